What follows belongs to an exercise in optimizing a design on an open flow for small area, a short achievable clock period and few clock cycles per item; a production flow would make more cautious choices. At most, simulation tests tie the RTL to the original design; equivalence was not proved. The runs stand in the order in which they began. Some may have run side by side, so a run need not build on the results above it, and the first need not be the original design. Some runs may be left out. An edit can pass the tests and still lose a function that they never use. For runs 2 to 10, 12, 13, 23 and 28, only the layout was checked, not whether the RTL still works. Power figures rest on the tool's default switching activity, not on a simulated workload.

==> design/flow/design.v <==
package gzb_pkg;
  localparam int GRID_COLS   = 4;
  localparam int GRID_ROWS   = 4;
  localparam int MAX_PLANES  = 256;
  localparam int ZONE_COUNT  = GRID_COLS * GRID_ROWS;
  localparam int MAX_RESULTS = 16;
  localparam int ZONE_W    = (ZONE_COUNT > 1) ? $clog2(ZONE_COUNT) : 1;
  localparam int PLANE_W   = (MAX_PLANES > 1) ? $clog2(MAX_PLANES) : 1;
  localparam int FILL_W    = $clog2(MAX_PLANES + 1);
  localparam int MEM_DEPTH = ZONE_COUNT * MAX_PLANES;
  localparam int MEM_AW    = (MEM_DEPTH > 1) ? $clog2(MEM_DEPTH) : 1;
  localparam int RES_CNT_W = $clog2(MAX_RESULTS + 1);
  localparam int SCR_W     = 12;
  localparam int ID_W      = 8;
  localparam int POS_W     = 13;
  localparam int SIZE_W    = 9;
  localparam int COORD_W   = 14;
  localparam int ZIDX_W    = 4;
  localparam int SLOT_W    = 8;
  localparam int DIV_SHIFT  = 16;
  localparam int RECIP_W    = DIV_SHIFT + 1;
  localparam int PROD_W     = SCR_W + RECIP_W;
  localparam int COLS_RECIP = (1 << DIV_SHIFT) / GRID_COLS;
  localparam int ROWS_RECIP = (1 << DIV_SHIFT) / GRID_ROWS;
  localparam int REM_W      = SCR_W + 5;
  localparam logic [SCR_W-1:0] SCR_W_RESET = SCR_W'(800);
  localparam logic [SCR_W-1:0] SCR_H_RESET = SCR_W'(600);
  localparam int CFG_IDX_W = 1;
  localparam logic [CFG_IDX_W-1:0] CFG_SCREEN_WIDTH  = 1'b0;
  localparam logic [CFG_IDX_W-1:0] CFG_SCREEN_HEIGHT = 1'b1;
  localparam logic OP_CLEAR  = 1'b0;
  localparam logic OP_INSERT = 1'b1;
  typedef logic signed [COORD_W-1:0] coord_t;
  typedef struct packed {
    logic                     op;
    logic [ID_W-1:0]          plane_id;
    logic signed [POS_W-1:0]  plane_left;
    logic signed [POS_W-1:0]  plane_top;
    logic [SIZE_W-1:0]        plane_width;
    logic [SIZE_W-1:0]        plane_height;
  } item_t;
  typedef struct packed {
    logic load;
    logic size_est;
    logic size_fix;
    logic mask;
    logic walk;
  } cmd_t;
  typedef struct packed {
    logic walk_done;
  } sts_t;
endpackage
import gzb_pkg::*;
module gzb_ctrl (
  input  logic          clk,
  input  logic          rst_n,
  input  logic          in_tvalid,
  output logic          in_tready,
  output gzb_pkg::cmd_t cmd,
  input  gzb_pkg::sts_t sts
);
  typedef enum logic [4:0] {
    ST_IDLE = 5'b00001,
    ST_EST  = 5'b00010,
    ST_FIX  = 5'b00100,
    ST_MASK = 5'b01000,
    ST_WALK = 5'b10000
  } state_t;
  state_t state_r, state_nxt;
  assign in_tready = (state_r == ST_IDLE);
  always_comb begin
    state_nxt = state_r;
    case (state_r)
      ST_IDLE: if (in_tvalid) state_nxt = ST_EST;
      ST_EST:  state_nxt = ST_FIX;
      ST_FIX:  state_nxt = ST_MASK;
      ST_MASK: state_nxt = ST_WALK;
      ST_WALK: if (sts.walk_done) state_nxt = ST_IDLE;
      default: state_nxt = ST_IDLE;
    endcase
  end
  always_comb begin
    cmd          = '0;
    cmd.load     = in_tvalid && (state_r == ST_IDLE);
    cmd.size_est = (state_r == ST_EST);
    cmd.size_fix = (state_r == ST_FIX);
    cmd.mask     = (state_r == ST_MASK);
    cmd.walk     = (state_r == ST_WALK);
  end
  always_ff @(posedge clk) begin
    if (!rst_n) begin
      state_r <= ST_IDLE;
    end else begin
      state_r <= state_nxt;
    end
  end
endmodule
import gzb_pkg::*;
module gzb_datapath (
  input  logic                              clk,
  input  logic                              rst_n,
  input  logic                              cfg_wr,
  input  logic [gzb_pkg::CFG_IDX_W-1:0]     cfg_index,
  input  logic [gzb_pkg::SCR_W-1:0]         cfg_data,
  input  gzb_pkg::item_t                    item,
  input  gzb_pkg::cmd_t                     cmd,
  output gzb_pkg::sts_t                     sts,
  input  logic                              out_ready,
  output logic                              out_valid,
  output logic [gzb_pkg::ZIDX_W-1:0]        out_zone,
  output logic [gzb_pkg::SLOT_W-1:0]        out_slot,
  output logic                              out_hit,
  output logic                              out_ovf,
  output logic                              out_last
);
  logic [SCR_W-1:0]      scr_w_r, scr_h_r;
  logic                  op_r;
  gzb_pkg::coord_t                x0_r, x1_r, y0_r, y1_r;
  logic [SCR_W-1:0]      zw_est_r, zh_est_r, zw_r, zh_r;
  logic [ZONE_COUNT-1:0] pend_r;
  logic [RES_CNT_W-1:0]  cnt_r;
  logic [FILL_W-1:0]     fill_r [ZONE_COUNT];
  logic                  out_valid_r;
  logic [ZIDX_W-1:0]     out_zone_r;
  logic [SLOT_W-1:0]     out_slot_r;
  logic                  out_hit_r, out_ovf_r, out_last_r;
  logic [PROD_W-1:0]     w_prod, h_prod;
  logic [REM_W-1:0]      w_rem, h_rem;
  logic [GRID_COLS-1:0]  col_hit;
  logic [GRID_ROWS-1:0]  row_hit;
  logic [ZONE_COUNT-1:0] zmask;
  gzb_pkg::coord_t                lo, hi;
  logic [ZONE_W-1:0]     cur_z;
  logic [ZONE_COUNT-1:0] cur_oh, rest;
  logic                  any, full, step, report, last_c, done;
  logic [FILL_W-1:0]     fill_cur;
  assign w_prod = PROD_W'(scr_w_r) * PROD_W'(COLS_RECIP);
  assign h_prod = PROD_W'(scr_h_r) * PROD_W'(ROWS_RECIP);
  assign w_rem  = REM_W'(scr_w_r) - REM_W'(zw_est_r) * REM_W'(GRID_COLS);
  assign h_rem  = REM_W'(scr_h_r) - REM_W'(zh_est_r) * REM_W'(GRID_ROWS);
  always_comb begin
    col_hit = '0;
    row_hit = '0;
    lo      = '0;
    hi      = '0;
    for (int c = 0; c < GRID_COLS; c++) begin
      lo = COORD_W'(SCR_W'(SCR_W'(c) * zw_r));
      hi = lo + COORD_W'(zw_r);
      col_hit[c] = ((x0_r >= lo) && (x0_r <= hi)) || ((x1_r >= lo) && (x1_r <= hi));
    end
    for (int r = 0; r < GRID_ROWS; r++) begin
      lo = COORD_W'(SCR_W'(SCR_W'(r) * zh_r));
      hi = lo + COORD_W'(zh_r);
      row_hit[r] = ((y0_r >= lo) && (y0_r <= hi)) || ((y1_r >= lo) && (y1_r <= hi));
    end
    for (int r = 0; r < GRID_ROWS; r++) begin
      for (int c = 0; c < GRID_COLS; c++) begin
        zmask[r*GRID_COLS + c] = row_hit[r] && col_hit[c] && (op_r == OP_INSERT);
      end
    end
  end
  always_comb begin
    cur_z = '0;
    for (int i = ZONE_COUNT - 1; i >= 0; i--) begin
      if (pend_r[i]) cur_z = ZONE_W'(i);
    end
  end
  assign cur_oh   = ZONE_COUNT'(1) << cur_z;
  assign rest     = pend_r & ~cur_oh;
  assign any      = |pend_r;
  assign fill_cur = fill_r[cur_z];
  assign full     = fill_cur >= FILL_W'(MAX_PLANES);
  assign step     = cmd.walk && (!out_valid_r || out_ready);
  assign report   = cnt_r < RES_CNT_W'(MAX_RESULTS);
  assign last_c   = !any || (rest == '0) || (cnt_r == RES_CNT_W'(MAX_RESULTS - 1));
  assign done     = step && (!any || (rest == '0));
  assign sts.walk_done = done;
  always_ff @(posedge clk) begin
    if (!rst_n) begin
      scr_w_r <= SCR_W_RESET;
      scr_h_r <= SCR_H_RESET;
    end else if (cfg_wr) begin
      case (cfg_index)
        CFG_SCREEN_WIDTH:  scr_w_r <= cfg_data;
        CFG_SCREEN_HEIGHT: scr_h_r <= cfg_data;
        default: ;
      endcase
    end
  end
  always_ff @(posedge clk) begin
    if (cmd.load) begin
      op_r <= item.op;
      x0_r <= COORD_W'(item.plane_left);
      y0_r <= COORD_W'(item.plane_top);
      x1_r <= COORD_W'(item.plane_left) + COORD_W'(item.plane_width);
      y1_r <= COORD_W'(item.plane_top) + COORD_W'(item.plane_height);
    end
    if (cmd.size_est) begin
      zw_est_r <= SCR_W'(w_prod >> DIV_SHIFT);
      zh_est_r <= SCR_W'(h_prod >> DIV_SHIFT);
    end
    if (cmd.size_fix) begin
      zw_r <= (w_rem >= REM_W'(GRID_COLS)) ? zw_est_r + 1'b1 : zw_est_r;
      zh_r <= (h_rem >= REM_W'(GRID_ROWS)) ? zh_est_r + 1'b1 : zh_est_r;
    end
    if (step && report) begin
      out_zone_r <= any ? ZIDX_W'(cur_z) : '0;
      out_slot_r <= (any && !full) ? SLOT_W'(fill_cur) : '0;
      out_hit_r  <= any;
      out_ovf_r  <= any && full;
      out_last_r <= last_c;
    end
  end
  always_ff @(posedge clk) begin
    if (!rst_n) begin
      pend_r      <= '0;
      cnt_r       <= '0;
      out_valid_r <= 1'b0;
      for (int i = 0; i < ZONE_COUNT; i++) begin
        fill_r[i] <= '0;
      end
    end else begin
      out_valid_r <= (out_valid_r && !out_ready) || (step && report);
      if (cmd.mask) begin
        pend_r <= zmask;
        cnt_r  <= '0;
      end else if (step) begin
        pend_r <= rest;
        if (report) cnt_r <= cnt_r + 1'b1;
        if (!any && (op_r == OP_CLEAR)) begin
          for (int i = 0; i < ZONE_COUNT; i++) begin
            fill_r[i] <= '0;
          end
        end else if (any && !full) begin
          fill_r[cur_z] <= fill_cur + 1'b1;
        end
      end
    end
  end
  assign out_valid = out_valid_r;
  assign out_zone  = out_zone_r;
  assign out_slot  = out_slot_r;
  assign out_hit   = out_hit_r;
  assign out_ovf   = out_ovf_r;
  assign out_last  = out_last_r;
endmodule
import gzb_pkg::*;
module grid_zone_binning (
  input  logic                           clk,
  input  logic                           rst_n,
  input  logic                           in_tvalid,
  output logic                           in_tready,
  input  logic [55:0]                    in_tdata,    
  input  logic                           in_tuser,    
  output logic                           out_tvalid,
  input  logic                           out_tready,
  output logic [15:0]                    out_tdata,   
  output logic [1:0]                     out_tuser,   
  output logic                           out_tlast,
  input  logic                           cfg_valid,
  output logic                           cfg_ready,
  input  logic [gzb_pkg::CFG_IDX_W-1:0]  cfg_index,
  input  logic [gzb_pkg::SCR_W-1:0]      cfg_data
);
  gzb_pkg::item_t             item;
  gzb_pkg::cmd_t              cmd;
  gzb_pkg::sts_t              sts;
  logic [ZIDX_W-1:0] zone;
  logic [SLOT_W-1:0] slot;
  logic              hit, ovf;
  assign cfg_ready = 1'b1;
  assign item.op           = in_tuser;
  assign item.plane_id     = in_tdata[7:0];
  assign item.plane_left   = in_tdata[20:8];
  assign item.plane_top    = in_tdata[33:21];
  assign item.plane_width  = in_tdata[42:34];
  assign item.plane_height = in_tdata[51:43];
  gzb_ctrl u_ctrl (
    .clk       (clk),
    .rst_n     (rst_n),
    .in_tvalid (in_tvalid),
    .in_tready (in_tready),
    .cmd       (cmd),
    .sts       (sts)
  );
  gzb_datapath u_dp (
    .clk       (clk),
    .rst_n     (rst_n),
    .cfg_wr    (cfg_valid && cfg_ready),
    .cfg_index (cfg_index),
    .cfg_data  (cfg_data),
    .item      (item),
    .cmd       (cmd),
    .sts       (sts),
    .out_ready (out_tready),
    .out_valid (out_tvalid),
    .out_zone  (zone),
    .out_slot  (slot),
    .out_hit   (hit),
    .out_ovf   (ovf),
    .out_last  (out_tlast)
  );
  assign out_tdata = {4'b0000, slot, zone};
  assign out_tuser = {ovf, hit};
endmodule
==> design/flow/run.sh <==
#!/bin/bash
# synth_recipe.tcl (not shown) runs the flow's synth.tcl, then flattens the netlist and writes it again
# the make line also repeats each setting of config.mk as NAME=value (left out here)
make -C /OpenROAD-flow-scripts/flow DESIGN_CONFIG=/design/flow/config.mk WORK_HOME=/design/flow/orfs CLKGATE_MAP_FILE= SYNTH_SCRIPT=/design/flow/synth_recipe.tcl finish
==> design/flow/config.mk <==
export PLATFORM = sky130hd
export DESIGN_NAME = grid_zone_binning
export DESIGN_NICKNAME = grid_zone_binning
export VERILOG_FILES = /design/flow/design.v
export SDC_FILE = /design/flow/constraint.sdc
export NUM_CORES = 4
export LEC_CHECK = 0
export CAP_MARGIN = 20
export CORE_MARGIN = 2
export CORE_UTILIZATION = 40
export PLACE_DENSITY = 0.6
export SLEW_MARGIN = 20
==> design/flow/constraint.sdc <==
create_clock -name core_clock -period 6.0 [get_ports {clk}]
set_input_delay 1.2000 -clock core_clock [delete_from_list [all_inputs] [get_ports {clk}]]
set_output_delay 1.2000 -clock core_clock [all_outputs]
set_load 0.01 [all_outputs]
==> notes.md, run 1 <==
Layout:
- Compared with the post-synthesis result, the final layout area differs by 13.9%.
- The count of antenna diodes in the layout is 0.
- In the final layout, the share of cells above drive strength 1 is 0.0641.
- For this run, the share of the core covered by cells in the final layout is 0.460.
- In the final design database the tool counted 2540 nets.
- The count of filler cells inserted in the layout is 4821.

Job:
- The tool flagged a number of max-cap violations equal to 0.

Critical path:
- The required time at the worst-slack endpoint is 6.52 ns.
- The worst setup path is launched from a flip-flop.
- The largest driver fanout on the critical path is 8.
- The capturing element type of the critical path is a flip-flop.
- The worst setup path is of the flip-flop to flip-flop kind.
- At the worst endpoint, the arrival time is 6.00 ns.

Timing:
- Headroom to the max-slew limit came out at 0.275.
- Of the available clock period, the critical path in the final layout requires 0.913.
- The total of endpoints with negative setup slack in the final report is 0.
- The final critical-path required period is 5.48 ns.
- Setup repair after global routing left no endpoint under its margin.
- The maximum clock frequency is 183 MHz.
- Across all setup checks in the final design, the least slack found is 0.521 ns.
- The worst clock skew on the final layout is 0.0336 ns.
- The final-report hold violation count is 0.
- The max-slew violation count is 0.
- The actual slew at the worst max-slew pin is 1.08 ns.
- The sum of negative setup slack is 0 ns.

Logic synthesis:
- The post-synthesis cell type with the largest combined area is sky130_fd_sc_hd__edfxtp_1.
- The number of synthesized flops with an enable pin is 256.
- Of the post-synthesis cell area, the dominant cell type holds 0.371.
- The Yosys step of the flow raised 2 warnings.
- The netlist uses 88 different library cells.
- Ranked by total cell area, the synthesized netlist is headed by sky130_fd_sc_hd__edfxtp_1 (37%), sky130_fd_sc_hd__ha_1 (16%), sky130_fd_sc_hd__dfxtp_1 (4.5%), sky130_fd_sc_hd__nor2_1 (3.7%), sky130_fd_sc_hd__nand2_1 (3.1%).
- Counting flops and latches in the post-synthesis netlist gives 303.
- Summing every instance area after synthesis gives 0.0207 sq mm.
- The async set or reset register ratio after synthesis is 0.
- The mean instance size in the synthesized netlist is 9.92 sq um.
- The share of the Yosys chip area taken by registers is 0.416.
- The count of mapped cells out of synthesis is 2090.
- The leading register cell type out of synthesis is sky130_fd_sc_hd__edfxtp_1.

Min path:
- The classification of the worst-slack hold path is flip-flop to flip-flop.

Detailed routing:
- In this run the remaining antenna-violating nets after routing total 0.
- The routed design uses 28.4 mm of met2 wire.
- The number of search-and-repair iterations in the first detailed-routing pass is 5.
- Wires add up to 59.8 mm.
- The routed design uses 3.48 mm of met3 wire.
- After detailed routing, the wire length on met1 is 26.1 mm.
- Dividing the detail-routed via count by the number of cells gives 5.72.
- The residual DRC count is 0.
- The top layer used by detailed routing is met5.
- The vias after detailed routing is 16600.
- The average routed wire per standard cell is 20.7 um.
- After the first detailed-routing iteration, the DRC count stood at 1273.

CTS:
- The number of clock buffers inserted by TritonCTS is 37.
- The hold buffer count at CTS is 0.
- The clock latency at the later pin of the worst-skew pair is 0.58 ns.
- Once the clock tree was built, the setup fixing pass inserted 0 buffers.
- The clock-pin slew on the worst setup and hold paths is 0.06 ns.
- The H-tree depth reported by CTS is 2.
- The tree is rooted in a sky130_fd_sc_hd__clkbuf_16.
- The number of cells upsized or downsized after cts is 0.
- In this run the deepest clock path goes through 3 buffers.
- The clock tree from TritonCTS is built.
- The number of sinks on the clock net is 303.

Placed design:
- Input and output buffers added on the ports amount to 77.
- The weighted congestion reported at the end of routability-driven placement is 0.942.
- The post-placement worst setup slack is 0.604 ns.
- Detailed placement finished with a half-perimeter wire length of 44.7 mm.

Die:
- The number of rows created at floorplan is 83.
- The height of the chip is 232 um.
- For this configuration, the core starts out at a cell density of 0.404.
- The area of the placeable core is 0.0513 sq mm.
- The die covers 0.0537 sq mm.
- For this design the top-level I/O count stands at 97.
- The floorplan step set the die width to 232 um.

Global route:
- The via count of the first global-routing pass was 16400.
- The number of antenna violations at the first check in global routing is 1.
- Entering global routing, the biggest net connects 43 pins.
- The first-pass GRT wire length is 93.2 mm.
- Across every metal layer, demand over resource in global routing totals 0.224.
- The aggregate global routing overflow is 0.

Power and ir drop:
- For this design the ratio of total power to cell area is 223 mW/mm^2.
- The leakage power summed over all cells is 9.68 nW.
- The largest vdd supply drop is 0.000182 V.

Run status:
- The flow ran to the end and the layout has no timing, DRC or antenna violations.
[worst max-delay path: stages (launching register included)]
cell and delay (ns):
sky130_fd_sc_hd__edfxtp_1 0.55, sky130_fd_sc_hd__ha_1 0.32, sky130_fd_sc_hd__fa_1 0.43, sky130_fd_sc_hd__a21o_1 0.19, sky130_fd_sc_hd__a21oi_1 0.16, sky130_fd_sc_hd__xnor2_1 0.17, sky130_fd_sc_hd__ha_1 0.30, sky130_fd_sc_hd__nor2b_1 0.15
sky130_fd_sc_hd__a31o_2 0.22, sky130_fd_sc_hd__o41ai_1 0.29, sky130_fd_sc_hd__buf_4 0.19, sky130_fd_sc_hd__o21bai_1 0.06, sky130_fd_sc_hd__a21oi_1 0.17, sky130_fd_sc_hd__xor2_1 0.12, sky130_fd_sc_hd__ha_1 0.33, sky130_fd_sc_hd__and3_1 0.16
sky130_fd_sc_hd__nand3_1 0.10, sky130_fd_sc_hd__nor4_1 0.44, sky130_fd_sc_hd__a31oi_1 0.09, sky130_fd_sc_hd__maj3_1 0.37, sky130_fd_sc_hd__nand2_1 0.07, sky130_fd_sc_hd__a31oi_1 0.15, sky130_fd_sc_hd__o21ai_0 0.23, sky130_fd_sc_hd__o211a_1 0.18
[cell families (layout without fill, tap and decap cells)]
kind of cell / count (synthesis) / in the layout / share of synthesized area
XOR/XNOR: 86 / 86 / 0.0367
AND/OR/NAND/NOR: 724 / 724 / 0.173
flip-flops: 303 / 303 / 0.416
AO/OA/AOI/OAI: 480 / 480 / 0.158
other: 2 / 5 / 0.000362
buffers and inverters: 202 / 326 / 0.0396
multiplexers: 18 / 18 / 0.00881
adder cells (fa/ha/maj): 275 / 275 / 0.168
[cells in the mapped netlist (25+ instances only)]
| master | instances |
|---|---|
| sky130_fd_sc_hd__ha_1 | 267 |
| sky130_fd_sc_hd__edfxtp_1 | 256 |
| sky130_fd_sc_hd__nor2_1 | 203 |
| sky130_fd_sc_hd__nand2_1 | 173 |
| sky130_fd_sc_hd__inv_1 | 138 |
| sky130_fd_sc_hd__a21oi_1 | 97 |
| sky130_fd_sc_hd__o21ai_0 | 96 |
| sky130_fd_sc_hd__nand3_1 | 71 |
| sky130_fd_sc_hd__xnor2_1 | 55 |
| sky130_fd_sc_hd__nor3_1 | 53 |
| sky130_fd_sc_hd__dfxtp_1 | 47 |
| sky130_fd_sc_hd__a211oi_1 | 42 |
| sky130_fd_sc_hd__and3_1 | 37 |
| sky130_fd_sc_hd__nand4_1 | 34 |
| sky130_fd_sc_hd__a21o_1 | 32 |
| sky130_fd_sc_hd__clkbuf_1 | 32 |
| sky130_fd_sc_hd__nor2b_1 | 32 |
| sky130_fd_sc_hd__o211ai_1 | 31 |
| sky130_fd_sc_hd__xor2_1 | 30 |
| sky130_fd_sc_hd__a21boi_0 | 25 |
[sequential cells by signal, summed over array words and instances (netlist names), 11 cells and up]
signal       flops
u_dp.y1_r       14
u_dp.pend_r     16
u_dp.zh_r       11
u_dp.x1_r       14
u_dp.x0_r       13
u_dp.zw_r       11
u_dp.fill_r    144
u_dp.y0_r       13
[layer usage]
metal  up-vias  GRT usage
met4         2     0.0795
met2       504      0.373
met5         -          0
met3       121     0.0358
met1      7954      0.293
li1       7976          -
[layout by cell type (no fill, tap or decap), drive strengths merged, types with 8 or more instances in the layout]
cell type / instances
o22ai: 8
o21ai: 98
mux2i: 16
or3: 9
xor2: 30
o211ai: 31
a31oi: 16
o21a: 23
nor2: 204
o31ai: 8
ha: 267
nor2b: 32
nand4: 35
clkinv: 13
buf: 45
nand2b: 20
a21boi: 25
nand2: 174
nand3: 72
nor3b: 9
a2111oi: 8
clkbuf: 48
clkdlybuf4s50: 77
a211oi: 42
a21oi: 98
o21bai: 11
nor4: 17
xnor2: 56
nor3: 65
inv: 140
dfxtp: 47
and3: 37
edfxtp: 256
a21o: 32
and2: 21
[final cells by class]
type                            instances  area (sq um)  share of cell area
Multi-Input combinational cell       1588         11300               0.479
Inverter                              140           526              0.0223
Tap cell                              680           851              0.0360
Timing Repair Buffer                  122          1110              0.0470
Clock inverter                         16           185             0.00784
Sequential cell                       303          8630               0.366
Clock buffer                           48           997              0.0422
[path summary, 6_finish.rpt]
kind,slack [ns],cells past startpoint,from,endpoint
max,0.52,23,u_dp.zh_r[0],u_dp.pend_r[13]
min reg2reg,0.47,0,u_dp.scr_w_r[2],u_dp.zw_est_r[0]
max reg2reg,0.52,23,u_dp.zh_r[0],u_dp.pend_r[13]
min,0.47,0,u_dp.scr_w_r[2],u_dp.zw_est_r[0]
[stage by stage]
stage	instance area [sq um]	power (mW)	instances	hold slack (ns)
final	23600	5.27	2897	0.466
after global routing	23600	5.48	2897	0.481
after CTS	23600	5.32	2897	0.462
after detailed placement	22400	3.09	2833	0.454
after global placement	22400	3.08	2833	0.448
after floorplan	20700	2.87	2093	0.430
[report_power, final]
group,internal [mW],switching [mW],leakage [nW],total (mW)
clock network,1.27,0.943,0.578,2.22
registers,2.38,0.0882,2.91,2.46
logic,0.254,0.340,6.19,0.594
total,3.90,1.37,9.68,5.27
Testbench counts, summed over its fixed seeds: cycles 27,953, items 4,800.
==> run 2: changes to the inputs <==
==> design/flow/design.v (replaced) <==
package gzb_pkg;
  localparam int GRID_COLS  = 4;
  localparam int GRID_ROWS  = 4;
  localparam int ZONE_COUNT = GRID_COLS * GRID_ROWS;
  localparam int FILL_W     = 9;     
  localparam int SCR_W      = 12;
  localparam int ZS_W       = SCR_W - 2;    
  localparam int COORD_W    = 14;
  localparam logic [SCR_W-1:0] SCR_W_RESET = SCR_W'(800);
  localparam logic [SCR_W-1:0] SCR_H_RESET = SCR_W'(600);
  localparam logic OP_CLEAR  = 1'b0;
  localparam logic OP_INSERT = 1'b1;
endpackage
import gzb_pkg::*;
module gzb_lanes (
  input  logic [gzb_pkg::ZS_W-1:0]   zs,
  input  logic signed [12:0]         p0,
  input  logic [8:0]                 len,
  output logic [3:0]                 hit
);
  logic signed [13:0] e0, e1;
  logic [11:0]        b1, b2, b3, b4;
  logic [4:0]         ge0, le0, ge1, le1;
  assign e0 = 14'(p0);
  assign e1 = 14'(p0) + 14'(len);
  assign b1 = 12'(zs);
  assign b2 = {1'b0, zs, 1'b0};
  assign b3 = b1 + b2;
  assign b4 = {zs, 2'b00};
  always_comb begin
    ge0[0] = !e0[13];
    le0[0] = e0[13] || (e0 == 14'sd0);
    ge1[0] = !e1[13];
    le1[0] = e1[13] || (e1 == 14'sd0);
    ge0[1] = (e0 >= $signed({2'b00, b1}));  le0[1] = (e0 <= $signed({2'b00, b1}));
    ge0[2] = (e0 >= $signed({2'b00, b2}));  le0[2] = (e0 <= $signed({2'b00, b2}));
    ge0[3] = (e0 >= $signed({2'b00, b3}));  le0[3] = (e0 <= $signed({2'b00, b3}));
    ge0[4] = (e0 >= $signed({2'b00, b4}));  le0[4] = (e0 <= $signed({2'b00, b4}));
    ge1[1] = (e1 >= $signed({2'b00, b1}));  le1[1] = (e1 <= $signed({2'b00, b1}));
    ge1[2] = (e1 >= $signed({2'b00, b2}));  le1[2] = (e1 <= $signed({2'b00, b2}));
    ge1[3] = (e1 >= $signed({2'b00, b3}));  le1[3] = (e1 <= $signed({2'b00, b3}));
    ge1[4] = (e1 >= $signed({2'b00, b4}));  le1[4] = (e1 <= $signed({2'b00, b4}));
    for (int k = 0; k < 4; k++)
      hit[k] = (ge0[k] && le0[k+1]) || (ge1[k] && le1[k+1]);
  end
endmodule
import gzb_pkg::*;
module grid_zone_binning (
  input  logic                           clk,
  input  logic                           rst_n,
  input  logic                           in_tvalid,
  output logic                           in_tready,
  input  logic [55:0]                    in_tdata,
  input  logic                           in_tuser,
  output logic                           out_tvalid,
  input  logic                           out_tready,
  output logic [15:0]                    out_tdata,
  output logic [1:0]                     out_tuser,
  output logic                           out_tlast,
  input  logic                           cfg_valid,
  output logic                           cfg_ready,
  input  logic [0:0]                     cfg_index,
  input  logic [11:0]                    cfg_data
);
  logic [ZS_W-1:0] zw_r, zh_r;
  logic        rdy_r, rv_r, rop_r;
  logic [12:0] rx_r, ry_r;
  logic [8:0]  rw_r, rh_r;
  logic        acc;
  logic [3:0]  col_hit, row_hit;
  logic        f1v, f2v, f1op, f2op;
  logic [3:0]  f1r, f1c, f2r, f2c;
  logic        hv, hop;
  logic [3:0]  hr, hc, hcl;
  logic [3:0]  rsel, csel;
  logic        step, pop, last, last_c, hit;
  logic [1:0]  n_nxt;
  logic [15:0] sel, we, full;
  logic [3:0]  zone;
  logic [8:0]  fs, inc;
  logic [8:0]  fill_r [ZONE_COUNT];
  logic [15:0] fv_r;
  logic        ov_r, ohit_r, oovf_r, olast_r;
  logic [3:0]  ozone_r;
  logic [7:0]  oslot_r;
  assign cfg_ready = 1'b1;
  assign in_tready = rdy_r;
  assign acc       = in_tvalid && rdy_r;
  always_ff @(posedge clk) begin
    if (!rst_n) begin
      zw_r <= SCR_W_RESET[SCR_W-1:2];
      zh_r <= SCR_H_RESET[SCR_W-1:2];
    end else if (cfg_valid) begin
      if (cfg_index == 1'b0) zw_r <= cfg_data[SCR_W-1:2];
      else                   zh_r <= cfg_data[SCR_W-1:2];
    end
  end
  always_ff @(posedge clk) begin
    rop_r <= in_tuser;
    rx_r  <= in_tdata[20:8];
    ry_r  <= in_tdata[33:21];
    rw_r  <= in_tdata[42:34];
    rh_r  <= in_tdata[51:43];
  end
  gzb_lanes u_cols (.zs(zw_r), .p0(rx_r), .len(rw_r), .hit(col_hit));
  gzb_lanes u_rows (.zs(zh_r), .p0(ry_r), .len(rh_r), .hit(row_hit));
  always_comb begin
    rsel = '0;
    csel = '0;
    for (int i = 3; i >= 0; i--) begin
      if (hr[i])  rsel = 4'(1) << i;
      if (hcl[i]) csel = 4'(1) << i;
    end
    for (int r = 0; r < 4; r++)
      for (int c = 0; c < 4; c++)
        sel[4*r+c] = rsel[r] && csel[c] && hop && hv;
  end
  assign hit    = hv && hop && (hr != '0) && (hc != '0);
  assign last_c = (hcl & ~csel) == '0;
  assign last   = !hit || (last_c && ((hr & ~rsel) == '0));
  assign zone   = hit ? {rsel[3] | rsel[2], rsel[3] | rsel[1],
                         csel[3] | csel[2], csel[3] | csel[1]} : 4'd0;
  always_comb begin
    fs = '0;
    for (int z = 0; z < ZONE_COUNT; z++) begin
      fs      = fs | ({9{sel[z] && fv_r[z]}} & fill_r[z]);
      full[z] = fv_r[z] && fill_r[z][8];
    end
  end
  assign inc  = fs + 9'd1;
  assign step = !ov_r || out_tready;
  assign pop  = !hv || (step && last);
  assign we   = step ? (sel & ~full) : '0;
  assign n_nxt = 2'(hv) + 2'(f1v) + 2'(f2v) - 2'(hv && pop);
  always_ff @(posedge clk) begin
    if (!rst_n) begin
      hv  <= 1'b0;
      f1v <= 1'b0;
      f2v <= 1'b0;
    end else begin
      hv  <= pop ? (f1v || rv_r) : 1'b1;
      f1v <= pop ? (f2v || (f1v && rv_r)) : (f1v || (hv && rv_r));
      f2v <= pop ? (f2v && rv_r) : (f2v || (f1v && rv_r));
    end
  end
  always_ff @(posedge clk) begin
    if (pop) begin
      if (f1v) begin
        hop <= f1op;
        hr  <= f1r;
        hc  <= f1c;
        hcl <= f1c;
      end else begin
        hop <= rop_r;
        hr  <= row_hit;
        hc  <= col_hit;
        hcl <= col_hit;
      end
    end else if (step) begin
      if (last_c) begin
        hr  <= hr & ~rsel;
        hcl <= hc;
      end else begin
        hcl <= hcl & ~csel;
      end
    end
    if (pop ? f2v : 1'b0) begin
      f1op <= f2op;
      f1r  <= f2r;
      f1c  <= f2c;
    end else if (n_nxt == 2'd1) begin
      f1op <= rop_r;
      f1r  <= row_hit;
      f1c  <= col_hit;
    end
    if (n_nxt == 2'd2) begin
      f2op <= rop_r;
      f2r  <= row_hit;
      f2c  <= col_hit;
    end
  end
  always_ff @(posedge clk) begin
    if (!rst_n) begin
      rv_r  <= 1'b0;
      rdy_r <= 1'b0;
    end else begin
      rv_r  <= acc;
      rdy_r <= (3'(n_nxt) + 3'(rv_r) + 3'(acc)) <= 3'd2;
    end
  end
  always_ff @(posedge clk) begin
    if (!rst_n) begin
      fv_r <= '0;
    end else if (step && hv && (hop == OP_CLEAR)) begin
      fv_r <= '0;
    end else begin
      fv_r <= fv_r | we;
    end
  end
  always_ff @(posedge clk) begin
    for (int z = 0; z < ZONE_COUNT; z++)
      if (we[z]) fill_r[z] <= inc;
  end
  always_ff @(posedge clk) begin
    if (!rst_n) begin
      ov_r <= 1'b0;
    end else if (step) begin
      ov_r <= hv;
    end
  end
  always_ff @(posedge clk) begin
    if (step) begin
      ozone_r <= zone;
      oslot_r <= fs[7:0];
      ohit_r  <= hit;
      oovf_r  <= fs[8];
      olast_r <= last;
    end
  end
  assign out_tvalid = ov_r;
  assign out_tdata  = {4'b0000, oslot_r, ozone_r};
  assign out_tuser  = {oovf_r, ohit_r};
  assign out_tlast  = olast_r;
endmodule
==> run 2 against run 1 <==
Still clean on timing, DRC and antenna. Largest cell class unchanged. Clock skew is 0.014 ns lower. Critical path depth is 5 lower. Largest power group unchanged. Sequential power is 12% lower. Clock power is 13% lower. Synthesized area is 22% lower. Fmax is 20% higher. Hold slack hardly changed.
==> notes.md, run 2 <==
Timing:
- Setup repair after global routing left no endpoint under its margin.
- The maximum clock frequency is 218 MHz (+20%).
- The headroom to the max-slew limit is 0.319 (+0.0440).
- The worst clock skew on the final layout is 0.0193 ns (-0.0143 ns).
- The actual slew at the worst max-slew pin came to 1.02 ns (-0.0561 ns).
- The final-report hold violation count came to 0 (unchanged).
- The max-slew violation count is 0 (unchanged).
- The total of endpoints with negative setup slack in the final report was 0 (unchanged).
- The sum of negative setup slack is 0 ns (unchanged).
- The final critical-path required period is 4.58 ns (-0.902 ns).
- The final critical-path share of the clock period is 0.763 (-0.150).

Detailed routing:
- The number of search-and-repair iterations in the first detailed-routing pass came to 5 (unchanged).
- The routed wire length came to 41.7 mm (-30%).
- The remaining number of nets flagged by the antenna check after routing came to 0 (unchanged).
- The average routed wire per standard cell is 19.9 um (-3.9%).
- The vias after detailed routing came to 11800 (-29%).
- The average vias per placed instance was 5.63 (-1.4%).
- The starting DRC count in detailed routing came to 678 (-47%).
- The residual DRC count came to 0 (unchanged).

Logic synthesis:
- The number of distinct library cells after synthesis is 93 (+5.7%).
- After synthesis, the most frequently instantiated cells are sky130_fd_sc_hd__ha_1 (208), sky130_fd_sc_hd__edfxtp_1 (190), sky130_fd_sc_hd__nand2_1 (95), sky130_fd_sc_hd__dfxtp_1 (87), sky130_fd_sc_hd__a21oi_1 (84).
- The number of synthesized flops with an enable pin is 190 (-26%).
- The flip-flop and latch count after synthesis came to 277 (-8.6%).
- The number of synthesis warnings was 3 (+1).
- The count of mapped cells out of synthesis came to 1469 (-30%).
- The mean instance size in the synthesized netlist is 11.0 sq um (+11%).
- The area of the mapped netlist is 0.0162 sq mm (-22%).
- The share of the synthesized area in the top cell type was 0.353 (-0.0182).
- The most used flip-flop cell after synthesis is sky130_fd_sc_hd__edfxtp_1.
- The most common cell in the netlist is sky130_fd_sc_hd__ha_1.
- By area the synthesized netlist is led by sky130_fd_sc_hd__edfxtp_1 (35%), sky130_fd_sc_hd__ha_1 (16%), sky130_fd_sc_hd__dfxtp_1 (11%), sky130_fd_sc_hd__a21oi_1 (2.6%), sky130_fd_sc_hd__nand2_1 (2.2%).
- The post-synthesis cell type with the largest combined area is sky130_fd_sc_hd__edfxtp_1.
- The async set or reset register ratio after synthesis was 0 (unchanged).
- The fraction of the yosys area taken by sequential cells was 0.460 (+0.0441).

Die:
- The top-level port count is 97 (unchanged).
- The width of the chip is 205 um (-11%).
- The height of the chip came to 205 um (-11%).
- The number of rows created at floorplan is 73 (-12%).
- The starting density of the core is 0.406 (+0.00222).
- The area of the placeable core is 0.0398 sq mm (-22%).
- The die footprint is 0.0421 sq mm (-22%).

Layout:
- Compared with the post-synthesis result, the final layout area differs by 14.7%.
- More flip-flops sit in one register than any other, and that register is fill_r.
- The number of flip-flops under the largest register name is 144 (unchanged).
- The net total in the final layout is 1840 (-28%).
- The share of final-layout standard cells stronger than drive strength 1 is 0.0730 (+0.00897).
- The top cell types in the final layout, fill and taps aside, are sky130_fd_sc_hd__ha_1 (208), sky130_fd_sc_hd__edfxtp_1 (190), sky130_fd_sc_hd__nand2_1 (95).
- The end-of-flow core utilization came to 0.466 (+0.00572).
- The count of antenna diodes in the layout is 0 (unchanged).
- The count of filler cells inserted in the layout is 3742 (-22%).
- The largest registers in the layout are fill_r x144, fv_r x16.
- The library cell used most frequently in the layout, excluding fill and tap cells, is sky130_fd_sc_hd__ha_1.

CTS:
- The clock-pin slew on the worst setup and hold paths is 0.06 ns (about the same).
- The hold buffer count at CTS is 0 (unchanged).
- The clock latency at the later pin of the worst-skew pair is 0.58 ns (about the same).
- The H-tree depth reported by CTS is 1 (-1).
- The number of buffers inserted by post-CTS setup repair is 0 (unchanged).
- The number of clock buffers inserted by TritonCTS is 30 (-19%).
- The buffer depth of the longest clock path was 3 (unchanged).
- The number of cells upsized or downsized after cts is 0 (unchanged).
- The number of sinks on the clock net is 277 (-8.6%).
- The clock tree from TritonCTS is built.
- The clock root buffer is sky130_fd_sc_hd__clkbuf_16.

Global route:
- The via count of the first global-routing pass was 11800 (-28%).
- The number of antenna violations at the first check in global routing was 0 (-1).
- The aggregate global routing overflow is 0 (unchanged).
- The maximum number of pins on one net before global-route repair was 28 (-35%).
- The overall fraction of global-route tracks in use was 0.201 (-0.0231).
- The first-pass GRT wire length is 66.0 mm (-29%).

Critical path:
- The data arrival time of the critical path is 4.91 ns (-1.09 ns).
- The delay contributed by the slowest stage of the critical path is 0.56 ns (about the same).
- The capture point of the critical path is f1r[2].
- The worst setup path is launched from a flip-flop.
- Walking the worst path, the cells encountered are inv_1 -> fa_1 -> nand2b_1 -> a21oi_1 -> nand3_1 -> nand2_1 -> a21o_1 -> a21oi_1 -> xnor2_1 -> ha_1 -> nand4_1 -> nor3_1 -> nand2b_1 -> a21oi_1 -> a222oi_1 -> and3_1 -> o21ai_1 -> mux2_2.
- The cell with the biggest individual delay on the critical path is sky130_fd_sc_hd__xnor2_1.
- The worst setup path is captured at a flip-flop.
- The worst register-to-register path ends at f1r[2].
- The beginning of the critical path is ry_r[1].
- The largest driver fanout on the critical path is 5 (-3).
- The critical register-to-register path startpoint is ry_r[1].
- The most numerous cell type found on the critical path is sky130_fd_sc_hd__a21oi_1.
- The setup slack on the worst flop-to-flop path is 1.42 ns (+0.90 ns).
- The number of cells on the worst reg-to-reg path is 18 (-22%).
- The class of the most critical setup path is flip-flop to flip-flop.
- The required time at the worst-slack endpoint is 6.33 ns (-0.19 ns).

Power and ir drop:
- The leakage power summed over all cells is 7.38 nW (-24%).
- The total power density per cell area came to 273 mW/mm^2 (+22%).
- The largest vdd supply drop is 0.000215 V (+18%).

Placed design:
- The count of port buffers added during placement is 77 (unchanged).
- The detailed placement HPWL is 31.0 mm (-31%).
- The weighted congestion reported at the end of routability-driven placement came to 0.908 (-3.6%).

Min path:
- The classification of the worst-slack hold path is flip-flop to flip-flop.

Run status:
- The run finished with no timing, DRC or antenna violations.

Job:
- The number of maximum-capacitance constraint violations is 0 (unchanged).
==> run 2: changes by cell type after synthesis, sizes merged, moves of 22 or more <==
cell | previous run | this run
nand3 | 72 | 47
ha | 267 | 208
a211oi | 42 | 20
edfxtp | 256 | 190
nor3 | 65 | 26
nand2 | 174 | 97
dfxtp | 47 | 87
o21ai | 98 | 55
inv | 139 | 69
xnor2 | 56 | 27
nor2 | 204 | 71
==> run 2: worst max-delay path, delay by kind of cell (launching register included) <==
kind            cells  cell delay (ns)
buf+inv             1             0.13
xor+xnor            1             0.56
flops               1             0.43
compound gates      6             1.13
simple gates        7             0.95
mux                 1             0.29
fa+ha+maj           2             0.84
==> run 2: cell type report <==
cell class              count  area [sq um]  area share
clock buffers              36           803      0.0433
clock inverters            20           243      0.0131
inverters                  71           268      0.0144
multi-input cells        1072          8200       0.442
flip-flops and latches    277          7450       0.401
well taps                 525           657      0.0354
repair buffers             99           936      0.0504
==> run 2: cell families (layout without fill, tap and decap cells) <==
kind of cell	count (synthesis)	count (layout)	synth area share
multiplexers	9	9	0.00619
AND/OR/NAND/NOR	416	416	0.141
other	2	5	0.000464
adder cells (fa/ha/maj)	215	215	0.169
flip-flops	277	277	0.460
XOR/XNOR	40	40	0.0217
AO/OA/AOI/OAI	387	387	0.166
buffers and inverters	123	226	0.0348
==> run 2: per-layer routing <==
metal	GRT usage	vias to the layer above	share of wire
met3	0.0264	70	0.043
met4	0.0596	0	0.025
li1	-	5804	-
met2	0.342	264	0.48
met5	0	-	0
met1	0.266	5691	0.45
==> run 2: report_power, final <==
group,internal (mW),switching [mW]
logic,0.420,0.533
registers,2.08,0.0786
clock network,1.17,0.775
total,3.67,1.39
==> run 2: stage by stage <==
| step | worst slack [ns] | instances | instance area, sq um | total power, mW | hold slack [ns] |
|---|---|---|---|---|---|
| 2_1_floorplan | 2.05 | 1472 | 16200 | 2.85 | 0.421 |
| 3_3_place_gp | 1.64 | 2044 | 17500 | 3.10 | 0.443 |
| 3_5_place_dp | 1.54 | 2044 | 17500 | 3.14 | 0.462 |
| 4_1_cts | 1.54 | 2100 | 18500 | 5.09 | 0.472 |
| 5_1_grt | 1.22 | 2100 | 18600 | 5.31 | 0.489 |
| 6_report | 1.42 | 2100 | 18600 | 5.06 | 0.467 |
==> run 2: how the worst min path moves through the flow <==
stage                       start       to  slack (ns)  cells after the start
after detailed placement    rop_r     f2op        0.46                      0
after global placement    fv_r[1]  fv_r[1]        0.44                      2
after global routing        rop_r     f2op        0.49                      0
final                     fv_r[1]  fv_r[1]        0.47                      2
after floorplan             rop_r     f2op        0.42                      0
after CTS                 fv_r[1]  fv_r[1]        0.47                      2
==> run 3: changes to the inputs <==
--- a/design/flow/config.mk
+++ b/design/flow/config.mk
@@ -5,8 +5,10 @@
 export SDC_FILE = /design/flow/constraint.sdc
 export NUM_CORES = 4
 export LEC_CHECK = 0
+export ABC_CLOCK_PERIOD_IN_PS = 2700
 export CAP_MARGIN = 20
 export CORE_MARGIN = 2
 export CORE_UTILIZATION = 40
 export PLACE_DENSITY = 0.6
+export SETUP_SLACK_MARGIN = 3.3
 export SLEW_MARGIN = 20
==> run 3 against run 2 <==
Setup slack improved by 0.93 ns. Final area rose by 16%. Hold slack better by 0.024 ns. Critical endpoint is now hcl[1]. Die area is the same. Still clean on timing, DRC and antenna. Critical path depth rose by 2. Sequential cell count did not move. Clock-buffer cell count increased by 4. Clock skew increased by 0.012 ns. Fmax is 25% higher. Clock power fell by 3%. Critical path type unchanged.
==> notes.md, run 3 <==
Run status:
- The flow ran to the end and the layout has no timing, DRC or antenna violations.

Critical path:
- The critical path is of the flip-flop to flip-flop type.
- In this run the critical register-to-register path is captured at hcl[1].
- The largest driver fanout on the critical path is 4 (-1).
- The data arrival time of the critical path is 3.94 ns (-0.97 ns).
- In this run the worst setup path begins at rx_r[0].
- The critical register-to-register path startpoint is rx_r[0].
- The nature of the critical path startpoint is a flip-flop.
- The capture point of the critical path is hcl[1].
- The worst setup path is captured at a flip-flop.
- The setup slack on the worst flop-to-flop path came to 2.35 ns (+0.93 ns).
- The delay contributed by the slowest stage of the critical path was 0.36 ns (-0.20 ns).
- Traced cell by cell, the critical path runs through ha_4 -> inv_2 -> fa_2 -> nor2b_2 -> o211ai_1 -> buf_4 -> a21oi_4 -> nor2_4 -> xnor2_2 -> buf_6 -> ha_4 -> and3_4 -> nand3_4 -> a31oi_4 -> o21bai_4 -> nand2_1 -> nand3_1 -> o311ai_2 -> buf_4 -> a31oi_1.
- The cell with the biggest individual delay on the critical path is sky130_fd_sc_hd__dfxtp_4.
- The required time at the worst-slack endpoint is 6.28 ns (-0.05 ns).
- The number of cells on the worst reg-to-reg path is 20 (+2).

CTS:
- The H-tree depth reported by CTS came to 1 (unchanged).
- The buffer depth of the longest clock path is 3 (unchanged).
- The clock latency at the later pin of the worst-skew pair is 0.59 ns (about the same).
- The clock-pin slew on the worst setup and hold paths came to 0.06 ns (about the same).
- The number of clock buffers inserted by TritonCTS is 31 (+3.3%).
- The clock root buffer is sky130_fd_sc_hd__clkbuf_16.
- TritonCTS built the clock tree.
- The number of sinks on the clock net came to 277 (unchanged).

Logic synthesis:
- The count of mapped cells out of synthesis came to 1469 (unchanged).
- The area of the mapped netlist is 0.0162 sq mm (unchanged).
- The fraction of the yosys area taken by sequential cells was 0.460 (unchanged).
- The mean instance size in the synthesized netlist came to 11.0 sq um (unchanged).
- The share of the synthesized area in the top cell type came to 0.353 (unchanged).
- Ranked by total cell area, the synthesized netlist is headed by sky130_fd_sc_hd__edfxtp_1 (35%), sky130_fd_sc_hd__ha_1 (16%), sky130_fd_sc_hd__dfxtp_1 (11%), sky130_fd_sc_hd__a21oi_1 (2.6%), sky130_fd_sc_hd__nand2_1 (2.2%).
- The number of synthesis warnings was 3 (unchanged).
- The async set or reset register ratio after synthesis is 0 (unchanged).
- The number of distinct library cells after synthesis was 93 (unchanged).
- The flip-flop and latch count after synthesis is 277 (unchanged).
- The leading register cell type out of synthesis is sky130_fd_sc_hd__edfxtp_1.
- The number of synthesized flops with an enable pin came to 190 (unchanged).
- After synthesis, the most frequently instantiated cells are sky130_fd_sc_hd__ha_1 (208), sky130_fd_sc_hd__edfxtp_1 (190), sky130_fd_sc_hd__nand2_1 (95), sky130_fd_sc_hd__dfxtp_1 (87), sky130_fd_sc_hd__a21oi_1 (84).
- Among all cell types in the netlist, the one instantiated most often is sky130_fd_sc_hd__ha_1.
- The post-synthesis cell type with the largest combined area is sky130_fd_sc_hd__edfxtp_1.

Min path:
- The worst hold path begins at fv_r[1].
- The min-delay analysis places its worst path in the category flip-flop to flip-flop.

Timing:
- The final critical-path share of the clock period is 0.608 (-0.154).
- The worst clock skew on the final layout was 0.0316 ns (+0.0123 ns).
- The actual slew at the worst max-slew pin was 0.994 ns (-0.0278 ns).
- The total of endpoints with negative setup slack in the final report is 0 (unchanged).
- The headroom to the max-slew limit is 0.338 (+0.0185).
- The maximum clock frequency was 274 MHz (+25%).
- The final critical-path required period came to 3.65 ns (-0.926 ns).
- Setup repair after global routing could not meet its margin everywhere.
- The final-report hold violation count is 0 (unchanged).
- The sum of negative setup slack is 0 ns (unchanged).
- The post-route worst setup slack was 2.35 ns (+0.926 ns).
- The max-slew violation count is 0 (unchanged).

Layout:
- The library cell used most frequently in the layout, excluding fill and tap cells, is sky130_fd_sc_hd__edfxtp_1.
- The end-of-flow core utilization came to 0.541 (+0.0756).
- The count of filler cells inserted in the layout is 3423 (-8.5%).
- The number of flip-flops under the largest register name is 144 (unchanged).
- The share of final-layout standard cells stronger than drive strength 1 came to 0.285 (+0.212).
- The net total in the final layout is 1989 (+8.1%).
- The count of antenna diodes in the layout came to 0 (unchanged).
- From synthesis to final layout, the design area changed by 33.3%.
- Counting flops per register, the top entry is fill_r.
- The area occupied by registers is 0.00750 sq mm (+0.76%).
- In the layout the commonest cells are sky130_fd_sc_hd__edfxtp_1 (190), sky130_fd_sc_hd__ha_1 (173), sky130_fd_sc_hd__buf_4 (117).
- The largest registers in the layout are fill_r x144, fv_r x16.
- The area occupied by multi-input gates was 0.00980 sq mm (+20%).

Detailed routing:
- The remaining number of nets flagged by the antenna check after routing came to 0 (unchanged).
- The average vias per placed instance came to 5.68 (+0.79%).
- The number of search-and-repair iterations in the first detailed-routing pass was 5 (unchanged).
- The starting DRC count in detailed routing is 735 (+8.4%).
- The routed wire length is 46.7 mm (+12%).
- The average routed wire per standard cell came to 20.8 um (+4.6%).
- The vias after detailed routing is 12800 (+7.9%).
- The residual DRC count was 0 (unchanged).

Power and ir drop:
- The switching power of the nets was 1.56 mW (+13%).
- The power share of the sequential group came to 0.396 (-0.031).
- The power share of the clock group is 0.347 (-0.037).
- The total power density per cell area is 251 mW/mm^2 (-7.9%).
- The largest vdd supply drop is 0.000225 V (+4.6%).
- The leakage power summed over all cells is 8.61 nW (+17%).
- The switching portion of total power is 0.288 (+0.0141).
- The share of total power in combinational logic is 0.258 (+0.070).
- The total internal power was 3.85 mW (+4.9%).

Global route:
- The maximum number of pins on one net before global-route repair is 28 (unchanged).
- The aggregate global routing overflow is 0 (unchanged).
- The overall fraction of global-route tracks in use is 0.221 (+0.0203).
- The via count of the first global-routing pass is 13000 (+10%).
- The first-pass GRT wire length came to 72.0 mm (+9.0%).
- The number of antenna violations at the first check in global routing is 1 (+1).

Placed design:
- The post-placement worst setup slack is 1.88 ns (+0.341 ns).
- The detailed placement HPWL is 31.4 mm (+1.3%).
- The count of port buffers added during placement is 77 (unchanged).
- The weighted congestion reported at the end of routability-driven placement came to 0.925 (+1.9%).

Die:
- The width of the chip is 205 um (unchanged).
- The starting density of the core is 0.406 (unchanged).
- The height of the chip is 205 um (unchanged).
- The number of rows created at floorplan is 73 (unchanged).
- The die footprint is 0.0421 sq mm (unchanged).
- The area of the placeable core is 0.0398 sq mm (unchanged).
- The top-level port count is 97 (unchanged).

Job:
- The number of maximum-capacitance constraint violations came to 0 (unchanged).
-- run 3: stage by stage --
step / hold WS (ns) / cell area (sq um) / std cells / power [mW]
floorplan: 0.421 / 16700 / 1472 / 2.91
global placement: 0.443 / 18000 / 2040 / 3.17
detailed placement: 0.478 / 18000 / 2040 / 3.19
CTS: 0.492 / 20900 / 2217 / 5.31
global route: 0.518 / 21600 / 2249 / 5.66
finish: 0.490 / 21600 / 2249 / 5.41
-- run 3: how the worst min path moves through the flow --
stage / end / slack, ns / depth (start not counted)
2_1_floorplan: f2op / 0.42 / 0
3_3_place_gp: fv_r[1] / 0.44 / 2
3_5_place_dp: fv_r[1] / 0.48 / 2
4_1_cts: fv_r[1] / 0.49 / 2
5_1_grt: fv_r[1] / 0.52 / 2
6_report: fv_r[1] / 0.49 / 2
-- run 3: final cells by class --
type	instances	share of cell area
timing repair inverter	2	0.000754
tap	525	0.0305
clock inverter	17	0.00807
multi-input combinational	1074	0.455
inverter	71	0.0138
clock buffer	40	0.0380
sequential	277	0.348
timing repair buffer	243	0.106
-- run 3: critical path, delay by kind of cell, from the launching register on --
family	cells	cell delay, ns
buf+inv	4	0.55
xor+xnor	1	0.13
compound gates	6	0.91
simple gates	6	0.66
flops	1	0.36
fa+ha+maj	3	0.74
-- run 3: logic make-up (layout without fill, tap and decap cells) --
| kind of cell | count (synthesis) | count (layout) | share of synthesized area |
|---|---|---|---|
| AND/OR/NAND/NOR | 416 | 418 | 0.141 |
| AO/OA/AOI/OAI | 387 | 387 | 0.166 |
| flip-flops | 277 | 277 | 0.460 |
| adder cells (fa/ha/maj) | 215 | 215 | 0.169 |
| buffers and inverters | 123 | 373 | 0.0348 |
| XOR/XNOR | 40 | 40 | 0.0217 |
| multiplexers | 9 | 9 | 0.00619 |
| other | 2 | 5 | 0.000464 |
-- run 3: metal layers --
metal | vias to the layer above | track usage | part of all wire
met5 | - | 0 | 0.00021
met4 | 2 | 0.0766 | 0.032
met3 | 97 | 0.0267 | 0.046
met2 | 323 | 0.386 | 0.49
met1 | 6231 | 0.281 | 0.43
li1 | 6115 | - | -
-- run 3: timing repair --
item,4_1_cts,5_1_grt
cloned,8,1
pin swaps,96,61
resized for setup,203,89
hold buffers,0,0
setup buffers,112,31
endpoints found under the setup margin,262,204
-- run 3: power by group through the flow --
stage	Sequential (mW)	Clock [mW]	Combinational [mW]
global placement	2.20	0	0.963
global route	2.15	1.98	1.53
detailed placement	2.20	0	0.985
finish	2.14	1.88	1.40
floorplan	2.16	0	0.747
CTS	2.14	1.91	1.26
==> run 4: changes to the inputs <==
--- a/design/flow/design.v
+++ b/design/flow/design.v
@@ -14,34 +14,27 @@
 import gzb_pkg::*;
 module gzb_lanes (
   input  logic [gzb_pkg::ZS_W-1:0]   zs,
-  input  logic signed [12:0]         p0,
-  input  logic [8:0]                 len,
+  input  logic [11:0]                b3,
+  input  logic signed [13:0]         p,
   output logic [3:0]                 hit
 );
-  logic signed [13:0] e0, e1;
-  logic [11:0]        b1, b2, b3, b4;
-  logic [4:0]         ge0, le0, ge1, le1;
-  assign e0 = 14'(p0);
-  assign e1 = 14'(p0) + 14'(len);
-  assign b1 = 12'(zs);
-  assign b2 = {1'b0, zs, 1'b0};
-  assign b3 = b1 + b2;
-  assign b4 = {zs, 2'b00};
+  logic [11:0] b [5];
+  logic [4:0]  lt, eq;
+  logic        neg, big;
+  assign b[0] = 12'd0;
+  assign b[1] = 12'(zs);
+  assign b[2] = {1'b0, zs, 1'b0};
+  assign b[3] = b3;
+  assign b[4] = {zs, 2'b00};
+  assign neg  = p[13];
+  assign big  = !p[13] && p[12];
   always_comb begin
-    ge0[0] = !e0[13];
-    le0[0] = e0[13] || (e0 == 14'sd0);
-    ge1[0] = !e1[13];
-    le1[0] = e1[13] || (e1 == 14'sd0);
-    ge0[1] = (e0 >= $signed({2'b00, b1}));  le0[1] = (e0 <= $signed({2'b00, b1}));
-    ge0[2] = (e0 >= $signed({2'b00, b2}));  le0[2] = (e0 <= $signed({2'b00, b2}));
-    ge0[3] = (e0 >= $signed({2'b00, b3}));  le0[3] = (e0 <= $signed({2'b00, b3}));
-    ge0[4] = (e0 >= $signed({2'b00, b4}));  le0[4] = (e0 <= $signed({2'b00, b4}));
-    ge1[1] = (e1 >= $signed({2'b00, b1}));  le1[1] = (e1 <= $signed({2'b00, b1}));
-    ge1[2] = (e1 >= $signed({2'b00, b2}));  le1[2] = (e1 <= $signed({2'b00, b2}));
-    ge1[3] = (e1 >= $signed({2'b00, b3}));  le1[3] = (e1 <= $signed({2'b00, b3}));
-    ge1[4] = (e1 >= $signed({2'b00, b4}));  le1[4] = (e1 <= $signed({2'b00, b4}));
+    for (int k = 0; k < 5; k++) begin
+      lt[k] = neg || (!big && (p[11:0] < b[k]));
+      eq[k] = !neg && !big && (p[11:0] == b[k]);
+    end
     for (int k = 0; k < 4; k++)
-      hit[k] = (ge0[k] && le0[k+1]) || (ge1[k] && le1[k+1]);
+      hit[k] = !lt[k] && (lt[k+1] || eq[k+1]);
   end
 endmodule
 import gzb_pkg::*;
@@ -63,9 +56,12 @@
   input  logic [11:0]                    cfg_data
 );
   logic [ZS_W-1:0] zw_r, zh_r;
+  logic [11:0]     bw3_r, bh3_r, b3_new;
   logic        rdy_r, rv_r, rop_r;
-  logic [12:0] rx_r, ry_r;
-  logic [8:0]  rw_r, rh_r;
+  logic [3:0]  rc0_r, rr0_r;
+  logic [13:0] rx1_r, ry1_r;
+  logic [3:0]  c0_hit, r0_hit, c1_hit, r1_hit;
+  logic [13:0] x0, y0, x1, y1;
   logic        acc;
   logic [3:0]  col_hit, row_hit;
   logic        f1v, f2v, f1op, f2op;
@@ -80,30 +76,45 @@
   logic [8:0]  fs, inc;
   logic [8:0]  fill_r [ZONE_COUNT];
   logic [15:0] fv_r;
-  logic        ov_r, ohit_r, oovf_r, olast_r;
-  logic [3:0]  ozone_r;
-  logic [7:0]  oslot_r;
+  logic        ov_r, sv_r, take;
+  logic [14:0] res, o_r, s_r;    
   assign cfg_ready = 1'b1;
   assign in_tready = rdy_r;
   assign acc       = in_tvalid && rdy_r;
-  always_ff @(posedge clk) begin
-    if (!rst_n) begin
-      zw_r <= SCR_W_RESET[SCR_W-1:2];
-      zh_r <= SCR_H_RESET[SCR_W-1:2];
+  assign b3_new = 12'(cfg_data[SCR_W-1:2]) + {1'b0, cfg_data[SCR_W-1:2], 1'b0};
+  always_ff @(posedge clk) begin
+    if (!rst_n) begin
+      zw_r  <= SCR_W_RESET[SCR_W-1:2];
+      zh_r  <= SCR_H_RESET[SCR_W-1:2];
+      bw3_r <= 12'(3 * (SCR_W_RESET / 4));
+      bh3_r <= 12'(3 * (SCR_H_RESET / 4));
     end else if (cfg_valid) begin
-      if (cfg_index == 1'b0) zw_r <= cfg_data[SCR_W-1:2];
-      else                   zh_r <= cfg_data[SCR_W-1:2];
-    end
-  end
+      if (cfg_index == 1'b0) begin
+        zw_r  <= cfg_data[SCR_W-1:2];
+        bw3_r <= b3_new;
+      end else begin
+        zh_r  <= cfg_data[SCR_W-1:2];
+        bh3_r <= b3_new;
+      end
+    end
+  end
+  assign x0 = 14'($signed(in_tdata[20:8]));
+  assign y0 = 14'($signed(in_tdata[33:21]));
+  assign x1 = x0 + 14'(in_tdata[42:34]);
+  assign y1 = y0 + 14'(in_tdata[51:43]);
+  gzb_lanes u_c0 (.zs(zw_r), .b3(bw3_r), .p(x0), .hit(c0_hit));
+  gzb_lanes u_r0 (.zs(zh_r), .b3(bh3_r), .p(y0), .hit(r0_hit));
   always_ff @(posedge clk) begin
     rop_r <= in_tuser;
-    rx_r  <= in_tdata[20:8];
-    ry_r  <= in_tdata[33:21];
-    rw_r  <= in_tdata[42:34];
-    rh_r  <= in_tdata[51:43];
-  end
-  gzb_lanes u_cols (.zs(zw_r), .p0(rx_r), .len(rw_r), .hit(col_hit));
-  gzb_lanes u_rows (.zs(zh_r), .p0(ry_r), .len(rh_r), .hit(row_hit));
+    rc0_r <= c0_hit;
+    rr0_r <= r0_hit;
+    rx1_r <= x1;
+    ry1_r <= y1;
+  end
+  gzb_lanes u_c1 (.zs(zw_r), .b3(bw3_r), .p(rx1_r), .hit(c1_hit));
+  gzb_lanes u_r1 (.zs(zh_r), .b3(bh3_r), .p(ry1_r), .hit(r1_hit));
+  assign col_hit = rc0_r | c1_hit;
+  assign row_hit = rr0_r | r1_hit;
   always_comb begin
     rsel = '0;
     csel = '0;
@@ -128,9 +139,10 @@
     end
   end
   assign inc  = fs + 9'd1;
-  assign step = !ov_r || out_tready;
+  assign step = !sv_r;
   assign pop  = !hv || (step && last);
   assign we   = step ? (sel & ~full) : '0;
+  assign res  = {fs[8], hit, last, fs[7:0], zone};
   assign n_nxt = 2'(hv) + 2'(f1v) + 2'(f2v) - 2'(hv && pop);
   always_ff @(posedge clk) begin
     if (!rst_n) begin
@@ -201,24 +213,22 @@
     for (int z = 0; z < ZONE_COUNT; z++)
       if (we[z]) fill_r[z] <= inc;
   end
+  assign take = ov_r && out_tready;
   always_ff @(posedge clk) begin
     if (!rst_n) begin
       ov_r <= 1'b0;
-    end else if (step) begin
-      ov_r <= hv;
-    end
-  end
-  always_ff @(posedge clk) begin
-    if (step) begin
-      ozone_r <= zone;
-      oslot_r <= fs[7:0];
-      ohit_r  <= hit;
-      oovf_r  <= fs[8];
-      olast_r <= last;
-    end
+      sv_r <= 1'b0;
+    end else begin
+      ov_r <= (ov_r && !out_tready) || sv_r || (step && hv);
+      sv_r <= (ov_r && !out_tready) && (sv_r || (step && hv));
+    end
+  end
+  always_ff @(posedge clk) begin
+    if (!ov_r || take) o_r <= sv_r ? s_r : res;
+    if (step)          s_r <= res;
   end
   assign out_tvalid = ov_r;
-  assign out_tdata  = {4'b0000, oslot_r, ozone_r};
-  assign out_tuser  = {oovf_r, ohit_r};
-  assign out_tlast  = olast_r;
+  assign out_tdata  = {4'b0000, o_r[11:0]};
+  assign out_tuser  = {o_r[14], o_r[13]};
+  assign out_tlast  = o_r[12];
 endmodule
==> run 4 against run 3 <==
Clock power barely moved. First-iteration DRC count is 5.3% higher. Critical path type unchanged. Critical path depth decreased by 9. Die area grew 3.8%. Clock-buffer cell count fell by 3. Sequential cell count is 30 higher. Power down 3.2%. Cell count decreased by 0.18%. Setup slack better by 0.46 ns. Clock skew shrank 0.018 ns. Still clean. Non-clock buffer count is 46 lower. Combinational power decreased by 32%.
==> notes.md, run 4 <==
Run status:
- The flow ran to the end and the layout has no timing, DRC or antenna violations.

Critical path:
- The nature of the critical path startpoint is a flip-flop.
- The family of cells with the greatest summed delay on the critical path is adder cells.
- The required time at the worst-slack endpoint was 6.48 ns (+0.20 ns).
- The endpoint identified for the worst register-to-register timing path is rdy_r.
- The total number of cells along the worst setup path came to 11 (-45%).
- The slowest stage of the critical path belongs to the cell sky130_fd_sc_hd__edfxtp_1.
- The buffering stage count on the worst path with inverters included is 0 (-4).
- The class of the most critical setup path is flip-flop to flip-flop.
- STA classifies the critical path endpoint as a flip-flop.
- The number of cells on the worst reg-to-reg path is 11 (-45%).
- The setup slack on the worst flop-to-flop path is 2.81 ns (+0.46 ns).
- The delay contributed by the slowest stage of the critical path is 0.47 ns (+0.11 ns).
- The signal on the critical path passes through maj3_2 -> o211ai_1 -> nand4_1 -> and2_4 -> nor2_4 -> ha_4 -> fa_2 -> fa_2 -> ha_4 -> and3b_1 -> o21a_1.
- The data arrival time of the critical path is 3.67 ns (-0.27 ns).
- The largest driver fanout on the critical path is 4 (unchanged).
- The worst register-to-register path begins at hcl[2].

Timing:
- The worst clock skew on the final layout is 0.0135 ns (-0.0181 ns).
- The final critical-path required period was 3.19 ns (-0.464 ns).
- The maximum clock frequency was 314 MHz (+15%).
- The actual slew at the worst max-slew pin was 1.19 ns (+0.194 ns).
- The headroom to the max-slew limit is 0.208 (-0.129).
- The total of endpoints with negative setup slack in the final report was 0 (unchanged).
- Setup repair after global routing could not meet its margin everywhere.
- The final critical-path share of the clock period is 0.531 (-0.0773).
- The post-route worst setup slack is 2.81 ns (+0.464 ns).
- The final-report hold violation count is 0 (unchanged).
- The max-slew violation count is 0 (unchanged).
- The sum of negative setup slack is 0 ns (unchanged).

Die:
- The number of rows created at floorplan is 75 (+2.7%).
- The die footprint is 0.0437 sq mm (+3.8%).
- The width of the chip came to 209 um (+1.9%).
- The height of the chip is 209 um (+1.9%).
- The top-level port count is 97 (unchanged).
- The starting density of the core was 0.403 (-0.00285).
- The area of the placeable core came to 0.0417 sq mm (+4.6%).

Detailed routing:
- The remaining number of nets flagged by the antenna check after routing is 0 (unchanged).
- The vias after detailed routing is 12600 (-1.7%).
- The average vias per placed instance is 5.59 (-1.5%).
- The highest layer touched by signal routing is met4.
- The total length of routed met2 wires came to 22.7 mm (-1.3%).
- The residual DRC count is 0 (unchanged).
- The average routed wire per standard cell is 20.1 um (-3.2%).
- The routed metal-1 wirelength is 19.1 mm (-4.3%).
- The number of search-and-repair iterations in the first detailed-routing pass came to 5 (unchanged).
- The starting DRC count in detailed routing is 774 (+5.3%).
- The routed wire length is 45.1 mm (-3.4%).
- The total met3 wirelength after detailed routing came to 1.83 mm (-14%).

Placed design:
- The detailed placement HPWL came to 30.9 mm (-1.6%).
- The post-placement worst setup slack is 2.01 ns (+0.121 ns).
- The weighted congestion reported at the end of routability-driven placement is 0.821 (-11%).
- The count of port buffers added during placement came to 77 (unchanged).

Layout:
- The count of filler cells inserted in the layout was 3692 (+7.9%).
- The library cell used most frequently in the layout, excluding fill and tap cells, is sky130_fd_sc_hd__edfxtp_1.
- The library cells used most frequently in the layout, excluding fill and tap cells, are sky130_fd_sc_hd__edfxtp_1 (190), sky130_fd_sc_hd__ha_1 (184), sky130_fd_sc_hd__dfxtp_1 (116).
- The number of flip-flops under the largest register name came to 144 (unchanged).
- fill_r holds more flip-flops than any other register.
- The net total in the final layout came to 1958 (-1.6%).
- The area growth from synthesis to layout is 26.8%.
- In the final layout, the registers with the most flip-flops are fill_r x144, fv_r x16.
- The count of antenna diodes in the layout is 0 (unchanged).
- The share of final-layout standard cells stronger than drive strength 1 is 0.236 (-0.0486).

Global route:
- The overall fraction of global-route tracks in use is 0.195 (-0.0258).
- The first-pass GRT wire length is 67.5 mm (-6.2%).
- The maximum number of pins on one net before global-route repair came to 28 (unchanged).
- The aggregate global routing overflow is 0 (unchanged).
- The via count of the first global-routing pass is 12400 (-4.5%).
- The number of antenna violations at the first check in global routing is 0 (-1).

Logic synthesis:
- The most common cell in the netlist is sky130_fd_sc_hd__ha_1.
- By area the synthesized netlist is led by sky130_fd_sc_hd__edfxtp_1 (34%), sky130_fd_sc_hd__ha_1 (15%), sky130_fd_sc_hd__dfxtp_1 (14%), sky130_fd_sc_hd__a21oi_1 (2.5%), sky130_fd_sc_hd__nand2_1 (2.3%).
- The fraction of the yosys area taken by sequential cells came to 0.479 (+0.0185).
- The count of mapped cells out of synthesis is 1500 (+2.1%).
- The commonest cells after synthesis are sky130_fd_sc_hd__ha_1 (197), sky130_fd_sc_hd__edfxtp_1 (190), sky130_fd_sc_hd__dfxtp_1 (117), sky130_fd_sc_hd__nand2_1 (101), sky130_fd_sc_hd__inv_1 (92).
- Of all cell types, the one taking the most synthesized area is sky130_fd_sc_hd__edfxtp_1.
- The share of the synthesized area in the top cell type is 0.339 (-0.0132).
- Among all flip-flop cells after synthesis, the most frequent one is sky130_fd_sc_hd__edfxtp_1.
- The flip-flop and latch count after synthesis is 307 (+11%).
- The number of synthesis warnings is 4 (+1).
- The area of the mapped netlist is 0.0168 sq mm (+3.9%).
- The number of synthesized flops with an enable pin came to 190 (unchanged).
- The number of distinct library cells after synthesis was 97 (+4.3%).
- The mean instance size in the synthesized netlist is 11.2 sq um (+1.7%).
- The async set or reset register ratio after synthesis is 0 (unchanged).

CTS:
- The hold buffer count at CTS was 0 (unchanged).
- The clock root buffer is sky130_fd_sc_hd__clkbuf_16.
- The number of clock buffers inserted by TritonCTS came to 31 (unchanged).
- The buffer depth of the longest clock path was 3 (unchanged).
- The clock latency at the later pin of the worst-skew pair is 0.58 ns (about the same).
- The number of sinks on the clock net is 307 (+11%).
- The clock tree from TritonCTS is built.
- The clock-pin slew on the worst setup and hold paths is 0.06 ns (about the same).
- The H-tree depth reported by CTS is 1 (unchanged).

Power and ir drop:
- The power share of the clock group came to 0.365 (+0.018).
- The largest vdd supply drop came to 0.000213 V (-5.3%).
- The power share of the sequential group was 0.452 (+0.056).
- The total internal power is 3.84 mW (-0.40%).
- The switching power of the nets was 1.40 mW (-10%).
- The switching portion of total power came to 0.268 (-0.0203).
- The share of total power in combinational logic is 0.183 (-0.075).
- The total power density per cell area came to 246 mW/mm^2 (-2.0%).
- The leakage power summed over all cells is 8.88 nW (+3.2%).

Min path:
- The worst hold path begins at s_r[2].
- The worst hold path belongs to the class flip-flop to flip-flop.
- The worst hold path terminates at s_r[2].
- The worst hold path stage count was 2 (unchanged).

Job:
- The number of maximum-capacitance constraint violations is 0 (unchanged).
==> run 4: logic make-up (layout without fill, tap and decap cells) <==
logic type                 count (synthesis)  count (layout)  share of synthesized area
DFF                                      307             307                      0.479
other                                      2               5                   0.000447
adders and majority gates                203             203                      0.153
buffers and inverters                    148             350                     0.0412
muxes                                     22              22                     0.0159
and+or+nand+nor                          388             389                      0.126
AOI/OAI and AO/OA                        398             398                      0.167
xor gates and xnor gates                  32              32                     0.0167
==> run 4: routing by layer <==
layer | vias up | global-route usage
met5 | - | 0
met2 | 317 | 0.348
met1 | 6117 | 0.246
met4 | 0 | 0.0616
met3 | 81 | 0.0236
li1 | 6038 | -
==> run 4: what timing repair did <==
item	CTS	global route
setup endpoints to repair	294	247
hold endpoints to repair	0	0
resized for setup	150	153
setup buffers	59	37
pin swaps	44	63
gates cloned	2	9
==> run 4: layout make-up <==
| cell class | count | area [sq um] | area share |
|---|---|---|---|
| clock buffers | 37 | 802 | 0.0376 |
| clock inverters | 21 | 201 | 0.00945 |
| inverters | 94 | 379 | 0.0178 |
| multi-input cells | 1049 | 9270 | 0.435 |
| flip-flops and latches | 307 | 8050 | 0.378 |
| well taps | 539 | 674 | 0.0316 |
| repair buffers | 197 | 1930 | 0.0906 |
| repair inverters | 1 | 7.51 | 0.000352 |
==> run 4: metrics by stage <==
step | hold slack [ns] | util | cell area (sq um) | std cells | total power, mW
after floorplan | 0.412 | - | 17000 | 1503 | 2.96
after global placement | 0.430 | 0.437 | 18200 | 2080 | 3.19
after detailed placement | 0.436 | 0.437 | 18200 | 2080 | 3.22
after CTS | 0.453 | 0.488 | 20300 | 2199 | 5.20
after global routing | 0.461 | 0.511 | 21300 | 2245 | 5.47
final | 0.447 | 0.511 | 21300 | 2245 | 5.24
==> run 4: worst max path at each step <==
stage            from             to  slack [ns]
6_report       hcl[2]          rdy_r        2.81
5_1_grt        hcl[2]          rdy_r        2.73
4_1_cts        hcl[2]          rdy_r        2.78
3_5_place_dp    hr[0]  fill_r[12][6]        2.01
3_3_place_gp    hr[0]   fill_r[8][6]        2.07
2_1_floorplan  hcl[2]          rdy_r        2.93
==> run 4: tightest hold or removal path, delay by kind of cell, from the launching register on <==
family,cells,cell delay (ns)
flops,1,0.31
simple gates,2,0.11
==> run 4: power groups by stage <==
| stage | Sequential, mW | Clock, mW | Combinational (mW) |
|---|---|---|---|
| finish | 2.37 | 1.91 | 0.958 |
| global route | 2.38 | 2.03 | 1.07 |
| CTS | 2.37 | 1.95 | 0.890 |
| detailed placement | 2.43 | 0 | 0.786 |
| global placement | 2.43 | 0 | 0.755 |
| floorplan | 2.39 | 0 | 0.574 |
==> run 5: changes to the inputs <==
==> design/flow/config.mk (replaced) <==
export PLATFORM = sky130hd
export DESIGN_NAME = grid_zone_binning
export DESIGN_NICKNAME = grid_zone_binning
export VERILOG_FILES = /design/flow/design.v
export SDC_FILE = /design/flow/constraint.sdc
export NUM_CORES = 4
export LEC_CHECK = 0
export ABC_CLOCK_PERIOD_IN_PS = 2400
export CAP_MARGIN = 20
export CORE_MARGIN = 2
export CORE_UTILIZATION = 40
export PLACE_DENSITY = 0.6
export SETUP_SLACK_MARGIN = 3.6
export SLEW_MARGIN = 20
==> run 5 against run 4 <==
Hold slack about the same. Final area up 4.6%. Via count up 2.4%. Sequential power about the same. Clock-buffer cell count up 11. Non-clock buffer count up 24. Synthesized area unchanged. Fmax up 2.0%. Power up 4.6%. Largest cell class unchanged.
==> notes.md, run 5 <==
Layout:
- Ranked by flip-flop count, first place goes to fill_r.
- The count of filler cells inserted in the layout came to 3623 (-1.9%).
- The count of antenna diodes in the layout is 0 (unchanged).
- The number of flip-flops under the largest register name is 144 (unchanged).
- The net total in the final layout came to 1986 (+1.4%).
- The area growth from synthesis to layout is 32.6%.
- The share of final-layout standard cells stronger than drive strength 1 is 0.315 (+0.0785).
- Leaving out fill and tap cells, the most frequent cell in the layout is sky130_fd_sc_hd__edfxtp_1.
- In the final layout, the registers with the most flip-flops are fill_r x144, fv_r x16.
- The top cell types in the final layout, fill and taps aside, are sky130_fd_sc_hd__edfxtp_1 (190), sky130_fd_sc_hd__ha_1 (155), sky130_fd_sc_hd__buf_4 (108).

Logic synthesis:
- The count of mapped cells out of synthesis is 1500 (unchanged).
- The post-synthesis cell type with the largest combined area is sky130_fd_sc_hd__edfxtp_1.
- The number of synthesis warnings is 4 (unchanged).
- By count the netlist is led by sky130_fd_sc_hd__ha_1 (197), sky130_fd_sc_hd__edfxtp_1 (190), sky130_fd_sc_hd__dfxtp_1 (117), sky130_fd_sc_hd__nand2_1 (101), sky130_fd_sc_hd__inv_1 (92).
- The most common cell in the netlist is sky130_fd_sc_hd__ha_1.
- The number of distinct library cells after synthesis was 97 (unchanged).
- The async set or reset register ratio after synthesis was 0 (unchanged).
- In the synthesized netlist the dominant register cell turns out to be sky130_fd_sc_hd__edfxtp_1.
- Sorting the synthesized cells by area gives the leading types as sky130_fd_sc_hd__edfxtp_1 (34%), sky130_fd_sc_hd__ha_1 (15%), sky130_fd_sc_hd__dfxtp_1 (14%), sky130_fd_sc_hd__a21oi_1 (2.5%), sky130_fd_sc_hd__nand2_1 (2.3%).
- The share of the synthesized area in the top cell type is 0.339 (unchanged).
- The mean instance size in the synthesized netlist is 11.2 sq um (unchanged).
- The fraction of the yosys area taken by sequential cells is 0.479 (unchanged).
- The flip-flop and latch count after synthesis was 307 (unchanged).
- The number of synthesized flops with an enable pin is 190 (unchanged).
- The area of the mapped netlist is 0.0168 sq mm (unchanged).

Min path:
- The classification of the worst-slack hold path is flip-flop to flip-flop.

Power and ir drop:
- The leakage power summed over all cells is 9.11 nW (+2.5%).
- The largest vdd supply drop is 0.000161 V (-24%).
- The total power density per cell area was 246 mW/mm^2 (about the same).

Die:
- The height of the chip is 209 um (unchanged).
- The die footprint came to 0.0437 sq mm (unchanged).
- The area of the placeable core is 0.0417 sq mm (unchanged).
- The starting density of the core is 0.403 (unchanged).
- The width of the chip is 209 um (unchanged).
- The top-level port count is 97 (unchanged).
- The number of rows created at floorplan is 75 (unchanged).

Detailed routing:
- The number of search-and-repair iterations in the first detailed-routing pass is 5 (unchanged).
- The routed wire length came to 46.1 mm (+2.2%).
- The starting DRC count in detailed routing is 647 (-16%).
- The average vias per placed instance is 5.65 (+1.1%).
- The vias after detailed routing is 12800 (+2.4%).
- The remaining number of nets flagged by the antenna check after routing is 0 (unchanged).
- The residual DRC count was 0 (unchanged).
- The average routed wire per standard cell is 20.3 um (+0.86%).

CTS:
- The buffer depth of the longest clock path was 3 (unchanged).
- The H-tree depth reported by CTS is 2 (+1).
- The number of clock buffers inserted by TritonCTS is 34 (+9.7%).
- The hold buffer count at CTS is 0 (unchanged).
- The number of sinks on the clock net was 307 (unchanged).
- The clock-pin slew on the worst setup and hold paths is 0.06 ns (about the same).
- TritonCTS built the clock tree.
- The clock root buffer is sky130_fd_sc_hd__clkbuf_16.
- The clock latency at the later pin of the worst-skew pair is 0.54 ns (-0.04 ns).

Critical path:
- The largest driver fanout on the critical path was 4 (unchanged).
- The worst setup path is launched from a flip-flop.
- The critical path goes through maj3_2 -> o221ai_2 -> nand4_1 -> and2_4 -> nor2_4 -> ha_4 -> fa_2 -> fa_2 -> ha_4 -> and3b_1 -> o21a_1.
- The delay contributed by the slowest stage of the critical path was 0.46 ns (about the same).
- The setup slack on the worst flop-to-flop path is 2.88 ns (+0.06 ns).
- The data arrival time of the critical path was 3.54 ns (-0.13 ns).
- The class of the most critical setup path is flip-flop to flip-flop.
- The buffering stage count on the worst path with inverters included was 0 (unchanged).
- STA classifies the critical path endpoint as a flip-flop.
- The required time at the worst-slack endpoint was 6.42 ns (-0.06 ns).
- The cell family contributing the most delay on the critical path is adder cells.
- The cell with the biggest individual delay on the critical path is sky130_fd_sc_hd__edfxtp_1.

Global route:
- The aggregate global routing overflow is 0 (unchanged).
- The number of antenna violations at the first check in global routing was 0 (unchanged).
- The first-pass GRT wire length came to 71.6 mm (+6.1%).
- The via count of the first global-routing pass came to 13000 (+4.8%).
- The maximum number of pins on one net before global-route repair was 53 (+89%).
- The overall fraction of global-route tracks in use came to 0.208 (+0.0133).

Timing:
- The worst slack on hold paths is 0.448 ns (+0.000370 ns).
- The final critical-path required period is 3.12 ns (-0.0637 ns).
- The actual slew at the worst max-slew pin is 0.914 ns (-0.273 ns).
- The final critical-path share of the clock period is 0.521 (-0.0106).
- The total of endpoints with negative setup slack in the final report is 0 (unchanged).
- The final-report hold violation count is 0 (unchanged).
- The sum of negative setup slack is 0 ns (unchanged).
- Setup repair after global routing could not meet its margin everywhere.
- The worst clock skew on the final layout is 0.0234 ns (+0.00992 ns).
- The max-slew violation count is 0 (unchanged).
- The headroom to the max-slew limit is 0.386 (+0.178).
- The maximum clock frequency is 320 MHz (+2.0%).

Placed design:
- The detailed placement HPWL is 31.5 mm (+1.7%).
- The count of port buffers added during placement was 77 (unchanged).
- The weighted congestion reported at the end of routability-driven placement is 0.844 (+2.9%).

Job:
- The number of maximum-capacitance constraint violations is 0 (unchanged).

Run status:
- The flow ran to the end and the layout has no timing, DRC or antenna violations.
## run 5: cell counts after synthesis
Identical to the previous run, type by type.
## run 5: area by class of cell
| type | count | area (sq um) | area share |
|---|---|---|---|
| multi-input cells | 1051 | 9900 | 0.444 |
| flip-flops and latches | 307 | 8080 | 0.362 |
| repair buffers | 221 | 2130 | 0.0954 |
| clock buffers | 48 | 986 | 0.0442 |
| well taps | 539 | 674 | 0.0303 |
| inverters | 94 | 404 | 0.0181 |
| clock inverters | 14 | 120 | 0.00539 |
## run 5: through the flow
| step | instance area (sq um) | setup slack (ns) | util | std cells | power [mW] |
|---|---|---|---|---|---|
| detailed placement | 18500 | 2.10 | 0.444 | 2073 | 3.23 |
| global route | 22300 | 2.74 | 0.535 | 2274 | 5.72 |
| floorplan | 17400 | 2.93 | - | 1503 | 2.97 |
| global placement | 18500 | 2.12 | 0.444 | 2073 | 3.20 |
| CTS | 21600 | 2.83 | 0.518 | 2242 | 5.44 |
| finish | 22300 | 2.88 | 0.535 | 2274 | 5.48 |
## run 5: worst reg2reg max path, cell delays in order (launching register included)
cell	delay, ns
sky130_fd_sc_hd__edfxtp_1	0.46
sky130_fd_sc_hd__maj3_2	0.39
sky130_fd_sc_hd__o221ai_2	0.17
sky130_fd_sc_hd__nand4_1	0.12
sky130_fd_sc_hd__and2_4	0.17
sky130_fd_sc_hd__nor2_4	0.12
sky130_fd_sc_hd__ha_4	0.21
sky130_fd_sc_hd__fa_2	0.44
sky130_fd_sc_hd__fa_2	0.39
sky130_fd_sc_hd__ha_4	0.22
sky130_fd_sc_hd__and3b_1	0.16
sky130_fd_sc_hd__o21a_1	0.16
## run 5: repair_timing
action,4_1_cts,5_1_grt
gates cloned,3,2
setup buffers,104,30
endpoints found under the setup margin,395,313
gates resized for setup,379,132
pin swaps,100,62
## run 5: logic make-up (layout without fill, tap and decap cells)
kind of cell,after synthesis,after routing,synth area share
adders and majority gates,203,203,0.153
xor gates and xnor gates,32,32,0.0167
and+or+nand+nor,388,390,0.126
AOI/OAI and AO/OA,398,399,0.167
other,2,5,0.000447
buffers and inverters,148,377,0.0412
muxes,22,22,0.0159
DFF,307,307,0.479
## run 5: routing by layer
layer,share of wire,global-route usage,wire length (um),vias to the layer above
met5,0,0,0,-
met4,0.030,0.0670,1390,0
met3,0.038,0.0234,1740,86
met2,0.50,0.373,23100,301
met1,0.43,0.263,19900,6352
li1,-,-,-,6110
## run 5: path summary, 6_finish.rpt
check            start        end  cells after the start
max             hcl[1]      rdy_r                     11
min          bh3_r[10]  bh3_r[10]                      2
max reg2reg     hcl[1]      rdy_r                     11
min reg2reg  bh3_r[10]  bh3_r[10]                      2
## run 5: where the power goes
part           internal [mW]  switching, mW
logic                  0.496          0.542
clock network           1.20          0.858
registers               2.30         0.0847
total                   3.99           1.49
==> run 6: changes to the inputs <==
--- a/design/flow/design.v
+++ b/design/flow/design.v
@@ -69,10 +69,13 @@
   logic        hv, hop;
   logic [3:0]  hr, hc, hcl;
   logic [3:0]  rsel, csel;
-  logic        step, pop, last, last_c, hit;
+  logic        step, pop, popd, last, last_c, hit;
   logic [1:0]  n_nxt;
+  logic [2:0]  n_all;
+  logic [3:0]  zone;
+  logic        pv_r, phit_r, plast_r, pclr_r;
+  logic [3:0]  pzone_r;
   logic [15:0] sel, we, full;
-  logic [3:0]  zone;
   logic [8:0]  fs, inc;
   logic [8:0]  fill_r [ZONE_COUNT];
   logic [15:0] fv_r;
@@ -122,28 +125,43 @@
       if (hr[i])  rsel = 4'(1) << i;
       if (hcl[i]) csel = 4'(1) << i;
     end
-    for (int r = 0; r < 4; r++)
-      for (int c = 0; c < 4; c++)
-        sel[4*r+c] = rsel[r] && csel[c] && hop && hv;
   end
   assign hit    = hv && hop && (hr != '0) && (hc != '0);
   assign last_c = (hcl & ~csel) == '0;
   assign last   = !hit || (last_c && ((hr & ~rsel) == '0));
   assign zone   = hit ? {rsel[3] | rsel[2], rsel[3] | rsel[1],
                          csel[3] | csel[2], csel[3] | csel[1]} : 4'd0;
+  assign step   = !sv_r;
+  assign pop    = !hv || (step && last);
+  assign popd   = hv && step && last;
+  always_ff @(posedge clk) begin
+    if (!rst_n) begin
+      pv_r <= 1'b0;
+    end else if (step) begin
+      pv_r <= hv;
+    end
+  end
+  always_ff @(posedge clk) begin
+    if (step) begin
+      phit_r  <= hit;
+      plast_r <= last;
+      pclr_r  <= hop == OP_CLEAR;
+      pzone_r <= zone;
+    end
+  end
   always_comb begin
     fs = '0;
     for (int z = 0; z < ZONE_COUNT; z++) begin
+      sel[z]  = (pzone_r == 4'(z)) && phit_r;
       fs      = fs | ({9{sel[z] && fv_r[z]}} & fill_r[z]);
       full[z] = fv_r[z] && fill_r[z][8];
     end
   end
   assign inc  = fs + 9'd1;
-  assign step = !sv_r;
-  assign pop  = !hv || (step && last);
-  assign we   = step ? (sel & ~full) : '0;
-  assign res  = {fs[8], hit, last, fs[7:0], zone};
-  assign n_nxt = 2'(hv) + 2'(f1v) + 2'(f2v) - 2'(hv && pop);
+  assign we   = (step && pv_r) ? (sel & ~full) : '0;
+  assign res  = {fs[8], phit_r, plast_r, fs[7:0], pzone_r};
+  assign n_nxt = 2'(hv) + 2'(f1v) + 2'(f2v) - 2'(popd);
+  assign n_all = 3'(hv) + 3'(f1v) + 3'(f2v) + 3'(rv_r);
   always_ff @(posedge clk) begin
     if (!rst_n) begin
       hv  <= 1'b0;
@@ -197,13 +215,14 @@
       rdy_r <= 1'b0;
     end else begin
       rv_r  <= acc;
-      rdy_r <= (3'(n_nxt) + 3'(rv_r) + 3'(acc)) <= 3'd2;
+      if (acc) rdy_r <= popd ? (n_all <= 3'd2) : (n_all <= 3'd1);
+      else     rdy_r <= popd ? (n_all <= 3'd3) : (n_all <= 3'd2);
     end
   end
   always_ff @(posedge clk) begin
     if (!rst_n) begin
       fv_r <= '0;
-    end else if (step && hv && (hop == OP_CLEAR)) begin
+    end else if (step && pv_r && pclr_r) begin
       fv_r <= '0;
     end else begin
       fv_r <= fv_r | we;
@@ -219,8 +238,8 @@
       ov_r <= 1'b0;
       sv_r <= 1'b0;
     end else begin
-      ov_r <= (ov_r && !out_tready) || sv_r || (step && hv);
-      sv_r <= (ov_r && !out_tready) && (sv_r || (step && hv));
+      ov_r <= (ov_r && !out_tready) || sv_r || (step && pv_r);
+      sv_r <= (ov_r && !out_tready) && (sv_r || (step && pv_r));
     end
   end
   always_ff @(posedge clk) begin
==> design/flow/config.mk (replaced) <==
export PLATFORM = sky130hd
export DESIGN_NAME = grid_zone_binning
export DESIGN_NICKNAME = grid_zone_binning
export VERILOG_FILES = /design/flow/design.v
export SDC_FILE = /design/flow/constraint.sdc
export NUM_CORES = 4
export LEC_CHECK = 0
export ABC_CLOCK_PERIOD_IN_PS = 2600
export CAP_MARGIN = 20
export CORE_MARGIN = 2
export CORE_UTILIZATION = 40
export PLACE_DENSITY = 0.6
export SETUP_SLACK_MARGIN = 3.4
export SLEW_MARGIN = 20
==> run 6 against run 5 <==
Global-route usage is 1.4 points higher. Register-to-register slack better by 0.20 ns. Fmax rose by 6.7%. Power shrank 1.3%. Cell count rose by 7.9%. First-iteration DRC count is 67% higher. Synthesized cell count up 11%. Critical endpoint is now fill_r[2][7].
==> notes.md, run 6 <==
Global route:
- The number of antenna violations at the first check in global routing was 2 (+2).
- The aggregate global routing overflow is 0 (unchanged).
- The first-pass GRT wire length is 77.9 mm (+8.8%).
- The overall fraction of global-route tracks in use is 0.223 (+0.0144).
- The maximum number of pins on one net before global-route repair is 56 (+5.7%).
- The via count of the first global-routing pass is 13600 (+4.8%).

CTS:
- The number of clock buffers inserted by TritonCTS is 36 (+5.9%).
- The buffer depth of the longest clock path came to 3 (unchanged).
- The hold buffer count at CTS was 0 (unchanged).
- The clock root buffer is sky130_fd_sc_hd__clkbuf_16.
- The clock-pin slew on the worst setup and hold paths is 0.06 ns (about the same).
- The H-tree depth reported by CTS is 2 (unchanged).
- The number of sinks on the clock net is 315 (+2.6%).
- The clock latency at the later pin of the worst-skew pair is 0.58 ns (+0.04 ns).
- The clock tree from TritonCTS is built.

Critical path:
- The largest driver fanout on the critical path is 15 (+11).
- The worst setup path is captured at a flip-flop.
- The required time at the worst-slack endpoint is 6.31 ns (-0.11 ns).
- In this run the worst setup path begins at pzone_r[1].
- The worst setup path is of the flip-flop to flip-flop kind.
- The setup slack on the worst flop-to-flop path came to 3.07 ns (+0.20 ns).
- STA classifies the critical path startpoint as a flip-flop.
- The critical register-to-register path startpoint is pzone_r[1].
- The data arrival time of the critical path is 3.24 ns (-0.30 ns).

Logic synthesis:
- The synthesized-area fraction occupied by adder cells is 0.149 (-0.00425).
- The post-synthesis cell type with the largest combined area is sky130_fd_sc_hd__edfxtp_1.
- The number of synthesized flops with an enable pin is 197 (+3.7%).
- The async set or reset register ratio after synthesis is 0 (unchanged).
- The area of the mapped netlist was 0.0175 sq mm (+4.3%).
- The simple-gate share of the synthesized area is 0.168 (+0.0420).
- The fraction of the yosys area taken by sequential cells is 0.472 (-0.00682).
- The flip-flop and latch count after synthesis is 315 (+2.6%).
- The proportion of synthesized area in mux cells is 0.0180 (+0.00205).
- Sorting the synthesized cells by how often they occur yields sky130_fd_sc_hd__ha_1 (200), sky130_fd_sc_hd__edfxtp_1 (197), sky130_fd_sc_hd__nand2_1 (184), sky130_fd_sc_hd__dfxtp_1 (118), sky130_fd_sc_hd__inv_1 (109).
- The mean instance size in the synthesized netlist is 10.5 sq um (-6.2%).
- The synthesized-area fraction occupied by ao, oa, aoi and oai cells is 0.129 (-0.0386).
- The count of mapped cells out of synthesis came to 1668 (+11%).
- The post-synthesis share of cell area spent on xor and xnor gates is 0.0190 (+0.00230).
- The number of synthesis warnings came to 4 (unchanged).
- The most common cell in the netlist is sky130_fd_sc_hd__ha_1.
- By area, the combinational part of the netlist is dominated by simple AND/OR/NAND/NOR gates.
- The share of the synthesized area in the top cell type was 0.337 (-0.00216).
- The number of distinct library cells after synthesis is 82 (-15%).
- After synthesis, the cell types taking the most area are sky130_fd_sc_hd__edfxtp_1 (34%), sky130_fd_sc_hd__ha_1 (14%), sky130_fd_sc_hd__dfxtp_1 (13%), sky130_fd_sc_hd__nand2_1 (3.9%), sky130_fd_sc_hd__nor3_1 (2.6%).
- In the synthesized netlist the dominant register cell turns out to be sky130_fd_sc_hd__edfxtp_1.

Timing:
- The maximum clock frequency was 342 MHz (+6.7%).
- The total of endpoints with negative setup slack in the final report came to 0 (unchanged).
- The worst slack on hold paths is 0.461 ns (+0.0130 ns).
- The sum of negative setup slack is 0 ns (unchanged).
- Setup repair after global routing could not meet its margin everywhere.
- The headroom to the max-slew limit is 0.394 (+0.00715).
- The final critical-path required period is 2.93 ns (-0.196 ns).
- The final-report hold violation count came to 0 (unchanged).
- The max-slew violation count is 0 (unchanged).
- The post-route worst setup slack was 3.07 ns (+0.196 ns).
- The worst clock skew on the final layout came to 0.0318 ns (+0.00843 ns).
- The final critical-path share of the clock period is 0.488 (-0.0326).
- The actual slew at the worst max-slew pin is 0.910 ns (-0.00460 ns).

Detailed routing:
- The starting DRC count in detailed routing was 1083 (+67%).
- The vias after detailed routing came to 13800 (+7.4%).
- The residual DRC count is 0 (unchanged).
- The average routed wire per standard cell came to 20.8 um (+2.5%).
- The remaining number of nets flagged by the antenna check after routing is 0 (unchanged).
- The number of search-and-repair iterations in the first detailed-routing pass is 5 (unchanged).
- The average vias per placed instance is 5.63 (-0.42%).
- The routed wire length came to 51.0 mm (+11%).

Placed design:
- The detailed placement HPWL is 33.8 mm (+7.3%).
- The cell area after placement is 0.0190 sq mm (+2.7%).
- The count of port buffers added during placement is 77 (unchanged).
- The post-placement worst setup slack was 1.80 ns (-0.300 ns).
- The placed instance count is 2287 (+10%).
- The weighted congestion reported at the end of routability-driven placement is 0.876 (+3.8%).

Run status:
- The run finished with no timing, DRC or antenna violations.

Die:
- The width of the chip is 213 um (+2.1%).
- The area of the placeable core came to 0.0432 sq mm (+3.6%).
- The starting density of the core came to 0.406 (+0.00285).
- The number of rows created at floorplan is 76 (+1.3%).
- The height of the chip is 213 um (+2.1%).
- The die footprint is 0.0455 sq mm (+4.3%).
- The top-level port count came to 97 (unchanged).

Min path:
- The worst hold path begins at bh3_r[10].
- The tightest min-delay check is of the flip-flop to flip-flop type.

Layout:
- The layout overhead on the synthesized area is 28.4%.
- The share of final-layout standard cells stronger than drive strength 1 was 0.224 (-0.0904).
- fill_r holds more flip-flops than any other register.
- Leaving out fill and tap cells, the most frequent cells in the layout are sky130_fd_sc_hd__edfxtp_1 (197), sky130_fd_sc_hd__ha_1 (184), sky130_fd_sc_hd__nand2_1 (178).
- The count of filler cells inserted in the layout was 3799 (+4.9%).
- The most common library cell in the layout ignoring fill and taps is sky130_fd_sc_hd__edfxtp_1.
- The final instance area was 0.0225 sq mm (+1.1%).
- The largest registers in the layout are fill_r x144, fv_r x16.
- The net total in the final layout is 2121 (+6.8%).
- The final cell count without fillers was 2453 (+7.9%).
- The number of flip-flops under the largest register name is 144 (unchanged).
- The count of antenna diodes in the layout is 0 (unchanged).

Job:
- The number of maximum-capacitance constraint violations is 0 (unchanged).

Power and ir drop:
- The total power density per cell area came to 240 mW/mm^2 (-2.3%).
- The leakage power summed over all cells is 9.32 nW (+2.3%).
- The largest vdd supply drop was 0.000212 V (+32%).
[run 6: logic make-up after synthesis]
| family | Yosys count |
|---|---|
| simple gates | 571 |
| compound gates | 331 |
| flops | 315 |
| fa+ha+maj | 206 |
| buf+inv | 178 |
| xor+xnor | 38 |
| mux | 27 |
| other cells | 2 |
[run 6: final cells by class]
class,count,area [sq um],area share
Multi-Input combinational cell,1184,10100,0.448
Sequential cell,315,8280,0.368
Timing Repair Buffer,193,1880,0.0836
Clock buffer,46,948,0.0421
Tap cell,585,732,0.0325
Inverter,111,429,0.0191
Clock inverter,19,158,0.00700
[run 6: repair_timing]
action,CTS,global route
endpoints found under the setup margin,296,218
gates resized for setup,274,104
pin swaps,50,28
gates cloned,7,3
setup buffers,75,16
[run 6: metrics by stage]
stage / power, mW / utilization
final: 5.41 / 0.522
after detailed placement: 3.24 / 0.441
after floorplan: 2.99 / -
after global placement: 3.20 / 0.441
after CTS: 5.39 / 0.508
after global routing: 5.64 / 0.522
[run 6: final timing paths]
path | end | cells after the start
max | fill_r[2][7] | 12
min | bh3_r[10] | 2
max reg2reg | fill_r[2][7] | 12
min reg2reg | bh3_r[10] | 2
[run 6: worst max-delay path, cell delays in order, from the launching register on]
cell	delay [ns]
sky130_fd_sc_hd__edfxtp_1	0.45
sky130_fd_sc_hd__buf_4	0.17
sky130_fd_sc_hd__or3b_4	0.46
sky130_fd_sc_hd__buf_12	0.20
sky130_fd_sc_hd__nor3_2	0.26
sky130_fd_sc_hd__a2111oi_2	0.09
sky130_fd_sc_hd__nand4_2	0.15
sky130_fd_sc_hd__nand4_4	0.13
sky130_fd_sc_hd__buf_4	0.16
sky130_fd_sc_hd__nor3b_4	0.22
sky130_fd_sc_hd__xor2_2	0.10
sky130_fd_sc_hd__buf_6	0.14
sky130_fd_sc_hd__buf_8	0.14
[run 6: power by group]
part	leakage (nW)	total, mW	internal (mW)	switching (mW)
clock	0.542	2.12	1.18	0.945
combinational	5.55	0.842	0.386	0.456
sequential	3.23	2.44	2.36	0.0838
total	9.32	5.41	3.92	1.49
[run 6: metal layers]
metal  wire length [um]  vias up  track usage
li1                   -     6521            -
met1              22200     6656        0.297
met2              23400      497        0.364
met3               3250      124       0.0346
met4               2030        4       0.0881
met5                 26        -            0
==> run 7: changes to the inputs <==
--- a/design/flow/design.v
+++ b/design/flow/design.v
@@ -79,8 +79,8 @@
   logic [8:0]  fs, inc;
   logic [8:0]  fill_r [ZONE_COUNT];
   logic [15:0] fv_r;
-  logic        ov_r, sv_r, take;
-  logic [14:0] res, o_r, s_r;    
+  logic        ov_r;
+  logic [14:0] res, o_r;         
   assign cfg_ready = 1'b1;
   assign in_tready = rdy_r;
   assign acc       = in_tvalid && rdy_r;
@@ -131,7 +131,7 @@
   assign last   = !hit || (last_c && ((hr & ~rsel) == '0));
   assign zone   = hit ? {rsel[3] | rsel[2], rsel[3] | rsel[1],
                          csel[3] | csel[2], csel[3] | csel[1]} : 4'd0;
-  assign step   = !sv_r;
+  assign step   = !ov_r || out_tready;
   assign pop    = !hv || (step && last);
   assign popd   = hv && step && last;
   always_ff @(posedge clk) begin
@@ -232,19 +232,15 @@
     for (int z = 0; z < ZONE_COUNT; z++)
       if (we[z]) fill_r[z] <= inc;
   end
-  assign take = ov_r && out_tready;
   always_ff @(posedge clk) begin
     if (!rst_n) begin
       ov_r <= 1'b0;
-      sv_r <= 1'b0;
-    end else begin
-      ov_r <= (ov_r && !out_tready) || sv_r || (step && pv_r);
-      sv_r <= (ov_r && !out_tready) && (sv_r || (step && pv_r));
-    end
-  end
-  always_ff @(posedge clk) begin
-    if (!ov_r || take) o_r <= sv_r ? s_r : res;
-    if (step)          s_r <= res;
+    end else if (step) begin
+      ov_r <= pv_r;
+    end
+  end
+  always_ff @(posedge clk) begin
+    if (step) o_r <= res;
   end
   assign out_tvalid = ov_r;
   assign out_tdata  = {4'b0000, o_r[11:0]};
==> run 7 against run 6 <==
Still clean on timing, DRC and antenna. Utilization about the same. Via count decreased by 1.1%. Fmax decreased by 1.7%. Critical path depth decreased by 1. Die area decreased by 3.0%. Register-to-register slack got worse by 0.05 ns. Final area decreased by 2.8%. Hold slack got worse by 0.043 ns. First-iteration DRC count decreased by 0.46%. Largest power group unchanged.
==> notes.md, run 7 <==
Critical path:
- The largest driver fanout on the critical path is 16 (+1).
- The required time at the worst-slack endpoint came to 6.26 ns (-0.05 ns).
- The signal on the critical path passes through buf_12 -> and3b_2 -> and3_4 -> buf_4 -> a2111oi_2 -> nand4_1 -> buf_4 -> nand2_4 -> nor4b_4 -> xor2_4 -> buf_12.
- The beginning of the critical path is phit_r.
- The number of cells on the worst reg-to-reg path is 11 (-1).
- Following the worst setup path forward leads to its endpoint at fill_r[13][7].
- STA classifies the critical path endpoint as a flip-flop.
- The family of cells with the greatest summed delay on the critical path is simple AND/OR/NAND/NOR gates.
- The data arrival time of the critical path came to 3.24 ns (about the same).
- The total number of cells along the worst setup path was 11 (-1).
- The cell with the biggest individual delay on the critical path is sky130_fd_sc_hd__a2111oi_2.
- The setup slack on the worst flop-to-flop path was 3.02 ns (-0.05 ns).
- The capturing point of the worst reg2reg path is fill_r[13][7].
- The nature of the critical path startpoint is a flip-flop.
- The delay contributed by the slowest stage of the critical path came to 0.57 ns (+0.11 ns).
- The critical register-to-register path startpoint is phit_r.
- The buffering stage count on the worst path with inverters included is 4 (-1).
- The setup path with the least slack is of type flip-flop to flip-flop.

Detailed routing:
- The average routed wire per standard cell came to 20.9 um (+0.73%).
- The remaining number of nets flagged by the antenna check after routing was 0 (unchanged).
- The residual DRC count came to 0 (unchanged).
- The average vias per placed instance came to 5.74 (+2.1%).
- The routed wire length is 49.7 mm (-2.4%).
- The vias after detailed routing is 13600 (-1.1%).
- The number of search-and-repair iterations in the first detailed-routing pass is 6 (+1).
- The starting DRC count in detailed routing came to 1078 (-0.46%).

Layout:
- The net total in the final layout is 2092 (-1.4%).
- Leaving out fill and tap cells, the most frequent cell in the layout is sky130_fd_sc_hd__edfxtp_1.
- The largest registers in the layout are fill_r x144, fv_r x16, o_r x15.
- The area growth from synthesis to layout is 28.7%.
- More flip-flops sit in one register than any other, and that register is fill_r.
- The share of final-layout standard cells stronger than drive strength 1 is 0.223 (-0.00111).
- The count of antenna diodes in the layout is 0 (unchanged).
- The final cell count without fillers is 2376 (-3.1%).
- The number of flip-flops under the largest register name is 144 (unchanged).
- In the layout the commonest cells are sky130_fd_sc_hd__edfxtp_1 (197), sky130_fd_sc_hd__nand2_1 (190), sky130_fd_sc_hd__ha_1 (186).

Logic synthesis:
- The simple-gate share of the synthesized area came to 0.173 (+0.00519).
- The async set or reset register ratio after synthesis was 0 (unchanged).
- After synthesis, the most frequently instantiated cells are sky130_fd_sc_hd__ha_1 (201), sky130_fd_sc_hd__nand2_1 (201), sky130_fd_sc_hd__edfxtp_1 (197), sky130_fd_sc_hd__dfxtp_1 (102), sky130_fd_sc_hd__nor3_1 (102).
- The synthesized-area fraction occupied by ao, oa, aoi and oai cells is 0.135 (+0.00638).
- The proportion of synthesized area in mux cells is 0.00927 (-0.00871).
- The mean instance size in the synthesized netlist came to 10.4 sq um (-1.2%).
- The synthesized-area fraction occupied by adder cells came to 0.154 (+0.00532).
- The share of the synthesized area in the top cell type is 0.348 (+0.0105).
- The fraction of the yosys area taken by sequential cells was 0.468 (-0.00408).
- By area the synthesized netlist is led by sky130_fd_sc_hd__edfxtp_1 (35%), sky130_fd_sc_hd__ha_1 (15%), sky130_fd_sc_hd__dfxtp_1 (12%), sky130_fd_sc_hd__nand2_1 (4.4%), sky130_fd_sc_hd__nor3_1 (3.0%).
- The post-synthesis share of cell area spent on xor and xnor gates is 0.0191 (+0.0000784).
- The post-synthesis cell type with the largest combined area is sky130_fd_sc_hd__edfxtp_1.
- After synthesis, the largest family of logic cells by area is simple AND/OR/NAND/NOR gates.
- The number of synthesized flops with an enable pin came to 197 (unchanged).
- The number of synthesis warnings is 4 (unchanged).
- The count of mapped cells out of synthesis is 1637 (-1.9%).
- The number of distinct library cells after synthesis is 79 (-3.7%).
- The flip-flop and latch count after synthesis is 299 (-5.1%).
- The area of the mapped netlist is 0.0170 sq mm (-3.0%).
- The leading register cell type out of synthesis is sky130_fd_sc_hd__edfxtp_1.

Power and ir drop:
- The leakage power summed over all cells was 8.52 nW (-8.6%).
- The power share of the clock group came to 0.390 (-0.003).
- The largest vdd supply drop is 0.000190 V (-11%).
- The switching portion of total power came to 0.266 (-0.00897).
- The total power density per cell area is 240 mW/mm^2 (-0.24%).
- The switching power of the nets is 1.39 mW (-6.2%).
- The power share of the sequential group is 0.447 (-0.005).
- The total internal power is 3.85 mW (-1.8%).
- The share of total power in combinational logic is 0.163 (+0.007).

CTS:
- The number of sinks on the clock net is 299 (-5.1%).
- The buffer depth of the longest clock path came to 3 (unchanged).
- The hold buffer count at CTS was 0 (unchanged).
- The clock-pin slew on the worst setup and hold paths was 0.06 ns (about the same).
- The H-tree depth reported by CTS was 2 (unchanged).
- The clock latency at the later pin of the worst-skew pair was 0.54 ns (-0.04 ns).
- The clock tree from TritonCTS is built.
- The number of clock buffers inserted by TritonCTS came to 35 (-2.8%).
- The tree is rooted in a sky130_fd_sc_hd__clkbuf_16.

Timing:
- The final critical-path share of the clock period is 0.497 (+0.00866).
- The sum of negative setup slack is 0 ns (unchanged).
- The headroom to the max-slew limit is 0.292 (-0.102).
- The total of endpoints with negative setup slack in the final report was 0 (unchanged).
- The maximum clock frequency came to 336 MHz (-1.7%).
- The worst slack on hold paths is 0.417 ns (-0.0434 ns).
- The worst clock skew on the final layout is 0.0204 ns (-0.0114 ns).
- The final-report hold violation count is 0 (unchanged).
- Setup repair after global routing could not meet its margin everywhere.
- The final critical-path required period is 2.98 ns (+0.0520 ns).
- The actual slew at the worst max-slew pin was 1.06 ns (+0.152 ns).
- The max-slew violation count is 0 (unchanged).

Die:
- The starting density of the core came to 0.405 (-0.000814).
- The area of the placeable core is 0.0419 sq mm (-2.8%).
- The width of the chip is 210 um (-1.5%).
- The number of rows created at floorplan is 75 (-1.3%).
- The die footprint is 0.0442 sq mm (-3.0%).
- The top-level port count was 97 (unchanged).
- The height of the chip is 210 um (-1.5%).

Job:
- The number of maximum-capacitance constraint violations was 0 (unchanged).

Placed design:
- The weighted congestion reported at the end of routability-driven placement is 0.915 (+4.4%).
- The placed instance count is 2206 (-3.5%).
- The count of port buffers added during placement is 77 (unchanged).
- The detailed placement HPWL is 33.2 mm (-1.5%).

Global route:
- The maximum number of pins on one net before global-route repair was 55 (-1.8%).
- The via count of the first global-routing pass is 13200 (-2.8%).
- The overall fraction of global-route tracks in use was 0.216 (-0.00675).
- The number of antenna violations at the first check in global routing is 2 (unchanged).
- The aggregate global routing overflow was 0 (unchanged).
- The first-pass GRT wire length is 74.6 mm (-4.3%).

Min path:
- The worst hold path belongs to the class flip-flop to flip-flop.
- The worst hold path stage count came to 0 (-2).

Run status:
- The flow ran to the end and the layout has no timing, DRC or antenna violations.
[run 7: cell types whose count changed after synthesis, sizes merged, moves of 6 or more]
cell / before / now
a21oi: 63 / 72
nor2: 87 / 78
o21ai: 63 / 52
nand4: 38 / 48
inv: 110 / 92
nand2: 186 / 202
dfxtp: 118 / 102
a2111oi: 32 / 39
nor3: 97 / 104
and3: 16 / 22
mux2: 26 / 14
nor3b: 10 / 3
[run 7: metal layers]
layer	wire length, um	up-vias	share of wire	track usage
li1	-	6439	-	-
met1	21400	6578	0.43	0.287
met2	23300	507	0.47	0.358
met3	3050	118	0.061	0.0340
met4	1910	4	0.038	0.0783
met5	20	-	0.00040	0
[run 7: metrics by stage]
stage | instance area (sq um) | util | setup slack (ns) | power, mW
floorplan | 17400 | - | 2.69 | 2.90
global placement | 18600 | 0.443 | 1.43 | 3.12
detailed placement | 18600 | 0.443 | 1.38 | 3.15
CTS | 20900 | 0.499 | 3.13 | 5.23
global route | 21900 | 0.522 | 2.97 | 5.48
finish | 21900 | 0.522 | 3.02 | 5.25
[run 7: worst reg2reg max path, delay by kind of cell (launching register included)]
kind | cells | cell delay (ns)
AO/OA/AOI/OAI | 1 | 0.57
flip-flops | 1 | 0.42
XOR/XNOR | 1 | 0.19
buffers and inverters | 4 | 0.70
AND/OR/NAND/NOR | 5 | 0.83
[run 7: worst min path at each step]
| stage | slack, ns | to | from |
|---|---|---|---|
| floorplan | 0.40 | o_r[12] | plast_r |
| global placement | 0.40 | o_r[12] | plast_r |
| detailed placement | 0.41 | o_r[12] | plast_r |
| CTS | 0.42 | o_r[12] | plast_r |
| global route | 0.43 | o_r[12] | plast_r |
| finish | 0.42 | o_r[12] | plast_r |
[run 7: cells by family after synthesis]
| family | after synthesis |
|---|---|
| buffers and inverters | 159 |
| xor gates and xnor gates | 37 |
| DFF | 299 |
| adders and majority gates | 207 |
| other | 2 |
| and+or+nand+nor | 585 |
| AOI/OAI and AO/OA | 334 |
| muxes | 14 |
[run 7: what timing repair did]
| action | in CTS | in global routing |
|---|---|---|
| resized for setup | 208 | 154 |
| pin swaps | 59 | 61 |
| cloned | 4 | 3 |
| endpoints found under the setup margin | 393 | 260 |
| setup buffers | 57 | 43 |
[run 7: layout make-up]
type                       count  area (sq um)
multi-input combinational   1185          9900
tap                          539           674
timing repair inverter         1          5.00
clock inverter                15           135
sequential                   299          7960
fill                        3648         20100
clock buffer                  48           956
inverter                      93           362
timing repair buffer         196          1900
[run 7: power by group through the flow]
stage          registers, mW  logic (mW)  clock network, mW
3_5_place_dp            2.39       0.763                  0
3_3_place_gp            2.38       0.734                  0
2_1_floorplan           2.34       0.552                  0
5_1_grt                 2.35       0.968               2.17
4_1_cts                 2.34       0.814               2.08
6_report                2.34       0.857               2.05
==> run 8: changes to the inputs <==
--- a/design/flow/design.v
+++ b/design/flow/design.v
@@ -75,7 +75,7 @@
   logic [3:0]  zone;
   logic        pv_r, phit_r, plast_r, pclr_r;
   logic [3:0]  pzone_r;
-  logic [15:0] sel, we, full;
+  logic [15:0] sel, sel_r, we, full;
   logic [8:0]  fs, inc;
   logic [8:0]  fill_r [ZONE_COUNT];
   logic [15:0] fv_r;
@@ -125,6 +125,9 @@
       if (hr[i])  rsel = 4'(1) << i;
       if (hcl[i]) csel = 4'(1) << i;
     end
+    for (int r = 0; r < 4; r++)
+      for (int c = 0; c < 4; c++)
+        sel[4*r+c] = rsel[r] && csel[c] && hit;
   end
   assign hit    = hv && hop && (hr != '0) && (hc != '0);
   assign last_c = (hcl & ~csel) == '0;
@@ -147,18 +150,18 @@
       plast_r <= last;
       pclr_r  <= hop == OP_CLEAR;
       pzone_r <= zone;
+      sel_r   <= sel;
     end
   end
   always_comb begin
     fs = '0;
     for (int z = 0; z < ZONE_COUNT; z++) begin
-      sel[z]  = (pzone_r == 4'(z)) && phit_r;
-      fs      = fs | ({9{sel[z] && fv_r[z]}} & fill_r[z]);
+      fs      = fs | ({9{sel_r[z] && fv_r[z]}} & fill_r[z]);
       full[z] = fv_r[z] && fill_r[z][8];
     end
   end
   assign inc  = fs + 9'd1;
-  assign we   = (step && pv_r) ? (sel & ~full) : '0;
+  assign we   = (step && pv_r) ? (sel_r & ~full) : '0;
   assign res  = {fs[8], phit_r, plast_r, fs[7:0], pzone_r};
   assign n_nxt = 2'(hv) + 2'(f1v) + 2'(f2v) - 2'(popd);
   assign n_all = 3'(hv) + 3'(f1v) + 3'(f2v) + 3'(rv_r);
==> run 8 against run 7 <==
Non-clock buffer count down 36. Largest cell class unchanged. Power up 2.8%. Still clean on timing, DRC and antenna. Combinational power down 0.5%.
==> notes.md, run 8 <==
Run status:
- The run finished with no timing, DRC or antenna violations.

Placed design:
- The post-placement worst setup slack came to 2.24 ns (+0.857 ns).
- The count of port buffers added during placement is 77 (unchanged).
- The weighted congestion reported at the end of routability-driven placement is 0.864 (-5.5%).
- The detailed placement HPWL was 33.8 mm (+1.6%).
- The cell area after placement is 0.0188 sq mm (+1.2%).
- The placed instance count is 2195 (-0.50%).

Min path:
- The classification of the worst-slack hold path is flip-flop to flip-flop.

Layout:
- The end-of-flow core utilization is 0.497 (-0.0254).
- The count of filler cells inserted in the layout was 3816 (+4.6%).
- The area occupied by multi-input gates is 0.00885 sq mm (-11%).
- The number of flip-flops under the largest register name is 144 (unchanged).
- The layout overhead on the synthesized area is 21.9%.
- The final cell count without fillers is 2333 (-1.8%).
- The top cell types in the final layout, fill and taps aside, are sky130_fd_sc_hd__edfxtp_1 (213), sky130_fd_sc_hd__ha_1 (188), sky130_fd_sc_hd__nand3_1 (161).
- Leaving out fill and tap cells, the most frequent cell in the layout is sky130_fd_sc_hd__edfxtp_1.
- The final instance area is 0.0210 sq mm (-4.2%).
- The largest registers in the layout are fill_r x144, fv_r x16, sel_r x16.
- The count of antenna diodes in the layout is 0 (unchanged).
- The net total in the final layout came to 2050 (-2.0%).
- The largest register by flop count is fill_r.
- The share of final-layout standard cells stronger than drive strength 1 came to 0.164 (-0.0593).
- The area occupied by registers is 0.00845 sq mm (+6.2%).

Die:
- The area of the placeable core came to 0.0422 sq mm (+0.67%).
- The top-level port count is 97 (unchanged).
- The number of rows created at floorplan is 75 (unchanged).
- The starting density of the core is 0.407 (+0.00198).
- The width of the chip is 211 um (+0.57%).
- The height of the chip came to 211 um (+0.57%).
- The die footprint is 0.0447 sq mm (+1.1%).

Critical path:
- The slowest stage of the critical path is the sky130_fd_sc_hd__fa_2 cell.
- The class of the most critical setup path is flip-flop to flip-flop.
- The worst setup path is captured at a flip-flop.
- The cell that appears most often on the critical path is sky130_fd_sc_hd__inv_2.
- The largest driver fanout on the critical path is 9 (-7).
- The nature of the critical path startpoint is a flip-flop.
- The delay contributed by the slowest stage of the critical path is 0.47 ns (-0.10 ns).
- The critical path goes through maj3_2 -> o21a_1 -> o41ai_4 -> o21bai_4 -> inv_2 -> ha_4 -> inv_2 -> fa_2 -> nor2_4 -> buf_12.
- The required time at the worst-slack endpoint is 6.24 ns (-0.02 ns).
- The data arrival time of the critical path came to 3.01 ns (-0.23 ns).

Timing:
- The final critical-path required period was 2.77 ns (-0.209 ns).
- The worst clock skew on the final layout is 0.0168 ns (-0.00358 ns).
- The max-slew violation count came to 0 (unchanged).
- The actual slew at the worst max-slew pin is 0.933 ns (-0.129 ns).
- The post-route worst setup slack is 3.23 ns (+0.209 ns).
- Setup repair after global routing could not meet its margin everywhere.
- The sum of negative setup slack is 0 ns (unchanged).
- The final critical-path share of the clock period is 0.462 (-0.0348).
- The worst slack on hold paths is 0.422 ns (+0.00455 ns).
- The total of endpoints with negative setup slack in the final report is 0 (unchanged).
- The maximum clock frequency is 361 MHz (+7.5%).
- The headroom to the max-slew limit is 0.377 (+0.0850).
- The final-report hold violation count is 0 (unchanged).

Detailed routing:
- The average routed wire per standard cell is 20.6 um (-1.5%).
- The remaining number of nets flagged by the antenna check after routing is 0 (unchanged).
- The starting DRC count in detailed routing is 919 (-15%).
- The vias after detailed routing is 13200 (-3.4%).
- The routed wire length is 48.1 mm (-3.3%).
- The average vias per placed instance is 5.65 (-1.6%).
- The residual DRC count is 0 (unchanged).
- The number of search-and-repair iterations in the first detailed-routing pass is 5 (-1).

CTS:
- The root buffer cell chosen for the clock tree is sky130_fd_sc_hd__clkbuf_16.
- The clock-pin slew on the worst setup and hold paths came to 0.06 ns (about the same).
- The number of sinks on the clock net is 315 (+5.4%).
- TritonCTS built the clock tree.
- The H-tree depth reported by CTS is 2 (unchanged).
- The clock latency at the later pin of the worst-skew pair is 0.53 ns (about the same).
- The hold buffer count at CTS is 0 (unchanged).
- The number of clock buffers inserted by TritonCTS is 35 (unchanged).
- The buffer depth of the longest clock path is 3 (unchanged).

Logic synthesis:
- Among all flip-flop cells after synthesis, the most frequent one is sky130_fd_sc_hd__edfxtp_1.
- In the post-synthesis netlist, the biggest area contributors are sky130_fd_sc_hd__edfxtp_1 (37%), sky130_fd_sc_hd__ha_1 (15%), sky130_fd_sc_hd__dfxtp_1 (12%), sky130_fd_sc_hd__nand3_1 (4.7%), sky130_fd_sc_hd__a21oi_1 (3.4%).
- The number of synthesis warnings is 4 (unchanged).
- The flip-flop and latch count after synthesis came to 315 (+5.4%).
- The area of the mapped netlist came to 0.0172 sq mm (+1.2%).
- The async set or reset register ratio after synthesis is 0 (unchanged).
- The number of synthesized flops with an enable pin is 213 (+8.1%).
- The share of the synthesized area in the top cell type is 0.372 (+0.0239).
- The mean instance size in the synthesized netlist is 10.5 sq um (+1.3%).
- The fraction of the yosys area taken by sequential cells came to 0.490 (+0.0226).
- The commonest cells after synthesis are sky130_fd_sc_hd__edfxtp_1 (213), sky130_fd_sc_hd__ha_1 (201), sky130_fd_sc_hd__nand3_1 (162), sky130_fd_sc_hd__a21oi_1 (117), sky130_fd_sc_hd__nand2_1 (117).
- The post-synthesis cell type with the largest combined area is sky130_fd_sc_hd__edfxtp_1.
- sky130_fd_sc_hd__edfxtp_1 is the most common cell in the netlist.
- The number of distinct library cells after synthesis is 74 (-6.3%).
- The count of mapped cells out of synthesis is 1634 (-0.18%).

Global route:
- The aggregate global routing overflow was 0 (unchanged).
- The via count of the first global-routing pass is 13000 (-1.7%).
- The first-pass GRT wire length is 72.9 mm (-2.3%).
- The overall fraction of global-route tracks in use was 0.214 (-0.00227).
- The number of antenna violations at the first check in global routing is 0 (-2).
- The maximum number of pins on one net before global-route repair is 39 (-29%).

Power and ir drop:
- The total power density per cell area was 257 mW/mm^2 (+7.4%).
- The total power is 5.39 mW (+2.8%).
- The leakage power summed over all cells is 8.33 nW (-2.1%).
- The largest vdd supply drop came to 0.000211 V (+11%).

Job:
- The number of maximum-capacitance constraint violations came to 0 (unchanged).
## run 8: cell types whose count changed in the layout (fill, tap and decap cells not counted), moves of 16 or more
cell,before,now
sky130_fd_sc_hd__inv_1,76,100
sky130_fd_sc_hd__nor3_2,27,0
sky130_fd_sc_hd__a21oi_1,57,95
sky130_fd_sc_hd__nor3_1,66,15
sky130_fd_sc_hd__edfxtp_1,197,213
sky130_fd_sc_hd__nor2_1,70,93
sky130_fd_sc_hd__nand2_1,190,105
sky130_fd_sc_hd__nand4_1,44,67
sky130_fd_sc_hd__a21boi_0,20,2
sky130_fd_sc_hd__nand3_1,22,161
## run 8: path summary, 6_finish.rpt
kind              startpoint       to  slack, ns  cells past startpoint
setup reg to reg      hcl[2]   f2c[0]       3.23                     10
hold reg to reg      plast_r  o_r[12]       0.42                      0
hold / removal       plast_r  o_r[12]       0.42                      0
setup / recovery      hcl[2]   f2c[0]       3.23                     10
## run 8: cell type report
| type | instances | share of cell area |
|---|---|---|
| clock buffer | 47 | 0.0445 |
| inverter | 111 | 0.0210 |
| timing repair buffer | 160 | 0.0702 |
| multi-input combinational | 1146 | 0.422 |
| sequential | 315 | 0.403 |
| tap | 539 | 0.0322 |
| clock inverter | 15 | 0.00716 |
## run 8: routing by layer
metal	part of all wire	routed length [um]	global-route usage
met3	0.047	2270	0.0289
met1	0.44	21100	0.278
met5	0	0	0
met2	0.48	23300	0.368
met4	0.029	1370	0.0699
## run 8: critical path: cells and delay by family (launching register included)
| kind | cells | cell delay (ns) |
|---|---|---|
| AOI/OAI and AO/OA | 3 | 0.62 |
| adders and majority gates | 3 | 1.03 |
| and+or+nand+nor | 1 | 0.12 |
| buffers and inverters | 3 | 0.25 |
| DFF | 1 | 0.45 |
## run 8: kinds of logic after synthesis
kind of cell,count (synthesis),synth area share
fa+ha+maj,207,0.153
flops,315,0.490
xor+xnor,32,0.0163
mux,13,0.00996
other cells,2,0.000437
simple gates,560,0.163
buf+inv,177,0.0414
compound gates,328,0.125
## run 8: timing repair
action / in CTS / in global routing
gates resized for setup: 106 / 95
cloned: 2 / 0
setup endpoints to repair: 366 / 130
setup buffers: 57 / 17
pin swaps: 29 / 33
hold endpoints to repair: 0 / 0
## run 8: report_power, final
| group | total (mW) | internal (mW) | switching, mW |
|---|---|---|---|
| clock | 2.06 | 1.18 | 0.873 |
| combinational | 0.853 | 0.389 | 0.465 |
| sequential | 2.48 | 2.38 | 0.105 |
==> run 9: changes to the inputs <==
--- a/design/flow/config.mk
+++ b/design/flow/config.mk
@@ -8,7 +8,7 @@
 export ABC_CLOCK_PERIOD_IN_PS = 2600
 export CAP_MARGIN = 20
 export CORE_MARGIN = 2
-export CORE_UTILIZATION = 40
-export PLACE_DENSITY = 0.6
+export CORE_UTILIZATION = 65
+export PLACE_DENSITY = 0.8
 export SETUP_SLACK_MARGIN = 3.4
 export SLEW_MARGIN = 20
==> run 9 against run 8 <==
Synthesized cell count unchanged. Combinational power increased by 2.7%. First-iteration DRC count up 61%. Clock power is 3% lower. Highest routed layer unchanged. Register-to-register slack got worse by 0.04 ns. Cell count down 7.8%. Hold slack worse by 0.0044 ns. Die area down 38%. Via count grew 5.6%. Final area is 0.32% lower. Fmax shrank 1.3%. Critical path depth is the same.
==> notes.md, run 9 <==
Logic synthesis:
- The most common cell in the netlist is sky130_fd_sc_hd__edfxtp_1.
- By count the netlist is led by sky130_fd_sc_hd__edfxtp_1 (213), sky130_fd_sc_hd__ha_1 (201), sky130_fd_sc_hd__nand3_1 (162), sky130_fd_sc_hd__a21oi_1 (117), sky130_fd_sc_hd__nand2_1 (117).
- The mean instance size in the synthesized netlist is 10.5 sq um (unchanged).
- The number of distinct library cells after synthesis is 74 (unchanged).
- The count of mapped cells out of synthesis is 1634 (unchanged).
- The post-synthesis cell type with the largest combined area is sky130_fd_sc_hd__edfxtp_1.
- The area of the mapped netlist was 0.0172 sq mm (unchanged).
- The flip-flop and latch count after synthesis was 315 (unchanged).
- The number of synthesized flops with an enable pin is 213 (unchanged).
- The share of the synthesized area in the top cell type came to 0.372 (unchanged).
- The async set or reset register ratio after synthesis is 0 (unchanged).
- The fraction of the yosys area taken by sequential cells is 0.490 (unchanged).
- The leading register cell type out of synthesis is sky130_fd_sc_hd__edfxtp_1.
- After synthesis, the cell types taking the most area are sky130_fd_sc_hd__edfxtp_1 (37%), sky130_fd_sc_hd__ha_1 (15%), sky130_fd_sc_hd__dfxtp_1 (12%), sky130_fd_sc_hd__nand3_1 (4.7%), sky130_fd_sc_hd__a21oi_1 (3.4%).
- The number of synthesis warnings was 4 (unchanged).

Timing:
- The total of endpoints with negative setup slack in the final report is 0 (unchanged).
- The max-slew violation count came to 0 (unchanged).
- The final critical-path required period is 2.81 ns (+0.0378 ns).
- The final-report hold violation count is 0 (unchanged).
- The sum of negative setup slack is 0 ns (unchanged).
- The final critical-path share of the clock period is 0.468 (+0.00631).
- The headroom to the max-slew limit is 0.415 (+0.0386).
- The worst clock skew on the final layout came to 0.0197 ns (+0.00288 ns).
- The actual slew at the worst max-slew pin is 0.877 ns (-0.0556 ns).
- Setup repair after global routing could not meet its margin everywhere.
- The maximum clock frequency is 356 MHz (-1.3%).

Die:
- The die footprint came to 0.0278 sq mm (-38%).
- The number of rows created at floorplan is 59 (-21%).
- The top-level port count was 97 (unchanged).
- The width of the chip is 167 um (-21%).
- The height of the chip was 167 um (-21%).
- The area of the placeable core is 0.0261 sq mm (-38%).
- The starting density of the core was 0.660 (+0.253).

CTS:
- The tree is rooted in a sky130_fd_sc_hd__clkbuf_16.
- The H-tree depth reported by CTS is 2 (unchanged).
- The clock tree from TritonCTS is built.
- The number of sinks on the clock net came to 315 (unchanged).
- The number of clock buffers inserted by TritonCTS is 34 (-2.9%).
- The clock-pin slew on the worst setup and hold paths is 0.06 ns (about the same).
- The buffer depth of the longest clock path was 3 (unchanged).
- The clock latency at the later pin of the worst-skew pair is 0.51 ns (-0.02 ns).

Layout:
- In the layout the commonest cells are sky130_fd_sc_hd__edfxtp_1 (213), sky130_fd_sc_hd__ha_1 (188), sky130_fd_sc_hd__nand3_1 (162).
- The share of final-layout standard cells stronger than drive strength 1 is 0.173 (+0.00912).
- The count of antenna diodes in the layout is 0 (unchanged).
- Leaving out fill and tap cells, the most frequent cell in the layout is sky130_fd_sc_hd__edfxtp_1.
- The final cell count without fillers is 2150 (-7.8%).
- The layout overhead on the synthesized area is 21.5%.
- The largest register by flop count is fill_r.
- The number of flip-flops under the largest register name is 144 (unchanged).
- The net total in the final layout is 2071 (+1.0%).
- The largest registers in the layout are fill_r x144, fv_r x16, sel_r x16.
- The count of filler cells inserted in the layout came to 1571 (-59%).

Critical path:
- The largest driver fanout on the critical path is 5 (-4).
- The capturing element type of the critical path is a flip-flop.
- The nature of the critical path startpoint is a flip-flop.
- The setup slack on the worst flop-to-flop path was 3.19 ns (-0.04 ns).
- Among cell families on the critical path, the largest total delay comes from adder cells.
- The required time at the worst-slack endpoint is 6.21 ns (-0.03 ns).
- The buffering stage count on the worst path with inverters included is 2 (-1).
- On the critical path, the stage with the largest delay is an instance of sky130_fd_sc_hd__fa_2.
- The signal on the critical path passes through maj3_2 -> o21a_1 -> o41ai_4 -> o21bai_4 -> inv_2 -> ha_4 -> inv_2 -> fa_2 -> nand2_4 -> nand2_4.
- The delay contributed by the slowest stage of the critical path is 0.64 ns (+0.17 ns).
- The class of the most critical setup path is flip-flop to flip-flop.
- The data arrival time of the critical path came to 3.02 ns (about the same).

Detailed routing:
- The number of search-and-repair iterations in the first detailed-routing pass is 6 (+1).
- The starting DRC count in detailed routing came to 1480 (+61%).
- The residual DRC count is 0 (unchanged).
- The routed wire length is 47.0 mm (-2.3%).
- The remaining number of nets flagged by the antenna check after routing is 0 (unchanged).
- The average routed wire per standard cell is 21.9 um (+6.0%).
- The vias after detailed routing is 13900 (+5.6%).
- The average vias per placed instance is 6.47 (+15%).

Power and ir drop:
- The largest vdd supply drop is 0.000259 V (+23%).
- The switching portion of total power is 0.263 (-0.00469).
- The leakage power summed over all cells is 8.40 nW (+0.81%).
- The total power density per cell area came to 256 mW/mm^2 (-0.62%).
- The total internal power came to 3.94 mW (-0.31%).
- The switching power of the nets came to 1.40 mW (-2.7%).
- The power share of the clock group was 0.374 (-0.007).
- The power share of the sequential group came to 0.462 (+0.002).
- The share of total power in combinational logic is 0.164 (+0.006).

Global route:
- The via count of the first global-routing pass is 13600 (+4.6%).
- The first-pass GRT wire length came to 72.2 mm (-0.92%).
- The maximum number of pins on one net before global-route repair came to 41 (+5.1%).
- The aggregate global routing overflow is 0 (unchanged).
- The overall fraction of global-route tracks in use came to 0.328 (+0.114).
- The number of antenna violations at the first check in global routing was 0 (unchanged).

Placed design:
- The count of port buffers added during placement came to 77 (unchanged).
- The weighted congestion reported at the end of routability-driven placement is 0.877 (+1.5%).
- The detailed placement HPWL is 30.9 mm (-8.4%).
- The placed instance count was 1987 (-9.5%).

Job:
- The number of maximum-capacitance constraint violations came to 0 (unchanged).

Run status:
- The run finished with no timing, DRC or antenna violations.

Min path:
- The classification of the worst-slack hold path is flip-flop to flip-flop.
==> run 9: cell count changes in the layout (fill, tap and decap cells not counted), sizes merged, moves of 2 or more <==
cell	delta
clkdlybuf4s50	+7
clkbuf	-5
dlygate4sd2	-3
inv	+2
buf	+21
==> run 9: power groups by stage <==
stage / clock (mW) / combinational, mW / sequential [mW]
floorplan: 0 / 0.572 / 2.47
global placement: 0 / 0.734 / 2.51
detailed placement: 0 / 0.774 / 2.52
CTS: 2.00 / 0.828 / 2.47
global route: 2.09 / 0.979 / 2.48
finish: 2.00 / 0.876 / 2.47
==> run 9: routing by layer <==
layer,vias to the layer above,wire [um],global-route usage
met5,-,0,0
met4,0,1970,0.138
met3,160,3790,0.0551
met2,698,22600,0.552
met1,6655,18700,0.423
li1,6403,-,-
==> run 9: through the flow <==
stage / area [sq um] / utilization / power, mW / setup slack (ns) / hold WS [ns]
2_1_floorplan: 17600 / - / 3.04 / 2.37 / 0.400
3_3_place_gp: 18500 / 0.711 / 3.25 / 1.85 / 0.401
3_5_place_dp: 18500 / 0.711 / 3.29 / 1.76 / 0.405
4_1_cts: 20400 / 0.782 / 5.29 / 3.16 / 0.418
5_1_grt: 20900 / 0.802 / 5.54 / 3.12 / 0.421
6_report: 20900 / 0.802 / 5.34 / 3.19 / 0.418
==> run 9: final timing paths <==
| path | from | to | cells after the start |
|---|---|---|---|
| setup / recovery | hcl[1] | f1r[0] | 10 |
| hold / removal | phit_r | o_r[13] | 0 |
| setup reg to reg | hcl[1] | f1r[0] | 10 |
| hold reg to reg | phit_r | o_r[13] | 0 |
==> run 9: worst register-to-register path: stages (launching register included) <==
cell and delay, ns:
sky130_fd_sc_hd__edfxtp_1 0.43, sky130_fd_sc_hd__maj3_2 0.37, sky130_fd_sc_hd__o21a_1 0.23, sky130_fd_sc_hd__o41ai_4 0.30, sky130_fd_sc_hd__o21bai_4 0.10, sky130_fd_sc_hd__inv_2 0.08
sky130_fd_sc_hd__ha_4 0.12, sky130_fd_sc_hd__inv_2 0.03, sky130_fd_sc_hd__fa_2 0.64, sky130_fd_sc_hd__nand2_4 0.10, sky130_fd_sc_hd__nand2_4 0.12
==> run 9: repair_timing <==
action	in CTS	in global routing
endpoints found under the setup margin	386	283
setup buffers	51	46
gates resized for setup	121	73
pin swaps	39	26
cloned	4	1
hold buffers	0	0
==> run 9: kinds of logic (layout without fill, tap and decap cells) <==
family / Yosys count / count (layout) / share of synthesized area
mux: 13 / 13 / 0.00996
compound gates: 328 / 328 / 0.125
xor+xnor: 32 / 32 / 0.0163
fa+ha+maj: 207 / 207 / 0.153
flops: 315 / 315 / 0.490
simple gates: 560 / 563 / 0.163
buf+inv: 177 / 352 / 0.0414
other cells: 2 / 5 / 0.000437
==> run 9: final cells by class <==
type	count	area, sq um	share of cell area
clock inverter	15	100	0.00479
multi-input combinational	1148	8840	0.423
sequential	315	8460	0.405
timing repair buffer	179	1680	0.0803
clock buffer	46	957	0.0458
timing repair inverter	1	7.51	0.000359
tap	335	419	0.0201
inverter	111	440	0.0211
==> run 10: changes to the inputs <==
--- a/design/flow/design.v
+++ b/design/flow/design.v
@@ -75,11 +75,12 @@
   logic [3:0]  zone;
   logic        pv_r, phit_r, plast_r, pclr_r;
   logic [3:0]  pzone_r;
-  logic [15:0] sel, sel_r, we, full;
-  logic [8:0]  fs, inc;
+  logic [15:0] sel, sel_r, we;
+  logic [8:0]  fs_raw, fs, inc;
+  logic        same;
   logic [8:0]  fill_r [ZONE_COUNT];
   logic [15:0] fv_r;
-  logic        ov_r;
+  logic        ov_r, oclr_r;
   logic [14:0] res, o_r;         
   assign cfg_ready = 1'b1;
   assign in_tready = rdy_r;
@@ -154,15 +155,18 @@
     end
   end
   always_comb begin
-    fs = '0;
-    for (int z = 0; z < ZONE_COUNT; z++) begin
-      fs      = fs | ({9{sel_r[z] && fv_r[z]}} & fill_r[z]);
-      full[z] = fv_r[z] && fill_r[z][8];
-    end
-  end
-  assign inc  = fs + 9'd1;
-  assign we   = (step && pv_r) ? (sel_r & ~full) : '0;
+    fs_raw = '0;
+    for (int z = 0; z < ZONE_COUNT; z++)
+      fs_raw = fs_raw | ({9{sel_r[z] && fv_r[z]}} & fill_r[z]);
+  end
+  assign inc  = o_r[14] ? 9'd256 : ({1'b0, o_r[11:4]} + 9'd1);
+  assign same = phit_r && ov_r && o_r[13] && (o_r[3:0] == pzone_r);
+  assign fs   = (ov_r && oclr_r) ? 9'd0 : (same ? inc : fs_raw);
   assign res  = {fs[8], phit_r, plast_r, fs[7:0], pzone_r};
+  always_comb begin
+    for (int z = 0; z < ZONE_COUNT; z++)
+      we[z] = step && ov_r && o_r[13] && !o_r[14] && (o_r[3:0] == 4'(z));
+  end
   assign n_nxt = 2'(hv) + 2'(f1v) + 2'(f2v) - 2'(popd);
   assign n_all = 3'(hv) + 3'(f1v) + 3'(f2v) + 3'(rv_r);
   always_ff @(posedge clk) begin
@@ -225,7 +229,7 @@
   always_ff @(posedge clk) begin
     if (!rst_n) begin
       fv_r <= '0;
-    end else if (step && pv_r && pclr_r) begin
+    end else if (step && ov_r && oclr_r) begin
       fv_r <= '0;
     end else begin
       fv_r <= fv_r | we;
@@ -243,7 +247,10 @@
     end
   end
   always_ff @(posedge clk) begin
-    if (step) o_r <= res;
+    if (step) begin
+      o_r    <= res;
+      oclr_r <= pclr_r;
+    end
   end
   assign out_tvalid = ov_r;
   assign out_tdata  = {4'b0000, o_r[11:0]};
--- a/design/flow/config.mk
+++ b/design/flow/config.mk
@@ -8,7 +8,7 @@
 export ABC_CLOCK_PERIOD_IN_PS = 2600
 export CAP_MARGIN = 20
 export CORE_MARGIN = 2
-export CORE_UTILIZATION = 65
-export PLACE_DENSITY = 0.8
+export CORE_UTILIZATION = 40
+export PLACE_DENSITY = 0.6
 export SETUP_SLACK_MARGIN = 3.4
 export SLEW_MARGIN = 20
==> run 10 against run 9 <==
Clock-buffer cell count shrank 4. Highest routed layer is now met5. Non-clock buffer count shrank 44. Setup slack lost 0.090 ns. Register-to-register slack lost 0.08 ns. Critical path depth grew 2. Power shrank 2.3%. Via count shrank 11%. Critical path type is now input port to flip-flop.
==> notes.md, run 10 <==
Run status:
- The run finished with no timing, DRC or antenna violations.

CTS:
- The clock root buffer is sky130_fd_sc_hd__clkbuf_16.
- The buffer depth of the longest clock path is 3 (unchanged).
- The clock latency at the later pin of the worst-skew pair is 0.58 ns (+0.07 ns).
- TritonCTS built the clock tree.
- The clock-pin slew on the worst setup and hold paths is 0.06 ns (about the same).
- The number of clock buffers inserted by TritonCTS is 31 (-8.8%).
- The H-tree depth reported by CTS is 1 (-1).
- The hold buffer count at CTS came to 0 (unchanged).
- The number of sinks on the clock net came to 316 (+0.32%).

Logic synthesis:
- The number of distinct library cells after synthesis was 83 (+12%).
- The mean instance size in the synthesized netlist is 11.2 sq um (+6.7%).
- The number of synthesis warnings is 4 (unchanged).
- Counting instances in the post-synthesis netlist gives the leading cell types as sky130_fd_sc_hd__edfxtp_1 (214), sky130_fd_sc_hd__ha_1 (201), sky130_fd_sc_hd__dfxtp_1 (102), sky130_fd_sc_hd__inv_1 (100), sky130_fd_sc_hd__nand2_1 (99).
- The area of the mapped netlist is 0.0171 sq mm (-0.57%).
- In the post-synthesis netlist, the cell with the most instances is sky130_fd_sc_hd__edfxtp_1.
- The number of synthesized flops with an enable pin is 214 (+0.47%).
- The flip-flop and latch count after synthesis is 316 (+0.32%).
- The share of the synthesized area in the top cell type is 0.376 (+0.00388).
- The async set or reset register ratio after synthesis is 0 (unchanged).
- The leading register cell type out of synthesis is sky130_fd_sc_hd__edfxtp_1.
- The largest total area in the synthesized netlist belongs to sky130_fd_sc_hd__edfxtp_1.
- The fraction of the yosys area taken by sequential cells is 0.495 (+0.00455).
- Sorting the synthesized cells by area gives the leading types as sky130_fd_sc_hd__edfxtp_1 (38%), sky130_fd_sc_hd__ha_1 (15%), sky130_fd_sc_hd__dfxtp_1 (12%), sky130_fd_sc_hd__a21oi_1 (2.6%), sky130_fd_sc_hd__inv_1 (2.2%).
- The count of mapped cells out of synthesis is 1523 (-6.8%).

Die:
- The area of the placeable core came to 0.0420 sq mm (+61%).
- The starting density of the core came to 0.407 (-0.253).
- The height of the chip is 211 um (+26%).
- The die footprint was 0.0444 sq mm (+60%).
- The number of rows created at floorplan was 75 (+27%).
- The width of the chip came to 211 um (+26%).
- The top-level port count is 97 (unchanged).

Timing:
- Setup repair after global routing could not meet its margin everywhere.
- The final critical-path required period was 2.90 ns (+0.0896 ns).
- The maximum clock frequency was 345 MHz (-3.1%).
- The worst slack on hold paths is 0.425 ns (+0.00794 ns).
- The final-report hold violation count was 0 (unchanged).
- The total of endpoints with negative setup slack in the final report is 0 (unchanged).
- The max-slew violation count is 0 (unchanged).
- The worst clock skew on the final layout was 0.0109 ns (-0.00883 ns).
- The sum of negative setup slack is 0 ns (unchanged).
- The final critical-path share of the clock period came to 0.483 (+0.0149).
- The actual slew at the worst max-slew pin is 1.03 ns (+0.150 ns).
- The headroom to the max-slew limit is 0.313 (-0.103).

Critical path:
- The worst setup path is launched from an input port.
- In this run the critical register-to-register path is launched from hcl[2].
- The number of cells on the worst reg-to-reg path is 12 (+2).
- The capturing element type of the critical path is a flip-flop.
- The capturing point of the worst reg2reg path is f2c[1].
- The setup slack on the worst flop-to-flop path is 3.11 ns (-0.08 ns).
- The required time at the worst-slack endpoint is 6.30 ns (+0.09 ns).
- The data arrival time of the critical path is 3.20 ns (+0.18 ns).
- The largest driver fanout on the critical path is 9 (+4).
- The class of the most critical setup path is input port to flip-flop.

Layout:
- The count of antenna diodes in the layout was 0 (unchanged).
- The end-of-flow core utilization is 0.480 (-0.322).
- The number of flip-flops under the largest register name was 144 (unchanged).
- The layout overhead on the synthesized area is 18.0%.
- The largest registers in the layout are fill_r x144, fv_r x16, sel_r x16.
- The final cell count without fillers came to 2206 (+2.6%).
- fill_r holds more flip-flops than any other register.
- The share of final-layout standard cells stronger than drive strength 1 came to 0.136 (-0.0368).
- The net total in the final layout is 1923 (-7.1%).
- In the layout the commonest cells are sky130_fd_sc_hd__edfxtp_1 (214), sky130_fd_sc_hd__ha_1 (187), sky130_fd_sc_hd__dfxtp_1 (100).
- The library cell used most frequently in the layout, excluding fill and tap cells, is sky130_fd_sc_hd__edfxtp_1.

Global route:
- The first-pass GRT wire length is 68.3 mm (-5.4%).
- The aggregate global routing overflow is 0 (unchanged).
- The overall fraction of global-route tracks in use was 0.196 (-0.132).
- The number of antenna violations at the first check in global routing is 1 (+1).
- The maximum number of pins on one net before global-route repair came to 41 (unchanged).
- The via count of the first global-routing pass was 12500 (-8.1%).

Placed design:
- The placed instance count is 2101 (+5.7%).
- The weighted congestion reported at the end of routability-driven placement is 0.846 (-3.6%).
- The count of port buffers added during placement is 77 (unchanged).
- The detailed placement HPWL was 31.3 mm (+1.3%).

Min path:
- The worst hold path belongs to the class flip-flop to flip-flop.
- The worst hold path terminates at o_r[12].
- In this run the most critical hold path is launched from plast_r.
- The worst hold path stage count came to 0 (unchanged).

Detailed routing:
- The starting DRC count in detailed routing came to 737 (-50%).
- The residual DRC count was 0 (unchanged).
- The remaining number of nets flagged by the antenna check after routing is 0 (unchanged).
- The vias after detailed routing came to 12300 (-11%).
- The average vias per placed instance is 5.60 (-14%).
- The number of search-and-repair iterations in the first detailed-routing pass came to 6 (unchanged).
- The average routed wire per standard cell is 19.7 um (-9.9%).
- The routed wire length was 43.4 mm (-7.6%).

Power and ir drop:
- The total power density per cell area was 259 mW/mm^2 (+1.2%).
- The leakage power summed over all cells is 8.41 nW (about the same).
- The largest vdd supply drop was 0.000256 V (-0.88%).

Job:
- The number of maximum-capacitance constraint violations is 0 (unchanged).
[run 10: cell count changes after synthesis, moves of 8 or more]
| cell | delta |
|---|---|
| sky130_fd_sc_hd__a21o_1 | +8 |
| sky130_fd_sc_hd__a21oi_1 | -29 |
| sky130_fd_sc_hd__a221oi_1 | +33 |
| sky130_fd_sc_hd__a22o_1 | +31 |
| sky130_fd_sc_hd__a22oi_1 | +10 |
| sky130_fd_sc_hd__and2_1 | +14 |
| sky130_fd_sc_hd__clkbuf_1 | -17 |
| sky130_fd_sc_hd__inv_1 | -10 |
| sky130_fd_sc_hd__nand2_1 | -18 |
| sky130_fd_sc_hd__nand3_1 | -136 |
| sky130_fd_sc_hd__nand4_1 | -25 |
| sky130_fd_sc_hd__nor4_1 | -12 |
| sky130_fd_sc_hd__o21a_1 | +11 |
[run 10: worst max path at each step]
stage                     from  endpoint  cells past startpoint
floorplan           out_tready    f1c[0]                     10
global placement    out_tready    f2c[2]                     10
CTS                     hcl[2]    f2c[2]                     12
global route            hcl[2]    f2c[2]                     12
detailed placement  out_tready    f2c[2]                     10
finish              out_tready    f2c[1]                     12
[run 10: area by class of cell]
type / instances / area [sq um]
clock buffers: 42 / 867
well taps: 539 / 674
multi-input cells: 1055 / 8450
flip-flops and latches: 316 / 8470
clock inverters: 16 / 124
repair buffers: 135 / 1200
inverters: 103 / 395
fillers: 3881 / 21900
[run 10: kinds of logic (layout without fill, tap and decap cells)]
| family | count (synthesis) | count (layout) | synth area share |
|---|---|---|---|
| xor gates and xnor gates | 35 | 35 | 0.0179 |
| DFF | 316 | 316 | 0.495 |
| and+or+nand+nor | 396 | 396 | 0.118 |
| other | 2 | 5 | 0.000439 |
| buffers and inverters | 155 | 296 | 0.0368 |
| AOI/OAI and AO/OA | 391 | 391 | 0.163 |
| adders and majority gates | 207 | 207 | 0.154 |
| muxes | 21 | 21 | 0.0148 |
[run 10: worst max-delay path, stage by stage]
cell and delay, ns:
sky130_fd_sc_hd__dlygate4sd2_1 0.33, sky130_fd_sc_hd__nor2b_4 0.22, sky130_fd_sc_hd__clkinvlp_4 0.12, sky130_fd_sc_hd__nand2_2 0.07, sky130_fd_sc_hd__nor2_1 0.05, sky130_fd_sc_hd__ha_1 0.27
sky130_fd_sc_hd__inv_1 0.04, sky130_fd_sc_hd__fa_2 0.35, sky130_fd_sc_hd__xnor2_2 0.16, sky130_fd_sc_hd__buf_4 0.15, sky130_fd_sc_hd__nor2_4 0.09, sky130_fd_sc_hd__buf_12 0.14
[run 10: metrics by stage]
stage	setup slack, ns	instance area [sq um]	power (mW)
after floorplan	2.46	17300	3.05
final	3.10	20200	5.22
after detailed placement	2.20	18600	3.30
after global placement	2.22	18500	3.27
after global routing	2.94	20200	5.46
after CTS	3.09	19900	5.22
[run 10: routing by layer]
layer,vias to the layer above,global-route usage,share of wire
li1,6011,-,-
met1,5977,0.242,0.42
met2,287,0.363,0.51
met3,69,0.0245,0.043
met4,2,0.0469,0.022
met5,-,0,0.00028
[run 10: power by group]
group	internal, mW	leakage (nW)	total (mW)	switching, mW
Clock	1.06	0.485	1.89	0.836
Combinational	0.391	4.77	0.855	0.463
Sequential	2.39	3.15	2.47	0.0829
[run 10: timing repair]
item | CTS | global route
pin swaps | 18 | 23
setup buffers | 26 | 21
gates resized for setup | 115 | 46
setup endpoints to repair | 218 | 103
==> run 11: changes to the inputs <==
--- a/design/flow/design.v
+++ b/design/flow/design.v
@@ -75,12 +75,11 @@
   logic [3:0]  zone;
   logic        pv_r, phit_r, plast_r, pclr_r;
   logic [3:0]  pzone_r;
-  logic [15:0] sel, sel_r, we;
-  logic [8:0]  fs_raw, fs, inc;
-  logic        same;
+  logic [15:0] sel, sel_r, we, full;
+  logic [8:0]  fs, inc;
   logic [8:0]  fill_r [ZONE_COUNT];
   logic [15:0] fv_r;
-  logic        ov_r, oclr_r;
+  logic        ov_r;
   logic [14:0] res, o_r;         
   assign cfg_ready = 1'b1;
   assign in_tready = rdy_r;
@@ -102,8 +101,8 @@
       end
     end
   end
-  assign x0 = 14'($signed(in_tdata[20:8]));
-  assign y0 = 14'($signed(in_tdata[33:21]));
+  assign x0 = {in_tdata[20], in_tdata[20:8]};
+  assign y0 = {in_tdata[33], in_tdata[33:21]};
   assign x1 = x0 + 14'(in_tdata[42:34]);
   assign y1 = y0 + 14'(in_tdata[51:43]);
   gzb_lanes u_c0 (.zs(zw_r), .b3(bw3_r), .p(x0), .hit(c0_hit));
@@ -155,18 +154,15 @@
     end
   end
   always_comb begin
-    fs_raw = '0;
-    for (int z = 0; z < ZONE_COUNT; z++)
-      fs_raw = fs_raw | ({9{sel_r[z] && fv_r[z]}} & fill_r[z]);
-  end
-  assign inc  = o_r[14] ? 9'd256 : ({1'b0, o_r[11:4]} + 9'd1);
-  assign same = phit_r && ov_r && o_r[13] && (o_r[3:0] == pzone_r);
-  assign fs   = (ov_r && oclr_r) ? 9'd0 : (same ? inc : fs_raw);
+    fs = '0;
+    for (int z = 0; z < ZONE_COUNT; z++) begin
+      fs      = fs | ({9{sel_r[z] && fv_r[z]}} & fill_r[z]);
+      full[z] = fv_r[z] && fill_r[z][8];
+    end
+  end
+  assign inc  = fs + 9'd1;
+  assign we   = (step && pv_r) ? (sel_r & ~full) : '0;
   assign res  = {fs[8], phit_r, plast_r, fs[7:0], pzone_r};
-  always_comb begin
-    for (int z = 0; z < ZONE_COUNT; z++)
-      we[z] = step && ov_r && o_r[13] && !o_r[14] && (o_r[3:0] == 4'(z));
-  end
   assign n_nxt = 2'(hv) + 2'(f1v) + 2'(f2v) - 2'(popd);
   assign n_all = 3'(hv) + 3'(f1v) + 3'(f2v) + 3'(rv_r);
   always_ff @(posedge clk) begin
@@ -229,7 +225,7 @@
   always_ff @(posedge clk) begin
     if (!rst_n) begin
       fv_r <= '0;
-    end else if (step && ov_r && oclr_r) begin
+    end else if (step && pv_r && pclr_r) begin
       fv_r <= '0;
     end else begin
       fv_r <= fv_r | we;
@@ -247,10 +243,7 @@
     end
   end
   always_ff @(posedge clk) begin
-    if (step) begin
-      o_r    <= res;
-      oclr_r <= pclr_r;
-    end
+    if (step) o_r <= res;
   end
   assign out_tvalid = ov_r;
   assign out_tdata  = {4'b0000, o_r[11:0]};
==> run 11 against run 10 <==
Utilization grew 1.7 points. Critical endpoint is now f2c[0]. Still clean. Fmax increased by 4.6%. Critical path depth shrank 2. Via count rose by 6.7%. Power grew 3.3%. Synthesized cell count grew 7.3%. Clock power increased by 9%. Clock-buffer cell count grew 5. First-iteration DRC count increased by 25%. Non-clock buffer count increased by 25. Wire length grew 11%.
==> notes.md, run 11 <==
Critical path:
- The capturing point of the worst reg2reg path is f2c[0].
- The worst setup path is launched from a flip-flop.
- The critical register-to-register path startpoint is hcl[2].
- The required time at the worst-slack endpoint is 6.24 ns (-0.06 ns).
- The capturing element type of the critical path is a flip-flop.
- The most common cell type on the critical path is sky130_fd_sc_hd__inv_2.
- The cell with the biggest individual delay on the critical path is sky130_fd_sc_hd__fa_2.
- The signal on the critical path passes through maj3_2 -> o21a_1 -> o41ai_4 -> o21bai_4 -> inv_2 -> ha_4 -> inv_2 -> fa_2 -> nor2_4 -> buf_12.
- The number of cells on the worst reg-to-reg path came to 10 (-2).
- The delay contributed by the slowest stage of the critical path was 0.47 ns (+0.12 ns).
- The data arrival time of the critical path came to 3.01 ns (-0.19 ns).
- The critical path is of the flip-flop to flip-flop type.
- The setup slack on the worst flop-to-flop path is 3.23 ns (+0.12 ns).
- The largest driver fanout on the critical path was 9 (unchanged).

Logic synthesis:
- The area of the mapped netlist is 0.0172 sq mm (+0.57%).
- By count the netlist is led by sky130_fd_sc_hd__edfxtp_1 (213), sky130_fd_sc_hd__ha_1 (201), sky130_fd_sc_hd__nand3_1 (162), sky130_fd_sc_hd__a21oi_1 (117), sky130_fd_sc_hd__nand2_1 (117).
- The most common cell in the netlist is sky130_fd_sc_hd__edfxtp_1.
- The share of the synthesized area in the top cell type is 0.372 (-0.00388).
- The leading register cell type out of synthesis is sky130_fd_sc_hd__edfxtp_1.
- The count of mapped cells out of synthesis is 1634 (+7.3%).
- The flip-flop and latch count after synthesis was 315 (-0.32%).
- The mean instance size in the synthesized netlist came to 10.5 sq um (-6.3%).
- The post-synthesis cell type with the largest combined area is sky130_fd_sc_hd__edfxtp_1.
- The number of synthesis warnings was 4 (unchanged).
- The fraction of the yosys area taken by sequential cells is 0.490 (-0.00455).
- The async set or reset register ratio after synthesis is 0 (unchanged).
- By area the synthesized netlist is led by sky130_fd_sc_hd__edfxtp_1 (37%), sky130_fd_sc_hd__ha_1 (15%), sky130_fd_sc_hd__dfxtp_1 (12%), sky130_fd_sc_hd__nand3_1 (4.7%), sky130_fd_sc_hd__a21oi_1 (3.4%).
- The number of synthesized flops with an enable pin came to 213 (-0.47%).
- The number of distinct library cells after synthesis came to 74 (-11%).

Layout:
- The net total in the final layout is 2050 (+6.6%).
- The largest register by flop count is fill_r.
- In the final layout, the registers with the most flip-flops are fill_r x144, fv_r x16, sel_r x16.
- The layout overhead on the synthesized area is 21.9%.
- In the layout the commonest cells are sky130_fd_sc_hd__edfxtp_1 (213), sky130_fd_sc_hd__ha_1 (188), sky130_fd_sc_hd__nand3_1 (161).
- The number of flip-flops under the largest register name is 144 (unchanged).
- The count of antenna diodes in the layout was 0 (unchanged).
- The final instance area is 0.0210 sq mm (+3.9%).
- The share of final-layout standard cells stronger than drive strength 1 is 0.164 (+0.0277).
- The most common library cell in the layout ignoring fill and taps is sky130_fd_sc_hd__edfxtp_1.

Power and ir drop:
- The largest vdd supply drop was 0.000211 V (-18%).
- The leakage power summed over all cells is 8.33 nW (-0.88%).
- The total power density per cell area is 257 mW/mm^2 (-0.53%).

Placed design:
- The weighted congestion reported at the end of routability-driven placement was 0.864 (+2.2%).
- The cell area after placement is 0.0188 sq mm (+1.3%).
- The count of port buffers added during placement was 77 (unchanged).
- The detailed placement HPWL is 33.8 mm (+7.8%).
- The post-placement worst setup slack is 2.24 ns (+0.0383 ns).

Global route:
- The overall fraction of global-route tracks in use is 0.214 (+0.0178).
- The global routing stage identified its most utilized layer as met2.
- The met2 routing resource usage after global routing is 0.368 (+0.00482).
- The via count of the first global-routing pass was 13000 (+4.0%).
- The first-pass GRT wire length was 72.9 mm (+6.7%).
- The maximum number of pins on one net before global-route repair was 39 (-4.9%).
- The aggregate global routing overflow is 0 (unchanged).
- The global routing usage on met1 is 0.278 (+0.0363).
- The global routing met3 resource utilization was 0.0289 (+0.00440).
- The number of antenna violations at the first check in global routing is 0 (-1).

Detailed routing:
- The routed wire length is 48.1 mm (+11%).
- The number of search-and-repair iterations in the first detailed-routing pass is 5 (-1).
- The average routed wire per standard cell came to 20.6 um (+4.7%).
- The vias after detailed routing is 13200 (+6.7%).
- The average vias per placed instance was 5.65 (+0.93%).
- The starting DRC count in detailed routing is 919 (+25%).
- The remaining number of nets flagged by the antenna check after routing is 0 (unchanged).
- The residual DRC count is 0 (unchanged).

Timing:
- The maximum clock frequency is 361 MHz (+4.6%).
- The final critical-path required period is 2.77 ns (-0.127 ns).
- The actual slew at the worst max-slew pin is 0.933 ns (-0.0947 ns).
- The post-route worst setup slack came to 3.23 ns (+0.127 ns).
- The max-slew violation count is 0 (unchanged).
- The final critical-path share of the clock period is 0.462 (-0.0212).
- The final-report hold violation count is 0 (unchanged).
- The headroom to the max-slew limit is 0.377 (+0.0641).
- The worst clock skew on the final layout is 0.0168 ns (+0.00594 ns).
- The sum of negative setup slack is 0 ns (unchanged).
- The total of endpoints with negative setup slack in the final report is 0 (unchanged).
- Setup repair after global routing could not meet its margin everywhere.

Die:
- The width of the chip is 211 um (+0.28%).
- The starting density of the core is 0.407 (+0.000503).
- The top-level port count is 97 (unchanged).
- The height of the chip is 211 um (+0.28%).
- The number of rows created at floorplan is 75 (unchanged).
- The die footprint is 0.0447 sq mm (+0.56%).
- The area of the placeable core is 0.0422 sq mm (+0.45%).

CTS:
- The number of sinks on the clock net is 315 (-0.32%).
- The number of clock buffers inserted by TritonCTS came to 35 (+13%).
- The clock latency at the later pin of the worst-skew pair is 0.53 ns (-0.05 ns).
- Clock tree synthesis selected as its root buffer the cell sky130_fd_sc_hd__clkbuf_16.
- The buffer depth of the longest clock path came to 3 (unchanged).
- The clock tree from TritonCTS is built.
- The H-tree depth reported by CTS is 2 (+1).
- The clock-pin slew on the worst setup and hold paths was 0.06 ns (about the same).

Job:
- The number of maximum-capacitance constraint violations is 0 (unchanged).

Run status:
- The run finished with no timing, DRC or antenna violations.

Min path:
- The worst hold path stage count is 0 (unchanged).
- The startpoint identified for the worst hold timing path is plast_r.
- The classification of the worst-slack hold path is flip-flop to flip-flop.
- The endpoint of the worst hold-timing path is o_r[12].
-- run 11: cell count changes after synthesis, moves of 11 or more --
cell / before / now
sky130_fd_sc_hd__a221oi_1: 35 / 2
sky130_fd_sc_hd__a21oi_1: 88 / 117
sky130_fd_sc_hd__and2_1: 20 / 6
sky130_fd_sc_hd__nand4_1: 42 / 67
sky130_fd_sc_hd__nand3_1: 26 / 162
sky130_fd_sc_hd__o21a_1: 39 / 28
sky130_fd_sc_hd__nor4_1: 7 / 19
sky130_fd_sc_hd__nand2_1: 99 / 117
sky130_fd_sc_hd__a22o_1: 31 / 0
sky130_fd_sc_hd__clkbuf_1: 40 / 57
-- run 11: critical path: cells and delay by family (launching register included) --
family	cells	cell delay, ns
simple gates	1	0.12
buf+inv	3	0.25
fa+ha+maj	3	1.03
flops	1	0.45
compound gates	3	0.62
-- run 11: worst max path at each step --
stage	to	slack (ns)	start
detailed placement	fill_r[5][3]	2.24	out_tready
floorplan	f1c[0]	2.37	out_tready
global route	f2c[3]	3.11	hcl[2]
global placement	fill_r[5][0]	2.26	out_tready
CTS	f1c[3]	3.09	hcl[1]
finish	f2c[0]	3.23	hcl[2]
-- run 11: metal layers --
layer,part of all wire,up-vias
met1,0.44,6423
met4,0.029,0
li1,-,6346
met5,0,-
met2,0.48,324
met3,0.047,85
-- run 11: what timing repair did --
| action | 4_1_cts | 5_1_grt |
|---|---|---|
| hold endpoints to repair | 0 | 0 |
| setup endpoints to repair | 366 | 130 |
| setup buffers | 57 | 17 |
| hold buffers | 0 | 0 |
| gates resized for setup | 106 | 95 |
| pin swaps | 29 | 33 |
| cloned | 2 | 0 |
-- run 11: cell families after synthesis --
family,synth area share
simple gates,0.163
mux,0.00996
compound gates,0.125
fa+ha+maj,0.153
flops,0.490
other cells,0.000437
buf+inv,0.0414
xor+xnor,0.0163
-- run 11: stage by stage --
step | utilization | cells | hold slack [ns] | power, mW
after global routing | 0.497 | 2333 | 0.432 | 5.64
after detailed placement | 0.445 | 2195 | 0.410 | 3.31
after global placement | 0.445 | 2195 | 0.407 | 3.27
after CTS | 0.488 | 2316 | 0.424 | 5.39
final | 0.497 | 2333 | 0.422 | 5.39
after floorplan | - | 1637 | 0.400 | 3.04
-- run 11: cell type report --
cell class,instances,area [sq um]
Tap cell,539,674
Multi-Input combinational cell,1146,8850
Inverter,111,440
Fill cell,3816,21300
Timing Repair Buffer,160,1470
Clock inverter,15,150
Sequential cell,315,8450
Clock buffer,47,932
-- run 11: power by group --
part	switching, mW	internal, mW
registers	0.105	2.38
clock network	0.873	1.18
logic	0.465	0.389
total	1.44	3.95
Testbench counts for the RTL of run 11, summed over its fixed seeds: cycles 8,777, items 4,800.
==> run 12: changes to the inputs <==
--- a/design/flow/design.v
+++ b/design/flow/design.v
@@ -70,16 +70,17 @@
   logic [3:0]  hr, hc, hcl;
   logic [3:0]  rsel, csel;
   logic        step, pop, popd, last, last_c, hit;
-  logic [1:0]  n_nxt;
+  logic        f1_ld, f2_ld;
   logic [2:0]  n_all;
   logic [3:0]  zone;
   logic        pv_r, phit_r, plast_r, pclr_r;
   logic [3:0]  pzone_r;
-  logic [15:0] sel, sel_r, we, full;
-  logic [8:0]  fs, inc;
+  logic [15:0] sel, sel_r, we;
+  logic [8:0]  fs_raw, fs, inc;
+  logic        same;
   logic [8:0]  fill_r [ZONE_COUNT];
   logic [15:0] fv_r;
-  logic        ov_r;
+  logic        ov_r, oclr_r;
   logic [14:0] res, o_r;         
   assign cfg_ready = 1'b1;
   assign in_tready = rdy_r;
@@ -154,16 +155,20 @@
     end
   end
   always_comb begin
-    fs = '0;
-    for (int z = 0; z < ZONE_COUNT; z++) begin
-      fs      = fs | ({9{sel_r[z] && fv_r[z]}} & fill_r[z]);
-      full[z] = fv_r[z] && fill_r[z][8];
-    end
-  end
-  assign inc  = fs + 9'd1;
-  assign we   = (step && pv_r) ? (sel_r & ~full) : '0;
+    fs_raw = '0;
+    for (int z = 0; z < ZONE_COUNT; z++)
+      fs_raw = fs_raw | ({9{sel_r[z] && fv_r[z]}} & fill_r[z]);
+  end
+  assign inc  = o_r[14] ? 9'd256 : ({1'b0, o_r[11:4]} + 9'd1);
+  assign same = phit_r && ov_r && o_r[13] && (o_r[3:0] == pzone_r);
+  assign fs   = (ov_r && oclr_r) ? 9'd0 : (same ? inc : fs_raw);
   assign res  = {fs[8], phit_r, plast_r, fs[7:0], pzone_r};
-  assign n_nxt = 2'(hv) + 2'(f1v) + 2'(f2v) - 2'(popd);
+  always_comb begin
+    for (int z = 0; z < ZONE_COUNT; z++)
+      we[z] = step && ov_r && o_r[13] && !o_r[14] && (o_r[3:0] == 4'(z));
+  end
+  assign f1_ld = popd ? (f2v || (rv_r && f1v)) : (rv_r && hv && !f1v);
+  assign f2_ld = rv_r && (popd ? f2v : (f1v && !f2v));
   assign n_all = 3'(hv) + 3'(f1v) + 3'(f2v) + 3'(rv_r);
   always_ff @(posedge clk) begin
     if (!rst_n) begin
@@ -197,16 +202,12 @@
         hcl <= hcl & ~csel;
       end
     end
-    if (pop ? f2v : 1'b0) begin
-      f1op <= f2op;
-      f1r  <= f2r;
-      f1c  <= f2c;
-    end else if (n_nxt == 2'd1) begin
-      f1op <= rop_r;
-      f1r  <= row_hit;
-      f1c  <= col_hit;
-    end
-    if (n_nxt == 2'd2) begin
+    if (f1_ld) begin
+      f1op <= f2v ? f2op : rop_r;
+      f1r  <= f2v ? f2r  : row_hit;
+      f1c  <= f2v ? f2c  : col_hit;
+    end
+    if (f2_ld) begin
       f2op <= rop_r;
       f2r  <= row_hit;
       f2c  <= col_hit;
@@ -225,7 +226,7 @@
   always_ff @(posedge clk) begin
     if (!rst_n) begin
       fv_r <= '0;
-    end else if (step && pv_r && pclr_r) begin
+    end else if (step && ov_r && oclr_r) begin
       fv_r <= '0;
     end else begin
       fv_r <= fv_r | we;
@@ -243,7 +244,10 @@
     end
   end
   always_ff @(posedge clk) begin
-    if (step) o_r <= res;
+    if (step) begin
+      o_r    <= res;
+      oclr_r <= pclr_r;
+    end
   end
   assign out_tvalid = ov_r;
   assign out_tdata  = {4'b0000, o_r[11:0]};
==> run 12 against run 11 <==
Critical endpoint is now fill_r[1][8]. Still clean on timing, DRC and antenna. Power fell by 0.37%. Sequential cell count rose by 1. Utilization fell by 1.6 points.
==> notes.md, run 12 <==
Run status:
- The run finished with no timing, DRC or antenna violations.

Global route:
- The global routing stage identified its most utilized layer as met2.
- The global routing usage on met1 came to 0.266 (-0.0122).
- The number of antenna violations at the first check in global routing is 1 (+1).
- The met2 routing resource usage after global routing is 0.349 (-0.0180).
- The overall fraction of global-route tracks in use came to 0.203 (-0.0107).
- The aggregate global routing overflow is 0 (unchanged).
- The maximum number of pins on one net before global-route repair is 40 (+2.6%).
- The first-pass GRT wire length is 70.0 mm (-4.0%).
- The via count of the first global-routing pass came to 12400 (-4.7%).
- The global routing met3 resource utilization was 0.0317 (+0.00281).

Logic synthesis:
- The area of the mapped netlist was 0.0171 sq mm (-0.78%).
- The number of distinct library cells after synthesis is 80 (+8.1%).
- The flip-flop and latch count after synthesis is 316 (+0.32%).
- The post-synthesis cell type with the largest combined area is sky130_fd_sc_hd__edfxtp_1.
- The count of mapped cells out of synthesis is 1566 (-4.2%).
- The share of the synthesized area in the top cell type is 0.376 (+0.00467).
- After synthesis, the cell types taking the most area are sky130_fd_sc_hd__edfxtp_1 (38%), sky130_fd_sc_hd__ha_1 (15%), sky130_fd_sc_hd__dfxtp_1 (12%), sky130_fd_sc_hd__a21oi_1 (2.6%), sky130_fd_sc_hd__nor2_1 (2.5%).
- The async set or reset register ratio after synthesis is 0 (unchanged).
- The number of synthesis warnings is 4 (unchanged).
- By instance count, the leading cell after synthesis is sky130_fd_sc_hd__edfxtp_1.
- The fraction of the yosys area taken by sequential cells is 0.496 (+0.00561).
- The mean instance size in the synthesized netlist is 10.9 sq um (+3.5%).
- The number of synthesized flops with an enable pin is 214 (+0.47%).
- After synthesis, the most frequently instantiated cells are sky130_fd_sc_hd__edfxtp_1 (214), sky130_fd_sc_hd__ha_1 (200), sky130_fd_sc_hd__nor2_1 (115), sky130_fd_sc_hd__inv_1 (113).
- The most used flip-flop cell after synthesis is sky130_fd_sc_hd__edfxtp_1.

Power and ir drop:
- The total power density per cell area is 266 mW/mm^2 (+3.4%).
- The total internal power was 3.94 mW (-0.33%).
- The power share of the sequential group is 0.461 (about the same).
- The power share of the clock group was 0.383 (+0.002).
- The switching power of the nets was 1.44 mW (-0.50%).
- The share of total power in combinational logic is 0.156 (-0.002).
- The largest vdd supply drop is 0.000216 V (+2.4%).
- The leakage power summed over all cells is 8.21 nW (-1.5%).
- The switching portion of total power is 0.267 (-0.000345).

Critical path:
- The largest driver fanout on the critical path is 10 (+1).
- The data arrival time of the critical path is 2.78 ns (-0.23 ns).
- The worst setup path is launched from an input port.
- The capturing element type of the critical path is a flip-flop.
- The required time at the worst-slack endpoint came to 6.16 ns (-0.08 ns).
- The number of cells on the worst reg-to-reg path came to 7 (-3).
- The class of the most critical setup path is input port to flip-flop.

Layout:
- The count of filler cells inserted in the layout is 3863 (+1.2%).
- The layout overhead on the synthesized area is 18.4%.
- The final instance area is 0.0202 sq mm (-3.6%).
- The number of flip-flops under the largest register name is 144 (unchanged).
- The end-of-flow core utilization is 0.481 (-0.0158).
- The final cell count without fillers is 2246 (-3.7%).
- fill_r holds more flip-flops than any other register.
- In the final layout, the registers with the most flip-flops are fill_r x144, fv_r x16, sel_r x16.
- The count of antenna diodes in the layout is 0 (unchanged).
- The share of final-layout standard cells stronger than drive strength 1 is 0.129 (-0.0344).
- The library cell used most frequently in the layout, excluding fill and tap cells, is sky130_fd_sc_hd__edfxtp_1.
- The library cells used most frequently in the layout, excluding fill and tap cells, are sky130_fd_sc_hd__edfxtp_1 (214), sky130_fd_sc_hd__ha_1 (190), sky130_fd_sc_hd__inv_1 (102).
- The net total in the final layout is 1960 (-4.4%).

Timing:
- The maximum clock frequency came to 382 MHz (+5.9%).
- The max-slew violation count was 0 (unchanged).
- The final-report hold violation count is 0 (unchanged).
- The total of endpoints with negative setup slack in the final report is 0 (unchanged).
- Setup repair after global routing could not meet its margin everywhere.
- The headroom to the max-slew limit was 0.290 (-0.0865).
- The post-route worst setup slack was 3.38 ns (+0.155 ns).
- The sum of negative setup slack is 0 ns (unchanged).
- The final critical-path required period is 2.62 ns (-0.155 ns).
- The final critical-path share of the clock period is 0.436 (-0.0258).
- The worst clock skew on the final layout came to 0.0246 ns (+0.00779 ns).
- The actual slew at the worst max-slew pin came to 1.06 ns (+0.128 ns).

Placed design:
- The placed instance count is 2150 (-2.1%).
- The count of port buffers added during placement is 77 (unchanged).
- The post-placement worst setup slack was 2.37 ns (+0.127 ns).
- The weighted congestion reported at the end of routability-driven placement was 0.865 (about the same).
- The detailed placement HPWL came to 32.0 mm (-5.4%).
- The cell area after placement was 0.0185 sq mm (-1.4%).

Detailed routing:
- The vias after detailed routing is 12700 (-3.9%).
- The remaining number of nets flagged by the antenna check after routing is 0 (unchanged).
- The residual DRC count is 0 (unchanged).
- The starting DRC count in detailed routing is 835 (-9.1%).
- The average vias per placed instance came to 5.64 (-0.14%).
- The routed wire length is 45.3 mm (-5.9%).
- The average routed wire per standard cell is 20.2 um (-2.2%).
- The number of search-and-repair iterations in the first detailed-routing pass is 6 (+1).

Die:
- The number of rows created at floorplan came to 75 (unchanged).
- The top-level port count was 97 (unchanged).
- The die footprint came to 0.0443 sq mm (-0.76%).
- The width of the chip is 211 um (-0.38%).
- The area of the placeable core was 0.0420 sq mm (-0.44%).
- The height of the chip was 211 um (-0.38%).
- The starting density of the core is 0.406 (-0.00137).

CTS:
- The clock tree from TritonCTS is built.
- The clock latency at the later pin of the worst-skew pair came to 0.54 ns (about the same).
- The number of sinks on the clock net is 316 (+0.32%).
- The buffer depth of the longest clock path is 3 (unchanged).
- The number of clock buffers inserted by TritonCTS was 34 (-2.9%).
- The clock root buffer is sky130_fd_sc_hd__clkbuf_16.
- The H-tree depth reported by CTS came to 2 (unchanged).
- The clock-pin slew on the worst setup and hold paths came to 0.06 ns (about the same).

Min path:
- The worst hold path stage count is 0 (unchanged).
- In this run the worst hold path is classified as flip-flop to flip-flop.

Job:
- The number of maximum-capacitance constraint violations is 0 (unchanged).
-- run 12: cells by family (layout without fill, tap and decap cells) --
logic type | count (synthesis) | in the layout | share of synthesized area
XOR/XNOR | 33 | 33 | 0.0169
AND/OR/NAND/NOR | 427 | 427 | 0.123
multiplexers | 12 | 12 | 0.00762
buffers and inverters | 168 | 306 | 0.0391
adder cells (fa/ha/maj) | 205 | 205 | 0.152
AO/OA/AOI/OAI | 403 | 403 | 0.165
other | 2 | 5 | 0.000440
flip-flops | 316 | 316 | 0.496
-- run 12: routing by layer --
| layer | wire length, um | vias up |
|---|---|---|
| li1 | - | 6113 |
| met1 | 19800 | 6178 |
| met2 | 22200 | 307 |
| met3 | 2260 | 69 |
| met4 | 998 | 2 |
| met5 | 13 | - |
-- run 12: power by group through the flow --
| stage | Sequential [mW] | Combinational, mW | Clock (mW) |
|---|---|---|---|
| after global routing | 2.48 | 0.952 | 2.18 |
| after CTS | 2.47 | 0.809 | 2.09 |
| after floorplan | 2.48 | 0.568 | 0 |
| after global placement | 2.52 | 0.755 | 0 |
| final | 2.47 | 0.838 | 2.06 |
| after detailed placement | 2.52 | 0.784 | 0 |
-- run 12: layout make-up --
class / instances / area (sq um) / area share
well taps: 539 / 674 / 0.0334
multi-input cells: 1085 / 8370 / 0.414
inverters: 114 / 435 / 0.0215
flip-flops and latches: 316 / 8470 / 0.419
repair buffers: 130 / 1170 / 0.0581
clock inverters: 19 / 168 / 0.00830
clock buffers: 43 / 916 / 0.0453
-- run 12: final timing paths --
path	slack (ns)	startpoint	to
worst max register to register	3.44	hcl[1]	f1r[0]
worst min register to register	0.42	pclr_r	oclr_r
worst max-delay path	3.38	out_tready	fill_r[1][8]
worst min-delay path	0.42	pclr_r	oclr_r
-- run 12: metrics by stage --
| stage | power (mW) | hold slack, ns |
|---|---|---|
| global route | 5.62 | 0.430 |
| floorplan | 3.04 | 0.400 |
| detailed placement | 3.30 | 0.408 |
| global placement | 3.27 | 0.405 |
| finish | 5.37 | 0.421 |
| CTS | 5.37 | 0.423 |
-- run 12: what timing repair did --
item,4_1_cts,5_1_grt
resized for setup,112,57
hold buffers,0,0
endpoints found under the setup margin,206,108
pin swaps,21,24
setup buffers,25,9
-- run 12: worst max-delay path, stage by stage --
cell                            delay [ns]
sky130_fd_sc_hd__dlygate4sd2_1        0.40
sky130_fd_sc_hd__nand4b_1             0.23
sky130_fd_sc_hd__nor2_1               0.14
sky130_fd_sc_hd__nand2_1              0.16
sky130_fd_sc_hd__nor3_4               0.63
==> run 13: changes to the inputs <==
--- a/design/flow/design.v
+++ b/design/flow/design.v
@@ -56,7 +56,7 @@
   input  logic [11:0]                    cfg_data
 );
   logic [ZS_W-1:0] zw_r, zh_r;
-  logic [11:0]     bw3_r, bh3_r, b3_new;
+  logic [11:0]     bw3, bh3;
   logic        rdy_r, rv_r, rop_r;
   logic [3:0]  rc0_r, rr0_r;
   logic [13:0] rx1_r, ry1_r;
@@ -85,29 +85,23 @@
   assign cfg_ready = 1'b1;
   assign in_tready = rdy_r;
   assign acc       = in_tvalid && rdy_r;
-  assign b3_new = 12'(cfg_data[SCR_W-1:2]) + {1'b0, cfg_data[SCR_W-1:2], 1'b0};
-  always_ff @(posedge clk) begin
-    if (!rst_n) begin
-      zw_r  <= SCR_W_RESET[SCR_W-1:2];
-      zh_r  <= SCR_H_RESET[SCR_W-1:2];
-      bw3_r <= 12'(3 * (SCR_W_RESET / 4));
-      bh3_r <= 12'(3 * (SCR_H_RESET / 4));
+  always_ff @(posedge clk) begin
+    if (!rst_n) begin
+      zw_r <= SCR_W_RESET[SCR_W-1:2];
+      zh_r <= SCR_H_RESET[SCR_W-1:2];
     end else if (cfg_valid) begin
-      if (cfg_index == 1'b0) begin
-        zw_r  <= cfg_data[SCR_W-1:2];
-        bw3_r <= b3_new;
-      end else begin
-        zh_r  <= cfg_data[SCR_W-1:2];
-        bh3_r <= b3_new;
-      end
-    end
-  end
+      if (cfg_index == 1'b0) zw_r <= cfg_data[SCR_W-1:2];
+      else                   zh_r <= cfg_data[SCR_W-1:2];
+    end
+  end
+  assign bw3 = 12'(zw_r) + {1'b0, zw_r, 1'b0};
+  assign bh3 = 12'(zh_r) + {1'b0, zh_r, 1'b0};
   assign x0 = {in_tdata[20], in_tdata[20:8]};
   assign y0 = {in_tdata[33], in_tdata[33:21]};
   assign x1 = x0 + 14'(in_tdata[42:34]);
   assign y1 = y0 + 14'(in_tdata[51:43]);
-  gzb_lanes u_c0 (.zs(zw_r), .b3(bw3_r), .p(x0), .hit(c0_hit));
-  gzb_lanes u_r0 (.zs(zh_r), .b3(bh3_r), .p(y0), .hit(r0_hit));
+  gzb_lanes u_c0 (.zs(zw_r), .b3(bw3), .p(x0), .hit(c0_hit));
+  gzb_lanes u_r0 (.zs(zh_r), .b3(bh3), .p(y0), .hit(r0_hit));
   always_ff @(posedge clk) begin
     rop_r <= in_tuser;
     rc0_r <= c0_hit;
@@ -115,8 +109,8 @@
     rx1_r <= x1;
     ry1_r <= y1;
   end
-  gzb_lanes u_c1 (.zs(zw_r), .b3(bw3_r), .p(rx1_r), .hit(c1_hit));
-  gzb_lanes u_r1 (.zs(zh_r), .b3(bh3_r), .p(ry1_r), .hit(r1_hit));
+  gzb_lanes u_c1 (.zs(zw_r), .b3(bw3), .p(rx1_r), .hit(c1_hit));
+  gzb_lanes u_r1 (.zs(zh_r), .b3(bh3), .p(ry1_r), .hit(r1_hit));
   assign col_hit = rc0_r | c1_hit;
   assign row_hit = rr0_r | r1_hit;
   always_comb begin
==> run 13 against run 12 <==
Global-route usage fell by 0.40 points. Fmax fell by 26%. Wire length fell by 3.0%. Power fell by 2.6%. Critical path depth rose by 9. Setup slack got worse by 0.92 ns. Critical path type is now flip-flop to flip-flop. Largest cell class is now multi-input gates.
==> notes.md, run 13 <==
Critical path:
- The family of cells with the greatest summed delay on the critical path is adder cells.
- Following the worst setup path forward leads to its endpoint at hr[3].
- The critical path goes through ha_4 -> fa_2 -> a21o_1 -> a21oi_2 -> xor2_2 -> ha_1 -> a21o_1 -> maj3_2 -> a221oi_2 -> o221ai_2 -> maj3_2 -> a31oi_1 -> a21o_1 -> a21oi_1.
- STA classifies the critical path endpoint as a flip-flop.
- The most common cell type on the critical path is sky130_fd_sc_hd__a21o_1.
- The delay contributed by the slowest stage of the critical path was 0.36 ns (-0.27 ns).
- The largest individual stage delay along the critical path comes from the cell sky130_fd_sc_hd__dfxtp_4.
- The capturing point of the worst reg2reg path is hr[3].
- The number of cells on the worst reg-to-reg path is 14 (+7).
- The buffering stage count on the worst path with inverters included is 0 (-1).
- The critical register-to-register path startpoint is zh_r[1].
- The total number of cells along the worst setup path was 14 (+9).
- The setup slack on the worst flop-to-flop path is 2.46 ns (-0.98 ns).
- The required time at the worst-slack endpoint is 6.33 ns (+0.17 ns).
- The largest driver fanout on the critical path came to 3 (-7).
- STA classifies the critical path startpoint as a flip-flop.
- The class of the most critical setup path is flip-flop to flip-flop.
- Tracing the worst setup path back leads to its startpoint at zh_r[1].
- The data arrival time of the critical path was 3.87 ns (+1.09 ns).

Placed design:
- The count of port buffers added during placement was 77 (unchanged).
- The weighted congestion reported at the end of routability-driven placement is 0.840 (-2.8%).
- The cell area after placement was 0.0182 sq mm (-1.8%).
- The detailed placement HPWL is 31.2 mm (-2.3%).
- The placed instance count is 2065 (-4.0%).

Timing:
- The actual slew at the worst max-slew pin is 1.06 ns (+0.00395 ns).
- The sum of negative setup slack is 0 ns (unchanged).
- The final critical-path required period is 3.54 ns (+0.923 ns).
- The total of endpoints with negative setup slack in the final report is 0 (unchanged).
- The headroom to the max-slew limit is 0.289 (-0.00148).
- The worst clock skew on the final layout came to 0.00928 ns (-0.0153 ns).
- Setup repair after global routing could not meet its margin everywhere.
- The max-slew violation count is 0 (unchanged).
- The final-report hold violation count was 0 (unchanged).
- The final critical-path share of the clock period is 0.590 (+0.154).
- The maximum clock frequency is 283 MHz (-26%).

Layout:
- The final cell count without fillers is 2205 (-1.8%).
- The count of filler cells inserted in the layout is 3704 (-4.1%).
- The net total in the final layout is 1926 (-1.7%).
- The share of final-layout standard cells stronger than drive strength 1 is 0.198 (+0.0690).
- The layout overhead on the synthesized area is 23.9%.
- The most common library cell in the layout ignoring fill and taps is sky130_fd_sc_hd__edfxtp_1.
- The count of antenna diodes in the layout was 0 (unchanged).
- The largest registers in the layout are fill_r x144, fv_r x16, sel_r x16.
- The number of flip-flops under the largest register name came to 144 (unchanged).
- The final instance area is 0.0206 sq mm (+1.8%).
- The top cell types in the final layout, fill and taps aside, are sky130_fd_sc_hd__edfxtp_1 (214), sky130_fd_sc_hd__ha_1 (173), sky130_fd_sc_hd__nand2_1 (95).
- The largest register by flop count is fill_r.

Logic synthesis:
- The area of the mapped netlist is 0.0166 sq mm (-2.7%).
- The mean instance size in the synthesized netlist was 11.1 sq um (+2.2%).
- The synthesized design spends more area on one cell type than any other, namely sky130_fd_sc_hd__edfxtp_1.
- Ranked by total cell area, the synthesized netlist is headed by sky130_fd_sc_hd__edfxtp_1 (39%), sky130_fd_sc_hd__ha_1 (15%), sky130_fd_sc_hd__dfxtp_1 (9.6%), sky130_fd_sc_hd__nor2_1 (2.4%), sky130_fd_sc_hd__nand2_1 (2.2%).
- The most common cell in the netlist is sky130_fd_sc_hd__edfxtp_1.
- The share of the synthesized area in the top cell type was 0.387 (+0.0103).
- The flip-flop and latch count after synthesis is 294 (-7.0%).
- The fraction of the yosys area taken by sequential cells was 0.483 (-0.0129).
- The leading register cell type out of synthesis is sky130_fd_sc_hd__edfxtp_1.
- Sorting the synthesized cells by how often they occur yields sky130_fd_sc_hd__edfxtp_1 (214), sky130_fd_sc_hd__ha_1 (197), sky130_fd_sc_hd__nor2_1 (107), sky130_fd_sc_hd__nand2_1 (99), sky130_fd_sc_hd__dfxtp_1 (80).
- The count of mapped cells out of synthesis is 1491 (-4.8%).
- The number of distinct library cells after synthesis is 81 (+1.3%).
- The async set or reset register ratio after synthesis is 0 (unchanged).
- The number of synthesized flops with an enable pin is 214 (unchanged).
- The number of synthesis warnings was 4 (unchanged).

Detailed routing:
- The starting DRC count in detailed routing came to 720 (-14%).
- The number of search-and-repair iterations in the first detailed-routing pass was 5 (-1).
- The average routed wire per standard cell is 19.9 um (-1.2%).
- The vias after detailed routing came to 12400 (-1.8%).
- The residual DRC count is 0 (unchanged).
- The average vias per placed instance is 5.64 (about the same).
- The remaining number of nets flagged by the antenna check after routing was 0 (unchanged).
- The routed wire length is 43.9 mm (-3.0%).

CTS:
- The buffer depth of the longest clock path was 3 (unchanged).
- The number of sinks on the clock net is 294 (-7.0%).
- TritonCTS built the clock tree.
- The clock-pin slew on the worst setup and hold paths is 0.06 ns (about the same).
- The H-tree depth reported by CTS came to 1 (-1).
- The hold buffer count at CTS is 0 (unchanged).
- The root buffer cell chosen for the clock tree is sky130_fd_sc_hd__clkbuf_16.
- The clock latency at the later pin of the worst-skew pair was 0.58 ns (+0.04 ns).
- The number of clock buffers inserted by TritonCTS came to 30 (-12%).

Min path:
- The worst hold path stage count is 0 (unchanged).
- The classification of the worst-slack hold path is flip-flop to flip-flop.

Job:
- The number of maximum-capacitance constraint violations is 0 (unchanged).

Global route:
- The first-pass GRT wire length came to 68.3 mm (-2.4%).
- The met2 routing resource usage after global routing is 0.350 (+0.000833).
- The overall fraction of global-route tracks in use is 0.199 (-0.00397).
- The global routing met3 resource utilization came to 0.0278 (-0.00390).
- The number of antenna violations at the first check in global routing is 2 (+1).
- The via count of the first global-routing pass came to 12300 (-0.81%).
- The aggregate global routing overflow was 0 (unchanged).
- met2 is the most crowded layer.
- The global routing usage on met1 was 0.256 (-0.00962).
- The maximum number of pins on one net before global-route repair is 29 (-28%).

Die:
- The width of the chip was 208 um (-1.3%).
- The die footprint is 0.0432 sq mm (-2.6%).
- The number of rows created at floorplan was 74 (-1.3%).
- The top-level port count is 97 (unchanged).
- The starting density of the core was 0.406 (about the same).
- The area of the placeable core is 0.0409 sq mm (-2.7%).
- The height of the chip is 208 um (-1.3%).

Power and ir drop:
- The leakage power summed over all cells is 8.17 nW (-0.50%).
- The total power is 5.23 mW (-2.6%).
- The total power density per cell area came to 254 mW/mm^2 (-4.3%).
- The largest vdd supply drop is 0.000203 V (-6.0%).

Run status:
- The flow ran to the end and the layout has no timing, DRC or antenna violations.
run 13: cell types whose count changed after synthesis, moves of 8 or more:
cell                       delta
sky130_fd_sc_hd__a221oi_1    +12
sky130_fd_sc_hd__nor2_1       -8
sky130_fd_sc_hd__a21oi_1     -21
sky130_fd_sc_hd__xor2_1      +10
sky130_fd_sc_hd__nor2b_1      +8
sky130_fd_sc_hd__a22o_1      +14
sky130_fd_sc_hd__inv_1       -42
sky130_fd_sc_hd__dfxtp_1     -22
sky130_fd_sc_hd__a22oi_1     -29
sky130_fd_sc_hd__a21boi_0    +22
sky130_fd_sc_hd__nand4_1      -9
sky130_fd_sc_hd__a21o_1      +14
run 13: power breakdown:
part	leakage, nW	internal, mW	total (mW)	switching (mW)
logic	4.89	0.514	1.05	0.539
registers	2.78	2.22	2.31	0.0845
clock network	0.501	1.08	1.88	0.793
run 13: logic make-up after synthesis:
group,Yosys count,synth area share
other cells,2,0.000452
compound gates,390,0.170
simple gates,414,0.123
mux,14,0.00911
xor+xnor,47,0.0264
fa+ha+maj,210,0.159
flops,294,0.483
buf+inv,120,0.0284
run 13: worst min-delay path by stage:
| stage | start | end |
|---|---|---|
| floorplan | plast_r | o_r[12] |
| global placement | pclr_r | oclr_r |
| detailed placement | plast_r | o_r[12] |
| CTS | plast_r | o_r[12] |
| global route | plast_r | o_r[12] |
| finish | pclr_r | oclr_r |
run 13: routing by layer:
layer  vias to the layer above  wire length [um]
met5                         -                23
met4                         4              1130
met3                        73              2050
met2                       317             21700
met1                      6058             19000
li1                       5987                 -
run 13: through the flow:
stage | hold slack (ns) | util | worst slack (ns)
after global placement | 0.407 | 0.444 | 2.19
final | 0.434 | 0.503 | 2.46
after CTS | 0.430 | 0.494 | 2.40
after floorplan | 0.400 | - | 2.65
after global routing | 0.452 | 0.503 | 2.31
after detailed placement | 0.415 | 0.445 | 2.19
run 13: what timing repair did:
item	in CTS	in global routing
gates cloned	1	0
pin swaps	79	45
endpoints found under the setup margin	273	175
setup buffers	67	15
gates resized for setup	150	69
run 13: final cells by class:
cell class,count,area [sq um],area share
Timing Repair inverter,1,7.51,0.000365
Timing Repair Buffer,169,1520,0.0737
Sequential cell,294,8050,0.391
Tap cell,532,666,0.0323
Clock inverter,13,116,0.00565
Inverter,73,290,0.0141
Multi-Input combinational cell,1080,9040,0.439
Clock buffer,43,893,0.0434
run 13: worst register-to-register path, cell delays in order, from the launching register on:
cell	delay (ns)
sky130_fd_sc_hd__dfxtp_4	0.36
sky130_fd_sc_hd__ha_4	0.16
sky130_fd_sc_hd__fa_2	0.36
sky130_fd_sc_hd__a21o_1	0.18
sky130_fd_sc_hd__a21oi_2	0.18
sky130_fd_sc_hd__xor2_2	0.16
sky130_fd_sc_hd__ha_1	0.26
sky130_fd_sc_hd__a21o_1	0.18
sky130_fd_sc_hd__maj3_2	0.30
sky130_fd_sc_hd__a221oi_2	0.24
sky130_fd_sc_hd__o221ai_2	0.15
sky130_fd_sc_hd__maj3_2	0.35
sky130_fd_sc_hd__a31oi_1	0.15
sky130_fd_sc_hd__a21o_1	0.19
sky130_fd_sc_hd__a21oi_1	0.08
==> run 14: changes to the inputs <==
--- a/design/flow/design.v
+++ b/design/flow/design.v
@@ -56,7 +56,7 @@
   input  logic [11:0]                    cfg_data
 );
   logic [ZS_W-1:0] zw_r, zh_r;
-  logic [11:0]     bw3, bh3;
+  logic [11:0]     bw3_r, bh3_r, b3_new;
   logic        rdy_r, rv_r, rop_r;
   logic [3:0]  rc0_r, rr0_r;
   logic [13:0] rx1_r, ry1_r;
@@ -80,28 +80,34 @@
   logic        same;
   logic [8:0]  fill_r [ZONE_COUNT];
   logic [15:0] fv_r;
-  logic        ov_r, oclr_r;
+  logic        ov_r, oclr_r, wpend_r;
   logic [14:0] res, o_r;         
   assign cfg_ready = 1'b1;
   assign in_tready = rdy_r;
   assign acc       = in_tvalid && rdy_r;
-  always_ff @(posedge clk) begin
-    if (!rst_n) begin
-      zw_r <= SCR_W_RESET[SCR_W-1:2];
-      zh_r <= SCR_H_RESET[SCR_W-1:2];
+  assign b3_new = 12'(cfg_data[SCR_W-1:2]) + {1'b0, cfg_data[SCR_W-1:2], 1'b0};
+  always_ff @(posedge clk) begin
+    if (!rst_n) begin
+      zw_r  <= SCR_W_RESET[SCR_W-1:2];
+      zh_r  <= SCR_H_RESET[SCR_W-1:2];
+      bw3_r <= 12'(3 * (SCR_W_RESET / 4));
+      bh3_r <= 12'(3 * (SCR_H_RESET / 4));
     end else if (cfg_valid) begin
-      if (cfg_index == 1'b0) zw_r <= cfg_data[SCR_W-1:2];
-      else                   zh_r <= cfg_data[SCR_W-1:2];
-    end
-  end
-  assign bw3 = 12'(zw_r) + {1'b0, zw_r, 1'b0};
-  assign bh3 = 12'(zh_r) + {1'b0, zh_r, 1'b0};
+      if (cfg_index == 1'b0) begin
+        zw_r  <= cfg_data[SCR_W-1:2];
+        bw3_r <= b3_new;
+      end else begin
+        zh_r  <= cfg_data[SCR_W-1:2];
+        bh3_r <= b3_new;
+      end
+    end
+  end
   assign x0 = {in_tdata[20], in_tdata[20:8]};
   assign y0 = {in_tdata[33], in_tdata[33:21]};
   assign x1 = x0 + 14'(in_tdata[42:34]);
   assign y1 = y0 + 14'(in_tdata[51:43]);
-  gzb_lanes u_c0 (.zs(zw_r), .b3(bw3), .p(x0), .hit(c0_hit));
-  gzb_lanes u_r0 (.zs(zh_r), .b3(bh3), .p(y0), .hit(r0_hit));
+  gzb_lanes u_c0 (.zs(zw_r), .b3(bw3_r), .p(x0), .hit(c0_hit));
+  gzb_lanes u_r0 (.zs(zh_r), .b3(bh3_r), .p(y0), .hit(r0_hit));
   always_ff @(posedge clk) begin
     rop_r <= in_tuser;
     rc0_r <= c0_hit;
@@ -109,8 +115,8 @@
     rx1_r <= x1;
     ry1_r <= y1;
   end
-  gzb_lanes u_c1 (.zs(zw_r), .b3(bw3), .p(rx1_r), .hit(c1_hit));
-  gzb_lanes u_r1 (.zs(zh_r), .b3(bh3), .p(ry1_r), .hit(r1_hit));
+  gzb_lanes u_c1 (.zs(zw_r), .b3(bw3_r), .p(rx1_r), .hit(c1_hit));
+  gzb_lanes u_r1 (.zs(zh_r), .b3(bh3_r), .p(ry1_r), .hit(r1_hit));
   assign col_hit = rc0_r | c1_hit;
   assign row_hit = rr0_r | r1_hit;
   always_comb begin
@@ -159,7 +165,7 @@
   assign res  = {fs[8], phit_r, plast_r, fs[7:0], pzone_r};
   always_comb begin
     for (int z = 0; z < ZONE_COUNT; z++)
-      we[z] = step && ov_r && o_r[13] && !o_r[14] && (o_r[3:0] == 4'(z));
+      we[z] = wpend_r && o_r[13] && !o_r[14] && (o_r[3:0] == 4'(z));
   end
   assign f1_ld = popd ? (f2v || (rv_r && f1v)) : (rv_r && hv && !f1v);
   assign f2_ld = rv_r && (popd ? f2v : (f1v && !f2v));
@@ -220,7 +226,7 @@
   always_ff @(posedge clk) begin
     if (!rst_n) begin
       fv_r <= '0;
-    end else if (step && ov_r && oclr_r) begin
+    end else if (wpend_r && oclr_r) begin
       fv_r <= '0;
     end else begin
       fv_r <= fv_r | we;
@@ -232,9 +238,11 @@
   end
   always_ff @(posedge clk) begin
     if (!rst_n) begin
-      ov_r <= 1'b0;
-    end else if (step) begin
-      ov_r <= pv_r;
+      ov_r    <= 1'b0;
+      wpend_r <= 1'b0;
+    end else begin
+      if (step) ov_r <= pv_r;
+      wpend_r <= step && pv_r;
     end
   end
   always_ff @(posedge clk) begin
==> run 14 against run 13 <==
Wire length is 4.9% higher. Utilization decreased by 2.1 points. Via count rose by 2.4%. Cell count is 1.9% higher.
==> notes.md, run 14 <==
Run status:
- The flow ran to the end and the layout has no timing, DRC or antenna violations.

Detailed routing:
- The vias after detailed routing is 12700 (+2.4%).
- The average vias per placed instance is 5.67 (+0.51%).
- The starting DRC count in detailed routing was 870 (+21%).
- The routed wire length was 46.1 mm (+4.9%).
- The average routed wire per standard cell is 20.5 um (+3.0%).
- The residual DRC count is 0 (unchanged).
- The remaining number of nets flagged by the antenna check after routing is 0 (unchanged).
- The number of search-and-repair iterations in the first detailed-routing pass is 5 (unchanged).

Logic synthesis:
- After synthesis, the cell types taking the most area are sky130_fd_sc_hd__edfxtp_1 (37%), sky130_fd_sc_hd__ha_1 (15%), sky130_fd_sc_hd__dfxtp_1 (12%), sky130_fd_sc_hd__a21oi_1 (3.0%), sky130_fd_sc_hd__nand2_1 (2.4%).
- The mean instance size in the synthesized netlist was 11.0 sq um (-1.2%).
- The fraction of the yosys area taken by sequential cells is 0.494 (+0.0109).
- After synthesis, the most frequently instantiated cells are sky130_fd_sc_hd__edfxtp_1 (214), sky130_fd_sc_hd__ha_1 (200), sky130_fd_sc_hd__nand2_1 (112), sky130_fd_sc_hd__dfxtp_1 (103), sky130_fd_sc_hd__a21oi_1 (102).
- The count of mapped cells out of synthesis is 1561 (+4.7%).
- By instance count, the leading cell after synthesis is sky130_fd_sc_hd__edfxtp_1.
- The number of synthesized flops with an enable pin is 214 (unchanged).
- The share of the synthesized area in the top cell type is 0.374 (-0.0127).
- The async set or reset register ratio after synthesis is 0 (unchanged).
- The number of synthesis warnings is 4 (unchanged).
- The flip-flop and latch count after synthesis is 317 (+7.8%).
- The leading register cell type out of synthesis is sky130_fd_sc_hd__edfxtp_1.
- The area of the mapped netlist is 0.0172 sq mm (+3.4%).
- The post-synthesis cell type with the largest combined area is sky130_fd_sc_hd__edfxtp_1.
- The number of distinct library cells after synthesis came to 77 (-4.9%).

Placed design:
- The count of port buffers added during placement came to 77 (unchanged).
- The detailed placement HPWL is 32.0 mm (+2.5%).
- The weighted congestion reported at the end of routability-driven placement is 0.859 (+2.2%).

Timing:
- The headroom to the max-slew limit came to 0.324 (+0.0355).
- The actual slew at the worst max-slew pin came to 1.01 ns (-0.0548 ns).
- The final-report hold violation count is 0 (unchanged).
- The total of endpoints with negative setup slack in the final report is 0 (unchanged).
- Setup repair after global routing could not meet its margin everywhere.
- The final critical-path share of the clock period is 0.428 (-0.162).
- The sum of negative setup slack is 0 ns (unchanged).
- The maximum clock frequency is 389 MHz (+38%).
- The worst clock skew on the final layout came to 0.0241 ns (+0.0149 ns).
- The worst slack on hold paths is 0.425 ns (-0.00949 ns).
- The final critical-path required period came to 2.57 ns (-0.970 ns).
- The max-slew violation count is 0 (unchanged).

Die:
- The top-level port count came to 97 (unchanged).
- The die footprint is 0.0446 sq mm (+3.3%).
- The starting density of the core came to 0.408 (+0.00174).
- The width of the chip was 211 um (+1.7%).
- The number of rows created at floorplan is 75 (+1.4%).
- The height of the chip is 211 um (+1.7%).
- The area of the placeable core came to 0.0421 sq mm (+3.0%).

CTS:
- The hold buffer count at CTS is 0 (unchanged).
- The clock root buffer is sky130_fd_sc_hd__clkbuf_16.
- The buffer depth of the longest clock path is 3 (unchanged).
- The number of clock buffers inserted by TritonCTS was 37 (+23%).
- The clock-pin slew on the worst setup and hold paths came to 0.06 ns (about the same).
- The number of sinks on the clock net was 317 (+7.8%).
- The clock tree from TritonCTS is built.
- The clock latency at the later pin of the worst-skew pair came to 0.55 ns (-0.03 ns).
- The H-tree depth reported by CTS is 2 (+1).

Critical path:
- STA classifies the critical path startpoint as an input port.
- The required time at the worst-slack endpoint was 6.44 ns (+0.11 ns).
- The class of the most critical setup path is input port to flip-flop.
- The largest driver fanout on the critical path is 5 (+2).
- STA classifies the critical path endpoint as a flip-flop.
- The data arrival time of the critical path is 3.01 ns (-0.86 ns).
- The setup slack on the worst flop-to-flop path is 3.47 ns (+1.01 ns).

Min path:
- The classification of the worst-slack hold path is flip-flop to flip-flop.

Layout:
- Relative to the synthesized area, the layout overhead comes to 18.2%.
- The count of antenna diodes in the layout came to 0 (unchanged).
- The library cell used most frequently in the layout, excluding fill and tap cells, is sky130_fd_sc_hd__edfxtp_1.
- The end-of-flow core utilization is 0.482 (-0.0213).
- The share of final-layout standard cells stronger than drive strength 1 is 0.136 (-0.0626).
- The library cells used most frequently in the layout, excluding fill and tap cells, are sky130_fd_sc_hd__edfxtp_1 (214), sky130_fd_sc_hd__ha_1 (190), sky130_fd_sc_hd__nand2_1 (111).
- The net total in the final layout is 1961 (+1.8%).
- The number of flip-flops under the largest register name came to 144 (unchanged).
- In the final layout, the registers with the most flip-flops are fill_r x144, fv_r x16, sel_r x16.
- Ranked by flip-flop count, first place goes to fill_r.

Global route:
- The aggregate global routing overflow is 0 (unchanged).
- The number of antenna violations at the first check in global routing is 1 (-1).
- The maximum number of pins on one net before global-route repair is 41 (+41%).
- The overall fraction of global-route tracks in use is 0.207 (+0.00777).
- The via count of the first global-routing pass was 12500 (+1.8%).
- The first-pass GRT wire length is 71.2 mm (+4.3%).

Power and ir drop:
- The total power density per cell area is 272 mW/mm^2 (+7.0%).
- The leakage power summed over all cells is 8.11 nW (-0.76%).
- The largest vdd supply drop came to 0.000206 V (+1.7%).

Job:
- The number of maximum-capacitance constraint violations is 0 (unchanged).
==> run 14: per-layer routing <==
layer,track usage,vias to the layer above,wire length (um)
met5,0,-,13
met1,0.274,6217,20600
li1,-,6156,-
met2,0.357,303,22300
met4,0.0520,2,789
met3,0.0290,62,2300
==> run 14: area by class of cell <==
type                       count  area (sq um)
fill                        3866         21800
sequential                   317          8500
multi-input combinational   1087          8380
timing repair buffer         137          1160
clock buffer                  43           958
tap                          539           674
inverter                     102           394
clock inverter                22           234
==> run 14: cell families after synthesis <==
| family | count (synthesis) | share of synthesized area |
|---|---|---|
| xor gates and xnor gates | 30 | 0.0153 |
| other | 2 | 0.000437 |
| AOI/OAI and AO/OA | 414 | 0.169 |
| buffers and inverters | 160 | 0.0371 |
| muxes | 18 | 0.0111 |
| DFF | 317 | 0.494 |
| adders and majority gates | 205 | 0.151 |
| and+or+nand+nor | 415 | 0.122 |
==> run 14: timing repair <==
item | in CTS | in global routing
endpoints found under the setup margin | 78 | 71
pin swaps | 15 | 25
setup buffers | 17 | 23
resized for setup | 94 | 82
==> run 14: metrics by stage <==
stage / setup slack (ns) / power [mW] / instance area, sq um / instances
global placement: 2.35 / 3.27 / 18600 / 2142
global route: 3.35 / 5.76 / 20300 / 2247
finish: 3.43 / 5.52 / 20300 / 2247
CTS: 3.21 / 5.52 / 20000 / 2224
floorplan: 3.00 / 3.04 / 17300 / 1564
detailed placement: 2.34 / 3.31 / 18600 / 2142
==> run 14: final timing paths <==
kind | start | to | cells after the start
worst min-delay path | plast_r | o_r[12] | 0
worst max-delay path | in_tdata[23] | ry1_r[10] | 8
worst max register to register | hcl[1] | f2r[0] | 8
worst min register to register | plast_r | o_r[12] | 0
==> run 14: report_power, final <==
part | total [mW] | internal [mW] | switching [mW] | leakage [nW]
registers | 2.49 | 2.39 | 0.0995 | 2.89
clock network | 2.21 | 1.29 | 0.927 | 0.582
logic | 0.823 | 0.370 | 0.452 | 4.64
total | 5.52 | 4.04 | 1.48 | 8.11
==> run 14: worst max-delay path, stage by stage <==
cell,delay (ns)
sky130_fd_sc_hd__buf_2,0.18
sky130_fd_sc_hd__ha_4,0.23
sky130_fd_sc_hd__nor2b_2,0.15
sky130_fd_sc_hd__o21ai_2,0.18
sky130_fd_sc_hd__a21boi_2,0.08
sky130_fd_sc_hd__o311a_1,0.40
sky130_fd_sc_hd__or4b_4,0.50
sky130_fd_sc_hd__o311ai_2,0.09
Testbench counts for the RTL of run 14, summed over its fixed seeds: cycles 8,777, items 4,800.
==> run 15: changes to the inputs <==
==> design/flow/flow/run.sh (new file) <==
#!/bin/bash
# standard layout, with plain buffers (not delay cells) on the ports
set -o pipefail
export BUFFER_PORTS_ARGS="-buffer_cell sky130_fd_sc_hd__buf_2"
bash standard.sh > standard.log 2>&1
==> design/flow/standard.sh (new file) <==
#!/bin/bash
# synth_recipe.tcl (not shown) runs the flow's synth.tcl, then flattens the netlist and writes it again
# the make line also repeats each setting of config.mk as NAME=value (left out here)
make -C /OpenROAD-flow-scripts/flow DESIGN_CONFIG=/design/flow/config.mk WORK_HOME=/design/flow/orfs CLKGATE_MAP_FILE= SYNTH_SCRIPT=/design/flow/synth_recipe.tcl "${@:-finish}"
removed: design/flow/run.sh
==> run 15 against run 14 <==
Fmax decreased by 0.37%. Highest routed layer unchanged. Combinational power down 3.9%. Synthesized area unchanged. Clock power is 4% lower. Clock skew decreased by 0.010 ns. Power down 2.2%. Critical path type unchanged. Die area stayed put. Sequential cell count did not move. Sequential power about the same. Still clean on timing, DRC and antenna.
==> notes.md, run 15 <==
Timing:
- The max-slew violation count came to 0 (unchanged).
- The maximum clock frequency is 388 MHz (-0.37%).
- The post-route worst setup slack was 3.42 ns (-0.00949 ns).
- The final critical-path required period is 2.58 ns (+0.00949 ns).
- The actual slew at the worst max-slew pin is 1.02 ns (+0.0111 ns).
- Setup repair after global routing could not meet its margin everywhere.
- The total of endpoints with negative setup slack in the final report is 0 (unchanged).
- The final-report hold violation count is 0 (unchanged).
- The worst clock skew on the final layout is 0.0137 ns (-0.0104 ns).
- The sum of negative setup slack is 0 ns (unchanged).
- The final critical-path share of the clock period came to 0.430 (+0.00158).
- The worst slack on hold paths is 0.418 ns (-0.00640 ns).
- The headroom to the max-slew limit is 0.317 (-0.00740).

CTS:
- The number of clock buffers inserted by TritonCTS came to 35 (-5.4%).
- The buffer depth of the longest clock path was 3 (unchanged).
- The H-tree depth reported by CTS is 2 (unchanged).
- The number of sinks on the clock net came to 317 (unchanged).
- The clock root buffer is sky130_fd_sc_hd__clkbuf_16.
- The clock latency at the later pin of the worst-skew pair is 0.54 ns (about the same).
- TritonCTS built the clock tree.
- The hold buffer count at CTS is 0 (unchanged).
- The clock-pin slew on the worst setup and hold paths is 0.06 ns (about the same).

Detailed routing:
- The average routed wire per standard cell came to 20.5 um (about the same).
- The number of search-and-repair iterations in the first detailed-routing pass came to 5 (unchanged).
- The residual DRC count is 0 (unchanged).
- The remaining number of nets flagged by the antenna check after routing came to 0 (unchanged).
- The starting DRC count in detailed routing is 842 (-3.2%).
- The average vias per placed instance is 5.74 (+1.2%).
- The vias after detailed routing was 12800 (+0.27%).
- The routed wire length is 45.6 mm (-0.91%).

Critical path:
- The delay contributed by the slowest stage of the critical path is 0.52 ns (+0.02 ns).
- The buffering stage count on the worst path with inverters included is 2 (+1).
- The largest driver fanout on the critical path is 3 (-2).
- The number of cells on the worst reg-to-reg path is 8 (unchanged).
- The total number of cells along the worst setup path is 10 (+2).
- The critical path starts at in_tdata[21].
- The required time at the worst-slack endpoint is 6.44 ns (about the same).
- The family of cells with the greatest summed delay on the critical path is compound AO/OA/AOI/OAI gates.
- The largest individual stage delay along the critical path comes from the cell sky130_fd_sc_hd__or4b_1.
- The startpoint identified for the worst register-to-register timing path is zw_r[5].
- The data arrival time of the critical path is 3.02 ns (about the same).
- The setup slack on the worst flop-to-flop path is 3.49 ns (+0.02 ns).
- The endpoint identified for the worst register-to-register timing path is f1c[0].
- The most critical setup path has its endpoint at ry1_r[10].
- The critical path is of the input port to flip-flop type.
- Traced cell by cell, the critical path runs through buf_8 -> ha_4 -> inv_2 -> fa_2 -> nor2b_2 -> o21ai_2 -> a21boi_2 -> o311a_1 -> or4b_1 -> o311ai_1.
- The nature of the critical path startpoint is an input port.
- The capturing element type of the critical path is a flip-flop.

Power and ir drop:
- The total power was 5.40 mW (-2.2%).
- The total internal power is 3.96 mW (-2.0%).
- The switching power of the nets came to 1.44 mW (-2.9%).
- The switching portion of total power came to 0.266 (-0.00185).
- The share of total power in combinational logic is 0.146 (-0.003).
- The total power density per cell area is 275 mW/mm^2 (+0.89%).
- The power share of the clock group is 0.393 (-0.008).
- The power share of the sequential group is 0.460 (+0.010).
- The leakage power summed over all cells came to 7.84 nW (-3.3%).
- The largest vdd supply drop came to 0.000212 V (+2.6%).

Die:
- The top-level port count came to 97 (unchanged).
- The width of the chip is 211 um (unchanged).
- The die footprint came to 0.0446 sq mm (unchanged).
- The starting density of the core is 0.408 (unchanged).
- The height of the chip was 211 um (unchanged).
- The number of rows created at floorplan is 75 (unchanged).
- The area of the placeable core is 0.0421 sq mm (unchanged).

Min path:
- In this run the most critical hold path is launched from pclr_r.
- In this run the worst hold path is classified as flip-flop to flip-flop.

Layout:
- The share of final-layout standard cells stronger than drive strength 1 is 0.146 (+0.00990).
- The area occupied by multi-input gates is 0.00826 sq mm (-1.4%).
- The count of antenna diodes in the layout is 0 (unchanged).
- The end-of-flow core utilization is 0.467 (-0.0149).
- The number of flip-flops under the largest register name came to 144 (unchanged).
- The net total in the final layout was 1940 (-1.1%).
- In the layout the commonest cells are sky130_fd_sc_hd__edfxtp_1 (214), sky130_fd_sc_hd__ha_1 (196), sky130_fd_sc_hd__nand2_1 (111).
- The largest registers in the layout are fill_r x144, fv_r x16, sel_r x16.
- The largest register by flop count is fill_r.
- The final cell count without fillers came to 2227 (-0.89%).
- The area occupied by registers was 0.00849 sq mm (about the same).
- Compared with the post-synthesis result, the final layout area differs by 14.5%.
- The most common library cell in the layout ignoring fill and taps is sky130_fd_sc_hd__edfxtp_1.
- The final instance area is 0.0197 sq mm (-3.1%).
- The count of filler cells inserted in the layout is 3894 (+0.72%).

Logic synthesis:
- The simple-gate share of the synthesized area is 0.122 (unchanged).
- The mean instance size in the synthesized netlist is 11.0 sq um (unchanged).
- After synthesis, the largest family of logic cells by area is compound AO/OA/AOI/OAI gates.
- Among all cell types in the netlist, the one instantiated most often is sky130_fd_sc_hd__edfxtp_1.
- The proportion of synthesized area in mux cells came to 0.0111 (unchanged).
- The share of the synthesized area in the top cell type is 0.374 (unchanged).
- The post-synthesis share of cell area spent on xor and xnor gates was 0.0153 (unchanged).
- Sorting the synthesized cells by how often they occur yields sky130_fd_sc_hd__edfxtp_1 (214), sky130_fd_sc_hd__ha_1 (200), sky130_fd_sc_hd__nand2_1 (112), sky130_fd_sc_hd__dfxtp_1 (103), sky130_fd_sc_hd__a21oi_1 (102).
- The number of synthesis warnings is 4 (unchanged).
- The synthesized-area fraction occupied by ao, oa, aoi and oai cells came to 0.169 (unchanged).
- The area of the mapped netlist was 0.0172 sq mm (unchanged).
- By area the synthesized netlist is led by sky130_fd_sc_hd__edfxtp_1 (37%), sky130_fd_sc_hd__ha_1 (15%), sky130_fd_sc_hd__dfxtp_1 (12%), sky130_fd_sc_hd__a21oi_1 (3.0%), sky130_fd_sc_hd__nand2_1 (2.4%).
- The count of mapped cells out of synthesis is 1561 (unchanged).
- The fraction of the yosys area taken by sequential cells was 0.494 (unchanged).
- The synthesized-area fraction occupied by adder cells is 0.151 (unchanged).
- The number of synthesized flops with an enable pin is 214 (unchanged).
- The biggest area contributor in the post-synthesis netlist is sky130_fd_sc_hd__edfxtp_1.
- The leading register cell type out of synthesis is sky130_fd_sc_hd__edfxtp_1.
- The async set or reset register ratio after synthesis was 0 (unchanged).
- The number of distinct library cells after synthesis is 77 (unchanged).
- The flip-flop and latch count after synthesis came to 317 (unchanged).

Global route:
- The first-pass GRT wire length is 70.2 mm (-1.4%).
- The via count of the first global-routing pass is 12600 (+0.72%).
- The overall fraction of global-route tracks in use was 0.204 (-0.00318).
- The aggregate global routing overflow is 0 (unchanged).
- The number of antenna violations at the first check in global routing is 1 (unchanged).
- The maximum number of pins on one net before global-route repair came to 27 (-34%).

Job:
- The number of maximum-capacitance constraint violations is 0 (unchanged).

Placed design:
- The cell area after placement was 0.0182 sq mm (-2.0%).
- The detailed placement HPWL came to 32.0 mm (about the same).
- The placed instance count is 2143 (+0.047%).
- The post-placement worst setup slack is 2.23 ns (-0.109 ns).
- The count of port buffers added during placement is 77 (unchanged).
- The weighted congestion reported at the end of routability-driven placement is 0.891 (+3.7%).

Run status:
- The run finished with no timing, DRC or antenna violations.
==> run 15: changes by cell type in the layout (fill, tap and decap cells not counted), moves of 4 or more <==
cell,previous run,this run
sky130_fd_sc_hd__buf_2,3,72
sky130_fd_sc_hd__buf_4,58,40
sky130_fd_sc_hd__clkbuf_2,12,0
sky130_fd_sc_hd__clkdlybuf4s15_1,4,0
sky130_fd_sc_hd__clkdlybuf4s50_1,19,0
sky130_fd_sc_hd__dlygate4sd2_1,27,0
sky130_fd_sc_hd__dlymetal6s2s_1,6,0
sky130_fd_sc_hd__ha_1,190,196
sky130_fd_sc_hd__ha_4,9,4
==> run 15: how the worst min path moves through the flow <==
stage                    to  slack, ns  depth (start not counted)
floorplan           o_r[12]       0.40                          0
global placement    o_r[12]       0.40                          0
detailed placement   oclr_r       0.41                          0
CTS                  oclr_r       0.42                          0
global route         oclr_r       0.42                          0
finish               oclr_r       0.42                          0
==> run 15: worst register-to-register path, delay by kind of cell (launching register included) <==
| family | cells | cell delay [ns] |
|---|---|---|
| buf+inv | 1 | 0.12 |
| fa+ha+maj | 1 | 0.32 |
| compound gates | 3 | 0.60 |
| simple gates | 2 | 0.62 |
| mux | 1 | 0.26 |
| flops | 1 | 0.35 |
==> run 15: layer usage <==
layer / global-route usage / vias up / part of all wire
met5: 0 / - / 0.00028
met4: 0.0685 / 2 / 0.028
met3: 0.0349 / 91 / 0.059
met2: 0.341 / 372 / 0.47
met1: 0.267 / 6207 / 0.44
li1: - / 6103 / -
==> run 15: cell type report <==
cell class              instances  area share
flip-flops and latches        317       0.432
multi-input cells            1087       0.420
clock buffers                  47      0.0489
repair buffers                116      0.0361
well taps                     539      0.0343
inverters                     102      0.0198
clock inverters                17     0.00871
repair inverters                2    0.000509
==> run 15: cell families after synthesis <==
group                    Yosys count
AND/OR/NAND/NOR                  415
AO/OA/AOI/OAI                    414
flip-flops                       317
adder cells (fa/ha/maj)          205
buffers and inverters            160
XOR/XNOR                          30
multiplexers                      18
other                              2
==> run 15: power groups by stage <==
stage               Sequential (mW)  Combinational, mW  Clock, mW
finish                         2.49              0.791       2.12
global route                   2.49              0.902       2.26
CTS                            2.48              0.762       2.18
detailed placement             2.53              0.750          0
global placement               2.53              0.716          0
floorplan                      2.48              0.561          0
==> run 15: what timing repair did <==
action                                  CTS  global route
resized for setup                         9            32
endpoints found under the setup margin   32            38
gates cloned                              2             0
setup buffers                             4            13
pin swaps                                 4            16
==> run 16: changes to the inputs <==
--- a/design/flow/config.mk
+++ b/design/flow/config.mk
@@ -9,6 +9,7 @@
 export CAP_MARGIN = 20
 export CORE_MARGIN = 2
 export CORE_UTILIZATION = 40
+export CTS_BUF_LIST = sky130_fd_sc_hd__clkbuf_8
 export PLACE_DENSITY = 0.6
 export SETUP_SLACK_MARGIN = 3.4
 export SLEW_MARGIN = 20
==> run 16 against run 15 <==
Utilization is 0.59 points lower. Synthesized area did not move. Global-route usage rose by 0.076 points.
==> notes.md, run 16 <==
Run status:
- The flow ran to the end and the layout has no timing, DRC or antenna violations.

Critical path:
- In this run the critical register-to-register path is captured at f1r[1].
- The signal on the critical path passes through buf_2.
- The setup slack on the worst flop-to-flop path was 3.49 ns (about the same).
- The number of cells on the worst reg-to-reg path came to 8 (unchanged).
- The family of cells with the greatest summed delay on the critical path is flip-flops.
- The capture point of the critical path is out_tdata[1].
- Tracing the worst setup path back leads to its startpoint at o_r[1].
- The required time at the worst-slack endpoint is 4.80 ns (-1.64 ns).
- The buffering stage count on the worst path with inverters included came to 1 (-1).
- The largest driver fanout on the critical path is 6 (+3).
- In this run the critical register-to-register path is launched from zh_r[2].
- The worst setup path is of the flip-flop to output pin kind.
- The delay contributed by the slowest stage of the critical path is 0.51 ns (about the same).
- The slowest stage of the critical path belongs to the cell sky130_fd_sc_hd__edfxtp_1.
- The nature of the critical path startpoint is a flip-flop.
- STA classifies the critical path endpoint as an output pin.
- The total number of cells along the worst setup path is 1 (-9).
- The data arrival time of the critical path is 1.32 ns (-1.70 ns).

Timing:
- The final-report hold violation count is 0 (unchanged).
- The worst clock skew on the final layout came to 0.0203 ns (+0.00655 ns).
- The max-slew violation count is 0 (unchanged).
- The final critical-path required period is 2.52 ns (-0.0567 ns).
- The sum of negative setup slack is 0 ns (unchanged).
- The maximum clock frequency is 397 MHz (+2.2%).
- Setup repair after global routing could not meet its margin everywhere.
- The headroom to the max-slew limit is 0.315 (-0.00209).
- The final critical-path share of the clock period is 0.420 (-0.00945).
- The actual slew at the worst max-slew pin is 1.02 ns (+0.00313 ns).
- The total of endpoints with negative setup slack in the final report is 0 (unchanged).

Logic synthesis:
- The number of synthesized flops with an enable pin came to 214 (unchanged).
- The count of mapped cells out of synthesis is 1561 (unchanged).
- sky130_fd_sc_hd__edfxtp_1 is the most common cell in the netlist.
- The number of synthesis warnings is 4 (unchanged).
- The mean instance size in the synthesized netlist was 11.0 sq um (unchanged).
- The fraction of the yosys area taken by sequential cells is 0.494 (unchanged).
- The flip-flop and latch count after synthesis was 317 (unchanged).
- The share of the synthesized area in the top cell type is 0.374 (unchanged).
- Sorting the synthesized cells by how often they occur yields sky130_fd_sc_hd__edfxtp_1 (214), sky130_fd_sc_hd__ha_1 (200), sky130_fd_sc_hd__nand2_1 (112), sky130_fd_sc_hd__dfxtp_1 (103), sky130_fd_sc_hd__a21oi_1 (102).
- The leading register cell type out of synthesis is sky130_fd_sc_hd__edfxtp_1.
- By area the synthesized netlist is led by sky130_fd_sc_hd__edfxtp_1 (37%), sky130_fd_sc_hd__ha_1 (15%), sky130_fd_sc_hd__dfxtp_1 (12%), sky130_fd_sc_hd__a21oi_1 (3.0%), sky130_fd_sc_hd__nand2_1 (2.4%).
- The post-synthesis cell type with the largest combined area is sky130_fd_sc_hd__edfxtp_1.
- The async set or reset register ratio after synthesis came to 0 (unchanged).
- The area of the mapped netlist is 0.0172 sq mm (unchanged).
- The number of distinct library cells after synthesis is 77 (unchanged).

Min path:
- The startpoint of the most critical hold path is pclr_r.
- The classification of the worst-slack hold path is flip-flop to flip-flop.

Detailed routing:
- The starting DRC count in detailed routing is 749 (-11%).
- The number of search-and-repair iterations in the first detailed-routing pass is 5 (unchanged).
- The remaining number of nets flagged by the antenna check after routing was 0 (unchanged).
- The residual DRC count is 0 (unchanged).
- The average routed wire per standard cell is 20.4 um (-0.48%).
- The routed wire length is 45.8 mm (+0.42%).
- The vias after detailed routing was 12800 (+0.11%).
- The average vias per placed instance is 5.69 (-0.78%).

Placed design:
- The detailed placement HPWL was 32.0 mm (unchanged).
- The count of port buffers added during placement is 77 (unchanged).
- The weighted congestion reported at the end of routability-driven placement came to 0.891 (unchanged).

Layout:
- The net total in the final layout was 1951 (+0.57%).
- The layout overhead on the synthesized area is 13.1%.
- The count of antenna diodes in the layout was 0 (unchanged).
- The largest registers in the layout are fill_r x144, fv_r x16, sel_r x16.
- The share of final-layout standard cells stronger than drive strength 1 is 0.142 (-0.00346).
- The number of flip-flops under the largest register name was 144 (unchanged).
- The library cell used most frequently in the layout, excluding fill and tap cells, is sky130_fd_sc_hd__edfxtp_1.
- The top cell types in the final layout, fill and taps aside, are sky130_fd_sc_hd__edfxtp_1 (214), sky130_fd_sc_hd__ha_1 (196), sky130_fd_sc_hd__inv_1 (114).
- The count of filler cells inserted in the layout is 3940 (+1.2%).
- Ranked by flip-flop count, first place goes to fill_r.

Job:
- The number of maximum-capacitance constraint violations is 0 (unchanged).

CTS:
- The clock-pin slew on the worst setup and hold paths was 0.06 ns (about the same).
- The clock latency at the later pin of the worst-skew pair is 0.62 ns (+0.08 ns).
- TritonCTS built the clock tree.
- The H-tree depth reported by CTS is 2 (unchanged).
- The number of clock buffers inserted by TritonCTS is 52 (+49%).
- The number of sinks on the clock net is 317 (unchanged).
- The clock root buffer is sky130_fd_sc_hd__clkbuf_8.
- The buffer depth of the longest clock path is 3 (unchanged).

Global route:
- The number of antenna violations at the first check in global routing is 1 (unchanged).
- The maximum number of pins on one net before global-route repair is 27 (unchanged).
- The overall fraction of global-route tracks in use is 0.204 (+0.000760).
- The aggregate global routing overflow came to 0 (unchanged).
- The via count of the first global-routing pass is 12700 (+0.66%).
- The first-pass GRT wire length is 70.5 mm (+0.40%).

Die:
- The height of the chip came to 211 um (unchanged).
- The number of rows created at floorplan is 75 (unchanged).
- The top-level port count was 97 (unchanged).
- The width of the chip was 211 um (unchanged).
- The area of the placeable core is 0.0421 sq mm (unchanged).
- The starting density of the core came to 0.408 (unchanged).
- The die footprint is 0.0446 sq mm (unchanged).

Power and ir drop:
- The largest vdd supply drop is 0.000154 V (-27%).
- The leakage power summed over all cells is 7.83 nW (-0.21%).
- The total power density per cell area is 262 mW/mm^2 (-4.6%).
- The total power was 5.09 mW (-5.8%).
[run 16: layout make-up]
type,instances,area (sq um),area share
Timing Repair Buffer,110,633,0.0326
Clock inverter,34,218,0.0112
Tap cell,539,674,0.0347
Inverter,102,390,0.0201
Timing Repair inverter,2,12.5,0.000644
Multi-Input combinational cell,1087,8230,0.424
Clock buffer,56,771,0.0397
Sequential cell,317,8490,0.437
[run 16: logic make-up (layout without fill, tap and decap cells)]
logic type / count (synthesis) / in the layout / synth area share
AO/OA/AOI/OAI: 414 / 414 / 0.169
XOR/XNOR: 30 / 30 / 0.0153
adder cells (fa/ha/maj): 205 / 205 / 0.151
buffers and inverters: 160 / 304 / 0.0371
flip-flops: 317 / 317 / 0.494
multiplexers: 18 / 18 / 0.0111
other: 2 / 5 / 0.000437
AND/OR/NAND/NOR: 415 / 415 / 0.122
[run 16: worst min path at each step]
stage | end | slack [ns] | depth (start not counted)
6_report | oclr_r | 0.42 | 0
5_1_grt | oclr_r | 0.42 | 0
4_1_cts | oclr_r | 0.42 | 0
3_5_place_dp | oclr_r | 0.41 | 0
3_3_place_gp | o_r[12] | 0.40 | 0
2_1_floorplan | o_r[12] | 0.40 | 0
[run 16: where the power goes]
part	internal [mW]	leakage [nW]	total [mW]	switching (mW)
Sequential	2.39	2.89	2.49	0.0990
Combinational	0.338	4.35	0.777	0.439
Clock	0.951	0.585	1.82	0.872
[run 16: stage by stage]
step / hold slack, ns / worst slack (ns) / cells / util / area [sq um]
final: 0.418 / 3.48 / 2247 / 0.461 / 19400
after global routing: 0.423 / 3.33 / 2247 / 0.461 / 19400
after CTS: 0.421 / 3.40 / 2238 / 0.458 / 19300
after detailed placement: 0.407 / 2.23 / 2143 / 0.433 / 18200
after global placement: 0.405 / 2.26 / 2143 / 0.433 / 18200
after floorplan: 0.400 / 3.00 / 1564 / - / 17300
[run 16: repair_timing]
| action | 4_1_cts | 5_1_grt |
|---|---|---|
| resized for setup | 7 | 15 |
| setup endpoints to repair | 28 | 31 |
| gates cloned | 2 | 0 |
| hold buffers | 0 | 0 |
| setup buffers | 3 | 9 |
| pin swaps | 1 | 6 |
[run 16: metal layers]
metal  vias to the layer above  GRT usage  wire length (um)
li1                       6136          -                 -
met1                      6210      0.268             20200
met2                       362      0.344             21600
met3                        79     0.0336              2760
met4                         2     0.0675              1220
met5                         -          0                13
==> run 17: changes to the inputs <==
--- a/design/flow/config.mk
+++ b/design/flow/config.mk
@@ -9,7 +9,7 @@
 export CAP_MARGIN = 20
 export CORE_MARGIN = 2
 export CORE_UTILIZATION = 40
-export CTS_BUF_LIST = sky130_fd_sc_hd__clkbuf_8
+export CTS_BUF_LIST = sky130_fd_sc_hd__clkbuf_4
 export PLACE_DENSITY = 0.6
 export SETUP_SLACK_MARGIN = 3.4
 export SLEW_MARGIN = 20
==> run 17 against run 16 <==
Sequential power about the same. Clock power increased by 8%. Final area increased by 1.8%. Critical path type unchanged. Critical path depth unchanged. First-iteration DRC count increased by 14%. Sequential share of layout area decreased by 0.76 points. Die area unchanged.
==> notes.md, run 17 <==
Layout:
- From synthesis to final layout, the design area changed by 15.1%.
- The share of final-layout standard cells stronger than drive strength 1 is 0.190 (+0.0476).
- The net total in the final layout is 2008 (+2.9%).
- The largest register by flop count is fill_r.
- The library cell used most frequently in the layout, excluding fill and tap cells, is sky130_fd_sc_hd__edfxtp_1.
- In the layout the commonest cells are sky130_fd_sc_hd__edfxtp_1 (214), sky130_fd_sc_hd__ha_1 (195), sky130_fd_sc_hd__clkbuf_4 (128).
- In the final layout, the registers with the most flip-flops are fill_r x144, fv_r x16, sel_r x16.
- The final instance area was 0.0198 sq mm (+1.8%).
- The final cell count without fillers is 2338 (+4.0%).
- The number of flip-flops under the largest register name is 144 (unchanged).
- The count of filler cells inserted in the layout is 3918 (-0.56%).

Logic synthesis:
- The number of synthesized flops with an enable pin was 214 (unchanged).
- The fraction of the yosys area taken by sequential cells is 0.494 (unchanged).
- The count of mapped cells out of synthesis is 1561 (unchanged).
- Sorting the synthesized cells by area gives the leading types as sky130_fd_sc_hd__edfxtp_1 (37%), sky130_fd_sc_hd__ha_1 (15%), sky130_fd_sc_hd__dfxtp_1 (12%), sky130_fd_sc_hd__a21oi_1 (3.0%), sky130_fd_sc_hd__nand2_1 (2.4%).
- The mean instance size in the synthesized netlist is 11.0 sq um (unchanged).
- The number of synthesis warnings is 4 (unchanged).
- Sorting the synthesized cells by how often they occur yields sky130_fd_sc_hd__edfxtp_1 (214), sky130_fd_sc_hd__ha_1 (200), sky130_fd_sc_hd__nand2_1 (112), sky130_fd_sc_hd__dfxtp_1 (103), sky130_fd_sc_hd__a21oi_1 (102).
- The number of distinct library cells after synthesis is 77 (unchanged).
- The leading register cell type out of synthesis is sky130_fd_sc_hd__edfxtp_1.
- The async set or reset register ratio after synthesis is 0 (unchanged).
- The biggest area contributor in the post-synthesis netlist is sky130_fd_sc_hd__edfxtp_1.
- The most common cell in the netlist is sky130_fd_sc_hd__edfxtp_1.
- The flip-flop and latch count after synthesis is 317 (unchanged).
- The share of the synthesized area in the top cell type was 0.374 (unchanged).
- The area of the mapped netlist is 0.0172 sq mm (unchanged).

Critical path:
- The required time at the worst-slack endpoint is 4.80 ns (about the same).
- The cell with the biggest individual delay on the critical path is sky130_fd_sc_hd__edfxtp_1.
- Among cell families on the critical path, the largest total delay comes from flip-flops.
- The largest driver fanout on the critical path came to 2 (-4).
- The class of the most critical setup path is flip-flop to output pin.
- Traced cell by cell, the critical path runs through buf_2.
- The capture point of the critical path is out_tuser[1].
- The number of cells on the worst reg-to-reg path is 8 (unchanged).
- Tracing the worst setup path back leads to its startpoint at o_r[14].
- The buffering stage count on the worst path with inverters included is 1 (unchanged).
- The delay contributed by the slowest stage of the critical path is 0.45 ns (-0.06 ns).
- The critical register-to-register path startpoint is zh_r[2].
- The worst setup path is captured at an output pin.
- The setup slack on the worst flop-to-flop path is 3.50 ns (about the same).
- The data arrival time of the critical path came to 1.36 ns (+0.04 ns).
- The nature of the critical path startpoint is a flip-flop.
- The total number of cells along the worst setup path is 1 (unchanged).
- The capturing point of the worst reg2reg path is f1r[1].

Placed design:
- The cell area after placement is 0.0182 sq mm (unchanged).
- The count of port buffers added during placement is 77 (unchanged).
- The placed instance count is 2143 (unchanged).
- The detailed placement HPWL is 32.0 mm (unchanged).
- The weighted congestion reported at the end of routability-driven placement came to 0.891 (unchanged).

Timing:
- Setup repair after global routing could not meet its margin everywhere.
- The worst slack on hold paths is 0.421 ns (+0.00334 ns).
- The headroom to the max-slew limit is 0.274 (-0.0409).
- The final critical-path required period is 2.56 ns (+0.0381 ns).
- The sum of negative setup slack was 0 ns (unchanged).
- The maximum clock frequency came to 391 MHz (-1.5%).
- The final-report hold violation count is 0 (unchanged).
- The max-slew violation count is 0 (unchanged).
- The actual slew at the worst max-slew pin is 1.09 ns (+0.0611 ns).
- The final critical-path share of the clock period is 0.427 (+0.00636).
- The worst clock skew on the final layout is 0.0521 ns (+0.0318 ns).
- The total of endpoints with negative setup slack in the final report is 0 (unchanged).

CTS:
- The buffer depth of the longest clock path was 3 (unchanged).
- The clock-pin slew on the worst setup and hold paths was 0.06 ns (about the same).
- The clock tree from TritonCTS is built.
- The clock latency at the later pin of the worst-skew pair came to 0.77 ns (+0.15 ns).
- The number of sinks on the clock net came to 317 (unchanged).
- In this run the clock root is driven by a sky130_fd_sc_hd__clkbuf_4.
- The H-tree depth reported by CTS came to 3 (+1).
- The number of clock buffers inserted by TritonCTS is 86 (+65%).

Detailed routing:
- The starting DRC count in detailed routing came to 852 (+14%).
- The residual DRC count is 0 (unchanged).
- The average vias per placed instance is 5.63 (-1.1%).
- The remaining number of nets flagged by the antenna check after routing is 0 (unchanged).
- The routed wire length is 46.9 mm (+2.3%).
- The number of search-and-repair iterations in the first detailed-routing pass is 7 (+2).
- The vias after detailed routing is 13200 (+2.9%).
- The average routed wire per standard cell came to 20.0 um (-1.7%).

Die:
- The area of the placeable core is 0.0421 sq mm (unchanged).
- The number of rows created at floorplan was 75 (unchanged).
- The width of the chip was 211 um (unchanged).
- The height of the chip is 211 um (unchanged).
- The die footprint is 0.0446 sq mm (unchanged).
- The top-level port count is 97 (unchanged).
- The starting density of the core is 0.408 (unchanged).

Global route:
- The via count of the first global-routing pass came to 13100 (+3.3%).
- The overall fraction of global-route tracks in use is 0.210 (+0.00511).
- The number of antenna violations at the first check in global routing came to 3 (+2).
- The first-pass GRT wire length is 71.8 mm (+1.8%).
- The maximum number of pins on one net before global-route repair is 27 (unchanged).
- The aggregate global routing overflow is 0 (unchanged).

Power and ir drop:
- The leakage power summed over all cells is 8.03 nW (+2.6%).
- The total power is 5.23 mW (+2.9%).
- The total power density per cell area is 265 mW/mm^2 (+1.1%).
- The largest vdd supply drop came to 0.000182 V (+18%).

Run status:
- The run finished with no timing, DRC or antenna violations.

Min path:
- The startpoint of the most critical hold path is pclr_r.
- The classification of the worst-slack hold path is flip-flop to flip-flop.

Job:
- The number of maximum-capacitance constraint violations was 0 (unchanged).
## run 17: cell counts after synthesis
No cell type changed its count.
## run 17: cell type report
cell class	instances	area [sq um]	area share
Multi-Input combinational cell	1087	8250	0.417
Timing Repair inverter	2	10.0	0.000506
Sequential cell	317	8490	0.430
Inverter	102	390	0.0197
Timing Repair Buffer	133	832	0.0421
Clock inverter	27	156	0.00791
Antenna cell	3	7.51	0.000380
Clock buffer	128	961	0.0486
Tap cell	539	674	0.0341
## run 17: metal layers
| metal | vias to the layer above | track usage | part of all wire |
|---|---|---|---|
| li1 | 6307 | - | - |
| met1 | 6373 | 0.268 | 0.43 |
| met2 | 390 | 0.351 | 0.48 |
| met3 | 84 | 0.0456 | 0.061 |
| met4 | 2 | 0.0716 | 0.024 |
| met5 | - | 0 | 0.00028 |
## run 17: what timing repair did
item,in CTS,in global routing
pin swaps,1,6
hold buffers,0,0
setup buffers,19,14
resized for setup,12,18
gates cloned,2,0
setup endpoints to repair,40,42
## run 17: worst min path at each step
stage	end	slack (ns)	cells after the start
after floorplan	o_r[12]	0.40	0
after global placement	o_r[12]	0.40	0
after detailed placement	oclr_r	0.41	0
after CTS	oclr_r	0.43	0
after global routing	oclr_r	0.43	0
final	oclr_r	0.42	0
## run 17: cells by family (layout without fill, tap and decap cells)
kind of cell | Yosys count | after routing | share of synthesized area
buf+inv | 160 | 392 | 0.0371
fa+ha+maj | 205 | 205 | 0.151
flops | 317 | 317 | 0.494
simple gates | 415 | 415 | 0.122
xor+xnor | 30 | 30 | 0.0153
compound gates | 414 | 414 | 0.169
mux | 18 | 18 | 0.0111
other cells | 2 | 8 | 0.000437
## run 17: power by group
part / internal (mW) / leakage [nW] / switching [mW] / total (mW)
logic: 0.344 / 4.48 / 0.446 / 0.790
clock network: 1.03 / 0.660 / 0.930 / 1.96
registers: 2.39 / 2.89 / 0.0996 / 2.49
total: 3.76 / 8.03 / 1.48 / 5.23
## run 17: metrics by stage
step	utilization	setup WS (ns)
5_1_grt	0.469	3.33
6_report	0.469	3.44
3_3_place_gp	0.433	2.26
2_1_floorplan	-	3.00
3_5_place_dp	0.433	2.23
4_1_cts	0.464	3.36
==> run 18: changes to the inputs <==
--- a/design/flow/design.v
+++ b/design/flow/design.v
@@ -15,26 +15,24 @@
 module gzb_lanes (
   input  logic [gzb_pkg::ZS_W-1:0]   zs,
   input  logic [11:0]                b3,
-  input  logic signed [13:0]         p,
+  input  logic [11:0]                u,
+  input  logic                       oor,
   output logic [3:0]                 hit
 );
   logic [11:0] b [5];
-  logic [4:0]  lt, eq;
-  logic        neg, big;
+  logic [4:0]  lt, le;
   assign b[0] = 12'd0;
   assign b[1] = 12'(zs);
   assign b[2] = {1'b0, zs, 1'b0};
   assign b[3] = b3;
   assign b[4] = {zs, 2'b00};
-  assign neg  = p[13];
-  assign big  = !p[13] && p[12];
   always_comb begin
     for (int k = 0; k < 5; k++) begin
-      lt[k] = neg || (!big && (p[11:0] < b[k]));
-      eq[k] = !neg && !big && (p[11:0] == b[k]);
+      lt[k] = u < b[k];
+      le[k] = u <= b[k];
     end
     for (int k = 0; k < 4; k++)
-      hit[k] = !lt[k] && (lt[k+1] || eq[k+1]);
+      hit[k] = !oor && !lt[k] && le[k+1];
   end
 endmodule
 import gzb_pkg::*;
@@ -59,9 +57,9 @@
   logic [11:0]     bw3_r, bh3_r, b3_new;
   logic        rdy_r, rv_r, rop_r;
   logic [3:0]  rc0_r, rr0_r;
-  logic [13:0] rx1_r, ry1_r;
+  logic [12:0] rx1_r, ry1_r;    
   logic [3:0]  c0_hit, r0_hit, c1_hit, r1_hit;
-  logic [13:0] x0, y0, x1, y1;
+  logic [13:0] x1, y1;
   logic        acc;
   logic [3:0]  col_hit, row_hit;
   logic        f1v, f2v, f1op, f2op;
@@ -102,21 +100,19 @@
       end
     end
   end
-  assign x0 = {in_tdata[20], in_tdata[20:8]};
-  assign y0 = {in_tdata[33], in_tdata[33:21]};
-  assign x1 = x0 + 14'(in_tdata[42:34]);
-  assign y1 = y0 + 14'(in_tdata[51:43]);
-  gzb_lanes u_c0 (.zs(zw_r), .b3(bw3_r), .p(x0), .hit(c0_hit));
-  gzb_lanes u_r0 (.zs(zh_r), .b3(bh3_r), .p(y0), .hit(r0_hit));
+  assign x1 = {in_tdata[20], in_tdata[20:8]} + 14'(in_tdata[42:34]);
+  assign y1 = {in_tdata[33], in_tdata[33:21]} + 14'(in_tdata[51:43]);
+  gzb_lanes u_c0 (.zs(zw_r), .b3(bw3_r), .u(in_tdata[19:8]),  .oor(in_tdata[20]), .hit(c0_hit));
+  gzb_lanes u_r0 (.zs(zh_r), .b3(bh3_r), .u(in_tdata[32:21]), .oor(in_tdata[33]), .hit(r0_hit));
   always_ff @(posedge clk) begin
     rop_r <= in_tuser;
     rc0_r <= c0_hit;
     rr0_r <= r0_hit;
-    rx1_r <= x1;
-    ry1_r <= y1;
-  end
-  gzb_lanes u_c1 (.zs(zw_r), .b3(bw3_r), .p(rx1_r), .hit(c1_hit));
-  gzb_lanes u_r1 (.zs(zh_r), .b3(bh3_r), .p(ry1_r), .hit(r1_hit));
+    rx1_r <= {x1[13] | x1[12], x1[11:0]};
+    ry1_r <= {y1[13] | y1[12], y1[11:0]};
+  end
+  gzb_lanes u_c1 (.zs(zw_r), .b3(bw3_r), .u(rx1_r[11:0]), .oor(rx1_r[12]), .hit(c1_hit));
+  gzb_lanes u_r1 (.zs(zh_r), .b3(bh3_r), .u(ry1_r[11:0]), .oor(ry1_r[12]), .hit(r1_hit));
   assign col_hit = rc0_r | c1_hit;
   assign row_hit = rr0_r | r1_hit;
   always_comb begin
--- a/design/flow/config.mk
+++ b/design/flow/config.mk
@@ -9,7 +9,7 @@
 export CAP_MARGIN = 20
 export CORE_MARGIN = 2
 export CORE_UTILIZATION = 40
-export CTS_BUF_LIST = sky130_fd_sc_hd__clkbuf_4
+export CTS_BUF_LIST = sky130_fd_sc_hd__clkbuf_8
 export PLACE_DENSITY = 0.6
 export SETUP_SLACK_MARGIN = 3.4
 export SLEW_MARGIN = 20
==> run 18 against run 17 <==
Still clean on timing, DRC and antenna. Die area down 1.0%. Synthesized area down 1.0%. Sequential power about the same. Via count down 4.5%. Non-clock buffer count down 29. Sequential cell count down 2. Register-to-register slack better by 0.03 ns. Critical endpoint is now rr0_r[1].
==> notes.md, run 18 <==
Power and ir drop:
- The switching portion of total power came to 0.285 (+0.00354).
- The share of total power in combinational logic came to 0.167 (+0.016).
- The largest vdd supply drop was 0.000135 V (-26%).
- The switching power of the nets was 1.41 mW (-4.7%).
- The leakage power summed over all cells is 7.74 nW (-3.6%).
- The total internal power is 3.52 mW (-6.4%).
- The total power density per cell area is 258 mW/mm^2 (-2.6%).
- The power share of the sequential group is 0.507 (+0.032).
- The power share of the clock group came to 0.327 (-0.047).

Timing:
- The final critical-path share of the clock period is 0.435 (+0.00815).
- The max-slew violation count came to 0 (unchanged).
- The maximum clock frequency is 383 MHz (-1.9%).
- The final-report hold violation count came to 0 (unchanged).
- The sum of negative setup slack is 0 ns (unchanged).
- The final critical-path required period is 2.61 ns (+0.0489 ns).
- The headroom to the max-slew limit is 0.299 (+0.0254).
- The actual slew at the worst max-slew pin came to 1.05 ns (-0.0380 ns).
- Setup repair after global routing left no endpoint under its margin.
- The total of endpoints with negative setup slack in the final report came to 0 (unchanged).
- The worst clock skew on the final layout is 0.0191 ns (-0.0330 ns).

Global route:
- The first-pass GRT wire length was 69.4 mm (-3.4%).
- The number of antenna violations at the first check in global routing came to 3 (unchanged).
- The aggregate global routing overflow was 0 (unchanged).
- The maximum number of pins on one net before global-route repair is 33 (+22%).
- The overall fraction of global-route tracks in use is 0.201 (-0.00864).
- The via count of the first global-routing pass is 12400 (-5.1%).

Min path:
- The classification of the worst-slack hold path is flip-flop to flip-flop.
- The startpoint of the most critical hold path is plast_r.

Critical path:
- The setup slack on the worst flop-to-flop path is 3.53 ns (+0.03 ns).
- The required time at the worst-slack endpoint is 6.46 ns (+1.66 ns).
- The class of the most critical setup path is input port to flip-flop.
- STA classifies the critical path endpoint as a flip-flop.
- The capture point of the critical path is rr0_r[1].
- The capturing point of the worst reg2reg path is fill_r[8][3].
- The largest driver fanout on the critical path is 5 (+3).
- The critical register-to-register path startpoint is o_r[14].
- The nature of the critical path startpoint is an input port.
- The number of cells on the worst reg-to-reg path is 5 (-3).
- The beginning of the critical path is in_tdata[28].
- The data arrival time of the critical path came to 3.07 ns (+1.71 ns).

Logic synthesis:
- The mean instance size in the synthesized netlist is 11.0 sq um (-0.27%).
- The leading register cell type out of synthesis is sky130_fd_sc_hd__edfxtp_1.
- The synthesized-area fraction occupied by ao, oa, aoi and oai cells came to 0.169 (+0.000805).
- The post-synthesis cell type with the largest combined area is sky130_fd_sc_hd__edfxtp_1.
- The synthesized-area fraction occupied by adder cells is 0.153 (+0.00158).
- Ranked by instance count, the synthesized netlist is headed by sky130_fd_sc_hd__edfxtp_1 (214), sky130_fd_sc_hd__ha_1 (200), sky130_fd_sc_hd__nor2_1 (114), sky130_fd_sc_hd__dfxtp_1 (101).
- By area, the combinational part of the netlist is dominated by compound AO/OA/AOI/OAI gates.
- The fraction of the yosys area taken by sequential cells is 0.497 (+0.00281).
- The simple-gate share of the synthesized area is 0.120 (-0.00211).
- The area of the mapped netlist was 0.0170 sq mm (-1.0%).
- The post-synthesis share of cell area spent on xor and xnor gates is 0.0160 (+0.000675).
- Among all cell types in the netlist, the one instantiated most often is sky130_fd_sc_hd__edfxtp_1.
- The number of synthesis warnings is 4 (unchanged).
- The flip-flop and latch count after synthesis is 315 (-0.63%).
- The number of distinct library cells after synthesis is 77 (unchanged).
- Ranked by total cell area, the synthesized netlist is headed by sky130_fd_sc_hd__edfxtp_1 (38%), sky130_fd_sc_hd__ha_1 (15%), sky130_fd_sc_hd__dfxtp_1 (12%), sky130_fd_sc_hd__a21oi_1 (2.7%), sky130_fd_sc_hd__nor2_1 (2.5%).
- The number of synthesized flops with an enable pin is 214 (unchanged).
- The share of the synthesized area in the top cell type came to 0.378 (+0.00391).
- The proportion of synthesized area in mux cells is 0.00832 (-0.00283).
- The count of mapped cells out of synthesis came to 1549 (-0.77%).
- The async set or reset register ratio after synthesis was 0 (unchanged).

Layout:
- The area growth from synthesis to layout is 12.3%.
- The final instance area came to 0.0191 sq mm (-3.4%).
- The number of flip-flops under the largest register name is 144 (unchanged).
- Leaving out fill and tap cells, the most frequent cells in the layout are sky130_fd_sc_hd__edfxtp_1 (214), sky130_fd_sc_hd__ha_1 (197), sky130_fd_sc_hd__inv_1 (112).
- The end-of-flow core utilization is 0.455 (-0.0139).
- The net total in the final layout is 1933 (-3.7%).
- The most common library cell in the layout ignoring fill and taps is sky130_fd_sc_hd__edfxtp_1.
- The share of final-layout standard cells stronger than drive strength 1 was 0.130 (-0.0604).
- In the final layout, the registers with the most flip-flops are fill_r x144, fv_r x16, sel_r x16.
- The largest register by flop count is fill_r.
- The count of filler cells inserted in the layout came to 3922 (+0.10%).

CTS:
- The number of sinks on the clock net came to 315 (-0.63%).
- The clock tree from TritonCTS is built.
- The clock-pin slew on the worst setup and hold paths is 0.06 ns (about the same).
- The clock latency at the later pin of the worst-skew pair came to 0.59 ns (-0.18 ns).
- The buffer depth of the longest clock path is 3 (unchanged).
- The tree is rooted in a sky130_fd_sc_hd__clkbuf_8.
- The hold buffer count at CTS came to 0 (unchanged).
- The H-tree depth reported by CTS was 2 (-1).
- The number of clock buffers inserted by TritonCTS is 49 (-43%).

Placed design:
- The cell area after placement was 0.0181 sq mm (-0.99%).
- The weighted congestion reported at the end of routability-driven placement is 0.866 (-2.8%).
- The count of port buffers added during placement came to 77 (unchanged).
- The detailed placement HPWL was 31.6 mm (-1.4%).

Run status:
- The run finished with no timing, DRC or antenna violations.

Die:
- The top-level port count was 97 (unchanged).
- The area of the placeable core came to 0.0419 sq mm (-0.45%).
- The height of the chip is 210 um (-0.51%).
- The starting density of the core is 0.405 (-0.00241).
- The width of the chip is 210 um (-0.51%).
- The number of rows created at floorplan is 75 (unchanged).
- The die footprint is 0.0442 sq mm (-1.0%).

Detailed routing:
- The average vias per placed instance is 5.63 (about the same).
- The average routed wire per standard cell is 19.8 um (-1.2%).
- The remaining number of nets flagged by the antenna check after routing came to 0 (unchanged).
- The routed wire length is 44.2 mm (-5.8%).
- The vias after detailed routing is 12600 (-4.5%).
- The residual DRC count is 0 (unchanged).
- The starting DRC count in detailed routing is 852 (unchanged).
- The number of search-and-repair iterations in the first detailed-routing pass is 7 (unchanged).

Job:
- The number of maximum-capacitance constraint violations came to 0 (unchanged).
==> run 18: changes by cell type after synthesis, moves of 10 or more <==
cell                       previous run  this run
sky130_fd_sc_hd__a22oi_1             10        46
sky130_fd_sc_hd__a211oi_1            10        20
sky130_fd_sc_hd__a21o_1              21        36
sky130_fd_sc_hd__nand2_1            112        96
sky130_fd_sc_hd__a22o_1              33        13
sky130_fd_sc_hd__o21a_1              44        30
sky130_fd_sc_hd__nor2_1              91       114
sky130_fd_sc_hd__a221oi_1            37        14
sky130_fd_sc_hd__a21oi_1            102        91
==> run 18: worst min-delay path by stage <==
stage | end | slack [ns] | cells after the start
floorplan | o_r[12] | 0.40 | 0
global placement | o_r[12] | 0.41 | 0
detailed placement | o_r[12] | 0.41 | 0
CTS | o_r[12] | 0.43 | 0
global route | o_r[12] | 0.44 | 0
finish | o_r[12] | 0.42 | 0
==> run 18: worst max-delay path, stage by stage <==
cell	delay (ns)
sky130_fd_sc_hd__buf_2	0.15
sky130_fd_sc_hd__ha_1	0.33
sky130_fd_sc_hd__a211o_1	0.27
sky130_fd_sc_hd__a2111oi_1	0.65
sky130_fd_sc_hd__nand2_1	0.11
sky130_fd_sc_hd__a211oi_1	0.34
==> run 18: per-stage QoR <==
step | power (mW) | instances | setup slack (ns) | hold WS (ns)
2_1_floorplan | 3.10 | 1552 | 3.00 | 0.400
3_3_place_gp | 3.30 | 2129 | 2.25 | 0.406
3_5_place_dp | 3.34 | 2130 | 2.17 | 0.411
4_1_cts | 4.95 | 2225 | 3.41 | 0.426
5_1_grt | 5.19 | 2231 | 3.39 | 0.436
6_report | 4.93 | 2231 | 3.39 | 0.423
==> run 18: kinds of logic after synthesis <==
kind of cell / after synthesis
compound gates: 417
flops: 315
fa+ha+maj: 205
buf+inv: 153
xor+xnor: 31
other cells: 2
mux: 13
simple gates: 413
==> run 18: power groups by stage <==
stage	Clock [mW]	Sequential [mW]	Combinational [mW]
global placement	0	2.54	0.759
detailed placement	0	2.54	0.798
floorplan	0	2.48	0.612
CTS	1.65	2.49	0.810
finish	1.61	2.49	0.820
global route	1.75	2.51	0.938
==> run 18: what timing repair did <==
item                                   4_1_cts  5_1_grt
gates cloned                                 2        0
setup buffers                                5        5
setup endpoints to repair                   21       52
endpoints found under the hold margin        0        0
resized for setup                            3       11
pin swaps                                    1        4
==> run 18: layer usage <==
| layer | part of all wire | vias to the layer above | global-route usage | wire length, um |
|---|---|---|---|---|
| met5 | 0.00038 | - | 0 | 17 |
| met1 | 0.43 | 6058 | 0.253 | 19000 |
| met3 | 0.049 | 79 | 0.0299 | 2160 |
| li1 | - | 6063 | - | - |
| met2 | 0.50 | 362 | 0.357 | 21900 |
| met4 | 0.023 | 4 | 0.0580 | 1030 |
==> run 18: area by class of cell <==
type	instances	area, sq um	share of cell area
Antenna cell	1	2.50	0.000131
Clock buffer	50	688	0.0360
Clock inverter	38	164	0.00858
Inverter	98	374	0.0196
Multi-Input combinational cell	1084	8120	0.425
Sequential cell	315	8450	0.442
Tap cell	539	674	0.0353
Timing Repair Buffer	104	613	0.0321
Timing Repair inverter	2	12.5	0.000655
Testbench counts for the RTL of run 18, summed over its fixed seeds: cycles 8,777, items 4,800.
==> run 19: changes to the inputs <==
--- a/design/flow/config.mk
+++ b/design/flow/config.mk
@@ -11,5 +11,5 @@
 export CORE_UTILIZATION = 40
 export CTS_BUF_LIST = sky130_fd_sc_hd__clkbuf_8
 export PLACE_DENSITY = 0.6
-export SETUP_SLACK_MARGIN = 3.4
+export SETUP_SLACK_MARGIN = 3.6
 export SLEW_MARGIN = 20
==> run 19 against run 18 <==
Utilization up 2.3 points. Combinational power rose by 11%. Clock power increased by 16%. Largest power group unchanged.
==> notes.md, run 19 <==
Die:
- The number of rows created at floorplan is 75 (unchanged).
- The width of the chip is 210 um (unchanged).
- The top-level port count came to 97 (unchanged).
- The area of the placeable core is 0.0419 sq mm (unchanged).
- The height of the chip came to 210 um (unchanged).
- The starting density of the core is 0.405 (unchanged).
- The die footprint is 0.0442 sq mm (unchanged).

Critical path:
- The critical register-to-register path startpoint is hcl[2].
- STA classifies the critical path endpoint as an output pin.
- On the critical path, the stage with the largest delay is an instance of sky130_fd_sc_hd__edfxtp_1.
- The class of the most critical setup path is flip-flop to output pin.
- The delay contributed by the slowest stage of the critical path came to 0.45 ns (-0.20 ns).
- The number of cells on the worst reg-to-reg path came to 8 (+3).
- The largest driver fanout on the critical path is 3 (-2).
- The buffering stage count on the worst path with inverters included is 1 (unchanged).
- The nature of the critical path startpoint is a flip-flop.
- The setup slack on the worst flop-to-flop path is 3.64 ns (+0.11 ns).
- Traced cell by cell, the critical path runs through buf_2.
- The required time at the worst-slack endpoint is 4.80 ns (-1.66 ns).
- In this design, the largest share of critical-path delay is due to flip-flops.
- The data arrival time of the critical path is 1.25 ns (-1.82 ns).
- The endpoint identified for the worst register-to-register timing path is f2c[2].

Detailed routing:
- The starting DRC count in detailed routing is 770 (-9.6%).
- The average routed wire per standard cell was 19.7 um (-0.69%).
- The routed wire length is 44.7 mm (+1.3%).
- The number of search-and-repair iterations in the first detailed-routing pass was 5 (-2).
- The remaining number of nets flagged by the antenna check after routing is 0 (unchanged).
- The residual DRC count is 0 (unchanged).
- The average vias per placed instance is 5.57 (-1.0%).
- The vias after detailed routing is 12700 (+0.92%).

CTS:
- The cell sitting at the root of the clock tree is a sky130_fd_sc_hd__clkbuf_8.
- The H-tree depth reported by CTS is 2 (unchanged).
- The number of clock buffers inserted by TritonCTS is 50 (+2.0%).
- The buffer depth of the longest clock path was 3 (unchanged).
- TritonCTS built the clock tree.
- The clock latency at the later pin of the worst-skew pair is 0.61 ns (+0.02 ns).
- The number of sinks on the clock net is 315 (unchanged).
- The clock-pin slew on the worst setup and hold paths is 0.06 ns (about the same).

Layout:
- The count of filler cells inserted in the layout came to 3809 (-2.9%).
- The most common library cell in the layout ignoring fill and taps is sky130_fd_sc_hd__edfxtp_1.
- The number of flip-flops under the largest register name is 144 (unchanged).
- The largest registers in the layout are fill_r x144, fv_r x16, sel_r x16.
- The register with the most flip-flops in the final layout is fill_r.
- The library cells used most frequently in the layout, excluding fill and tap cells, are sky130_fd_sc_hd__edfxtp_1 (214), sky130_fd_sc_hd__ha_1 (181), sky130_fd_sc_hd__nor2_1 (105).
- The end-of-flow core utilization is 0.478 (+0.0228).
- The net total in the final layout is 1973 (+2.1%).
- The share of final-layout standard cells stronger than drive strength 1 came to 0.200 (+0.0710).
- The layout overhead on the synthesized area is 18.0%.
- The count of antenna diodes in the layout is 0 (-1).

Logic synthesis:
- The mean instance size in the synthesized netlist was 11.0 sq um (unchanged).
- The count of mapped cells out of synthesis came to 1549 (unchanged).
- The area of the mapped netlist is 0.0170 sq mm (unchanged).
- By count the netlist is led by sky130_fd_sc_hd__edfxtp_1 (214), sky130_fd_sc_hd__ha_1 (200), sky130_fd_sc_hd__nor2_1 (114), sky130_fd_sc_hd__dfxtp_1 (101).
- The async set or reset register ratio after synthesis was 0 (unchanged).
- The post-synthesis cell type with the largest combined area is sky130_fd_sc_hd__edfxtp_1.
- The fraction of the yosys area taken by sequential cells is 0.497 (unchanged).
- The number of distinct library cells after synthesis is 77 (unchanged).
- The flip-flop and latch count after synthesis is 315 (unchanged).
- The share of the synthesized area in the top cell type came to 0.378 (unchanged).
- The number of synthesized flops with an enable pin came to 214 (unchanged).
- The number of synthesis warnings came to 4 (unchanged).
- The leading register cell type out of synthesis is sky130_fd_sc_hd__edfxtp_1.
- By instance count, the leading cell after synthesis is sky130_fd_sc_hd__edfxtp_1.
- Sorting the synthesized cells by area gives the leading types as sky130_fd_sc_hd__edfxtp_1 (38%), sky130_fd_sc_hd__ha_1 (15%), sky130_fd_sc_hd__dfxtp_1 (12%), sky130_fd_sc_hd__a21oi_1 (2.7%), sky130_fd_sc_hd__nor2_1 (2.5%).

Timing:
- The headroom to the max-slew limit is 0.298 (-0.000816).
- Setup repair after global routing could not meet its margin everywhere.
- The final critical-path share of the clock period came to 0.408 (-0.0273).
- The worst slack on hold paths is 0.407 ns (-0.0164 ns).
- The final critical-path required period is 2.45 ns (-0.164 ns).
- The max-slew violation count is 0 (unchanged).
- The total of endpoints with negative setup slack in the final report is 0 (unchanged).
- The actual slew at the worst max-slew pin is 1.05 ns (+0.00122 ns).
- The final-report hold violation count was 0 (unchanged).
- The sum of negative setup slack is 0 ns (unchanged).
- The maximum clock frequency is 409 MHz (+6.7%).
- The worst clock skew on the final layout came to 0.0261 ns (+0.00699 ns).

Power and ir drop:
- The total internal power is 3.80 mW (+7.9%).
- The largest vdd supply drop came to 0.000163 V (+21%).
- The share of total power in combinational logic is 0.173 (+0.006).
- The total power density per cell area is 263 mW/mm^2 (+1.9%).
- The switching portion of total power was 0.280 (-0.00592).
- The power share of the clock group is 0.353 (+0.026).
- The switching power of the nets was 1.47 mW (+4.7%).
- The power share of the sequential group is 0.474 (-0.033).
- The leakage power summed over all cells is 8.09 nW (+4.5%).

Placed design:
- The count of port buffers added during placement is 77 (unchanged).
- The weighted congestion reported at the end of routability-driven placement is 0.882 (+1.8%).
- The detailed placement HPWL is 31.8 mm (+0.68%).

Global route:
- The overall fraction of global-route tracks in use is 0.199 (-0.00148).
- The aggregate global routing overflow is 0 (unchanged).
- The maximum number of pins on one net before global-route repair came to 42 (+27%).
- The number of antenna violations at the first check in global routing is 3 (unchanged).
- The via count of the first global-routing pass is 12500 (+0.64%).
- The first-pass GRT wire length is 68.8 mm (-0.80%).

Run status:
- The flow ran to the end and the layout has no timing, DRC or antenna violations.

Min path:
- The min-delay analysis places its worst path in the category flip-flop to flip-flop.
- The startpoint identified for the worst hold timing path is plast_r.
- The worst hold path terminates at o_r[12].
- The worst hold path stage count is 0 (unchanged).

Job:
- The number of maximum-capacitance constraint violations is 0 (unchanged).
-- run 19: changes by cell type in the layout (fill, tap and decap cells not counted), moves of 14 or more --
cell                      previous run  this run
sky130_fd_sc_hd__buf_4              25        66
sky130_fd_sc_hd__dfxtp_1           100        83
sky130_fd_sc_hd__dfxtp_2             1        17
sky130_fd_sc_hd__ha_1              197       181
sky130_fd_sc_hd__ha_4                3        19
sky130_fd_sc_hd__inv_1             112        95
sky130_fd_sc_hd__o21ai_0            57        43
-- run 19: cell families after synthesis --
kind of cell,Yosys count,share of synthesized area
AO/OA/AOI/OAI,417,0.169
XOR/XNOR,31,0.0160
adder cells (fa/ha/maj),205,0.153
buffers and inverters,153,0.0361
flip-flops,315,0.497
multiplexers,13,0.00832
other,2,0.000442
AND/OR/NAND/NOR,413,0.120
-- run 19: worst max-delay path by stage --
stage / from / endpoint / cells past startpoint
floorplan: out_tready / f2c[0] / 6
global placement: out_tready / f1op / 6
detailed placement: out_tready / f1c[0] / 6
CTS: o_r[0] / out_tdata[0] / 1
global route: o_r[14] / out_tuser[1] / 1
finish: o_r[14] / out_tuser[1] / 1
-- run 19: per-layer routing --
layer  GRT usage  share of wire  vias up
met1       0.251           0.43     6119
met4      0.0521          0.020        6
met2       0.358           0.50      319
met3      0.0288          0.046       77
li1            -              -     6160
met5           0        0.00089        -
-- run 19: layout make-up --
type | count | area [sq um] | share of cell area
Clock buffer | 59 | 812 | 0.0405
Sequential cell | 315 | 8470 | 0.422
Tap cell | 539 | 674 | 0.0336
Clock inverter | 35 | 219 | 0.0109
Timing Repair Buffer | 145 | 1010 | 0.0502
Multi-Input combinational cell | 1084 | 8490 | 0.424
Inverter | 98 | 377 | 0.0188
-- run 19: what timing repair did --
action                                  CTS  global route
cloned                                    0             1
setup buffers                            30            19
pin swaps                                10            30
hold buffers                              0             0
endpoints found under the setup margin   98            75
resized for setup                        30            81
-- run 19: metrics by stage --
step | cell area [sq um] | setup WS [ns] | power, mW | instances
floorplan | 17300 | 3.00 | 3.11 | 1552
global placement | 18200 | 2.54 | 3.31 | 2130
detailed placement | 18200 | 2.51 | 3.36 | 2131
CTS | 19600 | 3.46 | 5.24 | 2255
global route | 20100 | 3.50 | 5.53 | 2275
finish | 20100 | 3.55 | 5.27 | 2275
-- run 19: power by group through the flow --
stage                     clock network (mW)  registers, mW  logic [mW]
after global routing                    2.00           2.51        1.03
final                                   1.86           2.50       0.914
after detailed placement                   0           2.54       0.818
after floorplan                            0           2.48       0.623
after global placement                     0           2.54       0.778
after CTS                               1.90           2.49       0.852
==> run 20: changes to the inputs <==
==> design/flow/config.mk (replaced) <==
export PLATFORM = sky130hd
export DESIGN_NAME = grid_zone_binning
export DESIGN_NICKNAME = grid_zone_binning
export VERILOG_FILES = /design/flow/design.v
export SDC_FILE = /design/flow/constraint.sdc
export NUM_CORES = 4
export LEC_CHECK = 0
export ABC_CLOCK_PERIOD_IN_PS = 2300
export CAP_MARGIN = 20
export CORE_MARGIN = 2
export CORE_UTILIZATION = 40
export CTS_BUF_LIST = sky130_fd_sc_hd__clkbuf_8
export PLACE_DENSITY = 0.6
export SETUP_SLACK_MARGIN = 3.5
export SLEW_MARGIN = 20
==> run 20 against run 19 <==
Critical path depth did not move. Cell count shrank 0.84%. Clock power decreased by 4%. Fmax down 2.5%. Largest power group unchanged. Hold slack improved by 0.013 ns. Non-clock buffer count down 21. Via count is 1.3% higher. Register-to-register slack lost 0.10 ns.
==> notes.md, run 20 <==
Logic synthesis:
- The fraction of the yosys area taken by sequential cells is 0.497 (unchanged).
- The number of synthesis warnings is 4 (unchanged).
- The share of the synthesized area in the top cell type was 0.378 (unchanged).
- Yosys instantiated no cell more often than sky130_fd_sc_hd__edfxtp_1.
- The number of distinct library cells after synthesis is 77 (unchanged).
- The flip-flop and latch count after synthesis is 315 (unchanged).
- The area of the mapped netlist came to 0.0170 sq mm (unchanged).
- The largest total area in the synthesized netlist belongs to sky130_fd_sc_hd__edfxtp_1.
- The mean instance size in the synthesized netlist is 11.0 sq um (unchanged).
- Sorting the synthesized cells by area gives the leading types as sky130_fd_sc_hd__edfxtp_1 (38%), sky130_fd_sc_hd__ha_1 (15%), sky130_fd_sc_hd__dfxtp_1 (12%), sky130_fd_sc_hd__a21oi_1 (2.7%), sky130_fd_sc_hd__nor2_1 (2.5%).
- The number of synthesized flops with an enable pin is 214 (unchanged).
- The count of mapped cells out of synthesis is 1549 (unchanged).
- Ranked by instance count, the synthesized netlist is headed by sky130_fd_sc_hd__edfxtp_1 (214), sky130_fd_sc_hd__ha_1 (200), sky130_fd_sc_hd__nor2_1 (114), sky130_fd_sc_hd__dfxtp_1 (101).
- The async set or reset register ratio after synthesis is 0 (unchanged).
- The leading register cell type out of synthesis is sky130_fd_sc_hd__edfxtp_1.

Critical path:
- The required time at the worst-slack endpoint is 4.80 ns (about the same).
- The largest driver fanout on the critical path is 2 (-1).
- The total number of cells along the worst setup path came to 1 (unchanged).
- The delay contributed by the slowest stage of the critical path was 0.51 ns (+0.06 ns).
- In this run the worst setup path begins at o_r[1].
- The capturing element type of the critical path is an output pin.
- The family of cells with the greatest summed delay on the critical path is flip-flops.
- Among all stages on the critical path, the largest delay is contributed by sky130_fd_sc_hd__edfxtp_1.
- The number of cells on the worst reg-to-reg path is 9 (+1).
- The setup slack on the worst flop-to-flop path was 3.54 ns (-0.10 ns).
- The data arrival time of the critical path is 1.31 ns (+0.06 ns).
- The worst register-to-register path ends at f1c[1].
- The worst setup path is launched from a flip-flop.
- The critical register-to-register path startpoint is zw_r[2].
- The buffering stage count on the worst path with inverters included is 1 (unchanged).
- The signal on the critical path passes through buf_2.
- Following the worst setup path forward leads to its endpoint at out_tdata[1].
- The class of the most critical setup path is flip-flop to output pin.

Die:
- The number of rows created at floorplan is 75 (unchanged).
- The die footprint is 0.0442 sq mm (unchanged).
- The height of the chip is 210 um (unchanged).
- The width of the chip was 210 um (unchanged).
- The top-level port count is 97 (unchanged).
- The area of the placeable core is 0.0419 sq mm (unchanged).
- The starting density of the core is 0.405 (unchanged).

Timing:
- The sum of negative setup slack is 0 ns (unchanged).
- The worst slack on hold paths is 0.419 ns (+0.0126 ns).
- The actual slew at the worst max-slew pin was 0.986 ns (-0.0630 ns).
- The total of endpoints with negative setup slack in the final report is 0 (unchanged).
- The headroom to the max-slew limit is 0.341 (+0.0421).
- The final critical-path share of the clock period is 0.418 (+0.0103).
- The post-route worst setup slack was 3.49 ns (-0.0618 ns).
- The worst clock skew on the final layout is 0.0140 ns (-0.0121 ns).
- The final critical-path required period is 2.51 ns (+0.0618 ns).
- The max-slew violation count is 0 (unchanged).
- The final-report hold violation count is 0 (unchanged).
- The maximum clock frequency is 399 MHz (-2.5%).
- Setup repair after global routing could not meet its margin everywhere.

Detailed routing:
- The residual DRC count came to 0 (unchanged).
- The number of search-and-repair iterations in the first detailed-routing pass is 5 (unchanged).
- The average vias per placed instance came to 5.70 (+2.2%).
- The remaining number of nets flagged by the antenna check after routing came to 0 (unchanged).
- The routed wire length is 45.5 mm (+1.7%).
- The starting DRC count in detailed routing is 810 (+5.2%).
- The vias after detailed routing came to 12800 (+1.3%).
- The average routed wire per standard cell is 20.2 um (+2.6%).

CTS:
- The clock latency at the later pin of the worst-skew pair is 0.60 ns (about the same).
- The buffer depth of the longest clock path was 3 (unchanged).
- The number of clock buffers inserted by TritonCTS is 50 (unchanged).
- The number of sinks on the clock net came to 315 (unchanged).
- The clock root buffer is sky130_fd_sc_hd__clkbuf_8.
- The clock-pin slew on the worst setup and hold paths is 0.06 ns (about the same).
- The hold buffer count at CTS is 0 (unchanged).
- The H-tree depth reported by CTS came to 2 (unchanged).
- The clock tree from TritonCTS is built.

Layout:
- The final cell count without fillers was 2256 (-0.84%).
- The count of antenna diodes in the layout is 0 (unchanged).
- The net total in the final layout is 1954 (-0.96%).
- The register with the most flip-flops in the final layout is fill_r.
- The area growth from synthesis to layout is 14.8%.
- The count of filler cells inserted in the layout is 3901 (+2.4%).
- The largest registers in the layout are fill_r x144, fv_r x16, sel_r x16.
- Leaving out fill and tap cells, the most frequent cells in the layout are sky130_fd_sc_hd__edfxtp_1 (214), sky130_fd_sc_hd__ha_1 (194), sky130_fd_sc_hd__inv_1 (110).
- The library cell used most frequently in the layout, excluding fill and tap cells, is sky130_fd_sc_hd__edfxtp_1.
- The area occupied by registers was 0.00846 sq mm (-0.16%).
- The number of flip-flops under the largest register name came to 144 (unchanged).
- The share of final-layout standard cells stronger than drive strength 1 is 0.161 (-0.0391).
- The area occupied by multi-input gates is 0.00823 sq mm (-3.1%).

Global route:
- The number of antenna violations at the first check in global routing is 2 (-1).
- The maximum number of pins on one net before global-route repair is 32 (-24%).
- The first-pass GRT wire length is 71.3 mm (+3.6%).
- The via count of the first global-routing pass came to 12800 (+2.4%).
- The overall fraction of global-route tracks in use is 0.207 (+0.00754).
- The aggregate global routing overflow is 0 (unchanged).

Min path:
- The min-delay analysis places its worst path in the category flip-flop to flip-flop.

Run status:
- The flow ran to the end and the layout has no timing, DRC or antenna violations.

Placed design:
- The weighted congestion reported at the end of routability-driven placement was 0.885 (+0.43%).
- The placed instance count is 2131 (unchanged).
- The post-placement worst setup slack was 2.25 ns (-0.260 ns).
- The count of port buffers added during placement is 77 (unchanged).
- The detailed placement HPWL is 32.2 mm (+1.3%).

Power and ir drop:
- The total power density per cell area is 264 mW/mm^2 (+0.54%).
- The total power is 5.15 mW (-2.2%).
- The leakage power summed over all cells is 7.94 nW (-1.8%).
- The largest vdd supply drop is 0.000154 V (-5.6%).

Job:
- The number of maximum-capacitance constraint violations came to 0 (unchanged).
==> run 20: cell counts after synthesis <==
Identical to the previous run, type by type.
==> run 20: cells by family (layout without fill, tap and decap cells) <==
group / count (synthesis) / after routing / synth area share
fa+ha+maj: 205 / 205 / 0.153
xor+xnor: 31 / 31 / 0.0160
other cells: 2 / 5 / 0.000442
simple gates: 413 / 413 / 0.120
mux: 13 / 13 / 0.00832
flops: 315 / 315 / 0.497
compound gates: 417 / 417 / 0.169
buf+inv: 153 / 318 / 0.0361
==> run 20: routing by layer <==
metal  global-route usage  part of all wire  vias up  wire length (um)
li1                     -                 -     6125                 -
met1                0.256              0.42     6270             19200
met2                0.372              0.50      353             22700
met3               0.0308             0.052       97              2370
met4               0.0629             0.028        4              1260
met5                    0           0.00057        -                26
==> run 20: cell type report <==
type / instances / area share
inverters: 98 / 0.0192
flip-flops and latches: 315 / 0.433
repair buffers: 124 / 0.0399
repair inverters: 2 / 0.000641
well taps: 539 / 0.0346
clock inverters: 39 / 0.0117
clock buffers: 55 / 0.0388
multi-input cells: 1084 / 0.422
==> run 20: per-stage QoR <==
step                cell area, sq um   util
finish                         19500  0.465
global route                   19500  0.465
CTS                            19300  0.460
detailed placement             18100  0.432
global placement               18100  0.431
floorplan                      17200      -
==> run 20: how the worst min path moves through the flow <==
stage / start / to / slack (ns) / cells past startpoint
floorplan: plast_r / o_r[12] / 0.40 / 0
global placement: pclr_r / oclr_r / 0.40 / 0
detailed placement: plast_r / o_r[12] / 0.41 / 0
CTS: plast_r / o_r[12] / 0.42 / 0
global route: plast_r / o_r[12] / 0.45 / 0
finish: plast_r / o_r[12] / 0.42 / 0
==> run 20: power breakdown <==
group	internal (mW)	switching (mW)	total [mW]	leakage, nW
registers	2.39	0.106	2.50	2.86
clock network	0.934	0.861	1.79	0.588
logic	0.376	0.487	0.862	4.49
==> run 20: timing repair <==
item / in CTS / in global routing
setup buffers: 17 / 10
endpoints found under the setup margin: 64 / 75
pin swaps: 10 / 21
resized for setup: 15 / 34
cloned: 2 / 0
==> run 21: changes to the inputs <==
--- a/design/flow/design.v
+++ b/design/flow/design.v
@@ -77,7 +77,8 @@
   logic [8:0]  fs_raw, fs, inc;
   logic        same;
   logic [8:0]  fill_r [ZONE_COUNT];
-  logic [15:0] fv_r;
+  logic        fclr;
+  logic [8:0]  fbus;
   logic        ov_r, oclr_r, wpend_r;
   logic [14:0] res, o_r;         
   assign cfg_ready = 1'b1;
@@ -153,7 +154,7 @@
   always_comb begin
     fs_raw = '0;
     for (int z = 0; z < ZONE_COUNT; z++)
-      fs_raw = fs_raw | ({9{sel_r[z] && fv_r[z]}} & fill_r[z]);
+      fs_raw = fs_raw | ({9{sel_r[z]}} & fill_r[z]);
   end
   assign inc  = o_r[14] ? 9'd256 : ({1'b0, o_r[11:4]} + 9'd1);
   assign same = phit_r && ov_r && o_r[13] && (o_r[3:0] == pzone_r);
@@ -219,18 +220,11 @@
       else     rdy_r <= popd ? (n_all <= 3'd3) : (n_all <= 3'd2);
     end
   end
-  always_ff @(posedge clk) begin
-    if (!rst_n) begin
-      fv_r <= '0;
-    end else if (wpend_r && oclr_r) begin
-      fv_r <= '0;
-    end else begin
-      fv_r <= fv_r | we;
-    end
-  end
+  assign fclr = !rst_n || (wpend_r && oclr_r);
+  assign fbus = inc & {9{!fclr}};
   always_ff @(posedge clk) begin
     for (int z = 0; z < ZONE_COUNT; z++)
-      if (we[z]) fill_r[z] <= inc;
+      if (we[z] || fclr) fill_r[z] <= fbus;
   end
   always_ff @(posedge clk) begin
     if (!rst_n) begin
==> run 21 against run 20 <==
Critical path depth is the same. Global-route usage is essentially flat. Highest routed layer is now met4. Largest power group unchanged. Clock-buffer cell count shrank 1. Via count shrank 5.1%. Setup slack gained 0.0058 ns. Sequential power is essentially flat. Wire length shrank 3.6%. Largest cell class unchanged. Hold slack gained 0.0044 ns. Still clean on timing, DRC and antenna.
==> notes.md, run 21 <==
Critical path:
- The required time at the worst-slack endpoint came to 4.80 ns (about the same).
- The data arrival time of the critical path is 1.30 ns (about the same).
- The setup slack on the worst flop-to-flop path is 3.51 ns (-0.03 ns).
- The number of cells on the worst reg-to-reg path is 8 (-1).
- The buffering stage count on the worst path with inverters included is 1 (unchanged).
- STA classifies the critical path startpoint as a flip-flop.
- The class of the most critical setup path is flip-flop to output pin.
- Broken down by cell family, the worst path's largest delay share belongs to flip-flops.
- The delay contributed by the slowest stage of the critical path came to 0.49 ns (-0.02 ns).
- The capturing element type of the critical path is an output pin.
- The largest driver fanout on the critical path is 3 (+1).
- The cell with the biggest individual delay on the critical path is sky130_fd_sc_hd__edfxtp_1.
- The total number of cells along the worst setup path was 1 (unchanged).
- The critical path goes through buf_2.

Logic synthesis:
- The number of synthesized flops with an enable pin is 214 (unchanged).
- By area the synthesized netlist is led by sky130_fd_sc_hd__edfxtp_1 (39%), sky130_fd_sc_hd__ha_1 (15%), sky130_fd_sc_hd__dfxtp_1 (10%), sky130_fd_sc_hd__o21ai_0 (2.4%), sky130_fd_sc_hd__nand2_1 (2.3%).
- The async set or reset register ratio after synthesis is 0 (unchanged).
- By count the netlist is led by sky130_fd_sc_hd__edfxtp_1 (214), sky130_fd_sc_hd__ha_1 (200), sky130_fd_sc_hd__nand2_1 (101), sky130_fd_sc_hd__inv_1 (97), sky130_fd_sc_hd__nor2_1 (88).
- The number of synthesis warnings was 4 (unchanged).
- The area of the mapped netlist is 0.0164 sq mm (-3.3%).
- The most used flip-flop cell after synthesis is sky130_fd_sc_hd__edfxtp_1.
- The most common cell in the netlist is sky130_fd_sc_hd__edfxtp_1.
- The biggest area contributor in the post-synthesis netlist is sky130_fd_sc_hd__edfxtp_1.
- The flip-flop and latch count after synthesis is 299 (-5.1%).
- The fraction of the yosys area taken by sequential cells is 0.494 (-0.00258).
- The share of the synthesized area in the top cell type is 0.391 (+0.0129).
- The number of distinct library cells after synthesis is 75 (-2.6%).
- The count of mapped cells out of synthesis is 1484 (-4.2%).
- The mean instance size in the synthesized netlist is 11.1 sq um (+0.95%).

Detailed routing:
- The residual DRC count is 0 (unchanged).
- The routed wire length is 43.9 mm (-3.6%).
- The vias after detailed routing was 12200 (-5.1%).
- The average routed wire per standard cell is 20.2 um (about the same).
- The average vias per placed instance is 5.61 (-1.6%).
- The starting DRC count in detailed routing is 821 (+1.4%).
- The number of search-and-repair iterations in the first detailed-routing pass is 5 (unchanged).
- The remaining number of nets flagged by the antenna check after routing is 0 (unchanged).

CTS:
- The clock-pin slew on the worst setup and hold paths is 0.06 ns (about the same).
- The number of sinks on the clock net was 299 (-5.1%).
- The buffer depth of the longest clock path is 3 (unchanged).
- The hold buffer count at CTS is 0 (unchanged).
- The clock latency at the later pin of the worst-skew pair is 0.63 ns (+0.03 ns).
- The clock root buffer is sky130_fd_sc_hd__clkbuf_8.
- The clock tree from TritonCTS is built.
- The number of clock buffers inserted by TritonCTS is 50 (unchanged).
- The H-tree depth reported by CTS is 2 (unchanged).

Run status:
- The flow ran to the end and the layout has no timing, DRC or antenna violations.

Power and ir drop:
- The share of total power in combinational logic is 0.174 (+0.007).
- The switching portion of total power is 0.286 (+0.00352).
- The total power density per cell area is 270 mW/mm^2 (+2.2%).
- The largest vdd supply drop is 0.000181 V (+17%).
- The switching power of the nets is 1.46 mW (+0.71%).
- The total internal power is 3.66 mW (-1.0%).
- The power share of the clock group is 0.342 (-0.006).
- The total power came to 5.13 mW (-0.53%).
- The leakage power summed over all cells is 7.85 nW (-1.1%).
- The power share of the sequential group is 0.484 (about the same).

Timing:
- The final critical-path share of the clock period came to 0.417 (-0.000965).
- The maximum clock frequency is 400 MHz (+0.23%).
- The final-report hold violation count is 0 (unchanged).
- The sum of negative setup slack is 0 ns (unchanged).
- Setup repair after global routing could not meet its margin everywhere.
- The worst slack on hold paths is 0.424 ns (+0.00438 ns).
- The total of endpoints with negative setup slack in the final report came to 0 (unchanged).
- The max-slew violation count is 0 (unchanged).
- The final critical-path required period is 2.50 ns (-0.00579 ns).
- The headroom to the max-slew limit is 0.253 (-0.0874).
- The actual slew at the worst max-slew pin is 1.11 ns (+0.127 ns).
- The worst clock skew on the final layout is 0.0187 ns (+0.00476 ns).
- The post-route worst setup slack came to 3.50 ns (+0.00579 ns).

Layout:
- The final cell count without fillers is 2175 (-3.6%).
- The most common library cell in the layout ignoring fill and taps is sky130_fd_sc_hd__edfxtp_1.
- The share of final-layout standard cells stronger than drive strength 1 is 0.161 (about the same).
- The net total in the final layout came to 1883 (-3.6%).
- More flip-flops sit in one register than any other, and that register is fill_r.
- The count of filler cells inserted in the layout was 3732 (-4.3%).
- The number of flip-flops under the largest register name came to 144 (unchanged).
- The largest registers in the layout are fill_r x144, sel_r x16, o_r x15.
- The area occupied by registers is 0.00813 sq mm (-3.9%).
- The area occupied by multi-input gates is 0.00805 sq mm (-2.1%).
- The library cells used most frequently in the layout, excluding fill and tap cells, are sky130_fd_sc_hd__edfxtp_1 (214), sky130_fd_sc_hd__ha_1 (195), sky130_fd_sc_hd__inv_1 (111).
- The count of antenna diodes in the layout came to 0 (unchanged).
- Compared with the post-synthesis result, the final layout area differs by 15.5%.

Min path:
- The classification of the worst-slack hold path is flip-flop to flip-flop.
- The worst hold path stage count came to 0 (unchanged).

Global route:
- The maximum number of pins on one net before global-route repair is 57 (+78%).
- The number of antenna violations at the first check in global routing is 0 (-2).
- The aggregate global routing overflow is 0 (unchanged).
- The first-pass GRT wire length came to 66.9 mm (-6.2%).
- The overall fraction of global-route tracks in use is 0.206 (-0.000475).
- The via count of the first global-routing pass was 12000 (-6.3%).

Placed design:
- The detailed placement HPWL was 31.0 mm (-4.0%).
- The post-placement worst setup slack is 2.33 ns (+0.0822 ns).
- The placed instance count is 2051 (-3.8%).
- The count of port buffers added during placement is 77 (unchanged).
- The weighted congestion reported at the end of routability-driven placement is 0.863 (-2.5%).

Die:
- The starting density of the core is 0.404 (-0.00172).
- The area of the placeable core is 0.0407 sq mm (-2.9%).
- The number of rows created at floorplan was 74 (-1.3%).
- The top-level port count is 97 (unchanged).
- The width of the chip is 207 um (-1.6%).
- The height of the chip is 207 um (-1.6%).
- The die footprint is 0.0427 sq mm (-3.2%).

Job:
- The number of maximum-capacitance constraint violations came to 0 (unchanged).
## run 21: changes by cell type after synthesis, sizes merged, moves of 6 or more
| cell | delta |
|---|---|
| nand3 | +9 |
| and2 | -8 |
| buf | -6 |
| and3 | -6 |
| a22oi | -6 |
| dfxtp | -16 |
| a221oi | +10 |
| a211o | -10 |
| o21ai | +22 |
| nor2 | -26 |
| a21boi | +17 |
| a21oi | -28 |
| o21a | -15 |
## run 21: kinds of logic after synthesis
| family | count (synthesis) | share of synthesized area |
|---|---|---|
| simple gates | 377 | 0.113 |
| xor+xnor | 34 | 0.0181 |
| compound gates | 407 | 0.172 |
| fa+ha+maj | 205 | 0.158 |
| other cells | 2 | 0.000457 |
| mux | 10 | 0.00662 |
| buf+inv | 150 | 0.0376 |
| flops | 299 | 0.494 |
## run 21: metal layers
metal / GRT usage / share of wire / vias to the layer above
met4: 0.0676 / 0.026 / 0
met2: 0.362 / 0.49 / 326
met1: 0.256 / 0.43 / 5899
li1: - / - / 5889
met5: 0 / 0 / -
met3: 0.0388 / 0.054 / 80
## run 21: layout make-up
cell class	count	share of cell area
clock inverters	37	0.0119
well taps	532	0.0350
clock buffers	54	0.0391
repair inverters	2	0.000527
repair buffers	114	0.0409
inverters	99	0.0206
flip-flops and latches	299	0.428
multi-input cells	1038	0.424
## run 21: stage by stage
step	util	instance area [sq um]
3_3_place_gp	0.430	17500
6_report	0.466	19000
2_1_floorplan	-	16600
3_5_place_dp	0.430	17500
4_1_cts	0.457	18600
5_1_grt	0.466	19000
## run 21: worst paths after layout
path / start / end
setup / recovery: o_r[2] / out_tdata[2]
hold / removal: plast_r / o_r[12]
setup reg to reg: zw_r[7] / f1c[1]
hold reg to reg: plast_r / o_r[12]
## run 21: power groups by stage
stage | combinational [mW] | clock [mW] | sequential, mW
final | 0.892 | 1.75 | 2.48
after global routing | 1.01 | 1.89 | 2.49
after CTS | 0.853 | 1.80 | 2.48
after detailed placement | 0.833 | 0 | 2.53
after global placement | 0.797 | 0 | 2.52
after floorplan | 0.609 | 0 | 2.47
## run 21: timing repair
item                                    4_1_cts  5_1_grt
cloned                                        2        0
resized for setup                             9       30
endpoints found under the setup margin      297      190
pin swaps                                     2       13
setup buffers                                11       20
Testbench counts for the RTL of run 21, summed over its fixed seeds: cycles 8,777, items 4,800.
==> run 22: changes to the inputs <==
--- a/design/flow/config.mk
+++ b/design/flow/config.mk
@@ -10,6 +10,8 @@
 export CORE_MARGIN = 2
 export CORE_UTILIZATION = 40
 export CTS_BUF_LIST = sky130_fd_sc_hd__clkbuf_8
+export CTS_CLUSTER_DIAMETER = 60
+export CTS_CLUSTER_SIZE = 14
 export PLACE_DENSITY = 0.6
 export SETUP_SLACK_MARGIN = 3.5
 export SLEW_MARGIN = 20
==> run 22 against run 21 <==
Fmax increased by 0.18%. Clock power is 28% lower. Clock skew grew 0.0048 ns. Setup slack better by 0.0045 ns. Synthesized cell count did not move. First-iteration DRC count up 2.6%. Critical endpoint is now out_tdata[4]. Largest cell class unchanged. Largest power group unchanged. Highest routed layer unchanged.
==> notes.md, run 22 <==
Min path:
- The path class of the tightest hold or removal check is flip-flop to flip-flop.
- The startpoint of the most critical hold path is plast_r.
- The endpoint of the worst hold-timing path is o_r[12].
- The worst hold path stage count is 0 (unchanged).

Die:
- The height of the chip is 207 um (unchanged).
- The area of the placeable core was 0.0407 sq mm (unchanged).
- The top-level port count is 97 (unchanged).
- The die footprint was 0.0427 sq mm (unchanged).
- The number of rows created at floorplan is 74 (unchanged).
- The width of the chip is 207 um (unchanged).
- The starting density of the core was 0.404 (unchanged).

Logic synthesis:
- The number of synthesis warnings is 4 (unchanged).
- The count of mapped cells out of synthesis is 1484 (unchanged).
- The number of distinct library cells after synthesis came to 75 (unchanged).
- The most used flip-flop cell after synthesis is sky130_fd_sc_hd__edfxtp_1.
- sky130_fd_sc_hd__edfxtp_1 is the most common cell in the netlist.
- The mean instance size in the synthesized netlist was 11.1 sq um (unchanged).
- Sorting the synthesized cells by area gives the leading types as sky130_fd_sc_hd__edfxtp_1 (39%), sky130_fd_sc_hd__ha_1 (15%), sky130_fd_sc_hd__dfxtp_1 (10%), sky130_fd_sc_hd__o21ai_0 (2.4%), sky130_fd_sc_hd__nand2_1 (2.3%).
- The fraction of the yosys area taken by sequential cells was 0.494 (unchanged).
- Counting instances in the post-synthesis netlist gives the leading cell types as sky130_fd_sc_hd__edfxtp_1 (214), sky130_fd_sc_hd__ha_1 (200), sky130_fd_sc_hd__nand2_1 (101), sky130_fd_sc_hd__inv_1 (97), sky130_fd_sc_hd__nor2_1 (88).
- The flip-flop and latch count after synthesis is 299 (unchanged).
- The share of the synthesized area in the top cell type is 0.391 (unchanged).
- The async set or reset register ratio after synthesis is 0 (unchanged).
- The post-synthesis cell type with the largest combined area is sky130_fd_sc_hd__edfxtp_1.
- The number of synthesized flops with an enable pin came to 214 (unchanged).
- The area of the mapped netlist was 0.0164 sq mm (unchanged).

Layout:
- The layout overhead on the synthesized area is 12.9%.
- The end-of-flow core utilization is 0.456 (-0.0107).
- The share of final-layout standard cells stronger than drive strength 1 was 0.148 (-0.0132).
- The number of flip-flops under the largest register name is 144 (unchanged).
- In the layout the commonest cells are sky130_fd_sc_hd__edfxtp_1 (214), sky130_fd_sc_hd__ha_1 (194), sky130_fd_sc_hd__inv_1 (102).
- The final instance area is 0.0186 sq mm (-2.3%).
- The final cell count without fillers came to 2132 (-2.0%).
- In the final layout, the registers with the most flip-flops are fill_r x144, sel_r x16, o_r x15.
- The library cell used most frequently in the layout, excluding fill and tap cells, is sky130_fd_sc_hd__edfxtp_1.
- The net total in the final layout is 1857 (-1.4%).
- More flip-flops sit in one register than any other, and that register is fill_r.
- The count of antenna diodes in the layout is 0 (unchanged).

Global route:
- The via count of the first global-routing pass was 11700 (-2.2%).
- The aggregate global routing overflow is 0 (unchanged).
- The first-pass GRT wire length came to 66.2 mm (-1.1%).
- The overall fraction of global-route tracks in use came to 0.201 (-0.00507).
- The maximum number of pins on one net before global-route repair came to 57 (unchanged).
- The number of antenna violations at the first check in global routing is 0 (unchanged).

Detailed routing:
- The average vias per placed instance is 5.68 (+1.4%).
- The vias after detailed routing came to 12100 (-0.62%).
- The starting DRC count in detailed routing is 842 (+2.6%).
- The remaining number of nets flagged by the antenna check after routing is 0 (unchanged).
- The number of search-and-repair iterations in the first detailed-routing pass is 5 (unchanged).
- The routed wire length came to 43.3 mm (-1.2%).
- The residual DRC count is 0 (unchanged).
- The average routed wire per standard cell is 20.3 um (+0.83%).

Critical path:
- The capturing element type of the critical path is an output pin.
- The capturing point of the worst reg2reg path is f1c[1].
- STA classifies the critical path startpoint as a flip-flop.
- The setup slack on the worst flop-to-flop path is 3.51 ns (about the same).
- The data arrival time of the critical path came to 1.30 ns (about the same).
- The buffering stage count on the worst path with inverters included came to 1 (unchanged).
- Among cell families on the critical path, the largest total delay comes from flip-flops.
- The critical register-to-register path startpoint is zw_r[7].
- The largest driver fanout on the critical path came to 6 (+3).
- Traced cell by cell, the critical path runs through buf_2.
- The required time at the worst-slack endpoint is 4.80 ns (about the same).
- The cell with the biggest individual delay on the critical path is sky130_fd_sc_hd__edfxtp_1.
- The delay contributed by the slowest stage of the critical path came to 0.49 ns (about the same).
- The number of cells on the worst reg-to-reg path was 8 (unchanged).
- The worst setup path is of the flip-flop to output pin kind.
- The beginning of the critical path is o_r[4].

Timing:
- The actual slew at the worst max-slew pin is 1.10 ns (-0.0165 ns).
- The final critical-path share of the clock period came to 0.416 (-0.000757).
- The worst slack on hold paths was 0.432 ns (+0.00848 ns).
- The final critical-path required period came to 2.50 ns (-0.00454 ns).
- The max-slew violation count is 0 (unchanged).
- The final-report hold violation count is 0 (unchanged).
- The worst clock skew on the final layout is 0.0235 ns (+0.00476 ns).
- The total of endpoints with negative setup slack in the final report is 0 (unchanged).
- The headroom to the max-slew limit is 0.264 (+0.0111).
- The maximum clock frequency is 401 MHz (+0.18%).
- The sum of negative setup slack is 0 ns (unchanged).
- Setup repair after global routing could not meet its margin everywhere.

CTS:
- The hold buffer count at CTS is 0 (unchanged).
- The H-tree depth reported by CTS is 1 (-1).
- TritonCTS built the clock tree.
- The clock-pin slew on the worst setup and hold paths came to 0.10 ns (+0.04 ns).
- The clock latency at the later pin of the worst-skew pair came to 0.61 ns (-0.02 ns).
- The buffer depth of the longest clock path is 3 (unchanged).
- The number of sinks on the clock net is 299 (unchanged).
- The clock root buffer is sky130_fd_sc_hd__clkbuf_8.
- The number of clock buffers inserted by TritonCTS is 28 (-44%).

Run status:
- The run finished with no timing, DRC or antenna violations.

Power and ir drop:
- The total power density per cell area is 249 mW/mm^2 (-7.6%).
- The leakage power summed over all cells is 7.59 nW (-3.4%).
- The largest vdd supply drop is 0.000158 V (-13%).

Job:
- The number of maximum-capacitance constraint violations is 0 (unchanged).

Placed design:
- The placed instance count came to 2051 (unchanged).
- The weighted congestion reported at the end of routability-driven placement was 0.863 (unchanged).
- The detailed placement HPWL came to 31.0 mm (unchanged).
- The cell area after placement came to 0.0175 sq mm (unchanged).
- The count of port buffers added during placement is 77 (unchanged).
## run 22: changes by cell type in the layout (fill, tap and decap cells not counted), sizes merged
cell	previous run	this run
clkinvlp	8	7
buf	114	110
inv	116	110
clkbuf	54	29
clkinv	12	5
## run 22: cell families after synthesis
family	after synthesis	synth area share
other	2	0.000457
DFF	299	0.494
buffers and inverters	150	0.0376
and+or+nand+nor	377	0.113
muxes	10	0.00662
adders and majority gates	205	0.158
xor gates and xnor gates	34	0.0181
AOI/OAI and AO/OA	407	0.172
## run 22: how the worst max path moves through the flow
stage | slack, ns | depth (start not counted) | to
floorplan | 3.03 | 6 | f2c[0]
global placement | 2.37 | 7 | f2r[1]
detailed placement | 2.33 | 7 | f2r[2]
CTS | 3.10 | 4 | fill_r[0][0]
global route | 3.41 | 8 | f1c[1]
finish | 3.50 | 1 | out_tdata[4]
## run 22: timing repair
| action | CTS | global route |
|---|---|---|
| setup endpoints to repair | 305 | 190 |
| resized for setup | 10 | 34 |
| pin swaps | 3 | 13 |
| setup buffers | 9 | 16 |
| gates cloned | 2 | 0 |
## run 22: metal layers
metal	wire, um	up-vias	part of all wire	global-route usage
met4	932	0	0.022	0.0479
met5	0	-	0	0
met1	19100	5914	0.44	0.262
li1	-	5813	-	-
met2	21300	325	0.49	0.361
met3	2040	66	0.047	0.0210
## run 22: area by class of cell
type                    count  area [sq um]
repair buffers            110           734
clock buffers              29           399
flip-flops and latches    299          8130
clock inverters            23           166
repair inverters            2          12.5
inverters                  99           392
multi-input cells        1038          8060
fillers                  3776         22200
well taps                 532           666
## run 22: per-stage QoR
stage / setup WS (ns) / power [mW]
after floorplan: 3.03 / 3.08
after global placement: 2.37 / 3.32
after detailed placement: 2.33 / 3.36
after CTS: 3.10 / 4.63
after global routing: 3.41 / 4.87
final: 3.50 / 4.63
## run 22: power breakdown
part / switching [mW] / internal, mW / total, mW / leakage, nW
logic: 0.514 / 0.375 / 0.889 / 4.29
registers: 0.116 / 2.36 / 2.48 / 2.97
clock network: 0.715 / 0.549 / 1.26 / 0.333
==> run 23: changes to the inputs <==
--- a/design/flow/design.v
+++ b/design/flow/design.v
@@ -70,10 +70,10 @@
   logic        step, pop, popd, last, last_c, hit;
   logic        f1_ld, f2_ld;
   logic [2:0]  n_all;
-  logic [3:0]  zone;
   logic        pv_r, phit_r, plast_r, pclr_r;
-  logic [3:0]  pzone_r;
-  logic [15:0] sel, sel_r, we;
+  logic [3:0]  prow_r, pcol_r;   
+  logic [3:0]  pzone;
+  logic [15:0] sel, we;
   logic [8:0]  fs_raw, fs, inc;
   logic        same;
   logic [8:0]  fill_r [ZONE_COUNT];
@@ -123,15 +123,10 @@
       if (hr[i])  rsel = 4'(1) << i;
       if (hcl[i]) csel = 4'(1) << i;
     end
-    for (int r = 0; r < 4; r++)
-      for (int c = 0; c < 4; c++)
-        sel[4*r+c] = rsel[r] && csel[c] && hit;
   end
   assign hit    = hv && hop && (hr != '0) && (hc != '0);
   assign last_c = (hcl & ~csel) == '0;
   assign last   = !hit || (last_c && ((hr & ~rsel) == '0));
-  assign zone   = hit ? {rsel[3] | rsel[2], rsel[3] | rsel[1],
-                         csel[3] | csel[2], csel[3] | csel[1]} : 4'd0;
   assign step   = !ov_r || out_tready;
   assign pop    = !hv || (step && last);
   assign popd   = hv && step && last;
@@ -147,19 +142,26 @@
       phit_r  <= hit;
       plast_r <= last;
       pclr_r  <= hop == OP_CLEAR;
-      pzone_r <= zone;
-      sel_r   <= sel;
-    end
-  end
+      prow_r  <= hit ? rsel : 4'd0;
+      pcol_r  <= hit ? csel : 4'd0;
+    end
+  end
+  always_comb begin
+    for (int r = 0; r < 4; r++)
+      for (int c = 0; c < 4; c++)
+        sel[4*r+c] = prow_r[r] && pcol_r[c];
+  end
+  assign pzone = {prow_r[3] | prow_r[2], prow_r[3] | prow_r[1],
+                  pcol_r[3] | pcol_r[2], pcol_r[3] | pcol_r[1]};
   always_comb begin
     fs_raw = '0;
     for (int z = 0; z < ZONE_COUNT; z++)
-      fs_raw = fs_raw | ({9{sel_r[z]}} & fill_r[z]);
+      fs_raw = fs_raw | ({9{sel[z]}} & fill_r[z]);
   end
   assign inc  = o_r[14] ? 9'd256 : ({1'b0, o_r[11:4]} + 9'd1);
-  assign same = phit_r && ov_r && o_r[13] && (o_r[3:0] == pzone_r);
+  assign same = phit_r && ov_r && o_r[13] && (o_r[3:0] == pzone);
   assign fs   = (ov_r && oclr_r) ? 9'd0 : (same ? inc : fs_raw);
-  assign res  = {fs[8], phit_r, plast_r, fs[7:0], pzone_r};
+  assign res  = {fs[8], phit_r, plast_r, fs[7:0], pzone};
   always_comb begin
     for (int z = 0; z < ZONE_COUNT; z++)
       we[z] = wpend_r && o_r[13] && !o_r[14] && (o_r[3:0] == 4'(z));
==> run 23 against run 22 <==
Still clean on timing, DRC and antenna. Critical path depth up 1. Power down 5.3%. Sequential power shrank 6%. Via count is 1.6% lower. Clock-buffer cell count fell by 4. Clock skew increased by 0.0073 ns. Cell count down 0.56%. Register-to-register slack gained 0.02 ns. Non-clock buffer count grew 30. Utilization up 1.1 points. Combinational power is 0.4% higher. Critical path type unchanged. Highest routed layer unchanged.
==> notes.md, run 23 <==
Min path:
- The classification of the worst-slack hold path is flip-flop to flip-flop.

Logic synthesis:
- The area of the mapped netlist is 0.0162 sq mm (-1.3%).
- The number of synthesized flops with an enable pin is 202 (-5.6%).
- The number of distinct library cells after synthesis is 94 (+25%).
- The flip-flop and latch count after synthesis is 287 (-4.0%).
- The number of synthesis warnings was 4 (unchanged).
- The post-synthesis cell type with the largest combined area is sky130_fd_sc_hd__edfxtp_1.
- The most common cell in the netlist is sky130_fd_sc_hd__edfxtp_1.
- The async set or reset register ratio after synthesis is 0 (unchanged).
- Counting instances in the post-synthesis netlist gives the leading cell types as sky130_fd_sc_hd__edfxtp_1 (202), sky130_fd_sc_hd__ha_1 (200), sky130_fd_sc_hd__inv_1 (103), sky130_fd_sc_hd__nand2_1 (95), sky130_fd_sc_hd__dfxtp_1 (85).
- The fraction of the yosys area taken by sequential cells was 0.479 (-0.0155).
- The mean instance size in the synthesized netlist came to 11.2 sq um (+0.70%).
- By area the synthesized netlist is led by sky130_fd_sc_hd__edfxtp_1 (37%), sky130_fd_sc_hd__ha_1 (15%), sky130_fd_sc_hd__dfxtp_1 (10%), sky130_fd_sc_hd__o21ai_0 (2.6%), sky130_fd_sc_hd__inv_1 (2.4%).
- The share of the synthesized area in the top cell type was 0.374 (-0.0169).
- The most used flip-flop cell after synthesis is sky130_fd_sc_hd__edfxtp_1.
- The count of mapped cells out of synthesis is 1454 (-2.0%).

CTS:
- The H-tree depth reported by CTS is 1 (unchanged).
- The clock root buffer is sky130_fd_sc_hd__clkbuf_8.
- The clock latency at the later pin of the worst-skew pair came to 0.61 ns (about the same).
- The hold buffer count at CTS is 0 (unchanged).
- The buffer depth of the longest clock path is 3 (unchanged).
- TritonCTS built the clock tree.
- The clock-pin slew on the worst setup and hold paths is 0.09 ns (about the same).
- The number of sinks on the clock net is 287 (-4.0%).
- The number of clock buffers inserted by TritonCTS came to 25 (-11%).

Placed design:
- The weighted congestion reported at the end of routability-driven placement is 0.843 (-2.3%).
- The count of port buffers added during placement was 77 (unchanged).
- The detailed placement HPWL came to 29.8 mm (-3.9%).
- The placed instance count is 2017 (-1.7%).

Die:
- The width of the chip is 205 um (-0.66%).
- The number of rows created at floorplan is 73 (-1.4%).
- The die footprint is 0.0422 sq mm (-1.3%).
- The height of the chip is 205 um (-0.66%).
- The starting density of the core is 0.406 (+0.00282).
- The top-level port count is 97 (unchanged).
- The area of the placeable core is 0.0399 sq mm (-2.0%).

Timing:
- The max-slew violation count is 0 (unchanged).
- The sum of negative setup slack is 0 ns (unchanged).
- The final critical-path required period is 2.52 ns (+0.0242 ns).
- The final-report hold violation count came to 0 (unchanged).
- The worst clock skew on the final layout is 0.0308 ns (+0.00726 ns).
- The worst slack on hold paths is 0.411 ns (-0.0216 ns).
- Setup repair after global routing could not meet its margin everywhere.
- The final critical-path share of the clock period is 0.420 (+0.00403).
- The maximum clock frequency came to 397 MHz (-0.96%).
- The actual slew at the worst max-slew pin was 0.753 ns (-0.343 ns).
- The total of endpoints with negative setup slack in the final report is 0 (unchanged).
- The headroom to the max-slew limit is 0.498 (+0.234).

Job:
- The number of maximum-capacitance constraint violations came to 0 (unchanged).

Critical path:
- The largest driver fanout on the critical path is 2 (-4).
- STA classifies the critical path endpoint as an output pin.
- The nature of the critical path startpoint is a flip-flop.
- The critical path is of the flip-flop to output pin type.
- The required time at the worst-slack endpoint came to 4.80 ns (about the same).
- The data arrival time of the critical path is 1.32 ns (+0.02 ns).
- The setup slack on the worst flop-to-flop path was 3.53 ns (+0.02 ns).

Global route:
- The global routing usage on met1 came to 0.251 (-0.0105).
- The met2 routing resource usage after global routing came to 0.342 (-0.0184).
- The global routing stage identified its most utilized layer as met2.
- The overall fraction of global-route tracks in use is 0.196 (-0.00552).
- The global routing met3 resource utilization is 0.0339 (+0.0129).
- The via count of the first global-routing pass is 11900 (+1.3%).
- The aggregate global routing overflow is 0 (unchanged).
- The maximum number of pins on one net before global-route repair was 57 (unchanged).
- The number of antenna violations at the first check in global routing was 0 (unchanged).
- The first-pass GRT wire length is 64.8 mm (-2.0%).

Power and ir drop:
- The power share of the clock group is 0.262 (-0.011).
- The switching power of the nets is 1.28 mW (-4.8%).
- The total power density per cell area is 236 mW/mm^2 (-5.6%).
- The leakage power summed over all cells is 7.55 nW (-0.46%).
- The share of total power in combinational logic is 0.204 (+0.012).
- The total internal power was 3.11 mW (-5.4%).
- The total power is 4.39 mW (-5.3%).
- The power share of the sequential group is 0.534 (about the same).
- The switching portion of total power came to 0.292 (+0.00136).
- The largest vdd supply drop is 0.000160 V (+1.8%).

Layout:
- The final cell count without fillers came to 2120 (-0.56%).
- The end-of-flow core utilization is 0.467 (+0.0111).
- In the final layout, the registers with the most flip-flops are fill_r x144, o_r x15.
- In the layout the commonest cells are sky130_fd_sc_hd__edfxtp_1 (202), sky130_fd_sc_hd__ha_1 (191), sky130_fd_sc_hd__inv_1 (108).
- The largest register by flop count is fill_r.
- The net total in the final layout was 1854 (-0.16%).
- The library cell used most frequently in the layout, excluding fill and tap cells, is sky130_fd_sc_hd__edfxtp_1.
- The layout overhead on the synthesized area is 14.8%.
- The share of final-layout standard cells stronger than drive strength 1 is 0.193 (+0.0451).
- The number of flip-flops under the largest register name was 144 (unchanged).

Detailed routing:
- The average routed wire per standard cell is 19.8 um (-2.8%).
- The vias after detailed routing is 11900 (-1.6%).
- The residual DRC count is 0 (unchanged).
- The remaining number of nets flagged by the antenna check after routing is 0 (unchanged).
- The starting DRC count in detailed routing is 756 (-10%).
- The routed wire length is 41.9 mm (-3.4%).
- The average vias per placed instance came to 5.63 (-1.0%).
- The number of search-and-repair iterations in the first detailed-routing pass is 7 (+2).

Run status:
- The run finished with no timing, DRC or antenna violations.
run 23: changes by cell type in the layout (fill, tap and decap cells not counted), moves of 11 or more:
cell	previous run	this run
sky130_fd_sc_hd__nand4_1	41	30
sky130_fd_sc_hd__nand3_1	35	24
sky130_fd_sc_hd__a222oi_1	0	30
sky130_fd_sc_hd__a22oi_1	40	21
sky130_fd_sc_hd__nor2_1	84	57
sky130_fd_sc_hd__o22ai_1	3	17
sky130_fd_sc_hd__a221oi_1	22	1
sky130_fd_sc_hd__buf_4	26	54
sky130_fd_sc_hd__edfxtp_1	214	202
run 23: timing repair:
item	4_1_cts	5_1_grt
gates resized for setup	33	58
endpoints found under the setup margin	290	229
pin swaps	5	27
setup buffers	19	35
gates cloned	1	1
run 23: critical path: stages, from the launching register on:
cell and delay (ns):
sky130_fd_sc_hd__edfxtp_1 0.44, sky130_fd_sc_hd__buf_8 0.16, sky130_fd_sc_hd__buf_6 0.11
run 23: layer usage:
metal / up-vias / routed length, um
li1: 5824 / -
met1: 5765 / 18200
met2: 282 / 20400
met3: 56 / 2310
met4: 0 / 903
met5: - / 0
run 23: area by class of cell:
type                       count  area (sq um)
antenna                        1          2.50
clock buffer                  25           344
clock inverter                21           145
fill                        3694         21300
inverter                     105           423
multi-input combinational   1015          8280
sequential                   287          7780
tap                          525           657
timing repair buffer         140           986
timing repair inverter         1          5.00
run 23: worst paths after layout:
path | start | endpoint | depth (start not counted)
setup / recovery | o_r[14] | out_tuser[1] | 2
hold / removal | plast_r | o_r[12] | 0
setup reg to reg | zw_r[6] | f1c[2] | 8
hold reg to reg | plast_r | o_r[12] | 0
run 23: cell families (layout without fill, tap and decap cells):
| group | count (synthesis) | after routing | synth area share |
|---|---|---|---|
| AO/OA/AOI/OAI | 419 | 420 | 0.185 |
| XOR/XNOR | 34 | 34 | 0.0184 |
| adder cells (fa/ha/maj) | 205 | 205 | 0.160 |
| buffers and inverters | 156 | 292 | 0.0405 |
| flip-flops | 287 | 287 | 0.479 |
| multiplexers | 14 | 14 | 0.00941 |
| other | 2 | 6 | 0.000463 |
| AND/OR/NAND/NOR | 337 | 337 | 0.107 |
run 23: metrics by stage:
step | area, sq um | setup slack (ns)
global route | 18600 | 3.42
finish | 18600 | 3.48
floorplan | 16400 | 3.09
detailed placement | 17300 | 2.46
CTS | 18100 | 3.28
global placement | 17300 | 2.48
run 23: power groups by stage:
| stage | Clock [mW] | Sequential (mW) | Combinational, mW |
|---|---|---|---|
| after floorplan | 0 | 2.34 | 0.615 |
| after global placement | 0 | 2.39 | 0.789 |
| after detailed placement | 0 | 2.39 | 0.824 |
| after CTS | 1.18 | 2.34 | 0.852 |
| after global routing | 1.25 | 2.36 | 1.01 |
| final | 1.15 | 2.34 | 0.893 |
==> run 24: changes to the inputs <==
--- a/design/flow/design.v
+++ b/design/flow/design.v
@@ -70,10 +70,10 @@
   logic        step, pop, popd, last, last_c, hit;
   logic        f1_ld, f2_ld;
   logic [2:0]  n_all;
+  logic [3:0]  zone;
   logic        pv_r, phit_r, plast_r, pclr_r;
-  logic [3:0]  prow_r, pcol_r;   
-  logic [3:0]  pzone;
-  logic [15:0] sel, we;
+  logic [3:0]  pzone_r;
+  logic [15:0] sel, sel_r, we;
   logic [8:0]  fs_raw, fs, inc;
   logic        same;
   logic [8:0]  fill_r [ZONE_COUNT];
@@ -123,10 +123,15 @@
       if (hr[i])  rsel = 4'(1) << i;
       if (hcl[i]) csel = 4'(1) << i;
     end
+    for (int r = 0; r < 4; r++)
+      for (int c = 0; c < 4; c++)
+        sel[4*r+c] = rsel[r] && csel[c] && hit;
   end
   assign hit    = hv && hop && (hr != '0) && (hc != '0);
   assign last_c = (hcl & ~csel) == '0;
   assign last   = !hit || (last_c && ((hr & ~rsel) == '0));
+  assign zone   = hit ? {rsel[3] | rsel[2], rsel[3] | rsel[1],
+                         csel[3] | csel[2], csel[3] | csel[1]} : 4'd0;
   assign step   = !ov_r || out_tready;
   assign pop    = !hv || (step && last);
   assign popd   = hv && step && last;
@@ -142,26 +147,19 @@
       phit_r  <= hit;
       plast_r <= last;
       pclr_r  <= hop == OP_CLEAR;
-      prow_r  <= hit ? rsel : 4'd0;
-      pcol_r  <= hit ? csel : 4'd0;
-    end
-  end
-  always_comb begin
-    for (int r = 0; r < 4; r++)
-      for (int c = 0; c < 4; c++)
-        sel[4*r+c] = prow_r[r] && pcol_r[c];
-  end
-  assign pzone = {prow_r[3] | prow_r[2], prow_r[3] | prow_r[1],
-                  pcol_r[3] | pcol_r[2], pcol_r[3] | pcol_r[1]};
+      pzone_r <= zone;
+      sel_r   <= sel;
+    end
+  end
   always_comb begin
     fs_raw = '0;
     for (int z = 0; z < ZONE_COUNT; z++)
-      fs_raw = fs_raw | ({9{sel[z]}} & fill_r[z]);
+      fs_raw = fs_raw | ({9{sel_r[z]}} & fill_r[z]);
   end
   assign inc  = o_r[14] ? 9'd256 : ({1'b0, o_r[11:4]} + 9'd1);
-  assign same = phit_r && ov_r && o_r[13] && (o_r[3:0] == pzone);
+  assign same = phit_r && ov_r && o_r[13] && (o_r[3:0] == pzone_r);
   assign fs   = (ov_r && oclr_r) ? 9'd0 : (same ? inc : fs_raw);
-  assign res  = {fs[8], phit_r, plast_r, fs[7:0], pzone};
+  assign res  = {fs[8], phit_r, plast_r, fs[7:0], pzone_r};
   always_comb begin
     for (int z = 0; z < ZONE_COUNT; z++)
       we[z] = wpend_r && o_r[13] && !o_r[14] && (o_r[3:0] == 4'(z));
--- a/design/flow/config.mk
+++ b/design/flow/config.mk
@@ -8,10 +8,10 @@
 export ABC_CLOCK_PERIOD_IN_PS = 2300
 export CAP_MARGIN = 20
 export CORE_MARGIN = 2
-export CORE_UTILIZATION = 40
+export CORE_UTILIZATION = 55
 export CTS_BUF_LIST = sky130_fd_sc_hd__clkbuf_8
 export CTS_CLUSTER_DIAMETER = 60
 export CTS_CLUSTER_SIZE = 14
-export PLACE_DENSITY = 0.6
+export PLACE_DENSITY = 0.7
 export SETUP_SLACK_MARGIN = 3.5
 export SLEW_MARGIN = 20
==> run 24 against run 23 <==
Still clean. Via count increased by 1.6%. Global-route usage increased by 7.1 points. Fmax decreased by 1.4%. Clock skew decreased by 0.0079 ns. Register-to-register slack improved by 0.05 ns. Largest power group unchanged.
==> notes.md, run 24 <==
Critical path:
- The required time at the worst-slack endpoint is 6.43 ns (+1.63 ns).
- The cell with the biggest individual delay on the critical path is sky130_fd_sc_hd__a221oi_1.
- The number of cells on the worst reg-to-reg path is 8 (unchanged).
- The worst setup path is captured at a flip-flop.
- The critical register-to-register path startpoint is zh_r[7].
- The critical path goes through buf_2 -> ha_1 -> a21o_1 -> a21oi_1 -> o21ai_0 -> a221oi_1 -> o21ai_1 -> a221oi_1.
- The largest driver fanout on the critical path is 5 (+3).
- The data arrival time of the critical path is 2.99 ns (+1.67 ns).
- The setup slack on the worst flop-to-flop path is 3.58 ns (+0.05 ns).
- The nature of the critical path startpoint is an input port.
- The beginning of the critical path is in_tdata[23].
- The class of the most critical setup path is input port to flip-flop.
- The capturing point of the worst reg2reg path is f1r[0].
- The most common cell type on the critical path is sky130_fd_sc_hd__a221oi_1.
- The delay contributed by the slowest stage of the critical path is 0.52 ns (+0.08 ns).

Detailed routing:
- The starting DRC count in detailed routing is 874 (+16%).
- The residual DRC count is 0 (unchanged).
- The number of search-and-repair iterations in the first detailed-routing pass is 5 (-2).
- The vias after detailed routing is 12100 (+1.6%).
- The remaining number of nets flagged by the antenna check after routing was 0 (unchanged).
- The average routed wire per standard cell is 20.8 um (+5.2%).
- The routed wire length is 41.0 mm (-2.0%).
- The average vias per placed instance is 6.13 (+9.0%).

Logic synthesis:
- The area of the mapped netlist came to 0.0164 sq mm (+1.4%).
- The mean instance size in the synthesized netlist is 11.1 sq um (-0.69%).
- Yosys attributes the largest share of cell area to sky130_fd_sc_hd__edfxtp_1 (39%), sky130_fd_sc_hd__ha_1 (15%), sky130_fd_sc_hd__dfxtp_1 (10%), sky130_fd_sc_hd__o21ai_0 (2.4%), sky130_fd_sc_hd__nand2_1 (2.3%).
- The flip-flop and latch count after synthesis is 299 (+4.2%).
- The number of synthesized flops with an enable pin is 214 (+5.9%).
- In the synthesized netlist the dominant register cell turns out to be sky130_fd_sc_hd__edfxtp_1.
- The count of mapped cells out of synthesis came to 1484 (+2.1%).
- The number of synthesis warnings is 4 (unchanged).
- The share of the synthesized area in the top cell type is 0.391 (+0.0169).
- Yosys instantiated no cell more often than sky130_fd_sc_hd__edfxtp_1.
- The fraction of the yosys area taken by sequential cells is 0.494 (+0.0155).
- The async set or reset register ratio after synthesis came to 0 (unchanged).
- Sorting the synthesized cells by how often they occur yields sky130_fd_sc_hd__edfxtp_1 (214), sky130_fd_sc_hd__ha_1 (200), sky130_fd_sc_hd__nand2_1 (101), sky130_fd_sc_hd__inv_1 (97), sky130_fd_sc_hd__nor2_1 (88).
- The synthesized design spends more area on one cell type than any other, namely sky130_fd_sc_hd__edfxtp_1.
- The number of distinct library cells after synthesis was 75 (-20%).

CTS:
- The clock tree from TritonCTS is built.
- The number of sinks on the clock net came to 299 (+4.2%).
- The hold buffer count at CTS came to 0 (unchanged).
- The number of clock buffers inserted by TritonCTS is 28 (+12%).
- The clock latency at the later pin of the worst-skew pair is 0.60 ns (about the same).
- The clock root buffer is sky130_fd_sc_hd__clkbuf_8.
- The buffer depth of the longest clock path is 3 (unchanged).
- The H-tree depth reported by CTS is 1 (unchanged).
- The clock-pin slew on the worst setup and hold paths is 0.09 ns (about the same).

Min path:
- In this run the most critical hold path is launched from pclr_r.
- The endpoint of the worst hold-timing path is oclr_r.
- The worst hold path stage count is 0 (unchanged).
- The classification of the worst-slack hold path is flip-flop to flip-flop.

Die:
- The number of rows created at floorplan is 63 (-14%).
- The die footprint is 0.0313 sq mm (-26%).
- The height of the chip is 177 um (-14%).
- The top-level port count is 97 (unchanged).
- The area of the placeable core is 0.0296 sq mm (-26%).
- The width of the chip is 177 um (-14%).
- The starting density of the core came to 0.556 (+0.150).

Layout:
- The largest register by flop count is fill_r.
- The end-of-flow core utilization is 0.620 (+0.153).
- From synthesis to final layout, the design area changed by 11.5%.
- The share of final-layout standard cells stronger than drive strength 1 came to 0.145 (-0.0487).
- The final instance area is 0.0183 sq mm (-1.6%).
- The area occupied by registers was 0.00813 sq mm (+4.4%).
- The area occupied by multi-input gates came to 0.00807 sq mm (-2.6%).
- The most common library cell in the layout ignoring fill and taps is sky130_fd_sc_hd__edfxtp_1.
- The largest registers in the layout are fill_r x144, sel_r x16, o_r x15.
- The top cell types in the final layout, fill and taps aside, are sky130_fd_sc_hd__edfxtp_1 (214), sky130_fd_sc_hd__ha_1 (195), sky130_fd_sc_hd__nand2_1 (99).
- The net total in the final layout was 1852 (-0.11%).
- The count of filler cells inserted in the layout is 2426 (-34%).
- The number of flip-flops under the largest register name came to 144 (unchanged).

Placed design:
- The detailed placement HPWL is 29.5 mm (-0.78%).
- The cell area after placement came to 0.0173 sq mm (+0.20%).
- The count of port buffers added during placement came to 77 (unchanged).
- The weighted congestion reported at the end of routability-driven placement was 0.918 (+8.8%).

Timing:
- The final critical-path required period is 2.56 ns (+0.0354 ns).
- The sum of negative setup slack is 0 ns (unchanged).
- The max-slew violation count was 0 (unchanged).
- The total of endpoints with negative setup slack in the final report is 0 (unchanged).
- The actual slew at the worst max-slew pin is 1.17 ns (+0.412 ns).
- The maximum clock frequency is 391 MHz (-1.4%).
- The headroom to the max-slew limit is 0.218 (-0.280).
- Setup repair after global routing could not meet its margin everywhere.
- The final-report hold violation count is 0 (unchanged).
- The worst clock skew on the final layout is 0.0229 ns (-0.00790 ns).
- The final critical-path share of the clock period is 0.426 (+0.00590).

Power and ir drop:
- The switching portion of total power is 0.287 (-0.00474).
- The total internal power is 3.30 mW (+6.3%).
- The switching power of the nets was 1.33 mW (+3.9%).
- The power share of the clock group came to 0.274 (+0.012).
- The leakage power summed over all cells is 7.52 nW (-0.35%).
- The total power density per cell area is 253 mW/mm^2 (+7.3%).
- The share of total power in combinational logic is 0.191 (-0.013).
- The largest vdd supply drop is 0.000233 V (+45%).
- The power share of the sequential group was 0.535 (about the same).

Global route:
- The number of antenna violations at the first check in global routing came to 3 (+3).
- The via count of the first global-routing pass is 12000 (+0.99%).
- The aggregate global routing overflow is 0 (unchanged).
- The first-pass GRT wire length was 64.7 mm (-0.16%).
- The overall fraction of global-route tracks in use was 0.267 (+0.0707).
- The maximum number of pins on one net before global-route repair is 57 (unchanged).

Run status:
- The flow ran to the end and the layout has no timing, DRC or antenna violations.

Job:
- The number of maximum-capacitance constraint violations is 0 (unchanged).
==> run 24: kinds of logic after synthesis <==
family,synth area share
muxes,0.00662
xor gates and xnor gates,0.0181
other,0.000457
adders and majority gates,0.158
and+or+nand+nor,0.113
AOI/OAI and AO/OA,0.172
buffers and inverters,0.0376
DFF,0.494
==> run 24: worst max-delay path by stage <==
| stage | endpoint | depth (start not counted) |
|---|---|---|
| after floorplan | f2c[0] | 6 |
| after global placement | fill_r[9][2] | 3 |
| after detailed placement | fill_r[9][2] | 3 |
| after CTS | rr0_r[2] | 8 |
| after global routing | rr0_r[2] | 8 |
| final | rr0_r[2] | 8 |
==> run 24: area by class of cell <==
cell class	count	share of cell area
Sequential cell	299	0.443
Multi-Input combinational cell	1038	0.440
Timing Repair Buffer	105	0.0374
Tap cell	390	0.0266
Clock buffer	31	0.0233
Inverter	99	0.0212
Clock inverter	10	0.00724
Timing Repair inverter	2	0.000546
Antenna cell	1	0.000137
==> run 24: per-stage QoR <==
stage / worst slack (ns) / power (mW) / cells / hold WS [ns]
after floorplan: 3.03 / 3.08 / 1487 / 0.400
after global placement: 2.15 / 3.32 / 1907 / 0.405
after detailed placement: 2.02 / 3.36 / 1908 / 0.407
after CTS: 3.51 / 4.62 / 1960 / 0.426
after global routing: 3.38 / 4.87 / 1974 / 0.445
final: 3.44 / 4.63 / 1975 / 0.424
==> run 24: power groups by stage <==
stage | combinational (mW) | clock (mW) | sequential (mW)
after floorplan | 0.609 | 0 | 2.47
after global placement | 0.791 | 0 | 2.52
after detailed placement | 0.829 | 0 | 2.53
after CTS | 0.854 | 1.29 | 2.48
after global routing | 1.00 | 1.37 | 2.50
final | 0.884 | 1.27 | 2.48
==> run 24: metal layers <==
layer / GRT usage / wire [um] / vias to the layer above
li1: - / - / 5801
met1: 0.339 / 17000 / 5846
met2: 0.459 / 20300 / 365
met3: 0.0402 / 2250 / 98
met4: 0.101 / 1480 / 2
met5: 0 / 11 / -
==> run 24: worst max-delay path: cells and delay by family <==
kind | cells | cell delay [ns]
AO/OA/AOI/OAI | 6 | 1.31
buffers and inverters | 1 | 0.15
adder cells (fa/ha/maj) | 1 | 0.31
==> run 24: what timing repair did <==
item | 4_1_cts | 5_1_grt
endpoints found under the setup margin | 315 | 211
gates resized for setup | 17 | 25
setup buffers | 9 | 14
pin swaps | 2 | 15
gates cloned | 2 | 0
Testbench counts for the RTL of run 24, summed over its fixed seeds: cycles 8,777, items 4,800.
==> run 25: changes to the inputs <==
--- a/design/flow/config.mk
+++ b/design/flow/config.mk
@@ -8,10 +8,10 @@
 export ABC_CLOCK_PERIOD_IN_PS = 2300
 export CAP_MARGIN = 20
 export CORE_MARGIN = 2
-export CORE_UTILIZATION = 55
+export CORE_UTILIZATION = 40
 export CTS_BUF_LIST = sky130_fd_sc_hd__clkbuf_8
 export CTS_CLUSTER_DIAMETER = 60
 export CTS_CLUSTER_SIZE = 14
-export PLACE_DENSITY = 0.7
-export SETUP_SLACK_MARGIN = 3.5
+export PLACE_DENSITY = 0.6
+export SETUP_SLACK_MARGIN = 3.7
 export SLEW_MARGIN = 20
==> run 25 against run 24 <==
Via count shrank 0.83%. Critical path depth fell by 6. Sequential cell count is the same. Hold slack got worse by 0.0069 ns. Clock power is 6% lower. Sequential share of layout area is 2.4 points lower. Fmax up 2.2%. Final area is 5.9% higher.
==> notes.md, run 25 <==
Run status:
- The run finished with no timing, DRC or antenna violations.

Layout:
- The most common library cell in the layout ignoring fill and taps is sky130_fd_sc_hd__edfxtp_1.
- The count of filler cells inserted in the layout is 3754 (+55%).
- The net total in the final layout came to 1881 (+1.6%).
- The share of final-layout standard cells stronger than drive strength 1 is 0.218 (+0.0732).
- In the layout the commonest cells are sky130_fd_sc_hd__edfxtp_1 (214), sky130_fd_sc_hd__ha_1 (169), sky130_fd_sc_hd__nand2_1 (96).
- The end-of-flow core utilization came to 0.476 (-0.144).
- The final instance area came to 0.0194 sq mm (+5.9%).
- The number of flip-flops under the largest register name is 144 (unchanged).
- In the final layout, the registers with the most flip-flops are fill_r x144, sel_r x16, o_r x15.
- The largest register by flop count is fill_r.
- The layout overhead on the synthesized area is 18.1%.

Logic synthesis:
- The share of the synthesized area in the top cell type was 0.391 (unchanged).
- After synthesis, the most frequently instantiated cells are sky130_fd_sc_hd__edfxtp_1 (214), sky130_fd_sc_hd__ha_1 (200), sky130_fd_sc_hd__nand2_1 (101), sky130_fd_sc_hd__inv_1 (97), sky130_fd_sc_hd__nor2_1 (88).
- The flip-flop and latch count after synthesis came to 299 (unchanged).
- The async set or reset register ratio after synthesis came to 0 (unchanged).
- The fraction of the yosys area taken by sequential cells came to 0.494 (unchanged).
- sky130_fd_sc_hd__edfxtp_1 is the most common cell in the netlist.
- The area of the mapped netlist is 0.0164 sq mm (unchanged).
- The post-synthesis cell type with the largest combined area is sky130_fd_sc_hd__edfxtp_1.
- The mean instance size in the synthesized netlist is 11.1 sq um (unchanged).
- The leading register cell type out of synthesis is sky130_fd_sc_hd__edfxtp_1.
- The count of mapped cells out of synthesis came to 1484 (unchanged).
- By area the synthesized netlist is led by sky130_fd_sc_hd__edfxtp_1 (39%), sky130_fd_sc_hd__ha_1 (15%), sky130_fd_sc_hd__dfxtp_1 (10%), sky130_fd_sc_hd__o21ai_0 (2.4%), sky130_fd_sc_hd__nand2_1 (2.3%).
- The number of synthesized flops with an enable pin is 214 (unchanged).
- The number of distinct library cells after synthesis is 75 (unchanged).
- The number of synthesis warnings is 4 (unchanged).

CTS:
- The tree is rooted in a sky130_fd_sc_hd__clkbuf_8.
- TritonCTS built the clock tree.
- The number of sinks on the clock net is 299 (unchanged).
- The buffer depth of the longest clock path is 3 (unchanged).
- The hold buffer count at CTS is 0 (unchanged).
- The clock latency at the later pin of the worst-skew pair was 0.61 ns (about the same).
- The H-tree depth reported by CTS came to 1 (unchanged).
- The clock-pin slew on the worst setup and hold paths is 0.10 ns (about the same).
- The number of clock buffers inserted by TritonCTS came to 27 (-3.6%).

Timing:
- The actual slew at the worst max-slew pin is 0.767 ns (-0.398 ns).
- The sum of negative setup slack is 0 ns (unchanged).
- The final critical-path share of the clock period is 0.417 (-0.00916).
- The final critical-path required period came to 2.50 ns (-0.0550 ns).
- The max-slew violation count is 0 (unchanged).
- The worst clock skew on the final layout came to 0.0182 ns (-0.00465 ns).
- The final-report hold violation count is 0 (unchanged).
- Setup repair after global routing could not meet its margin everywhere.
- The total of endpoints with negative setup slack in the final report is 0 (unchanged).
- The maximum clock frequency is 400 MHz (+2.2%).
- The headroom to the max-slew limit is 0.489 (+0.271).

Power and ir drop:
- The total power was 4.66 mW (+0.64%).
- The total power density per cell area is 240 mW/mm^2 (-5.0%).
- The leakage power summed over all cells came to 7.81 nW (+3.8%).
- The largest vdd supply drop is 0.000205 V (-12%).

Detailed routing:
- The average routed wire per standard cell is 20.0 um (-3.7%).
- The residual DRC count is 0 (unchanged).
- The routed wire length was 43.1 mm (+5.0%).
- The average vias per placed instance came to 5.58 (-9.1%).
- The starting DRC count in detailed routing was 725 (-17%).
- The number of search-and-repair iterations in the first detailed-routing pass is 7 (+2).
- The remaining number of nets flagged by the antenna check after routing is 0 (unchanged).
- The vias after detailed routing is 12000 (-0.83%).

Critical path:
- The largest driver fanout on the critical path is 3 (-2).
- The data arrival time of the critical path came to 1.30 ns (-1.69 ns).
- The critical path is of the flip-flop to output pin type.
- The worst setup path is launched from a flip-flop.
- The worst setup path is captured at an output pin.
- The required time at the worst-slack endpoint came to 4.80 ns (-1.63 ns).
- The setup slack on the worst flop-to-flop path is 3.75 ns (+0.17 ns).

Min path:
- The classification of the worst-slack hold path is flip-flop to flip-flop.

Die:
- The number of rows created at floorplan is 74 (+17%).
- The area of the placeable core was 0.0407 sq mm (+38%).
- The top-level port count was 97 (unchanged).
- The starting density of the core is 0.404 (-0.153).
- The width of the chip is 207 um (+17%).
- The die footprint is 0.0427 sq mm (+37%).
- The height of the chip came to 207 um (+17%).

Placed design:
- The detailed placement HPWL is 31.1 mm (+5.2%).
- The weighted congestion reported at the end of routability-driven placement came to 0.843 (-8.2%).
- The count of port buffers added during placement is 77 (unchanged).
- The cell area after placement is 0.0179 sq mm (+3.3%).

Global route:
- The first-pass GRT wire length is 66.3 mm (+2.4%).
- The maximum number of pins on one net before global-route repair is 46 (-19%).
- The aggregate global routing overflow is 0 (unchanged).
- The number of antenna violations at the first check in global routing came to 3 (unchanged).
- The via count of the first global-routing pass is 11900 (-1.0%).
- The overall fraction of global-route tracks in use was 0.201 (-0.0659).

Job:
- The number of maximum-capacitance constraint violations was 0 (unchanged).
## run 25: cell counts after synthesis
Identical to the previous run, type by type.
## run 25: final timing paths
| check | startpoint | end | cells past startpoint |
|---|---|---|---|
| max | o_r[14] | out_tuser[1] | 2 |
| min | pclr_r | oclr_r | 0 |
| max reg2reg | zw_r[8] | hcl[1] | 9 |
| min reg2reg | pclr_r | oclr_r | 0 |
## run 25: logic make-up (layout without fill, tap and decap cells)
family / Yosys count / in the layout / share of synthesized area
muxes: 10 / 10 / 0.00662
AOI/OAI and AO/OA: 407 / 407 / 0.172
and+or+nand+nor: 377 / 378 / 0.113
buffers and inverters: 150 / 283 / 0.0376
xor gates and xnor gates: 34 / 34 / 0.0181
adders and majority gates: 205 / 205 / 0.158
DFF: 299 / 299 / 0.494
other: 2 / 6 / 0.000457
## run 25: repair_timing
| item | in CTS | in global routing |
|---|---|---|
| setup buffers | 27 | 26 |
| resized for setup | 69 | 61 |
| endpoints found under the setup margin | 113 | 172 |
| cloned | 0 | 1 |
| pin swaps | 19 | 35 |
| hold endpoints to repair | 0 | 0 |
## run 25: layout make-up
class                      instances  area [sq um]  share of cell area
multi-input combinational       1039          8680               0.447
sequential                       299          8150               0.420
timing repair buffer             136          1010              0.0519
tap                              532           666              0.0343
inverter                          99           395              0.0204
clock buffer                      27           372              0.0191
clock inverter                    21           136             0.00703
antenna                            1          2.50            0.000129
## run 25: layer usage
metal  vias to the layer above  track usage  part of all wire
li1                       5882            -                 -
met1                      5774        0.262              0.44
met2                       281        0.349              0.48
met3                        70       0.0317             0.052
met4                         4       0.0486             0.023
met5                         -            0           0.00063
## run 25: power breakdown
| part | switching [mW] | total, mW | internal, mW |
|---|---|---|---|
| logic | 0.563 | 0.993 | 0.431 |
| registers | 0.115 | 2.48 | 2.36 |
| clock network | 0.716 | 1.19 | 0.477 |
## run 25: stage by stage
| stage | setup WS, ns | hold slack (ns) | instances |
|---|---|---|---|
| 6_report | 3.50 | 0.417 | 2154 |
| 5_1_grt | 3.44 | 0.428 | 2153 |
| 4_1_cts | 3.46 | 0.416 | 2126 |
| 3_5_place_dp | 2.76 | 0.405 | 2051 |
| 3_3_place_gp | 2.77 | 0.404 | 2051 |
| 2_1_floorplan | 3.03 | 0.400 | 1487 |
## run 25: critical path, stage by stage, from the launching register on
cell and delay [ns]:
sky130_fd_sc_hd__edfxtp_1 0.43, sky130_fd_sc_hd__buf_12 0.15, sky130_fd_sc_hd__buf_6 0.11
==> run 26: changes to the inputs <==
--- a/design/flow/config.mk
+++ b/design/flow/config.mk
@@ -5,7 +5,7 @@
 export SDC_FILE = /design/flow/constraint.sdc
 export NUM_CORES = 4
 export LEC_CHECK = 0
-export ABC_CLOCK_PERIOD_IN_PS = 2300
+export ABC_CLOCK_PERIOD_IN_PS = 2000
 export CAP_MARGIN = 20
 export CORE_MARGIN = 2
 export CORE_UTILIZATION = 40
@@ -13,5 +13,5 @@
 export CTS_CLUSTER_DIAMETER = 60
 export CTS_CLUSTER_SIZE = 14
 export PLACE_DENSITY = 0.6
-export SETUP_SLACK_MARGIN = 3.7
+export SETUP_SLACK_MARGIN = 3.5
 export SLEW_MARGIN = 20
==> run 26 against run 25 <==
Still clean on timing, DRC and antenna. Wire length grew 0.60%. Final area shrank 4.4%. Global-route usage grew 0.079 points. Critical endpoint is now out_tdata[4].
==> notes.md, run 26 <==
Critical path:
- In this run the critical register-to-register path is captured at f1c[1].
- In this design, the largest share of critical-path delay is due to flip-flops.
- STA classifies the critical path startpoint as a flip-flop.
- The number of cells on the worst reg-to-reg path is 8 (-1).
- The worst setup path is of the flip-flop to output pin kind.
- The delay contributed by the slowest stage of the critical path is 0.49 ns (+0.06 ns).
- The setup slack on the worst flop-to-flop path is 3.51 ns (-0.24 ns).
- Tracing the worst setup path back leads to its startpoint at o_r[4].
- STA classifies the critical path endpoint as an output pin.
- The data arrival time of the critical path was 1.30 ns (about the same).
- Walking the worst path, the cells encountered are buf_2.
- The largest driver fanout on the critical path came to 6 (+3).
- The required time at the worst-slack endpoint was 4.80 ns (about the same).
- The buffering stage count on the worst path with inverters included came to 1 (-1).
- The cell with the biggest individual delay on the critical path is sky130_fd_sc_hd__edfxtp_1.
- The critical register-to-register path startpoint is zw_r[7].

Timing:
- The actual slew at the worst max-slew pin is 1.10 ns (+0.329 ns).
- The max-slew violation count is 0 (unchanged).
- Setup repair after global routing could not meet its margin everywhere.
- The sum of negative setup slack is 0 ns (unchanged).
- The final critical-path share of the clock period was 0.416 (-0.000772).
- The worst clock skew on the final layout is 0.0235 ns (+0.00529 ns).
- The headroom to the max-slew limit was 0.264 (-0.225).
- The final critical-path required period is 2.50 ns (-0.00463 ns).
- The total of endpoints with negative setup slack in the final report came to 0 (unchanged).
- The final-report hold violation count came to 0 (unchanged).
- The maximum clock frequency is 401 MHz (+0.19%).

CTS:
- The clock latency at the later pin of the worst-skew pair came to 0.61 ns (about the same).
- The clock-pin slew on the worst setup and hold paths came to 0.10 ns (about the same).
- The number of clock buffers inserted by TritonCTS is 28 (+3.7%).
- The clock tree from TritonCTS is built.
- The buffer depth of the longest clock path is 3 (unchanged).
- The hold buffer count at CTS is 0 (unchanged).
- The number of sinks on the clock net is 299 (unchanged).
- The tree is rooted in a sky130_fd_sc_hd__clkbuf_8.
- The H-tree depth reported by CTS is 1 (unchanged).

Die:
- The starting density of the core is 0.404 (unchanged).
- The height of the chip came to 207 um (unchanged).
- The die footprint is 0.0427 sq mm (unchanged).
- The area of the placeable core is 0.0407 sq mm (unchanged).
- The width of the chip is 207 um (unchanged).
- The top-level port count was 97 (unchanged).
- The number of rows created at floorplan is 74 (unchanged).

Placed design:
- The detailed placement HPWL is 31.0 mm (-0.35%).
- The cell area after placement is 0.0175 sq mm (-2.1%).
- The count of port buffers added during placement was 77 (unchanged).
- The placed instance count was 2051 (unchanged).
- The weighted congestion reported at the end of routability-driven placement is 0.863 (+2.4%).

Layout:
- The count of antenna diodes in the layout is 0 (-1).
- The final instance area was 0.0186 sq mm (-4.4%).
- In the final layout, the registers with the most flip-flops are fill_r x144, sel_r x16, o_r x15.
- The largest register by flop count is fill_r.
- The most common library cell in the layout ignoring fill and taps is sky130_fd_sc_hd__edfxtp_1.
- The share of final-layout standard cells stronger than drive strength 1 came to 0.148 (-0.0696).
- The final cell count without fillers came to 2132 (-1.0%).
- The library cells used most frequently in the layout, excluding fill and tap cells, are sky130_fd_sc_hd__edfxtp_1 (214), sky130_fd_sc_hd__ha_1 (194), sky130_fd_sc_hd__inv_1 (102).
- The number of flip-flops under the largest register name was 144 (unchanged).
- The count of filler cells inserted in the layout was 3776 (+0.59%).
- The net total in the final layout came to 1857 (-1.3%).
- The layout overhead on the synthesized area is 12.9%.

Logic synthesis:
- The share of the synthesized area in the top cell type is 0.391 (unchanged).
- The post-synthesis cell type with the largest combined area is sky130_fd_sc_hd__edfxtp_1.
- The area of the mapped netlist is 0.0164 sq mm (unchanged).
- The mean instance size in the synthesized netlist is 11.1 sq um (unchanged).
- The fraction of the yosys area taken by sequential cells is 0.494 (unchanged).
- The async set or reset register ratio after synthesis is 0 (unchanged).
- In the synthesized netlist the dominant register cell turns out to be sky130_fd_sc_hd__edfxtp_1.
- The number of distinct library cells after synthesis is 75 (unchanged).
- By area the synthesized netlist is led by sky130_fd_sc_hd__edfxtp_1 (39%), sky130_fd_sc_hd__ha_1 (15%), sky130_fd_sc_hd__dfxtp_1 (10%), sky130_fd_sc_hd__o21ai_0 (2.4%), sky130_fd_sc_hd__nand2_1 (2.3%).
- The most common cell in the synthesized netlist is sky130_fd_sc_hd__edfxtp_1.
- The number of synthesized flops with an enable pin is 214 (unchanged).
- The flip-flop and latch count after synthesis is 299 (unchanged).
- The number of synthesis warnings is 4 (unchanged).
- The commonest cells after synthesis are sky130_fd_sc_hd__edfxtp_1 (214), sky130_fd_sc_hd__ha_1 (200), sky130_fd_sc_hd__nand2_1 (101), sky130_fd_sc_hd__inv_1 (97), sky130_fd_sc_hd__nor2_1 (88).
- The count of mapped cells out of synthesis came to 1484 (unchanged).

Power and ir drop:
- The total power density per cell area came to 249 mW/mm^2 (+3.8%).
- The largest vdd supply drop is 0.000158 V (-23%).
- The leakage power summed over all cells is 7.59 nW (-2.9%).

Detailed routing:
- The routed wire length is 43.3 mm (+0.60%).
- The average routed wire per standard cell came to 20.3 um (+1.6%).
- The remaining number of nets flagged by the antenna check after routing is 0 (unchanged).
- The starting DRC count in detailed routing is 842 (+16%).
- The vias after detailed routing is 12100 (+0.89%).
- The residual DRC count is 0 (unchanged).
- The average vias per placed instance is 5.68 (+1.9%).
- The number of search-and-repair iterations in the first detailed-routing pass is 5 (-2).

Min path:
- The worst hold path stage count came to 0 (unchanged).
- For hold timing, the worst endpoint is o_r[12].
- In this run the most critical hold path is launched from plast_r.
- The classification of the worst-slack hold path is flip-flop to flip-flop.

Job:
- The number of maximum-capacitance constraint violations is 0 (unchanged).

Global route:
- The number of antenna violations at the first check in global routing is 0 (-3).
- The first-pass GRT wire length is 66.2 mm (-0.21%).
- The maximum number of pins on one net before global-route repair is 57 (+24%).
- The aggregate global routing overflow is 0 (unchanged).
- The via count of the first global-routing pass is 11700 (-1.2%).
- The overall fraction of global-route tracks in use is 0.201 (+0.000794).

Run status:
- The flow ran to the end and the layout has no timing, DRC or antenna violations.
run 26: cell counts after synthesis:
Identical to the previous run, type by type.
run 26: area by class of cell:
type | instances | area (sq um) | area share
Sequential cell | 299 | 8130 | 0.438
Multi-Input combinational cell | 1038 | 8060 | 0.434
Timing Repair Buffer | 110 | 734 | 0.0396
Tap cell | 532 | 666 | 0.0359
Clock buffer | 29 | 399 | 0.0215
Inverter | 99 | 392 | 0.0211
Clock inverter | 23 | 166 | 0.00896
Timing Repair inverter | 2 | 12.5 | 0.000674
run 26: through the flow:
step / total power, mW / hold WS (ns) / utilization / setup WS (ns)
global placement: 3.32 / 0.405 / 0.430 / 2.37
detailed placement: 3.36 / 0.410 / 0.430 / 2.33
floorplan: 3.08 / 0.400 / - / 3.03
global route: 4.87 / 0.461 / 0.456 / 3.41
CTS: 4.63 / 0.433 / 0.447 / 3.10
finish: 4.63 / 0.432 / 0.456 / 3.50
run 26: worst reg2reg max path, stage by stage, from the launching register on:
cell	delay, ns
sky130_fd_sc_hd__dfxtp_1	0.36
sky130_fd_sc_hd__clkinvlp_4	0.23
sky130_fd_sc_hd__ha_1	0.36
sky130_fd_sc_hd__and3_1	0.20
sky130_fd_sc_hd__a221oi_1	0.24
sky130_fd_sc_hd__nor2b_1	0.13
sky130_fd_sc_hd__o31ai_2	0.32
sky130_fd_sc_hd__o21bai_1	0.13
sky130_fd_sc_hd__mux2_2	0.27
run 26: how the worst max path moves through the flow:
| stage | slack, ns | endpoint | cells past startpoint |
|---|---|---|---|
| detailed placement | 2.33 | f2r[2] | 7 |
| global placement | 2.37 | f2r[1] | 7 |
| finish | 3.50 | out_tdata[4] | 1 |
| floorplan | 3.03 | f2c[0] | 6 |
| CTS | 3.10 | fill_r[0][0] | 4 |
| global route | 3.41 | f1c[1] | 8 |
run 26: where the power goes:
group	total [mW]	internal (mW)	switching [mW]
registers	2.48	2.36	0.116
clock network	1.26	0.549	0.715
logic	0.889	0.375	0.514
total	4.63	3.29	1.35
run 26: logic make-up (layout without fill, tap and decap cells):
logic type,Yosys count,after routing,synth area share
flip-flops,299,299,0.494
multiplexers,10,10,0.00662
AO/OA/AOI/OAI,407,407,0.172
buffers and inverters,150,263,0.0376
XOR/XNOR,34,34,0.0181
adder cells (fa/ha/maj),205,205,0.158
other,2,5,0.000457
AND/OR/NAND/NOR,377,377,0.113
run 26: what timing repair did:
action | CTS | global route
endpoints found under the setup margin | 305 | 190
setup buffers | 9 | 16
pin swaps | 3 | 13
gates cloned | 2 | 0
gates resized for setup | 10 | 34
run 26: metal layers:
metal  track usage  up-vias  routed length, um
li1              -     5813                  -
met1         0.262     5914              19100
met2         0.361      325              21300
met3        0.0210       66               2040
met4        0.0479        0                932
met5             0        -                  0
==> run 27: changes to the inputs <==
==> design/flow/config.mk (replaced) <==
export PLATFORM = sky130hd
export DESIGN_NAME = grid_zone_binning
export DESIGN_NICKNAME = grid_zone_binning
export VERILOG_FILES = /design/flow/design.v
export SDC_FILE = /design/flow/constraint.sdc
export NUM_CORES = 4
export LEC_CHECK = 0
export ABC_CLOCK_PERIOD_IN_PS = 2300
export CAP_MARGIN = 20
export CORE_MARGIN = 2
export CORE_UTILIZATION = 40
export CTS_BUF_LIST = sky130_fd_sc_hd__clkbuf_8
export CTS_CLUSTER_DIAMETER = 70
export CTS_CLUSTER_SIZE = 17
export PLACE_DENSITY = 0.6
export SETUP_SLACK_MARGIN = 3.5
export SLEW_MARGIN = 20
==> run 27 against run 26 <==
Non-clock buffer count is 1 higher. Sequential cell count stayed put. Clock power is 4% lower. Die area stayed put. Utilization is 0.089 points lower. Wire length is 0.49% lower. Critical endpoint is now out_tdata[2]. Largest cell class unchanged.
==> notes.md, run 27 <==
Detailed routing:
- The number of search-and-repair iterations in the first detailed-routing pass came to 5 (unchanged).
- The remaining number of nets flagged by the antenna check after routing is 0 (unchanged).
- The average routed wire per standard cell is 20.3 um (about the same).
- The vias after detailed routing came to 12000 (-1.0%).
- The starting DRC count in detailed routing came to 903 (+7.2%).
- The routed wire length came to 43.1 mm (-0.49%).
- The average vias per placed instance is 5.65 (-0.62%).
- The residual DRC count is 0 (unchanged).

Global route:
- The overall fraction of global-route tracks in use is 0.200 (-0.00102).
- The first-pass GRT wire length is 65.6 mm (-0.85%).
- The via count of the first global-routing pass is 11700 (-0.28%).
- The maximum number of pins on one net before global-route repair is 57 (unchanged).
- The aggregate global routing overflow is 0 (unchanged).
- The number of antenna violations at the first check in global routing came to 0 (unchanged).

CTS:
- The H-tree depth reported by CTS was 1 (unchanged).
- The clock-pin slew on the worst setup and hold paths is 0.11 ns (about the same).
- The number of clock buffers inserted by TritonCTS is 23 (-18%).
- The buffer depth of the longest clock path is 3 (unchanged).
- The hold buffer count at CTS is 0 (unchanged).
- The clock root buffer is sky130_fd_sc_hd__clkbuf_8.
- The clock latency at the later pin of the worst-skew pair came to 0.61 ns (about the same).
- The clock tree from TritonCTS is built.
- The number of sinks on the clock net is 299 (unchanged).

Min path:
- The path class of the tightest hold or removal check is flip-flop to flip-flop.

Layout:
- The count of antenna diodes in the layout is 0 (unchanged).
- The net total in the final layout was 1853 (-0.22%).
- Counting flops per register, the top entry is fill_r.
- The number of flip-flops under the largest register name is 144 (unchanged).
- The layout overhead on the synthesized area is 12.7%.
- The share of final-layout standard cells stronger than drive strength 1 is 0.148 (-0.000419).
- The largest registers in the layout are fill_r x144, sel_r x16, o_r x15.
- The library cell used most frequently in the layout, excluding fill and tap cells, is sky130_fd_sc_hd__edfxtp_1.
- In the layout the commonest cells are sky130_fd_sc_hd__edfxtp_1 (214), sky130_fd_sc_hd__ha_1 (193), sky130_fd_sc_hd__inv_1 (99), sky130_fd_sc_hd__nand2_1 (99), sky130_fd_sc_hd__nor2_1 (84).

Timing:
- The headroom to the max-slew limit is 0.271 (+0.00696).
- The total of endpoints with negative setup slack in the final report was 0 (unchanged).
- The max-slew violation count is 0 (unchanged).
- The sum of negative setup slack is 0 ns (unchanged).
- The final-report hold violation count came to 0 (unchanged).
- The actual slew at the worst max-slew pin is 1.09 ns (-0.0104 ns).
- Setup repair after global routing could not meet its margin everywhere.
- The final critical-path share of the clock period came to 0.417 (+0.000665).
- The worst clock skew on the final layout is 0.0227 ns (-0.000787 ns).
- The final critical-path required period is 2.50 ns (+0.00399 ns).
- The maximum clock frequency is 400 MHz (-0.16%).

Logic synthesis:
- The fraction of the yosys area taken by sequential cells came to 0.494 (unchanged).
- The flip-flop and latch count after synthesis is 299 (unchanged).
- The share of the synthesized area in the top cell type is 0.391 (unchanged).
- The area of the mapped netlist came to 0.0164 sq mm (unchanged).
- The leading register cell type out of synthesis is sky130_fd_sc_hd__edfxtp_1.
- The mean instance size in the synthesized netlist is 11.1 sq um (unchanged).
- The async set or reset register ratio after synthesis is 0 (unchanged).
- Ranked by total cell area, the synthesized netlist is headed by sky130_fd_sc_hd__edfxtp_1 (39%), sky130_fd_sc_hd__ha_1 (15%), sky130_fd_sc_hd__dfxtp_1 (10%), sky130_fd_sc_hd__o21ai_0 (2.4%), sky130_fd_sc_hd__nand2_1 (2.3%).
- The post-synthesis cell type with the largest combined area is sky130_fd_sc_hd__edfxtp_1.
- After synthesis, the most frequently instantiated cells are sky130_fd_sc_hd__edfxtp_1 (214), sky130_fd_sc_hd__ha_1 (200), sky130_fd_sc_hd__nand2_1 (101), sky130_fd_sc_hd__inv_1 (97), sky130_fd_sc_hd__nor2_1 (88).
- sky130_fd_sc_hd__edfxtp_1 is the most common cell in the netlist.
- The number of synthesis warnings is 4 (unchanged).
- The count of mapped cells out of synthesis is 1484 (unchanged).
- The number of distinct library cells after synthesis is 75 (unchanged).
- The number of synthesized flops with an enable pin is 214 (unchanged).

Critical path:
- The delay contributed by the slowest stage of the critical path was 0.50 ns (about the same).
- The cell with the biggest individual delay on the critical path is sky130_fd_sc_hd__edfxtp_1.
- The worst register-to-register path ends at f1r[0].
- The capture point of the critical path is out_tdata[2].
- The class of the most critical setup path is flip-flop to output pin.
- The total number of cells along the worst setup path is 1 (unchanged).
- The setup slack on the worst flop-to-flop path is 3.58 ns (+0.07 ns).
- Tracing the worst setup path back leads to its startpoint at o_r[2].
- On the critical path the largest part of the delay comes from flip-flops.
- The critical path goes through buf_2.
- The critical register-to-register path startpoint is zh_r[7].
- The buffering stage count on the worst path with inverters included was 1 (unchanged).
- The data arrival time of the critical path is 1.30 ns (about the same).
- The number of cells on the worst reg-to-reg path is 8 (unchanged).
- The nature of the critical path startpoint is a flip-flop.
- The capturing element type of the critical path is an output pin.
- The largest driver fanout on the critical path is 3 (-3).
- The required time at the worst-slack endpoint is 4.80 ns (about the same).

Die:
- The area of the placeable core is 0.0407 sq mm (unchanged).
- The height of the chip is 207 um (unchanged).
- The die footprint is 0.0427 sq mm (unchanged).
- The number of rows created at floorplan is 74 (unchanged).
- The starting density of the core is 0.404 (unchanged).
- The top-level port count was 97 (unchanged).
- The width of the chip is 207 um (unchanged).

Placed design:
- The weighted congestion reported at the end of routability-driven placement came to 0.863 (unchanged).
- The detailed placement HPWL came to 31.0 mm (unchanged).
- The count of port buffers added during placement is 77 (unchanged).

Job:
- The number of maximum-capacitance constraint violations came to 0 (unchanged).

Power and ir drop:
- The total power is 4.58 mW (-1.2%).
- The total power density per cell area is 247 mW/mm^2 (-0.97%).
- The largest vdd supply drop is 0.000199 V (+26%).
- The leakage power summed over all cells came to 7.56 nW (-0.38%).

Run status:
- The run finished with no timing, DRC or antenna violations.
## run 27: kinds of logic (layout without fill, tap and decap cells)
logic type	Yosys count	in the layout	share of synthesized area
xor+xnor	34	34	0.0181
buf+inv	150	254	0.0376
compound gates	407	407	0.172
other cells	2	5	0.000457
flops	299	299	0.494
fa+ha+maj	205	205	0.158
simple gates	377	377	0.113
mux	10	10	0.00662
## run 27: per-stage QoR
step           setup WS, ns  hold slack, ns  utilization  cell area, sq um  instances
6_report               3.50           0.434        0.455             18500       2123
5_1_grt                3.46           0.466        0.455             18500       2123
4_1_cts                3.10           0.436        0.445             18100       2104
3_5_place_dp           2.33           0.410        0.430             17500       2051
3_3_place_gp           2.37           0.405        0.430             17500       2051
2_1_floorplan          3.03           0.400            -             16600       1487
## run 27: per-layer routing
layer	part of all wire	global-route usage	vias up	wire length, um
met2	0.49	0.358	309	21200
met1	0.44	0.258	5823	18800
li1	-	-	5802	-
met5	0	0	-	0
met4	0.023	0.0496	0	991
met3	0.050	0.0234	58	2140
## run 27: power by group
part / leakage, nW / switching, mW / internal (mW) / total [mW]
Combinational: 4.30 / 0.514 / 0.378 / 0.893
Clock: 0.294 / 0.689 / 0.518 / 1.21
Sequential: 2.97 / 0.116 / 2.36 / 2.48
Total: 7.56 / 1.32 / 3.26 / 4.58
## run 27: layout make-up
| cell class | count | area (sq um) |
|---|---|---|
| Sequential cell | 299 | 8130 |
| Timing Repair inverter | 2 | 10.0 |
| Clock inverter | 18 | 175 |
| Timing Repair Buffer | 111 | 742 |
| Inverter | 99 | 392 |
| Multi-Input combinational cell | 1038 | 8080 |
| Tap cell | 532 | 666 |
| Clock buffer | 24 | 330 |
| Fill cell | 3781 | 22200 |
## run 27: what timing repair did
item | 4_1_cts | 5_1_grt
gates resized for setup | 9 | 35
pin swaps | 2 | 12
setup buffers | 9 | 17
setup endpoints to repair | 300 | 186
gates cloned | 2 | 0
## run 27: worst min-delay path by stage
stage          slack, ns  startpoint  cells after the start  endpoint
2_1_floorplan       0.40     plast_r                      0   o_r[12]
3_3_place_gp        0.41      pclr_r                      0    oclr_r
3_5_place_dp        0.41     plast_r                      0   o_r[12]
4_1_cts             0.44     plast_r                      0   o_r[12]
5_1_grt             0.47     plast_r                      0   o_r[12]
6_report            0.43      pclr_r                      0    oclr_r
==> run 28: changes to the inputs <==
--- a/design/flow/design.v
+++ b/design/flow/design.v
@@ -70,10 +70,10 @@
   logic        step, pop, popd, last, last_c, hit;
   logic        f1_ld, f2_ld;
   logic [2:0]  n_all;
-  logic [3:0]  zone;
   logic        pv_r, phit_r, plast_r, pclr_r;
-  logic [3:0]  pzone_r;
-  logic [15:0] sel, sel_r, we;
+  logic [3:0]  prow_r, pcol_r;   
+  logic [3:0]  pzone;
+  logic [15:0] sel, we;
   logic [8:0]  fs_raw, fs, inc;
   logic        same;
   logic [8:0]  fill_r [ZONE_COUNT];
@@ -123,15 +123,10 @@
       if (hr[i])  rsel = 4'(1) << i;
       if (hcl[i]) csel = 4'(1) << i;
     end
-    for (int r = 0; r < 4; r++)
-      for (int c = 0; c < 4; c++)
-        sel[4*r+c] = rsel[r] && csel[c] && hit;
   end
   assign hit    = hv && hop && (hr != '0) && (hc != '0);
   assign last_c = (hcl & ~csel) == '0;
   assign last   = !hit || (last_c && ((hr & ~rsel) == '0));
-  assign zone   = hit ? {rsel[3] | rsel[2], rsel[3] | rsel[1],
-                         csel[3] | csel[2], csel[3] | csel[1]} : 4'd0;
   assign step   = !ov_r || out_tready;
   assign pop    = !hv || (step && last);
   assign popd   = hv && step && last;
@@ -147,19 +142,26 @@
       phit_r  <= hit;
       plast_r <= last;
       pclr_r  <= hop == OP_CLEAR;
-      pzone_r <= zone;
-      sel_r   <= sel;
-    end
-  end
+      prow_r  <= hit ? rsel : 4'd0;
+      pcol_r  <= hit ? csel : 4'd0;
+    end
+  end
+  always_comb begin
+    for (int r = 0; r < 4; r++)
+      for (int c = 0; c < 4; c++)
+        sel[4*r+c] = prow_r[r] && pcol_r[c];
+  end
+  assign pzone = {prow_r[3] | prow_r[2], prow_r[3] | prow_r[1],
+                  pcol_r[3] | pcol_r[2], pcol_r[3] | pcol_r[1]};
   always_comb begin
     fs_raw = '0;
     for (int z = 0; z < ZONE_COUNT; z++)
-      fs_raw = fs_raw | ({9{sel_r[z]}} & fill_r[z]);
+      fs_raw = fs_raw | ({9{sel[z]}} & fill_r[z]);
   end
   assign inc  = o_r[14] ? 9'd256 : ({1'b0, o_r[11:4]} + 9'd1);
-  assign same = phit_r && ov_r && o_r[13] && (o_r[3:0] == pzone_r);
+  assign same = phit_r && ov_r && o_r[13] && (o_r[3:0] == pzone);
   assign fs   = (ov_r && oclr_r) ? 9'd0 : (same ? inc : fs_raw);
-  assign res  = {fs[8], phit_r, plast_r, fs[7:0], pzone_r};
+  assign res  = {fs[8], phit_r, plast_r, fs[7:0], pzone};
   always_comb begin
     for (int z = 0; z < ZONE_COUNT; z++)
       we[z] = wpend_r && o_r[13] && !o_r[14] && (o_r[3:0] == 4'(z));
==> run 28 against run 27 <==
First-iteration DRC count is 13% lower. Power is 6.3% lower. Setup slack better by 0.00092 ns. Register-to-register slack worse by 0.07 ns. Clock power is 13% lower. Cell count is 0.80% lower. Die area is 1.3% lower. Non-clock buffer count is 23 higher. Combinational power is 0.6% lower. Still clean. Critical path type unchanged. Global-route usage is 0.55 points lower. Critical path depth is 1 higher. Via count is 0.88% lower.
==> notes.md, run 28 <==
Timing:
- The worst clock skew on the final layout is 0.0134 ns (-0.00929 ns).
- Setup repair after global routing could not meet its margin everywhere.
- The actual slew at the worst max-slew pin is 1.09 ns (+0.00800 ns).
- The total of endpoints with negative setup slack in the final report came to 0 (unchanged).
- The sum of negative setup slack is 0 ns (unchanged).
- The maximum clock frequency is 400 MHz (about the same).
- The final critical-path share of the clock period came to 0.417 (about the same).
- The final-report hold violation count came to 0 (unchanged).
- The headroom to the max-slew limit was 0.266 (-0.00537).
- The max-slew violation count came to 0 (unchanged).
- The final critical-path required period is 2.50 ns (-0.000920 ns).

Logic synthesis:
- The leading register cell type out of synthesis is sky130_fd_sc_hd__edfxtp_1.
- The fraction of the yosys area taken by sequential cells is 0.479 (-0.0155).
- The number of synthesized flops with an enable pin is 202 (-5.6%).
- The area of the mapped netlist is 0.0162 sq mm (-1.3%).
- The most common cell in the synthesized netlist is sky130_fd_sc_hd__edfxtp_1.
- The flip-flop and latch count after synthesis is 287 (-4.0%).
- The post-synthesis cell type with the largest combined area is sky130_fd_sc_hd__edfxtp_1.
- The count of mapped cells out of synthesis is 1454 (-2.0%).
- The share of the synthesized area in the top cell type came to 0.374 (-0.0169).
- The number of distinct library cells after synthesis is 94 (+25%).
- The async set or reset register ratio after synthesis is 0 (unchanged).
- The mean instance size in the synthesized netlist is 11.2 sq um (+0.70%).
- The number of synthesis warnings came to 4 (unchanged).
- Ranked by total cell area, the synthesized netlist is headed by sky130_fd_sc_hd__edfxtp_1 (37%), sky130_fd_sc_hd__ha_1 (15%), sky130_fd_sc_hd__dfxtp_1 (10%), sky130_fd_sc_hd__o21ai_0 (2.6%), sky130_fd_sc_hd__inv_1 (2.4%).
- In the synthesized netlist, the cells that appear most often are sky130_fd_sc_hd__edfxtp_1 (202), sky130_fd_sc_hd__ha_1 (200), sky130_fd_sc_hd__inv_1 (103), sky130_fd_sc_hd__nand2_1 (95), sky130_fd_sc_hd__dfxtp_1 (85).

Critical path:
- The data arrival time of the critical path is 1.30 ns (about the same).
- In this run the critical register-to-register path is captured at f1c[2].
- The largest driver fanout on the critical path is 2 (-1).
- The worst setup path is of the flip-flop to output pin kind.
- The critical register-to-register path startpoint is rx1_r[7].
- The worst setup path is captured at an output pin.
- The number of cells on the worst reg-to-reg path came to 7 (-1).
- The worst setup path is launched from a flip-flop.
- The setup slack on the worst flop-to-flop path is 3.51 ns (-0.07 ns).
- The capture point of the critical path is out_tuser[1].
- The beginning of the critical path is o_r[14].
- The required time at the worst-slack endpoint came to 4.80 ns (about the same).

CTS:
- The H-tree depth reported by CTS is 1 (unchanged).
- The clock tree from TritonCTS is built.
- The clock-pin slew on the worst setup and hold paths was 0.11 ns (about the same).
- The clock latency at the later pin of the worst-skew pair is 0.58 ns (-0.03 ns).
- The buffer depth of the longest clock path is 3 (unchanged).
- The number of clock buffers inserted by TritonCTS is 21 (-8.7%).
- The tree is rooted in a sky130_fd_sc_hd__clkbuf_8.
- The number of sinks on the clock net was 287 (-4.0%).

Global route:
- The overall fraction of global-route tracks in use is 0.195 (-0.00553).
- The via count of the first global-routing pass is 11800 (+1.2%).
- The number of antenna violations at the first check in global routing was 0 (unchanged).
- The maximum number of pins on one net before global-route repair is 57 (unchanged).
- The aggregate global routing overflow is 0 (unchanged).
- The first-pass GRT wire length is 64.6 mm (-1.5%).

Placed design:
- The detailed placement HPWL is 29.8 mm (-3.9%).
- The weighted congestion reported at the end of routability-driven placement is 0.843 (-2.3%).
- The count of port buffers added during placement is 77 (unchanged).

Detailed routing:
- The average vias per placed instance was 5.64 (about the same).
- The average routed wire per standard cell came to 19.8 um (-2.7%).
- The vias after detailed routing is 11900 (-0.88%).
- The number of search-and-repair iterations in the first detailed-routing pass was 6 (+1).
- The routed wire length is 41.6 mm (-3.4%).
- The residual DRC count was 0 (unchanged).
- The remaining number of nets flagged by the antenna check after routing is 0 (unchanged).
- The starting DRC count in detailed routing came to 784 (-13%).

Run status:
- The flow ran to the end and the layout has no timing, DRC or antenna violations.

Layout:
- From synthesis to final layout, the design area changed by 14.0%.
- The count of filler cells inserted in the layout is 3679 (-2.7%).
- The net total in the final layout is 1844 (-0.49%).
- The register with the most flip-flops in the final layout is fill_r.
- The number of flip-flops under the largest register name is 144 (unchanged).
- In the final layout, the registers with the most flip-flops are fill_r x144, o_r x15.
- The most common library cell in the layout ignoring fill and taps is sky130_fd_sc_hd__edfxtp_1.
- The share of final-layout standard cells stronger than drive strength 1 is 0.185 (+0.0377).
- In the layout the commonest cells are sky130_fd_sc_hd__edfxtp_1 (202), sky130_fd_sc_hd__ha_1 (191), sky130_fd_sc_hd__inv_1 (101).

Die:
- The starting density of the core is 0.406 (+0.00282).
- The width of the chip came to 205 um (-0.66%).
- The height of the chip is 205 um (-0.66%).
- The number of rows created at floorplan is 73 (-1.4%).
- The area of the placeable core came to 0.0399 sq mm (-2.0%).
- The top-level port count is 97 (unchanged).
- The die footprint is 0.0422 sq mm (-1.3%).

Power and ir drop:
- The total power density per cell area is 232 mW/mm^2 (-6.1%).
- The largest vdd supply drop was 0.000176 V (-11%).
- The leakage power summed over all cells is 7.46 nW (-1.3%).
- The total power is 4.29 mW (-6.3%).

Min path:
- The path class of the tightest hold or removal check is flip-flop to flip-flop.

Job:
- The number of maximum-capacitance constraint violations is 0 (unchanged).
## run 28: per-layer routing
metal,wire [um],global-route usage
met5,0,0
met4,882,0.0434
met2,20400,0.344
met3,2360,0.0274
met1,18000,0.253
## run 28: kinds of logic after synthesis
group	share of synthesized area
and+or+nand+nor	0.107
DFF	0.479
other	0.000463
muxes	0.00941
buffers and inverters	0.0405
AOI/OAI and AO/OA	0.185
adders and majority gates	0.160
xor gates and xnor gates	0.0184
## run 28: cell type report
| type | instances | area [sq um] | area share |
|---|---|---|---|
| well taps | 525 | 657 | 0.0355 |
| flip-flops and latches | 287 | 7780 | 0.421 |
| clock inverters | 15 | 92.6 | 0.00501 |
| diodes | 1 | 2.50 | 0.000135 |
| inverters | 105 | 415 | 0.0225 |
| repair buffers | 134 | 970 | 0.0525 |
| repair inverters | 1 | 5.00 | 0.000271 |
| clock buffers | 23 | 317 | 0.0171 |
| multi-input cells | 1015 | 8250 | 0.446 |
## run 28: metrics by stage
step,instances,area (sq um),hold WS (ns),utilization,worst slack [ns]
after detailed placement,2017,17300,0.411,0.433,2.46
after global routing,2105,18500,0.454,0.463,3.41
after floorplan,1457,16400,0.400,-,3.09
after CTS,2069,17900,0.444,0.449,3.25
final,2106,18500,0.425,0.463,3.50
after global placement,2017,17300,0.406,0.433,2.48
## run 28: repair_timing
item / CTS / global route
cloned: 1 / 1
endpoints found under the setup margin: 302 / 238
hold buffers: 0 / 0
pin swaps: 5 / 30
resized for setup: 34 / 49
setup buffers: 13 / 35
## run 28: worst max-delay path, cell delays in order (launching register included)
cell and delay, ns:
sky130_fd_sc_hd__edfxtp_1 0.45, sky130_fd_sc_hd__buf_8 0.16, sky130_fd_sc_hd__buf_6 0.12
## run 28: worst min path at each step
stage	to	depth (start not counted)	start
2_1_floorplan	o_r[12]	0	plast_r
3_3_place_gp	oclr_r	0	pclr_r
3_5_place_dp	o_r[12]	0	plast_r
4_1_cts	o_r[12]	0	plast_r
5_1_grt	oclr_r	0	pclr_r
6_report	o_r[12]	0	plast_r
## run 28: report_power, final
part	internal [mW]	leakage, nW	switching, mW
registers	2.24	2.82	0.108
clock network	0.403	0.247	0.651
logic	0.384	4.39	0.504
==> run 29: changes to the inputs <==
--- a/design/flow/design.v
+++ b/design/flow/design.v
@@ -70,10 +70,10 @@
   logic        step, pop, popd, last, last_c, hit;
   logic        f1_ld, f2_ld;
   logic [2:0]  n_all;
+  logic [3:0]  zone;
   logic        pv_r, phit_r, plast_r, pclr_r;
-  logic [3:0]  prow_r, pcol_r;   
-  logic [3:0]  pzone;
-  logic [15:0] sel, we;
+  logic [3:0]  pzone_r;
+  logic [15:0] sel, sel_r, we;
   logic [8:0]  fs_raw, fs, inc;
   logic        same;
   logic [8:0]  fill_r [ZONE_COUNT];
@@ -123,10 +123,15 @@
       if (hr[i])  rsel = 4'(1) << i;
       if (hcl[i]) csel = 4'(1) << i;
     end
+    for (int r = 0; r < 4; r++)
+      for (int c = 0; c < 4; c++)
+        sel[4*r+c] = rsel[r] && csel[c] && hit;
   end
   assign hit    = hv && hop && (hr != '0) && (hc != '0);
   assign last_c = (hcl & ~csel) == '0;
   assign last   = !hit || (last_c && ((hr & ~rsel) == '0));
+  assign zone   = hit ? {rsel[3] | rsel[2], rsel[3] | rsel[1],
+                         csel[3] | csel[2], csel[3] | csel[1]} : 4'd0;
   assign step   = !ov_r || out_tready;
   assign pop    = !hv || (step && last);
   assign popd   = hv && step && last;
@@ -142,26 +147,19 @@
       phit_r  <= hit;
       plast_r <= last;
       pclr_r  <= hop == OP_CLEAR;
-      prow_r  <= hit ? rsel : 4'd0;
-      pcol_r  <= hit ? csel : 4'd0;
-    end
-  end
-  always_comb begin
-    for (int r = 0; r < 4; r++)
-      for (int c = 0; c < 4; c++)
-        sel[4*r+c] = prow_r[r] && pcol_r[c];
-  end
-  assign pzone = {prow_r[3] | prow_r[2], prow_r[3] | prow_r[1],
-                  pcol_r[3] | pcol_r[2], pcol_r[3] | pcol_r[1]};
+      pzone_r <= zone;
+      sel_r   <= sel;
+    end
+  end
   always_comb begin
     fs_raw = '0;
     for (int z = 0; z < ZONE_COUNT; z++)
-      fs_raw = fs_raw | ({9{sel[z]}} & fill_r[z]);
+      fs_raw = fs_raw | ({9{sel_r[z]}} & fill_r[z]);
   end
   assign inc  = o_r[14] ? 9'd256 : ({1'b0, o_r[11:4]} + 9'd1);
-  assign same = phit_r && ov_r && o_r[13] && (o_r[3:0] == pzone);
+  assign same = phit_r && ov_r && o_r[13] && (o_r[3:0] == pzone_r);
   assign fs   = (ov_r && oclr_r) ? 9'd0 : (same ? inc : fs_raw);
-  assign res  = {fs[8], phit_r, plast_r, fs[7:0], pzone};
+  assign res  = {fs[8], phit_r, plast_r, fs[7:0], pzone_r};
   always_comb begin
     for (int z = 0; z < ZONE_COUNT; z++)
       we[z] = wpend_r && o_r[13] && !o_r[14] && (o_r[3:0] == 4'(z));
--- a/design/flow/config.mk
+++ b/design/flow/config.mk
@@ -15,3 +15,4 @@
 export PLACE_DENSITY = 0.6
 export SETUP_SLACK_MARGIN = 3.5
 export SLEW_MARGIN = 20
+export TNS_END_PERCENT = 10
==> run 29 against run 28 <==
Synthesized area increased by 1.4%. Register-to-register slack got worse by 0.12 ns. Wire length increased by 0.30%. Final area decreased by 2.1%. Cell count increased by 0.33%. Clock power increased by 12%. Largest cell class is now registers. Utilization decreased by 1.9 points. Non-clock buffer count decreased by 34. Critical path type is now flip-flop to flip-flop. Sequential share of layout area increased by 2.8 points. Via count decreased by 0.17%.
==> notes.md, run 29 <==
Min path:
- The worst hold path stage count is 0 (unchanged).
- For hold timing, the worst endpoint is oclr_r.
- The startpoint of the most critical hold path is pclr_r.
- The classification of the worst-slack hold path is flip-flop to flip-flop.

Detailed routing:
- The vias after detailed routing was 11900 (-0.17%).
- The routed wire length is 41.8 mm (+0.30%).
- The average vias per placed instance came to 5.62 (-0.50%).
- The starting DRC count in detailed routing came to 757 (-3.4%).
- The number of search-and-repair iterations in the first detailed-routing pass is 5 (-1).
- The average routed wire per standard cell is 19.8 um (about the same).
- The remaining number of nets flagged by the antenna check after routing came to 0 (unchanged).
- The residual DRC count is 0 (unchanged).

Logic synthesis:
- After synthesis, the largest family of logic cells by area is compound AO/OA/AOI/OAI gates.
- For this run, the leading register cell type out of synthesis is sky130_fd_sc_hd__edfxtp_1.
- The share of the synthesized area in the top cell type is 0.391 (+0.0169).
- The synthesized-area fraction occupied by adder cells was 0.158 (-0.00214).
- The number of distinct library cells after synthesis was 75 (-20%).
- The mean instance size in the synthesized netlist is 11.1 sq um (-0.69%).
- The simple-gate share of the synthesized area is 0.113 (+0.00602).
- After synthesis, the cell types taking the most area are sky130_fd_sc_hd__edfxtp_1 (39%), sky130_fd_sc_hd__ha_1 (15%), sky130_fd_sc_hd__dfxtp_1 (10%), sky130_fd_sc_hd__o21ai_0 (2.4%), sky130_fd_sc_hd__nand2_1 (2.3%).
- The synthesized-area fraction occupied by ao, oa, aoi and oai cells was 0.172 (-0.0134).
- The number of synthesized flops with an enable pin is 214 (+5.9%).
- The flip-flop and latch count after synthesis came to 299 (+4.2%).
- Summed over all instances, the cell type with the most area after synthesis is sky130_fd_sc_hd__edfxtp_1.
- The fraction of the yosys area taken by sequential cells came to 0.494 (+0.0155).
- The post-synthesis share of cell area spent on xor and xnor gates is 0.0181 (-0.000246).
- The most common cell in the netlist is sky130_fd_sc_hd__edfxtp_1.
- The area of the mapped netlist came to 0.0164 sq mm (+1.4%).
- The count of mapped cells out of synthesis is 1484 (+2.1%).
- The proportion of synthesized area in mux cells is 0.00662 (-0.00279).
- By count the netlist is led by sky130_fd_sc_hd__edfxtp_1 (214), sky130_fd_sc_hd__ha_1 (200), sky130_fd_sc_hd__nand2_1 (101), sky130_fd_sc_hd__inv_1 (97), sky130_fd_sc_hd__nor2_1 (88).
- The async set or reset register ratio after synthesis is 0 (unchanged).
- The number of synthesis warnings came to 4 (unchanged).

Die:
- The area of the placeable core was 0.0407 sq mm (+2.1%).
- The starting density of the core is 0.404 (-0.00282).
- The top-level port count is 97 (unchanged).
- The width of the chip is 207 um (+0.66%).
- The die footprint is 0.0427 sq mm (+1.3%).
- The number of rows created at floorplan was 74 (+1.4%).
- The height of the chip is 207 um (+0.66%).

Global route:
- The via count of the first global-routing pass is 11700 (-0.98%).
- The aggregate global routing overflow is 0 (unchanged).
- The first-pass GRT wire length is 64.7 mm (+0.14%).
- The maximum number of pins on one net before global-route repair is 57 (unchanged).
- The overall fraction of global-route tracks in use came to 0.197 (+0.00174).
- The number of antenna violations at the first check in global routing is 1 (+1).

Timing:
- The worst slack on hold paths is 0.430 ns (+0.00427 ns).
- The actual slew at the worst max-slew pin is 1.13 ns (+0.0373 ns).
- The sum of negative setup slack is 0 ns (unchanged).
- The maximum clock frequency came to 382 MHz (-4.4%).
- The final critical-path share of the clock period was 0.436 (+0.0192).
- The worst clock skew on the final layout was 0.0212 ns (+0.00777 ns).
- The headroom to the max-slew limit was 0.241 (-0.0250).
- The total of endpoints with negative setup slack in the final report was 0 (unchanged).
- Setup repair after global routing could not meet its margin everywhere.
- The max-slew violation count is 0 (unchanged).
- The final-report hold violation count came to 0 (unchanged).
- The final critical-path required period came to 2.61 ns (+0.115 ns).

Critical path:
- The worst setup path is launched from a flip-flop.
- The largest driver fanout on the critical path is 10 (+8).
- The data arrival time of the critical path was 2.83 ns (+1.53 ns).
- In this run the critical register-to-register path is captured at fill_r[8][1].
- The required time at the worst-slack endpoint is 6.21 ns (+1.41 ns).
- STA classifies the critical path endpoint as a flip-flop.
- The setup slack on the worst flop-to-flop path is 3.39 ns (-0.12 ns).
- The class of the most critical setup path is flip-flop to flip-flop.
- The critical register-to-register path startpoint is o_r[14].
- The number of cells on the worst reg-to-reg path was 3 (-4).

CTS:
- The number of clock buffers inserted by TritonCTS was 24 (+14%).
- The hold buffer count at CTS is 0 (unchanged).
- The clock root buffer is sky130_fd_sc_hd__clkbuf_8.
- The number of sinks on the clock net was 299 (+4.2%).
- The buffer depth of the longest clock path is 3 (unchanged).
- The clock-pin slew on the worst setup and hold paths is 0.11 ns (about the same).
- The H-tree depth reported by CTS was 1 (unchanged).
- The clock latency at the later pin of the worst-skew pair came to 0.60 ns (+0.02 ns).
- The clock tree from TritonCTS is built.

Power and ir drop:
- The leakage power summed over all cells was 7.46 nW (about the same).
- The total power density per cell area is 249 mW/mm^2 (+7.3%).
- The total power came to 4.51 mW (+5.1%).
- The largest vdd supply drop is 0.000152 V (-14%).

Layout:
- The final instance area is 0.0181 sq mm (-2.1%).
- The most common library cell in the layout ignoring fill and taps is sky130_fd_sc_hd__edfxtp_1.
- The largest register by flop count is fill_r.
- The layout overhead on the synthesized area is 10.1%.
- The final cell count without fillers is 2113 (+0.33%).
- The net total in the final layout is 1842 (-0.11%).
- In the layout the commonest cells are sky130_fd_sc_hd__edfxtp_1 (214), sky130_fd_sc_hd__ha_1 (198), sky130_fd_sc_hd__inv_1 (105).
- The share of final-layout standard cells stronger than drive strength 1 is 0.116 (-0.0691).
- The number of flip-flops under the largest register name is 144 (unchanged).
- The count of antenna diodes in the layout is 0 (-1).
- The largest registers in the layout are fill_r x144, sel_r x16, o_r x15.

Job:
- The number of maximum-capacitance constraint violations was 0 (unchanged).

Placed design:
- The detailed placement HPWL is 30.6 mm (+2.9%).
- The cell area after placement is 0.0174 sq mm (+0.95%).
- The weighted congestion reported at the end of routability-driven placement was 0.899 (+6.6%).
- The placed instance count is 2059 (+2.1%).
- The count of port buffers added during placement is 77 (unchanged).

Run status:
- The run finished with no timing, DRC or antenna violations.
-- run 29: cell count changes after synthesis, sizes merged, moves of 7 or more --
| cell | delta |
|---|---|
| a211oi | +7 |
| a221oi | +20 |
| a222oi | -30 |
| a22o | +8 |
| a22oi | +19 |
| a31oi | -9 |
| edfxtp | +12 |
| inv | -8 |
| nand3 | +11 |
| nand4 | +12 |
| nor2 | +28 |
| nor3 | -8 |
| o22ai | -15 |
| or2 | -8 |
-- run 29: what timing repair did --
| action | 4_1_cts | 5_1_grt |
|---|---|---|
| setup endpoints to repair | 180 | 243 |
| setup buffers | 0 | 8 |
| pin swaps | 0 | 1 |
| gates cloned | 1 | 0 |
| resized for setup | 1 | 20 |
-- run 29: per-stage QoR --
step | utilization | worst slack [ns]
6_report | 0.444 | 3.39
5_1_grt | 0.444 | 3.33
4_1_cts | 0.441 | 3.22
3_5_place_dp | 0.428 | 2.32
3_3_place_gp | 0.428 | 2.38
2_1_floorplan | - | 3.03
-- run 29: cell type report --
cell class,instances,area [sq um]
inverters,99,380
well taps,532,666
repair buffers,100,582
repair inverters,1,5.00
flip-flops and latches,299,8130
clock buffers,24,330
clock inverters,20,168
fillers,3862,22600
multi-input cells,1038,7840
-- run 29: per-layer routing --
layer | vias to the layer above | share of wire | GRT usage
met5 | - | 0 | 0
met4 | 0 | 0.030 | 0.0605
met3 | 72 | 0.049 | 0.0234
met2 | 297 | 0.49 | 0.345
met1 | 5714 | 0.43 | 0.254
li1 | 5784 | - | -
-- run 29: worst max path at each step --
stage	startpoint	end	slack, ns	cells after the start
floorplan	out_tready	f2c[0]	3.03	6
global placement	out_tready	f2r[1]	2.38	7
global route	zw_r[8]	hcl[1]	3.33	8
CTS	hcl[3]	f1c[2]	3.22	6
finish	o_r[14]	fill_r[8][1]	3.39	3
detailed placement	out_tready	f2r[1]	2.32	7
-- run 29: power breakdown --
part	leakage [nW]	total (mW)	switching [mW]	internal [mW]
registers	2.97	2.48	0.117	2.36
clock network	0.288	1.18	0.703	0.482
logic	4.21	0.844	0.490	0.353
total	7.46	4.51	1.31	3.20
-- run 29: critical path: stages (launching register included) --
cell and delay, ns:
sky130_fd_sc_hd__edfxtp_1 0.57, sky130_fd_sc_hd__nand3b_1 0.31, sky130_fd_sc_hd__or3_1 0.44, sky130_fd_sc_hd__o21ai_1 0.91
-- run 29: kinds of logic after synthesis --
| family | count (synthesis) |
|---|---|
| mux | 10 |
| other cells | 2 |
| flops | 299 |
| buf+inv | 150 |
| xor+xnor | 34 |
| simple gates | 377 |
| fa+ha+maj | 205 |
| compound gates | 407 |
Testbench counts for the RTL of run 29, summed over its fixed seeds: cycles 8,777, items 4,800.
==> run 30: changes to the inputs <==
--- a/design/flow/config.mk
+++ b/design/flow/config.mk
@@ -13,6 +13,6 @@
 export CTS_CLUSTER_DIAMETER = 70
 export CTS_CLUSTER_SIZE = 17
 export PLACE_DENSITY = 0.6
-export SETUP_SLACK_MARGIN = 3.5
+export SETUP_SLACK_MARGIN = 3.6
 export SLEW_MARGIN = 20
 export TNS_END_PERCENT = 10
==> run 30 against run 29 <==
Register-to-register slack improved by 0.16 ns. Setup slack improved by 0.080 ns. Largest cell class unchanged. Cell count rose by 0.38%. Critical endpoint is now out_tdata[1]. Critical path type is now flip-flop to output pin. Global-route usage rose by 0.53 points. Die area did not move.
==> notes.md, run 30 <==
Min path:
- The worst hold path stage count is 0 (unchanged).
- The worst hold path begins at pclr_r.
- The classification of the worst-slack hold path is flip-flop to flip-flop.
- The endpoint of the worst hold-timing path is oclr_r.

Detailed routing:
- The vias after detailed routing is 12000 (+0.74%).
- The remaining number of nets flagged by the antenna check after routing came to 0 (unchanged).
- The average routed wire per standard cell came to 20.5 um (+3.5%).
- The residual DRC count was 0 (unchanged).
- The average vias per placed instance is 5.64 (+0.36%).
- The number of search-and-repair iterations in the first detailed-routing pass is 5 (unchanged).
- The starting DRC count in detailed routing came to 798 (+5.4%).
- The routed wire length was 43.4 mm (+3.8%).

Layout:
- The layout overhead on the synthesized area is 11.6%.
- The largest registers in the layout are fill_r x144, sel_r x16, o_r x15.
- The top cell types in the final layout, fill and taps aside, are sky130_fd_sc_hd__edfxtp_1 (214), sky130_fd_sc_hd__ha_1 (194), sky130_fd_sc_hd__nand2_1 (100).
- The most common library cell in the layout ignoring fill and taps is sky130_fd_sc_hd__edfxtp_1.
- More flip-flops sit in one register than any other, and that register is fill_r.
- The net total in the final layout is 1857 (+0.81%).
- The share of final-layout standard cells stronger than drive strength 1 came to 0.145 (+0.0290).
- The number of flip-flops under the largest register name came to 144 (unchanged).
- The count of antenna diodes in the layout is 0 (unchanged).

Logic synthesis:
- The leading register cell type out of synthesis is sky130_fd_sc_hd__edfxtp_1.
- By area the synthesized netlist is led by sky130_fd_sc_hd__edfxtp_1 (39%), sky130_fd_sc_hd__ha_1 (15%), sky130_fd_sc_hd__dfxtp_1 (10%), sky130_fd_sc_hd__o21ai_0 (2.4%), sky130_fd_sc_hd__nand2_1 (2.3%).
- The post-synthesis cell type with the largest combined area is sky130_fd_sc_hd__edfxtp_1.
- The share of the synthesized area in the top cell type was 0.391 (unchanged).
- The area of the mapped netlist was 0.0164 sq mm (unchanged).
- The mean instance size in the synthesized netlist is 11.1 sq um (unchanged).
- The count of mapped cells out of synthesis is 1484 (unchanged).
- The flip-flop and latch count after synthesis was 299 (unchanged).
- The commonest cells after synthesis are sky130_fd_sc_hd__edfxtp_1 (214), sky130_fd_sc_hd__ha_1 (200), sky130_fd_sc_hd__nand2_1 (101), sky130_fd_sc_hd__inv_1 (97), sky130_fd_sc_hd__nor2_1 (88).
- The fraction of the yosys area taken by sequential cells is 0.494 (unchanged).
- The number of synthesized flops with an enable pin came to 214 (unchanged).
- The most common cell in the netlist is sky130_fd_sc_hd__edfxtp_1.
- The async set or reset register ratio after synthesis is 0 (unchanged).
- The number of synthesis warnings is 4 (unchanged).
- The number of distinct library cells after synthesis is 75 (unchanged).

Die:
- The die footprint is 0.0427 sq mm (unchanged).
- The top-level port count was 97 (unchanged).
- The area of the placeable core is 0.0407 sq mm (unchanged).
- The starting density of the core is 0.404 (unchanged).
- The width of the chip was 207 um (unchanged).
- The height of the chip came to 207 um (unchanged).
- The number of rows created at floorplan came to 74 (unchanged).

CTS:
- The clock latency at the later pin of the worst-skew pair was 0.61 ns (about the same).
- The number of clock buffers inserted by TritonCTS is 24 (unchanged).
- The clock-pin slew on the worst setup and hold paths is 0.11 ns (about the same).
- The buffer depth of the longest clock path came to 3 (unchanged).
- TritonCTS built the clock tree.
- The clock root buffer is sky130_fd_sc_hd__clkbuf_8.
- The number of sinks on the clock net is 299 (unchanged).
- The H-tree depth reported by CTS is 1 (unchanged).

Critical path:
- The required time at the worst-slack endpoint is 4.80 ns (-1.41 ns).
- The delay contributed by the slowest stage of the critical path is 0.54 ns (-0.37 ns).
- The critical register-to-register path startpoint is zh_r[7].
- The cell with the biggest individual delay on the critical path is sky130_fd_sc_hd__edfxtp_1.
- The class of the most critical setup path is flip-flop to output pin.
- The number of cells on the worst reg-to-reg path is 8 (+5).
- The capturing element type of the critical path is an output pin.
- The capturing point of the worst reg2reg path is f1r[0].
- The buffering stage count on the worst path with inverters included is 1 (+1).
- The nature of the critical path startpoint is a flip-flop.
- The largest driver fanout on the critical path was 4 (-6).
- The setup slack on the worst flop-to-flop path is 3.55 ns (+0.16 ns).
- The data arrival time of the critical path is 1.33 ns (-1.50 ns).
- In this design, the largest share of critical-path delay is due to flip-flops.
- The critical path goes through buf_6.

Power and ir drop:
- The leakage power summed over all cells is 7.48 nW (+0.25%).
- The largest vdd supply drop is 0.000160 V (+5.6%).
- The total power came to 4.51 mW (about the same).
- The total power density per cell area is 246 mW/mm^2 (-1.3%).

Global route:
- The maximum number of pins on one net before global-route repair is 55 (-3.5%).
- The overall fraction of global-route tracks in use was 0.202 (+0.00526).
- The number of antenna violations at the first check in global routing is 0 (-1).
- The first-pass GRT wire length is 66.2 mm (+2.3%).
- The aggregate global routing overflow came to 0 (unchanged).
- The via count of the first global-routing pass is 11700 (-0.44%).

Placed design:
- The post-placement worst setup slack was 2.31 ns (-0.00935 ns).
- The weighted congestion reported at the end of routability-driven placement is 0.886 (-1.4%).
- The count of port buffers added during placement is 77 (unchanged).
- The detailed placement HPWL is 31.6 mm (+3.2%).

Timing:
- The max-slew violation count was 0 (unchanged).
- The worst slack on hold paths is 0.442 ns (+0.0122 ns).
- The final critical-path share of the clock period is 0.422 (-0.0134).
- The actual slew at the worst max-slew pin is 1.11 ns (-0.0227 ns).
- Setup repair after global routing could not meet its margin everywhere.
- The final-report hold violation count came to 0 (unchanged).
- The post-route worst setup slack is 3.47 ns (+0.0805 ns).
- The maximum clock frequency came to 395 MHz (+3.2%).
- The worst clock skew on the final layout is 0.0175 ns (-0.00366 ns).
- The sum of negative setup slack was 0 ns (unchanged).
- The total of endpoints with negative setup slack in the final report is 0 (unchanged).
- The headroom to the max-slew limit is 0.256 (+0.0152).
- The final critical-path required period was 2.53 ns (-0.0805 ns).

Job:
- The number of maximum-capacitance constraint violations is 0 (unchanged).

Run status:
- The run finished with no timing, DRC or antenna violations.
-- run 30: cell counts after synthesis --
Identical to the previous run, type by type.
-- run 30: report_power, final --
part           total, mW  switching, mW  internal (mW)
clock network       1.14          0.706          0.432
registers           2.48          0.122           2.36
logic              0.884          0.511          0.373
total               4.51           1.34           3.17
-- run 30: logic make-up after synthesis --
logic type / after synthesis / share of synthesized area
compound gates: 407 / 0.172
xor+xnor: 34 / 0.0181
fa+ha+maj: 205 / 0.158
buf+inv: 150 / 0.0376
flops: 299 / 0.494
mux: 10 / 0.00662
other cells: 2 / 0.000457
simple gates: 377 / 0.113
-- run 30: how the worst max path moves through the flow --
stage / from / end / slack (ns) / depth (start not counted)
6_report: o_r[1] / out_tdata[1] / 3.47 / 1
5_1_grt: cfg_data[3] / bw3_r[9] / 3.42 / 10
4_1_cts: in_tdata[28] / rr0_r[1] / 3.36 / 6
3_5_place_dp: out_tready / f2r[1] / 2.31 / 7
3_3_place_gp: out_tready / f2r[1] / 2.36 / 7
2_1_floorplan: out_tready / f2c[0] / 3.03 / 6
-- run 30: per-stage QoR --
stage | area (sq um) | utilization | std cells
after CTS | 18000 | 0.442 | 2102
after global placement | 17500 | 0.429 | 2061
final | 18300 | 0.450 | 2121
after detailed placement | 17500 | 0.429 | 2061
after global routing | 18300 | 0.450 | 2121
after floorplan | 16600 | - | 1487
-- run 30: layout make-up --
cell class / instances / area [sq um]
fill: 3825 / 22400
sequential: 299 / 8130
multi-input combinational: 1038 / 8000
timing repair buffer: 114 / 701
tap: 532 / 666
inverter: 99 / 388
clock buffer: 24 / 330
clock inverter: 13 / 120
timing repair inverter: 2 / 10.0
-- run 30: routing by layer --
metal	up-vias	GRT usage	share of wire
li1	5807	-	-
met3	62	0.0242	0.045
met4	0	0.0413	0.020
met5	-	0	0
met2	276	0.360	0.49
met1	5810	0.264	0.44
-- run 30: repair_timing --
| action | CTS | global route |
|---|---|---|
| cloned | 2 | 0 |
| setup buffers | 2 | 18 |
| pin swaps | 1 | 12 |
| setup endpoints to repair | 143 | 123 |
| endpoints found under the hold margin | 0 | 0 |
| resized for setup | 4 | 46 |
| hold buffers | 0 | 0 |
==> run 31: changes to the inputs <==
--- a/design/flow/config.mk
+++ b/design/flow/config.mk
@@ -15,4 +15,3 @@
 export PLACE_DENSITY = 0.6
 export SETUP_SLACK_MARGIN = 3.6
 export SLEW_MARGIN = 20
-export TNS_END_PERCENT = 10
==> run 31 against run 30 <==
Clock-buffer cell count shrank 1. Final area up 3.4%. Critical path depth rose by 1. Clock skew is 0.0051 ns lower. Synthesized cell count unchanged.
==> notes.md, run 31 <==
Detailed routing:
- The number of search-and-repair iterations in the first detailed-routing pass is 5 (unchanged).
- The average routed wire per standard cell is 19.8 um (-3.0%).
- The average vias per placed instance is 5.58 (-0.92%).
- The vias after detailed routing is 12000 (+0.15%).
- The remaining number of nets flagged by the antenna check after routing came to 0 (unchanged).
- The residual DRC count is 0 (unchanged).
- The routed wire length is 42.5 mm (-2.0%).
- The starting DRC count in detailed routing is 700 (-12%).

CTS:
- The clock tree from TritonCTS is built.
- The number of clock buffers inserted by TritonCTS is 22 (-8.3%).
- The clock latency at the later pin of the worst-skew pair came to 0.58 ns (-0.03 ns).
- The H-tree depth reported by CTS is 1 (unchanged).
- The buffer depth of the longest clock path is 3 (unchanged).
- The hold buffer count at CTS is 0 (unchanged).
- The clock-pin slew on the worst setup and hold paths is 0.11 ns (about the same).
- The tree is rooted in a sky130_fd_sc_hd__clkbuf_8.
- The number of sinks on the clock net came to 299 (unchanged).

Critical path:
- The largest driver fanout on the critical path is 2 (-2).
- The slowest stage of the critical path belongs to the cell sky130_fd_sc_hd__edfxtp_1.
- The data arrival time of the critical path came to 1.26 ns (-0.07 ns).
- STA classifies the critical path startpoint as a flip-flop.
- The class of the most critical setup path is flip-flop to output pin.
- Traced cell by cell, the critical path runs through buf_12 -> buf_6.
- The required time at the worst-slack endpoint is 4.80 ns (about the same).
- STA classifies the critical path endpoint as an output pin.
- The delay contributed by the slowest stage of the critical path was 0.43 ns (-0.11 ns).

Logic synthesis:
- The async set or reset register ratio after synthesis was 0 (unchanged).
- Among all cell types in the netlist, the one instantiated most often is sky130_fd_sc_hd__edfxtp_1.
- The number of synthesized flops with an enable pin was 214 (unchanged).
- The mean instance size in the synthesized netlist is 11.1 sq um (unchanged).
- The post-synthesis share of cell area spent on xor and xnor gates is 0.0181 (unchanged).
- The number of synthesis warnings is 4 (unchanged).
- Counting instances in the post-synthesis netlist gives the leading cell types as sky130_fd_sc_hd__edfxtp_1 (214), sky130_fd_sc_hd__ha_1 (200), sky130_fd_sc_hd__nand2_1 (101), sky130_fd_sc_hd__inv_1 (97), sky130_fd_sc_hd__nor2_1 (88).
- The post-synthesis cell type with the largest combined area is sky130_fd_sc_hd__edfxtp_1.
- The area of the mapped netlist came to 0.0164 sq mm (unchanged).
- The count of mapped cells out of synthesis came to 1484 (unchanged).
- The flip-flop and latch count after synthesis is 299 (unchanged).
- The proportion of synthesized area in mux cells is 0.00662 (unchanged).
- Among all flip-flop cells after synthesis, the most frequent one is sky130_fd_sc_hd__edfxtp_1.
- The fraction of the yosys area taken by sequential cells is 0.494 (unchanged).
- The largest family of logic cells by synthesized area is compound AO/OA/AOI/OAI gates.
- The simple-gate share of the synthesized area is 0.113 (unchanged).
- Ranked by total cell area, the synthesized netlist is headed by sky130_fd_sc_hd__edfxtp_1 (39%), sky130_fd_sc_hd__ha_1 (15%), sky130_fd_sc_hd__dfxtp_1 (10%), sky130_fd_sc_hd__o21ai_0 (2.4%), sky130_fd_sc_hd__nand2_1 (2.3%).
- The share of the synthesized area in the top cell type is 0.391 (unchanged).
- The synthesized-area fraction occupied by ao, oa, aoi and oai cells is 0.172 (unchanged).
- The synthesized-area fraction occupied by adder cells is 0.158 (unchanged).
- The number of distinct library cells after synthesis is 75 (unchanged).

Timing:
- The worst clock skew on the final layout is 0.0124 ns (-0.00510 ns).
- The sum of negative setup slack was 0 ns (unchanged).
- The final-report hold violation count is 0 (unchanged).
- The final critical-path share of the clock period is 0.411 (-0.0117).
- The max-slew violation count was 0 (unchanged).
- The final critical-path required period came to 2.46 ns (-0.0701 ns).
- The headroom to the max-slew limit is 0.486 (+0.230).
- The actual slew at the worst max-slew pin is 0.771 ns (-0.338 ns).
- Setup repair after global routing could not meet its margin everywhere.
- The maximum clock frequency came to 406 MHz (+2.8%).
- The total of endpoints with negative setup slack in the final report was 0 (unchanged).

Layout:
- The largest registers in the layout are fill_r x144, sel_r x16, o_r x15.
- The net total in the final layout was 1874 (+0.92%).
- The most common library cell in the layout ignoring fill and taps is sky130_fd_sc_hd__edfxtp_1.
- The layout overhead on the synthesized area is 15.4%.
- More flip-flops sit in one register than any other, and that register is fill_r.
- The number of flip-flops under the largest register name is 144 (unchanged).
- The share of final-layout standard cells stronger than drive strength 1 is 0.185 (+0.0396).
- In the layout the commonest cells are sky130_fd_sc_hd__edfxtp_1 (214), sky130_fd_sc_hd__ha_1 (181), sky130_fd_sc_hd__nand2_1 (98).
- The final instance area is 0.0190 sq mm (+3.4%).
- The end-of-flow core utilization is 0.466 (+0.0155).

Global route:
- The maximum number of pins on one net before global-route repair came to 57 (+3.6%).
- The aggregate global routing overflow came to 0 (unchanged).
- The number of antenna violations at the first check in global routing is 2 (+2).
- The overall fraction of global-route tracks in use is 0.198 (-0.00355).
- The via count of the first global-routing pass is 11700 (+0.069%).
- The first-pass GRT wire length is 65.8 mm (-0.55%).

Power and ir drop:
- The total power density per cell area is 237 mW/mm^2 (-3.4%).
- The leakage power summed over all cells is 7.71 nW (+3.0%).
- The power share of the clock group is 0.238 (-0.015).
- The switching portion of total power is 0.294 (-0.00337).
- The power share of the sequential group is 0.549 (-0.002).
- The total power was 4.50 mW (about the same).
- The largest vdd supply drop is 0.000182 V (+14%).
- The switching power of the nets came to 1.32 mW (-1.2%).
- The share of total power in combinational logic was 0.213 (+0.017).
- The total internal power is 3.18 mW (+0.44%).

Die:
- The height of the chip is 207 um (unchanged).
- The width of the chip is 207 um (unchanged).
- The number of rows created at floorplan came to 74 (unchanged).
- The starting density of the core came to 0.404 (unchanged).
- The area of the placeable core is 0.0407 sq mm (unchanged).
- The die footprint is 0.0427 sq mm (unchanged).
- The top-level port count is 97 (unchanged).

Run status:
- The flow ran to the end and the layout has no timing, DRC or antenna violations.

Placed design:
- The detailed placement HPWL was 30.4 mm (-3.8%).
- The cell area after placement is 0.0178 sq mm (+1.5%).
- The weighted congestion reported at the end of routability-driven placement was 0.855 (-3.5%).
- The count of port buffers added during placement came to 77 (unchanged).

Min path:
- The classification of the worst-slack hold path is flip-flop to flip-flop.

Job:
- The number of maximum-capacitance constraint violations is 0 (unchanged).
[run 31: critical path, delay by kind of cell (launching register included)]
| family | cells | cell delay (ns) |
|---|---|---|
| flip-flops | 1 | 0.43 |
| buffers and inverters | 2 | 0.26 |
[run 31: path summary, 6_finish.rpt]
path / endpoint / slack (ns) / cells after the start / start
setup / recovery: out_tuser[1] / 3.54 / 2 / o_r[14]
hold / removal: oclr_r / 0.43 / 0 / pclr_r
setup reg to reg: fill_r[4][6] / 3.66 / 5 / o_r[14]
hold reg to reg: oclr_r / 0.43 / 0 / pclr_r
[run 31: power groups by stage]
stage / registers [mW] / clock network, mW / logic, mW
global route: 2.49 / 1.18 / 1.08
global placement: 2.52 / 0 / 0.829
floorplan: 2.47 / 0 / 0.629
finish: 2.47 / 1.07 / 0.957
CTS: 2.47 / 1.11 / 0.912
detailed placement: 2.53 / 0 / 0.862
[run 31: routing by layer]
| metal | routed length [um] | GRT usage | up-vias |
|---|---|---|---|
| met3 | 1680 | 0.0234 | 61 |
| met5 | 11 | 0 | - |
| li1 | - | - | 5842 |
| met2 | 20800 | 0.344 | 233 |
| met1 | 19200 | 0.265 | 5835 |
| met4 | 874 | 0.0469 | 2 |
[run 31: cell families after synthesis]
kind of cell    count (synthesis)
compound gates                407
simple gates                  377
flops                         299
fa+ha+maj                     205
buf+inv                       150
xor+xnor                       34
mux                            10
other cells                     2
[run 31: timing repair]
action                                  CTS  global route
endpoints found under the setup margin  321           205
pin swaps                                12            22
setup buffers                            33            17
resized for setup                        39            45
gates cloned                              2             0
endpoints found under the hold margin     0             0
[run 31: area by class of cell]
cell class              instances  area, sq um
clock inverters                17          103
diodes                          1         2.50
inverters                      99          388
repair buffers                133          982
clock buffers                  23          317
flip-flops and latches        299         8130
fillers                      3787        21800
multi-input cells            1038         8380
well taps                     532          666
repair inverters                2         12.5
[run 31: stage by stage]
| step | setup slack, ns | cells | hold slack (ns) |
|---|---|---|---|
| floorplan | 3.03 | 1487 | 0.400 |
| global placement | 2.37 | 2051 | 0.408 |
| detailed placement | 2.31 | 2051 | 0.408 |
| CTS | 3.51 | 2126 | 0.433 |
| global route | 3.49 | 2143 | 0.454 |
| finish | 3.54 | 2144 | 0.432 |
==> run 32: changes to the inputs <==
--- a/design/flow/config.mk
+++ b/design/flow/config.mk
@@ -13,5 +13,6 @@
 export CTS_CLUSTER_DIAMETER = 70
 export CTS_CLUSTER_SIZE = 17
 export PLACE_DENSITY = 0.6
-export SETUP_SLACK_MARGIN = 3.6
+export SETUP_SLACK_MARGIN = 3.8
 export SLEW_MARGIN = 20
+export TNS_END_PERCENT = 20
==> run 32 against run 31 <==
Clock skew is 0.017 ns higher. Critical path type unchanged. Utilization is 0.055 points higher. Still clean. Die area stayed put. Largest power group unchanged. Global-route usage is 0.24 points higher. Power is 1.6% higher.
==> notes.md, run 32 <==
Run status:
- The flow ran to the end and the layout has no timing, DRC or antenna violations.

Timing:
- Setup repair after global routing could not meet its margin everywhere.
- The worst clock skew on the final layout came to 0.0299 ns (+0.0175 ns).
- The maximum clock frequency is 404 MHz (-0.45%).
- The actual slew at the worst max-slew pin is 1.11 ns (+0.338 ns).
- The sum of negative setup slack is 0 ns (unchanged).
- The worst slack on hold paths is 0.429 ns (-0.00315 ns).
- The max-slew violation count is 0 (unchanged).
- The final critical-path required period is 2.48 ns (+0.0111 ns).
- The post-route worst setup slack came to 3.52 ns (-0.0111 ns).
- The headroom to the max-slew limit is 0.256 (-0.230).
- The final critical-path share of the clock period came to 0.413 (+0.00184).
- The final-report hold violation count is 0 (unchanged).
- The total of endpoints with negative setup slack in the final report is 0 (unchanged).

Die:
- The area of the placeable core is 0.0407 sq mm (unchanged).
- The die footprint came to 0.0427 sq mm (unchanged).
- The top-level port count came to 97 (unchanged).
- The starting density of the core is 0.404 (unchanged).
- The number of rows created at floorplan is 74 (unchanged).
- The height of the chip came to 207 um (unchanged).
- The width of the chip is 207 um (unchanged).

Placed design:
- The cell area after placement is 0.0175 sq mm (-1.3%).
- The detailed placement HPWL is 30.9 mm (+1.7%).
- The count of port buffers added during placement was 77 (unchanged).
- The post-placement worst setup slack is 2.35 ns (+0.0356 ns).
- The weighted congestion reported at the end of routability-driven placement is 0.900 (+5.3%).

Layout:
- The area occupied by multi-input gates is 0.00845 sq mm (+0.85%).
- The end-of-flow core utilization is 0.466 (+0.000553).
- The register with the most flip-flops in the final layout is fill_r.
- The most common library cell in the layout ignoring fill and taps is sky130_fd_sc_hd__edfxtp_1.
- Leaving out fill and tap cells, the most frequent cells in the layout are sky130_fd_sc_hd__edfxtp_1 (214), sky130_fd_sc_hd__ha_1 (178), sky130_fd_sc_hd__nand2_1 (99).
- The share of final-layout standard cells stronger than drive strength 1 is 0.193 (+0.00755).
- The largest registers in the layout are fill_r x144, sel_r x16, o_r x15.
- From synthesis to final layout, the design area changed by 15.6%.
- The area occupied by registers is 0.00814 sq mm (about the same).
- The final instance area is 0.0190 sq mm (+0.12%).
- The net total in the final layout is 1873 (-0.053%).
- The count of filler cells inserted in the layout is 3774 (-0.34%).
- The count of antenna diodes in the layout came to 0 (-1).
- The number of flip-flops under the largest register name is 144 (unchanged).

Logic synthesis:
- The number of distinct library cells after synthesis is 75 (unchanged).
- The fraction of the yosys area taken by sequential cells came to 0.494 (unchanged).
- The number of synthesis warnings is 4 (unchanged).
- The post-synthesis cell type with the largest combined area is sky130_fd_sc_hd__edfxtp_1.
- The count of mapped cells out of synthesis is 1484 (unchanged).
- The async set or reset register ratio after synthesis came to 0 (unchanged).
- The area of the mapped netlist was 0.0164 sq mm (unchanged).
- The mean instance size in the synthesized netlist is 11.1 sq um (unchanged).
- In the synthesized netlist, the cells that appear most often are sky130_fd_sc_hd__edfxtp_1 (214), sky130_fd_sc_hd__ha_1 (200), sky130_fd_sc_hd__nand2_1 (101), sky130_fd_sc_hd__inv_1 (97), sky130_fd_sc_hd__nor2_1 (88).
- The number of synthesized flops with an enable pin is 214 (unchanged).
- Yosys attributes the largest share of cell area to sky130_fd_sc_hd__edfxtp_1 (39%), sky130_fd_sc_hd__ha_1 (15%), sky130_fd_sc_hd__dfxtp_1 (10%), sky130_fd_sc_hd__o21ai_0 (2.4%), sky130_fd_sc_hd__nand2_1 (2.3%).
- The flip-flop and latch count after synthesis came to 299 (unchanged).
- The most common cell in the netlist is sky130_fd_sc_hd__edfxtp_1.
- The share of the synthesized area in the top cell type is 0.391 (unchanged).
- Among all flip-flop cells after synthesis, the most frequent one is sky130_fd_sc_hd__edfxtp_1.

Critical path:
- The delay contributed by the slowest stage of the critical path was 0.50 ns (+0.07 ns).
- The cell with the biggest individual delay on the critical path is sky130_fd_sc_hd__edfxtp_1.
- The critical path is of the flip-flop to output pin type.
- The required time at the worst-slack endpoint was 4.80 ns (about the same).
- STA classifies the critical path endpoint as an output pin.
- The critical path goes through buf_2.
- On the critical path the largest part of the delay comes from flip-flops.
- The data arrival time of the critical path is 1.28 ns (+0.02 ns).
- The buffering stage count on the worst path with inverters included came to 1 (-1).
- The largest driver fanout on the critical path is 3 (+1).
- The worst setup path is launched from a flip-flop.

Detailed routing:
- The starting DRC count in detailed routing is 847 (+21%).
- The remaining number of nets flagged by the antenna check after routing is 0 (unchanged).
- The average routed wire per standard cell is 20.3 um (+2.3%).
- The number of search-and-repair iterations in the first detailed-routing pass is 5 (unchanged).
- The average vias per placed instance came to 5.71 (+2.2%).
- The residual DRC count is 0 (unchanged).
- The routed wire length is 43.4 mm (+2.0%).
- The vias after detailed routing is 12200 (+1.9%).

CTS:
- In this run the clock root is driven by a sky130_fd_sc_hd__clkbuf_8.
- The number of sinks on the clock net is 299 (unchanged).
- TritonCTS built the clock tree.
- The number of clock buffers inserted by TritonCTS is 24 (+9.1%).
- The H-tree depth reported by CTS was 1 (unchanged).
- The clock latency at the later pin of the worst-skew pair is 0.60 ns (+0.02 ns).
- The clock-pin slew on the worst setup and hold paths was 0.10 ns (about the same).
- The buffer depth of the longest clock path is 3 (unchanged).

Power and ir drop:
- The largest vdd supply drop is 0.000170 V (-6.7%).
- The leakage power summed over all cells is 7.62 nW (-1.1%).
- The total power density per cell area came to 241 mW/mm^2 (+1.5%).

Global route:
- The aggregate global routing overflow is 0 (unchanged).
- The maximum number of pins on one net before global-route repair is 47 (-18%).
- The overall fraction of global-route tracks in use is 0.201 (+0.00245).
- The first-pass GRT wire length is 66.1 mm (+0.45%).
- The via count of the first global-routing pass is 11800 (+1.2%).
- The number of antenna violations at the first check in global routing is 0 (-2).

Min path:
- The classification of the worst-slack hold path is flip-flop to flip-flop.

Job:
- The number of maximum-capacitance constraint violations is 0 (unchanged).
[run 32: cell count changes in the layout (fill, tap and decap cells not counted), moves of 6 or more]
cell / delta
sky130_fd_sc_hd__inv_1: -16
sky130_fd_sc_hd__a211oi_1: -7
sky130_fd_sc_hd__a211oi_2: +7
sky130_fd_sc_hd__o21ai_0: +7
sky130_fd_sc_hd__a21oi_2: -6
sky130_fd_sc_hd__buf_12: -6
sky130_fd_sc_hd__clkinvlp_4: +6
[run 32: what timing repair did]
action	4_1_cts	5_1_grt
resized for setup	27	120
setup endpoints to repair	264	254
hold buffers	0	0
pin swaps	5	39
cloned	2	0
setup buffers	14	26
[run 32: per-layer routing]
layer / up-vias / track usage / share of wire
met5: - / 0 / 0
met2: 248 / 0.351 / 0.49
met4: 0 / 0.0562 / 0.024
met3: 76 / 0.0259 / 0.040
li1: 5846 / - / -
met1: 6025 / 0.261 / 0.45
[run 32: final timing paths]
path / start / endpoint / slack (ns) / cells after the start
worst max-delay path: o_r[13] / out_tuser[0] / 3.52 / 1
worst min-delay path: plast_r / o_r[12] / 0.43 / 0
worst max register to register: zh_r[6] / hr[3] / 3.54 / 9
worst min register to register: plast_r / o_r[12] / 0.43 / 0
[run 32: cells by family after synthesis]
group / Yosys count / share of synthesized area
fa+ha+maj: 205 / 0.158
mux: 10 / 0.00662
flops: 299 / 0.494
buf+inv: 150 / 0.0376
xor+xnor: 34 / 0.0181
compound gates: 407 / 0.172
simple gates: 377 / 0.113
other cells: 2 / 0.000457
[run 32: worst register-to-register path: cells and delay by family, from the launching register on]
family	cells	cell delay (ns)
flip-flops	1	0.36
AO/OA/AOI/OAI	4	1.19
buffers and inverters	3	0.48
adder cells (fa/ha/maj)	1	0.17
AND/OR/NAND/NOR	1	0.09
[run 32: area by class of cell]
type | count | area share
Sequential cell | 299 | 0.428
Timing Repair inverter | 2 | 0.000658
Clock inverter | 13 | 0.00639
Inverter | 99 | 0.0213
Tap cell | 532 | 0.0350
Timing Repair Buffer | 130 | 0.0465
Clock buffer | 24 | 0.0174
Multi-Input combinational cell | 1038 | 0.445
[run 32: per-stage QoR]
step                      instances  power, mW
after CTS                      2111       4.50
after global routing           2137       4.83
after global placement         2058       3.31
final                          2137       4.58
after floorplan                1487       3.08
after detailed placement       2058       3.36
[run 32: where the power goes]
| part | total, mW | leakage (nW) | switching (mW) | internal, mW |
|---|---|---|---|---|
| Combinational | 0.967 | 4.42 | 0.547 | 0.420 |
| Sequential | 2.48 | 2.97 | 0.121 | 2.36 |
| Clock | 1.13 | 0.236 | 0.693 | 0.434 |
| Total | 4.58 | 7.62 | 1.36 | 3.22 |

## re-timing with driven ports
No port has a modelled driver above. Below, the same layouts with a new extraction and two added sets of constraints. Step 1 (the two cells are an assumption about what drives the block):
set clk [get_ports {clk}]
set_driving_cell -lib_cell sky130_fd_sc_hd__clkbuf_16 $clk
set_driving_cell -lib_cell sky130_fd_sc_hd__buf_2 [delete_from_list [all_inputs] $clk]
Step 2, shift: input delay + t, output delay - t, t = (earliest + latest rising clock arrival at the registers) / 2. This alone moves slack from input paths to output paths. Slacks: ideal ports / drivers / drivers and shift; pairs: ideal ports / drivers.
| run | t, ns | slack for setup (ns) | worst register clock-pin slew, ns |
|---|---|---|---|
| run 1 | 0.627 | 0.521 / 0.521 / 0.521 | 0.07 / 0.07 |
| run 2 | 0.629 | 1.423 / 1.423 / 1.423 | 0.06 / 0.06 |
| run 3 | 0.633 | 2.349 / 2.349 / 2.349 | 0.06 / 0.06 |
| run 4 | 0.625 | 2.813 / 2.813 / 2.735 | 0.07 / 0.07 |
| run 5 | 0.585 | 2.877 / 2.877 / 2.835 | 0.06 / 0.06 |
| run 6 | 0.615 | 3.072 / 3.072 / 2.876 | 0.07 / 0.07 |
| run 7 | 0.577 | 3.020 / 3.020 / 2.788 | 0.06 / 0.06 |
| run 8 | 0.575 | 3.229 / 3.229 / 2.795 | 0.06 / 0.06 |
| run 9 | 0.554 | 3.192 / 3.192 / 2.680 | 0.06 / 0.06 |
| run 10 | 0.626 | 3.102 / 3.115 / 2.505 | 0.07 / 0.07 |
| run 11 | 0.575 | 3.229 / 3.229 / 2.795 | 0.06 / 0.06 |
| run 12 | 0.581 | 3.384 / 3.368 / 2.823 | 0.06 / 0.06 |
| run 13 | 0.629 | 2.461 / 2.461 / 2.461 | 0.06 / 0.06 |
| run 14 | 0.593 | 3.431 / 3.401 / 2.862 | 0.06 / 0.06 |
| run 15 | 0.588 | 3.421 / 3.440 / 2.852 | 0.06 / 0.06 |
| run 16 | 0.658 | 3.478 / 3.428 / 2.870 | 0.07 / 0.07 |
| run 17 | 0.797 | 3.440 / 3.388 / 2.750 | 0.08 / 0.08 |
| run 18 | 0.631 | 3.391 / 3.415 / 2.786 | 0.07 / 0.07 |
| run 19 | 0.649 | 3.555 / 3.507 / 2.939 | 0.07 / 0.07 |
| run 20 | 0.647 | 3.493 / 3.445 / 2.937 | 0.07 / 0.07 |
| run 21 | 0.669 | 3.499 / 3.446 / 2.907 | 0.07 / 0.07 |
| run 22 | 0.655 | 3.503 / 3.451 / 2.912 | 0.10 / 0.10 |
| run 23 | 0.641 | 3.479 / 3.433 / 2.885 | 0.10 / 0.10 |
| run 24 | 0.637 | 3.444 / 3.473 / 2.836 | 0.09 / 0.09 |
| run 25 | 0.661 | 3.499 / 3.445 / 2.990 | 0.10 / 0.10 |
| run 26 | 0.655 | 3.503 / 3.451 / 2.912 | 0.10 / 0.10 |
| run 27 | 0.652 | 3.499 / 3.446 / 2.915 | 0.11 / 0.11 |
| run 28 | 0.615 | 3.500 / 3.457 / 2.899 | 0.11 / 0.11 |
| run 29 | 0.643 | 3.385 / 3.367 / 2.816 | 0.11 / 0.11 |
| run 30 | 0.654 | 3.466 / 3.416 / 2.851 | 0.11 / 0.11 |
| run 31 | 0.617 | 3.536 / 3.487 / 2.964 | 0.11 / 0.11 |
| run 32 | 0.637 | 3.525 / 3.472 / 2.924 | 0.11 / 0.11 |
After both steps setup and hold are still met in every run listed. For run 17, which loses most, drivers alone change the setup slack by -0.052 ns; drivers and shift together by -0.690 ns.
